From an optimization exercise on the open Yosys and OpenROAD flow, aimed at small area and a short achievable clock period; shortcuts taken in it are not production practice. At most, simulation tests tie the RTL to the original design; equivalence was not proved. The runs stand in the order in which they began. Some may have run side by side, so a run need not build on the results above it, and the first need not be the original design. Some runs may be left out. An edit can pass the tests and still lose a function that they never use. Only the layout flow was run in runs 2 to 6, 8, 10 to 12, 14, 16, 18, 19, 21, 25 and 26; the RTL was not checked for function there. In runs 7, 8 and 10 to 28 the design's own scripts or RTL, not TritonCTS, make the clock network. The clock input has no modelled driver; a real chip could not lean on it and would need a root buffer or a full tree.

## config.mk

```make
export PLATFORM = sky130hd
export DESIGN_NAME = dma_write
export DESIGN_NICKNAME = dma_write
export VERILOG_FILES = /design/flow/design.v
export SDC_FILE = /design/flow/constraint.sdc
export NUM_CORES = 4
export LEC_CHECK = 0
export CAP_MARGIN = 20
export CORE_MARGIN = 2
export CORE_UTILIZATION = 50
export SETUP_SLACK_MARGIN = 0.6
export SLEW_MARGIN = 20
```

## constraint.sdc

```tcl
create_clock -name core_clock -period 3.2 [get_ports {s_axi4l}]
set_input_delay 0.6400 -clock core_clock [delete_from_list [all_inputs] [get_ports {s_axi4l}]]
set_output_delay 0.6400 -clock core_clock [all_outputs]
set_load 0.01 [all_outputs]
```

## design.v

```verilog
package dma_write_pkg;
    typedef logic [4-1:0]            id_t;
    typedef logic [32-1:0]          addr_t;
    typedef logic [8-1:0]           len_t;
    typedef logic [64-1:0]          data_t;
    typedef logic [2-1:0]          resp_t;
    typedef logic [8-1:0]     issue_cnt_t;
    typedef logic [5:0]                         regadr_t;
    typedef logic [32-1:0]    axi4l_data_t;
    typedef logic [32/8-1:0]  axi4l_strb_t;
    typedef struct packed {
        id_t    id;
        addr_t  addr;
        len_t   len;
    } aw_req_t;
    typedef struct packed {
        logic   last;
        data_t  data;
    } w_beat_t;
endpackage
module dma_sync_fifo #(
    parameter int  WIDTH     = 1,
    parameter int  PTR_BITS  = 3
) (
    input  logic     s_axi4l,
    input  logic     rst,
    input  logic [WIDTH-1:0] s_data,
    input  logic     s_valid,
    output logic     s_ready,
    output logic [WIDTH-1:0] m_data,
    output logic     m_valid,
    input  logic     m_ready
);
    localparam int DEPTH = 1 << PTR_BITS;
    logic [WIDTH-1:0]    mem [0:DEPTH-1];
    logic [PTR_BITS:0]   wr_ptr;
    logic [PTR_BITS:0]   rd_ptr;
    logic                mem_empty;
    logic                mem_full;
    logic                push;
    logic                load;
    logic                bypass;
    assign mem_empty = (wr_ptr == rd_ptr);
    assign mem_full  = (wr_ptr[PTR_BITS] != rd_ptr[PTR_BITS]) &&
                       (wr_ptr[PTR_BITS-1:0] == rd_ptr[PTR_BITS-1:0]);
    assign s_ready = !mem_full;
    assign push    = s_valid && s_ready;
    assign load    = !m_valid || m_ready;
    assign bypass  = push && mem_empty && load;
    always_ff @(posedge s_axi4l) begin
        if (push && !bypass) begin
            mem[wr_ptr[PTR_BITS-1:0]] <= s_data;
        end
    end
    always_ff @(posedge s_axi4l) begin
        if (load) begin
            m_data <= mem_empty ? s_data : mem[rd_ptr[PTR_BITS-1:0]];
        end
    end
    always_ff @(posedge s_axi4l) begin
        if (rst) begin
            wr_ptr  <= '0;
            rd_ptr  <= '0;
            m_valid <= 1'b0;
        end else begin
            if (push && !bypass) begin
                wr_ptr <= wr_ptr + 1'b1;
            end
            if (load) begin
                if (!mem_empty) begin
                    rd_ptr <= rd_ptr + 1'b1;
                end
                m_valid <= !mem_empty || push;
            end
        end
    end
endmodule
module dma_write_regs (
    input  logic                              s_axi4l,
    input  logic                              rst,
    input  logic [8-1:0]   axi4l_awaddr,
    input  logic                              axi4l_awvalid,
    output logic                              axi4l_awready,
    input  dma_write_pkg::axi4l_data_t        axi4l_wdata,
    input  dma_write_pkg::axi4l_strb_t        axi4l_wstrb,
    input  logic                              axi4l_wvalid,
    output logic                              axi4l_wready,
    output dma_write_pkg::resp_t              axi4l_bresp,
    output logic                              axi4l_bvalid,
    input  logic                              axi4l_bready,
    input  logic [8-1:0]   axi4l_araddr,
    input  logic                              axi4l_arvalid,
    output logic                              axi4l_arready,
    output dma_write_pkg::axi4l_data_t        axi4l_rdata,
    output dma_write_pkg::resp_t              axi4l_rresp,
    output logic                              axi4l_rvalid,
    input  logic                              axi4l_rready,
    output dma_write_pkg::aw_req_t            req,
    output logic                              req_valid,
    input  logic                              req_ready,
    output dma_write_pkg::len_t               len,
    output logic                              len_valid,
    input  logic                              len_ready,
    input  dma_write_pkg::resp_t              m_bresp,
    input  logic                              m_bvalid,
    output logic                              m_bready
);
    dma_write_pkg::id_t          reg_awid;
    dma_write_pkg::addr_t        reg_awaddr;
    dma_write_pkg::len_t         reg_awlen;
    logic         aw_pending;
    logic         len_pending;
    logic         resp_error;
    dma_write_pkg::issue_cnt_t   issue_cnt;
    dma_write_pkg::issue_cnt_t   issue_cnt_next;
    dma_write_pkg::regadr_t      regadr_wr;
    dma_write_pkg::regadr_t      regadr_rd;
    logic         wr_en;
    logic         rd_en;
    logic         launch;
    logic         resp_accept;
    function automatic dma_write_pkg::axi4l_data_t write_mask(
        input dma_write_pkg::axi4l_data_t org,
        input dma_write_pkg::axi4l_data_t data,
        input dma_write_pkg::axi4l_strb_t strb
    );
        dma_write_pkg::axi4l_data_t result;
        for (int i = 0; i < 32; i++) begin
            result[i] = strb[i/8] ? data[i] : org[i];
        end
        write_mask = result;
    endfunction
    assign regadr_wr = (6)'(axi4l_awaddr >> 2);
    assign regadr_rd = (6)'(axi4l_araddr >> 2);
    assign axi4l_awready = axi4l_awvalid && axi4l_wvalid && (!axi4l_bvalid || axi4l_bready);
    assign axi4l_wready  = axi4l_awready;
    assign axi4l_bresp   = '0;
    assign wr_en  = axi4l_awvalid && axi4l_awready;
    assign launch = wr_en && (regadr_wr == 6'h11);
    always_ff @(posedge s_axi4l) begin
        if (rst) begin
            axi4l_bvalid <= 1'b0;
        end else if (wr_en) begin
            axi4l_bvalid <= 1'b1;
        end else if (axi4l_bready) begin
            axi4l_bvalid <= 1'b0;
        end
    end
    assign resp_accept    = m_bvalid && m_bready;
    assign issue_cnt_next = issue_cnt + (8)'(launch) - (8)'(resp_accept);
    always_ff @(posedge s_axi4l) begin
        if (rst) begin
            reg_awid    <= '0;
            reg_awaddr  <= '0;
            reg_awlen   <= '0;
            aw_pending  <= 1'b0;
            len_pending <= 1'b0;
            resp_error  <= 1'b0;
            issue_cnt   <= '0;
        end else begin
            if (req_valid && req_ready) begin
                aw_pending <= 1'b0;
            end
            if (len_valid && len_ready) begin
                len_pending <= 1'b0;
            end
            if (wr_en) begin
                case (regadr_wr)
                    6'h08: begin
                        resp_error <= 1'b0;
                    end
                    6'h10: begin
                        reg_awid <= (4)'(write_mask((32)'(reg_awid),
                                                     axi4l_wdata, axi4l_wstrb));
                    end
                    6'h11: begin
                        reg_awaddr  <= (32)'(write_mask((32)'(reg_awaddr),
                                                          axi4l_wdata, axi4l_wstrb));
                        aw_pending  <= 1'b1;
                        len_pending <= 1'b1;
                    end
                    6'h12: begin
                        reg_awlen <= (8)'(write_mask((32)'(reg_awlen),
                                                       axi4l_wdata, axi4l_wstrb));
                    end
                    default: ;
                endcase
            end
            if (resp_accept && m_bresp != '0) begin
                resp_error <= 1'b1;
            end
            issue_cnt <= issue_cnt_next;
        end
    end
    assign req       = {reg_awid, reg_awaddr, reg_awlen};
    assign req_valid = aw_pending;
    assign len       = reg_awlen;
    assign len_valid = len_pending;
    assign m_bready  = (issue_cnt != '0);
    assign axi4l_arready = !axi4l_rvalid || axi4l_rready;
    assign axi4l_rresp   = '0;
    assign rd_en         = axi4l_arvalid && axi4l_arready;
    always_ff @(posedge s_axi4l) begin
        if (rd_en) begin
            case (regadr_rd)
                6'h00:   axi4l_rdata <= 32'hd3a0_0101;
                6'h08:    axi4l_rdata <= (32)'({resp_error, len_pending,
                                                                  aw_pending});
                6'h09: axi4l_rdata <= (32)'(issue_cnt);
                6'h10:      axi4l_rdata <= (32)'(reg_awid);
                6'h11:    axi4l_rdata <= (32)'(reg_awaddr);
                6'h12:     axi4l_rdata <= (32)'(reg_awlen);
                default:            axi4l_rdata <= '0;
            endcase
        end
    end
    always_ff @(posedge s_axi4l) begin
        if (rst) begin
            axi4l_rvalid <= 1'b0;
        end else if (rd_en) begin
            axi4l_rvalid <= 1'b1;
        end else if (axi4l_rready) begin
            axi4l_rvalid <= 1'b0;
        end
    end
endmodule
module dma_wlast_gen (
    input  logic                     s_axi4l,
    input  logic                     rst,
    input  dma_write_pkg::len_t      len,
    input  logic                     len_valid,
    output logic                     len_ready,
    input  dma_write_pkg::data_t     axi4s_tdata,
    input  logic                     axi4s_tvalid,
    output logic                     axi4s_tready,
    output dma_write_pkg::w_beat_t   beat,
    output logic                     beat_valid,
    input  logic                     beat_ready
);
    logic   active;
    dma_write_pkg::len_t   remain;
    logic   last;
    logic   accept;
    assign accept = axi4s_tvalid && axi4s_tready;
    assign len_ready = !active || (last && accept);
    always_ff @(posedge s_axi4l) begin
        if (rst) begin
            active <= 1'b0;
            remain <= '0;
            last   <= 1'b0;
        end else if (len_ready) begin
            active <= len_valid;
            remain <= len - 1'b1;
            last   <= (len == '0);
        end else if (accept) begin
            remain <= remain - 1'b1;
            last   <= (remain == '0);
        end
    end
    assign axi4s_tready = beat_ready && active;
    assign beat_valid   = axi4s_tvalid && active;
    assign beat         = {last, axi4s_tdata};
endmodule
module dma_write (
    input  logic                              s_axi4l,
    input  logic                              rst,
    input  logic [8-1:0]   axi4l_awaddr,
    input  logic                              axi4l_awvalid,
    output logic                              axi4l_awready,
    input  dma_write_pkg::axi4l_data_t        axi4l_wdata,
    input  dma_write_pkg::axi4l_strb_t        axi4l_wstrb,
    input  logic                              axi4l_wvalid,
    output logic                              axi4l_wready,
    output dma_write_pkg::resp_t              axi4l_bresp,
    output logic                              axi4l_bvalid,
    input  logic                              axi4l_bready,
    input  logic [8-1:0]   axi4l_araddr,
    input  logic                              axi4l_arvalid,
    output logic                              axi4l_arready,
    output dma_write_pkg::axi4l_data_t        axi4l_rdata,
    output dma_write_pkg::resp_t              axi4l_rresp,
    output logic                              axi4l_rvalid,
    input  logic                              axi4l_rready,
    input  dma_write_pkg::data_t              axi4s_tdata,
    input  logic                              axi4s_tvalid,
    output logic                              axi4s_tready,
    output dma_write_pkg::id_t                m_awid,
    output dma_write_pkg::addr_t              m_awaddr,
    output dma_write_pkg::len_t               m_awlen,
    output logic                              m_awvalid,
    input  logic                              m_awready,
    output dma_write_pkg::data_t              m_wdata,
    output logic                              m_wlast,
    output logic                              m_wvalid,
    input  logic                              m_wready,
    input  dma_write_pkg::resp_t              m_bresp,
    input  logic                              m_bvalid,
    output logic                              m_bready
);
    dma_write_pkg::aw_req_t    req;
    logic       req_valid;
    logic       req_ready;
    dma_write_pkg::aw_req_t    aw_out;
    dma_write_pkg::len_t       len;
    logic       len_valid;
    logic       len_ready;
    dma_write_pkg::len_t       lfifo_len;
    logic       lfifo_valid;
    logic       lfifo_ready;
    dma_write_pkg::w_beat_t    beat;
    logic       beat_valid;
    logic       beat_ready;
    dma_write_pkg::w_beat_t    w_out;
    dma_write_regs i_regs (
        .s_axi4l, .rst,
        .axi4l_awaddr, .axi4l_awvalid, .axi4l_awready,
        .axi4l_wdata, .axi4l_wstrb, .axi4l_wvalid, .axi4l_wready,
        .axi4l_bresp, .axi4l_bvalid, .axi4l_bready,
        .axi4l_araddr, .axi4l_arvalid, .axi4l_arready,
        .axi4l_rdata, .axi4l_rresp, .axi4l_rvalid, .axi4l_rready,
        .req, .req_valid, .req_ready,
        .len, .len_valid, .len_ready,
        .m_bresp, .m_bvalid, .m_bready
    );
    dma_sync_fifo #(.WIDTH(4 + 32 + 8), .PTR_BITS(3)) i_aw_fifo (
        .s_axi4l, .rst,
        .s_data(req), .s_valid(req_valid), .s_ready(req_ready),
        .m_data(aw_out), .m_valid(m_awvalid), .m_ready(m_awready)
    );
    dma_sync_fifo #(.WIDTH(8), .PTR_BITS(3)) i_len_fifo (
        .s_axi4l, .rst,
        .s_data(len), .s_valid(len_valid), .s_ready(len_ready),
        .m_data(lfifo_len), .m_valid(lfifo_valid), .m_ready(lfifo_ready)
    );
    dma_wlast_gen i_wlast_gen (
        .s_axi4l, .rst,
        .len(lfifo_len), .len_valid(lfifo_valid), .len_ready(lfifo_ready),
        .axi4s_tdata, .axi4s_tvalid, .axi4s_tready,
        .beat, .beat_valid, .beat_ready
    );
    dma_sync_fifo #(.WIDTH(1 + 64), .PTR_BITS(4)) i_w_fifo (
        .s_axi4l, .rst,
        .s_data(beat), .s_valid(beat_valid), .s_ready(beat_ready),
        .m_data(w_out), .m_valid(m_wvalid), .m_ready(m_wready)
    );
    assign m_awid   = aw_out.id;
    assign m_awaddr = aw_out.addr;
    assign m_awlen  = aw_out.len;
    assign m_wdata  = w_out.data;
    assign m_wlast  = w_out.last;
endmodule
```

## run.sh

```bash
#!/bin/bash
# synth_recipe.tcl (not shown) runs the flow's synth.tcl, then flattens the netlist and writes it again
# the make line also repeats each setting of config.mk as NAME=value (left out here)
make -C /OpenROAD-flow-scripts/flow DESIGN_CONFIG=/design/flow/config.mk WORK_HOME=/design/flow/orfs CLKGATE_MAP_FILE= SYNTH_SCRIPT=/design/flow/synth_recipe.tcl finish
```

==> key figures, run 1 <==
Routing
  – DRT antenna net count: 0
  – DR WL/cell: 26.8 microns
  – Final Routed Wirelength: around 150 mm
  – Drt first-iter violations: 3041
  – DRC: 0
  – Detailed Routing Iterations Pass 1: 6
  – Vias post-DR: 31800
  – DR vias/cell: 5.85

STA
  – Max Clk Rate: between 300 and 400 MHz
  – Clk_skew: 0.0264 ns
  – Max_slew headroom: 0.290
  – Slew @ Worst Pin: roughly 1.1 ns
  – Final critical-path setup slack: 0.526 ns
  – Min Clock Period, post-route: about 2.7 ns
  – Final setup viols: 0
  – Final Max Tran Viols: 0
  – Tcrit/Tclk final: 0.836
  – RSZ-0062 raised after global routing: true
  – Hold Slack: around 0.34 ns
  – Final hold vios: 0

Yosys
  – Top area cells in the synthesized netlist: edfxtp_1, mux4_2, dfxtp_1
  – YS warnings: 5
  – Commonest cells in the netlist: edfxtp_1, mux4_2, nand2_1
  – Count leader, synth: edfxtp_1
  – Seq/Total Area, Yosys: 0.765
  – Synth Instances: 3063
  – Number of synthesized flops with an enable pin: 1605
  – Post-Syn Area: ~66000 sq um
  – Mean post-synth cell area: 21.5 sq um
  – Post-synthesis register bit count: 1711
  – Share of synthesized registers carrying an async set or reset: 0
  – Netlist cell types: 65
  – Synth area leader: edfxtp_1
  – Ys flop type: edfxtp_1
  – Post-synth top area share: 0.733

Global route
  – Vias in the first global route: 33500
  – First-pass GRT wire length: 218 mm
  – Remaining Overflow, GRT: 0
  – All-layer global routing usage: 0.219
  – Initial antenna violation count: 13
  – Largest net degree at the start of global routing: 77

Cells and area
  – Final Instance Count excl. Fillers: about 5400
  – Finished Cell Area: around 78000 sq um
  – Synth-to-Final Area Change: 19.3%
  – Nets: 3677
  – Share of post-route cells with drive strength above 1: 0.276

Place
  – Area after DPL: 72300 sq um
  – PortBufs: 274
  – Placer Congestion: 0.766
  – Dpl cells: 5078
  – DP HPWL: between 80 and 90 mm
  – Setup WS pre-CTS: -0.0312 ns

Setup path
  – Worst-path fanout max: 12
  – Worst Setup Start Kind: register
  – CP Capture Type: register
  – Critical path type: register to register
  – Worst EP required: 3.66 ns
  – Crit path DAT: about 3.1 ns
  – Worst R2R Path Depth: 5

Clock network
  – # hold bufs at CTS: 0
  – CTS Buffer Depth: 3
  – Clock Sinks: between 1500 and 2000
  – CTS tree: done
  – TritonCTS buffer count: 176
  – Root Driver: clkbuf_16
  – # H-tree levels: 4
  – Clk slew on worst S/H paths: 0.06 ns
  – Worst-Skew Late Latency: 0.80 ns

Floorplanning
  – Row count: roughly 130
  – Die area: 134000 sq um
  – Starting density of the core: 0.502
  – # IOs: 283
  – Die Wd: 367 microns
  – Core Area: 131000 sq um
  – Die Y: ~370 microns

Worst hold path
  – Min-Delay Path Depth: 2
  – Hold Crit Class: primary input to register

Status
  – Status: no timing/DRC/antenna violations

Flow run
  – Max-cap violations: 0
cells in the final DEF (no fill, tap or decap), types with 5 or more instances in the layout:
cell and instances:
nor2b_1 11, nand3_1 44, or4_1 6, edfxtp_1 1605
and2_1 19, mux4_2 429, o21ai_0 64, mux2_2 65
nor3_1 15, clkinv_2 33, ha_1 15, buf_4 90
ha_4 5, inv_6 7, dfxtp_2 8, clkbuf_1 37
dfxtp_4 12, nor2_1 55, xor2_1 9, clkdlybuf4s50_1 269
a21o_1 12, xnor2_1 19, inv_2 8, a31oi_1 9
nand2b_1 11, clkinv_1 42, clkinvlp_4 6, nand2_1 112
buf_12 77, bufinv_16 13, nor3_4 6, nor2_4 18
or3_1 5, a21oi_1 57, clkbuf_16 182, mux2i_1 78
inv_1 20, dfxtp_1 86
logic make-up after synthesis:
logic type,count (synthesis),share of synthesized area
flops,1711,0.765
xor+xnor,33,0.00439
other cells,1,0.0000570
mux,577,0.171
fa+ha+maj,22,0.00430
compound gates,188,0.0169
simple gates,336,0.0242
buf+inv,195,0.0145
state kept, by name, indices dropped and copies added, names as in the netlist, 5 cells and up, named ones only:
register and flops:
i_aw_fifo.m_data 44, i_aw_fifo.mem 352, i_len_fifo.m_data 8, i_len_fifo.mem 64, i_regs.axi4l_rdata 32, i_regs.issue_cnt 8
i_regs.reg_awaddr 32, i_regs.reg_awlen 8, i_w_fifo.m_data 65, i_w_fifo.mem 1040, i_w_fifo.rd_ptr 5, i_w_fifo.wr_ptr 5
i_wlast_gen.remain 8
layer usage:
| metal | wire length (microns) | share of wire | global-route usage | vias to the layer above |
|---|---|---|---|---|
| li1 | - | - | - | 13600 |
| met1 | 62500 | 0.43 | 0.309 | 17000 |
| met2 | 72800 | 0.50 | 0.358 | 905 |
| met3 | 7760 | 0.053 | 0.0383 | 200 |
| met4 | 2570 | 0.018 | 0.0554 | 16 |
| met5 | 89 | 0.00061 | 0 | - |
critical path, cell delays in order (launching register included):
cell and delay, ns:
dfxtp_1 0.40, xnor2_2 0.51, nand2_2 0.20, a211o_4 0.47, nor3_4 0.40, buf_4 0.35
per-stage QoR:
stage	TNS, ns	util
2_1_floorplan	-36.72	-
3_3_place_gp	-0.0849	0.552
3_5_place_dp	-0.0312	0.552
4_1_cts	0	0.597
5_1_grt	0	0.599
6_report	0	0.599
area by class of cell:
cell class              instances  area [sq um]
fillers                      9314         52500
multi-input cells            1160         15000
diodes                          1          2.50
clock buffers                 223          4750
repair buffers                446          5110
inverters                      31           124
well taps                    1755          2200
flip-flops and latches       1711         50400
clock inverters               106           911
what timing repair did:
| action | in CTS | in global routing |
|---|---|---|
| hold endpoints to repair | 0 | 0 |
| pin swaps | 5 | 9 |
| gates cloned | 3 | 0 |
| setup buffers | 10 | 12 |
| resized for setup | 33 | 37 |
| endpoints found under the setup margin | 95 | 373 |
worst paths after layout:
| kind | slack, ns | start | end |
|---|---|---|---|
| min reg2reg | 0.45 | i_len_fifo.m_valid | i_wlast_gen.active |
| min | 0.34 | rst | i_regs.issue_cnt[4] |
| max reg2reg | 0.53 | i_w_fifo.rd_ptr[4] | i_w_fifo.mem[3][20] |
| max | 0.53 | i_w_fifo.rd_ptr[4] | i_w_fifo.mem[3][20] |
Power of run 1 is not shown: the default activity estimate is doubtful for this run.
==> run 2: changes to the inputs <==
--- a/design.v
+++ b/design.v
@@ -33,43 +33,59 @@
 );
     localparam int DEPTH = 1 << PTR_BITS;
     logic [WIDTH-1:0]    mem [0:DEPTH-1];
-    logic [PTR_BITS:0]   wr_ptr;
-    logic [PTR_BITS:0]   rd_ptr;
+    logic [PTR_BITS-1:0] wr_ptr;
+    logic [PTR_BITS-1:0] rd_ptr;
+    logic [PTR_BITS:0]   count;
+    logic [PTR_BITS:0]   count_next;
     logic                mem_empty;
     logic                mem_full;
     logic                push;
     logic                load;
-    logic                bypass;
-    assign mem_empty = (wr_ptr == rd_ptr);
-    assign mem_full  = (wr_ptr[PTR_BITS] != rd_ptr[PTR_BITS]) &&
-                       (wr_ptr[PTR_BITS-1:0] == rd_ptr[PTR_BITS-1:0]);
+    logic                wr_inc;
+    logic                rd_inc;
+    logic [WIDTH-1:0]    rd_word;
+    assign mem_full = count[PTR_BITS];
     assign s_ready = !mem_full;
-    assign push    = s_valid && s_ready;
+    assign push    = s_valid && !mem_full;
     assign load    = !m_valid || m_ready;
-    assign bypass  = push && mem_empty && load;
+    assign wr_inc  = push && !(mem_empty && load);
+    assign rd_inc  = load && !mem_empty;
     always_ff @(posedge s_axi4l) begin
-        if (push && !bypass) begin
-            mem[wr_ptr[PTR_BITS-1:0]] <= s_data;
+        for (int i = 0; i < DEPTH; i++) begin
+            if (!mem_full && wr_ptr == PTR_BITS'(i)) begin
+                mem[i] <= s_data;
+            end
+        end
+    end
+    always_comb begin
+        rd_word = {WIDTH{mem_empty}} & s_data;
+        for (int i = 0; i < DEPTH; i++) begin
+            rd_word = rd_word | ({WIDTH{!mem_empty && rd_ptr == PTR_BITS'(i)}} & mem[i]);
         end
     end
     always_ff @(posedge s_axi4l) begin
         if (load) begin
-            m_data <= mem_empty ? s_data : mem[rd_ptr[PTR_BITS-1:0]];
+            m_data <= rd_word;
         end
     end
+    assign count_next = count + (PTR_BITS+1)'(wr_inc) - (PTR_BITS+1)'(rd_inc);
     always_ff @(posedge s_axi4l) begin
         if (rst) begin
-            wr_ptr  <= '0;
-            rd_ptr  <= '0;
-            m_valid <= 1'b0;
+            wr_ptr    <= '0;
+            rd_ptr    <= '0;
+            count     <= '0;
+            mem_empty <= 1'b1;
+            m_valid   <= 1'b0;
         end else begin
-            if (push && !bypass) begin
+            if (wr_inc) begin
                 wr_ptr <= wr_ptr + 1'b1;
             end
+            if (rd_inc) begin
+                rd_ptr <= rd_ptr + 1'b1;
+            end
+            count     <= count_next;
+            mem_empty <= (count_next == '0);
             if (load) begin
-                if (!mem_empty) begin
-                    rd_ptr <= rd_ptr + 1'b1;
-                end
                 m_valid <= !mem_empty || push;
             end
         end
--- a/config.mk
+++ b/config.mk
@@ -8,5 +8,5 @@
 export CAP_MARGIN = 20
 export CORE_MARGIN = 2
 export CORE_UTILIZATION = 50
-export SETUP_SLACK_MARGIN = 0.6
+export SETUP_SLACK_MARGIN = 1.4
 export SLEW_MARGIN = 20
==> run 2 against run 1 <==
  * Maximum frequency is 9.6% higher
  * Clock-buffer cell count is 6 higher
  * Global-route usage is 8.1 points higher
  * Core utilization is 8.4 points higher
  * Synthesized cell count is 24% higher
  * Clock skew is 0.0094 ns higher
  * Final area is 13% higher
  * Wire length is 54% higher
  * Hold slack worse by 0.039 ns
  * Highest routed layer unchanged
  * Area after synthesis is 1.2% lower
  * Critical path type unchanged
==> key figures, run 2 <==
Status
  – Status: no timing/DRC/antenna violations

Global route
  – Initial antenna violation count: 12 (-1)
  – All-layer global routing usage: 0.301 (+0.0815)
  – First-pass GRT wire length: 285 mm (+31%)
  – Remaining Overflow, GRT: 0 (unchanged)
  – Vias in the first global route: 39500 (+18%)
  – Largest net degree at the start of global routing: 69 (-10%)

Place
  – PortBufs: 274 (unchanged)
  – Area after DPL: 71300 sq um (-1.4%)
  – Setup WS pre-CTS: 0.112 ns (+0.143 ns)
  – DP HPWL: 103 mm (+23%)
  – Placer Congestion: 0.804 (+4.9%)

Yosys
  – Synth area leader: edfxtp_1
  – Post-synthesis register bit count: 1711 (unchanged)
  – Netlist cell types: 78 (+20%)
  – Share of synthesized registers carrying an async set or reset: 0 (unchanged)
  – Commonest cells in the netlist: edfxtp_1, a22oi_1, mux2i_1
  – Mean post-synth cell area: 17.2 sq um (-20%)
  – Synth Instances: 3784 (+24%)
  – Post-synth top area share: 0.741 (+0.00866)
  – Number of synthesized flops with an enable pin: 1605 (unchanged)
  – Ys flop type: edfxtp_1
  – Seq/Total Area, Yosys: 0.774 (+0.00904)
  – Top area cells in the synthesized netlist: edfxtp_1, mux2i_1, dfxtp_1
  – Post-Syn Area: 65000 sq um (-1.2%)
  – YS warnings: 8 (+3)
  – Count leader, synth: edfxtp_1

Routing
  – Met3 routed WL: 25.9 mm (+230%)
  – Met2 wire length: 104 mm (+43%)
  – DRT antenna net count: 0 (unchanged)
  – Final Routed Wirelength: 225 mm (+54%)
  – Post-route met1 wirelength: 80.5 mm (+29%)
  – DR vias/cell: 6.45 (+10%)
  – DR WL/cell: 33.8 microns (+26%)
  – Highest metal used: met5
  – Detailed Routing Iterations Pass 1: 7 (+1)
  – DRC: 0 (unchanged)
  – Vias post-DR: 42800 (+35%)
  – Drt first-iter violations: 6246 (+110%)

Cells and area
  – Share of post-route cells with drive strength above 1: 0.355 (+0.0790)
  – Synth-to-Final Area Change: 35.9%
  – Final design utilization: 0.683 (+0.0838)
  – Finished Cell Area: 88300 sq um (+13%)
  – Max FFs per register: 1040 (unchanged)
  – Most common cell after layout, fill and taps aside: edfxtp_1
  – Most frequent cells in the layout: edfxtp_1, buf_4, clkbuf_16
  – Nets: 4947 (+35%)
  – Fill count: 8148 (-13%)

Floorplanning
  – Die Y: 365 microns (-0.58%)
  – Starting density of the core: 0.503 (about the same)
  – Row count: 132 (-0.75%)
  – Core Area: 129000 sq um (-1.3%)
  – Die area: 133000 sq um (-1.2%)
  – # IOs: 283 (unchanged)
  – Die Wd: 365 microns (-0.58%)

Worst hold path
  – Hold Crit Class: primary input to register
  – Hold path start: rst

STA
  – Slew @ Worst Pin: 0.863 ns (-0.195 ns)
  – Final hold vios: 0 (unchanged)
  – Clk_skew: 0.0358 ns (+0.00938 ns)
  – Min Clock Period, post-route: 2.44 ns (-0.235 ns)
  – Final Max Tran Viols: 0 (unchanged)
  – RSZ-0062 raised after global routing: true
  – Final setup viols: 0 (unchanged)
  – Final critical-path setup slack: 0.761 ns (+0.235 ns)
  – Max Clk Rate: 410 MHz (+9.6%)
  – Max_slew headroom: 0.424 (+0.134)
  – Hold Slack: 0.301 ns (-0.0389 ns)
  – Tcrit/Tclk final: 0.762 (-0.0734)

Clock network
  – Clk slew on worst S/H paths: 0.08 ns (+0.02 ns)
  – # H-tree levels: 4 (unchanged)
  – Root Driver: clkbuf_16
  – CTS Buffer Depth: 3 (unchanged)
  – TritonCTS buffer count: 173 (-1.7%)
  – Clock Sinks: 1711 (unchanged)
  – Worst-Skew Late Latency: 0.82 ns (+0.02 ns)
  – CTS tree: done
  – # hold bufs at CTS: 0 (unchanged)

Setup path
  – CP startpoint: i_w_fifo.rd_ptr[1]
  – Critical path type: register to register
  – CP Capture Type: register
  – Worst Setup Start Kind: register
  – Worst EP required: 3.74 ns (+0.08 ns)
  – Crit path DAT: 2.98 ns (-0.16 ns)
  – Reg2reg start: i_w_fifo.rd_ptr[1]
  – Worst-path fanout max: 6 (-6)

Flow run
  – Max-cap violations: 0 (unchanged)
[run 2: routing by layer]
| layer | global-route usage | vias up |
|---|---|---|
| li1 | - | 17500 |
| met1 | 0.404 | 21700 |
| met4 | 0.117 | 16 |
| met2 | 0.484 | 2885 |
| met5 | 0 | - |
| met3 | 0.0619 | 707 |
[run 2: final cells by class]
cell class	count	area [sq um]	area share
Timing Repair Buffer	1011	12800	0.145
Inverter	89	365	0.00414
Antenna cell	5	12.5	0.000142
Multi-Input combinational cell	1771	16900	0.191
Clock inverter	87	973	0.0110
Clock buffer	229	4730	0.0535
Tap cell	1742	2180	0.0247
Sequential cell	1711	50400	0.571
[run 2: kinds of logic (layout without fill, tap and decap cells)]
| group | after synthesis | in the layout | share of synthesized area |
|---|---|---|---|
| xor+xnor | 23 | 23 | 0.00310 |
| buf+inv | 323 | 1416 | 0.0224 |
| compound gates | 886 | 886 | 0.103 |
| fa+ha+maj | 61 | 61 | 0.0122 |
| other cells | 1 | 9 | 0.0000577 |
| simple gates | 538 | 556 | 0.0467 |
| mux | 241 | 241 | 0.0383 |
| flops | 1711 | 1711 | 0.774 |
[run 2: timing repair]
| item | in CTS | in global routing |
|---|---|---|
| setup endpoints to repair | 1344 | 1249 |
| pin swaps | 220 | 240 |
| setup buffers | 286 | 137 |
| gates cloned | 49 | 70 |
| hold endpoints to repair | 0 | 0 |
| resized for setup | 1233 | 525 |
[run 2: per-stage QoR]
stage / setup TNS [ns] / cells
floorplan: -0.0133 / 3787
CTS: 0 / 6433
global placement: 0 / 5782
detailed placement: 0 / 5782
global route: 0 / 6641
finish: 0 / 6645
[run 2: worst max-delay path: stages (launching register included)]
cell and delay (ns):
dfxtp_4 0.43, inv_4 0.06, ha_4 0.17, buf_6 0.14, and4b_4 0.24, buf_12 0.17
a222oi_1 0.42, nand3_1 0.11, or3_1 0.38
[run 2: worst paths after layout]
path / end / slack (ns) / depth (start not counted)
max: i_w_fifo.m_data[52] / 0.76 / 8
min: i_regs.axi4l_bvalid / 0.30 / 2
max reg2reg: i_w_fifo.m_data[52] / 0.76 / 8
min reg2reg: i_regs.resp_error / 0.50 / 2
Power of run 2 is not shown: the default activity estimate is doubtful for this run.
==> run 3: changes to the inputs <==
--- a/design.v
+++ b/design.v
@@ -27,24 +27,26 @@
     input  logic [WIDTH-1:0] s_data,
     input  logic     s_valid,
     output logic     s_ready,
+    output logic     s_ready_next,
     output logic [WIDTH-1:0] m_data,
     output logic     m_valid,
     input  logic     m_ready
 );
     localparam int DEPTH = 1 << PTR_BITS;
     logic [WIDTH-1:0]    mem [0:DEPTH-1];
-    logic [PTR_BITS-1:0] wr_ptr;
-    logic [PTR_BITS-1:0] rd_ptr;
-    logic [PTR_BITS:0]   count;
-    logic [PTR_BITS:0]   count_next;
+    logic [DEPTH-1:0]    wr_sel;
+    logic [DEPTH-1:0]    rd_sel;
     logic                mem_empty;
     logic                mem_full;
+    logic                one_left;
+    logic                one_free;
     logic                push;
     logic                load;
     logic                wr_inc;
     logic                rd_inc;
+    logic                empty_next;
+    logic                full_next;
     logic [WIDTH-1:0]    rd_word;
-    assign mem_full = count[PTR_BITS];
     assign s_ready = !mem_full;
     assign push    = s_valid && !mem_full;
     assign load    = !m_valid || m_ready;
@@ -52,39 +54,43 @@
     assign rd_inc  = load && !mem_empty;
     always_ff @(posedge s_axi4l) begin
         for (int i = 0; i < DEPTH; i++) begin
-            if (!mem_full && wr_ptr == PTR_BITS'(i)) begin
+            if (!mem_full && wr_sel[i]) begin
                 mem[i] <= s_data;
             end
         end
     end
     always_comb begin
-        rd_word = {WIDTH{mem_empty}} & s_data;
+        rd_word = '0;
         for (int i = 0; i < DEPTH; i++) begin
-            rd_word = rd_word | ({WIDTH{!mem_empty && rd_ptr == PTR_BITS'(i)}} & mem[i]);
+            rd_word = rd_word | ({WIDTH{rd_sel[i]}} & mem[i]);
         end
     end
     always_ff @(posedge s_axi4l) begin
         if (load) begin
-            m_data <= rd_word;
+            m_data <= mem_empty ? s_data : rd_word;
         end
     end
-    assign count_next = count + (PTR_BITS+1)'(wr_inc) - (PTR_BITS+1)'(rd_inc);
+    assign one_left   = |({rd_sel[DEPTH-2:0], rd_sel[DEPTH-1]} & wr_sel);
+    assign one_free   = |({wr_sel[DEPTH-2:0], wr_sel[DEPTH-1]} & rd_sel);
+    assign empty_next = mem_empty ? !wr_inc : (one_left && rd_inc && !wr_inc);
+    assign full_next  = mem_full  ? !rd_inc : (one_free && wr_inc && !rd_inc);
+    assign s_ready_next = !full_next;
     always_ff @(posedge s_axi4l) begin
         if (rst) begin
-            wr_ptr    <= '0;
-            rd_ptr    <= '0;
-            count     <= '0;
+            wr_sel    <= DEPTH'(1);
+            rd_sel    <= DEPTH'(1);
             mem_empty <= 1'b1;
+            mem_full  <= 1'b0;
             m_valid   <= 1'b0;
         end else begin
             if (wr_inc) begin
-                wr_ptr <= wr_ptr + 1'b1;
+                wr_sel <= {wr_sel[DEPTH-2:0], wr_sel[DEPTH-1]};
             end
             if (rd_inc) begin
-                rd_ptr <= rd_ptr + 1'b1;
+                rd_sel <= {rd_sel[DEPTH-2:0], rd_sel[DEPTH-1]};
             end
-            count     <= count_next;
-            mem_empty <= (count_next == '0);
+            mem_empty <= empty_next;
+            mem_full  <= full_next;
             if (load) begin
                 m_valid <= !mem_empty || push;
             end
@@ -129,6 +135,9 @@
     logic         resp_error;
     dma_write_pkg::issue_cnt_t   issue_cnt;
     dma_write_pkg::issue_cnt_t   issue_cnt_next;
+    dma_write_pkg::issue_cnt_t   issue_cnt_inc;
+    dma_write_pkg::issue_cnt_t   issue_cnt_dec;
+    logic         bready_next;
     dma_write_pkg::regadr_t      regadr_wr;
     dma_write_pkg::regadr_t      regadr_rd;
     logic         wr_en;
@@ -163,7 +172,25 @@
         end
     end
     assign resp_accept    = m_bvalid && m_bready;
-    assign issue_cnt_next = issue_cnt + (8)'(launch) - (8)'(resp_accept);
+    always_comb begin
+        logic carry;
+        logic borrow;
+        carry  = 1'b1;
+        borrow = 1'b1;
+        for (int i = 0; i < 8; i++) begin
+            issue_cnt_inc[i] = issue_cnt[i] ^ carry;
+            issue_cnt_dec[i] = issue_cnt[i] ^ borrow;
+            carry            = carry & issue_cnt[i];
+            borrow           = borrow & !issue_cnt[i];
+        end
+    end
+    always_comb begin
+        case ({launch, resp_accept})
+            2'b10:   begin issue_cnt_next = issue_cnt_inc; bready_next = (issue_cnt != '1); end
+            2'b01:   begin issue_cnt_next = issue_cnt_dec; bready_next = (issue_cnt != (8)'(1)); end
+            default: begin issue_cnt_next = issue_cnt;     bready_next = (issue_cnt != '0); end
+        endcase
+    end
     always_ff @(posedge s_axi4l) begin
         if (rst) begin
             reg_awid    <= '0;
@@ -173,6 +200,7 @@
             len_pending <= 1'b0;
             resp_error  <= 1'b0;
             issue_cnt   <= '0;
+            m_bready    <= 1'b0;
         end else begin
             if (req_valid && req_ready) begin
                 aw_pending <= 1'b0;
@@ -206,13 +234,13 @@
                 resp_error <= 1'b1;
             end
             issue_cnt <= issue_cnt_next;
+            m_bready  <= bready_next;
         end
     end
     assign req       = {reg_awid, reg_awaddr, reg_awlen};
     assign req_valid = aw_pending;
     assign len       = reg_awlen;
     assign len_valid = len_pending;
-    assign m_bready  = (issue_cnt != '0);
     assign axi4l_arready = !axi4l_rvalid || axi4l_rready;
     assign axi4l_rresp   = '0;
     assign rd_en         = axi4l_arvalid && axi4l_arready;
@@ -251,29 +279,44 @@
     output logic                     axi4s_tready,
     output dma_write_pkg::w_beat_t   beat,
     output logic                     beat_valid,
-    input  logic                     beat_ready
+    input  logic                     beat_ready,
+    input  logic                     beat_ready_next
 );
     logic   active;
-    dma_write_pkg::len_t   remain;
+    logic   active_next;
+    dma_write_pkg::len_t   remain;      
+    dma_write_pkg::len_t   remain_dec;
     logic   last;
     logic   accept;
     assign accept = axi4s_tvalid && axi4s_tready;
-    assign len_ready = !active || (last && accept);
+    assign len_ready   = !active || (last && accept);
+    assign active_next = len_ready ? len_valid : active;
+    always_comb begin
+        logic borrow;
+        borrow = 1'b1;
+        for (int i = 0; i < 8; i++) begin
+            remain_dec[i] = remain[i] ^ borrow;
+            borrow        = borrow & !remain[i];
+        end
+    end
     always_ff @(posedge s_axi4l) begin
         if (rst) begin
-            active <= 1'b0;
-            remain <= '0;
-            last   <= 1'b0;
-        end else if (len_ready) begin
-            active <= len_valid;
-            remain <= len - 1'b1;
-            last   <= (len == '0);
-        end else if (accept) begin
-            remain <= remain - 1'b1;
-            last   <= (remain == '0);
+            active       <= 1'b0;
+            remain       <= '0;
+            last         <= 1'b0;
+            axi4s_tready <= 1'b0;
+        end else begin
+            if (len_ready) begin
+                active <= len_valid;
+                remain <= len;
+                last   <= (len == '0);
+            end else if (accept) begin
+                remain <= remain_dec;
+                last   <= (remain == (8)'(1));
+            end
+            axi4s_tready <= beat_ready_next && active_next;
         end
     end
-    assign axi4s_tready = beat_ready && active;
     assign beat_valid   = axi4s_tvalid && active;
     assign beat         = {last, axi4s_tdata};
 endmodule
@@ -326,6 +369,7 @@
     dma_write_pkg::w_beat_t    beat;
     logic       beat_valid;
     logic       beat_ready;
+    logic       beat_ready_next;
     dma_write_pkg::w_beat_t    w_out;
     dma_write_regs i_regs (
         .s_axi4l, .rst,
@@ -340,23 +384,23 @@
     );
     dma_sync_fifo #(.WIDTH(4 + 32 + 8), .PTR_BITS(3)) i_aw_fifo (
         .s_axi4l, .rst,
-        .s_data(req), .s_valid(req_valid), .s_ready(req_ready),
+        .s_data(req), .s_valid(req_valid), .s_ready(req_ready), .s_ready_next(),
         .m_data(aw_out), .m_valid(m_awvalid), .m_ready(m_awready)
     );
     dma_sync_fifo #(.WIDTH(8), .PTR_BITS(3)) i_len_fifo (
         .s_axi4l, .rst,
-        .s_data(len), .s_valid(len_valid), .s_ready(len_ready),
+        .s_data(len), .s_valid(len_valid), .s_ready(len_ready), .s_ready_next(),
         .m_data(lfifo_len), .m_valid(lfifo_valid), .m_ready(lfifo_ready)
     );
     dma_wlast_gen i_wlast_gen (
         .s_axi4l, .rst,
         .len(lfifo_len), .len_valid(lfifo_valid), .len_ready(lfifo_ready),
         .axi4s_tdata, .axi4s_tvalid, .axi4s_tready,
-        .beat, .beat_valid, .beat_ready
+        .beat, .beat_valid, .beat_ready, .beat_ready_next
     );
     dma_sync_fifo #(.WIDTH(1 + 64), .PTR_BITS(4)) i_w_fifo (
         .s_axi4l, .rst,
-        .s_data(beat), .s_valid(beat_valid), .s_ready(beat_ready),
+        .s_data(beat), .s_valid(beat_valid), .s_ready(beat_ready), .s_ready_next(beat_ready_next),
         .m_data(w_out), .m_valid(m_wvalid), .m_ready(m_wready)
     );
     assign m_awid   = aw_out.id;
==> flow/run.sh (new file) <==
#!/bin/bash
set -euo pipefail
bash standard.sh "BUFFER_PORTS_ARGS=-buffer_cell sky130_fd_sc_hd__buf_2" finish > make_flow.log 2>&1
==> standard.sh (new file) <==
#!/bin/bash
# synth_recipe.tcl (not shown) runs the flow's synth.tcl, then flattens the netlist and writes it again
# the make line also repeats each setting of config.mk as NAME=value (left out here)
make -C /OpenROAD-flow-scripts/flow DESIGN_CONFIG=/design/flow/config.mk WORK_HOME=/design/flow/orfs CLKGATE_MAP_FILE= SYNTH_SCRIPT=/design/flow/synth_recipe.tcl "${@:-finish}"
--- a/config.mk
+++ b/config.mk
@@ -7,6 +7,8 @@
 export LEC_CHECK = 0
 export CAP_MARGIN = 20
 export CORE_MARGIN = 2
-export CORE_UTILIZATION = 50
-export SETUP_SLACK_MARGIN = 1.4
+export CORE_UTILIZATION = 55
+export CTS_CLUSTER_DIAMETER = 120
+export CTS_CLUSTER_SIZE = 24
+export SETUP_SLACK_MARGIN = 1.3
 export SLEW_MARGIN = 20
removed: run.sh
==> run 3 against run 2 <==
  * Still clean on timing, DRC and antenna
  * Maximum frequency is 13% higher
  * Global-route usage is 1.1 points higher
  * First-iteration DRC count is 18% lower
  * Core utilization is 4.8 points lower
  * Final area is 17% lower
  * Die area is 10% lower
  * Clock-buffer cell count is 109 lower
  * Highest routed layer unchanged
==> key figures, run 3 <==
Status
  – Status: no timing/DRC/antenna violations

Routing
  – Final Routed Wirelength: 193 mm (-14%)
  – Drt first-iter violations: 5130 (-18%)
  – DR WL/cell: 35.2 microns (+4.2%)
  – Detailed Routing Iterations Pass 1: 7 (unchanged)
  – DR vias/cell: 6.91 (+7.1%)
  – DRC: 0 (unchanged)
  – DRT antenna net count: 0 (unchanged)
  – Vias post-DR: 37900 (-12%)

Setup path
  – CP startpoint: i_regs.axi4l_bvalid
  – Worst R2R Path Depth: 9 (+1)
  – Reg-to-reg slack, setup: 1.12 ns (+0.36 ns)
  – Top Family by Delay on Critical Path: flip-flops
  – Reg2reg end: i_regs.issue_cnt[7]
  – Worst path max stage delay: 0.34 ns (-0.09 ns)
  – Worst-path fanout max: 2 (-4)
  – Bufs and invs on worst path: 2 (-1)
  – End of the critical path: axi4l_awready
  – CP Capture Type: primary output
  – Crit path top cell by count: buf_6
  – Critical path type: register to primary output
  – Worst EP required: 2.56 ns (-1.18 ns)
  – CP Depth: 4 (-4)
  – Crit path cell chain: nor2b_4, buf_6, nor2_4, buf_6
  – Crit path DAT: 1.52 ns (-1.46 ns)
  – Reg2reg start: i_regs.axi4l_bvalid
  – Worst Setup Start Kind: register
  – Worst path slowest cell: dfxtp_2

Global route
  – Remaining Overflow, GRT: 0 (unchanged)
  – Largest net degree at the start of global routing: 67 (-2.9%)
  – Initial antenna violation count: 25 (+13)
  – First-pass GRT wire length: 262 mm (-7.9%)
  – Vias in the first global route: 36000 (-9.1%)
  – All-layer global routing usage: 0.311 (+0.0108)

Place
  – PortBufs: 274 (unchanged)
  – Area after DPL: 67900 sq um (-4.7%)
  – DP HPWL: 89.6 mm (-13%)
  – Placer Congestion: 0.792 (-1.5%)

Yosys
  – Synth area leader: edfxtp_1
  – Mean post-synth cell area: 18.0 sq um (+4.7%)
  – Netlist cell types: 63 (-19%)
  – Adder-cell share of the synthesized area: 0.00157 (-0.0106)
  – Commonest cells in the netlist: edfxtp_1, a221oi_1, a22o_1
  – Synth Instances: 3556 (-6.0%)
  – Share of synthesized registers carrying an async set or reset: 0 (unchanged)
  – Post-synthesis register bit count: 1747 (+2.1%)
  – Seq/Total Area, Yosys: 0.798 (+0.0242)
  – Multiplexer share of the synthesized area: 0.0264 (-0.0119)
  – Ys flop type: edfxtp_1
  – Post-synthesis xor/xnor area fraction: 0.000822 (-0.00228)
  – Compound-Gate Fraction of Synth Area: 0.120 (+0.0169)
  – Post-synthesis simple-gate area fraction: 0.0356 (-0.0111)
  – Top area cells in the synthesized netlist: edfxtp_1, dfxtp_1, a221oi_1
  – Count leader, synth: edfxtp_1
  – Post-synth top area share: 0.754 (+0.0124)
  – Largest family of logic cells by synthesized area: compound AO/OA/AOI/OAI gates
  – Post-Syn Area: 63900 sq um (-1.6%)
  – Number of synthesized flops with an enable pin: 1605 (unchanged)
  – YS warnings: 8 (unchanged)

Floorplanning
  – # IOs: 283 (unchanged)
  – Die Wd: 345 microns (-5.4%)
  – Die area: 119000 sq um (-10%)
  – Starting density of the core: 0.553 (+0.0498)
  – Row count: 125 (-5.3%)
  – Die Y: 345 microns (-5.4%)
  – Core Area: 116000 sq um (-11%)

Cells and area
  – Final design utilization: 0.635 (-0.0479)
  – Synth-to-Final Area Change: 15.0%
  – Share of post-route cells with drive strength above 1: 0.249 (-0.106)
  – Most common cell after layout, fill and taps aside: edfxtp_1
  – Nets: 4048 (-18%)
  – Max FFs per register: 1040 (unchanged)
  – Finished Cell Area: 73500 sq um (-17%)
  – Most frequent cells in the layout: edfxtp_1, a22o_1, buf_2

STA
  – RSZ-0062 raised after global routing: true
  – Final Max Tran Viols: 0 (unchanged)
  – Final hold vios: 0 (unchanged)
  – Tcrit/Tclk final: 0.675 (-0.0873)
  – Sum of negative setup slack: 0 ns (unchanged)
  – Max_slew headroom: 0.204 (-0.220)
  – Slew @ Worst Pin: 1.19 ns (+0.328 ns)
  – Min Clock Period, post-route: 2.16 ns (-0.279 ns)
  – Max Clk Rate: 463 MHz (+13%)
  – Final setup viols: 0 (unchanged)
  – Clk_skew: 0.0247 ns (-0.0111 ns)

Clock network
  – CTS Buffer Depth: 3 (unchanged)
  – Root Driver: clkbuf_16
  – TritonCTS buffer count: 82 (-53%)
  – # hold bufs at CTS: 0 (unchanged)
  – Clk slew on worst S/H paths: 0.09 ns (about the same)
  – Clock Sinks: 1747 (+2.1%)
  – Worst-Skew Late Latency: 0.72 ns (-0.10 ns)
  – # H-tree levels: 3 (-1)
  – CTS tree: done

Worst hold path
  – Hold Crit Class: primary input to register
  – Min-Delay Path Depth: 3 (+1)

Flow run
  – Max-cap violations: 0 (unchanged)
## run 3: kinds of logic after synthesis
| group | count (synthesis) |
|---|---|
| and+or+nand+nor | 411 |
| AOI/OAI and AO/OA | 954 |
| buffers and inverters | 275 |
| muxes | 154 |
| adders and majority gates | 8 |
| other | 1 |
| DFF | 1747 |
| xor gates and xnor gates | 6 |
## run 3: worst min path at each step
| stage | slack [ns] | start | end |
|---|---|---|---|
| finish | 0.18 | axi4l_arvalid | i_regs.axi4l_rvalid |
| global route | 0.16 | axi4l_wdata[26] | i_regs.reg_awaddr[26] |
| CTS | 0.14 | axi4l_arvalid | i_regs.axi4l_rvalid |
| detailed placement | 0.45 | i_wlast_gen.remain[1] | i_wlast_gen.remain[1] |
| global placement | 0.45 | i_wlast_gen.remain[1] | i_wlast_gen.remain[1] |
| floorplan | 0.43 | i_wlast_gen.remain[1] | i_wlast_gen.remain[1] |
## run 3: worst min-delay path, cell delays in order
cell and delay (ns):
buf_2 0.11, inv_1 0.04, a21oi_1 0.05
## run 3: area by class of cell
cell class                      instances  area (sq um)
Clock inverter                          7          78.8
Multi-Input combinational cell       1537         13000
Tap cell                             1524          1910
Fill cell                            7970         42200
Timing Repair Buffer                  526          5060
Inverter                               17          70.1
Clock buffer                          120          2190
Antenna cell                           10          25.0
Sequential cell                      1747         51100
## run 3: through the flow
step	setup slack, ns	std cells	hold slack (ns)
finish	1.04	5488	0.176
global placement	0.411	5207	0.446
floorplan	0.292	3559	0.432
global route	0.966	5484	0.161
CTS	1.04	5422	0.137
detailed placement	0.319	5207	0.452
## run 3: routing by layer
layer / up-vias / wire length (microns) / track usage
li1: 15400 / - / -
met1: 19900 / 73400 / 0.421
met2: 2195 / 95100 / 0.520
met3: 384 / 17700 / 0.0480
met4: 20 / 6980 / 0.106
met5: - / 125 / 0
## run 3: repair_timing
action	4_1_cts	5_1_grt
cloned	1	14
endpoints found under the setup margin	399	364
pin swaps	14	41
resized for setup	69	181
setup buffers	87	42
Power of run 3 is not shown: the default activity estimate is doubtful for this run.
==> run 4: changes to the inputs <==
--- a/design.v
+++ b/design.v
@@ -66,7 +66,9 @@
         end
     end
     always_ff @(posedge s_axi4l) begin
-        if (load) begin
+        if (rst) begin
+            m_data <= '0;
+        end else if (load) begin
             m_data <= mem_empty ? s_data : rd_word;
         end
     end
@@ -245,7 +247,9 @@
     assign axi4l_rresp   = '0;
     assign rd_en         = axi4l_arvalid && axi4l_arready;
     always_ff @(posedge s_axi4l) begin
-        if (rd_en) begin
+        if (rst) begin
+            axi4l_rdata <= '0;
+        end else if (rd_en) begin
             case (regadr_rd)
                 6'h00:   axi4l_rdata <= 32'hd3a0_0101;
                 6'h08:    axi4l_rdata <= (32)'({resp_error, len_pending,
==> run 4 against run 3 <==
  * Register-to-register slack lost 0.07 ns
  * Critical path depth grew 4
  * Die area grew 1.2%
  * Core utilization shrank 1.4 points
  * Global-route usage grew 1.1 points
  * Synthesized cell count grew 12%
  * Cell count grew 5.8%
  * Hold slack gained 0.016 ns
  * Clock skew shrank 0.00080 ns
  * Still clean
  * Area after synthesis grew 1.2%
  * Largest cell class unchanged
  * Highest routed layer unchanged
  * Sequential share of layout area shrank 0.84 points
  * Non-clock buffer count shrank 59
==> key figures, run 4 <==
STA
  – Tcrit/Tclk final: 0.673 (-0.00148)
  – Final setup viols: 0 (unchanged)
  – Min Clock Period, post-route: 2.15 ns (-0.00475 ns)
  – Sum of negative setup slack: 0 ns (unchanged)
  – Final hold vios: 0 (unchanged)
  – RSZ-0062 raised after global routing: true
  – Max_slew headroom: 0.303 (+0.0989)
  – Max Clk Rate: 464 MHz (+0.22%)
  – Slew @ Worst Pin: 1.04 ns (-0.148 ns)
  – Clk_skew: 0.0239 ns (-0.000804 ns)
  – Final Max Tran Viols: 0 (unchanged)

Routing
  – DR vias/cell: 6.91 (about the same)
  – DRC: 0 (unchanged)
  – Vias post-DR: 40100 (+5.8%)
  – Drt first-iter violations: 5294 (+3.2%)
  – Detailed Routing Iterations Pass 1: 6 (-1)
  – DRT antenna net count: 0 (unchanged)
  – DR WL/cell: 34.3 microns (-2.6%)
  – Final Routed Wirelength: 199 mm (+3.0%)

Setup path
  – Worst path max stage delay: 0.55 ns (+0.21 ns)
  – Worst path slowest cell: or4_1
  – Top Family by Delay on Critical Path: simple AND/OR/NAND/NOR gates
  – Worst EP required: 3.83 ns (+1.27 ns)
  – Bufs and invs on worst path: 0 (-2)
  – CP Capture Type: register
  – Worst Setup Start Kind: register
  – Critical path type: register to register
  – Worst-path fanout max: 4 (+2)
  – Crit path cell chain: nor2b_4, nor4_4, nand2_4, ha_4, and4b_2, a32oi_2, or4_1, a21oi_1
  – Crit path DAT: 2.78 ns (+1.26 ns)

Global route
  – Initial antenna violation count: 15 (-40%)
  – Largest net degree at the start of global routing: 86 (+28%)
  – Vias in the first global route: 37900 (+5.5%)
  – Remaining Overflow, GRT: 0 (unchanged)
  – First-pass GRT wire length: 279 mm (+6.6%)
  – All-layer global routing usage: 0.322 (+0.0108)

Floorplanning
  – # IOs: 283 (unchanged)
  – Die area: 120000 sq um (+1.2%)
  – Die Y: 347 microns (+0.60%)
  – Core Area: 117000 sq um (+0.68%)
  – Die Wd: 347 microns (+0.60%)
  – Row count: 125 (unchanged)
  – Starting density of the core: 0.555 (+0.00295)

Yosys
  – Seq/Total Area, Yosys: 0.766 (-0.0326)
  – Multiplexer share of the synthesized area: 0.00402 (-0.0224)
  – Synth Instances: 3981 (+12%)
  – Number of synthesized flops with an enable pin: 1456 (-9.3%)
  – YS warnings: 8 (unchanged)
  – Share of synthesized registers carrying an async set or reset: 0 (unchanged)
  – Netlist cell types: 66 (+4.8%)
  – Adder-cell share of the synthesized area: 0.00155 (-0.0000188)
  – Largest family of logic cells by synthesized area: compound AO/OA/AOI/OAI gates
  – Post-synthesis simple-gate area fraction: 0.0519 (+0.0163)
  – Post-synthesis xor/xnor area fraction: 0.00108 (+0.000261)
  – Post-synth top area share: 0.676 (-0.0782)
  – Commonest cells in the netlist: edfxtp_1, a221oi_1, a22o_1
  – Mean post-synth cell area: 16.3 sq um (-9.6%)
  – Synth area leader: edfxtp_1
  – Top area cells in the synthesized netlist: edfxtp_1, dfxtp_1, a221oi_1
  – Ys flop type: edfxtp_1
  – Compound-Gate Fraction of Synth Area: 0.155 (+0.0345)
  – Post-synthesis register bit count: 1747 (unchanged)
  – Count leader, synth: edfxtp_1
  – Post-Syn Area: 64700 sq um (+1.2%)

Place
  – Placer Congestion: 0.825 (+4.2%)
  – PortBufs: 274 (unchanged)
  – DP HPWL: 95.9 mm (+7.1%)

Cells and area
  – Synth-to-Final Area Change: 11.9%
  – Most frequent cells in the layout: edfxtp_1, a221oi_1, a22o_1
  – Nets: 4349 (+7.4%)
  – Fill count: 8607 (+8.0%)
  – Share of post-route cells with drive strength above 1: 0.167 (-0.0820)
  – Most common cell after layout, fill and taps aside: edfxtp_1
  – Max FFs per register: 1040 (unchanged)

Clock network
  – # hold bufs at CTS: 0 (unchanged)
  – # H-tree levels: 3 (unchanged)
  – TritonCTS buffer count: 82 (unchanged)
  – Worst-Skew Late Latency: 0.71 ns (about the same)
  – Root Driver: clkbuf_16
  – Clock Sinks: 1747 (unchanged)
  – CTS Buffer Depth: 3 (unchanged)
  – Clk slew on worst S/H paths: 0.10 ns (about the same)
  – CTS tree: done

Flow run
  – Max-cap violations: 0 (unchanged)

Worst hold path
  – Hold Crit Class: primary input to register

Status
  – Status: no timing/DRC/antenna violations
run 4: logic make-up (layout without fill, tap and decap cells):
kind of cell               after synthesis  count (layout)
DFF                                   1747            1747
and+or+nand+nor                        544             547
buffers and inverters                  340             631
xor gates and xnor gates                 8               8
adders and majority gates                8               8
muxes                                   26              26
other                                    1               6
AOI/OAI and AO/OA                     1307            1307
run 4: final timing paths:
check	startpoint	endpoint	slack (ns)	cells past startpoint
worst min register to register	i_regs.axi4l_rdata[10]	i_regs.axi4l_rdata[10]	0.46	2
worst max register to register	i_regs.axi4l_bvalid	i_regs.issue_cnt[7]	1.05	8
worst max-delay path	i_regs.axi4l_bvalid	i_regs.issue_cnt[7]	1.05	8
worst min-delay path	axi4l_wdata[14]	i_regs.reg_awaddr[14]	0.19	3
run 4: timing repair:
item / CTS / global route
setup buffers: 41 / 28
pin swaps: 16 / 14
endpoints found under the setup margin: 594 / 115
gates cloned: 4 / 1
resized for setup: 112 / 53
run 4: stage by stage:
| step | util | area [sq um] | worst slack [ns] | hold slack [ns] | cells |
|---|---|---|---|---|---|
| floorplan | - | 64900 | 0.673 | 0.432 | 3984 |
| global placement | 0.587 | 68400 | 0.365 | 0.437 | 5578 |
| detailed placement | 0.587 | 68400 | 0.358 | 0.447 | 5578 |
| CTS | 0.617 | 71900 | 1.09 | 0.145 | 5773 |
| global route | 0.621 | 72400 | 0.961 | 0.173 | 5804 |
| finish | 0.621 | 72400 | 1.05 | 0.193 | 5804 |
run 4: worst reg2reg max path, stage by stage, from the launching register on:
cell	delay (ns)
dfxtp_2	0.33
nor2b_4	0.14
nor4_4	0.22
nand2_4	0.15
ha_4	0.20
and4b_2	0.30
a32oi_2	0.08
or4_1	0.55
a21oi_1	0.13
run 4: routing by layer:
metal | vias up | share of wire | global-route usage
met5 | - | 0.00035 | 0
met4 | 14 | 0.033 | 0.0910
met3 | 288 | 0.088 | 0.0517
met2 | 1971 | 0.48 | 0.521
met1 | 21000 | 0.40 | 0.456
li1 | 16900 | - | -
run 4: layout make-up:
cell class | instances | area (sq um) | share of cell area
sequential | 1747 | 49800 | 0.687
multi-input combinational | 1900 | 14300 | 0.197
timing repair buffer | 467 | 4000 | 0.0552
clock buffer | 148 | 2380 | 0.0329
tap | 1524 | 1910 | 0.0263
inverter | 14 | 52.6 | 0.000726
clock inverter | 2 | 23.8 | 0.000328
antenna | 2 | 5.00 | 0.0000691
Power of run 4 is not shown: the default activity estimate is doubtful for this run.
==> run 5: changes to the inputs <==
--- a/design.v
+++ b/design.v
@@ -36,20 +36,21 @@
     logic [WIDTH-1:0]    mem [0:DEPTH-1];
     logic [DEPTH-1:0]    wr_sel;
     logic [DEPTH-1:0]    rd_sel;
+    logic [PTR_BITS:0]   count;         
     logic                mem_empty;
     logic                mem_full;
-    logic                one_left;
-    logic                one_free;
+    logic                out_empty;     
     logic                push;
     logic                load;
     logic                wr_inc;
     logic                rd_inc;
     logic                empty_next;
     logic                full_next;
+    logic                valid_next;
     logic [WIDTH-1:0]    rd_word;
     assign s_ready = !mem_full;
     assign push    = s_valid && !mem_full;
-    assign load    = !m_valid || m_ready;
+    assign load    = out_empty || m_ready;
     assign wr_inc  = push && !(mem_empty && load);
     assign rd_inc  = load && !mem_empty;
     always_ff @(posedge s_axi4l) begin
@@ -72,18 +73,19 @@
             m_data <= mem_empty ? s_data : rd_word;
         end
     end
-    assign one_left   = |({rd_sel[DEPTH-2:0], rd_sel[DEPTH-1]} & wr_sel);
-    assign one_free   = |({wr_sel[DEPTH-2:0], wr_sel[DEPTH-1]} & rd_sel);
-    assign empty_next = mem_empty ? !wr_inc : (one_left && rd_inc && !wr_inc);
-    assign full_next  = mem_full  ? !rd_inc : (one_free && wr_inc && !rd_inc);
+    assign empty_next = mem_empty ? !wr_inc : (count == (PTR_BITS+1)'(1) && rd_inc && !wr_inc);
+    assign full_next  = mem_full  ? !rd_inc : (count == (PTR_BITS+1)'(DEPTH-1) && wr_inc && !rd_inc);
+    assign valid_next = load ? (!mem_empty || push) : !out_empty;
     assign s_ready_next = !full_next;
     always_ff @(posedge s_axi4l) begin
         if (rst) begin
             wr_sel    <= DEPTH'(1);
             rd_sel    <= DEPTH'(1);
+            count     <= '0;
             mem_empty <= 1'b1;
             mem_full  <= 1'b0;
             m_valid   <= 1'b0;
+            out_empty <= 1'b1;
         end else begin
             if (wr_inc) begin
                 wr_sel <= {wr_sel[DEPTH-2:0], wr_sel[DEPTH-1]};
@@ -91,11 +93,11 @@
             if (rd_inc) begin
                 rd_sel <= {rd_sel[DEPTH-2:0], rd_sel[DEPTH-1]};
             end
+            count     <= count + (PTR_BITS+1)'(wr_inc) - (PTR_BITS+1)'(rd_inc);
             mem_empty <= empty_next;
             mem_full  <= full_next;
-            if (load) begin
-                m_valid <= !mem_empty || push;
-            end
+            m_valid   <= valid_next;
+            out_empty <= !valid_next;
         end
     end
 endmodule
@@ -135,17 +137,23 @@
     logic         aw_pending;
     logic         len_pending;
     logic         resp_error;
+    dma_write_pkg::issue_cnt_t   cnt_base;
+    logic                        cnt_launch;
+    logic                        cnt_resp;
     dma_write_pkg::issue_cnt_t   issue_cnt;
-    dma_write_pkg::issue_cnt_t   issue_cnt_next;
-    dma_write_pkg::issue_cnt_t   issue_cnt_inc;
-    dma_write_pkg::issue_cnt_t   issue_cnt_dec;
     logic         bready_next;
+    logic         bvalid_n;
+    logic         rvalid_n;
+    logic         bready_n;
     dma_write_pkg::regadr_t      regadr_wr;
     dma_write_pkg::regadr_t      regadr_rd;
+    logic         wr_ok;
     logic         wr_en;
     logic         rd_en;
     logic         launch;
     logic         resp_accept;
+    logic         bvalid_next;
+    logic         rvalid_next;
     function automatic dma_write_pkg::axi4l_data_t write_mask(
         input dma_write_pkg::axi4l_data_t org,
         input dma_write_pkg::axi4l_data_t data,
@@ -162,35 +170,26 @@
     assign axi4l_awready = axi4l_awvalid && axi4l_wvalid && (!axi4l_bvalid || axi4l_bready);
     assign axi4l_wready  = axi4l_awready;
     assign axi4l_bresp   = '0;
-    assign wr_en  = axi4l_awvalid && axi4l_awready;
+    assign wr_ok  = bvalid_n || axi4l_bready;
+    assign wr_en  = axi4l_awvalid && axi4l_wvalid && wr_ok;
     assign launch = wr_en && (regadr_wr == 6'h11);
+    assign bvalid_next = wr_en || (!bvalid_n && !axi4l_bready);
     always_ff @(posedge s_axi4l) begin
         if (rst) begin
             axi4l_bvalid <= 1'b0;
-        end else if (wr_en) begin
-            axi4l_bvalid <= 1'b1;
-        end else if (axi4l_bready) begin
-            axi4l_bvalid <= 1'b0;
-        end
-    end
-    assign resp_accept    = m_bvalid && m_bready;
-    always_comb begin
-        logic carry;
-        logic borrow;
-        carry  = 1'b1;
-        borrow = 1'b1;
-        for (int i = 0; i < 8; i++) begin
-            issue_cnt_inc[i] = issue_cnt[i] ^ carry;
-            issue_cnt_dec[i] = issue_cnt[i] ^ borrow;
-            carry            = carry & issue_cnt[i];
-            borrow           = borrow & !issue_cnt[i];
+            bvalid_n     <= 1'b1;
+        end else begin
+            axi4l_bvalid <= bvalid_next;
+            bvalid_n     <= !bvalid_next;
         end
     end
+    assign resp_accept = m_bvalid && !bready_n;
+    assign issue_cnt   = cnt_base + (8)'(cnt_launch) - (8)'(cnt_resp);
     always_comb begin
         case ({launch, resp_accept})
-            2'b10:   begin issue_cnt_next = issue_cnt_inc; bready_next = (issue_cnt != '1); end
-            2'b01:   begin issue_cnt_next = issue_cnt_dec; bready_next = (issue_cnt != (8)'(1)); end
-            default: begin issue_cnt_next = issue_cnt;     bready_next = (issue_cnt != '0); end
+            2'b10:   bready_next = (issue_cnt != '1);
+            2'b01:   bready_next = (issue_cnt != (8)'(1));
+            default: bready_next = (issue_cnt != '0);
         endcase
     end
     always_ff @(posedge s_axi4l) begin
@@ -201,8 +200,11 @@
             aw_pending  <= 1'b0;
             len_pending <= 1'b0;
             resp_error  <= 1'b0;
-            issue_cnt   <= '0;
+            cnt_base    <= '0;
+            cnt_launch  <= 1'b0;
+            cnt_resp    <= 1'b0;
             m_bready    <= 1'b0;
+            bready_n    <= 1'b1;
         end else begin
             if (req_valid && req_ready) begin
                 aw_pending <= 1'b0;
@@ -235,8 +237,11 @@
             if (resp_accept && m_bresp != '0) begin
                 resp_error <= 1'b1;
             end
-            issue_cnt <= issue_cnt_next;
-            m_bready  <= bready_next;
+            cnt_base   <= issue_cnt;
+            cnt_launch <= launch;
+            cnt_resp   <= resp_accept;
+            m_bready   <= bready_next;
+            bready_n   <= !bready_next;
         end
     end
     assign req       = {reg_awid, reg_awaddr, reg_awlen};
@@ -245,7 +250,8 @@
     assign len_valid = len_pending;
     assign axi4l_arready = !axi4l_rvalid || axi4l_rready;
     assign axi4l_rresp   = '0;
-    assign rd_en         = axi4l_arvalid && axi4l_arready;
+    assign rd_en         = axi4l_arvalid && (rvalid_n || axi4l_rready);
+    assign rvalid_next   = rd_en || (!rvalid_n && !axi4l_rready);
     always_ff @(posedge s_axi4l) begin
         if (rst) begin
             axi4l_rdata <= '0;
@@ -265,10 +271,10 @@
     always_ff @(posedge s_axi4l) begin
         if (rst) begin
             axi4l_rvalid <= 1'b0;
-        end else if (rd_en) begin
-            axi4l_rvalid <= 1'b1;
-        end else if (axi4l_rready) begin
-            axi4l_rvalid <= 1'b0;
+            rvalid_n     <= 1'b1;
+        end else begin
+            axi4l_rvalid <= rvalid_next;
+            rvalid_n     <= !rvalid_next;
         end
     end
 endmodule
@@ -288,13 +294,16 @@
 );
     logic   active;
     logic   active_next;
+    logic   tready_n;        
+    logic   tready_next;
     dma_write_pkg::len_t   remain;      
     dma_write_pkg::len_t   remain_dec;
     logic   last;
     logic   accept;
-    assign accept = axi4s_tvalid && axi4s_tready;
+    assign accept = axi4s_tvalid && !tready_n;
     assign len_ready   = !active || (last && accept);
     assign active_next = len_ready ? len_valid : active;
+    assign tready_next = beat_ready_next && active_next;
     always_comb begin
         logic borrow;
         borrow = 1'b1;
@@ -309,6 +318,7 @@
             remain       <= '0;
             last         <= 1'b0;
             axi4s_tready <= 1'b0;
+            tready_n     <= 1'b1;
         end else begin
             if (len_ready) begin
                 active <= len_valid;
@@ -318,7 +328,8 @@
                 remain <= remain_dec;
                 last   <= (remain == (8)'(1));
             end
-            axi4s_tready <= beat_ready_next && active_next;
+            axi4s_tready <= tready_next;
+            tready_n     <= !tready_next;
         end
     end
     assign beat_valid   = axi4s_tvalid && active;
==> run 5 against run 4 <==
  * Critical path depth grew 3
  * Register-to-register slack lost 0.30 ns
  * Via count shrank 1.4%
  * Die area shrank 0.12%
  * Global-route usage shrank 1.3 points
  * Wire length shrank 3.6%
==> key figures, run 5 <==
Place
  – PortBufs: 274 (unchanged)
  – Placer Congestion: 0.797 (-3.3%)
  – Area after DPL: 68600 sq um (+0.25%)
  – DP HPWL: 92.7 mm (-3.3%)

Setup path
  – Bufs and invs on worst path: 3 (+3)
  – Critical path type: register to register
  – Worst path slowest cell: fa_2
  – Worst-path fanout max: 4 (unchanged)
  – CP Capture Type: register
  – Top Family by Delay on Critical Path: adder cells
  – Worst Setup Start Kind: register
  – Worst EP required: 3.79 ns (-0.04 ns)
  – Crit path cell chain: inv_2, ha_4, inv_2, ha_4, fa_2, a211oi_4, o21a_1, a211oi_2, buf_4, nor4b_4, or3_1
  – Crit path DAT: 3.04 ns (+0.26 ns)
  – Worst path max stage delay: 0.37 ns (-0.18 ns)

Clock network
  – Worst-Skew Late Latency: 0.70 ns (about the same)
  – # hold bufs at CTS: 0 (unchanged)
  – Clock Sinks: 1769 (+1.3%)
  – TritonCTS buffer count: 83 (+1.2%)
  – CTS tree: done
  – # H-tree levels: 3 (unchanged)
  – CTS Buffer Depth: 3 (unchanged)
  – Clk slew on worst S/H paths: 0.10 ns (about the same)
  – Root Driver: clkbuf_16

Routing
  – DRC: 0 (unchanged)
  – Final Routed Wirelength: 192 mm (-3.6%)
  – DRT antenna net count: 0 (unchanged)
  – DR vias/cell: 6.55 (-5.1%)
  – DR WL/cell: 31.8 microns (-7.3%)
  – Vias post-DR: 39500 (-1.4%)
  – Detailed Routing Iterations Pass 1: 6 (unchanged)
  – Drt first-iter violations: 4473 (-16%)

STA
  – Sum of negative setup slack: 0 ns (unchanged)
  – Min Clock Period, post-route: 2.46 ns (+0.301 ns)
  – Clk_skew: 0.0182 ns (-0.00566 ns)
  – RSZ-0062 raised after global routing: true
  – Max Clk Rate: 407 MHz (-12%)
  – Final Max Tran Viols: 0 (unchanged)
  – Slew @ Worst Pin: 1.06 ns (+0.0114 ns)
  – Hold Slack: 0.171 ns (-0.0216 ns)
  – Tcrit/Tclk final: 0.768 (+0.0941)
  – Max_slew headroom: 0.295 (-0.00760)
  – Final setup viols: 0 (unchanged)
  – Final hold vios: 0 (unchanged)

Cells and area
  – Max FFs per register: 1040 (unchanged)
  – Share of post-route cells with drive strength above 1: 0.224 (+0.0567)
  – Nets: 4605 (+5.9%)
  – Finished Cell Area: 75100 sq um (+3.8%)
  – Area of the multi-input gates: 15100 sq um (+6.0%)
  – Most frequent cells in the layout: edfxtp_1, buf_2, a22o_1
  – Synth-to-Final Area Change: 16.2%
  – Fill count: 8316 (-3.4%)
  – Storage element area: 50100 sq um (+0.78%)
  – Most common cell after layout, fill and taps aside: edfxtp_1

Status
  – Status: no timing/DRC/antenna violations

Yosys
  – YS warnings: 8 (unchanged)
  – Mean post-synth cell area: 15.9 sq um (-2.0%)
  – Number of synthesized flops with an enable pin: 1456 (unchanged)
  – Ys flop type: edfxtp_1
  – Top area cells in the synthesized netlist: edfxtp_1, dfxtp_1, a221oi_1
  – Netlist cell types: 59 (-11%)
  – Synth area leader: edfxtp_1
  – Count leader, synth: edfxtp_1
  – Commonest cells in the netlist: edfxtp_1, dfxtp_1, a221oi_1, a22o_1, nor2_1
  – Share of synthesized registers carrying an async set or reset: 0 (unchanged)
  – Synth Instances: 4057 (+1.9%)
  – Post-synth top area share: 0.676 (+0.000798)
  – Seq/Total Area, Yosys: 0.773 (+0.00772)
  – Post-synthesis register bit count: 1769 (+1.3%)
  – Post-Syn Area: 64600 sq um (-0.12%)

Global route
  – Grt met3 use: 0.0546 (+0.00289)
  – Vias in the first global route: 37400 (-1.4%)
  – Top Usage Layer GRT: met2
  – GR Util met2: 0.521 (about the same)
  – All-layer global routing usage: 0.309 (-0.0135)
  – Largest net degree at the start of global routing: 92 (+7.0%)
  – Remaining Overflow, GRT: 0 (unchanged)
  – First-pass GRT wire length: 268 mm (-4.1%)
  – Initial antenna violation count: 25 (+10)
  – Met1 usage: 0.416 (-0.0402)

Floorplanning
  – Starting density of the core: 0.556 (about the same)
  – # IOs: 283 (unchanged)
  – Die Wd: 347 microns (about the same)
  – Die Y: 347 microns (about the same)
  – Core Area: 116000 sq um (-0.13%)
  – Row count: 125 (unchanged)
  – Die area: 120000 sq um (-0.12%)

Worst hold path
  – Hold Crit Class: primary input to register

Flow run
  – Max-cap violations: 0 (unchanged)
run 5: changes by cell type in the layout (fill, tap and decap cells not counted), moves of 47 or more:
cell / delta
nor2_1: +210
a211oi_1: +56
a41oi_1: +47
dfxtp_1: +52
o21ai_0: -55
a22oi_1: +116
a22o_1: -60
and4_1: -65
a21o_1: -60
a221oi_1: -161
a221oi_2: +65
and3b_1: -64
a31oi_1: -68
run 5: metrics by stage:
stage	std cells	setup WS (ns)	utilization
final	6033	0.744	0.646
after global routing	6030	0.669	0.646
after CTS	5961	0.723	0.629
after detailed placement	5700	0.255	0.590
after global placement	5700	0.256	0.590
after floorplan	4060	0.263	-
run 5: cells by family after synthesis:
family | share of synthesized area
buffers and inverters | 0.0203
XOR/XNOR | 0.00190
multiplexers | 0.0149
AND/OR/NAND/NOR | 0.0460
adder cells (fa/ha/maj) | 0.00801
flip-flops | 0.773
AO/OA/AOI/OAI | 0.136
other | 0.0000580
run 5: tightest hold or removal path, stage by stage:
cell,delay [ns]
buf_2,0.10
nand3_2,0.05
a21oi_2,0.04
run 5: cell type report:
cell class                 count  share of cell area
clock buffer                 149              0.0315
tap                         1524              0.0254
timing repair buffer         574              0.0708
multi-input combinational   1954               0.201
clock inverter                 3            0.000350
sequential                  1769               0.667
antenna                        5            0.000167
inverter                      55             0.00305
run 5: final timing paths:
kind	start	to	slack, ns	depth (start not counted)
setup / recovery	i_regs.cnt_base[0]	i_regs.bready_n	0.74	11
hold reg to reg	i_regs.axi4l_rdata[12]	i_regs.axi4l_rdata[12]	0.46	2
setup reg to reg	i_regs.cnt_base[0]	i_regs.bready_n	0.74	11
hold / removal	axi4l_wdata[14]	i_regs.reg_awaddr[14]	0.17	3
run 5: repair_timing:
action / 4_1_cts / 5_1_grt
gates resized for setup: 186 / 240
setup buffers: 104 / 62
pin swaps: 84 / 84
setup endpoints to repair: 430 / 240
endpoints found under the hold margin: 0 / 0
cloned: 5 / 5
run 5: metal layers:
| metal | vias up | share of wire |
|---|---|---|
| met5 | - | 0.00089 |
| met4 | 28 | 0.028 |
| met3 | 281 | 0.083 |
| met2 | 1691 | 0.50 |
| met1 | 20500 | 0.39 |
| li1 | 17000 | - |
Power of run 5 is not shown: the default activity estimate is doubtful for this run.
==> run 6: changes to the inputs <==
--- a/config.mk
+++ b/config.mk
@@ -10,5 +10,5 @@
 export CORE_UTILIZATION = 55
 export CTS_CLUSTER_DIAMETER = 120
 export CTS_CLUSTER_SIZE = 24
-export SETUP_SLACK_MARGIN = 1.3
+export SETUP_SLACK_MARGIN = 1.0
 export SLEW_MARGIN = 20
==> run 6 against run 5 <==
  * Cell count decreased by 2.4%
  * Critical path depth unchanged
  * Clock-buffer cell count unchanged
  * Highest routed layer unchanged
  * Area after synthesis unchanged
  * Still clean on timing, DRC and antenna
  * Synthesized cell count unchanged
  * Die area unchanged
  * Register-to-register slack got worse by 0.05 ns
  * Via count decreased by 3.0%
  * Non-clock buffer count decreased by 143
  * Final area decreased by 4.5%
  * Flip-flop and latch count unchanged
  * First-iteration DRC count increased by 0.76%
==> key figures, run 6 <==
Yosys
  – Post-synth top area share: 0.676 (unchanged)
  – Number of synthesized flops with an enable pin: 1456 (unchanged)
  – Top area cells in the synthesized netlist: edfxtp_1, dfxtp_1, a221oi_1
  – Mean post-synth cell area: 15.9 sq um (unchanged)
  – Synth Instances: 4057 (unchanged)
  – Post-synthesis register bit count: 1769 (unchanged)
  – Synth area leader: edfxtp_1
  – Post-Syn Area: 64600 sq um (unchanged)
  – Count leader, synth: edfxtp_1
  – Share of synthesized registers carrying an async set or reset: 0 (unchanged)
  – Ys flop type: edfxtp_1
  – YS warnings: 8 (unchanged)
  – Commonest cells in the netlist: edfxtp_1, dfxtp_1, a221oi_1, a22o_1, nor2_1
  – Netlist cell types: 59 (unchanged)
  – Seq/Total Area, Yosys: 0.773 (unchanged)

Cells and area
  – Fill count: 8639 (+3.9%)
  – Share of post-route cells with drive strength above 1: 0.144 (-0.0793)
  – Final Instance Count excl. Fillers: 5890 (-2.4%)
  – Most frequent cells in the layout: edfxtp_1, dfxtp_1, buf_2
  – Nets: 4462 (-3.1%)
  – Final design utilization: 0.617 (-0.0291)
  – Most common cell after layout, fill and taps aside: edfxtp_1
  – Max FFs per register: 1040 (unchanged)
  – Synth-to-Final Area Change: 11.0%

Global route
  – Vias in the first global route: 36500 (-2.4%)
  – Largest net degree at the start of global routing: 104 (+13%)
  – Remaining Overflow, GRT: 0 (unchanged)
  – All-layer global routing usage: 0.289 (-0.0193)
  – First-pass GRT wire length: 255 mm (-4.7%)
  – Initial antenna violation count: 22 (-12%)

STA
  – Max Clk Rate: 399 MHz (-2.1%)
  – Final Max Tran Viols: 0 (unchanged)
  – Slew @ Worst Pin: 1.07 ns (+0.0158 ns)
  – Final hold vios: 0 (unchanged)
  – RSZ-0062 raised after global routing: true
  – Max_slew headroom: 0.285 (-0.0105)
  – Tcrit/Tclk final: 0.784 (+0.0165)
  – Clk_skew: 0.0306 ns (+0.0124 ns)
  – Min Clock Period, post-route: 2.51 ns (+0.0528 ns)
  – Sum of negative setup slack: 0 ns (unchanged)
  – Final setup viols: 0 (unchanged)

Routing
  – DRT antenna net count: 0 (unchanged)
  – Final Routed Wirelength: 178 mm (-7.4%)
  – Vias post-DR: 38300 (-3.0%)
  – Drt first-iter violations: 4507 (+0.76%)
  – DRC: 0 (unchanged)
  – Detailed Routing Iterations Pass 1: 5 (-1)
  – DR WL/cell: 30.1 microns (-5.2%)
  – DR vias/cell: 6.51 (-0.63%)

Clock network
  – CTS Buffer Depth: 3 (unchanged)
  – Root Driver: clkbuf_16
  – # H-tree levels: 3 (unchanged)
  – Clock Sinks: 1769 (unchanged)
  – CTS tree: done
  – Worst-Skew Late Latency: 0.70 ns (about the same)
  – Clk slew on worst S/H paths: 0.10 ns (about the same)
  – # hold bufs at CTS: 0 (unchanged)
  – TritonCTS buffer count: 83 (unchanged)

Setup path
  – Bufs and invs on worst path: 3 (unchanged)
  – Top Family by Delay on Critical Path: adder cells
  – Worst EP required: 3.78 ns (about the same)
  – Worst Setup Start Kind: register
  – Reg2reg start: i_regs.cnt_base[0]
  – Crit path DAT: 3.09 ns (+0.05 ns)
  – Worst path slowest cell: fa_2
  – CP startpoint: i_regs.cnt_base[0]
  – CP Capture Type: register
  – Critical path type: register to register
  – Worst path max stage delay: 0.39 ns (+0.02 ns)
  – Crit path cell chain: inv_1, ha_1, inv_2, ha_4, fa_2, a211oi_4, o21a_1, a211oi_2, buf_4, nor4b_4, or3_1
  – Worst-path fanout max: 4 (unchanged)

Floorplanning
  – Die Y: 347 microns (unchanged)
  – Core Area: 116000 sq um (unchanged)
  – Row count: 125 (unchanged)
  – Starting density of the core: 0.556 (unchanged)
  – Die Wd: 347 microns (unchanged)
  – # IOs: 283 (unchanged)
  – Die area: 120000 sq um (unchanged)

Place
  – PortBufs: 274 (unchanged)
  – Placer Congestion: 0.803 (+0.75%)
  – DP HPWL: 91.1 mm (-1.8%)
  – Dpl cells: 5703 (+0.053%)

Status
  – Status: no timing/DRC/antenna violations

Worst hold path
  – Hold path start: axi4l_wdata[12]
  – Hold Crit Class: primary input to register

Flow run
  – Max-cap violations: 0 (unchanged)
run 6: changes by cell type in the layout (fill, tap and decap cells not counted), sizes merged:
cell	delta
clkbuf	-4
inv	-1
bufbuf	-1
clkinv	+1
buf	-138
run 6: final timing paths:
kind / endpoint / slack [ns] / cells after the start
max: i_regs.bready_n / 0.69 / 11
min reg2reg: i_regs.axi4l_rdata[9] / 0.46 / 2
min: i_regs.reg_awaddr[12] / 0.19 / 3
max reg2reg: i_regs.bready_n / 0.69 / 11
run 6: layout make-up:
| cell class | count | area, sq um | area share |
|---|---|---|---|
| sequential | 1769 | 50100 | 0.698 |
| clock inverter | 3 | 33.8 | 0.000471 |
| inverter | 55 | 221 | 0.00309 |
| multi-input combinational | 1954 | 13800 | 0.192 |
| clock buffer | 149 | 2350 | 0.0327 |
| timing repair buffer | 431 | 3370 | 0.0470 |
| tap | 1524 | 1910 | 0.0266 |
| antenna | 5 | 12.5 | 0.000174 |
run 6: metrics by stage:
stage	hold slack [ns]	area (sq um)	setup WS [ns]
final	0.190	71800	0.691
after floorplan	0.432	64900	0.263
after CTS	0.138	71500	0.709
after global routing	0.170	71700	0.597
after detailed placement	0.445	68700	0.195
after global placement	0.438	68700	0.207
run 6: cells by family (layout without fill, tap and decap cells):
family,after synthesis,after routing,synth area share
other,1,9,0.0000580
AOI/OAI and AO/OA,1157,1157,0.136
DFF,1769,1769,0.773
buffers and inverters,337,638,0.0203
and+or+nand+nor,644,644,0.0460
muxes,96,96,0.0149
adders and majority gates,39,39,0.00801
xor gates and xnor gates,14,14,0.00190
run 6: per-layer routing:
metal | GRT usage | wire, microns
met1 | 0.405 | 73500
met2 | 0.486 | 87200
met3 | 0.0437 | 13300
met4 | 0.0594 | 3440
met5 | 0 | 132
run 6: worst min-delay path, delay by kind of cell:
| family | cells | cell delay [ns] |
|---|---|---|
| simple gates | 1 | 0.05 |
| compound gates | 1 | 0.05 |
| buf+inv | 1 | 0.09 |
run 6: timing repair:
item / in CTS / in global routing
gates resized for setup: 19 / 41
pin swaps: 14 / 19
endpoints found under the setup margin: 81 / 59
cloned: 0 / 1
setup buffers: 20 / 9
Power of run 6 is not shown: the default activity estimate is doubtful for this run.
==> run 7: changes to the inputs <==
--- a/design.v
+++ b/design.v
@@ -36,21 +36,21 @@
     logic [WIDTH-1:0]    mem [0:DEPTH-1];
     logic [DEPTH-1:0]    wr_sel;
     logic [DEPTH-1:0]    rd_sel;
-    logic [PTR_BITS:0]   count;         
+    logic [PTR_BITS:0]   count;
     logic                mem_empty;
     logic                mem_full;
-    logic                out_empty;     
+    logic                one_left;
+    logic                one_free;
     logic                push;
     logic                load;
     logic                wr_inc;
     logic                rd_inc;
     logic                empty_next;
     logic                full_next;
-    logic                valid_next;
     logic [WIDTH-1:0]    rd_word;
     assign s_ready = !mem_full;
     assign push    = s_valid && !mem_full;
-    assign load    = out_empty || m_ready;
+    assign load    = !m_valid || m_ready;
     assign wr_inc  = push && !(mem_empty && load);
     assign rd_inc  = load && !mem_empty;
     always_ff @(posedge s_axi4l) begin
@@ -67,15 +67,14 @@
         end
     end
     always_ff @(posedge s_axi4l) begin
-        if (rst) begin
-            m_data <= '0;
-        end else if (load) begin
+        if (load) begin
             m_data <= mem_empty ? s_data : rd_word;
         end
     end
-    assign empty_next = mem_empty ? !wr_inc : (count == (PTR_BITS+1)'(1) && rd_inc && !wr_inc);
-    assign full_next  = mem_full  ? !rd_inc : (count == (PTR_BITS+1)'(DEPTH-1) && wr_inc && !rd_inc);
-    assign valid_next = load ? (!mem_empty || push) : !out_empty;
+    assign one_left   = (count == (PTR_BITS+1)'(1));
+    assign one_free   = (count == (PTR_BITS+1)'(DEPTH-1));
+    assign empty_next = mem_empty ? !wr_inc : (one_left && rd_inc && !wr_inc);
+    assign full_next  = mem_full  ? !rd_inc : (one_free && wr_inc && !rd_inc);
     assign s_ready_next = !full_next;
     always_ff @(posedge s_axi4l) begin
         if (rst) begin
@@ -85,7 +84,6 @@
             mem_empty <= 1'b1;
             mem_full  <= 1'b0;
             m_valid   <= 1'b0;
-            out_empty <= 1'b1;
         end else begin
             if (wr_inc) begin
                 wr_sel <= {wr_sel[DEPTH-2:0], wr_sel[DEPTH-1]};
@@ -93,11 +91,16 @@
             if (rd_inc) begin
                 rd_sel <= {rd_sel[DEPTH-2:0], rd_sel[DEPTH-1]};
             end
-            count     <= count + (PTR_BITS+1)'(wr_inc) - (PTR_BITS+1)'(rd_inc);
+            if (wr_inc && !rd_inc) begin
+                count <= count + 1'b1;
+            end else if (rd_inc && !wr_inc) begin
+                count <= count - 1'b1;
+            end
             mem_empty <= empty_next;
             mem_full  <= full_next;
-            m_valid   <= valid_next;
-            out_empty <= !valid_next;
+            if (load) begin
+                m_valid <= !mem_empty || push;
+            end
         end
     end
 endmodule
@@ -137,23 +140,17 @@
     logic         aw_pending;
     logic         len_pending;
     logic         resp_error;
-    dma_write_pkg::issue_cnt_t   cnt_base;
-    logic                        cnt_launch;
-    logic                        cnt_resp;
     dma_write_pkg::issue_cnt_t   issue_cnt;
+    dma_write_pkg::issue_cnt_t   issue_cnt_next;
+    dma_write_pkg::issue_cnt_t   issue_cnt_inc;
+    dma_write_pkg::issue_cnt_t   issue_cnt_dec;
     logic         bready_next;
-    logic         bvalid_n;
-    logic         rvalid_n;
-    logic         bready_n;
     dma_write_pkg::regadr_t      regadr_wr;
     dma_write_pkg::regadr_t      regadr_rd;
-    logic         wr_ok;
     logic         wr_en;
     logic         rd_en;
     logic         launch;
     logic         resp_accept;
-    logic         bvalid_next;
-    logic         rvalid_next;
     function automatic dma_write_pkg::axi4l_data_t write_mask(
         input dma_write_pkg::axi4l_data_t org,
         input dma_write_pkg::axi4l_data_t data,
@@ -170,26 +167,25 @@
     assign axi4l_awready = axi4l_awvalid && axi4l_wvalid && (!axi4l_bvalid || axi4l_bready);
     assign axi4l_wready  = axi4l_awready;
     assign axi4l_bresp   = '0;
-    assign wr_ok  = bvalid_n || axi4l_bready;
-    assign wr_en  = axi4l_awvalid && axi4l_wvalid && wr_ok;
+    assign wr_en  = axi4l_awvalid && axi4l_awready;
     assign launch = wr_en && (regadr_wr == 6'h11);
-    assign bvalid_next = wr_en || (!bvalid_n && !axi4l_bready);
     always_ff @(posedge s_axi4l) begin
         if (rst) begin
             axi4l_bvalid <= 1'b0;
-            bvalid_n     <= 1'b1;
-        end else begin
-            axi4l_bvalid <= bvalid_next;
-            bvalid_n     <= !bvalid_next;
+        end else if (wr_en) begin
+            axi4l_bvalid <= 1'b1;
+        end else if (axi4l_bready) begin
+            axi4l_bvalid <= 1'b0;
         end
     end
-    assign resp_accept = m_bvalid && !bready_n;
-    assign issue_cnt   = cnt_base + (8)'(cnt_launch) - (8)'(cnt_resp);
+    assign resp_accept    = m_bvalid && m_bready;
+    assign issue_cnt_inc  = issue_cnt + 1'b1;
+    assign issue_cnt_dec  = issue_cnt - 1'b1;
     always_comb begin
         case ({launch, resp_accept})
-            2'b10:   bready_next = (issue_cnt != '1);
-            2'b01:   bready_next = (issue_cnt != (8)'(1));
-            default: bready_next = (issue_cnt != '0);
+            2'b10:   begin issue_cnt_next = issue_cnt_inc; bready_next = (issue_cnt != '1); end
+            2'b01:   begin issue_cnt_next = issue_cnt_dec; bready_next = (issue_cnt != (8)'(1)); end
+            default: begin issue_cnt_next = issue_cnt;     bready_next = (issue_cnt != '0); end
         endcase
     end
     always_ff @(posedge s_axi4l) begin
@@ -200,11 +196,8 @@
             aw_pending  <= 1'b0;
             len_pending <= 1'b0;
             resp_error  <= 1'b0;
-            cnt_base    <= '0;
-            cnt_launch  <= 1'b0;
-            cnt_resp    <= 1'b0;
+            issue_cnt   <= '0;
             m_bready    <= 1'b0;
-            bready_n    <= 1'b1;
         end else begin
             if (req_valid && req_ready) begin
                 aw_pending <= 1'b0;
@@ -237,11 +230,8 @@
             if (resp_accept && m_bresp != '0) begin
                 resp_error <= 1'b1;
             end
-            cnt_base   <= issue_cnt;
-            cnt_launch <= launch;
-            cnt_resp   <= resp_accept;
-            m_bready   <= bready_next;
-            bready_n   <= !bready_next;
+            issue_cnt <= issue_cnt_next;
+            m_bready  <= bready_next;
         end
     end
     assign req       = {reg_awid, reg_awaddr, reg_awlen};
@@ -250,12 +240,9 @@
     assign len_valid = len_pending;
     assign axi4l_arready = !axi4l_rvalid || axi4l_rready;
     assign axi4l_rresp   = '0;
-    assign rd_en         = axi4l_arvalid && (rvalid_n || axi4l_rready);
-    assign rvalid_next   = rd_en || (!rvalid_n && !axi4l_rready);
+    assign rd_en         = axi4l_arvalid && axi4l_arready;
     always_ff @(posedge s_axi4l) begin
-        if (rst) begin
-            axi4l_rdata <= '0;
-        end else if (rd_en) begin
+        if (rd_en) begin
             case (regadr_rd)
                 6'h00:   axi4l_rdata <= 32'hd3a0_0101;
                 6'h08:    axi4l_rdata <= (32)'({resp_error, len_pending,
@@ -271,10 +258,10 @@
     always_ff @(posedge s_axi4l) begin
         if (rst) begin
             axi4l_rvalid <= 1'b0;
-            rvalid_n     <= 1'b1;
-        end else begin
-            axi4l_rvalid <= rvalid_next;
-            rvalid_n     <= !rvalid_next;
+        end else if (rd_en) begin
+            axi4l_rvalid <= 1'b1;
+        end else if (axi4l_rready) begin
+            axi4l_rvalid <= 1'b0;
         end
     end
 endmodule
@@ -294,42 +281,28 @@
 );
     logic   active;
     logic   active_next;
-    logic   tready_n;        
-    logic   tready_next;
-    dma_write_pkg::len_t   remain;      
-    dma_write_pkg::len_t   remain_dec;
+    dma_write_pkg::len_t   remain;
     logic   last;
     logic   accept;
-    assign accept = axi4s_tvalid && !tready_n;
+    assign accept = axi4s_tvalid && axi4s_tready;
     assign len_ready   = !active || (last && accept);
     assign active_next = len_ready ? len_valid : active;
-    assign tready_next = beat_ready_next && active_next;
-    always_comb begin
-        logic borrow;
-        borrow = 1'b1;
-        for (int i = 0; i < 8; i++) begin
-            remain_dec[i] = remain[i] ^ borrow;
-            borrow        = borrow & !remain[i];
-        end
-    end
     always_ff @(posedge s_axi4l) begin
         if (rst) begin
             active       <= 1'b0;
             remain       <= '0;
             last         <= 1'b0;
             axi4s_tready <= 1'b0;
-            tready_n     <= 1'b1;
         end else begin
             if (len_ready) begin
                 active <= len_valid;
-                remain <= len;
+                remain <= len - 1'b1;
                 last   <= (len == '0);
             end else if (accept) begin
-                remain <= remain_dec;
-                last   <= (remain == (8)'(1));
+                remain <= remain - 1'b1;
+                last   <= (remain == '0);
             end
-            axi4s_tready <= tready_next;
-            tready_n     <= !tready_next;
+            axi4s_tready <= beat_ready_next && active_next;
         end
     end
     assign beat_valid   = axi4s_tvalid && active;
==> flow/run.sh (replaced) <==
#!/bin/bash
# Own layout flow: the standard ORFS flow with two changes:
#  * plain buf_2 cells as the port buffers (buffer_ports would pick delay cells);
#  * a two-level clock tree (flow/manual_tree.tcl) in place of TritonCTS: the
#    clock port feeds 4 root clkbuf_16 beside it, each root feeds the leaf
#    clkbuf_16 of one quarter of the die, each leaf a balanced group of sinks.
# ORFS's scripts are copied into the work folder and cts.tcl is replaced by
# flow/cts.tcl, which differs only in calling manual_tree.tcl.
# Each tool's full output goes to a log file in this folder (make_flow.log,
# and ORFS's own per-step logs under orfs/logs).
set -euo pipefail
W=$(pwd)
rm -rf "$W/orfs_scripts"
cp -r "$FLOW_HOME/scripts" "$W/orfs_scripts"
cp "$W/flow/cts.tcl" "$W/flow/manual_tree.tcl" "$W/orfs_scripts/"
export MANUAL_CTS=1 MT_CLK_PORT=s_axi4l MT_ROOT_DEPTH=2 MT_LEAF_DEPTH=4
export MT_ROOT_BUF=sky130_fd_sc_hd__clkbuf_16 MT_LEAF_BUF=sky130_fd_sc_hd__clkbuf_16
bash standard.sh "SCRIPTS_DIR=$W/orfs_scripts" \
  "BUFFER_PORTS_ARGS=-buffer_cell sky130_fd_sc_hd__buf_2" finish > make_flow.log 2>&1
==> flow/cts.tcl (new file) <==
utl::set_metrics_stage "cts__{}"
source $::env(SCRIPTS_DIR)/load.tcl
source $::env(SCRIPTS_DIR)/lec_check.tcl
erase_non_stage_variables cts
load_design 3_place.odb 3_place.sdc
source_step_tcl PRE CTS

# Clone clock tree inverters next to register loads
# so cts does not try to buffer the inverted clocks.
repair_clock_inverters

proc save_progress { stage } {
  puts "Run 'make gui_$stage.odb' to load progress snapshot"
  orfs_write_db $::env(RESULTS_DIR)/$stage.odb
  orfs_write_sdc $::env(RESULTS_DIR)/$stage.sdc
}

# Run CTS
set cts_args [list \
  -sink_clustering_enable \
  -repair_clock_nets]

append_env_var cts_args CTS_BUF_DISTANCE -distance_between_buffers 1
append_env_var cts_args CTS_CLUSTER_SIZE -sink_clustering_size 1
append_env_var cts_args CTS_CLUSTER_DIAMETER -sink_clustering_max_diameter 1
append_env_var cts_args CTS_BUF_LIST -buf_list 1
append_env_var cts_args CTS_LIB_NAME -library 1


if { [env_var_exists_and_non_empty CTS_ARGS] } {
  set cts_args $::env(CTS_ARGS)
}

set_dont_use $::env(DONT_USE_CELLS)

if { [env_var_exists_and_non_empty MANUAL_CTS] } {
  # two-level clock tree built by manual_tree.tcl in place of TritonCTS
  source $::env(SCRIPTS_DIR)/manual_tree.tcl
  mt_build $::env(MT_CLK_PORT) \
    $::env(MT_ROOT_DEPTH) $::env(MT_LEAF_DEPTH) $::env(MT_ROOT_BUF) $::env(MT_LEAF_BUF)
} else {
  log_cmd clock_tree_synthesis {*}$cts_args
}

utl::push_metrics_stage "cts__{}__pre_repair_timing"
log_cmd estimate_parasitics -placement
if { $::env(DETAILED_METRICS) } {
  report_metrics 4 "cts pre-repair-timing"
}
utl::pop_metrics_stage

set_placement_padding -global \
  -left $::env(CELL_PAD_IN_SITES_DETAIL_PLACEMENT) \
  -right $::env(CELL_PAD_IN_SITES_DETAIL_PLACEMENT)

set result [catch { detailed_placement } msg]
if { $result != 0 } {
  save_progress 4_1_error
  error "Detailed placement failed in CTS: $msg"
}

log_cmd estimate_parasitics -placement

if { $::env(CTS_SNAPSHOTS) } {
  save_progress 4_1_pre_repair_hold_setup
}

if { !$::env(SKIP_CTS_REPAIR_TIMING) } {
  if { $::env(EQUIVALENCE_CHECK) } {
    write_eqy_verilog 4_before_rsz.v
  }
  if { $::env(LEC_CHECK) } {
    write_lec_verilog 4_before_rsz_lec.v
  }

  repair_timing_helper

  if { $::env(EQUIVALENCE_CHECK) } {
    run_equivalence_test
  }
  if { $::env(LEC_CHECK) } {
    write_lec_verilog 4_after_rsz_lec.v
    run_lec_test 4_rsz 4_before_rsz_lec.v 4_after_rsz_lec.v
  }

  set result [catch { detailed_placement } msg]
  if { $result != 0 } {
    save_progress 4_1_error
    error "Detailed placement failed in CTS: $msg"
  }

  check_placement -verbose
}

report_metrics 4 "cts final"

source_step_tcl POST CTS

orfs_write_db $::env(RESULTS_DIR)/4_1_cts.odb
orfs_write_sdc $::env(RESULTS_DIR)/4_cts.sdc
==> flow/manual_tree.tcl (new file) <==
# Manual two-level clock tree: the clock port drives NROOT root buffers placed
# beside it; each root drives the leaf buffers of one region; each leaf buffer
# drives a balanced group of clock sinks (found by recursive bisection).
proc mt_bisect {items depth} {
  # items: list of {x y payload}; returns list of groups (2^depth)
  if {$depth == 0} { return [list $items] }
  set xs [lmap i $items {lindex $i 0}]
  set ys [lmap i $items {lindex $i 1}]
  set w [expr {[tcl::mathfunc::max {*}$xs] - [tcl::mathfunc::min {*}$xs]}]
  set h [expr {[tcl::mathfunc::max {*}$ys] - [tcl::mathfunc::min {*}$ys]}]
  set k [expr {$w >= $h ? 0 : 1}]
  set sorted [lsort -real -index $k $items]
  set n [llength $sorted]
  set half [expr {$n / 2}]
  set a [lrange $sorted 0 [expr {$half - 1}]]
  set b [lrange $sorted $half end]
  return [concat [mt_bisect $a [expr {$depth - 1}]] [mt_bisect $b [expr {$depth - 1}]]]
}

proc mt_centroid {items} {
  set sx 0.0; set sy 0.0
  foreach i $items { set sx [expr {$sx + [lindex $i 0]}]; set sy [expr {$sy + [lindex $i 1]}] }
  set n [llength $items]
  return [list [expr {int($sx / $n)}] [expr {int($sy / $n)}]]
}

proc mt_build {clk_port root_depth leaf_depth root_master leaf_master} {
  set block [ord::get_db_block]
  set db [ord::get_db]
  set rmaster [$db findMaster $root_master]
  set lmaster [$db findMaster $leaf_master]
  set clknet [$block findNet $clk_port]
  set bterm [$block findBTerm $clk_port]
  set pxy [$bterm getFirstPinLocation]
  set px [lindex $pxy 1]; set py [lindex $pxy 2]
  set sinks {}
  foreach it [$clknet getITerms] {
    set inst [$it getInst]
    set loc [$inst getLocation]
    lappend sinks [list [lindex $loc 0] [lindex $loc 1] $it]
  }
  puts "manual tree: [llength $sinks] sinks, port at $px $py"
  # leaf groups
  set groups [mt_bisect $sinks [expr {$root_depth + $leaf_depth}]]
  set nleaf_per_root [expr {1 << $leaf_depth}]
  # move the port's clock net aside: the port keeps net clknet, which will feed only the roots
  set li 0
  set leaves {}
  foreach g $groups {
    set c [mt_centroid $g]
    set name "cts_leaf_$li"
    set inst [odb::dbInst_create $block $lmaster $name]
    $inst setLocation [lindex $c 0] [lindex $c 1]
    $inst setPlacementStatus PLACED
    set net [odb::dbNet_create $block "clknet_leaf_$li"]
    $net setSigType CLOCK
    foreach s $g {
      set it [lindex $s 2]
      $it disconnect
      $it connect $net
    }
    [$inst findITerm X] connect $net
    lappend leaves [list [lindex $c 0] [lindex $c 1] $inst]
    incr li
  }
  # root groups: consecutive leaves share a root (bisection order keeps them close)
  for {set r 0} {$r < (1 << $root_depth)} {incr r} {
    set name "cts_root_$r"
    set inst [odb::dbInst_create $block $rmaster $name]
    $inst setLocation $px $py
    $inst setPlacementStatus PLACED
    set net [odb::dbNet_create $block "clknet_root_$r"]
    $net setSigType CLOCK
    for {set j [expr {$r * $nleaf_per_root}]} {$j < ($r + 1) * $nleaf_per_root} {incr j} {
      set linst [lindex [lindex $leaves $j] 2]
      [$linst findITerm A] connect $net
    }
    [$inst findITerm X] connect $net
    [$inst findITerm A] connect $clknet
  }
  $clknet setSigType CLOCK
}
--- a/config.mk
+++ b/config.mk
@@ -8,7 +8,5 @@
 export CAP_MARGIN = 20
 export CORE_MARGIN = 2
 export CORE_UTILIZATION = 55
-export CTS_CLUSTER_DIAMETER = 120
-export CTS_CLUSTER_SIZE = 24
-export SETUP_SLACK_MARGIN = 1.0
+export SETUP_SLACK_MARGIN = 1.2
 export SLEW_MARGIN = 20
==> run 7 against run 6 <==
  * Core utilization rose by 0.64 points
  * Still clean on timing, DRC and antenna
  * Clock skew up 0.033 ns
  * Largest cell class unchanged
  * Area after synthesis fell by 0.14%
  * Hold slack better by 0.13 ns
  * Critical path type is now primary input to register
  * Critical endpoint is now i_regs.issue_cnt[7]
  * Worst setup slack gained 0.41 ns
  * Via count is 2.2% lower
  * Highest routed layer unchanged
==> key figures, run 7 <==
STA
  – Final hold vios: 0 (unchanged)
  – Tcrit/Tclk final: 0.655 (-0.129)
  – Sum of negative setup slack: 0 ns (unchanged)
  – Min Clock Period, post-route: 2.10 ns (-0.413 ns)
  – Final critical-path setup slack: 1.10 ns (+0.413 ns)
  – Clk_skew: 0.0635 ns (+0.0329 ns)
  – RSZ-0062 raised after global routing: true
  – Hold Slack: 0.322 ns (+0.131 ns)
  – Final Max Tran Viols: 0 (unchanged)
  – Max Clk Rate: 477 MHz (+20%)
  – Final setup viols: 0 (unchanged)
  – Max_slew headroom: 0.358 (+0.0737)
  – Slew @ Worst Pin: 0.960 ns (-0.110 ns)

Worst hold path
  – Hold Crit Class: primary input to register

Clock network
  – Clk slew on worst S/H paths: 0.11 ns (about the same)
  – Worst-Skew Late Latency: 0.57 ns (-0.13 ns)

Cells and area
  – Area of the multi-input gates: 12900 sq um (-6.6%)
  – Storage element area: 51400 sq um (+2.6%)
  – Max FFs per register: 1040 (unchanged)
  – Most common cell after layout, fill and taps aside: edfxtp_1
  – Share of post-route cells with drive strength above 1: 0.214 (+0.0693)
  – Nets: 4145 (-7.1%)
  – Finished Cell Area: 72500 sq um (+1.0%)
  – Synth-to-Final Area Change: 12.3%
  – Most frequent cells in the layout: edfxtp_1, buf_2, a22o_1
  – Fill count: 8286 (-4.1%)

Global route
  – Remaining Overflow, GRT: 0 (unchanged)
  – All-layer global routing usage: 0.299 (+0.00962)
  – Vias in the first global route: 36600 (+0.16%)
  – First-pass GRT wire length: 262 mm (+2.5%)
  – Largest net degree at the start of global routing: 68 (-35%)
  – Initial antenna violation count: 20 (-9.1%)

Routing
  – DR WL/cell: 33.6 microns (+11%)
  – DRT antenna net count: 0 (unchanged)
  – Vias post-DR: 37500 (-2.2%)
  – DRC: 0 (unchanged)
  – DR vias/cell: 6.79 (+4.3%)
  – Drt first-iter violations: 4503 (-0.089%)
  – Final Routed Wirelength: 185 mm (+4.4%)
  – Detailed Routing Iterations Pass 1: 7 (+2)

Place
  – Placer Congestion: 0.853 (+6.2%)
  – DP HPWL: 89.7 mm (-1.5%)
  – Area after DPL: 68500 sq um (-0.27%)
  – Setup WS pre-CTS: 0.225 ns (+0.0301 ns)
  – PortBufs: 274 (unchanged)

Yosys
  – Multiplexer share of the synthesized area: 0.0266 (+0.0118)
  – Count leader, synth: edfxtp_1
  – Post-synth top area share: 0.747 (+0.0702)
  – Synth Instances: 3647 (-10%)
  – Post-synthesis simple-gate area fraction: 0.0390 (-0.00703)
  – Compound-Gate Fraction of Synth Area: 0.117 (-0.0184)
  – Post-Syn Area: 64600 sq um (-0.14%)
  – Netlist cell types: 73 (+24%)
  – Post-synthesis register bit count: 1760 (-0.51%)
  – Adder-cell share of the synthesized area: 0.00368 (-0.00433)
  – Ys flop type: edfxtp_1
  – Post-synthesis xor/xnor area fraction: 0.00217 (+0.000274)
  – Top area cells in the synthesized netlist: edfxtp_1, dfxtp_1, a221oi_1
  – Mean post-synth cell area: 17.7 sq um (+11%)
  – Largest family of logic cells by synthesized area: compound AO/OA/AOI/OAI gates
  – Commonest cells in the netlist: edfxtp_1, a221oi_1, a22o_1
  – Share of synthesized registers carrying an async set or reset: 0 (unchanged)
  – Number of synthesized flops with an enable pin: 1605 (+10%)
  – Synth area leader: edfxtp_1
  – Seq/Total Area, Yosys: 0.795 (+0.0214)
  – YS warnings: 8 (unchanged)

Setup path
  – Critical path type: primary input to register
  – CP Capture Type: register
  – Reg-to-reg slack, setup: 1.11 ns (+0.42 ns)
  – Worst-path fanout max: 6 (+2)
  – Worst Setup Start Kind: primary input
  – Crit path DAT: 2.60 ns (-0.49 ns)
  – Worst EP required: 3.71 ns (-0.07 ns)

Flow run
  – Max-cap violations: 0 (unchanged)

Floorplanning
  – Die Wd: 347 microns (about the same)
  – Die area: 120000 sq um (-0.13%)
  – Starting density of the core: 0.555 (-0.000753)
  – Row count: 125 (unchanged)
  – # IOs: 283 (unchanged)
  – Die Y: 347 microns (about the same)
  – Core Area: 116000 sq um (unchanged)

Status
  – Status: no timing/DRC/antenna violations
[run 7: metal layers]
layer / part of all wire / vias up / global-route usage
li1: - / 15700 / -
met1: 0.39 / 19600 / 0.411
met2: 0.50 / 1893 / 0.512
met3: 0.085 / 262 / 0.0383
met4: 0.028 / 22 / 0.0705
met5: 0.00078 / - / 0
[run 7: area by class of cell]
type,count,area share
sequential,1760,0.709
multi-input combinational,1621,0.178
timing repair buffer,518,0.0619
tap,1524,0.0263
buffer,68,0.0235
inverter,28,0.00162
antenna,6,0.000207
[run 7: kinds of logic (layout without fill, tap and decap cells)]
| kind of cell | after synthesis | after routing |
|---|---|---|
| other | 1 | 10 |
| adder cells (fa/ha/maj) | 19 | 19 |
| AO/OA/AOI/OAI | 970 | 970 |
| buffers and inverters | 269 | 614 |
| multiplexers | 157 | 157 |
| XOR/XNOR | 16 | 16 |
| AND/OR/NAND/NOR | 455 | 455 |
| flip-flops | 1760 | 1760 |
[run 7: path summary, 6_finish.rpt]
kind,end,cells after the start,start
setup / recovery,i_regs.issue_cnt[7],10,axi4l_awaddr[7]
hold / removal,i_regs.axi4l_bvalid,3,axi4l_wvalid
setup reg to reg,i_regs.issue_cnt[7],8,i_regs.axi4l_bvalid
hold reg to reg,i_w_fifo.wr_sel[8],2,i_w_fifo.wr_sel[7]
[run 7: metrics by stage]
| stage | instances | util |
|---|---|---|
| detailed placement | 5319 | 0.589 |
| floorplan | 3650 | - |
| finish | 5525 | 0.623 |
| global placement | 5319 | 0.589 |
| global route | 5524 | 0.623 |
| CTS | 5470 | 0.617 |
[run 7: timing repair]
action                                 4_1_cts  5_1_grt
gates resized for setup                    101       43
endpoints found under the hold margin        0        0
cloned                                       6        1
setup buffers                               77       48
setup endpoints to repair                  403      147
hold buffers                                 0        0
pin swaps                                   40       11
[run 7: critical path, stage by stage]
cell	delay (ns)
buf_6	0.09
or2_4	0.26
nor4_4	0.32
nand2_2	0.14
ha_4	0.20
buf_4	0.13
and4b_1	0.24
a32oi_1	0.07
or3_1	0.36
a21oi_1	0.15
Power of run 7 is not shown: the default activity estimate is doubtful for this run.
==> run 8: changes to the inputs <==
==> design.v: back to that of run 4 <==
==> run 8 against run 7 <==
  * Clock skew up 0.013 ns
  * Register-to-register slack lost 0.11 ns
  * Area after synthesis up 0.25%
  * Final area shrank 0.51%
  * Sequential share of layout area fell by 2.1 points
  * Wire length is 7.8% higher
  * Critical path depth fell by 1
  * Cell count is 3.8% higher
  * Synthesized cell count is 9.2% higher
==> key figures, run 8 <==
Yosys
  – Synth area leader: edfxtp_1
  – Synth Instances: 3981 (+9.2%)
  – Number of synthesized flops with an enable pin: 1456 (-9.3%)
  – Seq/Total Area, Yosys: 0.766 (-0.0291)
  – Commonest cells in the netlist: edfxtp_1, a221oi_1, a22o_1
  – Ys flop type: edfxtp_1
  – Share of synthesized registers carrying an async set or reset: 0 (unchanged)
  – Netlist cell types: 66 (-9.6%)
  – Post-synthesis register bit count: 1747 (-0.74%)
  – Post-Syn Area: 64700 sq um (+0.25%)
  – Top area cells in the synthesized netlist: edfxtp_1, dfxtp_1, a221oi_1
  – Count leader, synth: edfxtp_1
  – YS warnings: 8 (unchanged)
  – Post-synth top area share: 0.676 (-0.0710)
  – Mean post-synth cell area: 16.3 sq um (-8.2%)

STA
  – Max_slew headroom: 0.333 (-0.0250)
  – Final setup viols: 0 (unchanged)
  – Tcrit/Tclk final: 0.719 (+0.0646)
  – Clk_skew: 0.0761 ns (+0.0126 ns)
  – Sum of negative setup slack: 0 ns (unchanged)
  – Min Clock Period, post-route: 2.30 ns (+0.207 ns)
  – Slew @ Worst Pin: 0.998 ns (+0.0375 ns)
  – RSZ-0062 raised after global routing: true
  – Final Max Tran Viols: 0 (unchanged)
  – Max Clk Rate: 434 MHz (-9.0%)
  – Final hold vios: 0 (unchanged)

Cells and area
  – Most frequent cells in the layout: edfxtp_1, a221oi_1, a22o_1
  – Most common cell after layout, fill and taps aside: edfxtp_1
  – Fill count: 8628 (+4.1%)
  – Synth-to-Final Area Change: 11.4%
  – Max FFs per register: 1040 (unchanged)
  – Share of post-route cells with drive strength above 1: 0.167 (-0.0467)
  – Nets: 4346 (+4.8%)

Routing
  – DRC: 0 (unchanged)
  – DRT antenna net count: 0 (unchanged)
  – Detailed Routing Iterations Pass 1: 6 (-1)
  – Final Routed Wirelength: 200 mm (+7.8%)
  – Vias post-DR: 40300 (+7.5%)
  – Drt first-iter violations: 5340 (+19%)
  – DR WL/cell: 34.9 microns (+3.9%)
  – DR vias/cell: 7.03 (+3.6%)

Place
  – PortBufs: 274 (unchanged)
  – DP HPWL: 96.1 mm (+7.1%)
  – Placer Congestion: 0.823 (-3.6%)

Setup path
  – Crit path DAT: 2.79 ns (+0.19 ns)
  – Reg2reg start: i_regs.axi4l_bvalid
  – Worst-path fanout max: 4 (-2)
  – CP Capture Type: register
  – Critical path type: primary input to register
  – CP startpoint: axi4l_awaddr[4]
  – Worst EP required: 3.68 ns (-0.03 ns)
  – Worst Setup Start Kind: primary input

Global route
  – All-layer global routing usage: 0.318 (+0.0187)
  – Largest net degree at the start of global routing: 156 (+130%)
  – First-pass GRT wire length: 278 mm (+6.4%)
  – Remaining Overflow, GRT: 0 (unchanged)
  – Initial antenna violation count: 10 (-50%)
  – Vias in the first global route: 38200 (+4.4%)

Floorplanning
  – # IOs: 283 (unchanged)
  – Core Area: 117000 sq um (+0.13%)
  – Starting density of the core: 0.555 (+0.000662)
  – Die Y: 347 microns (+0.13%)
  – Row count: 125 (unchanged)
  – Die Wd: 347 microns (+0.13%)
  – Die area: 120000 sq um (+0.25%)

Clock network
  – Worst-Skew Late Latency: 0.58 ns (about the same)
  – Clk slew on worst S/H paths: 0.10 ns (about the same)

Status
  – Status: no timing/DRC/antenna violations

Worst hold path
  – Hold path start: axi4l_wdata[31]
  – Hold Crit Class: primary input to register

Flow run
  – Max-cap violations: 0 (unchanged)
-- run 8: cell families (layout without fill, tap and decap cells) --
family,count (synthesis),in the layout,share of synthesized area
and+or+nand+nor,544,546,0.0519
muxes,26,26,0.00402
adders and majority gates,8,8,0.00155
other,1,7,0.0000579
xor gates and xnor gates,8,8,0.00108
DFF,1747,1747,0.766
AOI/OAI and AO/OA,1307,1307,0.155
buffers and inverters,340,561,0.0212
-- run 8: final timing paths --
| check | to | slack, ns | cells past startpoint |
|---|---|---|---|
| setup / recovery | i_regs.issue_cnt[7] | 0.90 | 9 |
| hold / removal | i_regs.reg_awaddr[31] | 0.31 | 3 |
| setup reg to reg | i_regs.issue_cnt[7] | 1.00 | 8 |
| hold reg to reg | i_wlast_gen.remain[1] | 0.46 | 2 |
-- run 8: area by class of cell --
class / instances / area (sq um) / area share
diodes: 3 / 7.51 / 0.000104
plain buffers: 68 / 1700 / 0.0236
inverters: 14 / 52.6 / 0.000729
multi-input cells: 1899 / 14700 / 0.203
flip-flops and latches: 1747 / 49600 / 0.688
well taps: 1524 / 1910 / 0.0264
repair buffers: 479 / 4180 / 0.0579
-- run 8: repair_timing --
action / CTS / global route
endpoints found under the setup margin: 310 / 51
setup buffers: 60 / 12
cloned: 14 / 1
hold buffers: 0 / 0
resized for setup: 155 / 16
pin swaps: 54 / 17
-- run 8: routing by layer --
metal	vias up	share of wire	GRT usage
met5	-	0.00017	0
met4	6	0.030	0.0800
met3	269	0.083	0.0290
met2	2090	0.49	0.532
met1	21200	0.40	0.452
li1	16800	-	-
-- run 8: stage by stage --
stage	instance area, sq um	util	hold WS [ns]	std cells	setup slack, ns
after floorplan	64800	-	0.432	3984	0.673
after global placement	68300	0.586	0.437	5576	0.353
after detailed placement	68300	0.586	0.445	5576	0.352
after CTS	71900	0.617	0.449	5718	0.554
after global routing	72100	0.619	0.317	5731	0.881
final	72100	0.619	0.313	5734	0.898
-- run 8: critical path, stage by stage --
cell	delay [ns]
buf_6	0.09
or2_4	0.26
nor4_4	0.31
nand2_2	0.20
ha_4	0.22
and4b_1	0.28
a32oi_2	0.08
or4_1	0.54
a21oi_2	0.16
Power of run 8 is not shown: the default activity estimate is doubtful for this run.
==> run 9: changes to the inputs <==
==> design.v: back to that of run 7 <==
==> flow/run.sh (replaced) <==
#!/bin/bash
set -euo pipefail
bash standard.sh "BUFFER_PORTS_ARGS=-buffer_cell sky130_fd_sc_hd__buf_2" finish > make_flow.log 2>&1
--- a/config.mk
+++ b/config.mk
@@ -7,6 +7,8 @@
 export LEC_CHECK = 0
 export CAP_MARGIN = 20
 export CORE_MARGIN = 2
-export CORE_UTILIZATION = 55
+export CORE_UTILIZATION = 50
+export CTS_CLUSTER_DIAMETER = 150
+export CTS_CLUSTER_SIZE = 30
 export SETUP_SLACK_MARGIN = 1.2
 export SLEW_MARGIN = 20
removed: flow/cts.tcl
removed: flow/manual_tree.tcl
==> run 9 against run 8 <==
  * Sequential share of layout area is 2.9 points higher
  * Final area down 0.58%
  * Critical path type is now register to register
  * Global-route usage down 5.5 points
  * Still clean
  * Via count shrank 8.9%
  * Die area is 9.6% higher
  * Largest cell class unchanged
  * Area after synthesis decreased by 0.25%
  * Synthesized cell count is 8.4% lower
  * Clock skew decreased by 0.038 ns
  * Critical path depth shrank 1
==> key figures, run 9 <==
Status
  – Status: no timing/DRC/antenna violations

Yosys
  – Seq/Total Area, Yosys: 0.795 (+0.0291)
  – Number of synthesized flops with an enable pin: 1605 (+10%)
  – Count leader, synth: edfxtp_1
  – Post-synth top area share: 0.747 (+0.0710)
  – Share of synthesized registers carrying an async set or reset: 0 (unchanged)
  – Synth Instances: 3647 (-8.4%)
  – Top area cells in the synthesized netlist: edfxtp_1, dfxtp_1, a221oi_1
  – Ys flop type: edfxtp_1
  – Synth area leader: edfxtp_1
  – Netlist cell types: 73 (+11%)
  – Post-synthesis register bit count: 1760 (+0.74%)
  – YS warnings: 8 (unchanged)
  – Commonest cells in the netlist: edfxtp_1, a221oi_1, a22o_1
  – Post-Syn Area: 64600 sq um (-0.25%)
  – Mean post-synth cell area: 17.7 sq um (+8.9%)

Routing
  – Post-route met1 wirelength: 71.6 mm (-10%)
  – Vias post-DR: 36700 (-8.9%)
  – DR WL/cell: 31.4 microns (-10%)
  – Met3 routed WL: 13.8 mm (-17%)
  – DRT antenna net count: 0 (unchanged)
  – DR vias/cell: 6.51 (-7.4%)
  – Highest metal used: met5
  – Met2 wire length: 86.9 mm (-11%)
  – Detailed Routing Iterations Pass 1: 5 (-1)
  – DRC: 0 (unchanged)
  – Drt first-iter violations: 4590 (-14%)
  – Final Routed Wirelength: 177 mm (-11%)

STA
  – Hold Slack: 0.172 ns (-0.141 ns)
  – Sum of negative setup slack: 0 ns (unchanged)
  – Final critical-path setup slack: 1.05 ns (+0.149 ns)
  – Final Max Tran Viols: 0 (unchanged)
  – Max Clk Rate: 464 MHz (+6.9%)
  – Final hold vios: 0 (unchanged)
  – Min Clock Period, post-route: 2.15 ns (-0.149 ns)
  – Tcrit/Tclk final: 0.673 (-0.0465)
  – Clk_skew: 0.0382 ns (-0.0379 ns)
  – Final setup viols: 0 (unchanged)
  – RSZ-0062 raised after global routing: true
  – Max_slew headroom: 0.333 (about the same)
  – Slew @ Worst Pin: 1.00 ns (+0.00212 ns)

Floorplanning
  – Die area: 132000 sq um (+9.6%)
  – Die Wd: 363 microns (+4.7%)
  – Die Y: 363 microns (+4.7%)
  – Starting density of the core: 0.505 (-0.0505)
  – Core Area: 128000 sq um (+9.7%)
  – # IOs: 283 (unchanged)
  – Row count: 131 (+4.8%)

Place
  – Setup WS pre-CTS: 0.209 ns (-0.144 ns)
  – Area after DPL: 68400 sq um (+0.13%)
  – DP HPWL: 85.9 mm (-11%)
  – PortBufs: 274 (unchanged)
  – Placer Congestion: 0.811 (-1.4%)

Global route
  – All-layer global routing usage: 0.263 (-0.0548)
  – Remaining Overflow, GRT: 0 (unchanged)
  – Vias in the first global route: 34900 (-8.5%)
  – First-pass GRT wire length: 250 mm (-10%)
  – Largest net degree at the start of global routing: 66 (-58%)
  – Initial antenna violation count: 24 (+14)

Cells and area
  – Fill count: 9906 (+15%)
  – Most common cell after layout, fill and taps aside: edfxtp_1
  – Nets: 4085 (-6.0%)
  – Finished Cell Area: 71700 sq um (-0.58%)
  – Max FFs per register: 1040 (unchanged)
  – Synth-to-Final Area Change: 11.1%
  – Most frequent cells in the layout: edfxtp_1, buf_2, a22o_1
  – Share of post-route cells with drive strength above 1: 0.193 (+0.0258)

Setup path
  – Worst path slowest cell: or4b_4
  – Crit path DAT: 2.78 ns (about the same)
  – Worst path max stage delay: 0.47 ns (-0.07 ns)
  – CP Capture Type: register
  – Worst Setup Start Kind: register
  – Critical path type: register to register
  – Crit path cell chain: nor2b_4, nor4_4, nand2_2, ha_4, or4b_4, a21o_1, or3_1, a21oi_1
  – Worst EP required: 3.83 ns (+0.15 ns)
  – Reg-to-reg slack, setup: 1.05 ns (+0.05 ns)
  – Worst-path fanout max: 5 (+1)

Worst hold path
  – Hold Crit Class: primary input to register

Clock network
  – # hold bufs at CTS: 0 (unchanged)
  – Root Driver: clkbuf_16
  – # H-tree levels: 3
  – Clk slew on worst S/H paths: 0.12 ns (+0.02 ns)
  – CTS Buffer Depth: 3
  – CTS tree: done
  – TritonCTS buffer count: 68
  – Worst-Skew Late Latency: 0.71 ns (+0.13 ns)
  – Clock Sinks: between 1500 and 2000

Flow run
  – Max-cap violations: 0 (unchanged)
run 9: cell families (layout without fill, tap and decap cells):
kind of cell / Yosys count / in the layout / synth area share
AOI/OAI and AO/OA: 970 / 970 / 0.117
xor gates and xnor gates: 16 / 16 / 0.00217
adders and majority gates: 19 / 19 / 0.00368
buffers and inverters: 269 / 596 / 0.0167
DFF: 1760 / 1760 / 0.795
muxes: 157 / 157 / 0.0266
other: 1 / 9 / 0.0000581
and+or+nand+nor: 455 / 455 / 0.0390
run 9: metrics by stage:
step,utilization,cells
final,0.561,5644
after global routing,0.561,5641
after CTS,0.558,5608
after detailed placement,0.535,5448
after global placement,0.535,5448
after floorplan,-,3650
run 9: worst paths after layout:
check                            start                    to  cells past startpoint
hold / removal           axi4l_arvalid   i_regs.axi4l_rvalid                      3
setup reg to reg   i_regs.axi4l_bvalid   i_regs.issue_cnt[7]                      8
hold reg to reg   i_len_fifo.wr_sel[6]  i_len_fifo.wr_sel[7]                      2
setup / recovery   i_regs.axi4l_bvalid   i_regs.issue_cnt[7]                      8
run 9: timing repair:
item | CTS | global route
pin swaps | 11 | 10
cloned | 0 | 1
setup buffers | 50 | 30
gates resized for setup | 45 | 28
endpoints found under the setup margin | 180 | 67
run 9: area by class of cell:
type	count	area, sq um	share of cell area
Antenna cell	5	12.5	0.000174
Clock buffer	103	1850	0.0259
Clock inverter	7	71.3	0.000995
Inverter	28	120	0.00167
Multi-Input combinational cell	1621	12600	0.176
Sequential cell	1760	51400	0.717
Tap cell	1662	2080	0.0290
Timing Repair Buffer	458	3540	0.0494
run 9: worst max-delay path, delay by kind of cell, from the launching register on:
kind            cells  cell delay (ns)
simple gates        5             1.22
compound gates      2             0.36
flops               1             0.34
fa+ha+maj           1             0.17
run 9: metal layers:
metal / vias to the layer above / global-route usage
met5: - / 0
met4: 22 / 0.0700
met3: 288 / 0.0446
met2: 1649 / 0.438
met1: 19200 / 0.360
li1: 15600 / -
Power of run 9 is not shown: the default activity estimate is doubtful for this run.
==> run 10: changes to the inputs <==
--- a/design.v
+++ b/design.v
@@ -140,11 +140,14 @@
     logic         aw_pending;
     logic         len_pending;
     logic         resp_error;
+    dma_write_pkg::issue_cnt_t   cnt_base;
+    logic         cnt_launch;
+    logic         cnt_resp;
     dma_write_pkg::issue_cnt_t   issue_cnt;
-    dma_write_pkg::issue_cnt_t   issue_cnt_next;
-    dma_write_pkg::issue_cnt_t   issue_cnt_inc;
-    dma_write_pkg::issue_cnt_t   issue_cnt_dec;
+    logic         cnt_is_one;
+    logic         cnt_is_max;
     logic         bready_next;
+    logic         bvalid_n;        
     dma_write_pkg::regadr_t      regadr_wr;
     dma_write_pkg::regadr_t      regadr_rd;
     logic         wr_en;
@@ -167,25 +170,35 @@
     assign axi4l_awready = axi4l_awvalid && axi4l_wvalid && (!axi4l_bvalid || axi4l_bready);
     assign axi4l_wready  = axi4l_awready;
     assign axi4l_bresp   = '0;
-    assign wr_en  = axi4l_awvalid && axi4l_awready;
+    assign wr_en  = axi4l_awvalid && axi4l_wvalid && (bvalid_n || axi4l_bready);
     assign launch = wr_en && (regadr_wr == 6'h11);
     always_ff @(posedge s_axi4l) begin
         if (rst) begin
             axi4l_bvalid <= 1'b0;
+            bvalid_n     <= 1'b1;
         end else if (wr_en) begin
             axi4l_bvalid <= 1'b1;
+            bvalid_n     <= 1'b0;
         end else if (axi4l_bready) begin
             axi4l_bvalid <= 1'b0;
+            bvalid_n     <= 1'b1;
         end
     end
     assign resp_accept    = m_bvalid && m_bready;
-    assign issue_cnt_inc  = issue_cnt + 1'b1;
-    assign issue_cnt_dec  = issue_cnt - 1'b1;
+    assign issue_cnt = cnt_base + (8)'(cnt_launch) - (8)'(cnt_resp);
+    always_comb begin
+        case ({cnt_launch, cnt_resp})
+            2'b10:   begin cnt_is_one = (cnt_base == '0);                         cnt_is_max = (cnt_base == (8)'(8'hfe)); end
+            2'b01:   begin cnt_is_one = (cnt_base == (8)'(2));   cnt_is_max = (cnt_base == '0); end
+            default: begin cnt_is_one = (cnt_base == (8)'(1));   cnt_is_max = (cnt_base == '1); end
+        endcase
+    end
     always_comb begin
         case ({launch, resp_accept})
-            2'b10:   begin issue_cnt_next = issue_cnt_inc; bready_next = (issue_cnt != '1); end
-            2'b01:   begin issue_cnt_next = issue_cnt_dec; bready_next = (issue_cnt != (8)'(1)); end
-            default: begin issue_cnt_next = issue_cnt;     bready_next = (issue_cnt != '0); end
+            2'b10:   bready_next = !cnt_is_max;
+            2'b01:   bready_next = !cnt_is_one;
+            2'b11:   bready_next = 1'b1;
+            default: bready_next = m_bready;
         endcase
     end
     always_ff @(posedge s_axi4l) begin
@@ -196,7 +209,9 @@
             aw_pending  <= 1'b0;
             len_pending <= 1'b0;
             resp_error  <= 1'b0;
-            issue_cnt   <= '0;
+            cnt_base    <= '0;
+            cnt_launch  <= 1'b0;
+            cnt_resp    <= 1'b0;
             m_bready    <= 1'b0;
         end else begin
             if (req_valid && req_ready) begin
@@ -230,7 +245,9 @@
             if (resp_accept && m_bresp != '0) begin
                 resp_error <= 1'b1;
             end
-            issue_cnt <= issue_cnt_next;
+            cnt_base   <= issue_cnt;
+            cnt_launch <= launch;
+            cnt_resp   <= resp_accept;
             m_bready  <= bready_next;
         end
     end
==> flow/run.sh (replaced) <==
#!/bin/bash
# Own layout flow: the standard ORFS flow with two changes:
#  * plain buf_2 cells as the port buffers (buffer_ports would pick delay cells);
#  * a two-level clock tree (flow/manual_tree.tcl) in place of TritonCTS: the
#    clock port feeds 4 root clkbuf_16 beside it, each root feeds the leaf
#    clkbuf_16 of one quarter of the die, each leaf a balanced group of sinks.
# ORFS's scripts are copied into the work folder and cts.tcl is replaced by
# flow/cts.tcl, which differs only in calling manual_tree.tcl.
# Each tool's full output goes to a log file in this folder (make_flow.log,
# and ORFS's own per-step logs under orfs/logs).
set -euo pipefail
W=$(pwd)
rm -rf "$W/orfs_scripts"
cp -r "$FLOW_HOME/scripts" "$W/orfs_scripts"
cp "$W/flow/cts.tcl" "$W/flow/manual_tree.tcl" "$W/orfs_scripts/"
export MANUAL_CTS=1 MT_CLK_PORT=s_axi4l MT_ROOT_DEPTH=2 MT_LEAF_DEPTH=4
export MT_ROOT_BUF=sky130_fd_sc_hd__clkbuf_16 MT_LEAF_BUF=sky130_fd_sc_hd__clkbuf_16
bash standard.sh "SCRIPTS_DIR=$W/orfs_scripts" \
  "BUFFER_PORTS_ARGS=-buffer_cell sky130_fd_sc_hd__buf_2" finish > make_flow.log 2>&1
==> flow/cts.tcl: back to that of run 7 <==
==> flow/manual_tree.tcl: back to that of run 7 <==
--- a/config.mk
+++ b/config.mk
@@ -7,8 +7,6 @@
 export LEC_CHECK = 0
 export CAP_MARGIN = 20
 export CORE_MARGIN = 2
-export CORE_UTILIZATION = 50
-export CTS_CLUSTER_DIAMETER = 150
-export CTS_CLUSTER_SIZE = 30
+export CORE_UTILIZATION = 55
 export SETUP_SLACK_MARGIN = 1.2
 export SLEW_MARGIN = 20
==> run 10 against run 9 <==
  * Still clean
  * Maximum frequency rose by 1.5%
  * Cell count fell by 2.1%
  * Area after synthesis decreased by 0.30%
  * Final area up 0.88%
  * Hold slack better by 0.12 ns
  * Register-to-register slack gained 0.03 ns
  * Wire length is 5.6% higher
  * Flip-flop and latch count up 3
  * Highest routed layer unchanged
==> key figures, run 10 <==
Status
  – Status: no timing/DRC/antenna violations

Yosys
  – Post-synth top area share: 0.749 (+0.00225)
  – Post-Syn Area: 64400 sq um (-0.30%)
  – Compound-Gate Fraction of Synth Area: 0.111 (-0.00575)
  – Synth Instances: 3635 (-0.33%)
  – Adder-cell share of the synthesized area: 0.00575 (+0.00207)
  – Mean post-synth cell area: 17.7 sq um (about the same)
  – YS warnings: 8 (unchanged)
  – Number of synthesized flops with an enable pin: 1605 (unchanged)
  – Seq/Total Area, Yosys: 0.798 (+0.00333)
  – Netlist cell types: 62 (-15%)
  – Post-synthesis register bit count: 1763 (+0.17%)
  – Commonest cells in the netlist: edfxtp_1, a221oi_1, a22o_1
  – Post-synthesis xor/xnor area fraction: 0.00218 (+0.00000654)
  – Share of synthesized registers carrying an async set or reset: 0 (unchanged)
  – Post-synthesis simple-gate area fraction: 0.0397 (+0.000778)
  – Largest family of logic cells by synthesized area: compound AO/OA/AOI/OAI gates
  – Count leader, synth: edfxtp_1
  – Top area cells in the synthesized netlist: edfxtp_1, dfxtp_1, a221oi_1
  – Ys flop type: edfxtp_1
  – Synth area leader: edfxtp_1
  – Multiplexer share of the synthesized area: 0.0278 (+0.00117)

Routing
  – DR WL/cell: 33.8 microns (+7.9%)
  – Vias post-DR: 37100 (+1.0%)
  – Detailed Routing Iterations Pass 1: 5 (unchanged)
  – Final Routed Wirelength: 187 mm (+5.6%)
  – DRT antenna net count: 0 (unchanged)
  – DRC: 0 (unchanged)
  – DR vias/cell: 6.72 (+3.2%)
  – Drt first-iter violations: 4672 (+1.8%)

STA
  – Max Clk Rate: 471 MHz (+1.5%)
  – Min Clock Period, post-route: 2.12 ns (-0.0314 ns)
  – Clk_skew: 0.0752 ns (+0.0370 ns)
  – RSZ-0062 raised after global routing: true
  – Final hold vios: 0 (unchanged)
  – Final Max Tran Viols: 0 (unchanged)
  – Hold Slack: 0.288 ns (+0.117 ns)
  – Sum of negative setup slack: 0 ns (unchanged)
  – Tcrit/Tclk final: 0.663 (-0.00981)
  – Slew @ Worst Pin: 1.01 ns (+0.0113 ns)
  – Max_slew headroom: 0.324 (-0.00890)
  – Final setup viols: 0 (unchanged)

Floorplanning
  – Die area: 120000 sq um (-9.3%)
  – Starting density of the core: 0.554 (+0.0489)
  – Die Y: 346 microns (-4.7%)
  – Row count: 125 (-4.6%)
  – # IOs: 283 (unchanged)
  – Core Area: 116000 sq um (-9.1%)
  – Die Wd: 346 microns (-4.7%)

Worst hold path
  – Hold Crit Class: primary input to register

Setup path
  – Worst-path fanout max: 2 (-3)
  – CP startpoint: i_regs.cnt_resp
  – Crit path cell chain: ha_4, inv_4, ha_4, inv_2, fa_2, nor2b_4, o221ai_2, a21boi_2, xnor2_2, o22ai_1
  – Reg2reg start: i_regs.cnt_resp
  – Worst EP required: 3.53 ns (-0.30 ns)
  – Worst Setup Start Kind: register
  – Reg2reg end: i_regs.axi4l_rdata[6]
  – Crit path top cell by count: ha_4
  – CP Capture Type: register
  – End of the critical path: i_regs.axi4l_rdata[6]
  – Worst R2R Path Depth: 10 (+2)
  – Reg-to-reg slack, setup: 1.08 ns (+0.03 ns)
  – Critical path type: register to register
  – Crit path DAT: 2.45 ns (-0.33 ns)
  – Worst path slowest cell: dfxtp_4
  – Worst path max stage delay: 0.37 ns (-0.10 ns)

Cells and area
  – Area of the multi-input gates: 12800 sq um (+0.96%)
  – Nets: 4153 (+1.7%)
  – Most frequent cells in the layout: edfxtp_1, buf_2, a22o_1
  – Share of post-route cells with drive strength above 1: 0.215 (+0.0220)
  – Fill count: 8167 (-18%)
  – Finished Cell Area: 72300 sq um (+0.88%)
  – Final Instance Count excl. Fillers: 5523 (-2.1%)
  – Synth-to-Final Area Change: 12.4%
  – Most common cell after layout, fill and taps aside: edfxtp_1
  – Max FFs per register: 1040 (unchanged)
  – Storage element area: 51500 sq um (+0.12%)

Place
  – PortBufs: 274 (unchanged)
  – Placer Congestion: 0.789 (-2.7%)
  – Area after DPL: 68300 sq um (-0.20%)
  – DP HPWL: 87.4 mm (+1.8%)
  – Dpl cells: 5314 (-2.5%)

Flow run
  – Max-cap violations: 0 (unchanged)

Global route
  – Remaining Overflow, GRT: 0 (unchanged)
  – All-layer global routing usage: 0.298 (+0.0349)
  – Initial antenna violation count: 19 (-21%)
  – Vias in the first global route: 36400 (+4.3%)
  – First-pass GRT wire length: 259 mm (+3.6%)
  – Largest net degree at the start of global routing: 147 (+120%)

Clock network
  – Clk slew on worst S/H paths: 0.11 ns (about the same)
  – Worst-Skew Late Latency: 0.57 ns (-0.14 ns)
  – # hold bufs at CTS: 0 (unchanged)
==> run 10: cell types whose count changed after synthesis, sizes merged, moves of 6 or more <==
cell	previous run	this run
o31ai	29	2
nand4b	7	1
ha	19	28
nand2	94	148
nor2	55	83
nand3	29	35
a21oi	115	103
or3	11	4
o21ai	38	20
buf	62	56
o22ai	3	9
mux2i	38	45
clkbuf	178	169
nand4	145	121
==> run 10: how the worst min path moves through the flow <==
| stage | startpoint | to | slack, ns | cells after the start |
|---|---|---|---|---|
| 2_1_floorplan | i_wlast_gen.remain[5] | i_wlast_gen.remain[5] | 0.44 | 2 |
| 3_3_place_gp | i_w_fifo.wr_sel[14] | i_w_fifo.wr_sel[15] | 0.45 | 2 |
| 3_5_place_dp | i_wlast_gen.remain[5] | i_wlast_gen.remain[5] | 0.46 | 2 |
| 4_1_cts | i_wlast_gen.remain[5] | i_wlast_gen.remain[5] | 0.46 | 2 |
| 5_1_grt | m_bresp[0] | i_regs.resp_error | 0.28 | 3 |
| 6_report | axi4l_bready | i_regs.bvalid_n | 0.29 | 3 |
==> run 10: worst max-delay path, delay by kind of cell (launching register included) <==
| kind | cells | cell delay, ns |
|---|---|---|
| flip-flops | 1 | 0.37 |
| XOR/XNOR | 1 | 0.14 |
| adder cells (fa/ha/maj) | 3 | 0.72 |
| AND/OR/NAND/NOR | 1 | 0.14 |
| AO/OA/AOI/OAI | 3 | 0.42 |
| buffers and inverters | 2 | 0.09 |
==> run 10: metal layers <==
| layer | wire length (microns) | track usage |
|---|---|---|
| met1 | 70000 | 0.393 |
| met5 | 115 | 0 |
| met4 | 6460 | 0.0910 |
| met2 | 93400 | 0.515 |
| met3 | 16900 | 0.0435 |
==> run 10: cell families after synthesis <==
kind of cell,after synthesis
muxes,164
buffers and inverters,253
xor gates and xnor gates,16
AOI/OAI and AO/OA,908
adders and majority gates,29
and+or+nand+nor,501
DFF,1763
other,1
==> run 10: what timing repair did <==
action                                 in CTS  in global routing
setup buffers                              65                 65
pin swaps                                  38                 19
setup endpoints to repair                 251                 89
endpoints found under the hold margin       0                  0
gates resized for setup                    83                 64
cloned                                      2                  3
==> run 10: per-stage QoR <==
stage / setup WS, ns / util
2_1_floorplan: 0.259 / -
3_3_place_gp: 0.595 / 0.588
3_5_place_dp: 0.553 / 0.588
4_1_cts: 0.942 / 0.613
5_1_grt: 0.994 / 0.622
6_report: 1.08 / 0.623
==> run 10: final cells by class <==
| class | instances | area share |
|---|---|---|
| antenna | 6 | 0.000208 |
| buffer | 68 | 0.0235 |
| inverter | 28 | 0.00171 |
| multi-input combinational | 1622 | 0.176 |
| sequential | 1763 | 0.711 |
| tap | 1524 | 0.0264 |
| timing repair buffer | 512 | 0.0606 |
Power of run 10 is not shown: the default activity estimate is doubtful for this run.
==> run 11: changes to the inputs <==
--- a/design.v
+++ b/design.v
@@ -67,7 +67,9 @@
         end
     end
     always_ff @(posedge s_axi4l) begin
-        if (load) begin
+        if (rst) begin
+            m_data <= '0;
+        end else if (load) begin
             m_data <= mem_empty ? s_data : rd_word;
         end
     end
@@ -259,7 +261,9 @@
     assign axi4l_rresp   = '0;
     assign rd_en         = axi4l_arvalid && axi4l_arready;
     always_ff @(posedge s_axi4l) begin
-        if (rd_en) begin
+        if (rst) begin
+            axi4l_rdata <= '0;
+        end else if (rd_en) begin
             case (regadr_rd)
                 6'h00:   axi4l_rdata <= 32'hd3a0_0101;
                 6'h08:    axi4l_rdata <= (32)'({resp_error, len_pending,
==> run 11 against run 10 <==
  * Cell count rose by 8.3%
  * Largest cell class unchanged
  * Highest routed layer unchanged
  * Sequential share of layout area decreased by 1.5 points
  * Synthesized cell count is 15% higher
  * Critical path depth is 1 higher
==> key figures, run 11 <==
Status
  – Status: no timing/DRC/antenna violations

Setup path
  – Worst path max stage delay: 0.35 ns (-0.02 ns)
  – Worst Setup Start Kind: register
  – Crit path cell chain: inv_2, ha_4, inv_2, ha_4, inv_2, fa_2, nor2b_2, o311a_1, mux2_4, o21ai_2, a31oi_1
  – Critical path type: register to register
  – Worst R2R Path Depth: 11 (+1)
  – CP Capture Type: register
  – Worst path slowest cell: dfxtp_2
  – Crit path top cell by count: inv_2
  – Worst-path fanout max: 2 (unchanged)
  – Reg2reg start: i_regs.cnt_base[0]
  – Crit path DAT: 2.67 ns (+0.22 ns)
  – Reg2reg end: i_regs.axi4l_rdata[6]
  – CP startpoint: i_regs.cnt_base[0]
  – Top Family by Delay on Critical Path: adder cells
  – Worst EP required: 3.68 ns (+0.15 ns)
  – Reg-to-reg slack, setup: 1.01 ns (-0.07 ns)
  – Bufs and invs on worst path: 3 (+1)

Yosys
  – Mean post-synth cell area: 15.4 sq um (-13%)
  – Post-synth top area share: 0.677 (-0.0713)
  – Commonest cells in the netlist: edfxtp_1, a22oi_1, dfxtp_1
  – Top area cells in the synthesized netlist: edfxtp_1, dfxtp_1, a22oi_1
  – Synth area leader: edfxtp_1
  – Number of synthesized flops with an enable pin: 1456 (-9.3%)
  – YS warnings: 8 (unchanged)
  – Synth Instances: 4197 (+15%)
  – Netlist cell types: 66 (+6.5%)
  – Count leader, synth: edfxtp_1
  – Post-Syn Area: 64500 sq um (+0.27%)
  – Seq/Total Area, Yosys: 0.773 (-0.0252)
  – Post-synthesis register bit count: 1763 (unchanged)
  – Ys flop type: edfxtp_1
  – Share of synthesized registers carrying an async set or reset: 0 (unchanged)

STA
  – RSZ-0062 raised after global routing: true
  – Final hold vios: 0 (unchanged)
  – Final setup viols: 0 (unchanged)
  – Clk_skew: 0.0833 ns (+0.00811 ns)
  – Tcrit/Tclk final: 0.684 (+0.0209)
  – Max_slew headroom: 0.284 (-0.0403)
  – Slew @ Worst Pin: 1.07 ns (+0.0603 ns)
  – Min Clock Period, post-route: 2.19 ns (+0.0668 ns)
  – Max Clk Rate: 457 MHz (-3.1%)
  – Sum of negative setup slack: 0 ns (unchanged)
  – Final Max Tran Viols: 0 (unchanged)

Global route
  – Remaining Overflow, GRT: 0 (unchanged)
  – Grt met3 use: 0.0356 (-0.00790)
  – Initial antenna violation count: 21 (+2)
  – Largest net degree at the start of global routing: 90 (-39%)
  – All-layer global routing usage: 0.298 (about the same)
  – Vias in the first global route: 37400 (+2.7%)
  – Met1 usage: 0.419 (+0.0265)
  – Top Usage Layer GRT: met2
  – First-pass GRT wire length: 264 mm (+1.8%)
  – GR Util met2: 0.508 (-0.00655)

Cells and area
  – Fill count: 8677 (+6.2%)
  – Share of post-route cells with drive strength above 1: 0.155 (-0.0601)
  – Most frequent cells in the layout: edfxtp_1, a22oi_1, dfxtp_1
  – Nets: 4613 (+11%)
  – Synth-to-Final Area Change: 11.2%
  – Max FFs per register: 1040 (unchanged)
  – Most common cell after layout, fill and taps aside: edfxtp_1

Flow run
  – Max-cap violations: 0 (unchanged)

Place
  – Placer Congestion: 0.803 (+1.8%)
  – PortBufs: 274 (unchanged)
  – DP HPWL: 91.8 mm (+5.0%)

Floorplanning
  – Die Y: 347 microns (+0.13%)
  – Die Wd: 347 microns (+0.13%)
  – Starting density of the core: 0.555 (+0.000729)
  – # IOs: 283 (unchanged)
  – Core Area: 116000 sq um (+0.14%)
  – Row count: 125 (unchanged)
  – Die area: 120000 sq um (+0.26%)

Routing
  – DRT antenna net count: 0 (unchanged)
  – DR WL/cell: 31.6 microns (-6.7%)
  – DR vias/cell: 6.61 (-1.6%)
  – DRC: 0 (unchanged)
  – Final Routed Wirelength: 189 mm (+1.0%)
  – Detailed Routing Iterations Pass 1: 6 (+1)
  – Drt first-iter violations: 5082 (+8.8%)
  – Vias post-DR: 39600 (+6.6%)

Worst hold path
  – Hold path start: axi4l_arvalid
  – Min-Delay Path Depth: 3 (unchanged)
  – Hold Crit Class: primary input to register
  – Hold path endpoint: i_regs.axi4l_rvalid

Clock network
  – Clk slew on worst S/H paths: 0.12 ns (about the same)
  – Worst-Skew Late Latency: 0.58 ns (about the same)
  – # hold bufs at CTS: 0 (unchanged)
-- run 11: changes by cell type in the layout (fill, tap and decap cells not counted), moves of 114 or more --
cell and change:
a21oi_1 +124, nand3_1 +238, a22oi_1 +114, mux2_2 -118, edfxtp_1 -149, dfxtp_1 +147
-- run 11: layer usage --
layer | up-vias | part of all wire | routed length, microns
met2 | 1888 | 0.49 | 92700
met5 | - | 0.00081 | 152
met3 | 233 | 0.088 | 16600
met1 | 20300 | 0.40 | 75300
met4 | 24 | 0.022 | 4080
li1 | 17100 | - | -
-- run 11: what timing repair did --
item / in CTS / in global routing
endpoints found under the setup margin: 213 / 112
gates cloned: 6 / 0
gates resized for setup: 156 / 28
pin swaps: 104 / 16
setup buffers: 37 / 30
-- run 11: worst min-delay path: cells and delay by family --
kind	cells	cell delay (ns)
buffers and inverters	2	0.17
AOI/OAI and AO/OA	1	0.05
-- run 11: metrics by stage --
stage                util  hold WS (ns)  cell area [sq um]  setup slack [ns]  cells
floorplan               -         0.431              64700             0.669   4200
global placement    0.588         0.436              68400             0.448   5836
detailed placement  0.588         0.445              68400             0.425   5836
CTS                 0.612         0.446              71200             0.871   5947
global route        0.617         0.297              71800             0.931   5979
finish              0.617         0.291              71800              1.01   5981
-- run 11: kinds of logic (layout without fill, tap and decap cells) --
family / after synthesis / count (layout) / share of synthesized area
fa+ha+maj: 29 / 29 / 0.00574
xor+xnor: 17 / 17 / 0.00231
compound gates: 1183 / 1183 / 0.133
flops: 1763 / 1763 / 0.773
buf+inv: 358 / 611 / 0.0215
mux: 43 / 43 / 0.00671
simple gates: 803 / 803 / 0.0581
other cells: 1 / 8 / 0.0000581
-- run 11: layout make-up --
type / instances / area [sq um] / share of cell area
repair buffers: 470 / 4010 / 0.0559
multi-input cells: 2079 / 13900 / 0.194
diodes: 4 / 10.0 / 0.000139
inverters: 73 / 282 / 0.00392
well taps: 1524 / 1910 / 0.0266
flip-flops and latches: 1763 / 50000 / 0.696
plain buffers: 68 / 1700 / 0.0237
-- run 11: worst max path at each step --
| stage | endpoint | slack, ns | depth (start not counted) |
|---|---|---|---|
| final | i_regs.axi4l_rdata[6] | 1.01 | 11 |
| after global routing | i_regs.axi4l_rdata[6] | 0.93 | 11 |
| after CTS | i_wlast_gen.remain[6] | 0.87 | 9 |
| after detailed placement | i_wlast_gen.remain[6] | 0.42 | 9 |
| after global placement | i_wlast_gen.remain[6] | 0.45 | 9 |
| after floorplan | i_len_fifo.count[3] | 0.67 | 10 |
Power of run 11 is not shown: the default activity estimate is doubtful for this run.
==> run 12: changes to the inputs <==
--- a/design.v
+++ b/design.v
@@ -67,9 +67,7 @@
         end
     end
     always_ff @(posedge s_axi4l) begin
-        if (rst) begin
-            m_data <= '0;
-        end else if (load) begin
+        if (load) begin
             m_data <= mem_empty ? s_data : rd_word;
         end
     end
@@ -261,9 +259,7 @@
     assign axi4l_rresp   = '0;
     assign rd_en         = axi4l_arvalid && axi4l_arready;
     always_ff @(posedge s_axi4l) begin
-        if (rst) begin
-            axi4l_rdata <= '0;
-        end else if (rd_en) begin
+        if (rd_en) begin
             case (regadr_rd)
                 6'h00:   axi4l_rdata <= 32'hd3a0_0101;
                 6'h08:    axi4l_rdata <= (32)'({resp_error, len_pending,
--- a/config.mk
+++ b/config.mk
@@ -8,5 +8,5 @@
 export CAP_MARGIN = 20
 export CORE_MARGIN = 2
 export CORE_UTILIZATION = 55
-export SETUP_SLACK_MARGIN = 1.2
+export SETUP_SLACK_MARGIN = 0.8
 export SLEW_MARGIN = 20
==> run 12 against run 11 <==
  * Highest routed layer unchanged
  * Synthesized cell count fell by 13%
  * Cell count fell by 9.7%
  * Clock skew fell by 0.0085 ns
  * Register-to-register slack got worse by 0.12 ns
  * Sequential share of layout area rose by 3.6 points
  * Wire length fell by 10%
  * Flip-flop and latch count did not move
==> key figures, run 12 <==
Setup path
  – Worst path slowest cell: fa_2
  – Worst EP required: 3.52 ns (-0.16 ns)
  – Worst path max stage delay: 0.37 ns (+0.02 ns)
  – Bufs and invs on worst path: 3 (unchanged)
  – Critical path type: register to register
  – Crit path DAT: 2.63 ns (-0.04 ns)
  – Crit path top cell by count: inv_1
  – Worst-path fanout max: 3 (+1)
  – Top Family by Delay on Critical Path: adder cells
  – Crit path cell chain: inv_1, ha_1, inv_1, ha_1, inv_1, fa_2, nor2b_2, o221ai_2, a21boi_1, xnor2_1, o22ai_1
  – Worst Setup Start Kind: register
  – CP Capture Type: register

STA
  – RSZ-0062 raised after global routing: true
  – Clk_skew: 0.0749 ns (-0.00846 ns)
  – Max_slew headroom: 0.298 (+0.0137)
  – Min Clock Period, post-route: 2.31 ns (+0.124 ns)
  – Final hold vios: 0 (unchanged)
  – Sum of negative setup slack: 0 ns (unchanged)
  – Max Clk Rate: 432 MHz (-5.4%)
  – Final setup viols: 0 (unchanged)
  – Hold Slack: 0.289 ns (-0.00279 ns)
  – Slew @ Worst Pin: 1.05 ns (-0.0183 ns)
  – Final Max Tran Viols: 0 (unchanged)
  – Tcrit/Tclk final: 0.723 (+0.0388)

Floorplanning
  – Row count: 125 (unchanged)
  – Starting density of the core: 0.554 (-0.000729)
  – Core Area: 116000 sq um (-0.13%)
  – Die area: 120000 sq um (-0.26%)
  – Die Y: 346 microns (-0.13%)
  – Die Wd: 346 microns (-0.13%)
  – # IOs: 283 (unchanged)

Place
  – Placer Congestion: 0.814 (+1.3%)
  – Area after DPL: 68400 sq um (about the same)
  – DP HPWL: 87.8 mm (-4.4%)
  – Dpl cells: 5316 (-8.9%)
  – PortBufs: 274 (unchanged)

Clock network
  – Clk slew on worst S/H paths: 0.10 ns (-0.02 ns)
  – Worst-Skew Late Latency: 0.58 ns (about the same)
  – # hold bufs at CTS: 0 (unchanged)

Yosys
  – Post-synthesis simple-gate area fraction: 0.0397 (-0.0184)
  – Multiplexer share of the synthesized area: 0.0278 (+0.0211)
  – Adder-cell share of the synthesized area: 0.00575 (+0.0000153)
  – Count leader, synth: edfxtp_1
  – Compound-Gate Fraction of Synth Area: 0.111 (-0.0214)
  – Post-synth top area share: 0.749 (+0.0713)
  – Ys flop type: edfxtp_1
  – Seq/Total Area, Yosys: 0.798 (+0.0252)
  – Commonest cells in the netlist: edfxtp_1, a221oi_1, a22o_1
  – YS warnings: 8 (unchanged)
  – Synth Instances: 3635 (-13%)
  – Number of synthesized flops with an enable pin: 1605 (+10%)
  – Top area cells in the synthesized netlist: edfxtp_1, dfxtp_1, a221oi_1
  – Share of synthesized registers carrying an async set or reset: 0 (unchanged)
  – Post-Syn Area: 64400 sq um (-0.27%)
  – Mean post-synth cell area: 17.7 sq um (+15%)
  – Post-synthesis xor/xnor area fraction: 0.00218 (-0.000130)
  – Largest family of logic cells by synthesized area: compound AO/OA/AOI/OAI gates
  – Netlist cell types: 62 (-6.1%)
  – Synth area leader: edfxtp_1
  – Post-synthesis register bit count: 1763 (unchanged)

Global route
  – Remaining Overflow, GRT: 0 (unchanged)
  – Vias in the first global route: 35700 (-4.6%)
  – First-pass GRT wire length: 245 mm (-7.1%)
  – All-layer global routing usage: 0.277 (-0.0207)
  – Largest net degree at the start of global routing: 147 (+63%)
  – Initial antenna violation count: 22 (+4.8%)

Routing
  – DRC: 0 (unchanged)
  – DR WL/cell: 31.4 microns (-0.39%)
  – Detailed Routing Iterations Pass 1: 6 (unchanged)
  – Drt first-iter violations: 3727 (-27%)
  – DR vias/cell: 6.63 (+0.20%)
  – Vias post-DR: 35800 (-9.6%)
  – Final Routed Wirelength: 170 mm (-10%)
  – DRT antenna net count: 0 (unchanged)

Cells and area
  – Nets: 4029 (-13%)
  – Most frequent cells in the layout: edfxtp_1, buf_2, a221oi_1
  – Final Instance Count excl. Fillers: 5398 (-9.7%)
  – Share of post-route cells with drive strength above 1: 0.170 (+0.0151)
  – Synth-to-Final Area Change: 9.20%
  – Max FFs per register: 1040 (unchanged)
  – Most common cell after layout, fill and taps aside: edfxtp_1
  – Finished Cell Area: 70300 sq um (-2.1%)

Status
  – Status: no timing/DRC/antenna violations

Flow run
  – Max-cap violations: 0 (unchanged)

Worst hold path
  – Hold Crit Class: primary input to register
-- run 12: cell count changes in the layout (fill, tap and decap cells not counted), sizes merged, moves of 84 or more --
cell and change:
mux2 +117, nand2 -113, nand3 -236, dfxtp -149
a21oi -132, nand4 +113, a221oi +84, a22oi -114
edfxtp +149
-- run 12: cell families (layout without fill, tap and decap cells) --
group / count (synthesis) / in the layout
flip-flops: 1763 / 1763
AO/OA/AOI/OAI: 908 / 908
AND/OR/NAND/NOR: 501 / 501
buffers and inverters: 253 / 484
multiplexers: 164 / 164
adder cells (fa/ha/maj): 29 / 29
XOR/XNOR: 16 / 16
other: 1 / 9
-- run 12: final timing paths --
check,slack (ns),end,cells after the start,startpoint
worst max-delay path,0.89,i_regs.axi4l_rdata[6],11,i_regs.cnt_base[0]
worst min-delay path,0.29,i_regs.resp_error,3,m_bresp[0]
worst max register to register,0.89,i_regs.axi4l_rdata[6],11,i_regs.cnt_base[0]
worst min register to register,0.46,i_w_fifo.wr_sel[8],2,i_w_fifo.wr_sel[7]
-- run 12: tightest hold or removal path: cells and delay by family --
family / cells / cell delay (ns)
compound gates: 2 / 0.11
buf+inv: 1 / 0.07
-- run 12: timing repair --
action                     4_1_cts  5_1_grt
pin swaps                        5        2
setup endpoints to repair        9        5
resized for setup               18        5
setup buffers                    8        1
-- run 12: per-stage QoR --
stage	util	setup slack [ns]
6_report	0.605	0.887
5_1_grt	0.605	0.748
4_1_cts	0.605	0.790
3_5_place_dp	0.589	0.411
3_3_place_gp	0.589	0.354
2_1_floorplan	-	0.259
-- run 12: area by class of cell --
class | count | area [sq um]
fillers | 8423 | 45900
plain buffers | 68 | 1700
inverters | 28 | 121
multi-input cells | 1622 | 12300
diodes | 5 | 12.5
flip-flops and latches | 1763 | 51400
repair buffers | 388 | 2800
well taps | 1524 | 1910
-- run 12: routing by layer --
metal  global-route usage  routed length [microns]  up-vias
met1                0.381                    67800    18800
met2                0.488                    86600     1449
li1                     -                        -    15300
met4               0.0546                     3560       20
met5                    0                      131        -
met3               0.0256                    11600      220
Power of run 12 is not shown: the default activity estimate is doubtful for this run.
==> run 13: changes to the inputs <==
--- a/design.v
+++ b/design.v
@@ -140,10 +140,11 @@
     logic         aw_pending;
     logic         len_pending;
     logic         resp_error;
-    dma_write_pkg::issue_cnt_t   cnt_base;
-    logic         cnt_launch;
-    logic         cnt_resp;
     dma_write_pkg::issue_cnt_t   issue_cnt;
+    dma_write_pkg::issue_cnt_t   cnt_plus;
+    dma_write_pkg::issue_cnt_t   cnt_minus;
+    dma_write_pkg::issue_cnt_t   cnt_plus_inc;
+    dma_write_pkg::issue_cnt_t   cnt_minus_dec;
     logic         cnt_is_one;
     logic         cnt_is_max;
     logic         bready_next;
@@ -185,13 +186,21 @@
         end
     end
     assign resp_accept    = m_bvalid && m_bready;
-    assign issue_cnt = cnt_base + (8)'(cnt_launch) - (8)'(cnt_resp);
+    assign cnt_is_one = (issue_cnt == (8)'(1));
+    assign cnt_is_max = (issue_cnt == '1);
     always_comb begin
-        case ({cnt_launch, cnt_resp})
-            2'b10:   begin cnt_is_one = (cnt_base == '0);                         cnt_is_max = (cnt_base == (8)'(8'hfe)); end
-            2'b01:   begin cnt_is_one = (cnt_base == (8)'(2));   cnt_is_max = (cnt_base == '0); end
-            default: begin cnt_is_one = (cnt_base == (8)'(1));   cnt_is_max = (cnt_base == '1); end
-        endcase
+        logic ones;
+        logic zeros;
+        for (int i = 0; i < 8; i++) begin
+            ones  = 1'b1;
+            zeros = 1'b1;
+            for (int j = 0; j < i; j++) begin
+                ones  = ones & cnt_plus[j];
+                zeros = zeros & !cnt_minus[j];
+            end
+            cnt_plus_inc[i]  = cnt_plus[i] ^ ones;
+            cnt_minus_dec[i] = cnt_minus[i] ^ zeros;
+        end
     end
     always_comb begin
         case ({launch, resp_accept})
@@ -209,9 +218,9 @@
             aw_pending  <= 1'b0;
             len_pending <= 1'b0;
             resp_error  <= 1'b0;
-            cnt_base    <= '0;
-            cnt_launch  <= 1'b0;
-            cnt_resp    <= 1'b0;
+            issue_cnt   <= '0;
+            cnt_plus    <= (8)'(1);
+            cnt_minus   <= '1;
             m_bready    <= 1'b0;
         end else begin
             if (req_valid && req_ready) begin
@@ -245,9 +254,19 @@
             if (resp_accept && m_bresp != '0) begin
                 resp_error <= 1'b1;
             end
-            cnt_base   <= issue_cnt;
-            cnt_launch <= launch;
-            cnt_resp   <= resp_accept;
+            case ({launch, resp_accept})
+                2'b10: begin
+                    issue_cnt <= cnt_plus;
+                    cnt_plus  <= cnt_plus_inc;
+                    cnt_minus <= issue_cnt;
+                end
+                2'b01: begin
+                    issue_cnt <= cnt_minus;
+                    cnt_plus  <= issue_cnt;
+                    cnt_minus <= cnt_minus_dec;
+                end
+                default: ;
+            endcase
             m_bready  <= bready_next;
         end
     end
--- a/config.mk
+++ b/config.mk
@@ -8,5 +8,5 @@
 export CAP_MARGIN = 20
 export CORE_MARGIN = 2
 export CORE_UTILIZATION = 55
-export SETUP_SLACK_MARGIN = 0.8
+export SETUP_SLACK_MARGIN = 1.2
 export SLEW_MARGIN = 20
==> run 13 against run 12 <==
  * Critical path type unchanged
  * Cell count grew 2.7%
  * Critical endpoint is now i_w_fifo.m_data[57]
  * Hold slack gained 0.0084 ns
  * Synthesized cell count up 0.66%
  * Via count up 4.7%
  * First-iteration DRC count rose by 27%
  * Core utilization is 1.5 points higher
  * Critical path depth down 5
  * Die area up 1.3%
  * Area after synthesis grew 1.3%
  * Still clean on timing, DRC and antenna
  * Flip-flop and latch count up 14
  * Final area grew 3.9%
==> key figures, run 13 <==
Global route
  – First-pass GRT wire length: 261 mm (+6.5%)
  – GR Util met2: 0.511 (+0.0238)
  – Grt met3 use: 0.0327 (+0.00710)
  – Met1 usage: 0.409 (+0.0284)
  – Largest net degree at the start of global routing: 147 (unchanged)
  – Remaining Overflow, GRT: 0 (unchanged)
  – Vias in the first global route: 36500 (+2.3%)
  – Initial antenna violation count: 26 (+18%)
  – Top Usage Layer GRT: met2
  – All-layer global routing usage: 0.297 (+0.0202)

Routing
  – Drt first-iter violations: 4716 (+27%)
  – Final Routed Wirelength: 187 mm (+10%)
  – Detailed Routing Iterations Pass 1: 6 (unchanged)
  – DR vias/cell: 6.76 (+2.0%)
  – DRC: 0 (unchanged)
  – DR WL/cell: 33.8 microns (+7.3%)
  – Vias post-DR: 37500 (+4.7%)
  – DRT antenna net count: 0 (unchanged)

Setup path
  – Crit path cell chain: buf_6, buf_16, a22o_1, a221oi_1, nand4_1, mux2_2
  – Crit path DAT: 2.29 ns (-0.34 ns)
  – Worst Setup Start Kind: register
  – Critical path type: register to register
  – Top Family by Delay on Critical Path: compound AO/OA/AOI/OAI gates
  – Worst-path fanout max: 12 (+9)
  – Worst path max stage delay: 0.39 ns (+0.02 ns)
  – Bufs and invs on worst path: 2 (-1)
  – Worst EP required: 3.49 ns (-0.03 ns)
  – CP Capture Type: register
  – Worst path slowest cell: dfxtp_4

Yosys
  – Seq/Total Area, Yosys: 0.792 (-0.00611)
  – Synth Instances: 3659 (+0.66%)
  – Synth area leader: edfxtp_1
  – Top area cells in the synthesized netlist: edfxtp_1, dfxtp_1, a221oi_1
  – Share of synthesized registers carrying an async set or reset: 0 (unchanged)
  – Post-synth top area share: 0.739 (-0.00977)
  – Ys flop type: edfxtp_1
  – Post-synthesis register bit count: 1777 (+0.79%)
  – Netlist cell types: 68 (+9.7%)
  – Count leader, synth: edfxtp_1
  – Mean post-synth cell area: 17.8 sq um (+0.66%)
  – Post-Syn Area: 65200 sq um (+1.3%)
  – Commonest cells in the netlist: edfxtp_1, a221oi_1, a22o_1
  – Number of synthesized flops with an enable pin: 1605 (unchanged)
  – YS warnings: 8 (unchanged)

Status
  – Status: no timing/DRC/antenna violations

Flow run
  – Max-cap violations: 0 (unchanged)

Clock network
  – Clk slew on worst S/H paths: 0.11 ns (about the same)
  – Worst-Skew Late Latency: 0.58 ns (about the same)
  – # hold bufs at CTS: 0 (unchanged)

STA
  – Final hold vios: 0 (unchanged)
  – Clk_skew: 0.0870 ns (+0.0121 ns)
  – Final setup viols: 0 (unchanged)
  – Sum of negative setup slack: 0 ns (unchanged)
  – RSZ-0062 raised after global routing: true
  – Tcrit/Tclk final: 0.625 (-0.0981)
  – Max_slew headroom: 0.330 (+0.0324)
  – Min Clock Period, post-route: 2.00 ns (-0.314 ns)
  – Final Max Tran Viols: 0 (unchanged)
  – Max Clk Rate: 500 MHz (+16%)
  – Slew @ Worst Pin: 1.00 ns (-0.0497 ns)

Cells and area
  – Share of post-route cells with drive strength above 1: 0.211 (+0.0415)
  – Max FFs per register: 1040 (unchanged)
  – Most frequent cells in the layout: edfxtp_1, buf_2, a22o_1
  – Most common cell after layout, fill and taps aside: edfxtp_1
  – Nets: 4159 (+3.2%)
  – Synth-to-Final Area Change: 12.0%

Floorplanning
  – Starting density of the core: 0.554 (about the same)
  – Core Area: 118000 sq um (+1.3%)
  – Die Wd: 348 microns (+0.65%)
  – Die Y: 348 microns (+0.65%)
  – # IOs: 283 (unchanged)
  – Die area: 121000 sq um (+1.3%)
  – Row count: 126 (+0.80%)

Place
  – Placer Congestion: 0.789 (-3.1%)
  – PortBufs: 274 (unchanged)
  – DP HPWL: 88.4 mm (+0.65%)

Worst hold path
  – Hold Crit Class: primary input to register
-- run 13: repair_timing --
action / 4_1_cts / 5_1_grt
pin swaps: 41 / 11
setup endpoints to repair: 198 / 122
resized for setup: 82 / 73
setup buffers: 64 / 47
cloned: 6 / 3
-- run 13: kinds of logic after synthesis --
logic type / Yosys count / share of synthesized area
AOI/OAI and AO/OA: 890 / 0.110
xor gates and xnor gates: 11 / 0.00148
adders and majority gates: 29 / 0.00556
buffers and inverters: 262 / 0.0169
DFF: 1777 / 0.792
muxes: 217 / 0.0356
other: 1 / 0.0000575
and+or+nand+nor: 472 / 0.0384
-- run 13: cell type report --
cell class,instances,area (sq um)
Multi-Input combinational cell,1623,13200
Antenna cell,8,20.0
Timing Repair Buffer,503,4320
Buffer,68,1700
Fill cell,8362,44700
Inverter,28,115
Tap cell,1536,1920
Sequential cell,1777,51700
-- run 13: worst register-to-register path: stages (launching register included) --
cell and delay, ns:
dfxtp_4 0.39, buf_6 0.18, buf_16 0.18, a22o_1 0.24, a221oi_1 0.32, nand4_1 0.13
mux2_2 0.28
-- run 13: metal layers --
| layer | part of all wire | wire length [microns] |
|---|---|---|
| met1 | 0.39 | 72300 |
| met2 | 0.50 | 93000 |
| met3 | 0.085 | 15900 |
| met4 | 0.031 | 5790 |
| met5 | 0.00065 | 122 |
-- run 13: path summary, 6_finish.rpt --
kind | depth (start not counted) | endpoint | slack [ns] | startpoint
hold reg to reg | 2 | i_w_fifo.wr_sel[8] | 0.47 | i_w_fifo.wr_sel[7]
hold / removal | 3 | i_regs.axi4l_rvalid | 0.30 | axi4l_arvalid
setup reg to reg | 6 | i_w_fifo.m_data[57] | 1.20 | i_w_fifo.rd_sel[0]
setup / recovery | 6 | i_w_fifo.m_data[57] | 1.20 | i_w_fifo.rd_sel[0]
-- run 13: stage by stage --
step,std cells,hold slack [ns],setup slack [ns],instance area (sq um),utilization
4_1_cts,5485,0.465,0.864,72100,0.612
2_1_floorplan,3662,0.442,0.331,65500,-
3_5_place_dp,5347,0.464,0.182,69100,0.587
3_3_place_gp,5347,0.453,0.328,69100,0.587
5_1_grt,5538,0.291,1.18,73000,0.620
6_report,5543,0.297,1.20,73000,0.620
Power of run 13 is not shown: the default activity estimate is doubtful for this run.
==> run 14: changes to the inputs <==
--- a/design.v
+++ b/design.v
@@ -20,7 +20,8 @@
 endpackage
 module dma_sync_fifo #(
     parameter int  WIDTH     = 1,
-    parameter int  PTR_BITS  = 3
+    parameter int  PTR_BITS  = 3,
+    parameter bit  CLEAR_DATA = 1'b0
 ) (
     input  logic     s_axi4l,
     input  logic     rst,
@@ -67,7 +68,9 @@
         end
     end
     always_ff @(posedge s_axi4l) begin
-        if (load) begin
+        if (CLEAR_DATA && rst) begin
+            m_data <= '0;
+        end else if (load) begin
             m_data <= mem_empty ? s_data : rd_word;
         end
     end
@@ -422,7 +425,7 @@
         .axi4s_tdata, .axi4s_tvalid, .axi4s_tready,
         .beat, .beat_valid, .beat_ready, .beat_ready_next
     );
-    dma_sync_fifo #(.WIDTH(1 + 64), .PTR_BITS(4)) i_w_fifo (
+    dma_sync_fifo #(.WIDTH(1 + 64), .PTR_BITS(4), .CLEAR_DATA(1'b1)) i_w_fifo (
         .s_axi4l, .rst,
         .s_data(beat), .s_valid(beat_valid), .s_ready(beat_ready), .s_ready_next(beat_ready_next),
         .m_data(w_out), .m_valid(m_wvalid), .m_ready(m_wready)
==> run 14 against run 13 <==
  * Area after synthesis grew 1.2%
  * Hold slack improved by 0.0041 ns
  * Final area grew 0.60%
  * Register-to-register slack about the same
  * Cell count grew 4.5%
  * Maximum frequency is 0.59% higher
  * Critical path type unchanged
==> key figures, run 14 <==
Worst hold path
  – Hold Crit Class: primary input to register

Cells and area
  – Max FFs per register: 1040 (unchanged)
  – Final design utilization: 0.615 (-0.00533)
  – Fill count: 8925 (+6.7%)
  – Nets: 4338 (+4.3%)
  – Most common cell after layout, fill and taps aside: edfxtp_1
  – Most frequent cells in the layout: edfxtp_1, buf_2, a22o_1
  – Area of the multi-input gates: 14500 sq um (+10%)
  – Synth-to-Final Area Change: 11.3%
  – Storage element area: 51100 sq um (-1.3%)
  – Share of post-route cells with drive strength above 1: 0.180 (-0.0318)

Place
  – DP HPWL: 93.9 mm (+6.2%)
  – Placer Congestion: 0.791 (+0.24%)
  – PortBufs: 274 (unchanged)

Routing
  – Final Routed Wirelength: 186 mm (-0.69%)
  – Vias post-DR: 38400 (+2.4%)
  – Drt first-iter violations: 4230 (-10%)
  – DR WL/cell: 32.1 microns (-5.0%)
  – DR vias/cell: 6.62 (-2.0%)
  – Detailed Routing Iterations Pass 1: 8 (+2)
  – DRT antenna net count: 0 (unchanged)
  – DRC: 0 (unchanged)

Yosys
  – Synth Instances: 3906 (+6.8%)
  – Post-Syn Area: 66000 sq um (+1.2%)
  – Post-synth top area share: 0.701 (-0.0383)
  – Share of synthesized registers carrying an async set or reset: 0 (unchanged)
  – Netlist cell types: 74 (+8.8%)
  – Post-synthesis register bit count: 1777 (unchanged)
  – YS warnings: 8 (unchanged)
  – Mean post-synth cell area: 16.9 sq um (-5.2%)
  – Synth area leader: edfxtp_1
  – Ys flop type: edfxtp_1
  – Top area cells in the synthesized netlist: edfxtp_1, dfxtp_1, a221oi_1
  – Count leader, synth: edfxtp_1
  – Seq/Total Area, Yosys: 0.773 (-0.0192)
  – Commonest cells in the netlist: edfxtp_1, a221oi_1, a22o_1
  – Number of synthesized flops with an enable pin: 1540 (-4.0%)

STA
  – RSZ-0062 raised after global routing: true
  – Max Clk Rate: 503 MHz (+0.59%)
  – Final hold vios: 0 (unchanged)
  – Slew @ Worst Pin: 0.963 ns (-0.0409 ns)
  – Hold Slack: 0.301 ns (+0.00407 ns)
  – Clk_skew: 0.0444 ns (-0.0426 ns)
  – Min Clock Period, post-route: 1.99 ns (-0.0117 ns)
  – Tcrit/Tclk final: 0.621 (-0.00366)
  – Final setup viols: 0 (unchanged)
  – Final Max Tran Viols: 0 (unchanged)
  – Sum of negative setup slack: 0 ns (unchanged)
  – Max_slew headroom: 0.357 (+0.0267)

Global route
  – Remaining Overflow, GRT: 0 (unchanged)
  – Initial antenna violation count: 21 (-19%)
  – All-layer global routing usage: 0.294 (-0.00337)
  – Largest net degree at the start of global routing: 94 (-36%)
  – Vias in the first global route: 37100 (+1.8%)
  – First-pass GRT wire length: 264 mm (+1.0%)

Setup path
  – Worst EP required: 3.66 ns (+0.17 ns)
  – Critical path type: register to register
  – Worst path slowest cell: dfxtp_4
  – Crit path top cell by count: nor2_1
  – Worst-path fanout max: 7 (-5)
  – CP Capture Type: register
  – Crit path DAT: 2.45 ns (+0.16 ns)
  – Worst Setup Start Kind: register
  – Crit path cell chain: a21boi_4, nor2_4, mux2i_1, ha_2, buf_6, nor2_1, a21oi_1, nor2_1, a2111oi_2
  – Worst path max stage delay: 0.38 ns (about the same)

Floorplanning
  – # IOs: 283 (unchanged)
  – Starting density of the core: 0.552 (-0.00150)
  – Row count: 127 (+0.79%)
  – Die Y: 350 microns (+0.59%)
  – Core Area: 119000 sq um (+1.5%)
  – Die area: 123000 sq um (+1.2%)
  – Die Wd: 350 microns (+0.59%)

Clock network
  – # hold bufs at CTS: 0 (unchanged)
  – Worst-Skew Late Latency: 0.56 ns (-0.02 ns)
  – Clk slew on worst S/H paths: 0.11 ns (about the same)

Status
  – Status: no timing/DRC/antenna violations

Flow run
  – Max-cap violations: 0 (unchanged)
## run 14: changes by cell type in the layout (fill, tap and decap cells not counted), moves of 64 or more
cell / before / now
edfxtp_1: 1605 / 1540
a21o_1: 9 / 74
and4_1: 1 / 65
mux2_2: 120 / 52
nand4_1: 124 / 57
and3b_1: 1 / 65
a21oi_1: 52 / 116
a31oi_1: 7 / 72
dfxtp_1: 137 / 202
## run 14: worst paths after layout
check / from / to / slack (ns) / depth (start not counted)
worst max-delay path: i_wlast_gen.active / i_wlast_gen.remain[2] / 1.21 / 9
worst min-delay path: axi4l_wdata[19] / i_regs.reg_awaddr[19] / 0.30 / 3
worst min register to register: i_w_fifo.wr_sel[9] / i_w_fifo.wr_sel[10] / 0.47 / 2
worst max register to register: i_wlast_gen.active / i_wlast_gen.remain[2] / 1.21 / 9
## run 14: layout make-up
type / count / share of cell area
inverter: 38 / 0.00201
sequential: 1777 / 0.695
timing repair buffer: 471 / 0.0540
multi-input combinational: 1824 / 0.198
buffer: 68 / 0.0232
tap: 1612 / 0.0275
antenna: 4 / 0.000136
## run 14: critical path: cells and delay by family (launching register included)
| kind | cells | cell delay [ns] |
|---|---|---|
| fa+ha+maj | 1 | 0.24 |
| simple gates | 3 | 0.26 |
| flops | 1 | 0.38 |
| mux | 1 | 0.25 |
| compound gates | 3 | 0.63 |
| buf+inv | 1 | 0.12 |
## run 14: layer usage
| layer | share of wire | GRT usage | up-vias |
|---|---|---|---|
| met5 | 0.00059 | 0 | - |
| met3 | 0.072 | 0.0269 | 210 |
| met2 | 0.50 | 0.505 | 1507 |
| met1 | 0.40 | 0.412 | 20200 |
| met4 | 0.025 | 0.0640 | 18 |
| li1 | - | - | 16500 |
## run 14: stage by stage
| stage | setup slack (ns) | instance area, sq um | cells |
|---|---|---|---|
| after floorplan | 0.668 | 66200 | 3909 |
| after global placement | 0.414 | 70100 | 5651 |
| after detailed placement | 0.402 | 70100 | 5651 |
| after CTS | 0.982 | 73100 | 5779 |
| after global routing | 1.11 | 73500 | 5791 |
| final | 1.21 | 73500 | 5794 |
## run 14: cell families after synthesis
family | count (synthesis) | share of synthesized area
flip-flops | 1777 | 0.773
AO/OA/AOI/OAI | 1103 | 0.129
AND/OR/NAND/NOR | 532 | 0.0496
buffers and inverters | 309 | 0.0185
multiplexers | 141 | 0.0224
adder cells (fa/ha/maj) | 29 | 0.00550
XOR/XNOR | 14 | 0.00186
other | 1 | 0.0000568
## run 14: timing repair
item                                    4_1_cts  5_1_grt
setup buffers                                50       11
resized for setup                           166       36
endpoints found under the setup margin      351       22
cloned                                       10        0
pin swaps                                    56        7
Power of run 14 is not shown: the default activity estimate is doubtful for this run.
==> run 15: changes to the inputs <==
--- a/design.v
+++ b/design.v
@@ -20,8 +20,7 @@
 endpackage
 module dma_sync_fifo #(
     parameter int  WIDTH     = 1,
-    parameter int  PTR_BITS  = 3,
-    parameter bit  CLEAR_DATA = 1'b0
+    parameter int  PTR_BITS  = 3
 ) (
     input  logic     s_axi4l,
     input  logic     rst,
@@ -68,9 +67,7 @@
         end
     end
     always_ff @(posedge s_axi4l) begin
-        if (CLEAR_DATA && rst) begin
-            m_data <= '0;
-        end else if (load) begin
+        if (load) begin
             m_data <= mem_empty ? s_data : rd_word;
         end
     end
@@ -425,7 +422,7 @@
         .axi4s_tdata, .axi4s_tvalid, .axi4s_tready,
         .beat, .beat_valid, .beat_ready, .beat_ready_next
     );
-    dma_sync_fifo #(.WIDTH(1 + 64), .PTR_BITS(4), .CLEAR_DATA(1'b1)) i_w_fifo (
+    dma_sync_fifo #(.WIDTH(1 + 64), .PTR_BITS(4)) i_w_fifo (
         .s_axi4l, .rst,
         .s_data(beat), .s_valid(beat_valid), .s_ready(beat_ready), .s_ready_next(beat_ready_next),
         .m_data(w_out), .m_valid(m_wvalid), .m_ready(m_wready)
--- a/config.mk
+++ b/config.mk
@@ -8,5 +8,5 @@
 export CAP_MARGIN = 20
 export CORE_MARGIN = 2
 export CORE_UTILIZATION = 55
-export SETUP_SLACK_MARGIN = 1.2
+export SETUP_SLACK_MARGIN = 1.4
 export SLEW_MARGIN = 20
==> run 15 against run 14 <==
  * Still clean on timing, DRC and antenna
  * Sequential share of layout area fell by 2.2 points
  * Die area fell by 1.2%
  * Clock skew rose by 0.027 ns
  * Worst setup slack improved by 0.015 ns
  * Critical path depth fell by 2
  * Register-to-register slack barely moved
  * Global-route usage rose by 2.0 points
  * Flip-flop and latch count did not move
  * Critical endpoint is now i_w_fifo.m_data[26]
==> key figures, run 15 <==
Status
  – Status: no timing/DRC/antenna violations

Cells and area
  – Synth-to-Final Area Change: 17.8%
  – Max FFs per register: 1040 (unchanged)
  – Most frequent cells in the layout: edfxtp_1, a22o_1, buf_2
  – Share of post-route cells with drive strength above 1: 0.285 (+0.105)
  – Most common cell after layout, fill and taps aside: edfxtp_1
  – Nets: 4279 (-1.4%)
  – Fill count: 7838 (-12%)

Place
  – Placer Congestion: 0.783 (-0.94%)
  – DP HPWL: 87.2 mm (-7.1%)
  – PortBufs: 274 (unchanged)

Setup path
  – Critical path type: register to register
  – CP Capture Type: register
  – Crit path cell chain: buf_12, buf_6, buf_16, a22o_1, a221oi_2, nand4_1, mux2_4
  – Top Family by Delay on Critical Path: buffers and inverters
  – Worst EP required: 3.47 ns (-0.19 ns)
  – Bufs and invs on worst path: 3 (+2)
  – Worst-path fanout max: 8 (+1)
  – Worst Setup Start Kind: register
  – CP Depth: 7 (-2)
  – Crit path DAT: 2.24 ns (-0.21 ns)
  – Worst path slowest cell: dfxtp_4
  – Worst R2R Path Depth: 7 (-2)
  – Worst path max stage delay: 0.37 ns (about the same)

Floorplanning
  – Die Y: 348 microns (-0.58%)
  – Die Wd: 348 microns (-0.58%)
  – Starting density of the core: 0.554 (+0.00150)
  – Core Area: 118000 sq um (-1.4%)
  – Die area: 121000 sq um (-1.2%)
  – Row count: 126 (-0.79%)
  – # IOs: 283 (unchanged)

STA
  – Tcrit/Tclk final: 0.616 (-0.00464)
  – Slew @ Worst Pin: 0.929 ns (-0.0334 ns)
  – RSZ-0062 raised after global routing: true
  – Max_slew headroom: 0.380 (+0.0227)
  – Final hold vios: 0 (unchanged)
  – Max Clk Rate: 507 MHz (+0.75%)
  – Min Clock Period, post-route: 1.97 ns (-0.0149 ns)
  – Final Max Tran Viols: 0 (unchanged)
  – Clk_skew: 0.0716 ns (+0.0272 ns)
  – Final setup viols: 0 (unchanged)
  – Sum of negative setup slack: 0 ns (unchanged)

Yosys
  – Seq/Total Area, Yosys: 0.792 (+0.0192)
  – Ys flop type: edfxtp_1
  – Synth area leader: edfxtp_1
  – Post-synthesis register bit count: 1777 (unchanged)
  – Mean post-synth cell area: 17.8 sq um (+5.5%)
  – Netlist cell types: 68 (-8.1%)
  – YS warnings: 8 (unchanged)
  – Count leader, synth: edfxtp_1
  – Top area cells in the synthesized netlist: edfxtp_1, dfxtp_1, a221oi_1
  – Number of synthesized flops with an enable pin: 1605 (+4.2%)
  – Share of synthesized registers carrying an async set or reset: 0 (unchanged)
  – Post-synth top area share: 0.739 (+0.0383)
  – Synth Instances: 3659 (-6.3%)
  – Post-Syn Area: 65200 sq um (-1.2%)
  – Commonest cells in the netlist: edfxtp_1, a221oi_1, a22o_1

Routing
  – Vias post-DR: 38500 (+0.36%)
  – Detailed Routing Iterations Pass 1: 5 (-3)
  – Drt first-iter violations: 4624 (+9.3%)
  – DRC: 0 (unchanged)
  – DR vias/cell: 6.79 (+2.6%)
  – Final Routed Wirelength: 201 mm (+8.2%)
  – DRT antenna net count: 0 (unchanged)
  – DR WL/cell: 35.5 microns (+11%)

Global route
  – Vias in the first global route: 37200 (+0.23%)
  – Largest net degree at the start of global routing: 89 (-5.3%)
  – Initial antenna violation count: 27 (+29%)
  – Remaining Overflow, GRT: 0 (unchanged)
  – First-pass GRT wire length: 272 mm (+3.3%)
  – All-layer global routing usage: 0.314 (+0.0203)

Clock network
  – # hold bufs at CTS: 0 (unchanged)
  – Clk slew on worst S/H paths: 0.11 ns (about the same)
  – Worst-Skew Late Latency: 0.58 ns (+0.02 ns)

Worst hold path
  – Hold Crit Class: primary input to register
  – Min-Delay Path Depth: 3 (unchanged)

Flow run
  – Max-cap violations: 0 (unchanged)
[run 15: cell count changes in the layout (fill, tap and decap cells not counted), sizes merged, moves of 65 or more]
cell / before / now
dfxtp: 237 / 172
nand4: 57 / 124
buf: 471 / 604
a21oi: 126 / 59
edfxtp: 1540 / 1605
mux2: 52 / 121
a31oi: 73 / 8
a21o: 74 / 9
[run 15: layer usage]
layer | GRT usage | part of all wire | vias up
li1 | - | - | 15900
met1 | 0.420 | 0.37 | 20000
met2 | 0.534 | 0.49 | 2125
met3 | 0.0419 | 0.093 | 435
met4 | 0.111 | 0.054 | 22
met5 | 0 | 0.00071 | -
[run 15: path summary, 6_finish.rpt]
check	start	endpoint	slack [ns]
max reg2reg	i_w_fifo.rd_sel[0]	i_w_fifo.m_data[26]	1.23
min reg2reg	i_w_fifo.wr_sel[3]	i_w_fifo.wr_sel[4]	0.48
max	i_w_fifo.rd_sel[0]	i_w_fifo.m_data[26]	1.23
min	axi4l_bready	i_regs.bvalid_n	0.30
[run 15: what timing repair did]
item,4_1_cts,5_1_grt
setup endpoints to repair,435,1069
setup buffers,137,58
pin swaps,106,89
gates cloned,29,18
gates resized for setup,373,226
[run 15: logic make-up after synthesis]
| kind of cell | Yosys count | share of synthesized area |
|---|---|---|
| buf+inv | 262 | 0.0169 |
| mux | 217 | 0.0356 |
| simple gates | 472 | 0.0384 |
| fa+ha+maj | 29 | 0.00556 |
| flops | 1777 | 0.792 |
| other cells | 1 | 0.0000575 |
| compound gates | 890 | 0.110 |
| xor+xnor | 11 | 0.00148 |
[run 15: worst register-to-register path, cell delays in order, from the launching register on]
cell,delay [ns]
dfxtp_4,0.37
buf_12,0.16
buf_6,0.14
buf_16,0.15
a22o_1,0.23
a221oi_2,0.20
nand4_1,0.13
mux2_4,0.30
[run 15: area by class of cell]
cell class	instances	area, sq um	share of cell area
sequential	1777	51800	0.674
timing repair buffer	622	6630	0.0863
multi-input combinational	1624	14700	0.191
antenna	13	32.5	0.000423
inverter	28	115	0.00150
buffer	68	1700	0.0221
tap	1536	1920	0.0250
[run 15: metrics by stage]
stage | setup slack [ns] | hold WS, ns | instances | util | area (sq um)
2_1_floorplan | 0.331 | 0.442 | 3662 | - | 65500
3_3_place_gp | 0.415 | 0.455 | 5345 | 0.587 | 69100
3_5_place_dp | 0.318 | 0.464 | 5345 | 0.587 | 69100
4_1_cts | 0.884 | 0.467 | 5579 | 0.637 | 75000
5_1_grt | 1.19 | 0.308 | 5661 | 0.652 | 76800
6_report | 1.23 | 0.295 | 5668 | 0.652 | 76800
Power of run 15 is not shown: the default activity estimate is doubtful for this run.
==> run 16: changes to the inputs <==
--- a/design.v
+++ b/design.v
@@ -42,6 +42,7 @@
     logic                one_left;
     logic                one_free;
     logic                push;
+    logic                out_empty;     
     logic                load;
     logic                wr_inc;
     logic                rd_inc;
@@ -50,7 +51,7 @@
     logic [WIDTH-1:0]    rd_word;
     assign s_ready = !mem_full;
     assign push    = s_valid && !mem_full;
-    assign load    = !m_valid || m_ready;
+    assign load    = out_empty || m_ready;
     assign wr_inc  = push && !(mem_empty && load);
     assign rd_inc  = load && !mem_empty;
     always_ff @(posedge s_axi4l) begin
@@ -84,6 +85,7 @@
             mem_empty <= 1'b1;
             mem_full  <= 1'b0;
             m_valid   <= 1'b0;
+            out_empty <= 1'b1;
         end else begin
             if (wr_inc) begin
                 wr_sel <= {wr_sel[DEPTH-2:0], wr_sel[DEPTH-1]};
@@ -99,7 +101,8 @@
             mem_empty <= empty_next;
             mem_full  <= full_next;
             if (load) begin
-                m_valid <= !mem_empty || push;
+                m_valid   <= !mem_empty || push;
+                out_empty <= !(!mem_empty || push);
             end
         end
     end
@@ -155,6 +158,8 @@
     logic         rd_en;
     logic         launch;
     logic         resp_accept;
+    logic         bready_n;        
+    logic         rvalid_n;        
     function automatic dma_write_pkg::axi4l_data_t write_mask(
         input dma_write_pkg::axi4l_data_t org,
         input dma_write_pkg::axi4l_data_t data,
@@ -185,7 +190,7 @@
             bvalid_n     <= 1'b1;
         end
     end
-    assign resp_accept    = m_bvalid && m_bready;
+    assign resp_accept    = m_bvalid && !bready_n;
     assign cnt_is_one = (issue_cnt == (8)'(1));
     assign cnt_is_max = (issue_cnt == '1);
     always_comb begin
@@ -207,7 +212,7 @@
             2'b10:   bready_next = !cnt_is_max;
             2'b01:   bready_next = !cnt_is_one;
             2'b11:   bready_next = 1'b1;
-            default: bready_next = m_bready;
+            default: bready_next = !bready_n;
         endcase
     end
     always_ff @(posedge s_axi4l) begin
@@ -222,6 +227,7 @@
             cnt_plus    <= (8)'(1);
             cnt_minus   <= '1;
             m_bready    <= 1'b0;
+            bready_n    <= 1'b1;
         end else begin
             if (req_valid && req_ready) begin
                 aw_pending <= 1'b0;
@@ -268,6 +274,7 @@
                 default: ;
             endcase
             m_bready  <= bready_next;
+            bready_n  <= !bready_next;
         end
     end
     assign req       = {reg_awid, reg_awaddr, reg_awlen};
@@ -276,7 +283,7 @@
     assign len_valid = len_pending;
     assign axi4l_arready = !axi4l_rvalid || axi4l_rready;
     assign axi4l_rresp   = '0;
-    assign rd_en         = axi4l_arvalid && axi4l_arready;
+    assign rd_en         = axi4l_arvalid && (rvalid_n || axi4l_rready);
     always_ff @(posedge s_axi4l) begin
         if (rd_en) begin
             case (regadr_rd)
@@ -294,10 +301,13 @@
     always_ff @(posedge s_axi4l) begin
         if (rst) begin
             axi4l_rvalid <= 1'b0;
+            rvalid_n     <= 1'b1;
         end else if (rd_en) begin
             axi4l_rvalid <= 1'b1;
+            rvalid_n     <= 1'b0;
         end else if (axi4l_rready) begin
             axi4l_rvalid <= 1'b0;
+            rvalid_n     <= 1'b1;
         end
     end
 endmodule
@@ -320,7 +330,8 @@
     dma_write_pkg::len_t   remain;
     logic   last;
     logic   accept;
-    assign accept = axi4s_tvalid && axi4s_tready;
+    logic   tready_n;        
+    assign accept = axi4s_tvalid && !tready_n;
     assign len_ready   = !active || (last && accept);
     assign active_next = len_ready ? len_valid : active;
     always_ff @(posedge s_axi4l) begin
@@ -329,6 +340,7 @@
             remain       <= '0;
             last         <= 1'b0;
             axi4s_tready <= 1'b0;
+            tready_n     <= 1'b1;
         end else begin
             if (len_ready) begin
                 active <= len_valid;
@@ -339,6 +351,7 @@
                 last   <= (remain == '0);
             end
             axi4s_tready <= beat_ready_next && active_next;
+            tready_n     <= !(beat_ready_next && active_next);
         end
     end
     assign beat_valid   = axi4s_tvalid && active;
--- a/config.mk
+++ b/config.mk
@@ -8,5 +8,5 @@
 export CAP_MARGIN = 20
 export CORE_MARGIN = 2
 export CORE_UTILIZATION = 55
-export SETUP_SLACK_MARGIN = 1.4
+export SETUP_SLACK_MARGIN = 1.2
 export SLEW_MARGIN = 20
==> run 16 against run 15 <==
  * Maximum frequency decreased by 6.3%
  * Via count decreased by 1.2%
  * Synthesized cell count increased by 1.4%
  * Still clean
  * Critical endpoint is now i_wlast_gen.remain[6]
  * Critical path type unchanged
==> key figures, run 16 <==
STA
  – Sum of negative setup slack: 0 ns (unchanged)
  – RSZ-0062 raised after global routing: true
  – Clk_skew: 0.0771 ns (+0.00559 ns)
  – Hold Slack: 0.259 ns (-0.0366 ns)
  – Max Clk Rate: 475 MHz (-6.3%)
  – Slew @ Worst Pin: 1.04 ns (+0.106 ns)
  – Min Clock Period, post-route: 2.10 ns (+0.132 ns)
  – Final setup viols: 0 (unchanged)
  – Final hold vios: 0 (unchanged)
  – Final Max Tran Viols: 0 (unchanged)
  – Tcrit/Tclk final: 0.658 (+0.0411)
  – Max_slew headroom: 0.308 (-0.0712)

Status
  – Status: no timing/DRC/antenna violations

Yosys
  – YS warnings: 8 (unchanged)
  – Synth Instances: 3712 (+1.4%)
  – Number of synthesized flops with an enable pin: 1605 (unchanged)
  – Mean post-synth cell area: 17.6 sq um (-1.2%)
  – Netlist cell types: 73 (+7.4%)
  – Commonest cells in the netlist: edfxtp_1, a221oi_1, a22o_1
  – Synth area leader: edfxtp_1
  – Count leader, synth: edfxtp_1
  – Post-Syn Area: 65400 sq um (+0.22%)
  – Top area cells in the synthesized netlist: edfxtp_1, dfxtp_1, a221oi_1
  – Ys flop type: edfxtp_1
  – Seq/Total Area, Yosys: 0.792 (about the same)
  – Post-synth top area share: 0.737 (-0.00161)
  – Share of synthesized registers carrying an async set or reset: 0 (unchanged)
  – Post-synthesis register bit count: 1783 (+0.34%)

Global route
  – Largest net degree at the start of global routing: 103 (+16%)
  – First-pass GRT wire length: 264 mm (-3.1%)
  – Initial antenna violation count: 20 (-26%)
  – All-layer global routing usage: 0.298 (-0.0159)
  – Remaining Overflow, GRT: 0 (unchanged)
  – Vias in the first global route: 37400 (+0.45%)

Worst hold path
  – Hold path endpoint: i_regs.rvalid_n
  – Min-Delay Path Depth: 2 (-1)
  – Hold Crit Class: primary input to register
  – Hold path start: axi4l_arvalid

Setup path
  – Worst-path fanout max: 5 (-3)
  – Reg2reg end: i_wlast_gen.remain[6]
  – Worst Setup Start Kind: register
  – Reg2reg start: i_wlast_gen.tready_n
  – Critical path type: register to register
  – Worst R2R Path Depth: 8 (+1)
  – Worst EP required: 3.71 ns (+0.24 ns)
  – Reg-to-reg slack, setup: 1.10 ns (-0.13 ns)
  – Crit path DAT: 2.62 ns (+0.38 ns)
  – CP Capture Type: register

Cells and area
  – Most frequent cells in the layout: edfxtp_1, buf_2, a22o_1
  – Synth-to-Final Area Change: 12.9%
  – Nets: 4231 (-1.1%)
  – Share of post-route cells with drive strength above 1: 0.222 (-0.0629)
  – Most common cell after layout, fill and taps aside: edfxtp_1
  – Max FFs per register: 1040 (unchanged)

Floorplanning
  – Die Wd: 349 microns (+0.11%)
  – Die area: 122000 sq um (+0.22%)
  – # IOs: 283 (unchanged)
  – Die Y: 349 microns (+0.11%)
  – Core Area: 118000 sq um (+0.13%)
  – Row count: 126 (unchanged)
  – Starting density of the core: 0.554 (about the same)

Clock network
  – Clk slew on worst S/H paths: 0.11 ns (about the same)
  – Worst-Skew Late Latency: 0.59 ns (about the same)
  – # hold bufs at CTS: 0 (unchanged)

Routing
  – Detailed Routing Iterations Pass 1: 6 (+1)
  – Vias post-DR: 38000 (-1.2%)
  – DR WL/cell: 33.5 microns (-5.4%)
  – DRT antenna net count: 0 (unchanged)
  – Drt first-iter violations: 4693 (+1.5%)
  – DR vias/cell: 6.77 (-0.24%)
  – Final Routed Wirelength: 188 mm (-6.4%)
  – DRC: 0 (unchanged)

Flow run
  – Max-cap violations: 0 (unchanged)

Place
  – PortBufs: 274 (unchanged)
  – Placer Congestion: 0.782 (-0.17%)
  – DP HPWL: 88.7 mm (+1.6%)
## run 16: logic make-up (layout without fill, tap and decap cells)
group                      after synthesis  in the layout  synth area share
DFF                                   1783           1783             0.792
AOI/OAI and AO/OA                      919            919             0.112
and+or+nand+nor                        506            506            0.0407
buffers and inverters                  264            619            0.0158
muxes                                  199            199            0.0328
adders and majority gates               30             30           0.00574
xor gates and xnor gates                10             10           0.00134
other                                    1              9         0.0000574
## run 16: stage by stage
| stage | cell area, sq um | std cells | util | setup slack (ns) |
|---|---|---|---|---|
| 2_1_floorplan | 65600 | 3715 | - | 0.312 |
| 3_3_place_gp | 69300 | 5402 | 0.588 | 0.368 |
| 3_5_place_dp | 69300 | 5402 | 0.588 | 0.274 |
| 4_1_cts | 72800 | 5543 | 0.617 | 0.807 |
| 5_1_grt | 73800 | 5609 | 0.626 | 0.916 |
| 6_report | 73800 | 5611 | 0.626 | 1.10 |
## run 16: repair_timing
action | 4_1_cts | 5_1_grt
endpoints found under the setup margin | 236 | 125
pin swaps | 61 | 22
gates resized for setup | 162 | 77
gates cloned | 14 | 3
setup buffers | 59 | 60
## run 16: final cells by class
cell class                      instances  area (sq um)
Antenna cell                            5          12.5
Tap cell                             1536          1920
Sequential cell                      1783         51800
Timing Repair Buffer                  517          4670
Multi-Input combinational cell       1668         13500
Inverter                               34           149
Fill cell                            8381         44100
Buffer                                 68          1700
## run 16: how the worst max path moves through the flow
| stage | slack (ns) | end | start |
|---|---|---|---|
| 5_1_grt | 0.92 | i_wlast_gen.remain[6] | i_wlast_gen.tready_n |
| 3_5_place_dp | 0.27 | i_wlast_gen.remain[6] | axi4s_tvalid |
| 6_report | 1.10 | i_wlast_gen.remain[6] | i_wlast_gen.tready_n |
| 3_3_place_gp | 0.37 | i_regs.cnt_plus[5] | axi4l_awaddr[4] |
| 2_1_floorplan | 0.31 | i_w_fifo.count[3] | m_wready |
| 4_1_cts | 0.81 | i_wlast_gen.remain[6] | axi4s_tvalid |
## run 16: per-layer routing
| metal | track usage | vias up | routed length [microns] |
|---|---|---|---|
| li1 | - | 15900 | - |
| met1 | 0.404 | 19900 | 71600 |
| met2 | 0.514 | 1871 | 94000 |
| met3 | 0.0370 | 318 | 16400 |
| met4 | 0.0817 | 22 | 6090 |
| met5 | 0 | - | 143 |
## run 16: critical path, cell delays in order (launching register included)
cell and delay [ns]:
dfxtp_2 0.35, nand3b_1 0.19, nand2_2 0.13, mux2i_1 0.20, ha_2 0.22, or3b_4 0.40, a2111oi_4 0.20, o22ai_1 0.14
a31oi_1 0.18
Power of run 16 is not shown: the default activity estimate is doubtful for this run.
==> run 17: changes to the inputs <==
==> design.v: back to that of run 13 <==
--- a/config.mk
+++ b/config.mk
@@ -7,6 +7,7 @@
 export LEC_CHECK = 0
 export CAP_MARGIN = 20
 export CORE_MARGIN = 2
-export CORE_UTILIZATION = 55
+export CORE_UTILIZATION = 65
+export PLACE_DENSITY = 0.72
 export SETUP_SLACK_MARGIN = 1.2
 export SLEW_MARGIN = 20
==> run 17 against run 16 <==
  * Clock skew is 0.0031 ns lower
  * Register-to-register slack better by 0.09 ns
  * Sequential share of layout area is 1.2 points higher
  * Via count is 1.7% lower
  * Largest cell class unchanged
  * Flip-flop and latch count is 6 lower
  * Still clean on timing, DRC and antenna
  * First-iteration DRC count is 8.9% higher
  * Hold slack better by 0.041 ns
==> key figures, run 17 <==
Routing
  – DRC: 0 (unchanged)
  – Final Routed Wirelength: 169 mm (-10%)
  – Detailed Routing Iterations Pass 1: 6 (unchanged)
  – Vias post-DR: 37400 (-1.7%)
  – Drt first-iter violations: 5109 (+8.9%)
  – DR WL/cell: 31.9 microns (-5.0%)
  – DR vias/cell: 7.04 (+3.9%)
  – DRT antenna net count: 0 (unchanged)

Worst hold path
  – Hold path endpoint: i_regs.axi4l_rvalid
  – Hold Crit Class: primary input to register
  – Hold path start: axi4l_arvalid
  – Min-Delay Path Depth: 3 (+1)

Floorplanning
  – Die area: 103000 sq um (-15%)
  – Starting density of the core: 0.654 (+0.0998)
  – # IOs: 283 (unchanged)
  – Die Y: 321 microns (-8.0%)
  – Core Area: 99700 sq um (-15%)
  – Row count: 116 (-7.9%)
  – Die Wd: 321 microns (-8.0%)

Clock network
  – Clk slew on worst S/H paths: 0.11 ns (about the same)
  – Worst-Skew Late Latency: 0.57 ns (-0.02 ns)

Setup path
  – Worst path slowest cell: dfxtp_4
  – Critical path type: register to register
  – Crit path DAT: 2.46 ns (-0.16 ns)
  – Reg-to-reg slack, setup: 1.18 ns (+0.09 ns)
  – Crit path cell chain: ha_1, ha_2, ha_2, ha_2, ha_2, ha_4, a22o_1, a22oi_2, nor2_1
  – Worst R2R Path Depth: 9 (+1)
  – Reg2reg start: i_regs.cnt_plus[0]
  – CP Capture Type: register
  – Worst EP required: 3.64 ns (-0.07 ns)
  – Reg2reg end: i_regs.cnt_plus[7]
  – Worst-path fanout max: 2 (-3)
  – Worst path max stage delay: 0.36 ns (-0.04 ns)
  – Crit path top cell by count: ha_2
  – Worst Setup Start Kind: register

Global route
  – All-layer global routing usage: 0.319 (+0.0208)
  – Largest net degree at the start of global routing: 147 (+43%)
  – Vias in the first global route: 36600 (-1.9%)
  – Initial antenna violation count: 19 (-5.0%)
  – Remaining Overflow, GRT: 0 (unchanged)
  – First-pass GRT wire length: 242 mm (-8.3%)

Yosys
  – Commonest cells in the netlist: edfxtp_1, a221oi_1, a22o_1
  – Synth area leader: edfxtp_1
  – Ys flop type: edfxtp_1
  – Number of synthesized flops with an enable pin: 1605 (unchanged)
  – Seq/Total Area, Yosys: 0.792 (about the same)
  – Post-synth top area share: 0.739 (+0.00161)
  – Post-Syn Area: 65200 sq um (-0.22%)
  – Mean post-synth cell area: 17.8 sq um (+1.2%)
  – Top area cells in the synthesized netlist: edfxtp_1, dfxtp_1, a221oi_1
  – Count leader, synth: edfxtp_1
  – Netlist cell types: 68 (-6.8%)
  – Synth Instances: 3659 (-1.4%)
  – YS warnings: 8 (unchanged)
  – Post-synthesis register bit count: 1777 (-0.34%)
  – Share of synthesized registers carrying an async set or reset: 0 (unchanged)

Cells and area
  – Share of post-route cells with drive strength above 1: 0.206 (-0.0157)
  – Max FFs per register: 1040 (unchanged)
  – Final Instance Count excl. Fillers: 5306 (-5.4%)
  – Most common cell after layout, fill and taps aside: edfxtp_1
  – Nets: 4162 (-1.6%)
  – Synth-to-Final Area Change: 11.1%
  – Most frequent cells in the layout: edfxtp_1, buf_2, a221oi_1
  – Fill count: 5907 (-30%)

Place
  – PortBufs: 274 (unchanged)
  – DP HPWL: 88.7 mm (about the same)
  – Placer Congestion: 0.843 (+7.8%)
  – Dpl cells: 5128 (-5.1%)

STA
  – Min Clock Period, post-route: 2.02 ns (-0.0872 ns)
  – Slew @ Worst Pin: 1.06 ns (+0.0230 ns)
  – Sum of negative setup slack: 0 ns (unchanged)
  – Clk_skew: 0.0741 ns (-0.00308 ns)
  – Final hold vios: 0 (unchanged)
  – RSZ-0062 raised after global routing: true
  – Max_slew headroom: 0.293 (-0.0154)
  – Final Max Tran Viols: 0 (unchanged)
  – Max Clk Rate: 496 MHz (+4.3%)
  – Final setup viols: 0 (unchanged)
  – Tcrit/Tclk final: 0.630 (-0.0272)

Flow run
  – Max-cap violations: 0 (unchanged)

Status
  – Status: no timing/DRC/antenna violations
-- run 17: kinds of logic after synthesis --
| kind of cell | count (synthesis) | share of synthesized area |
|---|---|---|
| compound gates | 890 | 0.110 |
| xor+xnor | 11 | 0.00148 |
| fa+ha+maj | 29 | 0.00556 |
| buf+inv | 262 | 0.0169 |
| flops | 1777 | 0.792 |
| mux | 217 | 0.0356 |
| other cells | 1 | 0.0000575 |
| simple gates | 472 | 0.0384 |
-- run 17: what timing repair did --
| action | CTS | global route |
|---|---|---|
| gates resized for setup | 122 | 36 |
| cloned | 1 | 0 |
| hold endpoints to repair | 0 | 0 |
| endpoints found under the setup margin | 268 | 222 |
| pin swaps | 40 | 7 |
| hold buffers | 0 | 0 |
| setup buffers | 43 | 60 |
-- run 17: layout make-up --
class	count	area (sq um)	area share
sequential	1777	51700	0.714
multi-input combinational	1623	13000	0.180
timing repair buffer	506	4220	0.0583
buffer	68	1700	0.0235
tap	1298	1620	0.0224
inverter	28	118	0.00162
antenna	6	15.0	0.000207
-- run 17: worst max path at each step --
| stage | endpoint | startpoint |
|---|---|---|
| after floorplan | i_w_fifo.count[3] | m_wready |
| after global placement | i_regs.cnt_plus[1] | axi4l_awaddr[4] |
| after detailed placement | i_regs.cnt_plus[6] | axi4l_awaddr[4] |
| after CTS | i_regs.cnt_plus[6] | axi4l_awaddr[4] |
| after global routing | i_regs.cnt_plus[7] | i_regs.cnt_plus[0] |
| final | i_regs.cnt_plus[7] | i_regs.cnt_plus[0] |
-- run 17: critical path, delay by kind of cell, from the launching register on --
family / cells / cell delay, ns
AND/OR/NAND/NOR: 1 / 0.06
flip-flops: 1 / 0.36
AO/OA/AOI/OAI: 2 / 0.36
adder cells (fa/ha/maj): 6 / 1.10
-- run 17: layer usage --
layer	global-route usage	up-vias	wire length [microns]
li1	-	15600	-
met1	0.432	19200	61800
met2	0.549	2169	84800
met3	0.0414	340	16400
met4	0.0948	26	6010
met5	0	-	152
-- run 17: metrics by stage --
step           hold slack (ns)  utilization  cell area (sq um)  worst slack, ns
3_5_place_dp             0.469        0.693              69100            0.304
5_1_grt                  0.325        0.726              72400             1.13
2_1_floorplan            0.442            -              65500            0.331
3_3_place_gp             0.455        0.693              69100            0.393
4_1_cts                  0.471        0.719              71700            0.946
6_report                 0.300        0.726              72400             1.18
Power of run 17 is not shown: the default activity estimate is doubtful for this run.
==> run 18: changes to the inputs <==
--- a/design.v
+++ b/design.v
@@ -36,12 +36,12 @@
     logic [WIDTH-1:0]    mem [0:DEPTH-1];
     logic [DEPTH-1:0]    wr_sel;
     logic [DEPTH-1:0]    rd_sel;
-    logic [PTR_BITS:0]   count;
     logic                mem_empty;
     logic                mem_full;
     logic                one_left;
     logic                one_free;
     logic                push;
+    logic                out_empty;     
     logic                load;
     logic                wr_inc;
     logic                rd_inc;
@@ -50,7 +50,7 @@
     logic [WIDTH-1:0]    rd_word;
     assign s_ready = !mem_full;
     assign push    = s_valid && !mem_full;
-    assign load    = !m_valid || m_ready;
+    assign load    = out_empty || m_ready;
     assign wr_inc  = push && !(mem_empty && load);
     assign rd_inc  = load && !mem_empty;
     always_ff @(posedge s_axi4l) begin
@@ -71,8 +71,8 @@
             m_data <= mem_empty ? s_data : rd_word;
         end
     end
-    assign one_left   = (count == (PTR_BITS+1)'(1));
-    assign one_free   = (count == (PTR_BITS+1)'(DEPTH-1));
+    assign one_left   = |({rd_sel[DEPTH-2:0], rd_sel[DEPTH-1]} & wr_sel);
+    assign one_free   = |({wr_sel[DEPTH-2:0], wr_sel[DEPTH-1]} & rd_sel);
     assign empty_next = mem_empty ? !wr_inc : (one_left && rd_inc && !wr_inc);
     assign full_next  = mem_full  ? !rd_inc : (one_free && wr_inc && !rd_inc);
     assign s_ready_next = !full_next;
@@ -80,10 +80,10 @@
         if (rst) begin
             wr_sel    <= DEPTH'(1);
             rd_sel    <= DEPTH'(1);
-            count     <= '0;
             mem_empty <= 1'b1;
             mem_full  <= 1'b0;
             m_valid   <= 1'b0;
+            out_empty <= 1'b1;
         end else begin
             if (wr_inc) begin
                 wr_sel <= {wr_sel[DEPTH-2:0], wr_sel[DEPTH-1]};
@@ -91,15 +91,11 @@
             if (rd_inc) begin
                 rd_sel <= {rd_sel[DEPTH-2:0], rd_sel[DEPTH-1]};
             end
-            if (wr_inc && !rd_inc) begin
-                count <= count + 1'b1;
-            end else if (rd_inc && !wr_inc) begin
-                count <= count - 1'b1;
-            end
             mem_empty <= empty_next;
             mem_full  <= full_next;
             if (load) begin
-                m_valid <= !mem_empty || push;
+                m_valid   <= !mem_empty || push;
+                out_empty <= !(!mem_empty || push);
             end
         end
     end
@@ -155,6 +151,8 @@
     logic         rd_en;
     logic         launch;
     logic         resp_accept;
+    logic         bready_n;        
+    logic         rvalid_n;        
     function automatic dma_write_pkg::axi4l_data_t write_mask(
         input dma_write_pkg::axi4l_data_t org,
         input dma_write_pkg::axi4l_data_t data,
@@ -185,7 +183,7 @@
             bvalid_n     <= 1'b1;
         end
     end
-    assign resp_accept    = m_bvalid && m_bready;
+    assign resp_accept    = m_bvalid && !bready_n;
     assign cnt_is_one = (issue_cnt == (8)'(1));
     assign cnt_is_max = (issue_cnt == '1);
     always_comb begin
@@ -207,7 +205,7 @@
             2'b10:   bready_next = !cnt_is_max;
             2'b01:   bready_next = !cnt_is_one;
             2'b11:   bready_next = 1'b1;
-            default: bready_next = m_bready;
+            default: bready_next = !bready_n;
         endcase
     end
     always_ff @(posedge s_axi4l) begin
@@ -222,6 +220,7 @@
             cnt_plus    <= (8)'(1);
             cnt_minus   <= '1;
             m_bready    <= 1'b0;
+            bready_n    <= 1'b1;
         end else begin
             if (req_valid && req_ready) begin
                 aw_pending <= 1'b0;
@@ -268,6 +267,7 @@
                 default: ;
             endcase
             m_bready  <= bready_next;
+            bready_n  <= !bready_next;
         end
     end
     assign req       = {reg_awid, reg_awaddr, reg_awlen};
@@ -276,7 +276,7 @@
     assign len_valid = len_pending;
     assign axi4l_arready = !axi4l_rvalid || axi4l_rready;
     assign axi4l_rresp   = '0;
-    assign rd_en         = axi4l_arvalid && axi4l_arready;
+    assign rd_en         = axi4l_arvalid && (rvalid_n || axi4l_rready);
     always_ff @(posedge s_axi4l) begin
         if (rd_en) begin
             case (regadr_rd)
@@ -294,10 +294,13 @@
     always_ff @(posedge s_axi4l) begin
         if (rst) begin
             axi4l_rvalid <= 1'b0;
+            rvalid_n     <= 1'b1;
         end else if (rd_en) begin
             axi4l_rvalid <= 1'b1;
+            rvalid_n     <= 1'b0;
         end else if (axi4l_rready) begin
             axi4l_rvalid <= 1'b0;
+            rvalid_n     <= 1'b1;
         end
     end
 endmodule
@@ -317,10 +320,11 @@
 );
     logic   active;
     logic   active_next;
-    dma_write_pkg::len_t   remain;
+    dma_write_pkg::len_t   remain;      
     logic   last;
     logic   accept;
-    assign accept = axi4s_tvalid && axi4s_tready;
+    logic   tready_n;        
+    assign accept = axi4s_tvalid && !tready_n;
     assign len_ready   = !active || (last && accept);
     assign active_next = len_ready ? len_valid : active;
     always_ff @(posedge s_axi4l) begin
@@ -329,16 +333,18 @@
             remain       <= '0;
             last         <= 1'b0;
             axi4s_tready <= 1'b0;
+            tready_n     <= 1'b1;
         end else begin
             if (len_ready) begin
                 active <= len_valid;
-                remain <= len - 1'b1;
+                remain <= len;
                 last   <= (len == '0);
             end else if (accept) begin
                 remain <= remain - 1'b1;
-                last   <= (remain == '0);
+                last   <= (remain == (8)'(1));
             end
             axi4s_tready <= beat_ready_next && active_next;
+            tready_n     <= !(beat_ready_next && active_next);
         end
     end
     assign beat_valid   = axi4s_tvalid && active;
--- a/config.mk
+++ b/config.mk
@@ -7,7 +7,6 @@
 export LEC_CHECK = 0
 export CAP_MARGIN = 20
 export CORE_MARGIN = 2
-export CORE_UTILIZATION = 65
-export PLACE_DENSITY = 0.72
+export CORE_UTILIZATION = 55
 export SETUP_SLACK_MARGIN = 1.2
 export SLEW_MARGIN = 20
==> run 18 against run 17 <==
  * Via count about the same
  * Area after synthesis down 0.62%
  * Critical endpoint is now i_w_fifo.m_data[31]
  * Wire length up 10%
  * Cell count up 3.7%
  * Die area up 17%
  * Sequential share of layout area down 0.20 points
  * Core utilization down 10 points
  * Synthesized cell count about the same
  * Highest routed layer unchanged
  * Register-to-register slack worse by 0.03 ns
  * Hold slack worse by 0.030 ns
==> key figures, run 18 <==
STA
  – Final Max Tran Viols: 0 (unchanged)
  – Min Clock Period, post-route: 2.05 ns (+0.0320 ns)
  – Sum of negative setup slack: 0 ns (unchanged)
  – Final hold vios: 0 (unchanged)
  – Max_slew headroom: 0.360 (+0.0665)
  – Clk_skew: 0.0694 ns (-0.00469 ns)
  – Slew @ Worst Pin: 0.961 ns (-0.0975 ns)
  – Final setup viols: 0 (unchanged)
  – Max Clk Rate: 488 MHz (-1.6%)
  – RSZ-0062 raised after global routing: true
  – Tcrit/Tclk final: 0.640 (+0.00999)

Yosys
  – Largest family of logic cells by synthesized area: compound AO/OA/AOI/OAI gates
  – Commonest cells in the netlist: edfxtp_1, a22o_1, a221oi_1
  – Multiplexer share of the synthesized area: 0.0312 (-0.00443)
  – Post-synthesis register bit count: 1770 (-0.39%)
  – Number of synthesized flops with an enable pin: 1605 (unchanged)
  – Adder-cell share of the synthesized area: 0.00347 (-0.00209)
  – Top area cells in the synthesized netlist: edfxtp_1, dfxtp_1, a22o_1
  – Netlist cell types: 63 (-7.4%)
  – Mean post-synth cell area: 17.7 sq um (-0.57%)
  – Post-synthesis xor/xnor area fraction: 0 (-0.00148)
  – Compound-Gate Fraction of Synth Area: 0.115 (+0.00474)
  – Share of synthesized registers carrying an async set or reset: 0 (unchanged)
  – Seq/Total Area, Yosys: 0.795 (+0.00278)
  – YS warnings: 8 (unchanged)
  – Post-synthesis simple-gate area fraction: 0.0395 (+0.00117)
  – Synth area leader: edfxtp_1
  – Post-synth top area share: 0.744 (+0.00461)
  – Ys flop type: edfxtp_1
  – Post-Syn Area: 64800 sq um (-0.62%)
  – Count leader, synth: edfxtp_1
  – Synth Instances: 3657 (-0.055%)

Routing
  – DRT antenna net count: 0 (unchanged)
  – DR WL/cell: 33.9 microns (+6.4%)
  – Final Routed Wirelength: 187 mm (+10%)
  – Met3 routed WL: 15.7 mm (-4.1%)
  – Highest metal used: met5
  – Met2 wire length: 94.5 mm (+11%)
  – Post-route met1 wirelength: 71.1 mm (+15%)
  – DR vias/cell: 6.78 (-3.6%)
  – Drt first-iter violations: 4213 (-18%)
  – DRC: 0 (unchanged)
  – Detailed Routing Iterations Pass 1: 6 (unchanged)
  – Vias post-DR: 37300 (-0.054%)

Worst hold path
  – Hold Crit Class: primary input to register
  – Hold path start: axi4l_arvalid
  – Hold path endpoint: i_regs.rvalid_n
  – Min-Delay Path Depth: 2 (-1)

Setup path
  – CP Capture Type: register
  – Top Family by Delay on Critical Path: compound AO/OA/AOI/OAI gates
  – Worst R2R Path Depth: 6 (-3)
  – Crit path cell chain: buf_4, buf_4, a22o_1, a221oi_2, nand4_1, mux2_4
  – Critical path type: register to register
  – Crit path top cell by count: buf_4
  – Worst Setup Start Kind: register
  – Reg2reg end: i_w_fifo.m_data[31]
  – Worst path slowest cell: dfxtp_4
  – Bufs and invs on worst path: 2 (+2)
  – Worst-path fanout max: 5 (+3)
  – Reg2reg start: i_w_fifo.rd_sel[5]
  – Worst path max stage delay: 0.38 ns (+0.02 ns)
  – Crit path DAT: 2.34 ns (-0.12 ns)
  – Worst EP required: 3.49 ns (-0.15 ns)
  – Reg-to-reg slack, setup: 1.15 ns (-0.03 ns)

Global route
  – First-pass GRT wire length: 264 mm (+8.9%)
  – Remaining Overflow, GRT: 0 (unchanged)
  – Initial antenna violation count: 13 (-6)
  – All-layer global routing usage: 0.302 (-0.0172)
  – Vias in the first global route: 36800 (+0.41%)
  – Largest net degree at the start of global routing: 66 (-55%)

Floorplanning
  – Core Area: 117000 sq um (+17%)
  – # IOs: 283 (unchanged)
  – Die Wd: 347 microns (+8.3%)
  – Die Y: 347 microns (+8.3%)
  – Starting density of the core: 0.556 (-0.0978)
  – Row count: 125 (+7.8%)
  – Die area: 121000 sq um (+17%)

Clock network
  – Worst-Skew Late Latency: 0.57 ns (about the same)
  – Clk slew on worst S/H paths: 0.12 ns (about the same)

Place
  – DP HPWL: 88.3 mm (-0.36%)
  – PortBufs: 274 (unchanged)
  – Placer Congestion: 0.795 (-5.6%)

Cells and area
  – Most common cell after layout, fill and taps aside: edfxtp_1
  – Max FFs per register: 1040 (unchanged)
  – Share of post-route cells with drive strength above 1: 0.208 (+0.00185)
  – Nets: 4125 (-0.89%)
  – Synth-to-Final Area Change: 11.8%
  – Most frequent cells in the layout: edfxtp_1, a22o_1, buf_2

Flow run
  – Max-cap violations: 0 (unchanged)

Status
  – Status: no timing/DRC/antenna violations
## run 18: changes by cell type in the layout (fill, tap and decap cells not counted), sizes merged, moves of 9 or more
cell	change
mux2i	-29
buf	-13
ha	-11
a21oi	+31
a22o	+9
nand3	-9
o211ai	-15
## run 18: metrics by stage
step                cell area (sq um)  worst slack [ns]  instances  hold WS, ns  utilization
floorplan                       65000             0.593       3660        0.440            -
global placement                68600             0.559       5313        0.460        0.589
detailed placement              68600             0.467       5313        0.464        0.589
CTS                             71500             0.795       5442        0.464        0.614
global route                    72400              1.12       5502        0.251        0.622
finish                          72500              1.15       5504        0.269        0.622
## run 18: cell type report
| cell class | count | area [sq um] |
|---|---|---|
| plain buffers | 68 | 1700 |
| multi-input cells | 1620 | 12900 |
| fillers | 8322 | 44100 |
| diodes | 4 | 10.0 |
| well taps | 1524 | 1910 |
| flip-flops and latches | 1770 | 51600 |
| repair buffers | 497 | 4240 |
| inverters | 21 | 82.6 |
## run 18: metal layers
| metal | up-vias | track usage |
|---|---|---|
| li1 | 15600 | - |
| met1 | 19600 | 0.405 |
| met2 | 1795 | 0.526 |
| met3 | 293 | 0.0384 |
| met4 | 10 | 0.0764 |
| met5 | - | 0 |
## run 18: worst register-to-register path, cell delays in order, from the launching register on
cell	delay [ns]
dfxtp_4	0.38
buf_4	0.16
buf_4	0.18
a22o_1	0.22
a221oi_2	0.18
nand4_1	0.28
mux2_4	0.36
## run 18: kinds of logic after synthesis
kind of cell / Yosys count
DFF: 1770
muxes: 187
other: 1
adders and majority gates: 18
AOI/OAI and AO/OA: 930
and+or+nand+nor: 480
buffers and inverters: 271
## run 18: worst max-delay path by stage
| stage | start | endpoint | slack, ns | depth (start not counted) |
|---|---|---|---|---|
| detailed placement | axi4l_awaddr[4] | i_regs.cnt_minus[3] | 0.47 | 8 |
| CTS | axi4l_awaddr[3] | i_regs.m_bready | 0.79 | 9 |
| global placement | axi4l_awaddr[4] | i_regs.cnt_plus[7] | 0.56 | 9 |
| global route | i_regs.cnt_plus[0] | i_regs.cnt_plus[6] | 1.12 | 10 |
| floorplan | m_wready | i_w_fifo.mem_empty | 0.59 | 5 |
| finish | i_w_fifo.rd_sel[5] | i_w_fifo.m_data[31] | 1.15 | 6 |
## run 18: timing repair
action,in CTS,in global routing
cloned,4,0
pin swaps,18,18
hold buffers,0,0
endpoints found under the setup margin,384,139
resized for setup,45,66
setup buffers,57,58
Power of run 18 is not shown: the default activity estimate is doubtful for this run.
==> run 19: changes to the inputs <==
==> flow/run.sh (replaced) <==
#!/bin/bash
# Own layout flow: the standard ORFS flow with these changes:
#  * plain buf_2 cells as the port buffers (buffer_ports would pick delay cells);
#  * a two-level clock tree (flow/manual_tree.tcl) in place of TritonCTS: the
#    clock port feeds 4 root clkbuf_16 beside it, each root feeds the leaf
#    clkbuf_16 of one quarter of the die, each leaf a balanced group of sinks;
#  * the clock port pinned to the middle of the left edge (flow/io.tcl).
# ORFS's scripts are copied into the work folder and cts.tcl is replaced by
# flow/cts.tcl, which differs only in calling manual_tree.tcl.
# Each tool's full output goes to a log file in this folder (make_flow.log,
# and ORFS's own per-step logs under orfs/logs).
set -euo pipefail
W=$(pwd)
rm -rf "$W/orfs_scripts"
cp -r "$FLOW_HOME/scripts" "$W/orfs_scripts"
cp "$W/flow/cts.tcl" "$W/flow/manual_tree.tcl" "$W/orfs_scripts/"
export MANUAL_CTS=1 MT_CLK_PORT=s_axi4l MT_ROOT_DEPTH=2 MT_LEAF_DEPTH=4
export MT_ROOT_BUF=sky130_fd_sc_hd__clkbuf_16 MT_LEAF_BUF=sky130_fd_sc_hd__clkbuf_16
export PRE_IO_PLACEMENT_TCL="$W/flow/io.tcl"
bash standard.sh "SCRIPTS_DIR=$W/orfs_scripts" \
  "BUFFER_PORTS_ARGS=-buffer_cell sky130_fd_sc_hd__buf_2" finish > make_flow.log 2>&1
==> flow/io.tcl (new file) <==
# Puts the clock port at the middle of the die's left edge, so the clock
# tree's root buffers beside it are about as close to every quarter of the die.
set mt_block [ord::get_db_block]
set mt_die [$mt_block getDieArea]
set mt_dbu [$mt_block getDefUnits]
set mt_mid [expr {([$mt_die yMin] + [$mt_die yMax]) / 2.0 / $mt_dbu}]
set_io_pin_constraint -pin_names $::env(MT_CLK_PORT) \
  -region [format "left:%.2f-%.2f" [expr {$mt_mid - 3}] [expr {$mt_mid + 3}]]
==> run 19 against run 18 <==
  * Global-route usage down 0.087 points
  * Maximum frequency up 2.5%
  * Critical endpoint is now i_regs.cnt_plus[6]
  * Area after synthesis unchanged
  * Via count up 1.3%
  * Core utilization up 0.082 points
  * Hold slack better by 0.00066 ns
  * Clock skew down 0.019 ns
  * Final area up 0.13%
==> key figures, run 19 <==
Global route
  – Largest net degree at the start of global routing: 66 (unchanged)
  – Remaining Overflow, GRT: 0 (unchanged)
  – All-layer global routing usage: 0.301 (-0.000869)
  – Initial antenna violation count: 22 (+9)
  – First-pass GRT wire length: 263 mm (about the same)
  – Vias in the first global route: 36900 (+0.30%)

Yosys
  – Seq/Total Area, Yosys: 0.795 (unchanged)
  – Share of synthesized registers carrying an async set or reset: 0 (unchanged)
  – Post-synthesis register bit count: 1770 (unchanged)
  – Synth Instances: 3657 (unchanged)
  – Ys flop type: edfxtp_1
  – Number of synthesized flops with an enable pin: 1605 (unchanged)
  – YS warnings: 8 (unchanged)
  – Mean post-synth cell area: 17.7 sq um (unchanged)
  – Top area cells in the synthesized netlist: edfxtp_1, dfxtp_1, a22o_1
  – Netlist cell types: 63 (unchanged)
  – Count leader, synth: edfxtp_1
  – Post-synth top area share: 0.744 (unchanged)
  – Synth area leader: edfxtp_1
  – Post-Syn Area: 64800 sq um (unchanged)
  – Commonest cells in the netlist: edfxtp_1, a22o_1, a221oi_1

Cells and area
  – Synth-to-Final Area Change: 11.9%
  – Nets: 4113 (-0.29%)
  – Final design utilization: 0.623 (+0.000817)
  – Max FFs per register: 1040 (unchanged)
  – Fill count: 8203 (-1.4%)
  – Finished Cell Area: 72500 sq um (+0.13%)
  – Share of post-route cells with drive strength above 1: 0.202 (-0.00593)
  – Most common cell after layout, fill and taps aside: edfxtp_1
  – Area of the multi-input gates: 12800 sq um (-0.63%)
  – Storage element area: 51600 sq um (unchanged)
  – Most frequent cells in the layout: edfxtp_1, a22o_1, buf_2

Routing
  – DR WL/cell: 34.3 microns (+1.1%)
  – DR vias/cell: 6.88 (+1.5%)
  – Detailed Routing Iterations Pass 1: 6 (unchanged)
  – DRC: 0 (unchanged)
  – Vias post-DR: 37800 (+1.3%)
  – DRT antenna net count: 0 (unchanged)
  – Final Routed Wirelength: 188 mm (+0.91%)
  – Drt first-iter violations: 4864 (+15%)

STA
  – Slew @ Worst Pin: 0.938 ns (-0.0226 ns)
  – Max Clk Rate: 500 MHz (+2.5%)
  – Max_slew headroom: 0.373 (+0.0138)
  – Final Max Tran Viols: 0 (unchanged)
  – Final critical-path setup slack: 1.20 ns (+0.0502 ns)
  – Final setup viols: 0 (unchanged)
  – RSZ-0062 raised after global routing: true
  – Tcrit/Tclk final: 0.625 (-0.0157)
  – Final hold vios: 0 (unchanged)
  – Sum of negative setup slack: 0 ns (unchanged)
  – Min Clock Period, post-route: 2.00 ns (-0.0502 ns)
  – Clk_skew: 0.0502 ns (-0.0191 ns)

Place
  – PortBufs: 274 (unchanged)
  – DP HPWL: 90.0 mm (+1.9%)
  – Placer Congestion: 0.802 (+0.78%)
  – Area after DPL: 68800 sq um (+0.20%)
  – Setup WS pre-CTS: 0.509 ns (+0.0413 ns)

Setup path
  – End of the critical path: i_regs.cnt_plus[6]
  – Worst EP required: 3.65 ns (+0.16 ns)
  – Crit path top cell by count: ha_2
  – Worst R2R Path Depth: 10 (+4)
  – Worst Setup Start Kind: register
  – Critical path type: register to register
  – Crit path DAT: 2.45 ns (+0.11 ns)
  – Reg2reg end: i_regs.cnt_plus[6]
  – Worst-path fanout max: 2 (-3)
  – Worst path max stage delay: 0.36 ns (-0.02 ns)
  – Reg-to-reg slack, setup: 1.20 ns (+0.05 ns)
  – Crit path cell chain: ha_2, ha_2, ha_2, ha_2, ha_2, ha_4, mux2i_1, nor2_1, a21oi_2, nor2_1
  – CP startpoint: i_regs.cnt_plus[0]
  – Worst path slowest cell: dfxtp_4
  – CP Capture Type: register
  – Reg2reg start: i_regs.cnt_plus[0]

Floorplanning
  – Die area: 121000 sq um (unchanged)
  – # IOs: 283 (unchanged)
  – Row count: 125 (unchanged)
  – Die Wd: 347 microns (unchanged)
  – Die Y: 347 microns (unchanged)
  – Starting density of the core: 0.556 (unchanged)
  – Core Area: 117000 sq um (unchanged)

Clock network
  – Clk slew on worst S/H paths: 0.11 ns (about the same)
  – # hold bufs at CTS: 0 (unchanged)
  – Worst-Skew Late Latency: 0.55 ns (-0.02 ns)

Worst hold path
  – Hold Crit Class: primary input to register

Flow run
  – Max-cap violations: 0 (unchanged)

Status
  – Status: no timing/DRC/antenna violations
==> run 19: critical path, delay by kind of cell, from the launching register on <==
kind / cells / cell delay (ns)
flip-flops: 1 / 0.36
multiplexers: 1 / 0.15
AND/OR/NAND/NOR: 2 / 0.14
AO/OA/AOI/OAI: 1 / 0.12
adder cells (fa/ha/maj): 6 / 1.12
==> run 19: layer usage <==
layer / up-vias / part of all wire / wire (microns) / GRT usage
met1: 19800 / 0.39 / 73000 / 0.412
met3: 333 / 0.088 / 16500 / 0.0392
met4: 24 / 0.028 / 5260 / 0.0769
met5: - / 0.00079 / 148 / 0
li1: 15600 / - / - / -
met2: 2059 / 0.50 / 93500 / 0.514
==> run 19: through the flow <==
step                      instances  hold WS (ns)
after global placement         5315         0.453
after global routing           5489         0.275
after CTS                      5448         0.460
after floorplan                3660         0.440
after detailed placement       5315         0.458
final                          5493         0.270
==> run 19: kinds of logic after synthesis <==
kind of cell | Yosys count | synth area share
adder cells (fa/ha/maj) | 18 | 0.00348
flip-flops | 1770 | 0.795
multiplexers | 187 | 0.0312
buffers and inverters | 271 | 0.0162
AO/OA/AOI/OAI | 930 | 0.115
other | 1 | 0.0000579
AND/OR/NAND/NOR | 480 | 0.0395
==> run 19: worst min path at each step <==
stage | startpoint | to | slack [ns] | cells after the start
floorplan | i_regs.resp_error | i_regs.resp_error | 0.44 | 2
global placement | i_aw_fifo.m_valid | i_aw_fifo.m_valid | 0.45 | 2
detailed placement | i_w_fifo.m_valid | i_w_fifo.m_valid | 0.46 | 2
CTS | i_w_fifo.m_valid | i_w_fifo.m_valid | 0.46 | 2
global route | axi4l_arvalid | i_regs.rvalid_n | 0.27 | 2
finish | axi4l_arvalid | i_regs.rvalid_n | 0.27 | 2
==> run 19: layout make-up <==
cell class | count | area share
multi-input combinational | 1620 | 0.177
timing repair buffer | 485 | 0.0608
sequential | 1770 | 0.711
antenna | 5 | 0.000172
buffer | 68 | 0.0235
tap | 1524 | 0.0263
inverter | 21 | 0.00114
==> run 19: timing repair <==
item | CTS | global route
setup buffers | 57 | 40
gates cloned | 8 | 0
pin swaps | 20 | 13
gates resized for setup | 75 | 41
endpoints found under the setup margin | 372 | 126
Power of run 19 is not shown: the default activity estimate is doubtful for this run.
==> run 20: changes to the inputs <==
--- a/design.v
+++ b/design.v
@@ -20,7 +20,8 @@
 endpackage
 module dma_sync_fifo #(
     parameter int  WIDTH     = 1,
-    parameter int  PTR_BITS  = 3
+    parameter int  PTR_BITS  = 3,
+    parameter bit  GATED_READ = 1'b0
 ) (
     input  logic     s_axi4l,
     input  logic     rst,
@@ -36,6 +37,8 @@
     logic [WIDTH-1:0]    mem [0:DEPTH-1];
     logic [DEPTH-1:0]    wr_sel;
     logic [DEPTH-1:0]    rd_sel;
+    logic [DEPTH-1:0]    rd_sel_next;
+    logic [DEPTH-1:0]    rd_take;       
     logic                mem_empty;
     logic                mem_full;
     logic                one_left;
@@ -60,15 +63,36 @@
             end
         end
     end
-    always_comb begin
-        rd_word = '0;
-        for (int i = 0; i < DEPTH; i++) begin
-            rd_word = rd_word | ({WIDTH{rd_sel[i]}} & mem[i]);
+    assign rd_sel_next = rd_inc ? {rd_sel[DEPTH-2:0], rd_sel[DEPTH-1]} : rd_sel;
+    generate
+        if (GATED_READ) begin : g_gated
+            always_ff @(posedge s_axi4l) begin
+                if (rst) begin
+                    rd_take <= '0;
+                end else begin
+                    rd_take <= empty_next ? '0 : rd_sel_next;
+                end
+            end
+            always_comb begin
+                rd_word = {WIDTH{mem_empty}} & s_data;
+                for (int i = 0; i < DEPTH; i++) begin
+                    rd_word = rd_word | ({WIDTH{rd_take[i]}} & mem[i]);
+                end
+            end
+        end else begin : g_plain
+            assign rd_take = '0;
+            always_comb begin
+                rd_word = '0;
+                for (int i = 0; i < DEPTH; i++) begin
+                    rd_word = rd_word | ({WIDTH{rd_sel[i]}} & mem[i]);
+                end
+                rd_word = mem_empty ? s_data : rd_word;
+            end
         end
-    end
+    endgenerate
     always_ff @(posedge s_axi4l) begin
         if (load) begin
-            m_data <= mem_empty ? s_data : rd_word;
+            m_data <= rd_word;
         end
     end
     assign one_left   = |({rd_sel[DEPTH-2:0], rd_sel[DEPTH-1]} & wr_sel);
@@ -88,9 +112,7 @@
             if (wr_inc) begin
                 wr_sel <= {wr_sel[DEPTH-2:0], wr_sel[DEPTH-1]};
             end
-            if (rd_inc) begin
-                rd_sel <= {rd_sel[DEPTH-2:0], rd_sel[DEPTH-1]};
-            end
+            rd_sel <= rd_sel_next;
             mem_empty <= empty_next;
             mem_full  <= full_next;
             if (load) begin
@@ -428,7 +450,7 @@
         .axi4s_tdata, .axi4s_tvalid, .axi4s_tready,
         .beat, .beat_valid, .beat_ready, .beat_ready_next
     );
-    dma_sync_fifo #(.WIDTH(1 + 64), .PTR_BITS(4)) i_w_fifo (
+    dma_sync_fifo #(.WIDTH(1 + 64), .PTR_BITS(4), .GATED_READ(1'b1)) i_w_fifo (
         .s_axi4l, .rst,
         .s_data(beat), .s_valid(beat_valid), .s_ready(beat_ready), .s_ready_next(beat_ready_next),
         .m_data(w_out), .m_valid(m_wvalid), .m_ready(m_wready)
==> run 20 against run 19 <==
  * Still clean
  * Flip-flop and latch count up 16
  * Core utilization down 0.99 points
  * Final area down 1.6%
  * Cell count up 0.95%
  * Area after synthesis about the same
  * Via count down 1.8%
  * Synthesized cell count up 2.7%
  * Maximum frequency up 1.4%
  * Wire length down 7.7%
  * Sequential share of layout area up 1.6 points
  * Critical path depth unchanged
  * Register-to-register slack better by 0.03 ns
  * Critical endpoint unchanged
  * Largest cell class unchanged
  * Highest routed layer unchanged
==> key figures, run 20 <==
Status
  – Status: no timing/DRC/antenna violations

Place
  – DP HPWL: 91.8 mm (+2.0%)
  – Placer Congestion: 0.824 (+2.8%)
  – PortBufs: 274 (unchanged)

Cells and area
  – Most frequent cells in the layout: edfxtp_1, a22oi_1, buf_2
  – Nets: 4161 (+1.2%)
  – Share of post-route cells with drive strength above 1: 0.166 (-0.0363)
  – Fill count: 8360 (+1.9%)
  – Most common cell after layout, fill and taps aside: edfxtp_1
  – Synth-to-Final Area Change: 10.1%
  – Max FFs per register: 1040 (unchanged)

Yosys
  – Post-synthesis register bit count: 1786 (+0.90%)
  – Largest family of logic cells by synthesized area: compound AO/OA/AOI/OAI gates
  – Post-synth top area share: 0.743 (about the same)
  – Mean post-synth cell area: 17.3 sq um (-2.6%)
  – Post-synthesis simple-gate area fraction: 0.0488 (+0.00932)
  – Post-synthesis xor/xnor area fraction: 0.000135 (+0.000135)
  – Commonest cells in the netlist: edfxtp_1, a22oi_1, nand2_1
  – Seq/Total Area, Yosys: 0.799 (+0.00420)
  – Count leader, synth: edfxtp_1
  – Adder-cell share of the synthesized area: 0.00347 (about the same)
  – Netlist cell types: 68 (+7.9%)
  – Post-Syn Area: 64900 sq um (about the same)
  – Number of synthesized flops with an enable pin: 1605 (unchanged)
  – Synth Instances: 3757 (+2.7%)
  – Multiplexer share of the synthesized area: 0.0223 (-0.00888)
  – Share of synthesized registers carrying an async set or reset: 0 (unchanged)
  – Synth area leader: edfxtp_1
  – Ys flop type: edfxtp_1
  – YS warnings: 8 (unchanged)
  – Compound-Gate Fraction of Synth Area: 0.111 (-0.00431)
  – Top area cells in the synthesized netlist: edfxtp_1, a22oi_1, dfxtp_1

Routing
  – DRC: 0 (unchanged)
  – Vias post-DR: 37100 (-1.8%)
  – Final Routed Wirelength: 174 mm (-7.7%)
  – Detailed Routing Iterations Pass 1: 6 (unchanged)
  – Drt first-iter violations: 4762 (-2.1%)
  – DR vias/cell: 6.70 (-2.7%)
  – DRT antenna net count: 0 (unchanged)
  – DR WL/cell: 31.4 microns (-8.6%)

STA
  – Max Clk Rate: 507 MHz (+1.4%)
  – Final setup viols: 0 (unchanged)
  – Final hold vios: 0 (unchanged)
  – Slew @ Worst Pin: 1.01 ns (+0.0735 ns)
  – Sum of negative setup slack: 0 ns (unchanged)
  – RSZ-0062 raised after global routing: true
  – Final Max Tran Viols: 0 (unchanged)
  – Min Clock Period, post-route: 1.97 ns (-0.0268 ns)
  – Clk_skew: 0.0348 ns (-0.0154 ns)
  – Max_slew headroom: 0.324 (-0.0491)
  – Tcrit/Tclk final: 0.616 (-0.00836)

Setup path
  – Critical path type: register to register
  – Worst-path fanout max: 2 (unchanged)
  – Worst EP required: 3.60 ns (-0.05 ns)
  – CP Capture Type: register
  – Worst Setup Start Kind: register
  – Crit path DAT: 2.37 ns (-0.08 ns)

Floorplanning
  – # IOs: 283 (unchanged)
  – Die Y: 347 microns (about the same)
  – Die Wd: 347 microns (about the same)
  – Core Area: 117000 sq um (unchanged)
  – Row count: 125 (unchanged)
  – Starting density of the core: 0.557 (about the same)
  – Die area: 121000 sq um (about the same)

Worst hold path
  – Hold Crit Class: primary input to register

Global route
  – Vias in the first global route: 36500 (-1.2%)
  – First-pass GRT wire length: 249 mm (-5.4%)
  – Initial antenna violation count: 24 (+9.1%)
  – Largest net degree at the start of global routing: 85 (+29%)
  – All-layer global routing usage: 0.280 (-0.0212)
  – Remaining Overflow, GRT: 0 (unchanged)

Clock network
  – Worst-Skew Late Latency: 0.55 ns (about the same)
  – Clk slew on worst S/H paths: 0.11 ns (about the same)

Flow run
  – Max-cap violations: 0 (unchanged)
==> run 20: cell count changes in the layout (fill, tap and decap cells not counted), moves of 65 or more <==
cell      delta
a22o_1     -200
nand4_1     -65
nand2_1     +70
a221oi_1   -119
a22oi_1    +268
nand3_1     +94
==> run 20: worst paths after layout <==
check,start,end,slack [ns],depth (start not counted)
worst min register to register,i_w_fifo.m_valid,i_w_fifo.m_valid,0.48,2
worst max-delay path,i_regs.cnt_plus[0],i_regs.cnt_plus[6],1.23,10
worst max register to register,i_regs.cnt_plus[0],i_regs.cnt_plus[6],1.23,10
worst min-delay path,axi4l_arvalid,i_regs.rvalid_n,0.31,2
==> run 20: logic make-up (layout without fill, tap and decap cells) <==
logic type / Yosys count / after routing
flops: 1786 / 1786
compound gates: 931 / 931
simple gates: 624 / 624
buf+inv: 260 / 512
mux: 136 / 136
fa+ha+maj: 18 / 18
other cells: 1 / 13
xor+xnor: 1 / 1
==> run 20: final cells by class <==
type                       instances  area [sq um]  area share
inverter                          22          87.6     0.00123
tap                             1524          1910      0.0267
antenna                            9          22.5    0.000315
timing repair buffer             422          3330      0.0467
multi-input combinational       1714         12400       0.174
sequential                      1786         51900       0.727
buffer                            68          1700      0.0238
==> run 20: what timing repair did <==
| action | in CTS | in global routing |
|---|---|---|
| setup endpoints to repair | 210 | 18 |
| hold buffers | 0 | 0 |
| setup buffers | 21 | 9 |
| resized for setup | 72 | 16 |
| endpoints found under the hold margin | 0 | 0 |
| gates cloned | 4 | 0 |
| pin swaps | 17 | 2 |
==> run 20: critical path, cell delays in order, from the launching register on <==
cell and delay (ns):
dfxtp_2 0.36, ha_4 0.16, ha_1 0.19, ha_2 0.18, ha_2 0.18, ha_2 0.20
ha_4 0.23, mux2i_1 0.12, nor2_1 0.05, a21oi_1 0.11, nor2_1 0.05
==> run 20: metrics by stage <==
stage / worst slack (ns) / cell area [sq um] / hold slack [ns] / instances / util
2_1_floorplan: 0.654 / 65000 / 0.440 / 3760 / -
3_3_place_gp: 0.667 / 68900 / 0.447 / 5434 / 0.591
3_5_place_dp: 0.657 / 68900 / 0.460 / 5434 / 0.591
4_1_cts: 0.885 / 71200 / 0.461 / 5527 / 0.611
5_1_grt: 1.14 / 71400 / 0.304 / 5542 / 0.613
6_report: 1.23 / 71400 / 0.313 / 5545 / 0.613
==> run 20: routing by layer <==
layer,track usage,part of all wire
met2,0.465,0.49
met5,0,0.00072
met3,0.0292,0.086
met4,0.0508,0.020
met1,0.409,0.41
Power of run 20 is not shown: the default activity estimate is doubtful for this run.
==> run 21: changes to the inputs <==
--- a/design.v
+++ b/design.v
@@ -208,20 +208,8 @@
     assign resp_accept    = m_bvalid && !bready_n;
     assign cnt_is_one = (issue_cnt == (8)'(1));
     assign cnt_is_max = (issue_cnt == '1);
-    always_comb begin
-        logic ones;
-        logic zeros;
-        for (int i = 0; i < 8; i++) begin
-            ones  = 1'b1;
-            zeros = 1'b1;
-            for (int j = 0; j < i; j++) begin
-                ones  = ones & cnt_plus[j];
-                zeros = zeros & !cnt_minus[j];
-            end
-            cnt_plus_inc[i]  = cnt_plus[i] ^ ones;
-            cnt_minus_dec[i] = cnt_minus[i] ^ zeros;
-        end
-    end
+    assign cnt_plus_inc  = cnt_plus + 1'b1;
+    assign cnt_minus_dec = cnt_minus - 1'b1;
     always_comb begin
         case ({launch, resp_accept})
             2'b10:   bready_next = !cnt_is_max;
--- a/config.mk
+++ b/config.mk
@@ -8,5 +8,5 @@
 export CAP_MARGIN = 20
 export CORE_MARGIN = 2
 export CORE_UTILIZATION = 55
-export SETUP_SLACK_MARGIN = 1.2
+export SETUP_SLACK_MARGIN = 1.3
 export SLEW_MARGIN = 20
==> run 21 against run 20 <==
  * Cell count increased by 1.9%
  * Still clean
  * Register-to-register slack worse by 0.21 ns
  * Core utilization rose by 0.19 points
  * Clock skew down 0.0032 ns
  * Flip-flop and latch count did not move
  * Critical path depth decreased by 2
  * Wire length grew 4.6%
  * Sequential share of layout area decreased by 0.90 points
  * First-iteration DRC count increased by 3.7%
  * Final area up 1.2%
==> key figures, run 21 <==
Floorplanning
  – Die area: 121000 sq um (+0.27%)
  – Row count: 126 (+0.80%)
  – Die Wd: 348 microns (+0.13%)
  – Starting density of the core: 0.553 (-0.00366)
  – Core Area: 118000 sq um (+0.94%)
  – Die Y: 348 microns (+0.13%)
  – # IOs: 283 (unchanged)

STA
  – Sum of negative setup slack: 0 ns (unchanged)
  – Final setup viols: 0 (unchanged)
  – Slew @ Worst Pin: 1.00 ns (-0.00706 ns)
  – Clk_skew: 0.0316 ns (-0.00317 ns)
  – Max_slew headroom: 0.329 (+0.00472)
  – Final Max Tran Viols: 0 (unchanged)
  – Tcrit/Tclk final: 0.724 (+0.107)
  – Max Clk Rate: 432 MHz (-15%)
  – Final hold vios: 0 (unchanged)
  – Min Clock Period, post-route: 2.32 ns (+0.344 ns)
  – RSZ-0062 raised after global routing: true

Yosys
  – Post-Syn Area: 65000 sq um (+0.27%)
  – YS warnings: 8 (unchanged)
  – Share of synthesized registers carrying an async set or reset: 0 (unchanged)
  – Post-synth top area share: 0.741 (-0.00202)
  – Mean post-synth cell area: 17.0 sq um (-1.6%)
  – Ys flop type: edfxtp_1
  – Seq/Total Area, Yosys: 0.797 (-0.00217)
  – Netlist cell types: 66 (-2.9%)
  – Number of synthesized flops with an enable pin: 1605 (unchanged)
  – Synth Instances: 3829 (+1.9%)
  – Count leader, synth: edfxtp_1
  – Top area cells in the synthesized netlist: edfxtp_1, a22oi_1, dfxtp_1
  – Post-synthesis register bit count: 1786 (unchanged)
  – Commonest cells in the netlist: edfxtp_1, a22oi_1, dfxtp_1
  – Synth area leader: edfxtp_1

Routing
  – Detailed Routing Iterations Pass 1: 6 (unchanged)
  – DRC: 0 (unchanged)
  – Vias post-DR: 37800 (+1.9%)
  – DR WL/cell: 32.2 microns (+2.7%)
  – DRT antenna net count: 0 (unchanged)
  – Final Routed Wirelength: 182 mm (+4.6%)
  – Drt first-iter violations: 4936 (+3.7%)
  – DR vias/cell: 6.70 (about the same)

Flow run
  – Max-cap violations: 0 (unchanged)

Global route
  – Remaining Overflow, GRT: 0 (unchanged)
  – First-pass GRT wire length: 254 mm (+1.9%)
  – Largest net degree at the start of global routing: 130 (+53%)
  – Vias in the first global route: 35700 (-2.0%)
  – Initial antenna violation count: 24 (unchanged)
  – All-layer global routing usage: 0.289 (+0.00944)

Clock network
  – Clk slew on worst S/H paths: 0.11 ns (about the same)
  – Worst-Skew Late Latency: 0.55 ns (about the same)

Worst hold path
  – Hold Crit Class: primary input to register
  – Min-Delay Path Depth: 2 (unchanged)
  – Hold path start: axi4l_arvalid
  – Hold path endpoint: i_regs.rvalid_n

Cells and area
  – Fill count: 8554 (+2.3%)
  – Share of post-route cells with drive strength above 1: 0.171 (+0.00545)
  – Nets: 4251 (+2.2%)
  – Most common cell after layout, fill and taps aside: edfxtp_1
  – Synth-to-Final Area Change: 11.1%
  – Max FFs per register: 1040 (unchanged)
  – Storage element area: 51900 sq um (about the same)
  – Area of the multi-input gates: 12500 sq um (+0.81%)
  – Most frequent cells in the layout: edfxtp_1, a22oi_1, buf_2

Place
  – PortBufs: 274 (unchanged)
  – Placer Congestion: 0.774 (-6.1%)
  – DP HPWL: 87.3 mm (-4.9%)

Setup path
  – Worst-path fanout max: 6 (+4)
  – Reg-to-reg slack, setup: 1.02 ns (-0.21 ns)
  – Reg2reg end: i_regs.cnt_plus[3]
  – CP Capture Type: register
  – Worst EP required: 3.67 ns (+0.07 ns)
  – Crit path DAT: 2.79 ns (+0.42 ns)
  – Worst R2R Path Depth: 7 (-3)
  – Critical path type: primary input to register
  – Worst Setup Start Kind: primary input
  – Reg2reg start: i_regs.bvalid_n

Status
  – Status: no timing/DRC/antenna violations
[run 21: cell count changes after synthesis, moves of 19 or more]
cell     change
a21oi_1     +36
inv_1       +38
mux2i_1     -32
nand2_1     -19
nor2_1      -32
o21ai_0     +26
or3_1       +36
[run 21: worst max-delay path: stages]
cell and delay [ns]:
buf_6 0.09, or4b_4 0.53, or4b_4 0.54, ha_4 0.21
and4b_1 0.29, a21oi_2 0.03, or3_1 0.32, a21oi_2 0.13
[run 21: cell families (layout without fill, tap and decap cells)]
family | count (synthesis) | after routing | share of synthesized area
compound gates | 1007 | 1007 | 0.117
xor+xnor | 1 | 1 | 0.000135
fa+ha+maj | 8 | 8 | 0.00154
buf+inv | 304 | 584 | 0.0180
flops | 1786 | 1786 | 0.797
mux | 104 | 104 | 0.0173
other cells | 1 | 8 | 0.0000577
simple gates | 618 | 618 | 0.0498
[run 21: per-stage QoR]
stage | setup WS [ns] | cell area [sq um] | util | hold WS (ns) | instances
finish | 0.884 | 72300 | 0.615 | 0.306 | 5652
global route | 0.848 | 72300 | 0.615 | 0.290 | 5652
detailed placement | 0.187 | 69000 | 0.587 | 0.455 | 5494
CTS | 0.367 | 71700 | 0.610 | 0.459 | 5618
floorplan | 0.243 | 65300 | - | 0.437 | 3832
global placement | 0.204 | 69000 | 0.587 | 0.456 | 5494
[run 21: cell type report]
cell class | count | area share
tap | 1536 | 0.0266
timing repair inverter | 2 | 0.000242
inverter | 60 | 0.00336
antenna | 4 | 0.000138
buffer | 68 | 0.0235
multi-input combinational | 1742 | 0.173
sequential | 1786 | 0.718
timing repair buffer | 454 | 0.0547
[run 21: how the worst max path moves through the flow]
stage                         start  cells past startpoint                  end  slack (ns)
finish              axi4l_awaddr[7]                      8   i_regs.cnt_plus[3]        0.88
global route        axi4l_awaddr[7]                      8   i_regs.cnt_plus[3]        0.85
floorplan           axi4l_awaddr[7]                      8  i_regs.cnt_minus[5]        0.24
CTS                 axi4l_awaddr[7]                      8   i_regs.cnt_plus[4]        0.37
global placement    axi4l_awaddr[7]                      8  i_regs.cnt_minus[2]        0.20
detailed placement  axi4l_awaddr[7]                      8  i_regs.issue_cnt[1]        0.19
[run 21: routing by layer]
layer / vias to the layer above / track usage / routed length, microns
met4: 18 / 0.0433 / 2990
met3: 180 / 0.0554 / 19300
met1: 19700 / 0.437 / 75300
met5: - / 0 / 110
met2: 1861 / 0.451 / 84300
li1: 16100 / - / -
[run 21: timing repair]
action	CTS	global route
resized for setup	68	35
hold buffers	0	0
cloned	6	0
endpoints found under the hold margin	0	0
endpoints found under the setup margin	347	208
pin swaps	24	9
setup buffers	50	30
Power of run 21 is not shown: the default activity estimate is doubtful for this run.
==> run 22: changes to the inputs <==
--- a/design.v
+++ b/design.v
@@ -208,8 +208,20 @@
     assign resp_accept    = m_bvalid && !bready_n;
     assign cnt_is_one = (issue_cnt == (8)'(1));
     assign cnt_is_max = (issue_cnt == '1);
-    assign cnt_plus_inc  = cnt_plus + 1'b1;
-    assign cnt_minus_dec = cnt_minus - 1'b1;
+    always_comb begin
+        logic ones;
+        logic zeros;
+        for (int i = 0; i < 8; i++) begin
+            ones  = 1'b1;
+            zeros = 1'b1;
+            for (int j = 0; j < i; j++) begin
+                ones  = ones & cnt_plus[j];
+                zeros = zeros & !cnt_minus[j];
+            end
+            cnt_plus_inc[i]  = cnt_plus[i] ^ ones;
+            cnt_minus_dec[i] = cnt_minus[i] ^ zeros;
+        end
+    end
     always_comb begin
         case ({launch, resp_accept})
             2'b10:   bready_next = !cnt_is_max;
--- a/config.mk
+++ b/config.mk
@@ -8,5 +8,5 @@
 export CAP_MARGIN = 20
 export CORE_MARGIN = 2
 export CORE_UTILIZATION = 55
-export SETUP_SLACK_MARGIN = 1.3
+export SETUP_SLACK_MARGIN = 1.4
 export SLEW_MARGIN = 20
==> run 22 against run 21 <==
  * Register-to-register slack better by 0.34 ns
  * Largest cell class unchanged
  * Highest routed layer unchanged
  * Global-route usage about the same
  * Cell count down 0.71%
==> key figures, run 22 <==
Setup path
  – Bufs and invs on worst path: 1 (unchanged)
  – Crit path DAT: 1.27 ns (-1.52 ns)
  – Top Family by Delay on Critical Path: flip-flops
  – Worst path slowest cell: edfxtp_1
  – Worst-path fanout max: 1 (-5)
  – Worst Setup Start Kind: register
  – CP Capture Type: primary output
  – Worst path max stage delay: 0.53 ns (about the same)
  – Worst EP required: 2.56 ns (-1.11 ns)
  – Crit path cell chain: buf_2
  – Critical path type: register to primary output

STA
  – Max Clk Rate: 524 MHz (+21%)
  – RSZ-0062 raised after global routing: true
  – Final setup viols: 0 (unchanged)
  – Clk_skew: 0.0374 ns (+0.00570 ns)
  – Tcrit/Tclk final: 0.597 (-0.127)
  – Final Max Tran Viols: 0 (unchanged)
  – Final hold vios: 0 (unchanged)
  – Max_slew headroom: 0.341 (+0.0122)
  – Min Clock Period, post-route: 1.91 ns (-0.407 ns)
  – Sum of negative setup slack: 0 ns (unchanged)
  – Slew @ Worst Pin: 0.986 ns (-0.0182 ns)

Routing
  – DRC: 0 (unchanged)
  – DRT antenna net count: 0 (unchanged)
  – DR WL/cell: 32.1 microns (-0.25%)
  – Vias post-DR: 37700 (-0.40%)
  – Final Routed Wirelength: 180 mm (-0.95%)
  – Detailed Routing Iterations Pass 1: 9 (+3)
  – DR vias/cell: 6.72 (+0.31%)
  – Drt first-iter violations: 4684 (-5.1%)

Yosys
  – Mean post-synth cell area: 17.3 sq um (+1.6%)
  – Post-synthesis register bit count: 1786 (unchanged)
  – Netlist cell types: 68 (+3.0%)
  – Synth Instances: 3757 (-1.9%)
  – Share of synthesized registers carrying an async set or reset: 0 (unchanged)
  – YS warnings: 8 (unchanged)
  – Top area cells in the synthesized netlist: edfxtp_1, a22oi_1, dfxtp_1
  – Post-Syn Area: 64900 sq um (-0.27%)
  – Synth area leader: edfxtp_1
  – Seq/Total Area, Yosys: 0.799 (+0.00217)
  – Ys flop type: edfxtp_1
  – Number of synthesized flops with an enable pin: 1605 (unchanged)
  – Count leader, synth: edfxtp_1
  – Post-synth top area share: 0.743 (+0.00202)
  – Commonest cells in the netlist: edfxtp_1, a22oi_1, nand2_1

Floorplanning
  – Starting density of the core: 0.557 (+0.00366)
  – Die area: 121000 sq um (-0.27%)
  – Die Wd: 347 microns (-0.13%)
  – Die Y: 347 microns (-0.13%)
  – # IOs: 283 (unchanged)
  – Row count: 125 (-0.79%)
  – Core Area: 117000 sq um (-0.93%)

Global route
  – Remaining Overflow, GRT: 0 (unchanged)
  – Vias in the first global route: 36900 (+3.4%)
  – Initial antenna violation count: 21 (-13%)
  – All-layer global routing usage: 0.289 (-0.000329)
  – First-pass GRT wire length: 256 mm (+0.73%)
  – Largest net degree at the start of global routing: 66 (-49%)

Place
  – PortBufs: 274 (unchanged)
  – Placer Congestion: 0.796 (+2.8%)
  – DP HPWL: 89.3 mm (+2.3%)

Status
  – Status: no timing/DRC/antenna violations

Cells and area
  – Max FFs per register: 1040 (unchanged)
  – Most frequent cells in the layout: edfxtp_1, a22oi_1, buf_2
  – Nets: 4232 (-0.45%)
  – Most common cell after layout, fill and taps aside: edfxtp_1
  – Synth-to-Final Area Change: 12.5%
  – Share of post-route cells with drive strength above 1: 0.196 (+0.0245)

Clock network
  – # hold bufs at CTS: 0 (unchanged)
  – Clk slew on worst S/H paths: 0.11 ns (about the same)
  – Worst-Skew Late Latency: 0.55 ns (about the same)

Worst hold path
  – Hold Crit Class: primary input to register

Flow run
  – Max-cap violations: 0 (unchanged)
## run 22: cell count changes after synthesis, moves of 26 or more
cell	before	now
a21oi_1	120	84
mux2i_1	35	67
nor2_1	63	95
or3_1	37	1
inv_1	59	21
o21ai_0	55	29
## run 22: layout make-up
cell class | count | area, sq um
Inverter | 22 | 90.1
Tap cell | 1524 | 1910
Fill cell | 8249 | 43500
Timing Repair Buffer | 493 | 4520
Multi-Input combinational cell | 1714 | 12800
Buffer | 68 | 1700
Sequential cell | 1786 | 51900
Antenna cell | 5 | 12.5
## run 22: worst paths after layout
| path | from | endpoint | slack [ns] | cells after the start |
|---|---|---|---|---|
| setup / recovery | i_w_fifo.m_data[11] | m_wdata[11] | 1.29 | 1 |
| hold / removal | axi4l_arvalid | i_regs.rvalid_n | 0.30 | 2 |
| setup reg to reg | i_regs.cnt_plus[0] | i_regs.cnt_plus[6] | 1.36 | 10 |
| hold reg to reg | i_wlast_gen.remain[6] | i_wlast_gen.remain[6] | 0.49 | 2 |
## run 22: layer usage
layer	wire (microns)	global-route usage	vias to the layer above	part of all wire
met2	86900	0.478	1762	0.48
met4	4210	0.0542	20	0.023
met5	112	0	-	0.00062
met3	15700	0.0349	244	0.087
met1	73300	0.421	19800	0.41
li1	-	-	15900	-
## run 22: cell families (layout without fill, tap and decap cells)
logic type                 count (synthesis)  in the layout  synth area share
other                                      1              9         0.0000578
xor gates and xnor gates                   1              1          0.000135
muxes                                    136            136            0.0223
AOI/OAI and AO/OA                        931            931             0.111
and+or+nand+nor                          624            624            0.0488
buffers and inverters                    260            583            0.0157
DFF                                     1786           1786             0.799
adders and majority gates                 18             18           0.00347
## run 22: repair_timing
item                                    in CTS  in global routing
pin swaps                                   54                 17
setup buffers                               61                 45
endpoints found under the setup margin     801                195
gates resized for setup                    160                 61
gates cloned                                11                  0
## run 22: stage by stage
step / area [sq um] / cells / utilization / setup WS, ns / hold slack (ns)
6_report: 73000 / 5612 / 0.626 / 1.29 / 0.297
5_1_grt: 73000 / 5612 / 0.626 / 1.22 / 0.302
4_1_cts: 72200 / 5562 / 0.619 / 0.871 / 0.456
3_5_place_dp: 68800 / 5422 / 0.591 / 0.469 / 0.456
3_3_place_gp: 68800 / 5422 / 0.591 / 0.523 / 0.453
2_1_floorplan: 65100 / 3760 / - / 0.795 / 0.440
Power of run 22 is not shown: the default activity estimate is doubtful for this run.
==> run 23: changes to the inputs <==
--- a/config.mk
+++ b/config.mk
@@ -8,5 +8,5 @@
 export CAP_MARGIN = 20
 export CORE_MARGIN = 2
 export CORE_UTILIZATION = 55
-export SETUP_SLACK_MARGIN = 1.4
+export SETUP_SLACK_MARGIN = 1.3
 export SLEW_MARGIN = 20
==> run 23 against run 22 <==
  * Area after synthesis unchanged
  * Worst setup slack better by 0.013 ns
  * Via count shrank 1.9%
  * Register-to-register slack got worse by 0.05 ns
  * Die area did not move
  * Cell count is 1.3% lower
  * Final area shrank 1.8%
  * Core utilization is 1.1 points lower
  * First-iteration DRC count increased by 3.9%
  * Largest cell class unchanged
==> key figures, run 23 <==
Cells and area
  – Share of post-route cells with drive strength above 1: 0.171 (-0.0243)
  – Nets: 4157 (-1.8%)
  – Max FFs per register: 1040 (unchanged)
  – Fill count: 8346 (+1.2%)
  – Storage element area: 51900 sq um (about the same)
  – Most frequent cells in the layout: edfxtp_1, a22oi_1, buf_2
  – Most common cell after layout, fill and taps aside: edfxtp_1
  – Area of the multi-input gates: 12600 sq um (-1.5%)
  – Synth-to-Final Area Change: 10.5%

Yosys
  – Mean post-synth cell area: 17.3 sq um (unchanged)
  – YS warnings: 8 (unchanged)
  – Seq/Total Area, Yosys: 0.799 (unchanged)
  – Commonest cells in the netlist: edfxtp_1, a22oi_1, nand2_1
  – Count leader, synth: edfxtp_1
  – Number of synthesized flops with an enable pin: 1605 (unchanged)
  – Post-Syn Area: 64900 sq um (unchanged)
  – Synth Instances: 3757 (unchanged)
  – Share of synthesized registers carrying an async set or reset: 0 (unchanged)
  – Post-synthesis register bit count: 1786 (unchanged)
  – Ys flop type: edfxtp_1
  – Post-synth top area share: 0.743 (unchanged)
  – Synth area leader: edfxtp_1
  – Netlist cell types: 68 (unchanged)
  – Top area cells in the synthesized netlist: edfxtp_1, a22oi_1, dfxtp_1

STA
  – Clk_skew: 0.0393 ns (+0.00196 ns)
  – RSZ-0062 raised after global routing: true
  – Min Clock Period, post-route: 1.90 ns (-0.0126 ns)
  – Final hold vios: 0 (unchanged)
  – Final setup viols: 0 (unchanged)
  – Sum of negative setup slack: 0 ns (unchanged)
  – Tcrit/Tclk final: 0.593 (-0.00394)
  – Max Clk Rate: 527 MHz (+0.67%)
  – Final Max Tran Viols: 0 (unchanged)
  – Max_slew headroom: 0.310 (-0.0315)
  – Slew @ Worst Pin: 1.03 ns (+0.0472 ns)

Setup path
  – Critical path type: register to primary output
  – Worst EP required: 2.56 ns (about the same)
  – Worst path slowest cell: edfxtp_1
  – Worst-path fanout max: 1 (unchanged)
  – Bufs and invs on worst path: 1 (unchanged)
  – Crit path cell chain: buf_2
  – Worst path max stage delay: 0.52 ns (about the same)
  – CP Capture Type: primary output
  – Top Family by Delay on Critical Path: flip-flops
  – Crit path DAT: 1.26 ns (about the same)
  – Worst Setup Start Kind: register

Floorplanning
  – # IOs: 283 (unchanged)
  – Die Wd: 347 microns (unchanged)
  – Die Y: 347 microns (unchanged)
  – Core Area: 117000 sq um (unchanged)
  – Die area: 121000 sq um (unchanged)
  – Starting density of the core: 0.557 (unchanged)
  – Row count: 125 (unchanged)

Routing
  – DRT antenna net count: 0 (unchanged)
  – Vias post-DR: 37000 (-1.9%)
  – DR WL/cell: 31.4 microns (-2.2%)
  – DR vias/cell: 6.68 (-0.59%)
  – Final Routed Wirelength: 174 mm (-3.4%)
  – DRC: 0 (unchanged)
  – Drt first-iter violations: 4869 (+3.9%)
  – Detailed Routing Iterations Pass 1: 9 (unchanged)

Place
  – DP HPWL: 88.8 mm (-0.49%)
  – Placer Congestion: 0.798 (+0.35%)
  – PortBufs: 274 (unchanged)

Global route
  – Initial antenna violation count: 24 (+14%)
  – Met1 usage: 0.398 (-0.0223)
  – All-layer global routing usage: 0.281 (-0.00830)
  – Remaining Overflow, GRT: 0 (unchanged)
  – GR Util met2: 0.464 (-0.0141)
  – Grt met3 use: 0.0447 (+0.00972)
  – Top Usage Layer GRT: met2
  – Largest net degree at the start of global routing: 66 (unchanged)
  – Vias in the first global route: 36600 (-0.97%)
  – First-pass GRT wire length: 249 mm (-2.8%)

Status
  – Status: no timing/DRC/antenna violations

Clock network
  – # hold bufs at CTS: 0 (unchanged)
  – Worst-Skew Late Latency: 0.55 ns (about the same)
  – Clk slew on worst S/H paths: 0.11 ns (about the same)

Worst hold path
  – Hold Crit Class: primary input to register

Flow run
  – Max-cap violations: 0 (unchanged)
## run 23: cell counts after synthesis
Identical to the previous run, type by type.
## run 23: final timing paths
check	endpoint	cells after the start	slack [ns]	start
setup / recovery	m_wlast	1	1.30	i_w_fifo.m_data[64]
setup reg to reg	i_w_fifo.m_data[11]	5	1.31	i_w_fifo.rd_take[0]
hold reg to reg	i_wlast_gen.remain[6]	2	0.49	i_wlast_gen.remain[6]
hold / removal	i_regs.reg_awaddr[8]	3	0.31	axi4l_wdata[8]
## run 23: layout make-up
cell class	instances	share of cell area
Sequential cell	1786	0.724
Multi-Input combinational cell	1714	0.176
Timing Repair Buffer	418	0.0473
Tap cell	1524	0.0266
Buffer	68	0.0237
Inverter	22	0.00129
Antenna cell	8	0.000279
## run 23: layer usage
metal,wire (microns),up-vias
li1,-,15700
met1,68400,19100
met2,84400,1854
met3,16900,265
met4,4250,24
met5,138,-
## run 23: repair_timing
item                                    in CTS  in global routing
gates resized for setup                     98                 43
endpoints found under the setup margin     435                 66
setup buffers                               29                 12
pin swaps                                   29                  8
cloned                                       3                  0
## run 23: metrics by stage
step	hold WS [ns]	std cells	instance area, sq um	setup slack, ns	util
after detailed placement	0.474	5420	68800	0.644	0.590
after global placement	0.450	5420	68800	0.667	0.590
after CTS	0.474	5520	71300	0.846	0.612
after global routing	0.300	5538	71700	1.22	0.615
final	0.314	5540	71700	1.30	0.615
after floorplan	0.440	3760	65000	0.654	-
## run 23: logic make-up after synthesis
family	share of synthesized area
AO/OA/AOI/OAI	0.111
multiplexers	0.0223
flip-flops	0.799
adder cells (fa/ha/maj)	0.00347
XOR/XNOR	0.000135
AND/OR/NAND/NOR	0.0488
other	0.0000578
buffers and inverters	0.0157
Power of run 23 is not shown: the default activity estimate is doubtful for this run.
==> run 24: changes to the inputs <==
--- a/design.v
+++ b/design.v
@@ -21,7 +21,8 @@
 module dma_sync_fifo #(
     parameter int  WIDTH     = 1,
     parameter int  PTR_BITS  = 3,
-    parameter bit  GATED_READ = 1'b0
+    parameter bit  GATED_READ = 1'b0,
+    parameter bit  CLEAR_DATA = 1'b0
 ) (
     input  logic     s_axi4l,
     input  logic     rst,
@@ -91,7 +92,9 @@
         end
     endgenerate
     always_ff @(posedge s_axi4l) begin
-        if (load) begin
+        if (CLEAR_DATA && rst) begin
+            m_data <= '0;
+        end else if (load) begin
             m_data <= rd_word;
         end
     end
@@ -434,7 +437,7 @@
         .len, .len_valid, .len_ready,
         .m_bresp, .m_bvalid, .m_bready
     );
-    dma_sync_fifo #(.WIDTH(4 + 32 + 8), .PTR_BITS(3)) i_aw_fifo (
+    dma_sync_fifo #(.WIDTH(4 + 32 + 8), .PTR_BITS(3), .CLEAR_DATA(1'b1)) i_aw_fifo (
         .s_axi4l, .rst,
         .s_data(req), .s_valid(req_valid), .s_ready(req_ready), .s_ready_next(),
         .m_data(aw_out), .m_valid(m_awvalid), .m_ready(m_awready)
@@ -450,7 +453,7 @@
         .axi4s_tdata, .axi4s_tvalid, .axi4s_tready,
         .beat, .beat_valid, .beat_ready, .beat_ready_next
     );
-    dma_sync_fifo #(.WIDTH(1 + 64), .PTR_BITS(4), .GATED_READ(1'b1)) i_w_fifo (
+    dma_sync_fifo #(.WIDTH(1 + 64), .PTR_BITS(4), .GATED_READ(1'b1), .CLEAR_DATA(1'b1)) i_w_fifo (
         .s_axi4l, .rst,
         .s_data(beat), .s_valid(beat_valid), .s_ready(beat_ready), .s_ready_next(beat_ready_next),
         .m_data(w_out), .m_valid(m_wvalid), .m_ready(m_wready)
==> run 24 against run 23 <==
  * First-iteration DRC count is 6.7% higher
  * Via count is 6.2% higher
  * Synthesized cell count is 7.3% higher
  * Critical path depth is 2 higher
  * Core utilization is 0.31 points higher
  * Maximum frequency is 1.0% higher
  * Final area is 1.4% higher
  * Global-route usage is 1.8 points higher
  * Die area hardly changed
  * Cell count is 5.7% higher
  * Hold slack worse by 0.037 ns
  * Flip-flop and latch count stayed put
  * Critical path type is now register to register
==> key figures, run 24 <==
Clock network
  – Clk slew on worst S/H paths: 0.11 ns (about the same)
  – # hold bufs at CTS: 0 (unchanged)
  – Worst-Skew Late Latency: 0.56 ns (about the same)

Setup path
  – Crit path cell chain: buf_4, nor2b_4, buf_12
  – Reg-to-reg slack, setup: 1.32 ns (about the same)
  – Worst Setup Start Kind: register
  – Worst R2R Path Depth: 3 (-2)
  – Bufs and invs on worst path: 2 (+1)
  – CP Capture Type: register
  – Worst path max stage delay: 0.48 ns (-0.04 ns)
  – Worst EP required: 3.37 ns (+0.81 ns)
  – Worst path slowest cell: buf_12
  – Top Family by Delay on Critical Path: buffers and inverters
  – Critical path type: register to register
  – CP Depth: 3 (+2)
  – Worst-path fanout max: 62 (+61)
  – Crit path DAT: 2.05 ns (+0.79 ns)

Floorplanning
  – Die Wd: 348 microns (about the same)
  – Core Area: 118000 sq um (+0.94%)
  – Row count: 126 (+0.80%)
  – Starting density of the core: 0.552 (-0.00472)
  – Die area: 121000 sq um (about the same)
  – Die Y: 348 microns (about the same)
  – # IOs: 283 (unchanged)

Yosys
  – Post-synthesis register bit count: 1786 (unchanged)
  – Seq/Total Area, Yosys: 0.781 (-0.0174)
  – Netlist cell types: 65 (-4.4%)
  – Commonest cells in the netlist: edfxtp_1, a22oi_1, dfxtp_1
  – Share of synthesized registers carrying an async set or reset: 0 (unchanged)
  – Count leader, synth: edfxtp_1
  – YS warnings: 8 (unchanged)
  – Mean post-synth cell area: 16.1 sq um (-6.7%)
  – Post-synth top area share: 0.692 (-0.0510)
  – Synth area leader: edfxtp_1
  – Top area cells in the synthesized netlist: edfxtp_1, dfxtp_1, a22oi_1
  – Number of synthesized flops with an enable pin: 1496 (-6.8%)
  – Synth Instances: 4032 (+7.3%)
  – Post-Syn Area: 64900 sq um (about the same)
  – Ys flop type: edfxtp_1

Worst hold path
  – Hold Crit Class: primary input to register
  – Min-Delay Path Depth: 2 (-1)

Cells and area
  – Final design utilization: 0.618 (+0.00310)
  – Nets: 4460 (+7.3%)
  – Finished Cell Area: 72700 sq um (+1.4%)
  – Most frequent cells in the layout: edfxtp_1, a22oi_1, buf_2
  – Share of post-route cells with drive strength above 1: 0.166 (-0.00509)
  – Most common cell after layout, fill and taps aside: edfxtp_1
  – Synth-to-Final Area Change: 12.0%
  – Fill count: 8775 (+5.1%)
  – Max FFs per register: 1040 (unchanged)

STA
  – Tcrit/Tclk final: 0.587 (-0.00585)
  – Final hold vios: 0 (unchanged)
  – Slew @ Worst Pin: 1.04 ns (+0.00625 ns)
  – Final critical-path setup slack: 1.32 ns (+0.0187 ns)
  – Final Max Tran Viols: 0 (unchanged)
  – Max Clk Rate: 532 MHz (+1.0%)
  – Max_slew headroom: 0.305 (-0.00418)
  – Sum of negative setup slack: 0 ns (unchanged)
  – Min Clock Period, post-route: 1.88 ns (-0.0187 ns)
  – Clk_skew: 0.0437 ns (+0.00434 ns)
  – Final setup viols: 0 (unchanged)
  – RSZ-0062 raised after global routing: true

Routing
  – DRT antenna net count: 0 (unchanged)
  – DR vias/cell: 6.71 (+0.45%)
  – DRC: 0 (unchanged)
  – Drt first-iter violations: 5197 (+6.7%)
  – Final Routed Wirelength: 191 mm (+9.8%)
  – Detailed Routing Iterations Pass 1: 6 (-3)
  – DR WL/cell: 32.6 microns (+3.8%)
  – Vias post-DR: 39300 (+6.2%)

Global route
  – Remaining Overflow, GRT: 0 (unchanged)
  – Largest net degree at the start of global routing: 154 (+130%)
  – All-layer global routing usage: 0.299 (+0.0179)
  – Initial antenna violation count: 21 (-13%)
  – Vias in the first global route: 37100 (+1.5%)
  – First-pass GRT wire length: 264 mm (+6.4%)

Place
  – Placer Congestion: 0.805 (+0.79%)
  – PortBufs: 274 (unchanged)
  – Setup WS pre-CTS: 0.537 ns (-0.107 ns)
  – DP HPWL: 93.6 mm (+5.3%)
  – Area after DPL: 68700 sq um (about the same)

Status
  – Status: no timing/DRC/antenna violations

Flow run
  – Max-cap violations: 0 (unchanged)
run 24: cell types whose count changed after synthesis, moves of 54 or more:
cell and change:
edfxtp_1 -109, and3_1 -65, dfxtp_1 +109, o21ai_0 +110, nor2_1 +65, nor3_1 +65
a22oi_1 +54
run 24: per-layer routing:
layer | vias up | GRT usage | share of wire
met5 | - | 0 | 0.00060
met4 | 18 | 0.0522 | 0.024
met3 | 243 | 0.0356 | 0.091
met2 | 1939 | 0.508 | 0.49
met1 | 20300 | 0.423 | 0.39
li1 | 16700 | - | -
run 24: cells by family after synthesis:
family | Yosys count | synth area share
fa+ha+maj | 18 | 0.00347
mux | 92 | 0.0147
buf+inv | 299 | 0.0183
xor+xnor | 1 | 0.000135
compound gates | 1085 | 0.124
other cells | 1 | 0.0000578
flops | 1786 | 0.781
simple gates | 750 | 0.0581
run 24: worst paths after layout:
check	startpoint	to
max	i_w_fifo.mem_full	i_w_fifo.mem[14][13]
min	axi4l_arvalid	i_regs.rvalid_n
max reg2reg	i_w_fifo.mem_full	i_w_fifo.mem[14][13]
min reg2reg	i_aw_fifo.m_valid	i_aw_fifo.m_valid
run 24: final cells by class:
cell class	instances	area, sq um	area share
sequential	1786	50800	0.699
multi-input combinational	1951	13700	0.188
buffer	68	1700	0.0234
antenna	9	22.5	0.000310
timing repair buffer	485	4470	0.0615
inverter	21	86.3	0.00119
tap	1536	1920	0.0264
run 24: metrics by stage:
step / instances / hold slack (ns)
after detailed placement: 5680 / 0.452
after CTS: 5827 / 0.453
after global placement: 5680 / 0.445
final: 5856 / 0.277
after global routing: 5854 / 0.313
after floorplan: 4035 / 0.441
run 24: what timing repair did:
action | in CTS | in global routing
endpoints found under the hold margin | 0 | 0
gates cloned | 18 | 1
resized for setup | 156 | 34
setup buffers | 61 | 19
pin swaps | 39 | 6
setup endpoints to repair | 529 | 171
Power of run 24 is not shown: the default activity estimate is doubtful for this run.
==> run 25: changes to the inputs <==
--- a/design.v
+++ b/design.v
@@ -22,6 +22,7 @@
     parameter int  WIDTH     = 1,
     parameter int  PTR_BITS  = 3,
     parameter bit  GATED_READ = 1'b0,
+    parameter bit  GATED_WRITE = 1'b0,
     parameter bit  CLEAR_DATA = 1'b0
 ) (
     input  logic     s_axi4l,
@@ -37,6 +38,8 @@
     localparam int DEPTH = 1 << PTR_BITS;
     logic [WIDTH-1:0]    mem [0:DEPTH-1];
     logic [DEPTH-1:0]    wr_sel;
+    logic [DEPTH-1:0]    wr_sel_next;
+    logic [DEPTH-1:0]    wr_take;       
     logic [DEPTH-1:0]    rd_sel;
     logic [DEPTH-1:0]    rd_sel_next;
     logic [DEPTH-1:0]    rd_take;       
@@ -59,11 +62,25 @@
     assign rd_inc  = load && !mem_empty;
     always_ff @(posedge s_axi4l) begin
         for (int i = 0; i < DEPTH; i++) begin
-            if (!mem_full && wr_sel[i]) begin
+            if (wr_take[i]) begin
                 mem[i] <= s_data;
             end
         end
     end
+    assign wr_sel_next = wr_inc ? {wr_sel[DEPTH-2:0], wr_sel[DEPTH-1]} : wr_sel;
+    generate
+        if (GATED_WRITE) begin : g_gated_wr
+            always_ff @(posedge s_axi4l) begin
+                if (rst) begin
+                    wr_take <= DEPTH'(1);
+                end else begin
+                    wr_take <= full_next ? '0 : wr_sel_next;
+                end
+            end
+        end else begin : g_plain_wr
+            assign wr_take = mem_full ? '0 : wr_sel;
+        end
+    endgenerate
     assign rd_sel_next = rd_inc ? {rd_sel[DEPTH-2:0], rd_sel[DEPTH-1]} : rd_sel;
     generate
         if (GATED_READ) begin : g_gated
@@ -113,7 +130,7 @@
             out_empty <= 1'b1;
         end else begin
             if (wr_inc) begin
-                wr_sel <= {wr_sel[DEPTH-2:0], wr_sel[DEPTH-1]};
+                wr_sel <= wr_sel_next;
             end
             rd_sel <= rd_sel_next;
             mem_empty <= empty_next;
@@ -453,7 +470,7 @@
         .axi4s_tdata, .axi4s_tvalid, .axi4s_tready,
         .beat, .beat_valid, .beat_ready, .beat_ready_next
     );
-    dma_sync_fifo #(.WIDTH(1 + 64), .PTR_BITS(4), .GATED_READ(1'b1), .CLEAR_DATA(1'b1)) i_w_fifo (
+    dma_sync_fifo #(.WIDTH(1 + 64), .PTR_BITS(4), .GATED_READ(1'b1), .GATED_WRITE(1'b1), .CLEAR_DATA(1'b1)) i_w_fifo (
         .s_axi4l, .rst,
         .s_data(beat), .s_valid(beat_valid), .s_ready(beat_ready), .s_ready_next(beat_ready_next),
         .m_data(w_out), .m_valid(m_wvalid), .m_ready(m_wready)
==> run 25 against run 24 <==
  * Critical endpoint is now i_regs.cnt_minus[6]
  * Die area up 0.11%
  * Register-to-register slack barely moved
  * Global-route usage increased by 1.0 points
  * Still clean on timing, DRC and antenna
  * Sequential share of layout area decreased by 0.51 points
  * Maximum frequency fell by 1.8%
  * Worst setup slack worse by 0.035 ns
  * Via count rose by 0.52%
  * First-iteration DRC count decreased by 0.69%
  * Final area increased by 1.5%
  * Flip-flop and latch count increased by 16
  * Core utilization grew 0.93 points
==> key figures, run 25 <==
Setup path
  – Reg2reg start: i_regs.cnt_minus[0]
  – CP Capture Type: register
  – Critical path type: primary input to register
  – Crit path DAT: 2.32 ns (+0.27 ns)
  – Worst Setup Start Kind: primary input
  – Worst-path fanout max: 6 (-90%)
  – CP startpoint: axi4l_awaddr[4]
  – Worst R2R Path Depth: 9 (+6)
  – Worst EP required: 3.61 ns (+0.24 ns)
  – Reg-to-reg slack, setup: 1.31 ns (about the same)

Global route
  – Remaining Overflow, GRT: 0 (unchanged)
  – All-layer global routing usage: 0.309 (+0.0101)
  – Initial antenna violation count: 16 (-24%)
  – Largest net degree at the start of global routing: 75 (-51%)
  – First-pass GRT wire length: 272 mm (+2.7%)
  – Vias in the first global route: 38000 (+2.4%)

Yosys
  – Seq/Total Area, Yosys: 0.785 (+0.00404)
  – Post-Syn Area: 65000 sq um (+0.11%)
  – Mean post-synth cell area: 16.2 sq um (+0.89%)
  – Count leader, synth: edfxtp_1
  – Share of synthesized registers carrying an async set or reset: 0 (unchanged)
  – Synth area leader: edfxtp_1
  – Commonest cells in the netlist: edfxtp_1, a22oi_1, dfxtp_1
  – Post-synthesis register bit count: 1802 (+0.90%)
  – Netlist cell types: 57 (-12%)
  – Post-synth top area share: 0.691 (-0.000786)
  – Synth Instances: 4001 (-0.77%)
  – Ys flop type: edfxtp_1
  – Number of synthesized flops with an enable pin: 1496 (unchanged)
  – Top area cells in the synthesized netlist: edfxtp_1, dfxtp_1, a22oi_1
  – YS warnings: 8 (unchanged)

Routing
  – Detailed Routing Iterations Pass 1: 7 (+1)
  – Vias post-DR: 39500 (+0.52%)
  – DR vias/cell: 6.74 (+0.54%)
  – DRT antenna net count: 0 (unchanged)
  – Drt first-iter violations: 5161 (-0.69%)
  – DRC: 0 (unchanged)
  – DR WL/cell: 32.9 microns (+0.87%)
  – Final Routed Wirelength: 193 mm (+0.86%)

STA
  – Clk_skew: 0.0512 ns (+0.00751 ns)
  – Sum of negative setup slack: 0 ns (unchanged)
  – RSZ-0062 raised after global routing: true
  – Slew @ Worst Pin: 0.958 ns (-0.0821 ns)
  – Tcrit/Tclk final: 0.598 (+0.0110)
  – Max_slew headroom: 0.360 (+0.0548)
  – Max Clk Rate: 523 MHz (-1.8%)
  – Final setup viols: 0 (unchanged)
  – Final Max Tran Viols: 0 (unchanged)
  – Final hold vios: 0 (unchanged)
  – Min Clock Period, post-route: 1.91 ns (+0.0352 ns)

Cells and area
  – Max FFs per register: 1040 (unchanged)
  – Synth-to-Final Area Change: 13.5%
  – Finished Cell Area: 73800 sq um (+1.5%)
  – Fill count: 8576 (-2.3%)
  – Storage element area: 51200 sq um (+0.76%)
  – Nets: 4462 (+0.045%)
  – Share of post-route cells with drive strength above 1: 0.193 (+0.0271)
  – Area of the multi-input gates: 13900 sq um (+1.7%)
  – Most common cell after layout, fill and taps aside: edfxtp_1
  – Most frequent cells in the layout: edfxtp_1, a22oi_1, buf_2

Clock network
  – Worst-Skew Late Latency: 0.56 ns (about the same)
  – Clk slew on worst S/H paths: 0.11 ns (about the same)
  – # hold bufs at CTS: 0 (unchanged)

Floorplanning
  – # IOs: 283 (unchanged)
  – Die Y: 348 microns (about the same)
  – Die area: 121000 sq um (+0.11%)
  – Core Area: 118000 sq um (unchanged)
  – Starting density of the core: 0.553 (+0.000628)
  – Die Wd: 348 microns (about the same)
  – Row count: 126 (unchanged)

Worst hold path
  – Hold path start: axi4l_arvalid
  – Min-Delay Path Depth: 2 (unchanged)
  – Hold Crit Class: primary input to register

Place
  – Placer Congestion: 0.786 (-2.4%)
  – Area after DPL: 68800 sq um (about the same)
  – DP HPWL: 91.0 mm (-2.7%)
  – PortBufs: 274 (unchanged)

Status
  – Status: no timing/DRC/antenna violations

Flow run
  – Max-cap violations: 0 (unchanged)
-- run 25: per-stage QoR --
stage	hold slack, ns	utilization	worst slack, ns	instances
after CTS	0.456	0.624	0.837	5832
after global placement	0.449	0.585	0.603	5651
after detailed placement	0.454	0.585	0.572	5651
after floorplan	0.441	-	0.894	4004
after global routing	0.309	0.627	1.24	5852
final	0.317	0.627	1.29	5855
-- run 25: logic make-up (layout without fill, tap and decap cells) --
family	count (synthesis)	in the layout	share of synthesized area
AO/OA/AOI/OAI	995	996	0.117
XOR/XNOR	1	1	0.000135
adder cells (fa/ha/maj)	18	18	0.00347
buffers and inverters	295	602	0.0181
flip-flops	1802	1802	0.785
multiplexers	98	98	0.0153
other	1	10	0.0000577
AND/OR/NAND/NOR	791	792	0.0609
-- run 25: cell type report --
type,count,share of cell area
plain buffers,68,0.0231
multi-input cells,1909,0.188
diodes,6,0.000203
inverters,22,0.00125
repair buffers,512,0.0671
flip-flops and latches,1802,0.694
well taps,1536,0.0260
-- run 25: routing by layer --
layer	vias up	track usage	wire, microns	share of wire
li1	16700	-	-	-
met1	20400	0.431	74200	0.38
met2	2049	0.521	95000	0.49
met3	309	0.0370	17500	0.091
met4	12	0.0781	5980	0.031
met5	-	0	81	0.00042
-- run 25: worst max-delay path, cell delays in order --
cell	delay, ns
buf_6	0.09
or4b_4	0.55
nor2_4	0.14
nand2_4	0.08
ha_4	0.23
clkbuf_16	0.17
nor2_1	0.13
a211oi_2	0.06
a211o_1	0.22
-- run 25: final timing paths --
kind | to
max | i_regs.cnt_minus[6]
min | i_regs.rvalid_n
max reg2reg | i_regs.cnt_minus[6]
min reg2reg | i_w_fifo.m_valid
-- run 25: timing repair --
item                                    in CTS  in global routing
gates cloned                                27                  4
endpoints found under the setup margin     407                 78
gates resized for setup                    307                 50
setup buffers                               86                 13
pin swaps                                   89                 11
Power of run 25 is not shown: the default activity estimate is doubtful for this run.
==> run 26: changes to the inputs <==
--- a/design.v
+++ b/design.v
@@ -22,7 +22,6 @@
     parameter int  WIDTH     = 1,
     parameter int  PTR_BITS  = 3,
     parameter bit  GATED_READ = 1'b0,
-    parameter bit  GATED_WRITE = 1'b0,
     parameter bit  CLEAR_DATA = 1'b0
 ) (
     input  logic     s_axi4l,
@@ -38,8 +37,6 @@
     localparam int DEPTH = 1 << PTR_BITS;
     logic [WIDTH-1:0]    mem [0:DEPTH-1];
     logic [DEPTH-1:0]    wr_sel;
-    logic [DEPTH-1:0]    wr_sel_next;
-    logic [DEPTH-1:0]    wr_take;       
     logic [DEPTH-1:0]    rd_sel;
     logic [DEPTH-1:0]    rd_sel_next;
     logic [DEPTH-1:0]    rd_take;       
@@ -62,25 +59,11 @@
     assign rd_inc  = load && !mem_empty;
     always_ff @(posedge s_axi4l) begin
         for (int i = 0; i < DEPTH; i++) begin
-            if (wr_take[i]) begin
+            if (!mem_full && wr_sel[i]) begin
                 mem[i] <= s_data;
             end
         end
     end
-    assign wr_sel_next = wr_inc ? {wr_sel[DEPTH-2:0], wr_sel[DEPTH-1]} : wr_sel;
-    generate
-        if (GATED_WRITE) begin : g_gated_wr
-            always_ff @(posedge s_axi4l) begin
-                if (rst) begin
-                    wr_take <= DEPTH'(1);
-                end else begin
-                    wr_take <= full_next ? '0 : wr_sel_next;
-                end
-            end
-        end else begin : g_plain_wr
-            assign wr_take = mem_full ? '0 : wr_sel;
-        end
-    endgenerate
     assign rd_sel_next = rd_inc ? {rd_sel[DEPTH-2:0], rd_sel[DEPTH-1]} : rd_sel;
     generate
         if (GATED_READ) begin : g_gated
@@ -130,7 +113,7 @@
             out_empty <= 1'b1;
         end else begin
             if (wr_inc) begin
-                wr_sel <= wr_sel_next;
+                wr_sel <= {wr_sel[DEPTH-2:0], wr_sel[DEPTH-1]};
             end
             rd_sel <= rd_sel_next;
             mem_empty <= empty_next;
@@ -229,17 +212,11 @@
     assign cnt_is_one = (issue_cnt == (8)'(1));
     assign cnt_is_max = (issue_cnt == '1);
     always_comb begin
-        logic ones;
-        logic zeros;
         for (int i = 0; i < 8; i++) begin
-            ones  = 1'b1;
-            zeros = 1'b1;
-            for (int j = 0; j < i; j++) begin
-                ones  = ones & cnt_plus[j];
-                zeros = zeros & !cnt_minus[j];
-            end
-            cnt_plus_inc[i]  = cnt_plus[i] ^ ones;
-            cnt_minus_dec[i] = cnt_minus[i] ^ zeros;
+            cnt_plus_inc[i]  = cnt_plus[i]
+                             ^ (&(cnt_plus | ~(8)'((1 << i) - 1)));
+            cnt_minus_dec[i] = cnt_minus[i]
+                             ^ (&(~cnt_minus | ~(8)'((1 << i) - 1)));
         end
     end
     always_comb begin
@@ -470,7 +447,7 @@
         .axi4s_tdata, .axi4s_tvalid, .axi4s_tready,
         .beat, .beat_valid, .beat_ready, .beat_ready_next
     );
-    dma_sync_fifo #(.WIDTH(1 + 64), .PTR_BITS(4), .GATED_READ(1'b1), .GATED_WRITE(1'b1), .CLEAR_DATA(1'b1)) i_w_fifo (
+    dma_sync_fifo #(.WIDTH(1 + 64), .PTR_BITS(4), .GATED_READ(1'b1), .CLEAR_DATA(1'b1)) i_w_fifo (
         .s_axi4l, .rst,
         .s_data(beat), .s_valid(beat_valid), .s_ready(beat_ready), .s_ready_next(beat_ready_next),
         .m_data(w_out), .m_valid(m_wvalid), .m_ready(m_wready)
==> run 26 against run 25 <==
  * Cell count shrank 0.87%
  * First-iteration DRC count shrank 12%
  * Register-to-register slack lost 0.36 ns
  * Clock skew is 0.0073 ns higher
  * Sequential share of layout area up 1.0 points
  * Maximum frequency down 24%
  * Critical endpoint is now i_regs.cnt_minus[0]
==> key figures, run 26 <==
Yosys
  – Ys flop type: edfxtp_1
  – Mean post-synth cell area: 16.2 sq um (about the same)
  – Post-synthesis simple-gate area fraction: 0.0589 (-0.00195)
  – Top area cells in the synthesized netlist: edfxtp_1, dfxtp_1, a22oi_1
  – YS warnings: 8 (unchanged)
  – Netlist cell types: 62 (+8.8%)
  – Post-synthesis register bit count: 1786 (-0.89%)
  – Count leader, synth: edfxtp_1
  – Synth area leader: edfxtp_1
  – Share of synthesized registers carrying an async set or reset: 0 (unchanged)
  – Post-synth top area share: 0.695 (+0.00428)
  – Commonest cells in the netlist: edfxtp_1, a22oi_1, dfxtp_1
  – Synth Instances: 3980 (-0.52%)
  – Post-synthesis xor/xnor area fraction: 0.000136 (+0.000000835)
  – Number of synthesized flops with an enable pin: 1496 (unchanged)
  – Compound-Gate Fraction of Synth Area: 0.122 (+0.00522)
  – Largest family of logic cells by synthesized area: compound AO/OA/AOI/OAI gates
  – Adder-cell share of the synthesized area: 0.00116 (-0.00230)
  – Multiplexer share of the synthesized area: 0.0155 (+0.000211)
  – Seq/Total Area, Yosys: 0.785 (about the same)
  – Post-Syn Area: 64600 sq um (-0.62%)

Place
  – Placer Congestion: 0.791 (+0.66%)
  – PortBufs: 274 (unchanged)
  – Setup WS pre-CTS: 0.00564 ns (-0.567 ns)
  – DP HPWL: 92.0 mm (+1.0%)

Floorplanning
  – Starting density of the core: 0.555 (+0.00248)
  – Die Y: 347 microns (-0.30%)
  – Die area: 120000 sq um (-0.61%)
  – Die Wd: 347 microns (-0.30%)
  – Core Area: 116000 sq um (-1.1%)
  – Row count: 125 (-0.79%)
  – # IOs: 283 (unchanged)

Routing
  – DR vias/cell: 6.65 (-1.3%)
  – DRC: 0 (unchanged)
  – Drt first-iter violations: 4554 (-12%)
  – Vias post-DR: 38600 (-2.2%)
  – DRT antenna net count: 0 (unchanged)
  – Detailed Routing Iterations Pass 1: 6 (-1)
  – Final Routed Wirelength: 186 mm (-3.4%)
  – DR WL/cell: 32.1 microns (-2.6%)

Setup path
  – Reg-to-reg slack, setup: 0.95 ns (-0.36 ns)
  – Reg2reg start: i_regs.bvalid_n
  – Worst EP required: 3.70 ns (+0.09 ns)
  – Worst path slowest cell: or4_4
  – Worst path max stage delay: 0.57 ns (+0.02 ns)
  – Crit path DAT: 3.01 ns (+0.69 ns)
  – Worst R2R Path Depth: 7 (-2)
  – Crit path top cell by count: or4_4
  – CP Capture Type: register
  – Worst-path fanout max: 3 (-3)
  – Critical path type: primary input to register
  – Worst Setup Start Kind: primary input
  – Reg2reg end: i_regs.cnt_minus[0]
  – Crit path cell chain: buf_6, or4b_4, or4_4, ha_4, or4_4, o41ai_4, a21oi_1, o21ai_1

Cells and area
  – Max FFs per register: 1040 (unchanged)
  – Fill count: 8630 (+0.63%)
  – Synth-to-Final Area Change: 11.7%
  – Most frequent cells in the layout: edfxtp_1, a22oi_1, dfxtp_1
  – Share of post-route cells with drive strength above 1: 0.159 (-0.0341)
  – Most common cell after layout, fill and taps aside: edfxtp_1
  – Nets: 4407 (-1.2%)

Status
  – Status: no timing/DRC/antenna violations

STA
  – Clk_skew: 0.0585 ns (+0.00731 ns)
  – Min Clock Period, post-route: 2.51 ns (+0.596 ns)
  – Final critical-path setup slack: 0.691 ns (-0.596 ns)
  – Max_slew headroom: 0.365 (+0.00518)
  – RSZ-0062 raised after global routing: true
  – Slew @ Worst Pin: 0.950 ns (-0.00776 ns)
  – Tcrit/Tclk final: 0.784 (+0.186)
  – Sum of negative setup slack: 0 ns (unchanged)
  – Final Max Tran Viols: 0 (unchanged)
  – Max Clk Rate: 399 MHz (-24%)
  – Final hold vios: 0 (unchanged)
  – Final setup viols: 0 (unchanged)

Worst hold path
  – Min-Delay Path Depth: 2 (unchanged)
  – Hold Crit Class: primary input to register
  – Hold path endpoint: i_regs.rvalid_n
  – Hold path start: axi4l_arvalid

Global route
  – Remaining Overflow, GRT: 0 (unchanged)
  – Initial antenna violation count: 23 (+7)
  – Vias in the first global route: 36700 (-3.5%)
  – First-pass GRT wire length: 261 mm (-4.0%)
  – All-layer global routing usage: 0.296 (-0.0123)
  – Largest net degree at the start of global routing: 123 (+64%)

Clock network
  – Clk slew on worst S/H paths: 0.11 ns (about the same)
  – Worst-Skew Late Latency: 0.56 ns (about the same)
  – # hold bufs at CTS: 0 (unchanged)

Flow run
  – Max-cap violations: 0 (unchanged)
==> run 26: cell types whose count changed after synthesis, moves of 13 or more <==
cell	delta
and2_1	+14
and3_1	-16
dfxtp_1	-16
mux2_1	+17
mux2i_1	-15
nand2_1	+13
nand3_1	+20
nor2_1	-26
nor3_1	-65
o21ai_1	+57
==> run 26: routing by layer <==
metal  up-vias  wire, microns  track usage
li1      16600              -            -
met1     19900          71800        0.405
met2      1798          91300        0.495
met3       279          16500       0.0443
met4        24           6360       0.0930
met5         -            161            0
==> run 26: logic make-up after synthesis <==
logic type,after synthesis
AO/OA/AOI/OAI,1060
XOR/XNOR,1
adder cells (fa/ha/maj),6
buffers and inverters,283
flip-flops,1786
multiplexers,97
other,1
AND/OR/NAND/NOR,746
==> run 26: repair_timing <==
action                     in CTS  in global routing
setup endpoints to repair     343                283
resized for setup             135                 10
pin swaps                      47                  0
setup buffers                  46                 31
gates cloned                   15                  1
==> run 26: area by class of cell <==
cell class	count	area (sq um)	area share
Buffer	68	1700	0.0236
Timing Repair Buffer	487	4360	0.0605
Sequential cell	1786	50800	0.704
Antenna cell	10	25.0	0.000347
Inverter	13	63.8	0.000885
Tap cell	1524	1910	0.0264
Multi-Input combinational cell	1916	13300	0.184
==> run 26: worst max-delay path by stage <==
stage                               end  slack (ns)  depth (start not counted)             from
floorplan           i_regs.cnt_minus[0]        0.05                          8  axi4l_awaddr[3]
global placement    i_regs.cnt_minus[0]        0.03                          8  axi4l_awaddr[3]
detailed placement  i_regs.cnt_minus[0]       0.006                          8  axi4l_awaddr[3]
CTS                 i_regs.cnt_minus[0]        0.12                          8  axi4l_awaddr[3]
global route        i_regs.cnt_minus[0]        0.65                          8  axi4l_awaddr[3]
finish              i_regs.cnt_minus[0]        0.69                          8  axi4l_awaddr[3]
==> run 26: per-stage QoR <==
step	hold WS, ns	instances	utilization	instance area [sq um]
2_1_floorplan	0.441	3983	-	64800
3_3_place_gp	0.447	5633	0.589	68500
3_5_place_dp	0.465	5633	0.589	68500
4_1_cts	0.467	5762	0.616	71700
5_1_grt	0.272	5801	0.620	72100
6_report	0.267	5804	0.620	72100
==> run 26: worst max-delay path: cells and delay by family <==
family / cells / cell delay, ns
buffers and inverters: 1 / 0.09
adder cells (fa/ha/maj): 1 / 0.24
AND/OR/NAND/NOR: 3 / 1.54
AO/OA/AOI/OAI: 3 / 0.50
Power of run 26 is not shown: the default activity estimate is doubtful for this run.
==> run 27: changes to the inputs <==
--- a/design.v
+++ b/design.v
@@ -212,11 +212,17 @@
     assign cnt_is_one = (issue_cnt == (8)'(1));
     assign cnt_is_max = (issue_cnt == '1);
     always_comb begin
+        logic ones;
+        logic zeros;
         for (int i = 0; i < 8; i++) begin
-            cnt_plus_inc[i]  = cnt_plus[i]
-                             ^ (&(cnt_plus | ~(8)'((1 << i) - 1)));
-            cnt_minus_dec[i] = cnt_minus[i]
-                             ^ (&(~cnt_minus | ~(8)'((1 << i) - 1)));
+            ones  = 1'b1;
+            zeros = 1'b1;
+            for (int j = 0; j < i; j++) begin
+                ones  = ones & cnt_plus[j];
+                zeros = zeros & !cnt_minus[j];
+            end
+            cnt_plus_inc[i]  = cnt_plus[i] ^ ones;
+            cnt_minus_dec[i] = cnt_minus[i] ^ zeros;
         end
     end
     always_comb begin
--- a/config.mk
+++ b/config.mk
@@ -7,6 +7,6 @@
 export LEC_CHECK = 0
 export CAP_MARGIN = 20
 export CORE_MARGIN = 2
-export CORE_UTILIZATION = 55
+export CORE_UTILIZATION = 62
 export SETUP_SLACK_MARGIN = 1.3
 export SLEW_MARGIN = 20
==> run 27 against run 26 <==
  * First-iteration DRC count up 18%
  * Critical path depth increased by 2
  * Flip-flop and latch count unchanged
  * Critical path type is now register to register
  * Largest cell class unchanged
==> key figures, run 27 <==
Floorplanning
  – Row count: 118 (-5.6%)
  – Core Area: 104000 sq um (-11%)
  – Die Y: 328 microns (-5.5%)
  – Die area: 107000 sq um (-11%)
  – Die Wd: 328 microns (-5.5%)
  – # IOs: 283 (unchanged)
  – Starting density of the core: 0.626 (+0.0713)

Worst hold path
  – Hold Crit Class: primary input to register

Routing
  – Final Routed Wirelength: 183 mm (-1.6%)
  – Vias post-DR: 39400 (+2.1%)
  – Drt first-iter violations: 5387 (+18%)
  – DR WL/cell: 32.3 microns (+0.62%)
  – DR vias/cell: 6.95 (+4.5%)
  – DRT antenna net count: 0 (unchanged)
  – DRC: 0 (unchanged)
  – Detailed Routing Iterations Pass 1: 8 (+2)

Yosys
  – YS warnings: 8 (unchanged)
  – Ys flop type: edfxtp_1
  – Synth area leader: edfxtp_1
  – Post-Syn Area: 64900 sq um (+0.51%)
  – Post-synth top area share: 0.692 (-0.00350)
  – Seq/Total Area, Yosys: 0.781 (-0.00395)
  – Commonest cells in the netlist: edfxtp_1, a22oi_1, dfxtp_1
  – Top area cells in the synthesized netlist: edfxtp_1, dfxtp_1, a22oi_1
  – Share of synthesized registers carrying an async set or reset: 0 (unchanged)
  – Netlist cell types: 65 (+4.8%)
  – Post-synthesis register bit count: 1786 (unchanged)
  – Number of synthesized flops with an enable pin: 1496 (unchanged)
  – Mean post-synth cell area: 16.1 sq um (-0.79%)
  – Count leader, synth: edfxtp_1
  – Synth Instances: 4032 (+1.3%)

Setup path
  – Crit path cell chain: ha_1, ha_2, ha_4, ha_4, ha_4, ha_4, mux2i_1, nor2_1, a21oi_1, nor2_1
  – Worst-path fanout max: 2 (-1)
  – Bufs and invs on worst path: 0 (-1)
  – Crit path DAT: 2.35 ns (-0.66 ns)
  – Worst path max stage delay: 0.34 ns (-0.23 ns)
  – Top Family by Delay on Critical Path: adder cells
  – Worst Setup Start Kind: register
  – Worst path slowest cell: dfxtp_2
  – Crit path top cell by count: ha_4
  – CP Capture Type: register
  – Worst EP required: 3.63 ns (-0.07 ns)
  – Critical path type: register to register

Cells and area
  – Synth-to-Final Area Change: 11.1%
  – Most common cell after layout, fill and taps aside: edfxtp_1
  – Most frequent cells in the layout: edfxtp_1, a22oi_1, buf_2
  – Nets: 4437 (+0.68%)
  – Max FFs per register: 1040 (unchanged)
  – Finished Cell Area: 72100 sq um (about the same)
  – Fill count: 6924 (-20%)
  – Share of post-route cells with drive strength above 1: 0.158 (-0.000902)

Global route
  – Largest net degree at the start of global routing: 154 (+25%)
  – All-layer global routing usage: 0.328 (+0.0313)
  – First-pass GRT wire length: 258 mm (-1.0%)
  – Remaining Overflow, GRT: 0 (unchanged)
  – Vias in the first global route: 37300 (+1.6%)
  – Initial antenna violation count: 16 (-30%)

Place
  – Placer Congestion: 0.790 (-0.10%)
  – Setup WS pre-CTS: 0.711 ns (+0.706 ns)
  – DP HPWL: 88.9 mm (-3.4%)
  – PortBufs: 274 (unchanged)
  – Area after DPL: 68500 sq um (about the same)

Flow run
  – Max-cap violations: 0 (unchanged)

STA
  – Final Max Tran Viols: 0 (unchanged)
  – Clk_skew: 0.0683 ns (+0.00983 ns)
  – Hold Slack: 0.278 ns (+0.0104 ns)
  – Min Clock Period, post-route: 1.91 ns (-0.597 ns)
  – Final setup viols: 0 (unchanged)
  – Slew @ Worst Pin: 1.05 ns (+0.100 ns)
  – Tcrit/Tclk final: 0.598 (-0.186)
  – Final critical-path setup slack: 1.29 ns (+0.597 ns)
  – RSZ-0062 raised after global routing: true
  – Final hold vios: 0 (unchanged)
  – Sum of negative setup slack: 0 ns (unchanged)
  – Max Clk Rate: 523 MHz (+31%)
  – Max_slew headroom: 0.298 (-0.0668)

Clock network
  – # hold bufs at CTS: 0 (unchanged)
  – Worst-Skew Late Latency: 0.57 ns (about the same)
  – Clk slew on worst S/H paths: 0.11 ns (about the same)

Status
  – Status: no timing/DRC/antenna violations
==> run 27: layout make-up <==
type / count / area, sq um / share of cell area
Antenna cell: 5 / 12.5 / 0.000173
Tap cell: 1380 / 1730 / 0.0239
Multi-Input combinational cell: 1953 / 13600 / 0.189
Sequential cell: 1786 / 50800 / 0.705
Buffer: 68 / 1700 / 0.0236
Inverter: 21 / 91.3 / 0.00127
Timing Repair Buffer: 460 / 4160 / 0.0576
==> run 27: through the flow <==
step | instances | util
after floorplan | 4035 | -
after global placement | 5520 | 0.661
after detailed placement | 5520 | 0.661
after CTS | 5648 | 0.691
after global routing | 5673 | 0.696
final | 5673 | 0.696
==> run 27: worst paths after layout <==
| path | cells after the start | end | start | slack (ns) |
|---|---|---|---|---|
| min | 2 | i_regs.rvalid_n | axi4l_arvalid | 0.28 |
| min reg2reg | 2 | i_w_fifo.m_valid | i_w_fifo.m_valid | 0.48 |
| max reg2reg | 10 | i_regs.cnt_plus[6] | i_regs.cnt_plus[0] | 1.29 |
| max | 10 | i_regs.cnt_plus[6] | i_regs.cnt_plus[0] | 1.29 |
==> run 27: metal layers <==
layer / global-route usage / share of wire / vias to the layer above
met2: 0.553 / 0.49 / 2145
met3: 0.0411 / 0.10 / 291
li1: - / - / 16700
met5: 0 / 0.00064 / -
met1: 0.465 / 0.38 / 20300
met4: 0.0689 / 0.027 / 20
==> run 27: cell families after synthesis <==
kind of cell               Yosys count  share of synthesized area
other                                1                  0.0000578
DFF                               1786                      0.781
xor gates and xnor gates             1                   0.000135
muxes                               92                     0.0147
and+or+nand+nor                    750                     0.0581
adders and majority gates           18                    0.00347
buffers and inverters              299                     0.0183
AOI/OAI and AO/OA                 1085                      0.124
==> run 27: timing repair <==
| action | in CTS | in global routing |
|---|---|---|
| setup buffers | 45 | 20 |
| setup endpoints to repair | 500 | 223 |
| pin swaps | 70 | 6 |
| gates cloned | 15 | 0 |
| resized for setup | 164 | 24 |
Power of run 27 is not shown: the default activity estimate is doubtful for this run.
==> run 28: changes to the inputs <==
--- a/config.mk
+++ b/config.mk
@@ -7,6 +7,6 @@
 export LEC_CHECK = 0
 export CAP_MARGIN = 20
 export CORE_MARGIN = 2
-export CORE_UTILIZATION = 62
-export SETUP_SLACK_MARGIN = 1.3
+export CORE_UTILIZATION = 55
+export SETUP_SLACK_MARGIN = 1.35
 export SLEW_MARGIN = 20
==> run 28 against run 27 <==
  * Wire length is 4.9% higher
  * Via count rose by 0.67%
  * First-iteration DRC count shrank 10%
  * Synthesized cell count stayed put
  * Highest routed layer unchanged
  * Critical path type unchanged
==> key figures, run 28 <==
Global route
  – Vias in the first global route: 37500 (+0.49%)
  – First-pass GRT wire length: 269 mm (+4.0%)
  – All-layer global routing usage: 0.303 (-0.0244)
  – Remaining Overflow, GRT: 0 (unchanged)
  – Largest net degree at the start of global routing: 84 (-45%)
  – Initial antenna violation count: 21 (+5)

Cells and area
  – Nets: 4484 (+1.1%)
  – Most frequent cells in the layout: edfxtp_1, a22oi_1, buf_2
  – Max FFs per register: 1040 (unchanged)
  – Share of post-route cells with drive strength above 1: 0.172 (+0.0140)
  – Most common cell after layout, fill and taps aside: edfxtp_1
  – Synth-to-Final Area Change: 12.4%
  – Fill count: 8702 (+26%)

Routing
  – DR vias/cell: 6.75 (-2.9%)
  – Drt first-iter violations: 4828 (-10%)
  – DRC: 0 (unchanged)
  – Vias post-DR: 39700 (+0.67%)
  – DR WL/cell: 32.6 microns (+1.2%)
  – Final Routed Wirelength: 192 mm (+4.9%)
  – DRT antenna net count: 0 (unchanged)
  – Detailed Routing Iterations Pass 1: 8 (unchanged)

STA
  – Final setup viols: 0 (unchanged)
  – Max_slew headroom: 0.349 (+0.0502)
  – Slew @ Worst Pin: 0.975 ns (-0.0752 ns)
  – Clk_skew: 0.0678 ns (-0.000543 ns)
  – Tcrit/Tclk final: 0.583 (-0.0145)
  – Final Max Tran Viols: 0 (unchanged)
  – Final hold vios: 0 (unchanged)
  – Sum of negative setup slack: 0 ns (unchanged)
  – Min Clock Period, post-route: 1.87 ns (-0.0463 ns)
  – Max Clk Rate: 536 MHz (+2.5%)
  – RSZ-0062 raised after global routing: true

Flow run
  – Max-cap violations: 0 (unchanged)

Setup path
  – Worst R2R Path Depth: 10 (unchanged)
  – Worst Setup Start Kind: register
  – Critical path type: register to register
  – Worst-path fanout max: 3 (+1)
  – CP Capture Type: register
  – CP startpoint: i_regs.cnt_plus[1]
  – Crit path DAT: 2.32 ns (-0.03 ns)
  – Reg2reg start: i_regs.cnt_plus[1]
  – Worst EP required: 3.65 ns (+0.02 ns)

Floorplanning
  – Die area: 121000 sq um (+13%)
  – Row count: 126 (+6.8%)
  – Die Wd: 348 microns (+6.1%)
  – Core Area: 118000 sq um (+13%)
  – Die Y: 348 microns (+6.1%)
  – # IOs: 283 (unchanged)
  – Starting density of the core: 0.552 (-0.0744)

Yosys
  – Commonest cells in the netlist: edfxtp_1, a22oi_1, dfxtp_1
  – Ys flop type: edfxtp_1
  – Share of synthesized registers carrying an async set or reset: 0 (unchanged)
  – Netlist cell types: 65 (unchanged)
  – Post-Syn Area: 64900 sq um (unchanged)
  – Post-synthesis register bit count: 1786 (unchanged)
  – Number of synthesized flops with an enable pin: 1496 (unchanged)
  – Synth Instances: 4032 (unchanged)
  – Top area cells in the synthesized netlist: edfxtp_1, dfxtp_1, a22oi_1
  – YS warnings: 8 (unchanged)
  – Count leader, synth: edfxtp_1
  – Synth area leader: edfxtp_1
  – Post-synth top area share: 0.692 (unchanged)
  – Mean post-synth cell area: 16.1 sq um (unchanged)
  – Seq/Total Area, Yosys: 0.781 (unchanged)

Clock network
  – # hold bufs at CTS: 0 (unchanged)
  – Clk slew on worst S/H paths: 0.11 ns (about the same)
  – Worst-Skew Late Latency: 0.57 ns (about the same)

Status
  – Status: no timing/DRC/antenna violations

Worst hold path
  – Hold path start: axi4l_arvalid
  – Hold Crit Class: primary input to register
  – Min-Delay Path Depth: 2 (unchanged)

Place
  – PortBufs: 274 (unchanged)
  – DP HPWL: 92.1 mm (+3.6%)
  – Placer Congestion: 0.780 (-1.2%)
run 28: cell type report:
cell class	count	area, sq um	share of cell area
sequential	1786	50800	0.696
buffer	68	1700	0.0233
timing repair buffer	506	4720	0.0647
antenna	8	20.0	0.000274
multi-input combinational	1954	13700	0.188
inverter	21	91.3	0.00125
tap	1536	1920	0.0263
run 28: per-layer routing:
layer,vias up,track usage,wire length (microns)
met5,-,0,157
met2,1915,0.514,94000
li1,16800,-,-
met4,24,0.0633,5360
met3,298,0.0340,15900
met1,20600,0.429,76500
run 28: cell families after synthesis:
kind of cell               after synthesis  share of synthesized area
muxes                                   92                     0.0147
adders and majority gates               18                    0.00347
buffers and inverters                  299                     0.0183
DFF                                   1786                      0.781
AOI/OAI and AO/OA                     1085                      0.124
other                                    1                  0.0000578
xor gates and xnor gates                 1                   0.000135
and+or+nand+nor                        750                     0.0581
run 28: repair_timing:
| action | in CTS | in global routing |
|---|---|---|
| setup buffers | 62 | 31 |
| pin swaps | 77 | 5 |
| setup endpoints to repair | 581 | 147 |
| gates cloned | 28 | 0 |
| gates resized for setup | 197 | 36 |
run 28: critical path, cell delays in order (launching register included):
cell and delay [ns]:
dfxtp_2 0.36, ha_4 0.17, ha_4 0.15, ha_2 0.19
ha_4 0.17, ha_4 0.16, ha_4 0.22, mux2i_1 0.12
nor2_1 0.05, a21oi_1 0.11, nor2_1 0.05
run 28: per-stage QoR:
step	cells	utilization	hold WS, ns	worst slack [ns]	area (sq um)
final	5879	0.621	0.285	1.33	73000
after global routing	5874	0.620	0.278	1.27	73000
after CTS	5840	0.615	0.455	1.04	72400
after detailed placement	5682	0.584	0.453	0.534	68700
after global placement	5682	0.584	0.451	0.514	68700
after floorplan	4035	-	0.441	1.03	65100
run 28: final timing paths:
check	to	slack, ns
setup / recovery	i_regs.cnt_plus[6]	1.33
hold / removal	i_regs.rvalid_n	0.28
setup reg to reg	i_regs.cnt_plus[6]	1.33
hold reg to reg	i_aw_fifo.m_valid	0.48
Power of run 28 is not shown: the default activity estimate is doubtful for this run.

==> afterwards: timing with drivers on the ports <==
The flow's constraints put no driver on any port. The routed layouts listed below were extracted and timed again, unchanged, in two steps. Step 1: set_driving_cell puts a clkbuf_16 on s_axi4l and a buf_2 on each other input, an assumption about the parent block. Step 2 also shifts input and output timing later by t, the mid clock arrival at the registers, as if the neighbouring blocks saw the same clock. Slacks: ideal / step 1 / step 2; pairs: ideal / step 1.
run | shift t [ns] | setup WS [ns] | clock arrival spread, ns
run 1 | 0.860 | 0.526 / 0.470 / 0.042 | 0.030 / 0.030
run 2 | 0.887 | 0.761 / 0.761 / 0.122 | 0.036 / 0.036
run 3 | 0.786 | 1.040 / 0.961 / 0.357 | 0.034 / 0.034
run 4 | 0.768 | 1.045 / 1.045 / 0.341 | 0.028 / 0.028
run 5 | 0.771 | 0.744 / 0.744 / 0.278 | 0.024 / 0.024
run 6 | 0.768 | 0.691 / 0.691 / 0.196 | 0.033 / 0.033
run 7 | 0.594 | 1.104 / 1.089 / 0.529 | 0.064 / 0.064
run 8 | 0.591 | 0.898 / 0.918 / 0.327 | 0.086 / 0.086
run 9 | 0.765 | 1.047 / 1.014 / 0.411 | 0.038 / 0.038
run 10 | 0.589 | 1.078 / 1.078 / 0.842 | 0.076 / 0.076
run 11 | 0.594 | 1.011 / 1.011 / 0.835 | 0.094 / 0.094
run 12 | 0.589 | 0.887 / 0.887 / 0.791 | 0.076 / 0.076
run 13 | 0.593 | 1.201 / 1.196 / 0.739 | 0.095 / 0.095
run 14 | 0.595 | 1.213 / 1.213 / 0.890 | 0.053 / 0.053
run 15 | 0.599 | 1.228 / 1.215 / 0.802 | 0.079 / 0.079
run 16 | 0.603 | 1.096 / 1.096 / 0.801 | 0.086 / 0.086
run 17 | 0.591 | 1.183 / 1.183 / 0.926 | 0.078 / 0.078
run 18 | 0.593 | 1.151 / 1.151 / 0.750 | 0.074 / 0.074
run 19 | 0.579 | 1.201 / 1.201 / 0.682 | 0.056 / 0.055
run 20 | 0.581 | 1.228 / 1.228 / 0.816 | 0.051 / 0.051
run 21 | 0.582 | 0.884 / 0.896 / 0.314 | 0.044 / 0.044
run 22 | 0.584 | 1.291 / 1.238 / 0.845 | 0.052 / 0.051
run 23 | 0.579 | 1.303 / 1.251 / 0.809 | 0.056 / 0.055
run 24 | 0.589 | 1.322 / 1.302 / 1.013 | 0.049 / 0.049
run 25 | 0.584 | 1.287 / 1.261 / 0.726 | 0.057 / 0.058
run 26 | 0.584 | 0.691 / 0.709 / 0.126 | 0.061 / 0.061
run 27 | 0.587 | 1.287 / 1.287 / 1.065 | 0.069 / 0.069
run 28 | 0.592 | 1.334 / 1.322 / 1.033 | 0.069 / 0.069
After both steps every run listed still meets setup and hold. For run 4, which loses most, drivers alone change the setup slack by 0.000 ns; drivers and shift together by -0.704 ns.
